Context: an optimization exercise on an open-source flow, tuned for small area. The choices shown serve that exercise and are no tape-out recipe. At most, simulation tests tie the RTL to the original design; equivalence was not proved. The runs stand in the order in which they began. Some may have run side by side, so a run need not build on the results above it, and the first need not be the original design. The series may have gaps, and a smaller design here may also do less where the tests do not look. For runs 20, 21, 23 and 27 to 30, only the layout was checked, not whether the RTL still works. No activity file was given, so power comes from the tool's default toggle rates.

==> design/flow/design.v <==
module bm_noise_out #(
   parameter int DEPTH = 8,
   parameter int AW    = 3
) (
   input  logic          clk,
   input  logic          rst_n,
   input  logic          in_valid,
   output logic          in_ready,
   input  logic [16:0]   f,
   input  logic [15:0]   g0,
   input  logic [15:0]   g1,
   output logic          out_valid,
   input  logic          out_ready,
   output logic [15:0]   out_data,
   output logic          out_idx,
   output logic [AW:0]   fifo_level
);
   typedef enum logic {HALF0 = 1'b0, HALF1 = 1'b1} half_t;
   logic               init_reg;
   logic               s0_valid_reg;
   logic [16:0]        s0_f_reg;
   logic [15:0]        s0_g0_reg;
   logic [15:0]        s0_g1_reg;
   logic               s1_valid_reg;
   logic signed [33:0] s1_p0_reg;
   logic signed [33:0] s1_p1_reg;
   logic               s2_valid_reg;
   logic [15:0]        s2_x0_reg;
   logic [15:0]        s2_x1_reg;
   logic [31:0]        mem [0:DEPTH-1];
   logic [AW-1:0]      wr_ptr_reg;
   logic [AW-1:0]      rd_ptr_reg;
   logic [AW:0]        level_reg;
   half_t              half_reg;
   logic               accept;
   logic               push;
   logic               pop;
   logic [AW+1:0]      occupancy;
   logic [33:0]        f_ext;
   logic [33:0]        g0_ext;
   logic [33:0]        g1_ext;
   logic signed [33:0] rnd0;
   logic signed [33:0] rnd1;
   logic [31:0]        head;
   logic               rnd_unused;
   assign f_ext  = {17'b0, s0_f_reg};
   assign g0_ext = {{18{s0_g0_reg[15]}}, s0_g0_reg};
   assign g1_ext = {{18{s0_g1_reg[15]}}, s0_g1_reg};
   assign rnd0 = s1_p0_reg + 34'sd65536;
   assign rnd1 = s1_p1_reg + 34'sd65536;
   assign rnd_unused = ^{rnd0[33], rnd0[16:0], rnd1[33], rnd1[16:0]};
   assign occupancy = (AW+2)'(level_reg) + (AW+2)'(s0_valid_reg)
                    + (AW+2)'(s1_valid_reg) + (AW+2)'(s2_valid_reg);
   assign in_ready  = init_reg && (occupancy <= (AW+2)'(DEPTH - 1));
   assign accept        = in_valid && in_ready;
   assign push          = s2_valid_reg;
   assign out_valid = (level_reg != '0);
   assign pop           = out_valid && out_ready && (half_reg == HALF1);
   assign head          = mem[rd_ptr_reg];
   assign out_data  = !out_valid     ? 16'h0000 :
                          (half_reg == HALF1) ? head[31:16] : head[15:0];
   assign out_idx   = (half_reg == HALF1);
   assign fifo_level    = level_reg;
   always_ff @(posedge clk or negedge rst_n) begin
      if (!rst_n) begin
         init_reg     <= 1'b0;
         s0_valid_reg <= 1'b0;
         s0_f_reg     <= '0;
         s0_g0_reg    <= '0;
         s0_g1_reg    <= '0;
         s1_valid_reg <= 1'b0;
         s1_p0_reg    <= '0;
         s1_p1_reg    <= '0;
         s2_valid_reg <= 1'b0;
         s2_x0_reg    <= '0;
         s2_x1_reg    <= '0;
         wr_ptr_reg   <= '0;
         rd_ptr_reg   <= '0;
         level_reg    <= '0;
      end else begin
         init_reg     <= 1'b1;
         s0_valid_reg <= accept;
         if (accept) begin
            s0_f_reg  <= f;
            s0_g0_reg <= g0;
            s0_g1_reg <= g1;
         end
         s1_valid_reg <= s0_valid_reg;
         s1_p0_reg    <= $signed(f_ext * g0_ext);
         s1_p1_reg    <= $signed(f_ext * g1_ext);
         s2_valid_reg <= s1_valid_reg;
         s2_x0_reg    <= rnd0[32:17];
         s2_x1_reg    <= rnd1[32:17];
         if (push) wr_ptr_reg <= wr_ptr_reg + AW'(1);
         if (pop)  rd_ptr_reg <= rd_ptr_reg + AW'(1);
         level_reg <= level_reg + (AW+1)'(push) - (AW+1)'(pop);
      end
   end
   always_ff @(posedge clk) begin
      if (push) mem[wr_ptr_reg] <= {s2_x1_reg, s2_x0_reg};
   end
   always_ff @(posedge clk or negedge rst_n) begin
      if (!rst_n) begin
         half_reg <= HALF0;
      end else if (out_valid && out_ready) begin
         case (half_reg)
            HALF0:   half_reg <= HALF1;
            default: half_reg <= HALF0;
         endcase
      end
   end
endmodule
==> design/flow/run.sh <==
#!/bin/bash
# synth_recipe.tcl (not shown) runs the flow's synth.tcl, then flattens the netlist and writes it again
# the make line also repeats each setting of config.mk as NAME=value (left out here)
make -C /OpenROAD-flow-scripts/flow DESIGN_CONFIG=/design/flow/config.mk WORK_HOME=/design/flow/orfs CLKGATE_MAP_FILE= SYNTH_SCRIPT=/design/flow/synth_recipe.tcl finish
==> design/flow/config.mk <==
export PLATFORM = sky130hd
export DESIGN_NAME = bm_noise_out
export DESIGN_NICKNAME = bm_noise_out
export VERILOG_FILES = /design/flow/design.v
export SDC_FILE = /design/flow/constraint.sdc
export NUM_CORES = 4
export LEC_CHECK = 0
export CAP_MARGIN = 20
export CORE_MARGIN = 2
export CORE_UTILIZATION = 40
export SLEW_MARGIN = 20
==> design/flow/constraint.sdc <==
create_clock -name core_clock -period 8.0 [get_ports {clk}]
set_input_delay 1.6000 -clock core_clock [delete_from_list [all_inputs] [get_ports {clk}]]
set_output_delay 1.6000 -clock core_clock [all_outputs]
set_load 0.01 [all_outputs]
==> run summary, run 1 <==
sort of element at the start of the critical path register; setup repair after global routing missed its margin false; number of clock buffers inserted by TritonCTS 40; largest net degree at the start of global routing 75; number of gates given a new drive strength after cts 0; aggregate global-route resource usage 18.8%; Worst Setup End Kind register; Clock Tree Root sky130_fd_sc_hd__clkbuf_16; post-synthesis cell count 2709; number of warnings printed during yosys synthesis 1; critical path class register to register; cell seen most often among critical-path stages sky130_fd_sc_hd__fa_1; post-route worst setup slack 1.26 ns; length in cells of the worst reg-to-reg path 20; number of vias in the routed layout 19600; terminating pin of the worst hold path s1_valid_reg; starting DRC count in detailed routing 1157; Die W 288 um; hold path depth 0; DRC 0; final number of setup-violating endpoints 0; detailed route wirelength on metal2 36200 um; cell accounting for the most synthesized area sky130_fd_sc_hd__fa_1; Core Box Area 79300 um2; clock latency on the worst-skew pair 0.58 ns; crit-path cells buf_4, nand2_1, fa_1, fa_1, fa_1, inv_1, fa_1, fa_1, inv_1, fa_1, inv_1, ha_1, a21oi_1, nor2_1, nor4b_2, a41oi_2, a31oi_2, o21bai_1, a21oi_1, xnor2_1; Post-Route WL 74600 um; Die H 288 um; delay of the slowest critical-path stage 1.00 ns; final sum of negative setup slack 0 ns; proportion of register bits with asynchronous set or reset after synthesis 33.7%; total nets after synthesis 3423; number of flops mapped to enable cells by yosys 256; TritonCTS clock tree built; routability congestion estimate from global placement 0.902; via/cell ratio 5.13; uppermost layer routed met5; number of clock sinks 386; critical path's slowest cell sky130_fd_sc_hd__dfrtp_1; synthesized area divided by synthesized cell count 11.9 um2; number of inserted filler cells in the final layout 7222; total count of max-transition violations in the final report 0; Hold Path Class register to register; count of boundary I/O pins 76; commonest non-fill, non-tap cell in the layout sky130_fd_sc_hd__inv_1; crit path DAT 7.22 ns; quantity of hold-fixing buffers added after cts 0; number of hold violations in the final report 0; max reg flops 256; crit share post-route 84.3%; post-layout net count 3450; number of max-cap violations 0; most frequent cells in the layout 501 x sky130_fd_sc_hd__inv_1, 417 x sky130_fd_sc_hd__fa_1, 299 x sky130_fd_sc_hd__nand2_1; Post-CTS Setup Bufs 0; area of the mapped netlist 32200 um2; routed length on met1 32300 um; Max Root-Sink Buffers 3; routed length on met3 4360 um; actual transition at the worst max-transition pin 1.13 ns; area of the die 82700 um2; layout overhead on the synthesized area 10.2%; setup slack of the most critical reg-to-reg path 1.26 ns; antenna-violating nets left 0; top cells by area in the synthesized netlist sky130_fd_sc_hd__fa_1 26%, sky130_fd_sc_hd__edfxtp_1 24%, sky130_fd_sc_hd__dfrtp_1 10%, sky130_fd_sc_hd__ha_1 9.5%, sky130_fd_sc_hd__inv_1 5.8%; synthesis-stage register bit count 386; Reg-to-Reg Start s0_f_reg[14]; critical path required time 8.48 ns; maximum fanout encountered on the critical timing path 24; Primary FF master, synth sky130_fd_sc_hd__edfxtp_1; count of cell types in the netlist 55; Max Clock Freq 0.148 GHz; sequential area share after synthesis 34.0%; shortest period the worst path allows 6.74 ns; outcome timing/DRC/antenna clean; final global-route overflow total 0; largest reg by FF count mem; initial core utilization 40.6%; share of the synthesized area in the top cell type 26.0%; port buffer count 75; wire length of the first global-routing pass 121000 um; post-place setup slack 1.24 ns; fraction of final layout cells with drive strength greater than 1 9.14%; First-pass DRT Iterations 5; number of placement rows 103; hold path start s0_valid_reg; endpoint of the worst register-to-register path s1_p0_reg[26]; average wire length per cell after detail routing 19.5 um; final worst clock skew 0.0331 ns; Ant. Diodes 0; number of global-route vias before repair 21900; normalized max-slew margin 25.0%; H-tree levels 2; HPWL after detailed placement 53900 um; clock slew seen by the registers of the worst setup and hold paths 0.06 ns; number of antenna violations at the first check in global routing 4
worst max-delay path by stage:
stage	startpoint	to	slack, ns	cells past startpoint
after CTS	s0_f_reg[7]	s1_p1_reg[30]	1.20	20
final	s0_f_reg[14]	s1_p0_reg[26]	1.26	20
after global placement	s0_f_reg[5]	s1_p0_reg[32]	1.32	20
after floorplan	s0_g0_reg[7]	s1_p0_reg[23]	2.14	23
after global routing	s0_f_reg[12]	s1_p0_reg[23]	0.85	20
after detailed placement	s0_f_reg[7]	s1_p1_reg[30]	1.24	20
metrics by stage:
stage	utilization [%]	std cells	area [um2]	hold WS, ns
after floorplan	-	2709	32200	0.372
after global placement	42.9	3743	34000	0.380
after detailed placement	43.0	3744	34100	0.385
after CTS	44.7	3817	35400	0.401
after global routing	44.7	3817	35400	0.417
final	44.7	3817	35400	0.401
cell type report:
| class | instances | area [um2] | area share [%] |
|---|---|---|---|
| Clock buffer | 47 | 1080 | 3.04 |
| Clock inverter | 26 | 309 | 0.872 |
| Inverter | 501 | 1880 | 5.31 |
| Multi-Input combinational cell | 1703 | 18900 | 53.4 |
| Sequential cell | 386 | 11000 | 30.9 |
| Tap cell | 1050 | 1310 | 3.71 |
| Timing Repair Buffer | 104 | 977 | 2.76 |
logic make-up (layout without fill, tap and decap cells):
logic type | count (synthesis) | in the layout | synth area share [%]
and+or+nand+nor | 701 | 701 | 10.9
adders and majority gates | 661 | 661 | 35.5
buffers and inverters | 620 | 678 | 7.28
DFF | 386 | 386 | 34.0
AOI/OAI and AO/OA | 134 | 134 | 2.93
muxes | 129 | 129 | 7.32
xor gates and xnor gates | 77 | 77 | 2.10
other | 1 | 1 | 0.0117
synthesized netlist by cell type, types with 45 or more instances:
master / n
sky130_fd_sc_hd__mux4_2: 80
sky130_fd_sc_hd__and2_1: 267
sky130_fd_sc_hd__fa_1: 417
sky130_fd_sc_hd__edfxtp_1: 256
sky130_fd_sc_hd__nor2_1: 45
sky130_fd_sc_hd__ha_1: 244
sky130_fd_sc_hd__xnor2_1: 54
sky130_fd_sc_hd__dfrtp_1: 130
sky130_fd_sc_hd__nand2_1: 299
sky130_fd_sc_hd__mux2_2: 49
sky130_fd_sc_hd__inv_1: 501
sky130_fd_sc_hd__clkbuf_1: 105
critical path, delay by kind of cell, from the launching register on:
kind / cells / cell delay [ns]
buffers and inverters: 4 / 0.48
AOI/OAI and AO/OA: 5 / 1.14
and+or+nand+nor: 3 / 0.49
DFF: 1 / 1.00
xor gates and xnor gates: 1 / 0.14
adders and majority gates: 7 / 3.38
routing by layer:
metal  up-vias  global-route usage [%]
li1       8685                       -
met1     10200                    25.4
met2       584                    31.9
met3       114                    2.84
met4         6                    4.62
met5         -                       0
Power of run 1 is not shown: default switching activity piles up to over one toggle a cycle in this logic, so the estimate is an artifact.
==> inputs of run 2 (changes only) <==
==> design/flow/design.v (replaced) <==
module bm_noise_out #(
   parameter int DEPTH = 8,
   parameter int AW    = 3
) (
   input  logic          clk,
   input  logic          rst_n,
   input  logic          in_valid,
   output logic          in_ready,
   input  logic [16:0]   f,
   input  logic [15:0]   g0,
   input  logic [15:0]   g1,
   output logic          out_valid,
   input  logic          out_ready,
   output logic [15:0]   out_data,
   output logic          out_idx,
   output logic [AW:0]   fifo_level
);
   logic               init_reg;
   logic               s0_valid_reg;
   logic               s1_valid_reg;
   logic               s2_valid_reg;
   logic [AW-1:0]      wr_ptr_reg;
   logic [AW-1:0]      rd_ptr_reg;
   logic [AW:0]        level_reg;
   logic               half_reg;
   logic [16:0]        mem_f  [0:DEPTH-1];
   logic [15:0]        mem_g0 [0:DEPTH-1];
   logic [15:0]        mem_g1 [0:DEPTH-1];
   logic               accept;
   logic               push;
   logic               pop;
   logic [AW+1:0]      occupancy;
   logic [16:0]        head_f;
   logic [15:0]        head_g;
   logic signed [33:0] prod;
   logic signed [33:0] rnd;
   assign occupancy = (AW+2)'(level_reg) + (AW+2)'(s0_valid_reg)
                    + (AW+2)'(s1_valid_reg) + (AW+2)'(s2_valid_reg);
   assign in_ready   = init_reg && (occupancy <= (AW+2)'(DEPTH - 1));
   assign accept     = in_valid && in_ready;
   assign push       = s2_valid_reg;
   assign out_valid  = (level_reg != '0);
   assign pop        = out_valid && out_ready && half_reg;
   assign out_idx    = half_reg;
   assign fifo_level = level_reg;
   assign head_f   = mem_f[rd_ptr_reg];
   assign head_g   = half_reg ? mem_g1[rd_ptr_reg] : mem_g0[rd_ptr_reg];
   assign prod     = $signed({1'b0, head_f}) * $signed(head_g);
   assign rnd      = prod + 34'sd65536;
   assign out_data = out_valid ? rnd[32:17] : 16'h0000;
   always_ff @(posedge clk or negedge rst_n) begin
      if (!rst_n) begin
         init_reg     <= 1'b0;
         s0_valid_reg <= 1'b0;
         s1_valid_reg <= 1'b0;
         s2_valid_reg <= 1'b0;
         wr_ptr_reg   <= '0;
         rd_ptr_reg   <= '0;
         level_reg    <= '0;
         half_reg     <= 1'b0;
      end else begin
         init_reg     <= 1'b1;
         s0_valid_reg <= accept;
         s1_valid_reg <= s0_valid_reg;
         s2_valid_reg <= s1_valid_reg;
         if (accept) wr_ptr_reg <= wr_ptr_reg + AW'(1);
         if (pop)    rd_ptr_reg <= rd_ptr_reg + AW'(1);
         level_reg <= level_reg + (AW+1)'(push) - (AW+1)'(pop);
         if (out_valid && out_ready) half_reg <= ~half_reg;
      end
   end
   always_ff @(posedge clk) begin
      if (accept) begin
         mem_f[wr_ptr_reg]  <= f;
         mem_g0[wr_ptr_reg] <= g0;
         mem_g1[wr_ptr_reg] <= g1;
      end
   end
endmodule
==> run 2 against run 1 <==
Against the previous run:
- area after synthesis down 23%
- now fails the layout checks on setup timing
- critical path type is now register to output pin
- final cell count down 22%
- largest cell class is now registers
- synthesized cell count down 34%
- global-route usage up 0.37 points
==> run summary, run 2 <==
commonest non-fill, non-tap cell in the layout sky130_fd_sc_hd__edfxtp_1 (was sky130_fd_sc_hd__inv_1); clock latency on the worst-skew pair 0.53 ns (was 0.58 ns); largest net degree at the start of global routing 50 (was 75); Core Box Area 61600 um2 (was 79300 um2); most used standard cells in the synthesized netlist 392 x sky130_fd_sc_hd__edfxtp_1, 272 x sky130_fd_sc_hd__inv_1, 210 x sky130_fd_sc_hd__fa_1 (was 501 x sky130_fd_sc_hd__inv_1, 417 x sky130_fd_sc_hd__fa_1, 299 x sky130_fd_sc_hd__nand2_1); wire length of the first global-routing pass 94000 um (was 121000 um); outcome failed layout checks (was timing/DRC/antenna clean); normalized max-slew margin 39.2% (was 25.0%); Clock Tree Root sky130_fd_sc_hd__clkbuf_16 (unchanged); hold path depth 0 (unchanged); top cells by area in the synthesized netlist sky130_fd_sc_hd__edfxtp_1 47%, sky130_fd_sc_hd__fa_1 17%, sky130_fd_sc_hd__mux4_2 9.0%, sky130_fd_sc_hd__ha_1 6.3%, sky130_fd_sc_hd__inv_1 4.1% (was sky130_fd_sc_hd__fa_1 26%, sky130_fd_sc_hd__edfxtp_1 24%, sky130_fd_sc_hd__dfrtp_1 10%, sky130_fd_sc_hd__ha_1 9.5%, sky130_fd_sc_hd__inv_1 5.8%); share of the synthesized area in the top cell type 47.3% (was 26.0%); HPWL after detailed placement 43000 um (was 53900 um); Ant. Diodes 0 (unchanged); violated layout checks setup timing; instance area at placement 28800 um2 (was 34100 um2); count of boundary I/O pins 76 (unchanged); initial core utilization 40.4% (was 40.6%); final standard cell count with taps included and fillers excluded 2973 (was 3817); cell accounting for the most synthesized area sky130_fd_sc_hd__edfxtp_1 (was sky130_fd_sc_hd__fa_1); fraction of final layout cells with drive strength greater than 1 27.7% (was 9.14%); Primary FF master, synth sky130_fd_sc_hd__edfxtp_1 (unchanged); number of inserted filler cells in the final layout 5262 (was 7222); post-layout net count 2498 (was 3450); count leader, synth sky130_fd_sc_hd__edfxtp_1 (was sky130_fd_sc_hd__inv_1); Die H 253 um (was 288 um); post-synthesis cell count 1792 (was 2709); final worst clock skew 0.0126 ns (was 0.0331 ns); DRC 0 (unchanged); number of hold violations in the final report 0 (unchanged); actual transition at the worst max-transition pin 0.912 ns (was 1.13 ns); area of the die 64200 um2 (was 82700 um2); antenna-violating nets left 0 (unchanged); length in cells of the worst reg-to-reg path 10 (was 20); synthesis-stage register bit count 407 (was 386); quantity of hold-fixing buffers added after cts 0 (unchanged); area of the mapped netlist 24900 um2 (was 32200 um2); sort of element at the start of the critical path register (unchanged); average wire length per cell after detail routing 20.0 um (was 19.5 um); cell seen most often among critical-path stages sky130_fd_sc_hd__fa_1 (unchanged); delay of the slowest critical-path stage 0.58 ns (was 1.00 ns); number of flops mapped to enable cells by yosys 392 (was 256); max reg flops 136 (was 256); H-tree levels 2 (unchanged); proportion of register bits with asynchronous set or reset after synthesis 3.69% (was 33.7%); total count of max-transition violations in the final report 0 (unchanged); number of vias in the routed layout 14900 (was 19600); setup slack of the most critical reg-to-reg path 4.42 ns (was 1.26 ns); number of global-route vias before repair 16300 (was 21900); critical path required time 6.40 ns (was 8.48 ns); number of max-cap violations 0 (unchanged); most frequent cells in the layout 392 x sky130_fd_sc_hd__edfxtp_1, 255 x sky130_fd_sc_hd__inv_1, 219 x sky130_fd_sc_hd__buf_4 (was 501 x sky130_fd_sc_hd__inv_1, 417 x sky130_fd_sc_hd__fa_1, 299 x sky130_fd_sc_hd__nand2_1); TritonCTS clock tree built (unchanged); number of placement rows 91 (was 103); post-route cell area 30900 um2 (was 35400 um2); Hold Path Class register to register (unchanged); count of cell types in the netlist 63 (was 55); Die W 253 um (was 288 um); maximum fanout encountered on the critical timing path 7 (was 24); grt met3 use 2.35% (was 2.84%); number of clock buffers inserted by TritonCTS 38 (was 40); synthesized area divided by synthesized cell count 13.9 um2 (was 11.9 um2); layout overhead on the synthesized area 24.1% (was 10.2%); GRT busiest layer met2 (unchanged); via/cell ratio 5.00 (was 5.13); critical path class register to output pin (was register to register); clock slew seen by the registers of the worst setup and hold paths 0.07 ns (was 0.06 ns); sequential area share after synthesis 48.8% (was 34.0%); Worst Setup End Kind output pin (was register); crit share post-route 117% (was 84.3%); Max Root-Sink Buffers 3 (unchanged); number of clock sinks 407 (was 386); routability congestion estimate from global placement 0.904 (was 0.902); largest reg by FF count mem_f (was mem); post-route worst setup slack -1.34 ns (was 1.26 ns); Post-Route WL 59500 um (was 74600 um); final number of setup-violating endpoints 16 (was 0); total nets after synthesis 2181 (was 3423); met2 usage 33.6% (was 31.9%); number of warnings printed during yosys synthesis 1 (unchanged); number of antenna violations at the first check in global routing 5 (was 4); placed cell count 2872 (was 3744); First-pass DRT Iterations 5 (unchanged); crit path DAT 7.74 ns (was 7.22 ns); starting DRC count in detailed routing 796 (was 1157); Max Clock Freq 0.107 GHz (was 0.148 GHz); final global-route overflow total 0 (unchanged); Regs by FF count mem_f: 136 flops, mem_g0: 128 flops, mem_g1: 128 flops; met1 track utilization from global routing 25.5% (was 25.4%); port buffer count 75 (unchanged); setup repair after global routing missed its margin true (was false); critical path's slowest cell sky130_fd_sc_hd__mux4_2 (was sky130_fd_sc_hd__dfrtp_1); aggregate global-route resource usage 19.2% (was 18.8%); shortest period the worst path allows 9.34 ns (was 6.74 ns)
run 2: cell count changes after synthesis, sizes merged, moves of 30 or more:
cell | before | now
xnor2 | 54 | 12
nand2 | 299 | 193
inv | 501 | 273
mux2 | 49 | 13
fa | 417 | 210
nor2b | 5 | 35
and2 | 267 | 33
clkbuf | 105 | 38
ha | 244 | 126
nor2 | 45 | 104
dfrtp | 130 | 15
edfxtp | 256 | 392
run 2: what timing repair did:
action | CTS | global route
cloned | 2 | 0
endpoints found under the setup margin | 16 | 16
setup buffers | 27 | 6
pin swaps | 28 | 29
resized for setup | 130 | 59
run 2: layout make-up:
class	count	area, um2	area share [%]
clock buffers	42	1030	3.34
clock inverters	25	310	1.01
inverters	274	1030	3.34
multi-input cells	1036	12000	38.9
flip-flops and latches	407	12200	39.4
well taps	837	1050	3.39
repair buffers	352	3300	10.7
run 2: critical path, delay by kind of cell (launching register included):
kind            cells  cell delay, ns
compound gates      6            1.19
xor+xnor            1            0.17
fa+ha+maj           7            3.15
buf+inv             9            0.91
flops               1            0.52
mux                 2            1.00
simple gates        2            0.24
run 2: metal layers:
metal  vias up  wire [um]
li1       6804          -
met5         -         67
met1      7647      26000
met4        10       1200
met2       321      29800
met3        87       2520
run 2: cell families after synthesis:
kind of cell,synth area share (%)
fa+ha+maj,23.2
xor+xnor,0.704
compound gates,3.15
simple gates,7.93
flops,48.8
other cells,0.0151
mux,10.7
buf+inv,5.46
run 2: stage by stage:
| step | hold WS (ns) | utilization (%) | setup WS (ns) | setup TNS (ns) |
|---|---|---|---|---|
| 2_1_floorplan | 0.372 | - | -0.395 | -4.94 |
| 3_3_place_gp | 0.383 | 46.7 | -1.28 | -18.66 |
| 5_1_grt | 0.419 | 50.1 | -1.56 | -22.78 |
| 6_report | 0.399 | 50.1 | -1.34 | -19.19 |
| 3_5_place_dp | 0.388 | 46.7 | -1.38 | -20.03 |
| 4_1_cts | 0.399 | 49.8 | -1.34 | -19.46 |
run 2: worst paths after layout:
path | from | end
setup / recovery | rd_ptr_reg[0] | out_data[5]
hold / removal | s1_valid_reg | s2_valid_reg
setup reg to reg | level_reg[0] | mem_g1[2][4]
hold reg to reg | s1_valid_reg | s2_valid_reg
max in group asynchronous | rst_n | rd_ptr_reg[0]
min in group asynchronous | rst_n | wr_ptr_reg[1]
Power of run 2 is left out for the same reason.
==> inputs of run 3 (changes only) <==
--- a/design/flow/design.v
+++ b/design/flow/design.v
@@ -32,6 +32,8 @@
    logic [AW+1:0]      occupancy;
-   logic [16:0]        head_f;
-   logic [15:0]        head_g;
-   logic signed [33:0] prod;
-   logic signed [33:0] rnd;
+   logic [AW-1:0]      mul_slot;
+   logic               mul_hi;
+   logic [16:0]        mul_f;
+   logic [15:0]        mul_g;
+   logic [15:0]        mul_x;
+   logic [15:0]        out_reg;
    assign occupancy = (AW+2)'(level_reg) + (AW+2)'(s0_valid_reg)
@@ -45,7 +47,10 @@
    assign fifo_level = level_reg;
-   assign head_f   = mem_f[rd_ptr_reg];
-   assign head_g   = half_reg ? mem_g1[rd_ptr_reg] : mem_g0[rd_ptr_reg];
-   assign prod     = $signed({1'b0, head_f}) * $signed(head_g);
-   assign rnd      = prod + 34'sd65536;
-   assign out_data = out_valid ? rnd[32:17] : 16'h0000;
+   assign mul_slot = rd_ptr_reg + AW'(half_reg);
+   assign mul_hi   = out_valid && !half_reg;
+   assign mul_f    = mem_f[mul_slot];
+   assign mul_g    = mul_hi ? mem_g1[mul_slot] : mem_g0[mul_slot];
+   logic signed [33:0] prod;
+   assign prod  = $signed({1'b0, mul_f}) * $signed(mul_g) + 34'sd65536;
+   assign mul_x = prod[32:17];
+   assign out_data = out_valid ? out_reg : 16'h0000;
    always_ff @(posedge clk or negedge rst_n) begin
@@ -72,2 +77,5 @@
    always_ff @(posedge clk) begin
+      if (!out_valid || out_ready) out_reg <= mul_x;
+   end
+   always_ff @(posedge clk) begin
       if (accept) begin
==> run 3 against run 2 <==
Against the previous run:
- now clean on timing, DRC and antenna
- largest cell class unchanged
- sequential share of layout area is 3.6 points higher
- first-iteration DRC count is 44% higher
- core utilization is 3.3 points lower
- highest routed layer unchanged
==> run summary, run 3 <==
routability congestion estimate from global placement 0.886 (was 0.904); clock slew seen by the registers of the worst setup and hold paths 0.06 ns (was 0.07 ns); layout overhead on the synthesized area 16.1% (was 24.1%); Worst Setup End Kind register (was output pin); wire length of the first global-routing pass 89300 um (was 94000 um); proportion of register bits with asynchronous set or reset after synthesis 3.55% (was 3.69%); shortest period the worst path allows 7.78 ns (was 9.34 ns); delay of the slowest critical-path stage 0.67 ns (was 0.58 ns); Max Clock Freq 0.129 GHz (was 0.107 GHz); hold path depth 0 (unchanged); critical path class register to register (was register to output pin); critical path required time 8.29 ns (was 6.40 ns); largest net degree at the start of global routing 50 (unchanged); total nets after synthesis 2184 (was 2181); cell seen most often among critical-path stages sky130_fd_sc_hd__fa_1 (unchanged); final core occ 46.8% (was 50.1%); share of the synthesized area in the top cell type 48.4% (was 47.3%); final number of setup-violating endpoints 0 (was 16); number of inserted filler cells in the final layout 5487 (was 5262); total count of max-transition violations in the final report 0 (unchanged); largest reg by FF count mem_f (unchanged); final sum of negative setup slack 0 ns (was -19.19 ns); storage element area 12600 um2 (was 12200 um2); port buffer count 75 (unchanged); First-pass DRT Iterations 5 (unchanged); max reg flops 136 (unchanged); Ant. Diodes 0 (unchanged); fraction of final layout cells with drive strength greater than 1 15.3% (was 27.7%); post-synthesis cell count 1793 (was 1792); Hold Worst Slack 0.409 ns (was 0.399 ns); H-tree levels 2 (unchanged); Regs by FF count mem_f: 136 flops, mem_g0: 128 flops, mem_g1: 128 flops (unchanged); crit path DAT 8.07 ns (was 7.74 ns); most used standard cells in the synthesized netlist 408 x sky130_fd_sc_hd__edfxtp_1, 257 x sky130_fd_sc_hd__inv_1, 210 x sky130_fd_sc_hd__fa_1 (was 392 x sky130_fd_sc_hd__edfxtp_1, 272 x sky130_fd_sc_hd__inv_1, 210 x sky130_fd_sc_hd__fa_1); starting DRC count in detailed routing 1150 (was 796); Clock Tree Root sky130_fd_sc_hd__clkbuf_16 (unchanged); number of antenna violations at the first check in global routing 1 (was 5); count leader, synth sky130_fd_sc_hd__edfxtp_1 (unchanged); aggregate global-route resource usage 17.6% (was 19.2%); number of clock sinks 423 (was 407); initial core utilization 40.3% (was 40.4%); number of clock buffers inserted by TritonCTS 43 (was 38); commonest non-fill, non-tap cell in the layout sky130_fd_sc_hd__edfxtp_1 (unchanged); number of max-cap violations 0 (unchanged); Hold Path Class register to register (unchanged); count of boundary I/O pins 76 (unchanged); synthesized area divided by synthesized cell count 14.1 um2 (was 13.9 um2); most frequent cells in the layout 408 x sky130_fd_sc_hd__edfxtp_1, 257 x sky130_fd_sc_hd__inv_1, 210 x sky130_fd_sc_hd__fa_1 (was 392 x sky130_fd_sc_hd__edfxtp_1, 255 x sky130_fd_sc_hd__inv_1, 219 x sky130_fd_sc_hd__buf_4); Die W 256 um (was 253 um); number of hold violations in the final report 0 (unchanged); sequential area share after synthesis 49.9% (was 48.8%); Post-Route WL 56700 um (was 59500 um); cell accounting for the most synthesized area sky130_fd_sc_hd__edfxtp_1 (unchanged); number of warnings printed during yosys synthesis 1 (unchanged); normalized max-slew margin 36.7% (was 39.2%); crit-path cells ha_4, ha_4, buf_12, buf_12, buf_4, mux4_2, mux4_2, inv_1, nor2_1, fa_1, fa_1, fa_1, fa_1, fa_1, fa_1, ha_1, a21o_1, a21o_1, a21oi_1, o21ai_0, a21oi_1, o21ai_0, a311oi_1, nor3_1; Max Root-Sink Buffers 3 (unchanged); final standard cell count with taps included and fillers excluded 2818 (was 2973); post-layout net count 2330 (was 2498); count of cell instances traversed by the critical path 24 (was 27); antenna-violating nets left 0 (unchanged); critical path's slowest cell sky130_fd_sc_hd__mux4_2 (unchanged); actual transition at the worst max-transition pin 0.949 ns (was 0.912 ns); top cells by area in the synthesized netlist sky130_fd_sc_hd__edfxtp_1 48%, sky130_fd_sc_hd__fa_1 17%, sky130_fd_sc_hd__mux4_2 9.4%, sky130_fd_sc_hd__ha_1 6.3%, sky130_fd_sc_hd__inv_1 3.8% (was sky130_fd_sc_hd__edfxtp_1 47%, sky130_fd_sc_hd__fa_1 17%, sky130_fd_sc_hd__mux4_2 9.0%, sky130_fd_sc_hd__ha_1 6.3%, sky130_fd_sc_hd__inv_1 4.1%); number of vias in the routed layout 14400 (was 14900); Die H 256 um (was 253 um); final global-route overflow total 0 (unchanged); clock latency on the worst-skew pair 0.58 ns (was 0.53 ns); number of flops mapped to enable cells by yosys 408 (was 392); average wire length per cell after detail routing 20.1 um (was 20.0 um); Primary FF master, synth sky130_fd_sc_hd__edfxtp_1 (unchanged); maximum fanout encountered on the critical timing path 19 (was 7); quantity of hold-fixing buffers added after cts 0 (unchanged); TritonCTS clock tree built (unchanged); via/cell ratio 5.10 (was 5.00); synthesis-stage register bit count 423 (was 407); count of cell types in the netlist 56 (was 63); length in cells of the worst reg-to-reg path 24 (was 10); sort of element at the start of the critical path register (unchanged); area of the mapped netlist 25300 um2 (was 24900 um2); Core Box Area 62900 um2 (was 61600 um2); area of the die 65300 um2 (was 64200 um2); HPWL after detailed placement 39700 um (was 43000 um); final worst clock skew 0.0367 ns (was 0.0126 ns); outcome timing/DRC/antenna clean (was failed layout checks); multi-input combinational cell area 11500 um2 (was 12000 um2); sum of buffers and inverters on the critical path 4 (was 9); DRC 0 (unchanged); kind of cell adding the most delay to the critical path adder cells (unchanged); number of global-route vias before repair 15500 (was 16300); placed cell count 2731 (was 2872); crit share post-route 97.2% (was 117%); number of placement rows 92 (was 91)
==> run 3: final cells by class <==
| cell class | count | area share [%] |
|---|---|---|
| Inverter | 257 | 3.28 |
| Multi-Input combinational cell | 1045 | 39.2 |
| Timing Repair Buffer | 169 | 5.69 |
| Clock inverter | 32 | 1.52 |
| Clock buffer | 46 | 3.70 |
| Tap cell | 846 | 3.60 |
| Sequential cell | 423 | 43.0 |
==> run 3: worst paths after layout <==
path / from / endpoint / slack (ns)
min in group asynchronous: rst_n / level_reg[2] / 1.46
worst min-delay path: s1_valid_reg / s2_valid_reg / 0.41
max in group asynchronous: rst_n / rd_ptr_reg[0] / 6.10
worst min register to register: s1_valid_reg / s2_valid_reg / 0.41
worst max register to register: rd_ptr_reg[0] / out_reg[10] / 0.22
worst max-delay path: rd_ptr_reg[0] / out_reg[10] / 0.22
==> run 3: metrics by stage <==
step / setup slack, ns / area, um2
3_3_place_gp: 0.171 / 27700
2_1_floorplan: 0.0324 / 25300
4_1_cts: 0.107 / 29200
6_report: 0.220 / 29400
3_5_place_dp: 0.146 / 27700
5_1_grt: -0.000729 / 29400
==> run 3: cells by family after synthesis <==
kind of cell	after synthesis	share of synthesized area [%]
other	1	0.0148
muxes	114	9.82
adders and majority gates	338	22.9
DFF	423	49.9
xor gates and xnor gates	27	0.934
and+or+nand+nor	455	8.34
buffers and inverters	325	5.21
AOI/OAI and AO/OA	110	2.91
==> run 3: timing repair <==
| action | CTS | global route |
|---|---|---|
| resized for setup | 0 | 11 |
| setup buffers | 0 | 7 |
| setup endpoints to repair | 0 | 13 |
==> run 3: worst register-to-register path, delay by kind of cell, from the launching register on <==
| kind | cells | cell delay (ns) |
|---|---|---|
| compound gates | 7 | 1.37 |
| fa+ha+maj | 9 | 3.75 |
| buf+inv | 4 | 0.77 |
| flops | 1 | 0.43 |
| mux | 2 | 0.96 |
| simple gates | 2 | 0.20 |
==> run 3: layer usage <==
metal | wire (um) | track usage, %
met1 | 24700 | 24.2
met2 | 27600 | 29.2
met3 | 3040 | 2.85
met4 | 1380 | 4.82
met5 | 13 | 0
Power of run 3 is left out for the same reason.
==> inputs of run 4 (changes only) <==
--- a/design/flow/design.v
+++ b/design/flow/design.v
@@ -51,5 +51,3 @@
    assign mul_g    = mul_hi ? mem_g1[mul_slot] : mem_g0[mul_slot];
-   logic signed [33:0] prod;
-   assign prod  = $signed({1'b0, mul_f}) * $signed(mul_g) + 34'sd65536;
-   assign mul_x = prod[32:17];
+   bm_mul u_mul (.a(mul_f), .b(mul_g), .x(mul_x));
    assign out_data = out_valid ? out_reg : 16'h0000;
@@ -87 +85,586 @@
 endmodule
+module bm_mul (
+   input  logic [16:0] a,
+   input  logic [15:0] b,
+   output logic [15:0] x
+);
+   logic p1, p2, p3, p4, p5, p6, p7, p8, p9, p10, p11, p12;
+   logic p13, p14, p15, p16, p17, p18, p19, p20, p21, p22, p23, p24;
+   logic p25, p26, p27, p28, p29, p30, p31, p32, p33, p34, p35, p36;
+   logic p37, p38, p39, p40, p41, p42, p43, p44, p45, p46, p47, p48;
+   logic p49, p50, p51, p52, p53, p54, p55, p56, p57, p58, p59, p60;
+   logic p61, p62, p63, p64, p65, p66, p67, p68, p69, p70, p71, p72;
+   logic p73, p74, p75, p76, p77, p78, p79, p80, p81, p82, p83, p84;
+   logic p85, p86, p87, p88, p89, p90, p91, p92, p93, p94, p95, p96;
+   logic p97, p98, p99, p100, p101, p102, p103, p104, p105, p106, p107, p108;
+   logic p109, p110, p111, p112, p113, p114, p115, p116, p117, p118, p119, p120;
+   logic p121, p122, p123, p124, p125, p126, p127, p128, p129, p130, p131, p132;
+   logic p133, p134, p135, p136, p137, p138, p139, p140, p141, p142, p143, p144;
+   logic p145, p146, p147, p148, p149, p150, p151, p152, p153, p154, p155, p156;
+   logic p157, p158, p159, p160, p161, p162, p163, p164, p165, p166, p167, p168;
+   logic p169, p170, p171, p172, p173, p174, p175, p176, p177, p178, p179, p180;
+   logic p181, p182, p183, p184, p185, p186, p187, p188, p189, p190, p191, p192;
+   logic p193, p194, p195, p196, p197, p198, p199, p200, p201, p202, p203, p204;
+   logic p205, p206, p207, p208, p209, p210, p211, p212, p213, p214, p215, p216;
+   logic p217, p218, p219, p220, p221, p222, p223, p224, p225, p226, p227, p228;
+   logic p229, p230, p231, p232, p233, p234, p235, p236, p237, p238, p239, p240;
+   logic p241, p242, p243, p244, p245, p246, p247, p248, p249, p250, p251, p252;
+   logic p253, p254, p255, p256, p257, p258, p259, p260, p261, p262, p263, p264;
+   logic p265, p266, p267, p268, p269, p270, p271, p272, s273, c274, s275, c276;
+   logic s277, c278, s279, c280, s281, c282, s283, c284, s285, c286, s287, c288;
+   logic s289, c290, s291, c292, s293, c294, s295, c296, s297, c298, s299, c300;
+   logic s301, c302, s303, c304, s305, c306, s307, c308, s309, c310, s311, c312;
+   logic s313, c314, s315, c316, s317, c318, s319, c320, s321, c322, s323, c324;
+   logic s325, c326, s327, c328, s329, c330, s331, c332, s333, c334, s335, c336;
+   logic s337, c338, s339, c340, s341, c342, s343, c344, s345, c346, s347, c348;
+   logic s349, c350, s351, c352, s353, c354, s355, c356, s357, c358, s359, c360;
+   logic s361, c362, s363, c364, s365, c366, s367, c368, s369, c370, s371, c372;
+   logic s373, c374, s375, c376, s377, c378, s379, c380, s381, c382, s383, c384;
+   logic s385, c386, s387, c388, s389, c390, s391, c392, s393, c394, s395, c396;
+   logic s397, c398, s399, c400, s401, c402, s403, c404, s405, c406, s407, c408;
+   logic s409, c410, s411, c412, s413, c414, s415, c416, s417, c418, s419, c420;
+   logic s421, c422, s423, c424, s425, c426, s427, c428, s429, c430, s431, c432;
+   logic s433, c434, s435, c436, s437, c438, s439, c440, s441, c442, s443, c444;
+   logic s445, c446, s447, c448, s449, c450, s451, c452, s453, c454, s455, c456;
+   logic s457, c458, s459, c460, s461, c462, s463, c464, s465, c466, s467, c468;
+   logic s469, c470, s471, c472, s473, c474, s475, c476, s477, c478, s479, c480;
+   logic s481, c482, s483, c484, s485, c486, s487, c488, s489, c490, s491, c492;
+   logic s493, c494, s495, c496, s497, c498, s499, c500, s501, c502, s503, c504;
+   logic s505, c506, s507, c508, s509, c510, s511, c512, s513, c514, s515, c516;
+   logic s517, c518, s519, c520, s521, c522, s523, c524, s525, c526, s527, c528;
+   logic s529, c530, s531, c532, s533, c534, s535, c536, s537, c538, s539, c540;
+   logic s541, c542, s543, c544, s545, c546, s547, c548, s549, c550, s551, c552;
+   logic s553, c554, s555, c556, s557, c558, s559, c560, s561, c562, s563, c564;
+   logic s565, c566, s567, c568, s569, c570, s571, c572, s573, c574, s575, c576;
+   logic s577, c578, s579, c580, s581, c582, s583, c584, s585, c586, s587, c588;
+   logic s589, c590, s591, c592, s593, c594, s595, c596, s597, c598, s599, c600;
+   logic s601, c602, s603, c604, s605, c606, s607, c608, s609, c610, s611, c612;
+   logic s613, c614, s615, c616, s617, c618, s619, c620, s621, c622, s623, c624;
+   logic s625, c626, s627, c628, s629, c630, s631, c632, s633, c634, s635, c636;
+   logic s637, c638, s639, c640, s641, c642, s643, c644, s645, c646, s647, c648;
+   logic s649, c650, s651, c652, s653, c654, s655, c656, s657, c658, s659, c660;
+   logic s661, c662, s663, c664, s665, c666, s667, c668, s669, c670, s671, c672;
+   logic s673, c674, s675, c676, s677, c678, s679, c680, s681, c682, s683, c684;
+   logic s685, c686, s687, c688, s689, c690, s691, c692, s693, c694, s695, c696;
+   logic s697, c698, s699, c700, s701, c702, s703, c704, s705, c706, s707, c708;
+   logic s709, c710, s711, c712, s713, c714, s715, c716, s717, c718, s719, c720;
+   logic s721, c722;
+   assign p1 = ~(a[0] & b[0]);
+   assign p2 = ~(a[0] & b[1]);
+   assign p3 = ~(a[0] & b[2]);
+   assign p4 = ~(a[0] & b[3]);
+   assign p5 = ~(a[0] & b[4]);
+   assign p6 = ~(a[0] & b[5]);
+   assign p7 = ~(a[0] & b[6]);
+   assign p8 = ~(a[0] & b[7]);
+   assign p9 = ~(a[0] & b[8]);
+   assign p10 = ~(a[0] & b[9]);
+   assign p11 = ~(a[0] & b[10]);
+   assign p12 = ~(a[0] & b[11]);
+   assign p13 = ~(a[0] & b[12]);
+   assign p14 = ~(a[0] & b[13]);
+   assign p15 = ~(a[0] & b[14]);
+   assign p16 = a[0] & b[15];
+   assign p17 = ~(a[1] & b[0]);
+   assign p18 = ~(a[1] & b[1]);
+   assign p19 = ~(a[1] & b[2]);
+   assign p20 = ~(a[1] & b[3]);
+   assign p21 = ~(a[1] & b[4]);
+   assign p22 = ~(a[1] & b[5]);
+   assign p23 = ~(a[1] & b[6]);
+   assign p24 = ~(a[1] & b[7]);
+   assign p25 = ~(a[1] & b[8]);
+   assign p26 = ~(a[1] & b[9]);
+   assign p27 = ~(a[1] & b[10]);
+   assign p28 = ~(a[1] & b[11]);
+   assign p29 = ~(a[1] & b[12]);
+   assign p30 = ~(a[1] & b[13]);
+   assign p31 = ~(a[1] & b[14]);
+   assign p32 = a[1] & b[15];
+   assign p33 = ~(a[2] & b[0]);
+   assign p34 = ~(a[2] & b[1]);
+   assign p35 = ~(a[2] & b[2]);
+   assign p36 = ~(a[2] & b[3]);
+   assign p37 = ~(a[2] & b[4]);
+   assign p38 = ~(a[2] & b[5]);
+   assign p39 = ~(a[2] & b[6]);
+   assign p40 = ~(a[2] & b[7]);
+   assign p41 = ~(a[2] & b[8]);
+   assign p42 = ~(a[2] & b[9]);
+   assign p43 = ~(a[2] & b[10]);
+   assign p44 = ~(a[2] & b[11]);
+   assign p45 = ~(a[2] & b[12]);
+   assign p46 = ~(a[2] & b[13]);
+   assign p47 = ~(a[2] & b[14]);
+   assign p48 = a[2] & b[15];
+   assign p49 = ~(a[3] & b[0]);
+   assign p50 = ~(a[3] & b[1]);
+   assign p51 = ~(a[3] & b[2]);
+   assign p52 = ~(a[3] & b[3]);
+   assign p53 = ~(a[3] & b[4]);
+   assign p54 = ~(a[3] & b[5]);
+   assign p55 = ~(a[3] & b[6]);
+   assign p56 = ~(a[3] & b[7]);
+   assign p57 = ~(a[3] & b[8]);
+   assign p58 = ~(a[3] & b[9]);
+   assign p59 = ~(a[3] & b[10]);
+   assign p60 = ~(a[3] & b[11]);
+   assign p61 = ~(a[3] & b[12]);
+   assign p62 = ~(a[3] & b[13]);
+   assign p63 = ~(a[3] & b[14]);
+   assign p64 = a[3] & b[15];
+   assign p65 = ~(a[4] & b[0]);
+   assign p66 = ~(a[4] & b[1]);
+   assign p67 = ~(a[4] & b[2]);
+   assign p68 = ~(a[4] & b[3]);
+   assign p69 = ~(a[4] & b[4]);
+   assign p70 = ~(a[4] & b[5]);
+   assign p71 = ~(a[4] & b[6]);
+   assign p72 = ~(a[4] & b[7]);
+   assign p73 = ~(a[4] & b[8]);
+   assign p74 = ~(a[4] & b[9]);
+   assign p75 = ~(a[4] & b[10]);
+   assign p76 = ~(a[4] & b[11]);
+   assign p77 = ~(a[4] & b[12]);
+   assign p78 = ~(a[4] & b[13]);
+   assign p79 = ~(a[4] & b[14]);
+   assign p80 = a[4] & b[15];
+   assign p81 = ~(a[5] & b[0]);
+   assign p82 = ~(a[5] & b[1]);
+   assign p83 = ~(a[5] & b[2]);
+   assign p84 = ~(a[5] & b[3]);
+   assign p85 = ~(a[5] & b[4]);
+   assign p86 = ~(a[5] & b[5]);
+   assign p87 = ~(a[5] & b[6]);
+   assign p88 = ~(a[5] & b[7]);
+   assign p89 = ~(a[5] & b[8]);
+   assign p90 = ~(a[5] & b[9]);
+   assign p91 = ~(a[5] & b[10]);
+   assign p92 = ~(a[5] & b[11]);
+   assign p93 = ~(a[5] & b[12]);
+   assign p94 = ~(a[5] & b[13]);
+   assign p95 = ~(a[5] & b[14]);
+   assign p96 = a[5] & b[15];
+   assign p97 = ~(a[6] & b[0]);
+   assign p98 = ~(a[6] & b[1]);
+   assign p99 = ~(a[6] & b[2]);
+   assign p100 = ~(a[6] & b[3]);
+   assign p101 = ~(a[6] & b[4]);
+   assign p102 = ~(a[6] & b[5]);
+   assign p103 = ~(a[6] & b[6]);
+   assign p104 = ~(a[6] & b[7]);
+   assign p105 = ~(a[6] & b[8]);
+   assign p106 = ~(a[6] & b[9]);
+   assign p107 = ~(a[6] & b[10]);
+   assign p108 = ~(a[6] & b[11]);
+   assign p109 = ~(a[6] & b[12]);
+   assign p110 = ~(a[6] & b[13]);
+   assign p111 = ~(a[6] & b[14]);
+   assign p112 = a[6] & b[15];
+   assign p113 = ~(a[7] & b[0]);
+   assign p114 = ~(a[7] & b[1]);
+   assign p115 = ~(a[7] & b[2]);
+   assign p116 = ~(a[7] & b[3]);
+   assign p117 = ~(a[7] & b[4]);
+   assign p118 = ~(a[7] & b[5]);
+   assign p119 = ~(a[7] & b[6]);
+   assign p120 = ~(a[7] & b[7]);
+   assign p121 = ~(a[7] & b[8]);
+   assign p122 = ~(a[7] & b[9]);
+   assign p123 = ~(a[7] & b[10]);
+   assign p124 = ~(a[7] & b[11]);
+   assign p125 = ~(a[7] & b[12]);
+   assign p126 = ~(a[7] & b[13]);
+   assign p127 = ~(a[7] & b[14]);
+   assign p128 = a[7] & b[15];
+   assign p129 = ~(a[8] & b[0]);
+   assign p130 = ~(a[8] & b[1]);
+   assign p131 = ~(a[8] & b[2]);
+   assign p132 = ~(a[8] & b[3]);
+   assign p133 = ~(a[8] & b[4]);
+   assign p134 = ~(a[8] & b[5]);
+   assign p135 = ~(a[8] & b[6]);
+   assign p136 = ~(a[8] & b[7]);
+   assign p137 = ~(a[8] & b[8]);
+   assign p138 = ~(a[8] & b[9]);
+   assign p139 = ~(a[8] & b[10]);
+   assign p140 = ~(a[8] & b[11]);
+   assign p141 = ~(a[8] & b[12]);
+   assign p142 = ~(a[8] & b[13]);
+   assign p143 = ~(a[8] & b[14]);
+   assign p144 = a[8] & b[15];
+   assign p145 = ~(a[9] & b[0]);
+   assign p146 = ~(a[9] & b[1]);
+   assign p147 = ~(a[9] & b[2]);
+   assign p148 = ~(a[9] & b[3]);
+   assign p149 = ~(a[9] & b[4]);
+   assign p150 = ~(a[9] & b[5]);
+   assign p151 = ~(a[9] & b[6]);
+   assign p152 = ~(a[9] & b[7]);
+   assign p153 = ~(a[9] & b[8]);
+   assign p154 = ~(a[9] & b[9]);
+   assign p155 = ~(a[9] & b[10]);
+   assign p156 = ~(a[9] & b[11]);
+   assign p157 = ~(a[9] & b[12]);
+   assign p158 = ~(a[9] & b[13]);
+   assign p159 = ~(a[9] & b[14]);
+   assign p160 = a[9] & b[15];
+   assign p161 = ~(a[10] & b[0]);
+   assign p162 = ~(a[10] & b[1]);
+   assign p163 = ~(a[10] & b[2]);
+   assign p164 = ~(a[10] & b[3]);
+   assign p165 = ~(a[10] & b[4]);
+   assign p166 = ~(a[10] & b[5]);
+   assign p167 = ~(a[10] & b[6]);
+   assign p168 = ~(a[10] & b[7]);
+   assign p169 = ~(a[10] & b[8]);
+   assign p170 = ~(a[10] & b[9]);
+   assign p171 = ~(a[10] & b[10]);
+   assign p172 = ~(a[10] & b[11]);
+   assign p173 = ~(a[10] & b[12]);
+   assign p174 = ~(a[10] & b[13]);
+   assign p175 = ~(a[10] & b[14]);
+   assign p176 = a[10] & b[15];
+   assign p177 = ~(a[11] & b[0]);
+   assign p178 = ~(a[11] & b[1]);
+   assign p179 = ~(a[11] & b[2]);
+   assign p180 = ~(a[11] & b[3]);
+   assign p181 = ~(a[11] & b[4]);
+   assign p182 = ~(a[11] & b[5]);
+   assign p183 = ~(a[11] & b[6]);
+   assign p184 = ~(a[11] & b[7]);
+   assign p185 = ~(a[11] & b[8]);
+   assign p186 = ~(a[11] & b[9]);
+   assign p187 = ~(a[11] & b[10]);
+   assign p188 = ~(a[11] & b[11]);
+   assign p189 = ~(a[11] & b[12]);
+   assign p190 = ~(a[11] & b[13]);
+   assign p191 = ~(a[11] & b[14]);
+   assign p192 = a[11] & b[15];
+   assign p193 = ~(a[12] & b[0]);
+   assign p194 = ~(a[12] & b[1]);
+   assign p195 = ~(a[12] & b[2]);
+   assign p196 = ~(a[12] & b[3]);
+   assign p197 = ~(a[12] & b[4]);
+   assign p198 = ~(a[12] & b[5]);
+   assign p199 = ~(a[12] & b[6]);
+   assign p200 = ~(a[12] & b[7]);
+   assign p201 = ~(a[12] & b[8]);
+   assign p202 = ~(a[12] & b[9]);
+   assign p203 = ~(a[12] & b[10]);
+   assign p204 = ~(a[12] & b[11]);
+   assign p205 = ~(a[12] & b[12]);
+   assign p206 = ~(a[12] & b[13]);
+   assign p207 = ~(a[12] & b[14]);
+   assign p208 = a[12] & b[15];
+   assign p209 = ~(a[13] & b[0]);
+   assign p210 = ~(a[13] & b[1]);
+   assign p211 = ~(a[13] & b[2]);
+   assign p212 = ~(a[13] & b[3]);
+   assign p213 = ~(a[13] & b[4]);
+   assign p214 = ~(a[13] & b[5]);
+   assign p215 = ~(a[13] & b[6]);
+   assign p216 = ~(a[13] & b[7]);
+   assign p217 = ~(a[13] & b[8]);
+   assign p218 = ~(a[13] & b[9]);
+   assign p219 = ~(a[13] & b[10]);
+   assign p220 = ~(a[13] & b[11]);
+   assign p221 = ~(a[13] & b[12]);
+   assign p222 = ~(a[13] & b[13]);
+   assign p223 = ~(a[13] & b[14]);
+   assign p224 = a[13] & b[15];
+   assign p225 = ~(a[14] & b[0]);
+   assign p226 = ~(a[14] & b[1]);
+   assign p227 = ~(a[14] & b[2]);
+   assign p228 = ~(a[14] & b[3]);
+   assign p229 = ~(a[14] & b[4]);
+   assign p230 = ~(a[14] & b[5]);
+   assign p231 = ~(a[14] & b[6]);
+   assign p232 = ~(a[14] & b[7]);
+   assign p233 = ~(a[14] & b[8]);
+   assign p234 = ~(a[14] & b[9]);
+   assign p235 = ~(a[14] & b[10]);
+   assign p236 = ~(a[14] & b[11]);
+   assign p237 = ~(a[14] & b[12]);
+   assign p238 = ~(a[14] & b[13]);
+   assign p239 = ~(a[14] & b[14]);
+   assign p240 = a[14] & b[15];
+   assign p241 = ~(a[15] & b[0]);
+   assign p242 = ~(a[15] & b[1]);
+   assign p243 = ~(a[15] & b[2]);
+   assign p244 = ~(a[15] & b[3]);
+   assign p245 = ~(a[15] & b[4]);
+   assign p246 = ~(a[15] & b[5]);
+   assign p247 = ~(a[15] & b[6]);
+   assign p248 = ~(a[15] & b[7]);
+   assign p249 = ~(a[15] & b[8]);
+   assign p250 = ~(a[15] & b[9]);
+   assign p251 = ~(a[15] & b[10]);
+   assign p252 = ~(a[15] & b[11]);
+   assign p253 = ~(a[15] & b[12]);
+   assign p254 = ~(a[15] & b[13]);
+   assign p255 = ~(a[15] & b[14]);
+   assign p256 = a[15] & b[15];
+   assign p257 = ~(a[16] & b[0]);
+   assign p258 = ~(a[16] & b[1]);
+   assign p259 = ~(a[16] & b[2]);
+   assign p260 = ~(a[16] & b[3]);
+   assign p261 = ~(a[16] & b[4]);
+   assign p262 = ~(a[16] & b[5]);
+   assign p263 = ~(a[16] & b[6]);
+   assign p264 = ~(a[16] & b[7]);
+   assign p265 = ~(a[16] & b[8]);
+   assign p266 = ~(a[16] & b[9]);
+   assign p267 = ~(a[16] & b[10]);
+   assign p268 = ~(a[16] & b[11]);
+   assign p269 = ~(a[16] & b[12]);
+   assign p270 = ~(a[16] & b[13]);
+   assign p271 = ~(a[16] & b[14]);
+   assign p272 = a[16] & b[15];
+   assign s273 = ~(p14 ^ p29);
+   assign c274 = p14 | p29;
+   assign {c276, s275} = {1'b0, p15} + {1'b0, p30} + {1'b0, p45};
+   assign s277 = ~(p60 ^ p75);
+   assign c278 = p60 | p75;
+   assign s279 = p16 ^ p31;
+   assign c280 = p16 & p31;
+   assign {c282, s281} = {1'b0, p46} + {1'b0, p61} + {1'b0, p76};
+   assign {c284, s283} = {1'b0, p91} + {1'b0, p106} + {1'b0, p121};
+   assign s285 = p32 ^ p47;
+   assign c286 = p32 & p47;
+   assign {c288, s287} = {1'b0, p62} + {1'b0, p77} + {1'b0, p92};
+   assign {c290, s289} = {1'b0, p107} + {1'b0, p122} + {1'b0, p137};
+   assign s291 = ~(p152 ^ p167);
+   assign c292 = p152 | p167;
+   assign {c294, s293} = {1'b0, p48} + {1'b0, p63} + {1'b0, p78};
+   assign {c296, s295} = {1'b0, p93} + {1'b0, p108} + {1'b0, p123};
+   assign {c298, s297} = {1'b0, p138} + {1'b0, p153} + {1'b0, p168};
+   assign {c300, s299} = {1'b0, p64} + {1'b0, p79} + {1'b0, p94};
+   assign {c302, s301} = {1'b0, p109} + {1'b0, p124} + {1'b0, p139};
+   assign {c304, s303} = {1'b0, p80} + {1'b0, p95} + {1'b0, p110};
+   assign s305 = ~(p10 ^ p25);
+   assign c306 = p10 | p25;
+   assign {c308, s307} = {1'b0, p11} + {1'b0, p26} + {1'b0, p41};
+   assign s309 = ~(p56 ^ p71);
+   assign c310 = p56 | p71;
+   assign {c312, s311} = {1'b0, p12} + {1'b0, p27} + {1'b0, p42};
+   assign {c314, s313} = {1'b0, p57} + {1'b0, p72} + {1'b0, p87};
+   assign s315 = ~(p102 ^ p117);
+   assign c316 = p102 | p117;
+   assign {c318, s317} = {1'b0, p13} + {1'b0, p28} + {1'b0, p43};
+   assign {c320, s319} = {1'b0, p58} + {1'b0, p73} + {1'b0, p88};
+   assign {c322, s321} = {1'b0, p103} + {1'b0, p118} + {1'b0, p133};
+   assign s323 = ~(p148 ^ p163);
+   assign c324 = p148 | p163;
+   assign {c326, s325} = {1'b0, p44} + {1'b0, p59} + {1'b0, p74};
+   assign {c328, s327} = {1'b0, p89} + {1'b0, p104} + {1'b0, p119};
+   assign {c330, s329} = {1'b0, p134} + {1'b0, p149} + {1'b0, p164};
+   assign {c332, s331} = {1'b0, p179} + {1'b0, p194} + {1'b0, p209};
+   assign {c334, s333} = {1'b0, p90} + {1'b0, p105} + {1'b0, p120};
+   assign {c336, s335} = {1'b0, p135} + {1'b0, p150} + {1'b0, p165};
+   assign {c338, s337} = {1'b0, p180} + {1'b0, p195} + {1'b0, p210};
+   assign {c340, s339} = {1'b0, p225} + {1'b0, c274} + {1'b0, s275};
+   assign {c342, s341} = {1'b0, p136} + {1'b0, p151} + {1'b0, p166};
+   assign {c344, s343} = {1'b0, p181} + {1'b0, p196} + {1'b0, p211};
+   assign {c346, s345} = {1'b0, p226} + {1'b0, p241} + {1'b0, c276};
+   assign {c348, s347} = {1'b0, c278} + {1'b0, s279} + {1'b0, s281};
+   assign {c350, s349} = {1'b0, p182} + {1'b0, p197} + {1'b0, p212};
+   assign {c352, s351} = {1'b0, p227} + {1'b0, p242} + {1'b0, p257};
+   assign {c354, s353} = {1'b0, c280} + {1'b0, c282} + {1'b0, c284};
+   assign {c356, s355} = {1'b0, s285} + {1'b0, s287} + {1'b0, s289};
+   assign {c358, s357} = {1'b0, p183} + {1'b0, p198} + {1'b0, p213};
+   assign {c360, s359} = {1'b0, p228} + {1'b0, p243} + {1'b0, p258};
+   assign {c362, s361} = {1'b0, c286} + {1'b0, c288} + {1'b0, c290};
+   assign {c364, s363} = {1'b0, c292} + {1'b0, s293} + {1'b0, s295};
+   assign {c366, s365} = {1'b0, p154} + {1'b0, p169} + {1'b0, p184};
+   assign {c368, s367} = {1'b0, p199} + {1'b0, p214} + {1'b0, p229};
+   assign {c370, s369} = {1'b0, p244} + {1'b0, p259} + {1'b0, c294};
+   assign {c372, s371} = {1'b0, c296} + {1'b0, c298} + {1'b0, s299};
+   assign {c374, s373} = {1'b0, p125} + {1'b0, p140} + {1'b0, p155};
+   assign {c376, s375} = {1'b0, p170} + {1'b0, p185} + {1'b0, p200};
+   assign {c378, s377} = {1'b0, p215} + {1'b0, p230} + {1'b0, p245};
+   assign {c380, s379} = {1'b0, p260} + {1'b0, c300} + {1'b0, c302};
+   assign {c382, s381} = {1'b0, p96} + {1'b0, p111} + {1'b0, p126};
+   assign {c384, s383} = {1'b0, p141} + {1'b0, p156} + {1'b0, p171};
+   assign {c386, s385} = {1'b0, p186} + {1'b0, p201} + {1'b0, p216};
+   assign {c388, s387} = {1'b0, p231} + {1'b0, p246} + {1'b0, p261};
+   assign {c390, s389} = {1'b0, p112} + {1'b0, p127} + {1'b0, p142};
+   assign {c392, s391} = {1'b0, p157} + {1'b0, p172} + {1'b0, p187};
+   assign {c394, s393} = {1'b0, p202} + {1'b0, p217} + {1'b0, p232};
+   assign {c396, s395} = {1'b0, p128} + {1'b0, p143} + {1'b0, p158};
+   assign {c398, s397} = {1'b0, p173} + {1'b0, p188} + {1'b0, p203};
+   assign {c400, s399} = {1'b0, p144} + {1'b0, p159} + {1'b0, p174};
+   assign s401 = ~(p7 ^ p22);
+   assign c402 = p7 | p22;
+   assign {c404, s403} = {1'b0, p8} + {1'b0, p23} + {1'b0, p38};
+   assign s405 = ~(p53 ^ p68);
+   assign c406 = p53 | p68;
+   assign {c408, s407} = {1'b0, p9} + {1'b0, p24} + {1'b0, p39};
+   assign {c410, s409} = {1'b0, p54} + {1'b0, p69} + {1'b0, p84};
+   assign s411 = ~(p99 ^ p114);
+   assign c412 = p99 | p114;
+   assign {c414, s413} = {1'b0, p40} + {1'b0, p55} + {1'b0, p70};
+   assign {c416, s415} = {1'b0, p85} + {1'b0, p100} + {1'b0, p115};
+   assign {c418, s417} = {1'b0, p130} + {1'b0, p145} + {1'b0, s305};
+   assign {c420, s419} = {1'b0, p86} + {1'b0, p101} + {1'b0, p116};
+   assign {c422, s421} = {1'b0, p131} + {1'b0, p146} + {1'b0, p161};
+   assign {c424, s423} = {1'b0, c306} + {1'b0, s307} + {1'b0, s309};
+   assign {c426, s425} = {1'b0, p132} + {1'b0, p147} + {1'b0, p162};
+   assign {c428, s427} = {1'b0, p177} + {1'b0, c308} + {1'b0, c310};
+   assign {c430, s429} = {1'b0, s311} + {1'b0, s313} + {1'b0, s315};
+   assign {c432, s431} = {1'b0, p178} + {1'b0, p193} + {1'b0, c312};
+   assign {c434, s433} = {1'b0, c314} + {1'b0, c316} + {1'b0, s317};
+   assign {c436, s435} = {1'b0, s319} + {1'b0, s321} + {1'b0, s323};
+   assign {c438, s437} = {1'b0, c318} + {1'b0, c320} + {1'b0, c322};
+   assign {c440, s439} = {1'b0, c324} + {1'b0, s325} + {1'b0, s327};
+   assign {c442, s441} = {1'b0, s329} + {1'b0, s331} + {1'b0, s273};
+   assign {c444, s443} = {1'b0, c326} + {1'b0, c328} + {1'b0, c330};
+   assign {c446, s445} = {1'b0, c332} + {1'b0, s333} + {1'b0, s335};
+   assign {c448, s447} = {1'b0, s337} + {1'b0, s277} + {1'b0, s339};
+   assign {c450, s449} = {1'b0, c334} + {1'b0, c336} + {1'b0, c338};
+   assign {c452, s451} = {1'b0, s341} + {1'b0, s343} + {1'b0, s283};
+   assign {c454, s453} = {1'b0, c340} + {1'b0, s345} + {1'b0, s347};
+   assign {c456, s455} = {1'b0, c342} + {1'b0, c344} + {1'b0, s349};
+   assign {c458, s457} = {1'b0, s351} + {1'b0, s291} + {1'b0, c346};
+   assign {c460, s459} = {1'b0, c348} + {1'b0, s353} + {1'b0, s355};
+   assign {c462, s461} = {1'b0, c350} + {1'b0, c352} + {1'b0, s357};
+   assign {c464, s463} = {1'b0, s359} + {1'b0, s297} + {1'b0, c354};
+   assign {c466, s465} = {1'b0, c356} + {1'b0, s361} + {1'b0, s363};
+   assign {c468, s467} = {1'b0, c358} + {1'b0, c360} + {1'b0, s365};
+   assign {c470, s469} = {1'b0, s367} + {1'b0, s301} + {1'b0, c362};
+   assign {c472, s471} = {1'b0, c364} + {1'b0, s369} + {1'b0, s371};
+   assign {c474, s473} = {1'b0, c366} + {1'b0, c368} + {1'b0, s373};
+   assign {c476, s475} = {1'b0, s375} + {1'b0, s377} + {1'b0, s303};
+   assign {c478, s477} = {1'b0, c370} + {1'b0, c372} + {1'b0, s379};
+   assign {c480, s479} = {1'b0, c374} + {1'b0, c376} + {1'b0, c378};
+   assign {c482, s481} = {1'b0, c304} + {1'b0, s381} + {1'b0, s383};
+   assign {c484, s483} = {1'b0, s385} + {1'b0, s387} + {1'b0, c380};
+   assign {c486, s485} = {1'b0, p247} + {1'b0, p262} + {1'b0, c382};
+   assign {c488, s487} = {1'b0, c384} + {1'b0, c386} + {1'b0, c388};
+   assign {c490, s489} = {1'b0, s389} + {1'b0, s391} + {1'b0, s393};
+   assign {c492, s491} = {1'b0, p218} + {1'b0, p233} + {1'b0, p248};
+   assign {c494, s493} = {1'b0, p263} + {1'b0, c390} + {1'b0, c392};
+   assign {c496, s495} = {1'b0, c394} + {1'b0, s395} + {1'b0, s397};
+   assign {c498, s497} = {1'b0, p189} + {1'b0, p204} + {1'b0, p219};
+   assign {c500, s499} = {1'b0, p234} + {1'b0, p249} + {1'b0, p264};
+   assign {c502, s501} = {1'b0, c396} + {1'b0, c398} + {1'b0, s399};
+   assign {c504, s503} = {1'b0, p160} + {1'b0, p175} + {1'b0, p190};
+   assign {c506, s505} = {1'b0, p205} + {1'b0, p220} + {1'b0, p235};
+   assign {c508, s507} = {1'b0, p250} + {1'b0, p265} + {1'b0, c400};
+   assign {c510, s509} = {1'b0, p176} + {1'b0, p191} + {1'b0, p206};
+   assign {c512, s511} = {1'b0, p221} + {1'b0, p236} + {1'b0, p251};
+   assign {c514, s513} = {1'b0, p192} + {1'b0, p207} + {1'b0, p222};
+   assign s515 = ~(p5 ^ p20);
+   assign c516 = p5 | p20;
+   assign {c518, s517} = {1'b0, p6} + {1'b0, p21} + {1'b0, p36};
+   assign s519 = ~(p51 ^ p66);
+   assign c520 = p51 | p66;
+   assign {c522, s521} = {1'b0, p37} + {1'b0, p52} + {1'b0, p67};
+   assign {c524, s523} = {1'b0, p82} + {1'b0, p97} + {1'b0, s401};
+   assign {c526, s525} = {1'b0, p83} + {1'b0, p98} + {1'b0, p113};
+   assign {c528, s527} = {1'b0, c402} + {1'b0, s403} + {1'b0, s405};
+   assign {c530, s529} = {1'b0, p129} + {1'b0, c404} + {1'b0, c406};
+   assign {c532, s531} = {1'b0, s407} + {1'b0, s409} + {1'b0, s411};
+   assign {c534, s533} = {1'b0, c408} + {1'b0, c410} + {1'b0, c412};
+   assign {c536, s535} = {1'b0, s413} + {1'b0, s415} + {1'b0, s417};
+   assign {c538, s537} = {1'b0, c414} + {1'b0, c416} + {1'b0, s419};
+   assign {c540, s539} = {1'b0, s421} + {1'b0, c418} + {1'b0, s423};
+   assign {c542, s541} = {1'b0, c420} + {1'b0, c422} + {1'b0, s425};
+   assign {c544, s543} = {1'b0, c424} + {1'b0, s427} + {1'b0, s429};
+   assign {c546, s545} = {1'b0, c426} + {1'b0, c428} + {1'b0, c430};
+   assign {c548, s547} = {1'b0, s431} + {1'b0, s433} + {1'b0, s435};
+   assign {c550, s549} = {1'b0, c432} + {1'b0, c434} + {1'b0, c436};
+   assign {c552, s551} = {1'b0, s437} + {1'b0, s439} + {1'b0, s441};
+   assign {c554, s553} = {1'b0, c438} + {1'b0, c440} + {1'b0, c442};
+   assign {c556, s555} = {1'b0, s443} + {1'b0, s445} + {1'b0, s447};
+   assign {c558, s557} = {1'b0, c444} + {1'b0, c446} + {1'b0, s449};
+   assign {c560, s559} = {1'b0, s451} + {1'b0, c448} + {1'b0, s453};
+   assign {c562, s561} = {1'b0, c450} + {1'b0, c452} + {1'b0, s455};
+   assign {c564, s563} = {1'b0, s457} + {1'b0, c454} + {1'b0, s459};
+   assign {c566, s565} = {1'b0, c456} + {1'b0, s461} + {1'b0, c458};
+   assign {c568, s567} = {1'b0, s463} + {1'b0, c460} + {1'b0, s465};
+   assign {c570, s569} = {1'b0, c462} + {1'b0, s467} + {1'b0, c464};
+   assign {c572, s571} = {1'b0, s469} + {1'b0, c466} + {1'b0, s471};
+   assign {c574, s573} = {1'b0, c468} + {1'b0, s473} + {1'b0, s475};
+   assign {c576, s575} = {1'b0, c470} + {1'b0, c472} + {1'b0, s477};
+   assign {c578, s577} = {1'b0, c474} + {1'b0, c476} + {1'b0, s479};
+   assign {c580, s579} = {1'b0, s481} + {1'b0, c478} + {1'b0, s483};
+   assign {c582, s581} = {1'b0, c480} + {1'b0, c482} + {1'b0, s485};
+   assign {c584, s583} = {1'b0, s487} + {1'b0, s489} + {1'b0, c484};
+   assign {c586, s585} = {1'b0, s491} + {1'b0, c486} + {1'b0, c488};
+   assign {c588, s587} = {1'b0, c490} + {1'b0, s493} + {1'b0, s495};
+   assign {c590, s589} = {1'b0, c492} + {1'b0, s497} + {1'b0, s499};
+   assign {c592, s591} = {1'b0, c494} + {1'b0, c496} + {1'b0, s501};
+   assign {c594, s593} = {1'b0, c498} + {1'b0, c500} + {1'b0, s503};
+   assign {c596, s595} = {1'b0, s505} + {1'b0, c502} + {1'b0, s507};
+   assign {c598, s597} = {1'b0, p266} + {1'b0, c504} + {1'b0, c506};
+   assign {c600, s599} = {1'b0, s509} + {1'b0, s511} + {1'b0, c508};
+   assign {c602, s601} = {1'b0, p237} + {1'b0, p252} + {1'b0, p267};
+   assign {c604, s603} = {1'b0, c510} + {1'b0, c512} + {1'b0, s513};
+   assign {c606, s605} = {1'b0, p208} + {1'b0, p223} + {1'b0, p238};
+   assign {c608, s607} = {1'b0, p253} + {1'b0, p268} + {1'b0, c514};
+   assign {c610, s609} = {1'b0, p224} + {1'b0, p239} + {1'b0, p254};
+   assign s611 = ~(p4 ^ p19);
+   assign c612 = p4 | p19;
+   assign {c614, s613} = {1'b0, p35} + {1'b0, p50} + {1'b0, p65};
+   assign {c616, s615} = {1'b0, p81} + {1'b0, c516} + {1'b0, s517};
+   assign {c618, s617} = {1'b0, c518} + {1'b0, c520} + {1'b0, s521};
+   assign {c620, s619} = {1'b0, c522} + {1'b0, s525} + {1'b0, c524};
+   assign {c622, s621} = {1'b0, c526} + {1'b0, c528} + {1'b0, s529};
+   assign {c624, s623} = {1'b0, c530} + {1'b0, c532} + {1'b0, s533};
+   assign {c626, s625} = {1'b0, c534} + {1'b0, s537} + {1'b0, c536};
+   assign {c628, s627} = {1'b0, c538} + {1'b0, s541} + {1'b0, c540};
+   assign {c630, s629} = {1'b0, c542} + {1'b0, c544} + {1'b0, s545};
+   assign {c632, s631} = {1'b0, c546} + {1'b0, c548} + {1'b0, s549};
+   assign {c634, s633} = {1'b0, c550} + {1'b0, c552} + {1'b0, s553};
+   assign {c636, s635} = {1'b0, c554} + {1'b0, s557} + {1'b0, c556};
+   assign {c638, s637} = {1'b0, c558} + {1'b0, s561} + {1'b0, c560};
+   assign {c640, s639} = {1'b0, c562} + {1'b0, s565} + {1'b0, c564};
+   assign {c642, s641} = {1'b0, c566} + {1'b0, s569} + {1'b0, c568};
+   assign {c644, s643} = {1'b0, s573} + {1'b0, c570} + {1'b0, c572};
+   assign {c646, s645} = {1'b0, c574} + {1'b0, s577} + {1'b0, c576};
+   assign {c648, s647} = {1'b0, c578} + {1'b0, s581} + {1'b0, s583};
+   assign {c650, s649} = {1'b0, c582} + {1'b0, s585} + {1'b0, s587};
+   assign {c652, s651} = {1'b0, s589} + {1'b0, c586} + {1'b0, c588};
+   assign {c654, s653} = {1'b0, c590} + {1'b0, s593} + {1'b0, c592};
+   assign {c656, s655} = {1'b0, c594} + {1'b0, s597} + {1'b0, c596};
+   assign {c658, s657} = {1'b0, s601} + {1'b0, c598} + {1'b0, s603};
+   assign {c660, s659} = {1'b0, c602} + {1'b0, s605} + {1'b0, c604};
+   assign {c662, s661} = {1'b0, p269} + {1'b0, c606} + {1'b0, s609};
+   assign {c664, s663} = {1'b0, p240} + {1'b0, p255} + {1'b0, p270};
+   assign s665 = ~(p3 ^ p18);
+   assign c666 = p3 | p18;
+   assign {c668, s667} = {1'b0, p34} + {1'b0, p49} + {1'b0, s611};
+   assign {c670, s669} = {1'b0, c612} + {1'b0, s613} + {1'b0, s515};
+   assign {c672, s671} = {1'b0, c614} + {1'b0, s519} + {1'b0, s615};
+   assign {c674, s673} = {1'b0, c616} + {1'b0, s617} + {1'b0, s523};
+   assign {c676, s675} = {1'b0, c618} + {1'b0, s527} + {1'b0, s619};
+   assign {c678, s677} = {1'b0, s531} + {1'b0, c620} + {1'b0, s621};
+   assign {c680, s679} = {1'b0, c622} + {1'b0, s623} + {1'b0, s535};
+   assign {c682, s681} = {1'b0, c624} + {1'b0, s539} + {1'b0, s625};
+   assign {c684, s683} = {1'b0, s543} + {1'b0, c626} + {1'b0, s627};
+   assign {c686, s685} = {1'b0, s547} + {1'b0, c628} + {1'b0, s629};
+   assign {c688, s687} = {1'b0, s551} + {1'b0, c630} + {1'b0, s631};
+   assign {c690, s689} = {1'b0, c632} + {1'b0, s633} + {1'b0, s555};
+   assign {c692, s691} = {1'b0, c634} + {1'b0, s559} + {1'b0, s635};
+   assign {c694, s693} = {1'b0, s563} + {1'b0, c636} + {1'b0, s637};
+   assign {c696, s695} = {1'b0, s567} + {1'b0, c638} + {1'b0, s639};
+   assign {c698, s697} = {1'b0, s571} + {1'b0, c640} + {1'b0, s641};
+   assign {c700, s699} = {1'b0, s575} + {1'b0, c642} + {1'b0, s643};
+   assign {c702, s701} = {1'b0, s579} + {1'b0, c644} + {1'b0, s645};
+   assign {c704, s703} = {1'b0, c580} + {1'b0, c646} + {1'b0, s647};
+   assign {c706, s705} = {1'b0, c584} + {1'b0, s649} + {1'b0, c648};
+   assign {c708, s707} = {1'b0, s591} + {1'b0, c650} + {1'b0, s651};
+   assign {c710, s709} = {1'b0, s595} + {1'b0, c652} + {1'b0, s653};
+   assign {c712, s711} = {1'b0, s599} + {1'b0, c654} + {1'b0, s655};
+   assign {c714, s713} = {1'b0, c600} + {1'b0, s657} + {1'b0, c656};
+   assign {c716, s715} = {1'b0, s607} + {1'b0, c658} + {1'b0, s659};
+   assign {c718, s717} = {1'b0, c608} + {1'b0, s661} + {1'b0, c660};
+   assign {c720, s719} = {1'b0, c610} + {1'b0, s663} + {1'b0, c662};
+   assign {c722, s721} = {1'b0, p256} + {1'b0, p271} + {1'b0, c664};
+   logic [32:0] ra, rb, sum;
+   assign ra = {1'b0, c722, c720, c718, c716, c714, c712, c710, c708, c706, c704, c702, c700, c698, c696, c694, c692, c690, c688, c686, c684, c682, c680, c678, c676, c674, c672, c670, c668, c666, s665, p2, p1};
+   assign rb = {1'b1, p272, s721, s719, s717, s715, s713, s711, s709, s707, s705, s703, s701, s699, s697, s695, s693, s691, s689, s687, s685, s683, s681, s679, s677, s675, s673, s671, s669, s667, p33, p17, 1'b1};
+   assign sum = ra + rb + 33'd1;
+   assign x = ~sum[32:17];
+endmodule
==> run 4 against run 3 <==
Against the previous run:
- cell area down 7.8%
- clock skew down 0.016 ns
- area after synthesis down 7.5%
- synthesized cell count down 13%
- non-clock buffer count down 6
==> run summary, run 4 <==
outcome timing/DRC/antenna clean (unchanged); share of the synthesized netlist area taken by xor and xnor gates 0.822% (was 0.934%); area share of fa/ha/maj cells after synthesis 21.2% (was 22.9%); kind of cell adding the most delay to the critical path adder cells (unchanged); TritonCTS clock tree built (unchanged); top cells by area in the synthesized netlist sky130_fd_sc_hd__edfxtp_1 52%, sky130_fd_sc_hd__fa_1 18%, sky130_fd_sc_hd__mux4_2 9.5%, sky130_fd_sc_hd__nor2_1 4.1%, sky130_fd_sc_hd__ha_1 3.1% (was sky130_fd_sc_hd__edfxtp_1 48%, sky130_fd_sc_hd__fa_1 17%, sky130_fd_sc_hd__mux4_2 9.4%, sky130_fd_sc_hd__ha_1 6.3%, sky130_fd_sc_hd__inv_1 3.8%); critical path's slowest cell sky130_fd_sc_hd__or4_1 (was sky130_fd_sc_hd__mux4_2); cell accounting for the most synthesized area sky130_fd_sc_hd__edfxtp_1 (unchanged); actual transition at the worst max-transition pin 0.924 ns (was 0.949 ns); number of global-route vias before repair 14400 (was 15500); max reg flops 136 (unchanged); number of antenna violations at the first check in global routing 2 (was 1); number of vias in the routed layout 13300 (was 14400); post-synthesis cell count 1555 (was 1793); Primary FF master, synth sky130_fd_sc_hd__edfxtp_1 (unchanged); post-layout net count 2017 (was 2330); Ant. Diodes 0 (unchanged); initial core utilization 40.5% (was 40.3%); placed cell count 2405 (was 2731); area of the mapped netlist 23400 um2 (was 25300 um2); synthesized-area fraction occupied by and/or/nand/nor cells 8.61% (was 8.34%); cell seen most often among critical-path stages sky130_fd_sc_hd__fa_1 (unchanged); clock latency on the worst-skew pair 0.56 ns (was 0.58 ns); most frequent cells in the layout 408 x sky130_fd_sc_hd__edfxtp_1, 247 x sky130_fd_sc_hd__nor2_1, 212 x sky130_fd_sc_hd__fa_1 (was 408 x sky130_fd_sc_hd__edfxtp_1, 257 x sky130_fd_sc_hd__inv_1, 210 x sky130_fd_sc_hd__fa_1); setup repair after global routing missed its margin false; number of placement rows 88 (was 92); most used standard cells in the synthesized netlist 408 x sky130_fd_sc_hd__edfxtp_1, 253 x sky130_fd_sc_hd__nor2_1, 212 x sky130_fd_sc_hd__fa_1 (was 408 x sky130_fd_sc_hd__edfxtp_1, 257 x sky130_fd_sc_hd__inv_1, 210 x sky130_fd_sc_hd__fa_1); count of cell types in the netlist 55 (was 56); quantity of hold-fixing buffers added after cts 0 (unchanged); Worst Setup SP rd_ptr_reg[0] (unchanged); routability congestion estimate from global placement 0.856 (was 0.886); Hold Path Class register to register (unchanged); total nets after synthesis 1878 (was 2184); H-tree levels 2 (unchanged); critical path class register to register (unchanged); aggregate global-route resource usage 18.5% (was 17.6%); antenna-violating nets left 0 (unchanged); critical path required time 8.38 ns (was 8.29 ns); largest net degree at the start of global routing 50 (unchanged); First-pass DRT Iterations 5 (unchanged); Max Root-Sink Buffers 3 (unchanged); HPWL after detailed placement 36500 um (was 39700 um); compound-gate portion of the synthesized area 2.09% (was 2.91%); average wire length per cell after detail routing 21.8 um (was 20.1 um); maximum fanout encountered on the critical timing path 16 (was 19); normalized max-slew margin 38.4% (was 36.7%); area of the die 60500 um2 (was 65300 um2); number of clock sinks 423 (unchanged); clock slew seen by the registers of the worst setup and hold paths 0.06 ns (about the same); hold path start s1_valid_reg (unchanged); main combinational cell family by area after synthesis adder cells (unchanged); Worst Setup End Kind register (unchanged); via/cell ratio 5.33 (was 5.10); Die W 246 um (was 256 um); wire length of the first global-routing pass 84800 um (was 89300 um); DRC 0 (unchanged); number of hold violations in the final report 0 (unchanged); synthesis-stage register bit count 423 (unchanged); sequential area share after synthesis 53.9% (was 49.9%); starting DRC count in detailed routing 938 (was 1150); Clock Tree Root sky130_fd_sc_hd__clkbuf_16 (unchanged); total count of max-transition violations in the final report 0 (unchanged); final sum of negative setup slack 0 ns (unchanged); final standard cell count with taps included and fillers excluded 2489 (was 2818); commonest non-fill, non-tap cell in the layout sky130_fd_sc_hd__edfxtp_1 (unchanged); fraction of final layout cells with drive strength greater than 1 17.2% (was 15.3%); Max Clock Freq 0.130 GHz (was 0.129 GHz); number of max-cap violations 0 (unchanged); crit share post-route 96.0% (was 97.2%); Regs by FF count mem_f: 136 flops, mem_g0: 128 flops, mem_g1: 128 flops (unchanged); synthesized area divided by synthesized cell count 15.1 um2 (was 14.1 um2); sort of element at the start of the critical path register (unchanged); port buffer count 75 (unchanged); Die H 246 um (was 256 um); crit path DAT 8.05 ns (was 8.07 ns); largest reg by FF count mem_f (unchanged); share of the synthesized area in the top cell type 52.3% (was 48.4%); final worst clock skew 0.0204 ns (was 0.0367 ns); Reg-to-Reg Start rd_ptr_reg[0] (unchanged); layout overhead on the synthesized area 15.6% (was 16.1%); count of boundary I/O pins 76 (unchanged); proportion of register bits with asynchronous set or reset after synthesis 3.55% (unchanged); final number of setup-violating endpoints 0 (unchanged); shortest period the worst path allows 7.68 ns (was 7.78 ns); Post-Route WL 54400 um (was 56700 um); count leader, synth sky130_fd_sc_hd__edfxtp_1 (unchanged); number of warnings printed during yosys synthesis 1 (unchanged); multiplexer area fraction after synthesis 10.4% (was 9.82%); number of flops mapped to enable cells by yosys 408 (unchanged); sum of buffers and inverters on the critical path 4 (unchanged); Core Box Area 57800 um2 (was 62900 um2); final global-route overflow total 0 (unchanged); number of clock buffers inserted by TritonCTS 43 (unchanged); delay of the slowest critical-path stage 0.60 ns (was 0.67 ns)
## run 4: kinds of logic (layout without fill, tap and decap cells)
| family | after synthesis | after routing |
|---|---|---|
| fa+ha+maj | 270 | 270 |
| mux | 119 | 119 |
| flops | 423 | 423 |
| xor+xnor | 22 | 22 |
| buf+inv | 181 | 350 |
| other cells | 1 | 1 |
| compound gates | 74 | 74 |
| simple gates | 465 | 465 |
## run 4: through the flow
| step | worst slack (ns) | util, % | hold WS, ns | cell area [um2] |
|---|---|---|---|---|
| 3_3_place_gp | 0.0800 | 44.4 | 0.385 | 25700 |
| 5_1_grt | 0.0170 | 46.9 | 0.426 | 27100 |
| 3_5_place_dp | 0.0825 | 44.4 | 0.394 | 25700 |
| 6_report | 0.322 | 46.9 | 0.405 | 27100 |
| 4_1_cts | 0.0469 | 46.6 | 0.412 | 26900 |
| 2_1_floorplan | 0.00542 | - | 0.372 | 23500 |
## run 4: repair_timing
action                                  4_1_cts  5_1_grt
resized for setup                             0       16
endpoints found under the setup margin        0       10
setup buffers                                 0        9
## run 4: worst paths after layout
kind | end | slack (ns) | cells past startpoint
worst min-delay path | s2_valid_reg | 0.41 | 0
worst min register to register | s2_valid_reg | 0.41 | 0
worst max register to register | out_reg[12] | 0.32 | 26
min in group asynchronous | init_reg | 1.49 | 1
worst max-delay path | out_reg[12] | 0.32 | 26
max in group asynchronous | rd_ptr_reg[0] | 6.02 | 1
## run 4: routing by layer
layer / share of wire, % / vias to the layer above / GRT usage (%) / wire length [um]
met3: 6.0 / 78 / 3.65 / 3240
met2: 49 / 389 / 30.8 / 26600
li1: - / 5776 / - / -
met1: 43 / 7022 / 24.8 / 23200
met4: 2.5 / 4 / 5.22 / 1340
met5: 0.053 / - / 0 / 29
## run 4: final cells by class
type,count,area [um2]
clock inverters,18,158
flip-flops and latches,423,12600
multi-input cells,951,10300
fillers,4957,30700
well taps,765,957
clock buffers,57,1130
repair buffers,163,1530
inverters,112,420
Power of run 4 is left out for the same reason.
==> inputs of run 5 (changes only) <==
--- a/design/flow/config.mk
+++ b/design/flow/config.mk
@@ -7,5 +7,6 @@
 export LEC_CHECK = 0
-export CAP_MARGIN = 20
+export CAP_MARGIN = 0
 export CORE_MARGIN = 2
 export CORE_UTILIZATION = 40
-export SLEW_MARGIN = 20
+export CTS_BUF_LIST = sky130_fd_sc_hd__clkbuf_4
+export SLEW_MARGIN = 0
==> run 5 against run 4 <==
Against the previous run:
- still clean on timing, DRC and antenna
- die area unchanged
- via count up 2.6%
- sequential cell count did not move
==> run summary, run 5 <==
outcome timing/DRC/antenna clean (unchanged); critical path required time 8.59 ns (was 8.38 ns); Max Clock Freq 0.129 GHz (was 0.130 GHz); aggregate global-route resource usage 18.9% (was 18.5%); fraction of final layout cells with drive strength greater than 1 22.3% (was 17.2%); total nets after synthesis 1878 (unchanged); largest net degree at the start of global routing 50 (unchanged); count leader, synth sky130_fd_sc_hd__edfxtp_1 (unchanged); number of antenna violations at the first check in global routing 5 (was 2); final worst clock skew 0.0561 ns (was 0.0204 ns); synthesized area divided by synthesized cell count 15.1 um2 (unchanged); final standard cell count with taps included and fillers excluded 2612 (was 2489); critical path's slowest cell sky130_fd_sc_hd__or4_1 (unchanged); shortest period the worst path allows 7.75 ns (was 7.68 ns); Hold Worst Slack 0.406 ns (was 0.405 ns); number of max-cap violations 0 (unchanged); number of inserted filler cells in the final layout 5035 (was 4957); number of vias in the routed layout 13600 (was 13300); final global-route overflow total 0 (unchanged); GRT busiest layer met2 (unchanged); initial core utilization 40.5% (unchanged); Primary FF master, synth sky130_fd_sc_hd__edfxtp_1 (unchanged); final core occ 47.0% (was 46.9%); clock latency on the worst-skew pair 0.84 ns (was 0.56 ns); sequential area share after synthesis 53.9% (unchanged); count of cell types in the netlist 55 (unchanged); total count of max-transition violations in the final report 0 (unchanged); met1 track utilization from global routing 24.3% (was 24.8%); Regs by FF count mem_f: 136 flops, mem_g0: 128 flops, mem_g1: 128 flops (unchanged); cell seen most often among critical-path stages sky130_fd_sc_hd__fa_1 (unchanged); area of the mapped netlist 23400 um2 (unchanged); synthesis-stage register bit count 423 (unchanged); max reg flops 136 (unchanged); critical path class register to register (unchanged); layout overhead on the synthesized area 15.9% (was 15.6%); TritonCTS clock tree built (unchanged); top cells by area in the synthesized netlist sky130_fd_sc_hd__edfxtp_1 52%, sky130_fd_sc_hd__fa_1 18%, sky130_fd_sc_hd__mux4_2 9.5%, sky130_fd_sc_hd__nor2_1 4.1%, sky130_fd_sc_hd__ha_1 3.1% (unchanged); count of boundary I/O pins 76 (unchanged); proportion of register bits with asynchronous set or reset after synthesis 3.55% (unchanged); share of the synthesized area in the top cell type 52.3% (unchanged); clock slew seen by the registers of the worst setup and hold paths 0.06 ns (about the same); wire length of the first global-routing pass 85900 um (was 84800 um); Worst Setup End Kind register (unchanged); H-tree levels 3 (was 2); antenna-violating nets left 0 (unchanged); area of the die 60500 um2 (unchanged); final number of setup-violating endpoints 0 (unchanged); final sum of negative setup slack 0 ns (unchanged); sum of buffers and inverters on the critical path 4 (unchanged); port buffer count 75 (unchanged); post-layout net count 2078 (was 2017); kind of cell adding the most delay to the critical path adder cells (unchanged); number of global-route vias before repair 15000 (was 14400); routability congestion estimate from global placement 0.856 (unchanged); number of clock sinks 423 (unchanged); Die W 246 um (unchanged); delay of the slowest critical-path stage 0.60 ns (about the same); post-synthesis cell count 1555 (unchanged); Hold Path Class register to register (unchanged); number of clock buffers inserted by TritonCTS 103 (was 43); average wire length per cell after detail routing 21.0 um (was 21.8 um); largest reg by FF count mem_f (unchanged); First-pass DRT Iterations 5 (unchanged); DRC 0 (unchanged); placed cell count 2405 (unchanged); most frequent cells in the layout 408 x sky130_fd_sc_hd__edfxtp_1, 247 x sky130_fd_sc_hd__nor2_1, 212 x sky130_fd_sc_hd__fa_1 (unchanged); normalized max-slew margin 37.8% (was 38.4%); sort of element at the start of the critical path register (unchanged); number of flops mapped to enable cells by yosys 408 (unchanged); met2 usage 31.0% (was 30.8%); HPWL after detailed placement 36500 um (unchanged); starting DRC count in detailed routing 871 (was 938); cell accounting for the most synthesized area sky130_fd_sc_hd__edfxtp_1 (unchanged); crit path DAT 8.34 ns (was 8.05 ns); most used standard cells in the synthesized netlist 408 x sky130_fd_sc_hd__edfxtp_1, 253 x sky130_fd_sc_hd__nor2_1, 212 x sky130_fd_sc_hd__fa_1 (unchanged); Post-Route WL 54800 um (was 54400 um); number of placement rows 88 (unchanged); crit share post-route 96.9% (was 96.0%); maximum fanout encountered on the critical timing path 16 (unchanged); commonest non-fill, non-tap cell in the layout sky130_fd_sc_hd__edfxtp_1 (unchanged); Die H 246 um (unchanged); number of hold violations in the final report 0 (unchanged); grt met3 use 4.58% (was 3.65%); actual transition at the worst max-transition pin 0.932 ns (was 0.924 ns); Clock Tree Root sky130_fd_sc_hd__clkbuf_4 (was sky130_fd_sc_hd__clkbuf_16); Core Box Area 57800 um2 (unchanged); number of warnings printed during yosys synthesis 1 (unchanged); Max Root-Sink Buffers 3 (unchanged); via/cell ratio 5.21 (was 5.33)
run 5: cells by family (layout without fill, tap and decap cells):
logic type	after synthesis	in the layout	share of synthesized area (%)
compound gates	74	74	2.09
fa+ha+maj	270	270	21.2
simple gates	465	465	8.61
flops	423	423	53.9
buf+inv	181	467	2.98
other cells	1	7	0.0160
xor+xnor	22	22	0.822
mux	119	119	10.4
run 5: stage by stage:
| step | cell area (um2) | setup slack [ns] |
|---|---|---|
| 6_report | 27200 | 0.247 |
| 5_1_grt | 27200 | -0.00759 |
| 3_5_place_dp | 25700 | 0.0825 |
| 2_1_floorplan | 23500 | 0.00542 |
| 4_1_cts | 27000 | 0.0508 |
| 3_3_place_gp | 25700 | 0.0800 |
run 5: area by class of cell:
cell class              count  area [um2]  area share, %
diodes                      6        15.0         0.0553
multi-input cells         951       10300           37.8
clock buffers             160        1200           4.42
flip-flops and latches    423       12600           46.5
repair buffers            164        1530           5.65
well taps                 765         957           3.52
clock inverters            31         138          0.507
inverters                 112         420           1.55
run 5: timing repair:
action / CTS / global route
gates resized for setup: 0 / 13
hold buffers: 0 / 0
endpoints found under the hold margin: 0 / 0
setup endpoints to repair: 0 / 10
setup buffers: 0 / 10
run 5: worst paths after layout:
check                         startpoint           end  slack [ns]  depth (start not counted)
setup / recovery           rd_ptr_reg[0]   out_reg[11]        0.25                         26
hold / removal              s1_valid_reg  s2_valid_reg        0.41                          0
min in group asynchronous          rst_n      init_reg        1.21                          1
setup reg to reg           rd_ptr_reg[0]   out_reg[11]        0.25                         26
max in group asynchronous          rst_n      half_reg        6.29                          1
hold reg to reg             s1_valid_reg  s2_valid_reg        0.41                          0
run 5: metal layers:
layer / wire (um) / share of wire [%]
met5: 0 / 0
met4: 1510 / 2.8
met2: 26800 / 49
met1: 23100 / 42
met3: 3440 / 6.3
run 5: worst reg2reg max path, cell delays in order (launching register included):
cell and delay (ns):
sky130_fd_sc_hd__dfrtp_1 0.43, sky130_fd_sc_hd__ha_4 0.19, sky130_fd_sc_hd__ha_4 0.37, sky130_fd_sc_hd__buf_6 0.20, sky130_fd_sc_hd__mux4_2 0.30, sky130_fd_sc_hd__nand2_1 0.08
sky130_fd_sc_hd__nand3_1 0.11, sky130_fd_sc_hd__nand2_2 0.11, sky130_fd_sc_hd__buf_6 0.21, sky130_fd_sc_hd__nor2_1 0.09, sky130_fd_sc_hd__fa_1 0.47, sky130_fd_sc_hd__fa_1 0.53
sky130_fd_sc_hd__fa_1 0.52, sky130_fd_sc_hd__fa_1 0.48, sky130_fd_sc_hd__fa_1 0.53, sky130_fd_sc_hd__fa_1 0.55, sky130_fd_sc_hd__inv_1 0.04, sky130_fd_sc_hd__ha_1 0.32
sky130_fd_sc_hd__and3_1 0.19, sky130_fd_sc_hd__nand4_1 0.12, sky130_fd_sc_hd__or4_1 0.60, sky130_fd_sc_hd__a31oi_2 0.22, sky130_fd_sc_hd__nor3_1 0.10, sky130_fd_sc_hd__a311oi_2 0.36
sky130_fd_sc_hd__buf_4 0.18, sky130_fd_sc_hd__nor2_1 0.05, sky130_fd_sc_hd__xor2_1 0.15
Power of run 5 is left out for the same reason.
==> inputs of run 6 (changes only) <==
--- a/design/flow/config.mk
+++ b/design/flow/config.mk
@@ -7,6 +7,6 @@
 export LEC_CHECK = 0
-export CAP_MARGIN = 0
+export CAP_MARGIN = 20
 export CORE_MARGIN = 2
-export CORE_UTILIZATION = 40
-export CTS_BUF_LIST = sky130_fd_sc_hd__clkbuf_4
-export SLEW_MARGIN = 0
+export CORE_UTILIZATION = 60
+export CTS_BUF_LIST = sky130_fd_sc_hd__clkbuf_8
+export SLEW_MARGIN = 20
==> run 6 against run 5 <==
Against the previous run:
- global-route usage is 8.3 points higher
- worst hold slack got worse by 0.019 ns
- largest cell class unchanged
- highest routed layer unchanged
- final cell count down 12%
- non-clock buffer count increased by 3
- sequential cell count is the same
- worst setup slack got worse by 0.017 ns
- area after synthesis did not move
- clock-buffer cell count down 87
- register-to-register slack lost 0.02 ns
==> run summary, run 6 <==
outcome timing/DRC/antenna clean (unchanged); Regs by FF count mem_f: 136 flops, mem_g0: 128 flops, mem_g1: 128 flops (unchanged); sequential area share after synthesis 53.9% (unchanged); hold path start s1_valid_reg (unchanged); wire length of the first global-routing pass 82400 um (was 85900 um); total count of max-transition violations in the final report 0 (unchanged); count of boundary I/O pins 76 (unchanged); maximum fanout encountered on the critical timing path 7 (was 16); Post-Route WL 51900 um (was 54800 um); final worst clock skew 0.0271 ns (was 0.0561 ns); share of the synthesized netlist area taken by xor and xnor gates 0.822% (unchanged); sort of element at the start of the critical path register (unchanged); compound-gate portion of the synthesized area 2.09% (unchanged); critical path class register to register (unchanged); average wire length per cell after detail routing 22.6 um (was 21.0 um); Die W 202 um (was 246 um); TritonCTS clock tree built (unchanged); number of warnings printed during yosys synthesis 1 (unchanged); number of max-cap violations 0 (unchanged); via/cell ratio 5.83 (was 5.21); placed cell count 2151 (was 2405); crit path DAT 8.14 ns (was 8.34 ns); aggregate global-route resource usage 27.2% (was 18.9%); area of the mapped netlist 23400 um2 (unchanged); Clock Tree Root sky130_fd_sc_hd__clkbuf_8 (was sky130_fd_sc_hd__clkbuf_4); Core Box Area 38600 um2 (was 57800 um2); cell accounting for the most synthesized area sky130_fd_sc_hd__edfxtp_1 (unchanged); final standard cell count with taps included and fillers excluded 2296 (was 2612); area share of fa/ha/maj cells after synthesis 21.2% (unchanged); setup slack of the most critical reg-to-reg path 0.23 ns (was 0.25 ns); crit share post-route 97.1% (was 96.9%); number of inserted filler cells in the final layout 2717 (was 5035); Hold Path Class register to register (unchanged); number of vias in the routed layout 13400 (was 13600); Reg-to-Reg Start rd_ptr_reg[0] (unchanged); multiplexer area fraction after synthesis 10.4% (unchanged); synthesized area divided by synthesized cell count 15.1 um2 (unchanged); normalized max-slew margin 40.2% (was 37.8%); final core occ 69.5% (was 47.0%); count leader, synth sky130_fd_sc_hd__edfxtp_1 (unchanged); number of clock buffers inserted by TritonCTS 71 (was 103); HPWL after detailed placement 34100 um (was 36500 um); main combinational cell family by area after synthesis adder cells (unchanged); Max Root-Sink Buffers 3 (unchanged); clock latency on the worst-skew pair 0.63 ns (was 0.84 ns); post-synthesis cell count 1555 (unchanged); total nets after synthesis 1878 (unchanged); actual transition at the worst max-transition pin 0.897 ns (was 0.932 ns); final global-route overflow total 0 (unchanged); DRC 0 (unchanged); most used standard cells in the synthesized netlist 408 x sky130_fd_sc_hd__edfxtp_1, 253 x sky130_fd_sc_hd__nor2_1, 212 x sky130_fd_sc_hd__fa_1 (unchanged); number of clock sinks 423 (unchanged); First-pass DRT Iterations 5 (unchanged); largest net degree at the start of global routing 50 (unchanged); initial core utilization 60.8% (was 40.5%); synthesized-area fraction occupied by and/or/nand/nor cells 8.61% (unchanged); shortest period the worst path allows 7.77 ns (was 7.75 ns); share of the synthesized area in the top cell type 52.3% (unchanged); synthesis-stage register bit count 423 (unchanged); clock slew seen by the registers of the worst setup and hold paths 0.06 ns (about the same); proportion of register bits with asynchronous set or reset after synthesis 3.55% (unchanged); post-layout net count 2049 (was 2078); number of hold violations in the final report 0 (unchanged); storage element area 12600 um2 (unchanged); fraction of final layout cells with drive strength greater than 1 18.5% (was 22.3%); critical path required time 8.37 ns (was 8.59 ns); post-route worst setup slack 0.229 ns (was 0.247 ns); post-place setup slack 0.0911 ns (was 0.0825 ns); port buffer count 75 (unchanged); layout overhead on the synthesized area 14.4% (was 15.9%); most frequent cells in the layout 408 x sky130_fd_sc_hd__edfxtp_1, 246 x sky130_fd_sc_hd__nor2_1, 212 x sky130_fd_sc_hd__fa_1 (was 408 x sky130_fd_sc_hd__edfxtp_1, 247 x sky130_fd_sc_hd__nor2_1, 212 x sky130_fd_sc_hd__fa_1); number of flops mapped to enable cells by yosys 408 (unchanged); H-tree levels 3 (unchanged); Worst Setup End Kind register (unchanged); Die H 202 um (was 246 um); top cells by area in the synthesized netlist sky130_fd_sc_hd__edfxtp_1 52%, sky130_fd_sc_hd__fa_1 18%, sky130_fd_sc_hd__mux4_2 9.5%, sky130_fd_sc_hd__nor2_1 4.1%, sky130_fd_sc_hd__ha_1 3.1% (unchanged); number of global-route vias before repair 14600 (was 15000); number of antenna violations at the first check in global routing 1 (was 5); routability congestion estimate from global placement 0.845 (was 0.856); number of placement rows 72 (was 88); max reg flops 136 (unchanged); final number of setup-violating endpoints 0 (unchanged); starting DRC count in detailed routing 945 (was 871); Primary FF master, synth sky130_fd_sc_hd__edfxtp_1 (unchanged); Max Clock Freq 0.129 GHz (about the same); largest reg by FF count mem_f (unchanged); count of cell types in the netlist 55 (unchanged); Worst Setup SP rd_ptr_reg[0] (unchanged); multi-input combinational cell area 10300 um2 (about the same); commonest non-fill, non-tap cell in the layout sky130_fd_sc_hd__edfxtp_1 (unchanged); antenna-violating nets left 0 (unchanged); area of the die 40700 um2 (was 60500 um2)
-- run 6: worst max-delay path, cell delays in order, from the launching register on --
cell and delay, ns:
sky130_fd_sc_hd__dfrtp_1 0.43, sky130_fd_sc_hd__ha_4 0.31, sky130_fd_sc_hd__clkbuf_4 0.20, sky130_fd_sc_hd__buf_4 0.13
sky130_fd_sc_hd__mux4_2 0.53, sky130_fd_sc_hd__mux2i_4 0.30, sky130_fd_sc_hd__nor2_1 0.12, sky130_fd_sc_hd__fa_1 0.53
sky130_fd_sc_hd__fa_1 0.55, sky130_fd_sc_hd__inv_1 0.06, sky130_fd_sc_hd__fa_1 0.53, sky130_fd_sc_hd__inv_1 0.06
sky130_fd_sc_hd__fa_1 0.45, sky130_fd_sc_hd__fa_1 0.54, sky130_fd_sc_hd__inv_1 0.05, sky130_fd_sc_hd__fa_1 0.47
sky130_fd_sc_hd__ha_1 0.32, sky130_fd_sc_hd__and3_1 0.19, sky130_fd_sc_hd__nand4_1 0.14, sky130_fd_sc_hd__or4_1 0.61
sky130_fd_sc_hd__a31oi_2 0.21, sky130_fd_sc_hd__nor3_1 0.09, sky130_fd_sc_hd__a311oi_1 0.30, sky130_fd_sc_hd__buf_4 0.18
sky130_fd_sc_hd__nor2_1 0.05, sky130_fd_sc_hd__xor2_1 0.15
-- run 6: per-stage QoR --
step                area, um2  hold slack, ns  setup TNS, ns
floorplan               23500           0.372              0
global placement        25300           0.380              0
detailed placement      25300           0.390              0
CTS                     26600           0.395              0
global route            26800           0.395       -0.00935
finish                  26800           0.387              0
-- run 6: timing repair --
item | 4_1_cts | 5_1_grt
setup buffers | 0 | 19
resized for setup | 0 | 12
endpoints found under the setup margin | 0 | 7
hold buffers | 0 | 0
-- run 6: routing by layer --
layer | track usage [%] | wire (um) | part of all wire, % | vias up
li1 | - | - | - | 5854
met1 | 38.0 | 21200 | 41 | 6953
met2 | 44.2 | 25700 | 50 | 475
met3 | 4.99 | 3630 | 7.0 | 103
met4 | 8.67 | 1300 | 2.5 | 0
met5 | 0 | 0 | 0 | -
-- run 6: path summary, 6_finish.rpt --
path                                      to  cells after the start
worst min-delay path            s2_valid_reg                      0
worst max-delay path             out_reg[11]                     25
max in group asynchronous           half_reg                      1
worst max register to register   out_reg[11]                     25
worst min register to register  s2_valid_reg                      0
min in group asynchronous           init_reg                      1
-- run 6: cell type report --
type | instances | area share, %
multi-input combinational | 951 | 38.3
clock inverter | 50 | 0.873
antenna | 2 | 0.0187
tap | 518 | 2.42
clock buffer | 73 | 3.75
inverter | 112 | 1.57
sequential | 423 | 47.1
timing repair buffer | 167 | 5.93
-- run 6: logic make-up after synthesis --
family          Yosys count
compound gates           74
mux                     119
flops                   423
xor+xnor                 22
buf+inv                 181
fa+ha+maj               270
simple gates            465
other cells               1
Power of run 6 is left out for the same reason.
==> inputs of run 7 (changes only) <==
--- a/design/flow/config.mk
+++ b/design/flow/config.mk
@@ -9,4 +9,6 @@
 export CORE_MARGIN = 2
-export CORE_UTILIZATION = 60
-export CTS_BUF_LIST = sky130_fd_sc_hd__clkbuf_8
+export CORE_UTILIZATION = 40
+export CTS_BUF_LIST = sky130_fd_sc_hd__clkbuf_16
+export CTS_CLUSTER_DIAMETER = 80
+export CTS_CLUSTER_SIZE = 24
 export SLEW_MARGIN = 20
==> run 7 against run 6 <==
Against the previous run:
- largest cell class unchanged
- cell area shrank 0.96%
- clock-buffer cell count shrank 50
- global-route usage shrank 9.0 points
- sequential cell count is the same
- highest routed layer is now met5
==> run summary, run 7 <==
outcome timing/DRC/antenna clean (unchanged); synthesized-area fraction occupied by and/or/nand/nor cells 8.61% (unchanged); count of cell instances traversed by the critical path 28 (was 25); cell accounting for the most synthesized area sky130_fd_sc_hd__edfxtp_1 (unchanged); top cells by area in the synthesized netlist sky130_fd_sc_hd__edfxtp_1 52%, sky130_fd_sc_hd__fa_1 18%, sky130_fd_sc_hd__mux4_2 9.5%, sky130_fd_sc_hd__nor2_1 4.1%, sky130_fd_sc_hd__ha_1 3.1% (unchanged); synthesis-stage register bit count 423 (unchanged); Hold Path Class register to register (unchanged); number of global-route vias before repair 14200 (was 14600); H-tree levels 1 (was 3); crit path DAT 8.05 ns (was 8.14 ns); sort of element at the start of the critical path register (unchanged); most frequent cells in the layout 408 x sky130_fd_sc_hd__edfxtp_1, 247 x sky130_fd_sc_hd__nor2_1, 212 x sky130_fd_sc_hd__fa_1 (was 408 x sky130_fd_sc_hd__edfxtp_1, 246 x sky130_fd_sc_hd__nor2_1, 212 x sky130_fd_sc_hd__fa_1); largest net degree at the start of global routing 50 (unchanged); Max Root-Sink Buffers 3 (unchanged); kind of cell adding the most delay to the critical path adder cells (unchanged); DRC 0 (unchanged); setup slack of the most critical reg-to-reg path 0.32 ns (was 0.23 ns); Max Clock Freq 0.130 GHz (was 0.129 GHz); post-synthesis cell count 1555 (unchanged); number of hold violations in the final report 0 (unchanged); share of the synthesized area in the top cell type 52.3% (unchanged); number of antenna violations at the first check in global routing 3 (was 1); average wire length per cell after detail routing 22.0 um (was 22.6 um); crit share post-route 96.0% (was 97.1%); post-layout net count 1998 (was 2049); number of max-cap violations 0 (unchanged); multi-input combinational cell area 10300 um2 (about the same); number of clock buffers inserted by TritonCTS 23 (was 71); number of warnings printed during yosys synthesis 1 (unchanged); aggregate global-route resource usage 18.2% (was 27.2%); Die H 246 um (was 202 um); multiplexer area fraction after synthesis 10.4% (unchanged); largest reg by FF count mem_f (unchanged); number of vias in the routed layout 13100 (was 13400); length in cells of the worst reg-to-reg path 28 (was 25); First-pass DRT Iterations 5 (unchanged); number of flops mapped to enable cells by yosys 408 (unchanged); initial core utilization 40.5% (was 60.8%); actual transition at the worst max-transition pin 0.925 ns (was 0.897 ns); shortest period the worst path allows 7.68 ns (was 7.77 ns); synthesized area divided by synthesized cell count 15.1 um2 (unchanged); count of cell types in the netlist 55 (unchanged); commonest non-fill, non-tap cell in the layout sky130_fd_sc_hd__edfxtp_1 (unchanged); port buffer count 75 (unchanged); cell seen most often among critical-path stages sky130_fd_sc_hd__fa_1 (unchanged); count of boundary I/O pins 76 (unchanged); sequential area share after synthesis 53.9% (unchanged); storage element area 12600 um2 (about the same); Reg-to-Reg Start rd_ptr_reg[0] (unchanged); final sum of negative setup slack 0 ns (unchanged); critical path required time 8.36 ns (was 8.37 ns); Worst Setup SP rd_ptr_reg[0] (unchanged); Die W 246 um (was 202 um); Regs by FF count mem_f: 136 flops, mem_g0: 128 flops, mem_g1: 128 flops (unchanged); normalized max-slew margin 38.3% (was 40.2%); sum of buffers and inverters on the critical path 6 (unchanged); final worst clock skew 0.0288 ns (was 0.0271 ns); maximum fanout encountered on the critical timing path 7 (unchanged); via/cell ratio 5.35 (was 5.83); number of placement rows 88 (was 72); total count of max-transition violations in the final report 0 (unchanged); setup repair after global routing missed its margin false; main combinational cell family by area after synthesis adder cells (unchanged); final number of setup-violating endpoints 0 (unchanged); proportion of register bits with asynchronous set or reset after synthesis 3.55% (unchanged); Worst Setup End Kind register (unchanged); quantity of hold-fixing buffers added after cts 0 (unchanged); layout overhead on the synthesized area 13.3% (was 14.4%); compound-gate portion of the synthesized area 2.09% (unchanged); count leader, synth sky130_fd_sc_hd__edfxtp_1 (unchanged); Primary FF master, synth sky130_fd_sc_hd__edfxtp_1 (unchanged); max reg flops 136 (unchanged); instance area at placement 25700 um2 (was 25300 um2); total nets after synthesis 1878 (unchanged); most used standard cells in the synthesized netlist 408 x sky130_fd_sc_hd__edfxtp_1, 253 x sky130_fd_sc_hd__nor2_1, 212 x sky130_fd_sc_hd__fa_1 (unchanged); starting DRC count in detailed routing 916 (was 945); share of the synthesized netlist area taken by xor and xnor gates 0.822% (unchanged); wire length of the first global-routing pass 83900 um (was 82400 um); delay of the slowest critical-path stage 0.58 ns (was 0.61 ns); critical path's slowest cell sky130_fd_sc_hd__or4_4 (was sky130_fd_sc_hd__or4_1); clock latency on the worst-skew pair 0.56 ns (was 0.63 ns); area share of fa/ha/maj cells after synthesis 21.2% (unchanged); Core Box Area 57800 um2 (was 38600 um2); clock slew seen by the registers of the worst setup and hold paths 0.10 ns (was 0.06 ns); endpoint of the worst register-to-register path out_reg[12] (was out_reg[11]); area of the die 60500 um2 (was 40700 um2); critical path class register to register (unchanged); TritonCTS clock tree built (unchanged); number of clock sinks 423 (unchanged); final global-route overflow total 0 (unchanged); routability congestion estimate from global placement 0.856 (was 0.845); HPWL after detailed placement 36500 um (was 34100 um); fraction of final layout cells with drive strength greater than 1 16.4% (was 18.5%); antenna-violating nets left 0 (unchanged); Post-Route WL 53900 um (was 51900 um); Clock Tree Root sky130_fd_sc_hd__clkbuf_16 (was sky130_fd_sc_hd__clkbuf_8); post-route cell area 26500 um2 (was 26800 um2); crit path to out_reg[12] (was out_reg[11]); area of the mapped netlist 23400 um2 (unchanged); number of inserted filler cells in the final layout 4993 (was 2717)
[run 7: cell counts after synthesis]
No cell type changed its count.
[run 7: worst reg2reg max path, delay by kind of cell, from the launching register on]
kind                     cells  cell delay (ns)
flip-flops                   1             0.45
multiplexers                 1             0.27
AND/OR/NAND/NOR              8             1.30
AO/OA/AOI/OAI                4             0.95
buffers and inverters        6             0.61
adder cells (fa/ha/maj)      9             3.92
[run 7: stage by stage]
step                std cells  hold WS (ns)  utilization, %  setup slack, ns
floorplan                1555         0.372               -          0.00542
global placement         2405         0.385            44.4           0.0800
detailed placement       2405         0.394            44.4           0.0825
CTS                      2443         0.421            45.6           0.0187
global route             2454         0.436            45.9           0.0267
finish                   2454         0.414            45.9            0.318
[run 7: cell families after synthesis]
| group | after synthesis |
|---|---|
| and+or+nand+nor | 465 |
| DFF | 423 |
| adders and majority gates | 270 |
| buffers and inverters | 181 |
| muxes | 119 |
| AOI/OAI and AO/OA | 74 |
| xor gates and xnor gates | 22 |
| other | 1 |
[run 7: cell type report]
class,count,area share (%)
Timing Repair Buffer,164,5.83
Inverter,112,1.58
Clock inverter,15,0.519
Clock buffer,23,2.17
Antenna cell,1,0.00943
Multi-Input combinational cell,951,38.7
Tap cell,765,3.61
Sequential cell,423,47.6
[run 7: layer usage]
| metal | part of all wire, % | track usage [%] | routed length, um | up-vias |
|---|---|---|---|---|
| li1 | - | - | - | 5713 |
| met5 | 0.054 | 0 | 29 | - |
| met3 | 6.0 | 2.86 | 3220 | 69 |
| met4 | 2.5 | 4.85 | 1360 | 4 |
| met2 | 49 | 30.5 | 26200 | 379 |
| met1 | 43 | 24.9 | 23100 | 6959 |
[run 7: worst min-delay path by stage]
stage | slack (ns) | startpoint | endpoint | cells after the start
after floorplan | 0.37 | s1_valid_reg | s2_valid_reg | 0
after global placement | 0.39 | s1_valid_reg | s2_valid_reg | 0
after detailed placement | 0.39 | s1_valid_reg | s2_valid_reg | 0
after CTS | 0.42 | s1_valid_reg | s2_valid_reg | 0
after global routing | 0.44 | s1_valid_reg | s2_valid_reg | 0
final | 0.41 | s1_valid_reg | s2_valid_reg | 0
[run 7: timing repair]
action,4_1_cts,5_1_grt
setup buffers,0,10
endpoints found under the hold margin,0,0
gates resized for setup,0,20
setup endpoints to repair,0,10
Power of run 7 is left out for the same reason.
==> inputs of run 8 (changes only) <==
--- a/design/flow/config.mk
+++ b/design/flow/config.mk
@@ -10,5 +10,5 @@
 export CORE_UTILIZATION = 40
-export CTS_BUF_LIST = sky130_fd_sc_hd__clkbuf_16
-export CTS_CLUSTER_DIAMETER = 80
-export CTS_CLUSTER_SIZE = 24
+export CTS_BUF_LIST = sky130_fd_sc_hd__clkbuf_8
+export CTS_CLUSTER_DIAMETER = 60
+export CTS_CLUSTER_SIZE = 18
 export SLEW_MARGIN = 20
==> run 8 against run 7 <==
Against the previous run:
- still clean on timing, DRC and antenna
- clock-buffer cell count rose by 8
- first-iteration DRC count grew 7.4%
- global-route usage is 0.13 points higher
==> run summary, run 8 <==
final worst clock skew 0.0382 ns (was 0.0288 ns); Hold Path Class register to register (unchanged); number of warnings printed during yosys synthesis 1 (unchanged); quantity of hold-fixing buffers added after cts 0 (unchanged); critical path class register to register (unchanged); uppermost layer routed met5 (unchanged); synthesized area divided by synthesized cell count 15.1 um2 (unchanged); critical path's slowest cell sky130_fd_sc_hd__or4_4 (unchanged); number of placement rows 88 (unchanged); HPWL after detailed placement 36500 um (unchanged); final standard cell count with taps included and fillers excluded 2469 (was 2454); crit share post-route 97.0% (was 96.0%); cell accounting for the most synthesized area sky130_fd_sc_hd__edfxtp_1 (unchanged); area of the mapped netlist 23400 um2 (unchanged); routed length on met3 3410 um (was 3220 um); Hold Worst Slack 0.416 ns (was 0.414 ns); crit-path cells ha_4, ha_4, buf_4, buf_6, mux4_2, mux2i_2, nor2_1, fa_1, fa_1, fa_1, fa_1, fa_1, fa_1, inv_1, ha_1, and3_1, nand4_1, or4_4, a31oi_2, nor3_1, a311oi_2, buf_4, nor4b_1, a211oi_1; detailed route wirelength on metal2 26700 um (was 26200 um); Max Root-Sink Buffers 3 (unchanged); proportion of register bits with asynchronous set or reset after synthesis 3.55% (unchanged); count of boundary I/O pins 76 (unchanged); antenna-violating nets left 0 (unchanged); via/cell ratio 5.33 (was 5.35); post-synthesis cell count 1555 (unchanged); normalized max-slew margin 38.5% (was 38.3%); max reg flops 136 (unchanged); sort of element at the start of the critical path register (unchanged); wire length of the first global-routing pass 84500 um (was 83900 um); storage element area 12600 um2 (unchanged); number of flops mapped to enable cells by yosys 408 (unchanged); average wire length per cell after detail routing 22.1 um (was 22.0 um); Worst Setup End Kind register (unchanged); commonest non-fill, non-tap cell in the layout sky130_fd_sc_hd__edfxtp_1 (unchanged); maximum fanout encountered on the critical timing path 16 (was 7); synthesis-stage register bit count 423 (unchanged); initial core utilization 40.5% (unchanged); fraction of final layout cells with drive strength greater than 1 17.1% (was 16.4%); Regs by FF count mem_f: 136 flops, mem_g0: 128 flops, mem_g1: 128 flops (unchanged); Max Clock Freq 0.129 GHz (was 0.130 GHz); TritonCTS clock tree built (unchanged); routed length on met1 23100 um (about the same); total nets after synthesis 1878 (unchanged); Die H 246 um (unchanged); final global-route overflow total 0 (unchanged); most frequent cells in the layout 408 x sky130_fd_sc_hd__edfxtp_1, 247 x sky130_fd_sc_hd__nor2_1, 212 x sky130_fd_sc_hd__fa_1 (unchanged); Post-Route WL 54500 um (was 53900 um); routability congestion estimate from global placement 0.856 (unchanged); number of clock sinks 423 (unchanged); largest reg by FF count mem_f (unchanged); crit path DAT 8.22 ns (was 8.05 ns); critical path required time 8.46 ns (was 8.36 ns); post-layout net count 2008 (was 1998); Ant. Diodes 0 (was 1); count of cell types in the netlist 55 (unchanged); Primary FF master, synth sky130_fd_sc_hd__edfxtp_1 (unchanged); First-pass DRT Iterations 5 (unchanged); delay of the slowest critical-path stage 0.57 ns (was 0.58 ns); area of the die 60500 um2 (unchanged); number of hold violations in the final report 0 (unchanged); starting DRC count in detailed routing 984 (was 916); total count of max-transition violations in the final report 0 (unchanged); sequential area share after synthesis 53.9% (unchanged); shortest period the worst path allows 7.76 ns (was 7.68 ns); final sum of negative setup slack 0 ns (unchanged); aggregate global-route resource usage 18.4% (was 18.2%); placed cell count 2405 (unchanged); DRC 0 (unchanged); clock slew seen by the registers of the worst setup and hold paths 0.11 ns (was 0.10 ns); number of vias in the routed layout 13200 (was 13100); outcome timing/DRC/antenna clean (unchanged); largest net degree at the start of global routing 50 (unchanged); Core Box Area 57800 um2 (unchanged); number of clock buffers inserted by TritonCTS 31 (was 23); number of inserted filler cells in the final layout 5022 (was 4993); top cells by area in the synthesized netlist sky130_fd_sc_hd__edfxtp_1 52%, sky130_fd_sc_hd__fa_1 18%, sky130_fd_sc_hd__mux4_2 9.5%, sky130_fd_sc_hd__nor2_1 4.1%, sky130_fd_sc_hd__ha_1 3.1% (unchanged); count leader, synth sky130_fd_sc_hd__edfxtp_1 (unchanged); number of max-cap violations 0 (unchanged); clock latency on the worst-skew pair 0.67 ns (was 0.56 ns); layout overhead on the synthesized area 12.9% (was 13.3%); setup repair after global routing missed its margin true (was false); final number of setup-violating endpoints 0 (unchanged); Die W 246 um (unchanged); cell seen most often among critical-path stages sky130_fd_sc_hd__fa_1 (unchanged); number of antenna violations at the first check in global routing 2 (was 3); multi-input combinational cell area 10300 um2 (about the same); number of global-route vias before repair 14300 (was 14200); H-tree levels 1 (unchanged); most used standard cells in the synthesized netlist 408 x sky130_fd_sc_hd__edfxtp_1, 253 x sky130_fd_sc_hd__nor2_1, 212 x sky130_fd_sc_hd__fa_1 (unchanged); Clock Tree Root sky130_fd_sc_hd__clkbuf_8 (was sky130_fd_sc_hd__clkbuf_16); share of the synthesized area in the top cell type 52.3% (unchanged); actual transition at the worst max-transition pin 0.923 ns (was 0.925 ns); port buffer count 75 (unchanged)
[run 8: critical path: cells and delay by family, from the launching register on]
family | cells | cell delay, ns
AND/OR/NAND/NOR | 6 | 1.15
buffers and inverters | 4 | 0.62
AO/OA/AOI/OAI | 3 | 0.77
adder cells (fa/ha/maj) | 9 | 3.96
flip-flops | 1 | 0.46
multiplexers | 2 | 0.58
[run 8: stage by stage]
| stage | instance area, um2 | setup WS, ns | util [%] |
|---|---|---|---|
| 2_1_floorplan | 23500 | 0.00542 | - |
| 3_3_place_gp | 25700 | 0.0800 | 44.4 |
| 3_5_place_dp | 25700 | 0.0825 | 44.4 |
| 4_1_cts | 26300 | 0.0104 | 45.5 |
| 5_1_grt | 26500 | -0.00938 | 45.8 |
| 6_report | 26500 | 0.243 | 45.8 |
[run 8: logic make-up (layout without fill, tap and decap cells)]
group	Yosys count	count (layout)	synth area share (%)
AND/OR/NAND/NOR	465	465	8.61
flip-flops	423	423	53.9
adder cells (fa/ha/maj)	270	270	21.2
buffers and inverters	181	330	2.98
multiplexers	119	119	10.4
AO/OA/AOI/OAI	74	74	2.09
XOR/XNOR	22	22	0.822
other	1	1	0.0160
[run 8: cell type report]
type,instances,area share (%)
clock buffers,31,1.61
repair buffers,166,5.89
inverters,112,1.59
flip-flops and latches,423,47.7
clock inverters,21,0.752
multi-input cells,951,38.8
well taps,765,3.62
[run 8: worst paths after layout]
kind,start,endpoint,slack [ns],cells past startpoint
setup / recovery,rd_ptr_reg[0],out_reg[12],0.24,24
hold / removal,s1_valid_reg,s2_valid_reg,0.42,0
setup reg to reg,rd_ptr_reg[0],out_reg[12],0.24,24
hold reg to reg,s1_valid_reg,s2_valid_reg,0.42,0
max in group asynchronous,rst_n,rd_ptr_reg[0],6.10,1
min in group asynchronous,rst_n,half_reg,1.38,1
[run 8: metal layers]
metal	vias to the layer above	global-route usage, %
met5	-	0
met4	4	4.62
met3	63	3.07
met2	412	31.0
met1	6958	24.7
li1	5729	-
[run 8: repair_timing]
item | in CTS | in global routing
setup buffers | 0 | 12
gates resized for setup | 0 | 20
setup endpoints to repair | 0 | 10
Power of run 8 is left out for the same reason.
==> inputs of run 9 (changes only) <==
==> design/flow/flow/run.sh (new file) <==
#!/bin/bash
# The standard layout (standard.sh: standard synthesis, then ORFS
# floorplan to finish), with the port buffers made as the smallest buffer
# cell instead of the resizer's default pick.
set -euo pipefail
export BUFFER_PORTS_ARGS="-buffer_cell sky130_fd_sc_hd__buf_1"
bash standard.sh > standard.log 2>&1
==> design/flow/standard.sh (new file) <==
#!/bin/bash
# synth_recipe.tcl (not shown) runs the flow's synth.tcl, then flattens the netlist and writes it again
# the make line also repeats each setting of config.mk as NAME=value (left out here)
make -C /OpenROAD-flow-scripts/flow DESIGN_CONFIG=/design/flow/config.mk WORK_HOME=/design/flow/orfs CLKGATE_MAP_FILE= SYNTH_SCRIPT=/design/flow/synth_recipe.tcl "${@:-finish}"
removed: design/flow/run.sh
==> run 9 against run 8 <==
Against the previous run:
- worst hold slack worse by 0.0096 ns
- sequential cell count stayed put
- critical path depth stayed put
- critical path type unchanged
- core utilization is 0.67 points lower
- critical endpoint is now out_reg[7]
- largest cell class unchanged
- die area stayed put
- area after synthesis stayed put
- fmax is 0.53% higher
- via count is 0.87% lower
==> run summary, run 9 <==
outcome timing/DRC/antenna clean (unchanged); Hold Worst Slack 0.406 ns (was 0.416 ns); final worst clock skew 0.0390 ns (was 0.0382 ns); via/cell ratio 5.29 (was 5.33); post-place setup slack 0.118 ns (was 0.0825 ns); crit path to out_reg[7] (was out_reg[12]); number of antenna violations at the first check in global routing 4 (was 2); top cells by area in the synthesized netlist sky130_fd_sc_hd__edfxtp_1 52%, sky130_fd_sc_hd__fa_1 18%, sky130_fd_sc_hd__mux4_2 9.5%, sky130_fd_sc_hd__nor2_1 4.1%, sky130_fd_sc_hd__ha_1 3.1% (unchanged); antenna-violating nets left 0 (unchanged); storage element area 12600 um2 (unchanged); critical path class register to register (unchanged); Core Box Area 57800 um2 (unchanged); multi-input combinational cell area 10300 um2 (about the same); length in cells of the worst reg-to-reg path 24 (unchanged); final global-route overflow total 0 (unchanged); area of the die 60500 um2 (unchanged); initial core utilization 40.5% (unchanged); endpoint of the worst register-to-register path out_reg[7] (was out_reg[12]); number of warnings printed during yosys synthesis 1 (unchanged); Die H 246 um (unchanged); sequential area share after synthesis 53.9% (unchanged); First-pass DRT Iterations 7 (was 5); number of hold violations in the final report 0 (unchanged); starting DRC count in detailed routing 960 (was 984); max reg flops 136 (unchanged); commonest non-fill, non-tap cell in the layout sky130_fd_sc_hd__edfxtp_1 (unchanged); cell accounting for the most synthesized area sky130_fd_sc_hd__edfxtp_1 (unchanged); area of the mapped netlist 23400 um2 (unchanged); final number of setup-violating endpoints 0 (unchanged); aggregate global-route resource usage 18.5% (was 18.4%); instance area at placement 25200 um2 (was 25700 um2); layout overhead on the synthesized area 11.3% (was 12.9%); H-tree levels 2 (was 1); clock latency on the worst-skew pair 0.63 ns (was 0.67 ns); count leader, synth sky130_fd_sc_hd__edfxtp_1 (unchanged); Post-Route WL 54200 um (was 54500 um); total nets after synthesis 1878 (unchanged); synthesis-stage register bit count 423 (unchanged); routability congestion estimate from global placement 0.835 (was 0.856); number of vias in the routed layout 13100 (was 13200); post-synthesis cell count 1555 (unchanged); share of the synthesized area in the top cell type 52.3% (unchanged); number of clock buffers inserted by TritonCTS 35 (was 31); shortest period the worst path allows 7.72 ns (was 7.76 ns); critical path required time 8.36 ns (was 8.46 ns); number of max-cap violations 0 (unchanged); Regs by FF count mem_f: 136 flops, mem_g0: 128 flops, mem_g1: 128 flops (unchanged); DRC 0 (unchanged); port buffer count 75 (unchanged); count of cell types in the netlist 55 (unchanged); most used standard cells in the synthesized netlist 408 x sky130_fd_sc_hd__edfxtp_1, 253 x sky130_fd_sc_hd__nor2_1, 212 x sky130_fd_sc_hd__fa_1 (unchanged); crit share post-route 96.5% (was 97.0%); Die W 246 um (unchanged); crit path DAT 8.07 ns (was 8.22 ns); post-route cell area 26100 um2 (was 26500 um2); Primary FF master, synth sky130_fd_sc_hd__edfxtp_1 (unchanged); largest reg by FF count mem_f (unchanged); most frequent cells in the layout 408 x sky130_fd_sc_hd__edfxtp_1, 247 x sky130_fd_sc_hd__nor2_1, 212 x sky130_fd_sc_hd__fa_1 (unchanged); post-route worst setup slack 0.284 ns (was 0.243 ns); total count of max-transition violations in the final report 0 (unchanged); count of boundary I/O pins 76 (unchanged); average wire length per cell after detail routing 22.0 um (was 22.1 um); Hold Path Class register to register (unchanged); number of placement rows 88 (unchanged); HPWL after detailed placement 35800 um (was 36500 um); number of clock sinks 423 (unchanged); fraction of final layout cells with drive strength greater than 1 17.0% (was 17.1%); maximum fanout encountered on the critical timing path 16 (unchanged); Worst Setup End Kind register (unchanged); wire length of the first global-routing pass 84100 um (was 84500 um); sort of element at the start of the critical path register (unchanged); proportion of register bits with asynchronous set or reset after synthesis 3.55% (unchanged); Clock Tree Root sky130_fd_sc_hd__clkbuf_8 (unchanged); Worst Setup SP rd_ptr_reg[0] (unchanged); number of flops mapped to enable cells by yosys 408 (unchanged); largest net degree at the start of global routing 50 (unchanged); actual transition at the worst max-transition pin 0.913 ns (was 0.923 ns); setup slack of the most critical reg-to-reg path 0.28 ns (was 0.24 ns); Max Root-Sink Buffers 3 (unchanged); number of inserted filler cells in the final layout 5134 (was 5022); synthesized area divided by synthesized cell count 15.1 um2 (unchanged); post-layout net count 2006 (was 2008); Reg-to-Reg Start rd_ptr_reg[0] (unchanged); clock slew seen by the registers of the worst setup and hold paths 0.11 ns (about the same); Max Clock Freq 0.130 GHz (was 0.129 GHz); normalized max-slew margin 39.1% (was 38.5%); number of global-route vias before repair 14200 (was 14300); TritonCTS clock tree built (unchanged)
-- run 9: cell counts after synthesis --
No cell type changed its count.
-- run 9: timing repair --
| item | in CTS | in global routing |
|---|---|---|
| endpoints found under the setup margin | 0 | 7 |
| hold buffers | 0 | 0 |
| gates resized for setup | 0 | 15 |
| setup buffers | 0 | 5 |
-- run 9: how the worst min path moves through the flow --
stage                      start  slack, ns  cells after the start            to
floorplan           s1_valid_reg       0.37                      0  s2_valid_reg
global placement    s1_valid_reg       0.38                      0  s2_valid_reg
detailed placement  s1_valid_reg       0.39                      0  s2_valid_reg
CTS                 s1_valid_reg       0.41                      0  s2_valid_reg
global route        s1_valid_reg       0.43                      0  s2_valid_reg
finish              s1_valid_reg       0.41                      0  s2_valid_reg
-- run 9: routing by layer --
layer	vias to the layer above	share of wire (%)	GRT usage [%]	wire length, um
met5	-	0.055	0	30
met4	4	3.3	6.58	1780
met3	102	5.7	3.08	3100
met2	392	49	30.7	26500
met1	6818	42	24.5	22800
li1	5735	-	-	-
-- run 9: cell type report --
cell class / count / share of cell area (%)
flip-flops and latches: 423 / 48.4
well taps: 765 / 3.67
clock buffers: 36 / 1.90
clock inverters: 20 / 0.734
multi-input cells: 951 / 39.4
diodes: 2 / 0.0192
inverters: 112 / 1.61
repair buffers: 160 / 4.29
-- run 9: kinds of logic (layout without fill, tap and decap cells) --
family	after synthesis	count (layout)	synth area share, %
adders and majority gates	270	270	21.2
xor gates and xnor gates	22	22	0.822
muxes	119	119	10.4
buffers and inverters	181	328	2.98
other	1	3	0.0160
AOI/OAI and AO/OA	74	74	2.09
and+or+nand+nor	465	465	8.61
DFF	423	423	53.9
-- run 9: per-stage QoR --
stage	utilization (%)	cells	TNS [ns]
5_1_grt	45.1	2468	-0.00553
2_1_floorplan	-	1555	0
3_3_place_gp	43.7	2404	0
4_1_cts	44.8	2460	0
6_report	45.1	2469	0
3_5_place_dp	43.7	2404	0
-- run 9: critical path: stages, from the launching register on --
cell and delay (ns):
sky130_fd_sc_hd__dfrtp_2 0.46, sky130_fd_sc_hd__ha_4 0.18, sky130_fd_sc_hd__ha_4 0.38, sky130_fd_sc_hd__buf_4 0.33, sky130_fd_sc_hd__mux4_2 0.55, sky130_fd_sc_hd__mux2i_1 0.15, sky130_fd_sc_hd__buf_4 0.32, sky130_fd_sc_hd__nor2_1 0.10
sky130_fd_sc_hd__fa_1 0.51, sky130_fd_sc_hd__fa_1 0.52, sky130_fd_sc_hd__fa_1 0.56, sky130_fd_sc_hd__fa_1 0.47, sky130_fd_sc_hd__fa_1 0.57, sky130_fd_sc_hd__fa_1 0.56, sky130_fd_sc_hd__inv_1 0.04, sky130_fd_sc_hd__ha_1 0.28
sky130_fd_sc_hd__a21o_1 0.19, sky130_fd_sc_hd__a21o_1 0.20, sky130_fd_sc_hd__nor2_1 0.12, sky130_fd_sc_hd__nand2_1 0.08, sky130_fd_sc_hd__nor4_2 0.27, sky130_fd_sc_hd__buf_4 0.20, sky130_fd_sc_hd__o31ai_2 0.08, sky130_fd_sc_hd__a31oi_1 0.21
sky130_fd_sc_hd__xor2_1 0.08
Power of run 9 is left out for the same reason.
==> inputs of run 10 (changes only) <==
==> design/flow/design.v (replaced) <==
module bm_noise_out #(
   parameter int DEPTH = 8,
   parameter int AW    = 3
) (
   input  logic          clk,
   input  logic          rst_n,
   input  logic          in_valid,
   output logic          in_ready,
   input  logic [16:0]   f,
   input  logic [15:0]   g0,
   input  logic [15:0]   g1,
   output logic          out_valid,
   input  logic          out_ready,
   output logic [15:0]   out_data,
   output logic          out_idx,
   output logic [AW:0]   fifo_level
);
   logic               init_reg;
   logic               s0_valid_reg;
   logic               s1_valid_reg;
   logic               s2_valid_reg;
   logic [AW-1:0]      wr_ptr_reg;
   logic [AW-1:0]      rd_ptr_reg;
   logic [AW:0]        level_reg;
   logic               half_reg;
   logic [16:0]        mem_f  [0:DEPTH-1];
   logic [15:0]        mem_g0 [0:DEPTH-1];
   logic [15:0]        mem_g1 [0:DEPTH-1];
   logic               accept;
   logic               push;
   logic               pop;
   logic [AW+1:0]      occupancy;
   logic [AW-1:0]      mul_slot;
   logic               mul_hi;
   logic [16:0]        mul_f;
   logic [15:0]        mul_g;
   logic [15:0]        mul_x;
   logic [15:0]        out_reg;
   assign occupancy = (AW+2)'(level_reg) + (AW+2)'(s0_valid_reg)
                    + (AW+2)'(s1_valid_reg) + (AW+2)'(s2_valid_reg);
   assign in_ready   = init_reg && (occupancy <= (AW+2)'(DEPTH - 1));
   assign accept     = in_valid && in_ready;
   assign push       = s2_valid_reg;
   assign out_valid  = (level_reg != '0);
   assign pop        = out_valid && out_ready && half_reg;
   assign out_idx    = half_reg;
   assign fifo_level = level_reg;
   assign mul_slot = rd_ptr_reg + AW'(half_reg);
   assign mul_hi   = out_valid && !half_reg;
   assign mul_f    = mem_f[mul_slot];
   assign mul_g    = mul_hi ? mem_g1[mul_slot] : mem_g0[mul_slot];
   logic p1, p2, p3, p4, p5, p6, p7, p8, p9, p10, p11, p12;
   logic p13, p14, p15, p16, p17, p18, p19, p20, p21, p22, p23, p24;
   logic p25, p26, p27, p28, p29, p30, p31, p32, p33, p34, p35, p36;
   logic p37, p38, p39, p40, p41, p42, p43, p44, p45, p46, p47, p48;
   logic p49, p50, p51, p52, p53, p54, p55, p56, p57, p58, p59, p60;
   logic p61, p62, p63, p64, p65, p66, p67, p68, p69, p70, p71, p72;
   logic p73, p74, p75, p76, p77, p78, p79, p80, p81, p82, p83, p84;
   logic p85, p86, p87, p88, p89, p90, p91, p92, p93, p94, p95, p96;
   logic p97, p98, p99, p100, p101, p102, p103, p104, p105, p106, p107, p108;
   logic p109, p110, p111, p112, p113, p114, p115, p116, p117, p118, p119, p120;
   logic p121, p122, p123, p124, p125, p126, p127, p128, p129, p130, p131, p132;
   logic p133, p134, p135, p136, p137, p138, p139, p140, p141, p142, p143, p144;
   logic p145, p146, p147, p148, p149, p150, p151, p152, p153, p154, p155, p156;
   logic p157, p158, p159, p160, p161, p162, p163, p164, p165, p166, p167, p168;
   logic p169, p170, p171, p172, p173, p174, p175, p176, p177, p178, p179, p180;
   logic p181, p182, p183, p184, p185, p186, p187, p188, p189, p190, p191, p192;
   logic p193, p194, p195, p196, p197, p198, p199, p200, p201, p202, p203, p204;
   logic p205, p206, p207, p208, p209, p210, p211, p212, p213, p214, p215, p216;
   logic p217, p218, p219, p220, p221, p222, p223, p224, p225, p226, p227, p228;
   logic p229, p230, p231, p232, p233, p234, p235, p236, p237, p238, p239, p240;
   logic p241, p242, p243, p244, p245, p246, p247, p248, p249, p250, p251, p252;
   logic p253, p254, p255, p256, p257, p258, p259, p260, p261, p262, p263, p264;
   logic p265, p266, p267, p268, p269, p270, p271, p272, s273, c274, s275, c276;
   logic s277, c278, s279, c280, s281, c282, s283, c284, s285, c286, s287, c288;
   logic s289, c290, s291, c292, s293, c294, s295, c296, s297, c298, s299, c300;
   logic s301, c302, s303, c304, s305, c306, s307, c308, s309, c310, s311, c312;
   logic s313, c314, s315, c316, s317, c318, s319, c320, s321, c322, s323, c324;
   logic s325, c326, s327, c328, s329, c330, s331, c332, s333, c334, s335, c336;
   logic s337, c338, s339, c340, s341, c342, s343, c344, s345, c346, s347, c348;
   logic s349, c350, s351, c352, s353, c354, s355, c356, s357, c358, s359, c360;
   logic s361, c362, s363, c364, s365, c366, s367, c368, s369, c370, s371, c372;
   logic s373, c374, s375, c376, s377, c378, s379, c380, s381, c382, s383, c384;
   logic s385, c386, s387, c388, s389, c390, s391, c392, s393, c394, s395, c396;
   logic s397, c398, s399, c400, s401, c402, s403, c404, s405, c406, s407, c408;
   logic s409, c410, s411, c412, s413, c414, s415, c416, s417, c418, s419, c420;
   logic s421, c422, s423, c424, s425, c426, s427, c428, s429, c430, s431, c432;
   logic s433, c434, s435, c436, s437, c438, s439, c440, s441, c442, s443, c444;
   logic s445, c446, s447, c448, s449, c450, s451, c452, s453, c454, s455, c456;
   logic s457, c458, s459, c460, s461, c462, s463, c464, s465, c466, s467, c468;
   logic s469, c470, s471, c472, s473, c474, s475, c476, s477, c478, s479, c480;
   logic s481, c482, s483, c484, s485, c486, s487, c488, s489, c490, s491, c492;
   logic s493, c494, s495, c496, s497, c498, s499, c500, s501, c502, s503, c504;
   logic s505, c506, s507, c508, s509, c510, s511, c512, s513, c514, s515, c516;
   logic s517, c518, s519, c520, s521, c522, s523, c524, s525, c526, s527, c528;
   logic s529, c530, s531, c532, s533, c534, s535, c536, s537, c538, s539, c540;
   logic s541, c542, s543, c544, s545, c546, s547, c548, s549, c550, s551, c552;
   logic s553, c554, s555, c556, s557, c558, s559, c560, s561, c562, s563, c564;
   logic s565, c566, s567, c568, s569, c570, s571, c572, s573, c574, s575, c576;
   logic s577, c578, s579, c580, s581, c582, s583, c584, s585, c586, s587, c588;
   logic s589, c590, s591, c592, s593, c594, s595, c596, s597, c598, s599, c600;
   logic s601, c602, s603, c604, s605, c606, s607, c608, s609, c610, s611, c612;
   logic s613, c614, s615, c616, s617, c618, s619, c620, s621, c622, s623, c624;
   logic s625, c626, s627, c628, s629, c630, s631, c632, s633, c634, s635, c636;
   logic s637, c638, s639, c640, s641, c642, s643, c644, s645, c646, s647, c648;
   logic s649, c650, s651, c652, s653, c654, s655, c656, s657, c658, s659, c660;
   logic s661, c662, s663, c664, s665, c666, s667, c668, s669, c670, s671, c672;
   logic s673, c674, s675, c676, s677, c678, s679, c680, s681, c682, s683, c684;
   logic s685, c686, s687, c688, s689, c690, s691, c692, s693, c694, s695, c696;
   logic s697, c698, s699, c700, s701, c702, s703, c704, s705, c706, s707, c708;
   logic s709, c710, s711, c712, s713, c714, s715, c716, s717, c718, s719, c720;
   logic s721, c722;
   assign p1 = ~(mul_f[0] & mul_g[0]);
   assign p2 = ~(mul_f[0] & mul_g[1]);
   assign p3 = ~(mul_f[0] & mul_g[2]);
   assign p4 = ~(mul_f[0] & mul_g[3]);
   assign p5 = ~(mul_f[0] & mul_g[4]);
   assign p6 = ~(mul_f[0] & mul_g[5]);
   assign p7 = ~(mul_f[0] & mul_g[6]);
   assign p8 = ~(mul_f[0] & mul_g[7]);
   assign p9 = ~(mul_f[0] & mul_g[8]);
   assign p10 = ~(mul_f[0] & mul_g[9]);
   assign p11 = ~(mul_f[0] & mul_g[10]);
   assign p12 = ~(mul_f[0] & mul_g[11]);
   assign p13 = ~(mul_f[0] & mul_g[12]);
   assign p14 = ~(mul_f[0] & mul_g[13]);
   assign p15 = ~(mul_f[0] & mul_g[14]);
   assign p16 = mul_f[0] & mul_g[15];
   assign p17 = ~(mul_f[1] & mul_g[0]);
   assign p18 = ~(mul_f[1] & mul_g[1]);
   assign p19 = ~(mul_f[1] & mul_g[2]);
   assign p20 = ~(mul_f[1] & mul_g[3]);
   assign p21 = ~(mul_f[1] & mul_g[4]);
   assign p22 = ~(mul_f[1] & mul_g[5]);
   assign p23 = ~(mul_f[1] & mul_g[6]);
   assign p24 = ~(mul_f[1] & mul_g[7]);
   assign p25 = ~(mul_f[1] & mul_g[8]);
   assign p26 = ~(mul_f[1] & mul_g[9]);
   assign p27 = ~(mul_f[1] & mul_g[10]);
   assign p28 = ~(mul_f[1] & mul_g[11]);
   assign p29 = ~(mul_f[1] & mul_g[12]);
   assign p30 = ~(mul_f[1] & mul_g[13]);
   assign p31 = ~(mul_f[1] & mul_g[14]);
   assign p32 = mul_f[1] & mul_g[15];
   assign p33 = ~(mul_f[2] & mul_g[0]);
   assign p34 = ~(mul_f[2] & mul_g[1]);
   assign p35 = ~(mul_f[2] & mul_g[2]);
   assign p36 = ~(mul_f[2] & mul_g[3]);
   assign p37 = ~(mul_f[2] & mul_g[4]);
   assign p38 = ~(mul_f[2] & mul_g[5]);
   assign p39 = ~(mul_f[2] & mul_g[6]);
   assign p40 = ~(mul_f[2] & mul_g[7]);
   assign p41 = ~(mul_f[2] & mul_g[8]);
   assign p42 = ~(mul_f[2] & mul_g[9]);
   assign p43 = ~(mul_f[2] & mul_g[10]);
   assign p44 = ~(mul_f[2] & mul_g[11]);
   assign p45 = ~(mul_f[2] & mul_g[12]);
   assign p46 = ~(mul_f[2] & mul_g[13]);
   assign p47 = ~(mul_f[2] & mul_g[14]);
   assign p48 = mul_f[2] & mul_g[15];
   assign p49 = ~(mul_f[3] & mul_g[0]);
   assign p50 = ~(mul_f[3] & mul_g[1]);
   assign p51 = ~(mul_f[3] & mul_g[2]);
   assign p52 = ~(mul_f[3] & mul_g[3]);
   assign p53 = ~(mul_f[3] & mul_g[4]);
   assign p54 = ~(mul_f[3] & mul_g[5]);
   assign p55 = ~(mul_f[3] & mul_g[6]);
   assign p56 = ~(mul_f[3] & mul_g[7]);
   assign p57 = ~(mul_f[3] & mul_g[8]);
   assign p58 = ~(mul_f[3] & mul_g[9]);
   assign p59 = ~(mul_f[3] & mul_g[10]);
   assign p60 = ~(mul_f[3] & mul_g[11]);
   assign p61 = ~(mul_f[3] & mul_g[12]);
   assign p62 = ~(mul_f[3] & mul_g[13]);
   assign p63 = ~(mul_f[3] & mul_g[14]);
   assign p64 = mul_f[3] & mul_g[15];
   assign p65 = ~(mul_f[4] & mul_g[0]);
   assign p66 = ~(mul_f[4] & mul_g[1]);
   assign p67 = ~(mul_f[4] & mul_g[2]);
   assign p68 = ~(mul_f[4] & mul_g[3]);
   assign p69 = ~(mul_f[4] & mul_g[4]);
   assign p70 = ~(mul_f[4] & mul_g[5]);
   assign p71 = ~(mul_f[4] & mul_g[6]);
   assign p72 = ~(mul_f[4] & mul_g[7]);
   assign p73 = ~(mul_f[4] & mul_g[8]);
   assign p74 = ~(mul_f[4] & mul_g[9]);
   assign p75 = ~(mul_f[4] & mul_g[10]);
   assign p76 = ~(mul_f[4] & mul_g[11]);
   assign p77 = ~(mul_f[4] & mul_g[12]);
   assign p78 = ~(mul_f[4] & mul_g[13]);
   assign p79 = ~(mul_f[4] & mul_g[14]);
   assign p80 = mul_f[4] & mul_g[15];
   assign p81 = ~(mul_f[5] & mul_g[0]);
   assign p82 = ~(mul_f[5] & mul_g[1]);
   assign p83 = ~(mul_f[5] & mul_g[2]);
   assign p84 = ~(mul_f[5] & mul_g[3]);
   assign p85 = ~(mul_f[5] & mul_g[4]);
   assign p86 = ~(mul_f[5] & mul_g[5]);
   assign p87 = ~(mul_f[5] & mul_g[6]);
   assign p88 = ~(mul_f[5] & mul_g[7]);
   assign p89 = ~(mul_f[5] & mul_g[8]);
   assign p90 = ~(mul_f[5] & mul_g[9]);
   assign p91 = ~(mul_f[5] & mul_g[10]);
   assign p92 = ~(mul_f[5] & mul_g[11]);
   assign p93 = ~(mul_f[5] & mul_g[12]);
   assign p94 = ~(mul_f[5] & mul_g[13]);
   assign p95 = ~(mul_f[5] & mul_g[14]);
   assign p96 = mul_f[5] & mul_g[15];
   assign p97 = ~(mul_f[6] & mul_g[0]);
   assign p98 = ~(mul_f[6] & mul_g[1]);
   assign p99 = ~(mul_f[6] & mul_g[2]);
   assign p100 = ~(mul_f[6] & mul_g[3]);
   assign p101 = ~(mul_f[6] & mul_g[4]);
   assign p102 = ~(mul_f[6] & mul_g[5]);
   assign p103 = ~(mul_f[6] & mul_g[6]);
   assign p104 = ~(mul_f[6] & mul_g[7]);
   assign p105 = ~(mul_f[6] & mul_g[8]);
   assign p106 = ~(mul_f[6] & mul_g[9]);
   assign p107 = ~(mul_f[6] & mul_g[10]);
   assign p108 = ~(mul_f[6] & mul_g[11]);
   assign p109 = ~(mul_f[6] & mul_g[12]);
   assign p110 = ~(mul_f[6] & mul_g[13]);
   assign p111 = ~(mul_f[6] & mul_g[14]);
   assign p112 = mul_f[6] & mul_g[15];
   assign p113 = ~(mul_f[7] & mul_g[0]);
   assign p114 = ~(mul_f[7] & mul_g[1]);
   assign p115 = ~(mul_f[7] & mul_g[2]);
   assign p116 = ~(mul_f[7] & mul_g[3]);
   assign p117 = ~(mul_f[7] & mul_g[4]);
   assign p118 = ~(mul_f[7] & mul_g[5]);
   assign p119 = ~(mul_f[7] & mul_g[6]);
   assign p120 = ~(mul_f[7] & mul_g[7]);
   assign p121 = ~(mul_f[7] & mul_g[8]);
   assign p122 = ~(mul_f[7] & mul_g[9]);
   assign p123 = ~(mul_f[7] & mul_g[10]);
   assign p124 = ~(mul_f[7] & mul_g[11]);
   assign p125 = ~(mul_f[7] & mul_g[12]);
   assign p126 = ~(mul_f[7] & mul_g[13]);
   assign p127 = ~(mul_f[7] & mul_g[14]);
   assign p128 = mul_f[7] & mul_g[15];
   assign p129 = ~(mul_f[8] & mul_g[0]);
   assign p130 = ~(mul_f[8] & mul_g[1]);
   assign p131 = ~(mul_f[8] & mul_g[2]);
   assign p132 = ~(mul_f[8] & mul_g[3]);
   assign p133 = ~(mul_f[8] & mul_g[4]);
   assign p134 = ~(mul_f[8] & mul_g[5]);
   assign p135 = ~(mul_f[8] & mul_g[6]);
   assign p136 = ~(mul_f[8] & mul_g[7]);
   assign p137 = ~(mul_f[8] & mul_g[8]);
   assign p138 = ~(mul_f[8] & mul_g[9]);
   assign p139 = ~(mul_f[8] & mul_g[10]);
   assign p140 = ~(mul_f[8] & mul_g[11]);
   assign p141 = ~(mul_f[8] & mul_g[12]);
   assign p142 = ~(mul_f[8] & mul_g[13]);
   assign p143 = ~(mul_f[8] & mul_g[14]);
   assign p144 = mul_f[8] & mul_g[15];
   assign p145 = ~(mul_f[9] & mul_g[0]);
   assign p146 = ~(mul_f[9] & mul_g[1]);
   assign p147 = ~(mul_f[9] & mul_g[2]);
   assign p148 = ~(mul_f[9] & mul_g[3]);
   assign p149 = ~(mul_f[9] & mul_g[4]);
   assign p150 = ~(mul_f[9] & mul_g[5]);
   assign p151 = ~(mul_f[9] & mul_g[6]);
   assign p152 = ~(mul_f[9] & mul_g[7]);
   assign p153 = ~(mul_f[9] & mul_g[8]);
   assign p154 = ~(mul_f[9] & mul_g[9]);
   assign p155 = ~(mul_f[9] & mul_g[10]);
   assign p156 = ~(mul_f[9] & mul_g[11]);
   assign p157 = ~(mul_f[9] & mul_g[12]);
   assign p158 = ~(mul_f[9] & mul_g[13]);
   assign p159 = ~(mul_f[9] & mul_g[14]);
   assign p160 = mul_f[9] & mul_g[15];
   assign p161 = ~(mul_f[10] & mul_g[0]);
   assign p162 = ~(mul_f[10] & mul_g[1]);
   assign p163 = ~(mul_f[10] & mul_g[2]);
   assign p164 = ~(mul_f[10] & mul_g[3]);
   assign p165 = ~(mul_f[10] & mul_g[4]);
   assign p166 = ~(mul_f[10] & mul_g[5]);
   assign p167 = ~(mul_f[10] & mul_g[6]);
   assign p168 = ~(mul_f[10] & mul_g[7]);
   assign p169 = ~(mul_f[10] & mul_g[8]);
   assign p170 = ~(mul_f[10] & mul_g[9]);
   assign p171 = ~(mul_f[10] & mul_g[10]);
   assign p172 = ~(mul_f[10] & mul_g[11]);
   assign p173 = ~(mul_f[10] & mul_g[12]);
   assign p174 = ~(mul_f[10] & mul_g[13]);
   assign p175 = ~(mul_f[10] & mul_g[14]);
   assign p176 = mul_f[10] & mul_g[15];
   assign p177 = ~(mul_f[11] & mul_g[0]);
   assign p178 = ~(mul_f[11] & mul_g[1]);
   assign p179 = ~(mul_f[11] & mul_g[2]);
   assign p180 = ~(mul_f[11] & mul_g[3]);
   assign p181 = ~(mul_f[11] & mul_g[4]);
   assign p182 = ~(mul_f[11] & mul_g[5]);
   assign p183 = ~(mul_f[11] & mul_g[6]);
   assign p184 = ~(mul_f[11] & mul_g[7]);
   assign p185 = ~(mul_f[11] & mul_g[8]);
   assign p186 = ~(mul_f[11] & mul_g[9]);
   assign p187 = ~(mul_f[11] & mul_g[10]);
   assign p188 = ~(mul_f[11] & mul_g[11]);
   assign p189 = ~(mul_f[11] & mul_g[12]);
   assign p190 = ~(mul_f[11] & mul_g[13]);
   assign p191 = ~(mul_f[11] & mul_g[14]);
   assign p192 = mul_f[11] & mul_g[15];
   assign p193 = ~(mul_f[12] & mul_g[0]);
   assign p194 = ~(mul_f[12] & mul_g[1]);
   assign p195 = ~(mul_f[12] & mul_g[2]);
   assign p196 = ~(mul_f[12] & mul_g[3]);
   assign p197 = ~(mul_f[12] & mul_g[4]);
   assign p198 = ~(mul_f[12] & mul_g[5]);
   assign p199 = ~(mul_f[12] & mul_g[6]);
   assign p200 = ~(mul_f[12] & mul_g[7]);
   assign p201 = ~(mul_f[12] & mul_g[8]);
   assign p202 = ~(mul_f[12] & mul_g[9]);
   assign p203 = ~(mul_f[12] & mul_g[10]);
   assign p204 = ~(mul_f[12] & mul_g[11]);
   assign p205 = ~(mul_f[12] & mul_g[12]);
   assign p206 = ~(mul_f[12] & mul_g[13]);
   assign p207 = ~(mul_f[12] & mul_g[14]);
   assign p208 = mul_f[12] & mul_g[15];
   assign p209 = ~(mul_f[13] & mul_g[0]);
   assign p210 = ~(mul_f[13] & mul_g[1]);
   assign p211 = ~(mul_f[13] & mul_g[2]);
   assign p212 = ~(mul_f[13] & mul_g[3]);
   assign p213 = ~(mul_f[13] & mul_g[4]);
   assign p214 = ~(mul_f[13] & mul_g[5]);
   assign p215 = ~(mul_f[13] & mul_g[6]);
   assign p216 = ~(mul_f[13] & mul_g[7]);
   assign p217 = ~(mul_f[13] & mul_g[8]);
   assign p218 = ~(mul_f[13] & mul_g[9]);
   assign p219 = ~(mul_f[13] & mul_g[10]);
   assign p220 = ~(mul_f[13] & mul_g[11]);
   assign p221 = ~(mul_f[13] & mul_g[12]);
   assign p222 = ~(mul_f[13] & mul_g[13]);
   assign p223 = ~(mul_f[13] & mul_g[14]);
   assign p224 = mul_f[13] & mul_g[15];
   assign p225 = ~(mul_f[14] & mul_g[0]);
   assign p226 = ~(mul_f[14] & mul_g[1]);
   assign p227 = ~(mul_f[14] & mul_g[2]);
   assign p228 = ~(mul_f[14] & mul_g[3]);
   assign p229 = ~(mul_f[14] & mul_g[4]);
   assign p230 = ~(mul_f[14] & mul_g[5]);
   assign p231 = ~(mul_f[14] & mul_g[6]);
   assign p232 = ~(mul_f[14] & mul_g[7]);
   assign p233 = ~(mul_f[14] & mul_g[8]);
   assign p234 = ~(mul_f[14] & mul_g[9]);
   assign p235 = ~(mul_f[14] & mul_g[10]);
   assign p236 = ~(mul_f[14] & mul_g[11]);
   assign p237 = ~(mul_f[14] & mul_g[12]);
   assign p238 = ~(mul_f[14] & mul_g[13]);
   assign p239 = ~(mul_f[14] & mul_g[14]);
   assign p240 = mul_f[14] & mul_g[15];
   assign p241 = ~(mul_f[15] & mul_g[0]);
   assign p242 = ~(mul_f[15] & mul_g[1]);
   assign p243 = ~(mul_f[15] & mul_g[2]);
   assign p244 = ~(mul_f[15] & mul_g[3]);
   assign p245 = ~(mul_f[15] & mul_g[4]);
   assign p246 = ~(mul_f[15] & mul_g[5]);
   assign p247 = ~(mul_f[15] & mul_g[6]);
   assign p248 = ~(mul_f[15] & mul_g[7]);
   assign p249 = ~(mul_f[15] & mul_g[8]);
   assign p250 = ~(mul_f[15] & mul_g[9]);
   assign p251 = ~(mul_f[15] & mul_g[10]);
   assign p252 = ~(mul_f[15] & mul_g[11]);
   assign p253 = ~(mul_f[15] & mul_g[12]);
   assign p254 = ~(mul_f[15] & mul_g[13]);
   assign p255 = ~(mul_f[15] & mul_g[14]);
   assign p256 = mul_f[15] & mul_g[15];
   assign p257 = ~(mul_f[16] & mul_g[0]);
   assign p258 = ~(mul_f[16] & mul_g[1]);
   assign p259 = ~(mul_f[16] & mul_g[2]);
   assign p260 = ~(mul_f[16] & mul_g[3]);
   assign p261 = ~(mul_f[16] & mul_g[4]);
   assign p262 = ~(mul_f[16] & mul_g[5]);
   assign p263 = ~(mul_f[16] & mul_g[6]);
   assign p264 = ~(mul_f[16] & mul_g[7]);
   assign p265 = ~(mul_f[16] & mul_g[8]);
   assign p266 = ~(mul_f[16] & mul_g[9]);
   assign p267 = ~(mul_f[16] & mul_g[10]);
   assign p268 = ~(mul_f[16] & mul_g[11]);
   assign p269 = ~(mul_f[16] & mul_g[12]);
   assign p270 = ~(mul_f[16] & mul_g[13]);
   assign p271 = ~(mul_f[16] & mul_g[14]);
   assign p272 = mul_f[16] & mul_g[15];
   assign s273 = ~(p14 ^ p29);
   assign c274 = p14 | p29;
   bm_fa u_s275 (.x(p15), .y(p30), .z(p45), .s(s275), .c(c276));
   assign s277 = ~(p60 ^ p75);
   assign c278 = p60 | p75;
   assign s279 = p16 ^ p31;
   assign c280 = p16 & p31;
   bm_fa u_s281 (.x(p46), .y(p61), .z(p76), .s(s281), .c(c282));
   bm_fa u_s283 (.x(p91), .y(p106), .z(p121), .s(s283), .c(c284));
   assign s285 = p32 ^ p47;
   assign c286 = p32 & p47;
   bm_fa u_s287 (.x(p62), .y(p77), .z(p92), .s(s287), .c(c288));
   bm_fa u_s289 (.x(p107), .y(p122), .z(p137), .s(s289), .c(c290));
   assign s291 = ~(p152 ^ p167);
   assign c292 = p152 | p167;
   bm_fa u_s293 (.x(p48), .y(p63), .z(p78), .s(s293), .c(c294));
   bm_fa u_s295 (.x(p93), .y(p108), .z(p123), .s(s295), .c(c296));
   bm_fa u_s297 (.x(p138), .y(p153), .z(p168), .s(s297), .c(c298));
   bm_fa u_s299 (.x(p64), .y(p79), .z(p94), .s(s299), .c(c300));
   bm_fa u_s301 (.x(p109), .y(p124), .z(p139), .s(s301), .c(c302));
   bm_fa u_s303 (.x(p80), .y(p95), .z(p110), .s(s303), .c(c304));
   assign s305 = ~(p10 ^ p25);
   assign c306 = p10 | p25;
   bm_fa u_s307 (.x(p11), .y(p26), .z(p41), .s(s307), .c(c308));
   assign s309 = ~(p56 ^ p71);
   assign c310 = p56 | p71;
   bm_fa u_s311 (.x(p12), .y(p27), .z(p42), .s(s311), .c(c312));
   bm_fa u_s313 (.x(p57), .y(p72), .z(p87), .s(s313), .c(c314));
   assign s315 = ~(p102 ^ p117);
   assign c316 = p102 | p117;
   bm_fa u_s317 (.x(p13), .y(p28), .z(p43), .s(s317), .c(c318));
   bm_fa u_s319 (.x(p58), .y(p73), .z(p88), .s(s319), .c(c320));
   bm_fa u_s321 (.x(p103), .y(p118), .z(p133), .s(s321), .c(c322));
   assign s323 = ~(p148 ^ p163);
   assign c324 = p148 | p163;
   bm_fa u_s325 (.x(p44), .y(p59), .z(p74), .s(s325), .c(c326));
   bm_fa u_s327 (.x(p89), .y(p104), .z(p119), .s(s327), .c(c328));
   bm_fa u_s329 (.x(p134), .y(p149), .z(p164), .s(s329), .c(c330));
   bm_fa u_s331 (.x(p179), .y(p194), .z(p209), .s(s331), .c(c332));
   bm_fa u_s333 (.x(p90), .y(p105), .z(p120), .s(s333), .c(c334));
   bm_fa u_s335 (.x(p135), .y(p150), .z(p165), .s(s335), .c(c336));
   bm_fa u_s337 (.x(p180), .y(p195), .z(p210), .s(s337), .c(c338));
   bm_fa u_s339 (.x(p225), .y(c274), .z(s275), .s(s339), .c(c340));
   bm_fa u_s341 (.x(p136), .y(p151), .z(p166), .s(s341), .c(c342));
   bm_fa u_s343 (.x(p181), .y(p196), .z(p211), .s(s343), .c(c344));
   bm_fa u_s345 (.x(p226), .y(p241), .z(c276), .s(s345), .c(c346));
   bm_fa u_s347 (.x(c278), .y(s279), .z(s281), .s(s347), .c(c348));
   bm_fa u_s349 (.x(p182), .y(p197), .z(p212), .s(s349), .c(c350));
   bm_fa u_s351 (.x(p227), .y(p242), .z(p257), .s(s351), .c(c352));
   bm_fa u_s353 (.x(c280), .y(c282), .z(c284), .s(s353), .c(c354));
   bm_fa u_s355 (.x(s285), .y(s287), .z(s289), .s(s355), .c(c356));
   bm_fa u_s357 (.x(p183), .y(p198), .z(p213), .s(s357), .c(c358));
   bm_fa u_s359 (.x(p228), .y(p243), .z(p258), .s(s359), .c(c360));
   bm_fa u_s361 (.x(c286), .y(c288), .z(c290), .s(s361), .c(c362));
   bm_fa u_s363 (.x(c292), .y(s293), .z(s295), .s(s363), .c(c364));
   bm_fa u_s365 (.x(p154), .y(p169), .z(p184), .s(s365), .c(c366));
   bm_fa u_s367 (.x(p199), .y(p214), .z(p229), .s(s367), .c(c368));
   bm_fa u_s369 (.x(p244), .y(p259), .z(c294), .s(s369), .c(c370));
   bm_fa u_s371 (.x(c296), .y(c298), .z(s299), .s(s371), .c(c372));
   bm_fa u_s373 (.x(p125), .y(p140), .z(p155), .s(s373), .c(c374));
   bm_fa u_s375 (.x(p170), .y(p185), .z(p200), .s(s375), .c(c376));
   bm_fa u_s377 (.x(p215), .y(p230), .z(p245), .s(s377), .c(c378));
   bm_fa u_s379 (.x(p260), .y(c300), .z(c302), .s(s379), .c(c380));
   bm_fa u_s381 (.x(p96), .y(p111), .z(p126), .s(s381), .c(c382));
   bm_fa u_s383 (.x(p141), .y(p156), .z(p171), .s(s383), .c(c384));
   bm_fa u_s385 (.x(p186), .y(p201), .z(p216), .s(s385), .c(c386));
   bm_fa u_s387 (.x(p231), .y(p246), .z(p261), .s(s387), .c(c388));
   bm_fa u_s389 (.x(p112), .y(p127), .z(p142), .s(s389), .c(c390));
   bm_fa u_s391 (.x(p157), .y(p172), .z(p187), .s(s391), .c(c392));
   bm_fa u_s393 (.x(p202), .y(p217), .z(p232), .s(s393), .c(c394));
   bm_fa u_s395 (.x(p128), .y(p143), .z(p158), .s(s395), .c(c396));
   bm_fa u_s397 (.x(p173), .y(p188), .z(p203), .s(s397), .c(c398));
   bm_fa u_s399 (.x(p144), .y(p159), .z(p174), .s(s399), .c(c400));
   assign s401 = ~(p7 ^ p22);
   assign c402 = p7 | p22;
   bm_fa u_s403 (.x(p8), .y(p23), .z(p38), .s(s403), .c(c404));
   assign s405 = ~(p53 ^ p68);
   assign c406 = p53 | p68;
   bm_fa u_s407 (.x(p9), .y(p24), .z(p39), .s(s407), .c(c408));
   bm_fa u_s409 (.x(p54), .y(p69), .z(p84), .s(s409), .c(c410));
   assign s411 = ~(p99 ^ p114);
   assign c412 = p99 | p114;
   bm_fa u_s413 (.x(p40), .y(p55), .z(p70), .s(s413), .c(c414));
   bm_fa u_s415 (.x(p85), .y(p100), .z(p115), .s(s415), .c(c416));
   bm_fa u_s417 (.x(p130), .y(p145), .z(s305), .s(s417), .c(c418));
   bm_fa u_s419 (.x(p86), .y(p101), .z(p116), .s(s419), .c(c420));
   bm_fa u_s421 (.x(p131), .y(p146), .z(p161), .s(s421), .c(c422));
   bm_fa u_s423 (.x(c306), .y(s307), .z(s309), .s(s423), .c(c424));
   bm_fa u_s425 (.x(p132), .y(p147), .z(p162), .s(s425), .c(c426));
   bm_fa u_s427 (.x(p177), .y(c308), .z(c310), .s(s427), .c(c428));
   bm_fa u_s429 (.x(s311), .y(s313), .z(s315), .s(s429), .c(c430));
   bm_fa u_s431 (.x(p178), .y(p193), .z(c312), .s(s431), .c(c432));
   bm_fa u_s433 (.x(c314), .y(c316), .z(s317), .s(s433), .c(c434));
   bm_fa u_s435 (.x(s319), .y(s321), .z(s323), .s(s435), .c(c436));
   bm_fa u_s437 (.x(c318), .y(c320), .z(c322), .s(s437), .c(c438));
   bm_fa u_s439 (.x(c324), .y(s325), .z(s327), .s(s439), .c(c440));
   bm_fa u_s441 (.x(s329), .y(s331), .z(s273), .s(s441), .c(c442));
   bm_fa u_s443 (.x(c326), .y(c328), .z(c330), .s(s443), .c(c444));
   bm_fa u_s445 (.x(c332), .y(s333), .z(s335), .s(s445), .c(c446));
   bm_fa u_s447 (.x(s337), .y(s277), .z(s339), .s(s447), .c(c448));
   bm_fa u_s449 (.x(c334), .y(c336), .z(c338), .s(s449), .c(c450));
   bm_fa u_s451 (.x(s341), .y(s343), .z(s283), .s(s451), .c(c452));
   bm_fa u_s453 (.x(c340), .y(s345), .z(s347), .s(s453), .c(c454));
   bm_fa u_s455 (.x(c342), .y(c344), .z(s349), .s(s455), .c(c456));
   bm_fa u_s457 (.x(s351), .y(s291), .z(c346), .s(s457), .c(c458));
   bm_fa u_s459 (.x(c348), .y(s353), .z(s355), .s(s459), .c(c460));
   bm_fa u_s461 (.x(c350), .y(c352), .z(s357), .s(s461), .c(c462));
   bm_fa u_s463 (.x(s359), .y(s297), .z(c354), .s(s463), .c(c464));
   bm_fa u_s465 (.x(c356), .y(s361), .z(s363), .s(s465), .c(c466));
   bm_fa u_s467 (.x(c358), .y(c360), .z(s365), .s(s467), .c(c468));
   bm_fa u_s469 (.x(s367), .y(s301), .z(c362), .s(s469), .c(c470));
   bm_fa u_s471 (.x(c364), .y(s369), .z(s371), .s(s471), .c(c472));
   bm_fa u_s473 (.x(c366), .y(c368), .z(s373), .s(s473), .c(c474));
   bm_fa u_s475 (.x(s375), .y(s377), .z(s303), .s(s475), .c(c476));
   bm_fa u_s477 (.x(c370), .y(c372), .z(s379), .s(s477), .c(c478));
   bm_fa u_s479 (.x(c374), .y(c376), .z(c378), .s(s479), .c(c480));
   bm_fa u_s481 (.x(c304), .y(s381), .z(s383), .s(s481), .c(c482));
   bm_fa u_s483 (.x(s385), .y(s387), .z(c380), .s(s483), .c(c484));
   bm_fa u_s485 (.x(p247), .y(p262), .z(c382), .s(s485), .c(c486));
   bm_fa u_s487 (.x(c384), .y(c386), .z(c388), .s(s487), .c(c488));
   bm_fa u_s489 (.x(s389), .y(s391), .z(s393), .s(s489), .c(c490));
   bm_fa u_s491 (.x(p218), .y(p233), .z(p248), .s(s491), .c(c492));
   bm_fa u_s493 (.x(p263), .y(c390), .z(c392), .s(s493), .c(c494));
   bm_fa u_s495 (.x(c394), .y(s395), .z(s397), .s(s495), .c(c496));
   bm_fa u_s497 (.x(p189), .y(p204), .z(p219), .s(s497), .c(c498));
   bm_fa u_s499 (.x(p234), .y(p249), .z(p264), .s(s499), .c(c500));
   bm_fa u_s501 (.x(c396), .y(c398), .z(s399), .s(s501), .c(c502));
   bm_fa u_s503 (.x(p160), .y(p175), .z(p190), .s(s503), .c(c504));
   bm_fa u_s505 (.x(p205), .y(p220), .z(p235), .s(s505), .c(c506));
   bm_fa u_s507 (.x(p250), .y(p265), .z(c400), .s(s507), .c(c508));
   bm_fa u_s509 (.x(p176), .y(p191), .z(p206), .s(s509), .c(c510));
   bm_fa u_s511 (.x(p221), .y(p236), .z(p251), .s(s511), .c(c512));
   bm_fa u_s513 (.x(p192), .y(p207), .z(p222), .s(s513), .c(c514));
   assign s515 = ~(p5 ^ p20);
   assign c516 = p5 | p20;
   bm_fa u_s517 (.x(p6), .y(p21), .z(p36), .s(s517), .c(c518));
   assign s519 = ~(p51 ^ p66);
   assign c520 = p51 | p66;
   bm_fa u_s521 (.x(p37), .y(p52), .z(p67), .s(s521), .c(c522));
   bm_fa u_s523 (.x(p82), .y(p97), .z(s401), .s(s523), .c(c524));
   bm_fa u_s525 (.x(p83), .y(p98), .z(p113), .s(s525), .c(c526));
   bm_fa u_s527 (.x(c402), .y(s403), .z(s405), .s(s527), .c(c528));
   bm_fa u_s529 (.x(p129), .y(c404), .z(c406), .s(s529), .c(c530));
   bm_fa u_s531 (.x(s407), .y(s409), .z(s411), .s(s531), .c(c532));
   bm_fa u_s533 (.x(c408), .y(c410), .z(c412), .s(s533), .c(c534));
   bm_fa u_s535 (.x(s413), .y(s415), .z(s417), .s(s535), .c(c536));
   bm_fa u_s537 (.x(c414), .y(c416), .z(s419), .s(s537), .c(c538));
   bm_fa u_s539 (.x(s421), .y(c418), .z(s423), .s(s539), .c(c540));
   bm_fa u_s541 (.x(c420), .y(c422), .z(s425), .s(s541), .c(c542));
   bm_fa u_s543 (.x(c424), .y(s427), .z(s429), .s(s543), .c(c544));
   bm_fa u_s545 (.x(c426), .y(c428), .z(c430), .s(s545), .c(c546));
   bm_fa u_s547 (.x(s431), .y(s433), .z(s435), .s(s547), .c(c548));
   bm_fa u_s549 (.x(c432), .y(c434), .z(c436), .s(s549), .c(c550));
   bm_fa u_s551 (.x(s437), .y(s439), .z(s441), .s(s551), .c(c552));
   bm_fa u_s553 (.x(c438), .y(c440), .z(c442), .s(s553), .c(c554));
   bm_fa u_s555 (.x(s443), .y(s445), .z(s447), .s(s555), .c(c556));
   bm_fa u_s557 (.x(c444), .y(c446), .z(s449), .s(s557), .c(c558));
   bm_fa u_s559 (.x(s451), .y(c448), .z(s453), .s(s559), .c(c560));
   bm_fa u_s561 (.x(c450), .y(c452), .z(s455), .s(s561), .c(c562));
   bm_fa u_s563 (.x(s457), .y(c454), .z(s459), .s(s563), .c(c564));
   bm_fa u_s565 (.x(c456), .y(s461), .z(c458), .s(s565), .c(c566));
   bm_fa u_s567 (.x(s463), .y(c460), .z(s465), .s(s567), .c(c568));
   bm_fa u_s569 (.x(c462), .y(s467), .z(c464), .s(s569), .c(c570));
   bm_fa u_s571 (.x(s469), .y(c466), .z(s471), .s(s571), .c(c572));
   bm_fa u_s573 (.x(c468), .y(s473), .z(s475), .s(s573), .c(c574));
   bm_fa u_s575 (.x(c470), .y(c472), .z(s477), .s(s575), .c(c576));
   bm_fa u_s577 (.x(c474), .y(c476), .z(s479), .s(s577), .c(c578));
   bm_fa u_s579 (.x(s481), .y(c478), .z(s483), .s(s579), .c(c580));
   bm_fa u_s581 (.x(c480), .y(c482), .z(s485), .s(s581), .c(c582));
   bm_fa u_s583 (.x(s487), .y(s489), .z(c484), .s(s583), .c(c584));
   bm_fa u_s585 (.x(s491), .y(c486), .z(c488), .s(s585), .c(c586));
   bm_fa u_s587 (.x(c490), .y(s493), .z(s495), .s(s587), .c(c588));
   bm_fa u_s589 (.x(c492), .y(s497), .z(s499), .s(s589), .c(c590));
   bm_fa u_s591 (.x(c494), .y(c496), .z(s501), .s(s591), .c(c592));
   bm_fa u_s593 (.x(c498), .y(c500), .z(s503), .s(s593), .c(c594));
   bm_fa u_s595 (.x(s505), .y(c502), .z(s507), .s(s595), .c(c596));
   bm_fa u_s597 (.x(p266), .y(c504), .z(c506), .s(s597), .c(c598));
   bm_fa u_s599 (.x(s509), .y(s511), .z(c508), .s(s599), .c(c600));
   bm_fa u_s601 (.x(p237), .y(p252), .z(p267), .s(s601), .c(c602));
   bm_fa u_s603 (.x(c510), .y(c512), .z(s513), .s(s603), .c(c604));
   bm_fa u_s605 (.x(p208), .y(p223), .z(p238), .s(s605), .c(c606));
   bm_fa u_s607 (.x(p253), .y(p268), .z(c514), .s(s607), .c(c608));
   bm_fa u_s609 (.x(p224), .y(p239), .z(p254), .s(s609), .c(c610));
   assign s611 = ~(p4 ^ p19);
   assign c612 = p4 | p19;
   bm_fa u_s613 (.x(p35), .y(p50), .z(p65), .s(s613), .c(c614));
   bm_fa u_s615 (.x(p81), .y(c516), .z(s517), .s(s615), .c(c616));
   bm_fa u_s617 (.x(c518), .y(c520), .z(s521), .s(s617), .c(c618));
   bm_fa u_s619 (.x(c522), .y(s525), .z(c524), .s(s619), .c(c620));
   bm_fa u_s621 (.x(c526), .y(c528), .z(s529), .s(s621), .c(c622));
   bm_fa u_s623 (.x(c530), .y(c532), .z(s533), .s(s623), .c(c624));
   bm_fa u_s625 (.x(c534), .y(s537), .z(c536), .s(s625), .c(c626));
   bm_fa u_s627 (.x(c538), .y(s541), .z(c540), .s(s627), .c(c628));
   bm_fa u_s629 (.x(c542), .y(c544), .z(s545), .s(s629), .c(c630));
   bm_fa u_s631 (.x(c546), .y(c548), .z(s549), .s(s631), .c(c632));
   bm_fa u_s633 (.x(c550), .y(c552), .z(s553), .s(s633), .c(c634));
   bm_fa u_s635 (.x(c554), .y(s557), .z(c556), .s(s635), .c(c636));
   bm_fa u_s637 (.x(c558), .y(s561), .z(c560), .s(s637), .c(c638));
   bm_fa u_s639 (.x(c562), .y(s565), .z(c564), .s(s639), .c(c640));
   bm_fa u_s641 (.x(c566), .y(s569), .z(c568), .s(s641), .c(c642));
   bm_fa u_s643 (.x(s573), .y(c570), .z(c572), .s(s643), .c(c644));
   bm_fa u_s645 (.x(c574), .y(s577), .z(c576), .s(s645), .c(c646));
   bm_fa u_s647 (.x(c578), .y(s581), .z(s583), .s(s647), .c(c648));
   bm_fa u_s649 (.x(c582), .y(s585), .z(s587), .s(s649), .c(c650));
   bm_fa u_s651 (.x(s589), .y(c586), .z(c588), .s(s651), .c(c652));
   bm_fa u_s653 (.x(c590), .y(s593), .z(c592), .s(s653), .c(c654));
   bm_fa u_s655 (.x(c594), .y(s597), .z(c596), .s(s655), .c(c656));
   bm_fa u_s657 (.x(s601), .y(c598), .z(s603), .s(s657), .c(c658));
   bm_fa u_s659 (.x(c602), .y(s605), .z(c604), .s(s659), .c(c660));
   bm_fa u_s661 (.x(p269), .y(c606), .z(s609), .s(s661), .c(c662));
   bm_fa u_s663 (.x(p240), .y(p255), .z(p270), .s(s663), .c(c664));
   assign s665 = ~(p3 ^ p18);
   assign c666 = p3 | p18;
   bm_fa u_s667 (.x(p34), .y(p49), .z(s611), .s(s667), .c(c668));
   bm_fa u_s669 (.x(c612), .y(s613), .z(s515), .s(s669), .c(c670));
   bm_fa u_s671 (.x(c614), .y(s519), .z(s615), .s(s671), .c(c672));
   bm_fa u_s673 (.x(c616), .y(s617), .z(s523), .s(s673), .c(c674));
   bm_fa u_s675 (.x(c618), .y(s527), .z(s619), .s(s675), .c(c676));
   bm_fa u_s677 (.x(s531), .y(c620), .z(s621), .s(s677), .c(c678));
   bm_fa u_s679 (.x(c622), .y(s623), .z(s535), .s(s679), .c(c680));
   bm_fa u_s681 (.x(c624), .y(s539), .z(s625), .s(s681), .c(c682));
   bm_fa u_s683 (.x(s543), .y(c626), .z(s627), .s(s683), .c(c684));
   bm_fa u_s685 (.x(s547), .y(c628), .z(s629), .s(s685), .c(c686));
   bm_fa u_s687 (.x(s551), .y(c630), .z(s631), .s(s687), .c(c688));
   bm_fa u_s689 (.x(c632), .y(s633), .z(s555), .s(s689), .c(c690));
   bm_fa u_s691 (.x(c634), .y(s559), .z(s635), .s(s691), .c(c692));
   bm_fa u_s693 (.x(s563), .y(c636), .z(s637), .s(s693), .c(c694));
   bm_fa u_s695 (.x(s567), .y(c638), .z(s639), .s(s695), .c(c696));
   bm_fa u_s697 (.x(s571), .y(c640), .z(s641), .s(s697), .c(c698));
   bm_fa u_s699 (.x(s575), .y(c642), .z(s643), .s(s699), .c(c700));
   bm_fa u_s701 (.x(s579), .y(c644), .z(s645), .s(s701), .c(c702));
   bm_fa u_s703 (.x(c580), .y(c646), .z(s647), .s(s703), .c(c704));
   bm_fa u_s705 (.x(c584), .y(s649), .z(c648), .s(s705), .c(c706));
   bm_fa u_s707 (.x(s591), .y(c650), .z(s651), .s(s707), .c(c708));
   bm_fa u_s709 (.x(s595), .y(c652), .z(s653), .s(s709), .c(c710));
   bm_fa u_s711 (.x(s599), .y(c654), .z(s655), .s(s711), .c(c712));
   bm_fa u_s713 (.x(c600), .y(s657), .z(c656), .s(s713), .c(c714));
   bm_fa u_s715 (.x(s607), .y(c658), .z(s659), .s(s715), .c(c716));
   bm_fa u_s717 (.x(c608), .y(s661), .z(c660), .s(s717), .c(c718));
   bm_fa u_s719 (.x(c610), .y(s663), .z(c662), .s(s719), .c(c720));
   bm_fa u_s721 (.x(p256), .y(p271), .z(c664), .s(s721), .c(c722));
   logic [32:0] ra, rb, sum;
   assign ra = {1'b0, c722, c720, c718, c716, c714, c712, c710, c708, c706, c704, c702, c700, c698, c696, c694, c692, c690, c688, c686, c684, c682, c680, c678, c676, c674, c672, c670, c668, c666, s665, p2, p1};
   assign rb = {1'b1, p272, s721, s719, s717, s715, s713, s711, s709, s707, s705, s703, s701, s699, s697, s695, s693, s691, s689, s687, s685, s683, s681, s679, s677, s675, s673, s671, s669, s667, p33, p17, 1'b1};
   assign sum = ra + rb + 33'd1;
   assign mul_x = ~sum[32:17];
   assign out_data = out_valid ? out_reg : 16'h0000;
   always_ff @(posedge clk or negedge rst_n) begin
      if (!rst_n) begin
         init_reg     <= 1'b0;
         s0_valid_reg <= 1'b0;
         s1_valid_reg <= 1'b0;
         s2_valid_reg <= 1'b0;
         wr_ptr_reg   <= '0;
         rd_ptr_reg   <= '0;
         level_reg    <= '0;
         half_reg     <= 1'b0;
      end else begin
         init_reg     <= 1'b1;
         s0_valid_reg <= accept;
         s1_valid_reg <= s0_valid_reg;
         s2_valid_reg <= s1_valid_reg;
         if (accept) wr_ptr_reg <= wr_ptr_reg + AW'(1);
         if (pop)    rd_ptr_reg <= rd_ptr_reg + AW'(1);
         level_reg <= level_reg + (AW+1)'(push) - (AW+1)'(pop);
         if (out_valid && out_ready) half_reg <= ~half_reg;
      end
   end
   always_ff @(posedge clk) begin
      if (!out_valid || out_ready) out_reg <= mul_x;
   end
   always_ff @(posedge clk) begin
      if (accept) begin
         mem_f[wr_ptr_reg]  <= f;
         mem_g0[wr_ptr_reg] <= g0;
         mem_g1[wr_ptr_reg] <= g1;
      end
   end
endmodule
module bm_fa (
   input  logic x, y, z,
   output logic s, c
);
   assign s = x ^ y ^ z;
   assign c = (x & y) | (x & z) | (y & z);
endmodule
==> design/flow/flow/run.sh (replaced) <==
#!/bin/bash
# The standard layout (standard.sh: standard synthesis, then ORFS
# floorplan to finish) with two placement/CTS choices changed:
#  - port buffers use the smallest buffer cell (every port still gets one);
#  - clock tree synthesis adds no dummy loads (same buffers and clustering
#    as config.mk asks for).
set -euo pipefail
export BUFFER_PORTS_ARGS="-buffer_cell sky130_fd_sc_hd__buf_1"
export CTS_ARGS="-sink_clustering_enable -repair_clock_nets -dont_use_dummy_load -buf_list sky130_fd_sc_hd__clkbuf_8 -sink_clustering_size 18 -sink_clustering_max_diameter 60"
bash standard.sh > standard.log 2>&1
--- a/design/flow/config.mk
+++ b/design/flow/config.mk
@@ -14 +14,3 @@
 export SLEW_MARGIN = 20
+export SYNTH_HIERARCHICAL = 1
+export SYNTH_MINIMUM_KEEP_SIZE = 0
==> run 10 against run 9 <==
Against the previous run:
- die area down 0.90%
- sequential share of layout area increased by 1.8 points
- critical path type unchanged
- critical endpoint is now out_reg[15]
- area after synthesis is 0.92% lower
- clock-buffer cell count down 5
- core utilization decreased by 1.5 points
==> run summary, run 10 <==
shortest period the worst path allows 7.62 ns (was 7.72 ns); number of global-route vias before repair 13400 (was 14200); HPWL after detailed placement 34900 um (was 35800 um); cell seen most often among critical-path stages sky130_fd_sc_hd__fa_1 (unchanged); crit share post-route 95.3% (was 96.5%); port buffer count 75 (unchanged); sequential area share after synthesis 54.4% (was 53.9%); critical path required time 8.35 ns (was 8.36 ns); sort of element at the start of the critical path register (unchanged); count of cell instances traversed by the critical path 21 (was 24); actual transition at the worst max-transition pin 0.992 ns (was 0.913 ns); starting DRC count in detailed routing 871 (was 960); largest net degree at the start of global routing 50 (unchanged); TritonCTS clock tree built (unchanged); total count of max-transition violations in the final report 0 (unchanged); aggregate global-route resource usage 18.0% (was 18.5%); post-synthesis cell count 1430 (was 1555); most used standard cells in the synthesized netlist 408 x sky130_fd_sc_hd__edfxtp_1, 295 x sky130_fd_sc_hd__nand2_1, 212 x sky130_fd_sc_hd__fa_1 (was 408 x sky130_fd_sc_hd__edfxtp_1, 253 x sky130_fd_sc_hd__nor2_1, 212 x sky130_fd_sc_hd__fa_1); final global-route overflow total 0 (unchanged); proportion of register bits with asynchronous set or reset after synthesis 3.55% (unchanged); number of clock sinks 423 (unchanged); largest reg by FF count mem_f (unchanged); length in cells of the worst reg-to-reg path 21 (was 24); number of warnings printed during yosys synthesis 7 (was 1); critical path's slowest cell sky130_fd_sc_hd__mux4_2 (was sky130_fd_sc_hd__fa_1); critical path class register to register (unchanged); number of placement rows 88 (unchanged); H-tree levels 1 (was 2); share of the synthesized area in the top cell type 52.8% (was 52.3%); final worst clock skew 0.0927 ns (was 0.0390 ns); hold path depth 0 (unchanged); total nets after synthesis 1753 (was 1878); Regs by FF count mem_f: 136 flops, mem_g0: 128 flops, mem_g1: 128 flops (unchanged); top cells by area in the synthesized netlist sky130_fd_sc_hd__edfxtp_1 53%, sky130_fd_sc_hd__fa_1 18%, sky130_fd_sc_hd__mux4_2 11%, sky130_fd_sc_hd__nand2_1 4.8%, sky130_fd_sc_hd__ha_1 3.1% (was sky130_fd_sc_hd__edfxtp_1 52%, sky130_fd_sc_hd__fa_1 18%, sky130_fd_sc_hd__mux4_2 9.5%, sky130_fd_sc_hd__nor2_1 4.1%, sky130_fd_sc_hd__ha_1 3.1%); Die H 245 um (was 246 um); initial core utilization 40.3% (was 40.5%); number of vias in the routed layout 12400 (was 13100); maximum fanout encountered on the critical timing path 14 (was 16); Hold Path Class register to register (unchanged); DRC 0 (unchanged); quantity of hold-fixing buffers added after cts 0 (unchanged); Core Box Area 57600 um2 (was 57800 um2); Die W 245 um (was 246 um); via/cell ratio 5.42 (was 5.29); number of clock buffers inserted by TritonCTS 31 (was 35); Primary FF master, synth sky130_fd_sc_hd__edfxtp_1 (unchanged); normalized max-slew margin 33.8% (was 39.1%); number of antenna violations at the first check in global routing 2 (was 4); Max Clock Freq 0.131 GHz (was 0.130 GHz); synthesized area divided by synthesized cell count 16.2 um2 (was 15.1 um2); area of the die 60000 um2 (was 60500 um2); wire length of the first global-routing pass 81000 um (was 84100 um); commonest non-fill, non-tap cell in the layout sky130_fd_sc_hd__edfxtp_1 (unchanged); count of cell types in the netlist 58 (was 55); outcome timing/DRC/antenna clean (unchanged); antenna-violating nets left 0 (unchanged); Post-Route WL 52800 um (was 54200 um); Hold Worst Slack 0.399 ns (was 0.406 ns); sum of buffers and inverters on the critical path 2 (was 4); number of hold violations in the final report 0 (unchanged); Reg-to-Reg Start rd_ptr_reg[0] (unchanged); average wire length per cell after detail routing 23.1 um (was 22.0 um); delay of the slowest critical-path stage 0.58 ns (was 0.57 ns); number of flops mapped to enable cells by yosys 408 (unchanged); layout overhead on the synthesized area 8.22% (was 11.3%); setup repair after global routing missed its margin false; most frequent cells in the layout 408 x sky130_fd_sc_hd__edfxtp_1, 294 x sky130_fd_sc_hd__nand2_1, 212 x sky130_fd_sc_hd__fa_1 (was 408 x sky130_fd_sc_hd__edfxtp_1, 247 x sky130_fd_sc_hd__nor2_1, 212 x sky130_fd_sc_hd__fa_1); fraction of final layout cells with drive strength greater than 1 15.0% (was 17.0%); kind of cell adding the most delay to the critical path adder cells (unchanged); Clock Tree Root sky130_fd_sc_hd__clkbuf_8 (unchanged); cell accounting for the most synthesized area sky130_fd_sc_hd__edfxtp_1 (unchanged); number of max-cap violations 0 (unchanged); count of boundary I/O pins 76 (unchanged); crit-path cells ha_4, buf_4, mux4_2, mux4_2, buf_4, nand2_1, fa_1, fa_1, fa_1, fa_1, fa_1, fa_1, ha_1, a21o_1, a21o_1, a21oi_1, nand3_1, a311o_4, a31oi_4, nand2b_2, a21o_1 (was ha_4, ha_4, buf_4, mux4_2, mux2i_1, buf_4, nor2_1, fa_1, fa_1, fa_1, fa_1, fa_1, fa_1, inv_1, ha_1, a21o_1, a21o_1, nor2_1, nand2_1, nor4_2, buf_4, o31ai_2, a31oi_1, xor2_1); clock slew seen by the registers of the worst setup and hold paths 0.09 ns (was 0.11 ns); setup slack of the most critical reg-to-reg path 0.38 ns (was 0.28 ns); Worst Setup End Kind register (unchanged); final sum of negative setup slack 0 ns (unchanged); clock latency on the worst-skew pair 0.64 ns (was 0.63 ns); area of the mapped netlist 23200 um2 (was 23400 um2); First-pass DRT Iterations 5 (was 7); max reg flops 136 (unchanged); crit path DAT 7.97 ns (was 8.07 ns); count leader, synth sky130_fd_sc_hd__edfxtp_1 (unchanged); final number of setup-violating endpoints 0 (unchanged); Worst Setup SP rd_ptr_reg[0] (unchanged); post-layout net count 1846 (was 2006); routability congestion estimate from global placement 0.867 (was 0.835); synthesis-stage register bit count 423 (unchanged); Max Root-Sink Buffers 3 (unchanged); hold path start s1_valid_reg (unchanged)
## run 10: path summary, 6_finish.rpt
check	end
setup / recovery	out_reg[15]
hold / removal	s2_valid_reg
setup reg to reg	out_reg[15]
hold reg to reg	s2_valid_reg
max in group asynchronous	level_reg[1]
min in group asynchronous	wr_ptr_reg[1]
## run 10: per-stage QoR
step	util (%)	area (um2)	worst slack, ns	cells
2_1_floorplan	-	23200	0.487	1430
3_3_place_gp	42.9	24700	0.389	2254
3_5_place_dp	42.9	24700	0.309	2254
4_1_cts	43.6	25100	0.247	2285
5_1_grt	43.6	25100	0.0688	2287
6_report	43.6	25100	0.375	2288
## run 10: cell type report
cell class / instances / area (um2)
well taps: 765 / 957
clock buffers: 31 / 427
flip-flops and latches: 423 / 12600
fillers: 5035 / 32500
inverters: 43 / 161
multi-input cells: 897 / 10200
repair buffers: 127 / 754
diodes: 2 / 5.00
## run 10: kinds of logic after synthesis
group | Yosys count | synth area share, %
AOI/OAI and AO/OA | 92 | 2.87
xor gates and xnor gates | 20 | 0.754
adders and majority gates | 270 | 21.4
buffers and inverters | 110 | 2.15
DFF | 423 | 54.4
muxes | 113 | 10.9
other | 1 | 0.0162
and+or+nand+nor | 401 | 7.55
## run 10: layer usage
metal	track usage, %	share of wire (%)	vias up
met5	0	0.025	-
met4	4.86	2.3	2
met3	3.00	5.4	74
met2	30.7	50	319
met1	23.9	42	6672
li1	-	-	5336
## run 10: timing repair
| action | in CTS | in global routing |
|---|---|---|
| resized for setup | 0 | 1 |
| endpoints found under the setup margin | 0 | 2 |
| setup buffers | 0 | 1 |
## run 10: Yosys stat by module (local to each module, per instance)
module,flip-flops and latches,cell area [um2],copies in the design
bm_fa,0,20.0,209
bm_noise_out,423,19000,1
## run 10: worst reg2reg max path: cells and delay by family, from the launching register on
kind	cells	cell delay [ns]
AO/OA/AOI/OAI	6	1.45
multiplexers	2	1.13
flip-flops	1	0.44
buffers and inverters	2	0.53
adder cells (fa/ha/maj)	8	3.47
AND/OR/NAND/NOR	3	0.34
Power of run 10 is left out for the same reason.
==> inputs of run 11 (changes only) <==
==> design/flow/run.sh (new file) <==
#!/bin/bash
# synth_recipe.tcl (not shown) runs the flow's synth.tcl, then flattens the netlist and writes it again
# the make line also repeats each setting of config.mk as NAME=value (left out here)
make -C /OpenROAD-flow-scripts/flow DESIGN_CONFIG=/design/flow/config.mk WORK_HOME=/design/flow/orfs CLKGATE_MAP_FILE= SYNTH_SCRIPT=/design/flow/synth_recipe.tcl finish
removed: design/flow/flow/run.sh
removed: design/flow/standard.sh
==> run 11 against run 10 <==
Against the previous run:
- still clean on timing, DRC and antenna
- worst hold slack improved by 0.010 ns
- clock skew down 0.053 ns
- sequential share of layout area decreased by 1.3 points
- core utilization rose by 1.2 points
- wire length is 2.2% higher
- critical path depth decreased by 1
- synthesized cell count stayed put
- clock-buffer cell count grew 1
- critical endpoint unchanged
==> run summary, run 11 <==
HPWL after detailed placement 36800 um (was 34900 um); detailed route wirelength on metal2 27600 um (was 26600 um); Reg-to-Reg Start rd_ptr_reg[0] (unchanged); average wire length per cell after detail routing 23.3 um (was 23.1 um); post-route cell area 25800 um2 (was 25100 um2); share of the synthesized area in the top cell type 52.8% (unchanged); Die H 245 um (unchanged); number of max-cap violations 0 (unchanged); normalized max-slew margin 36.4% (was 33.8%); setup repair after global routing missed its margin false (unchanged); cell accounting for the most synthesized area sky130_fd_sc_hd__edfxtp_1 (unchanged); most used standard cells in the synthesized netlist 408 x sky130_fd_sc_hd__edfxtp_1, 295 x sky130_fd_sc_hd__nand2_1, 212 x sky130_fd_sc_hd__fa_1 (unchanged); aggregate global-route resource usage 18.5% (was 18.0%); number of placement rows 88 (unchanged); final worst clock skew 0.0396 ns (was 0.0927 ns); outcome timing/DRC/antenna clean (unchanged); routed length on met1 22000 um (was 22100 um); uppermost layer routed met5 (unchanged); Max Clock Freq 0.131 GHz (about the same); shortest period the worst path allows 7.66 ns (was 7.62 ns); final sum of negative setup slack 0 ns (unchanged); H-tree levels 1 (unchanged); post-route worst setup slack 0.339 ns (was 0.375 ns); number of global-route vias before repair 13700 (was 13400); max reg flops 136 (unchanged); proportion of register bits with asynchronous set or reset after synthesis 3.55% (unchanged); Primary FF master, synth sky130_fd_sc_hd__edfxtp_1 (unchanged); total nets after synthesis 1753 (unchanged); clock latency on the worst-skew pair 0.65 ns (was 0.64 ns); routed length on met3 2500 um (was 2850 um); synthesized area divided by synthesized cell count 16.2 um2 (unchanged); number of gates given a new drive strength after cts 0 (unchanged); total count of max-transition violations in the final report 0 (unchanged); largest net degree at the start of global routing 50 (unchanged); crit path DAT 8.06 ns (was 7.97 ns); Clock Tree Root sky130_fd_sc_hd__clkbuf_8 (unchanged); most frequent cells in the layout 408 x sky130_fd_sc_hd__edfxtp_1, 295 x sky130_fd_sc_hd__nand2_1, 212 x sky130_fd_sc_hd__fa_1 (was 408 x sky130_fd_sc_hd__edfxtp_1, 294 x sky130_fd_sc_hd__nand2_1, 212 x sky130_fd_sc_hd__fa_1); First-pass DRT Iterations 5 (unchanged); largest reg by FF count mem_f (unchanged); count of boundary I/O pins 76 (unchanged); sort of element at the start of the critical path register (unchanged); initial core utilization 40.3% (unchanged); via/cell ratio 5.38 (was 5.42); endpoint of the worst register-to-register path out_reg[15] (unchanged); post-synthesis cell count 1430 (unchanged); number of clock sinks 423 (unchanged); number of vias in the routed layout 12500 (was 12400); maximum fanout encountered on the critical timing path 17 (was 14); critical path required time 8.40 ns (was 8.35 ns); Max Root-Sink Buffers 3 (unchanged); setup slack of the most critical reg-to-reg path 0.34 ns (was 0.38 ns); length in cells of the worst reg-to-reg path 20 (was 21); wire length of the first global-routing pass 83000 um (was 81000 um); post-place setup slack 0.304 ns (was 0.309 ns); clock slew seen by the registers of the worst setup and hold paths 0.10 ns (was 0.09 ns); TritonCTS clock tree built (unchanged); count leader, synth sky130_fd_sc_hd__edfxtp_1 (unchanged); area of the die 60000 um2 (unchanged); area of the mapped netlist 23200 um2 (unchanged); final number of setup-violating endpoints 0 (unchanged); routability congestion estimate from global placement 0.847 (was 0.867); Worst Setup End Kind register (unchanged); quantity of hold-fixing buffers added after cts 0 (unchanged); number of warnings printed during yosys synthesis 7 (unchanged); number of antenna violations at the first check in global routing 2 (unchanged); post-layout net count 1852 (was 1846); Regs by FF count mem_f: 136 flops, mem_g0: 128 flops, mem_g1: 128 flops (unchanged); number of clock buffers inserted by TritonCTS 31 (unchanged); Die W 245 um (unchanged); Post-Route WL 53900 um (was 52800 um); sequential area share after synthesis 54.4% (unchanged); critical path class register to register (unchanged); fraction of final layout cells with drive strength greater than 1 15.9% (was 15.0%); layout overhead on the synthesized area 11.2% (was 8.22%); number of hold violations in the final report 0 (unchanged); crit share post-route 95.8% (was 95.3%); starting DRC count in detailed routing 877 (was 871); Hold Path Class register to register (unchanged); count of cell types in the netlist 58 (unchanged); antenna-violating nets left 0 (unchanged); final global-route overflow total 0 (unchanged); hold path depth 0 (unchanged); top cells by area in the synthesized netlist sky130_fd_sc_hd__edfxtp_1 53%, sky130_fd_sc_hd__fa_1 18%, sky130_fd_sc_hd__mux4_2 11%, sky130_fd_sc_hd__nand2_1 4.8%, sky130_fd_sc_hd__ha_1 3.1% (unchanged); port buffer count 75 (unchanged); synthesis-stage register bit count 423 (unchanged); hold path start s1_valid_reg (unchanged); commonest non-fill, non-tap cell in the layout sky130_fd_sc_hd__edfxtp_1 (unchanged); actual transition at the worst max-transition pin 0.954 ns (was 0.992 ns); instance area at placement 25200 um2 (was 24700 um2); terminating pin of the worst hold path s2_valid_reg (unchanged); number of flops mapped to enable cells by yosys 408 (unchanged); DRC 0 (unchanged); Hold Worst Slack 0.409 ns (was 0.399 ns); Core Box Area 57600 um2 (unchanged)
run 11: changes by cell type in the layout (fill, tap and decap cells not counted), sizes merged:
cell / before / now
buf: 127 / 58
bufinv: 0 / 2
clkbuf: 31 / 32
clkdlybuf4s50: 0 / 75
clkinv: 0 / 6
clkinvlp: 0 / 1
diode: 2 / 1
inv: 43 / 56
run 11: kinds of logic after synthesis:
| family | after synthesis | synth area share [%] |
|---|---|---|
| buffers and inverters | 110 | 2.15 |
| adders and majority gates | 270 | 21.4 |
| AOI/OAI and AO/OA | 92 | 2.87 |
| other | 1 | 0.0162 |
| and+or+nand+nor | 401 | 7.55 |
| DFF | 423 | 54.4 |
| muxes | 113 | 10.9 |
| xor gates and xnor gates | 20 | 0.754 |
run 11: area by class of cell:
class                           instances  area, um2
Timing Repair Buffer                  133       1250
Multi-Input combinational cell        897      10200
Clock buffer                           32        440
Fill cell                            5016      31800
Antenna cell                            1       2.50
Tap cell                              765        957
Clock inverter                         22        189
Sequential cell                       423      12600
Inverter                               43        161
run 11: worst max-delay path, stage by stage (launching register included):
cell and delay [ns]:
sky130_fd_sc_hd__dfrtp_1 0.44, sky130_fd_sc_hd__ha_4 0.47, sky130_fd_sc_hd__buf_4 0.21, sky130_fd_sc_hd__mux4_2 0.50, sky130_fd_sc_hd__mux4_2 0.73, sky130_fd_sc_hd__nand2_1 0.19, sky130_fd_sc_hd__fa_1 0.45, sky130_fd_sc_hd__fa_1 0.57
sky130_fd_sc_hd__fa_1 0.44, sky130_fd_sc_hd__fa_1 0.43, sky130_fd_sc_hd__fa_1 0.55, sky130_fd_sc_hd__fa_1 0.42, sky130_fd_sc_hd__ha_1 0.36, sky130_fd_sc_hd__a21o_1 0.18, sky130_fd_sc_hd__a21o_1 0.16, sky130_fd_sc_hd__a21oi_1 0.26
sky130_fd_sc_hd__nand3_1 0.14, sky130_fd_sc_hd__a311o_4 0.44, sky130_fd_sc_hd__a31oi_4 0.16, sky130_fd_sc_hd__nand2b_2 0.09, sky130_fd_sc_hd__a21o_1 0.17
run 11: what timing repair did:
item	4_1_cts	5_1_grt
endpoints found under the hold margin	0	0
endpoints found under the setup margin	0	1
setup buffers	0	2
run 11: modules after synthesis, one instance, submodules excluded:
module	flops+latches	cell area (um2)	times used
bm_fa	0	20.0	209
bm_noise_out	423	19000	1
run 11: worst max path at each step:
stage	start	to	slack, ns	depth (start not counted)
finish	rd_ptr_reg[0]	out_reg[15]	0.34	20
global route	rd_ptr_reg[0]	out_reg[15]	0.05	20
CTS	rd_ptr_reg[0]	out_reg[15]	0.25	20
detailed placement	rd_ptr_reg[0]	out_reg[15]	0.30	20
global placement	rd_ptr_reg[0]	out_reg[15]	0.40	20
floorplan	half_reg	out_reg[15]	0.49	24
run 11: stage by stage:
step | instances | utilization (%)
finish | 2316 | 44.8
global route | 2316 | 44.8
CTS | 2313 | 44.8
detailed placement | 2259 | 43.7
global placement | 2259 | 43.7
floorplan | 1430 | -
run 11: metal layers:
layer	vias up	global-route usage [%]
li1	5371	-
met1	6634	24.2
met2	354	32.0
met3	95	2.15
met4	2	6.37
met5	-	0
Power of run 11 is left out for the same reason.
==> inputs of run 12 (changes only) <==
--- a/design/flow/design.v
+++ b/design/flow/design.v
@@ -22,3 +22,3 @@
    logic [AW-1:0]      wr_ptr_reg;
-   logic [AW-1:0]      rd_ptr_reg;
+   logic [DEPTH-1:0]   rd_sel_reg;
    logic [AW:0]        level_reg;
@@ -32,3 +32,3 @@
    logic [AW+1:0]      occupancy;
-   logic [AW-1:0]      mul_slot;
+   logic [DEPTH-1:0]   mul_sel;
    logic               mul_hi;
@@ -47,6 +47,14 @@
    assign fifo_level = level_reg;
-   assign mul_slot = rd_ptr_reg + AW'(half_reg);
+   assign mul_sel  = half_reg ? {rd_sel_reg[DEPTH-2:0], rd_sel_reg[DEPTH-1]}
+                              : rd_sel_reg;
    assign mul_hi   = out_valid && !half_reg;
-   assign mul_f    = mem_f[mul_slot];
-   assign mul_g    = mul_hi ? mem_g1[mul_slot] : mem_g0[mul_slot];
+   always_comb begin
+      mul_f = '0;
+      mul_g = '0;
+      for (int k = 0; k < DEPTH; k++) begin
+         mul_f = mul_f | ({17{mul_sel[k]}} & mem_f[k]);
+         mul_g = mul_g | ({16{mul_sel[k] && !mul_hi}} & mem_g0[k])
+                       | ({16{mul_sel[k] &&  mul_hi}} & mem_g1[k]);
+      end
+   end
    logic p1, p2, p3, p4, p5, p6, p7, p8, p9, p10, p11, p12;
@@ -127,3 +135,3 @@
    assign p15 = ~(mul_f[0] & mul_g[14]);
-   assign p16 = mul_f[0] & mul_g[15];
+   assign p16 = ~(~(mul_f[0] & mul_g[15]));
    assign p17 = ~(mul_f[1] & mul_g[0]);
@@ -143,3 +151,3 @@
    assign p31 = ~(mul_f[1] & mul_g[14]);
-   assign p32 = mul_f[1] & mul_g[15];
+   assign p32 = ~(~(mul_f[1] & mul_g[15]));
    assign p33 = ~(mul_f[2] & mul_g[0]);
@@ -159,3 +167,3 @@
    assign p47 = ~(mul_f[2] & mul_g[14]);
-   assign p48 = mul_f[2] & mul_g[15];
+   assign p48 = ~(~(mul_f[2] & mul_g[15]));
    assign p49 = ~(mul_f[3] & mul_g[0]);
@@ -175,3 +183,3 @@
    assign p63 = ~(mul_f[3] & mul_g[14]);
-   assign p64 = mul_f[3] & mul_g[15];
+   assign p64 = ~(~(mul_f[3] & mul_g[15]));
    assign p65 = ~(mul_f[4] & mul_g[0]);
@@ -191,3 +199,3 @@
    assign p79 = ~(mul_f[4] & mul_g[14]);
-   assign p80 = mul_f[4] & mul_g[15];
+   assign p80 = ~(~(mul_f[4] & mul_g[15]));
    assign p81 = ~(mul_f[5] & mul_g[0]);
@@ -207,3 +215,3 @@
    assign p95 = ~(mul_f[5] & mul_g[14]);
-   assign p96 = mul_f[5] & mul_g[15];
+   assign p96 = ~(~(mul_f[5] & mul_g[15]));
    assign p97 = ~(mul_f[6] & mul_g[0]);
@@ -223,3 +231,3 @@
    assign p111 = ~(mul_f[6] & mul_g[14]);
-   assign p112 = mul_f[6] & mul_g[15];
+   assign p112 = ~(~(mul_f[6] & mul_g[15]));
    assign p113 = ~(mul_f[7] & mul_g[0]);
@@ -239,3 +247,3 @@
    assign p127 = ~(mul_f[7] & mul_g[14]);
-   assign p128 = mul_f[7] & mul_g[15];
+   assign p128 = ~(~(mul_f[7] & mul_g[15]));
    assign p129 = ~(mul_f[8] & mul_g[0]);
@@ -255,3 +263,3 @@
    assign p143 = ~(mul_f[8] & mul_g[14]);
-   assign p144 = mul_f[8] & mul_g[15];
+   assign p144 = ~(~(mul_f[8] & mul_g[15]));
    assign p145 = ~(mul_f[9] & mul_g[0]);
@@ -271,3 +279,3 @@
    assign p159 = ~(mul_f[9] & mul_g[14]);
-   assign p160 = mul_f[9] & mul_g[15];
+   assign p160 = ~(~(mul_f[9] & mul_g[15]));
    assign p161 = ~(mul_f[10] & mul_g[0]);
@@ -287,3 +295,3 @@
    assign p175 = ~(mul_f[10] & mul_g[14]);
-   assign p176 = mul_f[10] & mul_g[15];
+   assign p176 = ~(~(mul_f[10] & mul_g[15]));
    assign p177 = ~(mul_f[11] & mul_g[0]);
@@ -303,3 +311,3 @@
    assign p191 = ~(mul_f[11] & mul_g[14]);
-   assign p192 = mul_f[11] & mul_g[15];
+   assign p192 = ~(~(mul_f[11] & mul_g[15]));
    assign p193 = ~(mul_f[12] & mul_g[0]);
@@ -319,3 +327,3 @@
    assign p207 = ~(mul_f[12] & mul_g[14]);
-   assign p208 = mul_f[12] & mul_g[15];
+   assign p208 = ~(~(mul_f[12] & mul_g[15]));
    assign p209 = ~(mul_f[13] & mul_g[0]);
@@ -335,3 +343,3 @@
    assign p223 = ~(mul_f[13] & mul_g[14]);
-   assign p224 = mul_f[13] & mul_g[15];
+   assign p224 = ~(~(mul_f[13] & mul_g[15]));
    assign p225 = ~(mul_f[14] & mul_g[0]);
@@ -351,3 +359,3 @@
    assign p239 = ~(mul_f[14] & mul_g[14]);
-   assign p240 = mul_f[14] & mul_g[15];
+   assign p240 = ~(~(mul_f[14] & mul_g[15]));
    assign p241 = ~(mul_f[15] & mul_g[0]);
@@ -367,3 +375,3 @@
    assign p255 = ~(mul_f[15] & mul_g[14]);
-   assign p256 = mul_f[15] & mul_g[15];
+   assign p256 = ~(~(mul_f[15] & mul_g[15]));
    assign p257 = ~(mul_f[16] & mul_g[0]);
@@ -383,18 +391,13 @@
    assign p271 = ~(mul_f[16] & mul_g[14]);
-   assign p272 = mul_f[16] & mul_g[15];
-   assign s273 = ~(p14 ^ p29);
-   assign c274 = p14 | p29;
+   assign p272 = ~(~(mul_f[16] & mul_g[15]));
+   bm_hao u_s273 (.x(p14), .y(p29), .s(s273), .c(c274));
    bm_fa u_s275 (.x(p15), .y(p30), .z(p45), .s(s275), .c(c276));
-   assign s277 = ~(p60 ^ p75);
-   assign c278 = p60 | p75;
-   assign s279 = p16 ^ p31;
-   assign c280 = p16 & p31;
+   bm_hao u_s277 (.x(p60), .y(p75), .s(s277), .c(c278));
+   bm_ha u_s279 (.x(p16), .y(p31), .s(s279), .c(c280));
    bm_fa u_s281 (.x(p46), .y(p61), .z(p76), .s(s281), .c(c282));
    bm_fa u_s283 (.x(p91), .y(p106), .z(p121), .s(s283), .c(c284));
-   assign s285 = p32 ^ p47;
-   assign c286 = p32 & p47;
+   bm_ha u_s285 (.x(p32), .y(p47), .s(s285), .c(c286));
    bm_fa u_s287 (.x(p62), .y(p77), .z(p92), .s(s287), .c(c288));
    bm_fa u_s289 (.x(p107), .y(p122), .z(p137), .s(s289), .c(c290));
-   assign s291 = ~(p152 ^ p167);
-   assign c292 = p152 | p167;
+   bm_hao u_s291 (.x(p152), .y(p167), .s(s291), .c(c292));
    bm_fa u_s293 (.x(p48), .y(p63), .z(p78), .s(s293), .c(c294));
@@ -405,11 +408,8 @@
    bm_fa u_s303 (.x(p80), .y(p95), .z(p110), .s(s303), .c(c304));
-   assign s305 = ~(p10 ^ p25);
-   assign c306 = p10 | p25;
+   bm_hao u_s305 (.x(p10), .y(p25), .s(s305), .c(c306));
    bm_fa u_s307 (.x(p11), .y(p26), .z(p41), .s(s307), .c(c308));
-   assign s309 = ~(p56 ^ p71);
-   assign c310 = p56 | p71;
+   bm_hao u_s309 (.x(p56), .y(p71), .s(s309), .c(c310));
    bm_fa u_s311 (.x(p12), .y(p27), .z(p42), .s(s311), .c(c312));
    bm_fa u_s313 (.x(p57), .y(p72), .z(p87), .s(s313), .c(c314));
-   assign s315 = ~(p102 ^ p117);
-   assign c316 = p102 | p117;
+   bm_hao u_s315 (.x(p102), .y(p117), .s(s315), .c(c316));
    bm_fa u_s317 (.x(p13), .y(p28), .z(p43), .s(s317), .c(c318));
@@ -417,4 +417,3 @@
    bm_fa u_s321 (.x(p103), .y(p118), .z(p133), .s(s321), .c(c322));
-   assign s323 = ~(p148 ^ p163);
-   assign c324 = p148 | p163;
+   bm_hao u_s323 (.x(p148), .y(p163), .s(s323), .c(c324));
    bm_fa u_s325 (.x(p44), .y(p59), .z(p74), .s(s325), .c(c326));
@@ -457,11 +456,8 @@
    bm_fa u_s399 (.x(p144), .y(p159), .z(p174), .s(s399), .c(c400));
-   assign s401 = ~(p7 ^ p22);
-   assign c402 = p7 | p22;
+   bm_hao u_s401 (.x(p7), .y(p22), .s(s401), .c(c402));
    bm_fa u_s403 (.x(p8), .y(p23), .z(p38), .s(s403), .c(c404));
-   assign s405 = ~(p53 ^ p68);
-   assign c406 = p53 | p68;
+   bm_hao u_s405 (.x(p53), .y(p68), .s(s405), .c(c406));
    bm_fa u_s407 (.x(p9), .y(p24), .z(p39), .s(s407), .c(c408));
    bm_fa u_s409 (.x(p54), .y(p69), .z(p84), .s(s409), .c(c410));
-   assign s411 = ~(p99 ^ p114);
-   assign c412 = p99 | p114;
+   bm_hao u_s411 (.x(p99), .y(p114), .s(s411), .c(c412));
    bm_fa u_s413 (.x(p40), .y(p55), .z(p70), .s(s413), .c(c414));
@@ -517,7 +513,5 @@
    bm_fa u_s513 (.x(p192), .y(p207), .z(p222), .s(s513), .c(c514));
-   assign s515 = ~(p5 ^ p20);
-   assign c516 = p5 | p20;
+   bm_hao u_s515 (.x(p5), .y(p20), .s(s515), .c(c516));
    bm_fa u_s517 (.x(p6), .y(p21), .z(p36), .s(s517), .c(c518));
-   assign s519 = ~(p51 ^ p66);
-   assign c520 = p51 | p66;
+   bm_hao u_s519 (.x(p51), .y(p66), .s(s519), .c(c520));
    bm_fa u_s521 (.x(p37), .y(p52), .z(p67), .s(s521), .c(c522));
@@ -567,4 +561,3 @@
    bm_fa u_s609 (.x(p224), .y(p239), .z(p254), .s(s609), .c(c610));
-   assign s611 = ~(p4 ^ p19);
-   assign c612 = p4 | p19;
+   bm_hao u_s611 (.x(p4), .y(p19), .s(s611), .c(c612));
    bm_fa u_s613 (.x(p35), .y(p50), .z(p65), .s(s613), .c(c614));
@@ -595,4 +588,3 @@
    bm_fa u_s663 (.x(p240), .y(p255), .z(p270), .s(s663), .c(c664));
-   assign s665 = ~(p3 ^ p18);
-   assign c666 = p3 | p18;
+   bm_hao u_s665 (.x(p3), .y(p18), .s(s665), .c(c666));
    bm_fa u_s667 (.x(p34), .y(p49), .z(s611), .s(s667), .c(c668));
@@ -626,4 +618,4 @@
    logic [32:0] ra, rb, sum;
-   assign ra = {1'b0, c722, c720, c718, c716, c714, c712, c710, c708, c706, c704, c702, c700, c698, c696, c694, c692, c690, c688, c686, c684, c682, c680, c678, c676, c674, c672, c670, c668, c666, s665, p2, p1};
-   assign rb = {1'b1, p272, s721, s719, s717, s715, s713, s711, s709, s707, s705, s703, s701, s699, s697, s695, s693, s691, s689, s687, s685, s683, s681, s679, s677, s675, s673, s671, s669, s667, p33, p17, 1'b1};
+   assign ra = {1'b0, p272, s721, s719, c716, s715, c712, c710, c708, s707, c704, c702, c700, c698, c696, c694, c692, c690, c688, c686, c684, c682, c680, c678, c676, c674, c672, c670, c668, c666, p33, p2, p1};
+   assign rb = {1'b1, c722, c720, c718, s717, c714, s713, s711, s709, c706, s705, s703, s701, s699, s697, s695, s693, s691, s689, s687, s685, s683, s681, s679, s677, s675, s673, s671, s669, s667, s665, p17, 1'b1};
    assign sum = ra + rb + 33'd1;
@@ -638,3 +630,3 @@
          wr_ptr_reg   <= '0;
-         rd_ptr_reg   <= '0;
+         rd_sel_reg   <= DEPTH'(1);
          level_reg    <= '0;
@@ -647,3 +639,3 @@
          if (accept) wr_ptr_reg <= wr_ptr_reg + AW'(1);
-         if (pop)    rd_ptr_reg <= rd_ptr_reg + AW'(1);
+         if (pop)    rd_sel_reg <= {rd_sel_reg[DEPTH-2:0], rd_sel_reg[DEPTH-1]};
          level_reg <= level_reg + (AW+1)'(push) - (AW+1)'(pop);
@@ -670 +662,15 @@
 endmodule
+module bm_ha (
+   input  logic x, y,
+   output logic s, c
+);
+   assign s = x ^ y;
+   assign c = x & y;
+endmodule
+module bm_hao (
+   input  logic x, y,
+   output logic s, c
+);
+   assign s = ~(x ^ y);
+   assign c = x | y;
+endmodule
==> run 12 against run 11 <==
Against the previous run:
- worst setup slack got worse by 0.088 ns
- worst hold slack improved by 0.0077 ns
- global-route usage increased by 1.1 points
- final cell count increased by 9.6%
- die area decreased by 1.4%
- cell area increased by 1.1%
- sequential share of layout area about the same
- non-clock buffer count increased by 48
- synthesized cell count increased by 14%
==> run summary, run 12 <==
outcome timing/DRC/antenna clean (unchanged); post-layout net count 2082 (was 1852); cell accounting for the most synthesized area sky130_fd_sc_hd__edfxtp_1 (unchanged); number of clock sinks 428 (was 423); Hold Worst Slack 0.417 ns (was 0.409 ns); clock latency on the worst-skew pair 0.63 ns (was 0.65 ns); port buffer count 75 (unchanged); number of warnings printed during yosys synthesis 7 (unchanged); aggregate global-route resource usage 19.6% (was 18.5%); clock slew seen by the registers of the worst setup and hold paths 0.10 ns (about the same); final global-route overflow total 0 (unchanged); maximum fanout encountered on the critical timing path 16 (was 17); crit share post-route 96.9% (was 95.8%); number of clock buffers inserted by TritonCTS 35 (was 31); shortest period the worst path allows 7.75 ns (was 7.66 ns); antenna-violating nets left 0 (unchanged); H-tree levels 2 (was 1); final core occ 46.2% (was 44.8%); crit path DAT 8.10 ns (was 8.06 ns); post-synthesis cell count 1628 (was 1430); count leader, synth sky130_fd_sc_hd__edfxtp_1 (unchanged); max reg flops 136 (unchanged); synthesis-stage register bit count 428 (was 423); routability congestion estimate from global placement 0.861 (was 0.847); Clock Tree Root sky130_fd_sc_hd__clkbuf_8 (unchanged); sort of element at the start of the critical path register (unchanged); Max Root-Sink Buffers 3 (unchanged); final number of setup-violating endpoints 0 (unchanged); number of inserted filler cells in the final layout 5006 (was 5016); final worst clock skew 0.0468 ns (was 0.0396 ns); HPWL after detailed placement 39500 um (was 36800 um); critical path class register to register (unchanged); Regs by FF count mem_f: 136 flops, mem_g0: 128 flops, mem_g1: 128 flops (unchanged); Primary FF master, synth sky130_fd_sc_hd__edfxtp_1 (unchanged); most used standard cells in the synthesized netlist 408 x sky130_fd_sc_hd__edfxtp_1, 316 x sky130_fd_sc_hd__nand2_1, 212 x sky130_fd_sc_hd__fa_1 (was 408 x sky130_fd_sc_hd__edfxtp_1, 295 x sky130_fd_sc_hd__nand2_1, 212 x sky130_fd_sc_hd__fa_1); area of the die 59200 um2 (was 60000 um2); instance area at placement 25100 um2 (was 25200 um2); storage element area 12800 um2 (was 12600 um2); largest net degree at the start of global routing 50 (unchanged); crit-path cells buf_4, mux2_2, a22o_1, a221oi_1, nand3_1, nand2_1, fa_1, fa_1, fa_1, fa_2, fa_1, fa_1, ha_1, nand4_1, nor3_1, a32o_1, a311o_1, a21o_1, a31oi_4, o31ai_4, a22o_1, or2_1 (was ha_4, buf_4, mux4_2, mux4_2, nand2_1, fa_1, fa_1, fa_1, fa_1, fa_1, fa_1, ha_1, a21o_1, a21o_1, a21oi_1, nand3_1, a311o_4, a31oi_4, nand2b_2, a21o_1); Post-Route WL 57900 um (was 53900 um); total nets after synthesis 1948 (was 1753); number of global-route vias before repair 15000 (was 13700); total count of max-transition violations in the final report 0 (unchanged); top cells by area in the synthesized netlist sky130_fd_sc_hd__edfxtp_1 54%, sky130_fd_sc_hd__fa_1 19%, sky130_fd_sc_hd__nand2_1 5.2%, sky130_fd_sc_hd__ha_1 3.0%, sky130_fd_sc_hd__a22oi_1 2.9% (was sky130_fd_sc_hd__edfxtp_1 53%, sky130_fd_sc_hd__fa_1 18%, sky130_fd_sc_hd__mux4_2 11%, sky130_fd_sc_hd__nand2_1 4.8%, sky130_fd_sc_hd__ha_1 3.1%); critical path's slowest cell sky130_fd_sc_hd__fa_1 (was sky130_fd_sc_hd__mux4_2); Hold Path Class register to register (unchanged); TritonCTS clock tree built (unchanged); critical path required time 8.35 ns (was 8.40 ns); proportion of register bits with asynchronous set or reset after synthesis 4.67% (was 3.55%); static leakage 8.13 nW; largest reg by FF count mem_f (unchanged); number of hold violations in the final report 0 (unchanged); delay of the slowest critical-path stage 0.60 ns (was 0.73 ns); fraction of final layout cells with drive strength greater than 1 12.4% (was 15.9%); most frequent cells in the layout 408 x sky130_fd_sc_hd__edfxtp_1, 311 x sky130_fd_sc_hd__nand2_1, 210 x sky130_fd_sc_hd__fa_1 (was 408 x sky130_fd_sc_hd__edfxtp_1, 295 x sky130_fd_sc_hd__nand2_1, 212 x sky130_fd_sc_hd__fa_1); count of cell types in the netlist 56 (was 58); multi-input combinational cell area 9750 um2 (was 10200 um2); number of placement rows 87 (was 88); commonest non-fill, non-tap cell in the layout sky130_fd_sc_hd__edfxtp_1 (unchanged); Max Clock Freq 0.129 GHz (was 0.131 GHz); share of the synthesized area in the top cell type 53.5% (was 52.8%); synthesized area divided by synthesized cell count 14.1 um2 (was 16.2 um2); Max IR drop VDD 178 uV; post-route cell area 26100 um2 (was 25800 um2); cell seen most often among critical-path stages sky130_fd_sc_hd__fa_1 (unchanged); setup slack of the most critical reg-to-reg path 0.25 ns (was 0.34 ns); sequential area share after synthesis 55.7% (was 54.4%); count of boundary I/O pins 76 (unchanged); number of max-cap violations 0 (unchanged); normalized max-slew margin 40.7% (was 36.4%); area of the mapped netlist 22900 um2 (was 23200 um2); First-pass DRT Iterations 10 (was 5); initial core utilization 40.5% (was 40.3%); via/cell ratio 5.54 (was 5.38); number of flops mapped to enable cells by yosys 408 (unchanged); actual transition at the worst max-transition pin 0.889 ns (was 0.954 ns); number of vias in the routed layout 14100 (was 12500); Core Box Area 56500 um2 (was 57600 um2); Power Dens Cells 179 nW/um2; layout overhead on the synthesized area 14.0% (was 11.2%); Worst Setup End Kind register (unchanged); DRC 0 (unchanged); Die W 243 um (was 245 um); wire length of the first global-routing pass 89200 um (was 83000 um); starting DRC count in detailed routing 1462 (was 877); number of antenna violations at the first check in global routing 4 (was 2); Die H 243 um (was 245 um); average wire length per cell after detail routing 22.8 um (was 23.3 um)
-- run 12: changes by cell type after synthesis, sizes merged, moves of 11 or more --
cell and delta:
a22oi +89, inv +30, a22o +22, a221oi +28
and2 -11, nand2 +19, clkbuf +55, buf -38
a222oi +43, mux4 -111, nand3 +29, mux2 +13
and3 +20
-- run 12: cell families (layout without fill, tap and decap cells) --
logic type | Yosys count | in the layout | synth area share, %
multiplexers | 16 | 16 | 0.798
adder cells (fa/ha/maj) | 267 | 267 | 21.5
other | 1 | 3 | 0.0164
AO/OA/AOI/OAI | 273 | 273 | 9.60
flip-flops | 428 | 428 | 55.7
buffers and inverters | 157 | 309 | 2.63
XOR/XNOR | 18 | 18 | 0.688
AND/OR/NAND/NOR | 468 | 468 | 9.04
-- run 12: final timing paths --
| path | from | to | cells after the start |
|---|---|---|---|
| setup / recovery | half_reg | out_reg[15] | 22 |
| hold / removal | s0_valid_reg | s1_valid_reg | 0 |
| setup reg to reg | half_reg | out_reg[15] | 22 |
| hold reg to reg | s0_valid_reg | s1_valid_reg | 0 |
| max in group asynchronous | rst_n | rd_sel_reg[0] | 1 |
| min in group asynchronous | rst_n | half_reg | 1 |
-- run 12: repair_timing --
item	4_1_cts	5_1_grt
hold buffers	0	0
gates resized for setup	3	34
cloned	0	0
pin swaps	0	17
setup endpoints to repair	5	8
setup buffers	1	11
-- run 12: metal layers --
metal / routed length (um) / vias to the layer above / GRT usage (%)
met5: 22 / - / 0
met4: 1400 / 4 / 6.03
met3: 3930 / 90 / 3.58
met2: 28400 / 481 / 33.0
met1: 24100 / 7270 / 25.9
li1: - / 6228 / -
-- run 12: area by class of cell --
cell class              instances  share of cell area, %
well taps                     756                   3.62
inverters                      73                   1.06
diodes                          2                 0.0192
clock inverters                20                   1.09
multi-input cells            1043                   37.3
flip-flops and latches        428                   48.9
clock buffers                  35                   1.85
repair buffers                181                   6.15
-- run 12: worst max-delay path, delay by kind of cell, from the launching register on --
| family | cells | cell delay, ns |
|---|---|---|
| simple gates | 5 | 1.15 |
| mux | 1 | 0.52 |
| buf+inv | 1 | 0.26 |
| fa+ha+maj | 7 | 3.17 |
| flops | 1 | 0.46 |
| compound gates | 8 | 1.94 |
-- run 12: per-stage QoR --
step	worst slack, ns	std cells	total power, W	TNS [ns]
finish	0.251	2538	0.00466	0
floorplan	0.00411	1628	0.00304	0
global placement	0.0201	2469	0.00333	0
CTS	0.000771	2525	0.00470	0
global route	-0.0580	2537	0.00484	-0.0652
detailed placement	-0.166	2469	0.00335	-0.430
-- run 12: modules after synthesis, one instance, submodules excluded --
module | cell area [um2] | cells inside
bm_fa | 20.0 | 1
bm_ha | 12.5 | 1
bm_hao | 27.5 | 5
bm_noise_out | 18300 | 1347
-- run 12: power breakdown --
part / switching, W / leakage, nW / internal, W
combinational: 0.000399 / 3.78 / 0.000233
sequential: 0.0000650 / 3.95 / 0.00260
clock: 0.000763 / 0.398 / 0.000598
total: 0.00123 / 8.13 / 0.00344
==> inputs of run 13 (changes only) <==
==> design/flow/flow/run.sh (new file) <==
#!/bin/bash
# The standard layout (standard.sh: standard synthesis, then ORFS
# floorplan to finish) with two placement/CTS choices changed:
#  - port buffers use the smallest buffer cell (every port still gets one);
#  - clock tree synthesis adds no dummy loads (same buffers and clustering
#    as config.mk asks for).
set -euo pipefail
export BUFFER_PORTS_ARGS="-buffer_cell sky130_fd_sc_hd__buf_1"
export CTS_ARGS="-sink_clustering_enable -repair_clock_nets -dont_use_dummy_load -buf_list sky130_fd_sc_hd__clkbuf_8 -sink_clustering_size 18 -sink_clustering_max_diameter 60"
bash standard.sh > standard.log 2>&1
==> design/flow/standard.sh (new file) <==
#!/bin/bash
# synth_recipe.tcl (not shown) runs the flow's synth.tcl, then flattens the netlist and writes it again
# the make line also repeats each setting of config.mk as NAME=value (left out here)
make -C /OpenROAD-flow-scripts/flow DESIGN_CONFIG=/design/flow/config.mk WORK_HOME=/design/flow/orfs CLKGATE_MAP_FILE= SYNTH_SCRIPT=/design/flow/synth_recipe.tcl "${@:-finish}"
removed: design/flow/run.sh
==> run 13 against run 12 <==
Against the previous run:
- global-route usage grew 0.053 points
- largest cell class unchanged
- sequential share of layout area increased by 1.5 points
- critical endpoint unchanged
- total power down 7.3%
- register-to-register slack hardly changed
- still clean on timing, DRC and antenna
- clock skew increased by 0.037 ns
- largest power group unchanged
==> run summary, run 13 <==
outcome timing/DRC/antenna clean (unchanged); number of hold violations in the final report 0 (unchanged); Tot Pwr 0.00432 W (was 0.00466 W); Max Clock Freq 0.129 GHz (about the same); Reg-to-Reg Start level_reg[2] (was half_reg); number of max-cap violations 0 (unchanged); most used standard cells in the synthesized netlist 408 x sky130_fd_sc_hd__edfxtp_1, 316 x sky130_fd_sc_hd__nand2_1, 212 x sky130_fd_sc_hd__fa_1 (unchanged); HPWL after detailed placement 39500 um (about the same); sequential area share after synthesis 55.7% (unchanged); total nets after synthesis 1948 (unchanged); post-synthesis cell count 1628 (unchanged); synthesized area divided by synthesized cell count 14.1 um2 (unchanged); delay of the slowest critical-path stage 0.62 ns (was 0.60 ns); initial core utilization 40.5% (unchanged); antenna-violating nets left 0 (unchanged); cell accounting for the most synthesized area sky130_fd_sc_hd__edfxtp_1 (unchanged); multi-input combinational cell area 9710 um2 (was 9750 um2); crit path DAT 8.04 ns (was 8.10 ns); post-place setup slack -0.160 ns (was -0.166 ns); Hold Path Class register to register (unchanged); wire length of the first global-routing pass 89400 um (was 89200 um); crit path to out_reg[15] (unchanged); port buffer count 75 (unchanged); normalized max-slew margin 39.6% (was 40.7%); critical path's slowest cell sky130_fd_sc_hd__a2111o_1 (was sky130_fd_sc_hd__fa_1); Primary FF master, synth sky130_fd_sc_hd__edfxtp_1 (unchanged); H-tree levels 2 (unchanged); sum of buffers and inverters on the critical path 4 (was 1); endpoint of the worst register-to-register path out_reg[15] (unchanged); post-route worst setup slack 0.248 ns (was 0.251 ns); count of cell instances traversed by the critical path 25 (was 22); TritonCTS clock tree built (unchanged); Post-Route WL 58200 um (was 57900 um); number of flops mapped to enable cells by yosys 408 (unchanged); Worst Setup End Kind register (unchanged); maximum fanout encountered on the critical timing path 26 (was 16); Core Box Area 56500 um2 (unchanged); number of inserted filler cells in the final layout 5040 (was 5006); fraction of final layout cells with drive strength greater than 1 11.7% (was 12.4%); cell seen most often among critical-path stages sky130_fd_sc_hd__fa_1 (unchanged); Die W 243 um (unchanged); Max Root-Sink Buffers 3 (unchanged); final sum of negative setup slack 0 ns (unchanged); First-pass DRT Iterations 6 (was 10); critical path required time 8.29 ns (was 8.35 ns); final number of setup-violating endpoints 0 (unchanged); Power Dens Cells 171 nW/um2 (was 179 nW/um2); Die H 243 um (unchanged); Clock Tree Root sky130_fd_sc_hd__clkbuf_8 (unchanged); crit share post-route 96.9% (about the same); count of cell types in the netlist 56 (unchanged); count of boundary I/O pins 76 (unchanged); Regs by FF count mem_f: 136 flops, mem_g0: 128 flops, mem_g1: 128 flops (unchanged); kind of cell adding the most delay to the critical path adder cells (unchanged); largest net degree at the start of global routing 50 (unchanged); starting DRC count in detailed routing 1322 (was 1462); number of warnings printed during yosys synthesis 7 (unchanged); via/cell ratio 5.65 (was 5.54); number of placement rows 87 (unchanged); Worst Setup SP level_reg[2] (was half_reg); synthesis-stage register bit count 428 (unchanged); static leakage 7.79 nW (was 8.13 nW); quantity of hold-fixing buffers added after cts 0 (unchanged); actual transition at the worst max-transition pin 0.906 ns (was 0.889 ns); average wire length per cell after detail routing 23.1 um (was 22.8 um); shortest period the worst path allows 7.75 ns (about the same); number of antenna violations at the first check in global routing 8 (was 4); most frequent cells in the layout 408 x sky130_fd_sc_hd__edfxtp_1, 313 x sky130_fd_sc_hd__nand2_1, 211 x sky130_fd_sc_hd__fa_1 (was 408 x sky130_fd_sc_hd__edfxtp_1, 311 x sky130_fd_sc_hd__nand2_1, 210 x sky130_fd_sc_hd__fa_1); commonest non-fill, non-tap cell in the layout sky130_fd_sc_hd__edfxtp_1 (unchanged); final core occ 44.8% (was 46.2%); number of global-route vias before repair 15000 (about the same); area of the mapped netlist 22900 um2 (unchanged); routability congestion estimate from global placement 0.906 (was 0.861); max reg flops 136 (unchanged); largest reg by FF count mem_f (unchanged); final worst clock skew 0.0833 ns (was 0.0468 ns); storage element area 12800 um2 (unchanged); setup slack of the most critical reg-to-reg path 0.25 ns (about the same); final global-route overflow total 0 (unchanged); number of vias in the routed layout 14300 (was 14100); sort of element at the start of the critical path register (unchanged); clock slew seen by the registers of the worst setup and hold paths 0.06 ns (was 0.10 ns); area of the die 59200 um2 (unchanged); Max IR drop VDD 174 uV (was 178 uV); clock latency on the worst-skew pair 0.63 ns (about the same); total count of max-transition violations in the final report 0 (unchanged); count leader, synth sky130_fd_sc_hd__edfxtp_1 (unchanged); DRC 0 (unchanged); layout overhead on the synthesized area 10.5% (was 14.0%); number of clock sinks 428 (unchanged); aggregate global-route resource usage 19.7% (was 19.6%); top cells by area in the synthesized netlist sky130_fd_sc_hd__edfxtp_1 54%, sky130_fd_sc_hd__fa_1 19%, sky130_fd_sc_hd__nand2_1 5.2%, sky130_fd_sc_hd__ha_1 3.0%, sky130_fd_sc_hd__a22oi_1 2.9% (unchanged); critical path class register to register (unchanged); share of the synthesized area in the top cell type 53.5% (unchanged); length in cells of the worst reg-to-reg path 25 (was 22); post-layout net count 2085 (was 2082); proportion of register bits with asynchronous set or reset after synthesis 4.67% (unchanged); number of clock buffers inserted by TritonCTS 35 (unchanged)
## run 13: cell counts after synthesis
No cell type changed its count.
## run 13: modules after synthesis, one instance, submodules excluded
module,cell area (um2),flip-flops and latches,cells inside
bm_fa,20.0,0,1
bm_ha,12.5,0,1
bm_noise_out,18300,428,1347
bm_hao,27.5,0,5
## run 13: worst reg2reg max path, stage by stage (launching register included)
cell	delay, ns
sky130_fd_sc_hd__dfrtp_1	0.38
sky130_fd_sc_hd__inv_1	0.09
sky130_fd_sc_hd__ha_1	0.19
sky130_fd_sc_hd__nor3b_4	0.15
sky130_fd_sc_hd__buf_12	0.14
sky130_fd_sc_hd__inv_4	0.10
sky130_fd_sc_hd__buf_4	0.30
sky130_fd_sc_hd__mux2_4	0.34
sky130_fd_sc_hd__a221o_1	0.36
sky130_fd_sc_hd__a2111o_1	0.62
sky130_fd_sc_hd__nand2_1	0.16
sky130_fd_sc_hd__fa_1	0.45
sky130_fd_sc_hd__fa_1	0.52
sky130_fd_sc_hd__fa_1	0.44
sky130_fd_sc_hd__fa_1	0.56
sky130_fd_sc_hd__fa_1	0.43
sky130_fd_sc_hd__ha_1	0.35
sky130_fd_sc_hd__nand4_1	0.20
sky130_fd_sc_hd__nor3_1	0.10
sky130_fd_sc_hd__a32o_1	0.26
sky130_fd_sc_hd__a311o_1	0.34
sky130_fd_sc_hd__a21o_1	0.21
sky130_fd_sc_hd__a31oi_4	0.23
sky130_fd_sc_hd__o31ai_4	0.13
sky130_fd_sc_hd__a22o_1	0.23
sky130_fd_sc_hd__or2_1	0.21
## run 13: cells by family after synthesis
group / synth area share [%]
buf+inv: 2.63
other cells: 0.0164
compound gates: 9.60
mux: 0.798
fa+ha+maj: 21.5
simple gates: 9.04
xor+xnor: 0.688
flops: 55.7
## run 13: area by class of cell
class                   count  area share, %
diodes                      3         0.0297
clock buffers              35           1.90
inverters                  73           1.09
multi-input cells        1043           38.4
flip-flops and latches    428           50.4
well taps                 756           3.74
repair buffers            184           4.46
## run 13: report_power, final
part | leakage (nW) | internal [W] | switching [W]
Sequential | 3.95 | 0.00261 | 0.0000651
Clock | 0.252 | 0.000393 | 0.000666
Combinational | 3.58 | 0.000187 | 0.000405
Total | 7.79 | 0.00318 | 0.00114
## run 13: timing repair
action                                  CTS  global route
pin swaps                                 0             9
resized for setup                         3            32
setup buffers                             1            10
endpoints found under the setup margin    5             9
## run 13: metal layers
metal,vias up,track usage (%),part of all wire [%]
met1,7383,26.3,42
met5,-,0,0.12
met3,101,3.55,7.1
met2,558,32.8,48
li1,6208,-,-
met4,10,6.13,2.6
## run 13: worst min-delay path by stage
stage                 startpoint            to  slack [ns]  cells after the start
floorplan           s1_valid_reg  s2_valid_reg        0.37                      0
global placement    s1_valid_reg  s2_valid_reg        0.38                      0
detailed placement  s1_valid_reg  s2_valid_reg        0.41                      0
CTS                 s1_valid_reg  s2_valid_reg        0.42                      0
global route        s1_valid_reg  s2_valid_reg        0.43                      0
finish              s1_valid_reg  s2_valid_reg        0.42                      0
## run 13: stage by stage
step / cells / hold slack [ns] / instance area, um2
after global routing: 2521 / 0.435 / 25300
after floorplan: 1628 / 0.372 / 22900
after global placement: 2473 / 0.375 / 24600
after detailed placement: 2473 / 0.405 / 24600
after CTS: 2509 / 0.424 / 25100
final: 2522 / 0.419 / 25300
==> inputs of run 14 (changes only) <==
==> design/flow/design.v: back to that of run 10 <==
--- a/design/flow/config.mk
+++ b/design/flow/config.mk
@@ -13,2 +13,3 @@
 export CTS_CLUSTER_SIZE = 18
+export GPL_TIMING_DRIVEN = 0
 export SLEW_MARGIN = 20
==> run 14 against run 13 <==
Against the previous run:
- non-clock buffer count is 3 lower
- worst setup slack worse by 0.055 ns
- wire length is 5.5% lower
- still clean
- die area is 1.4% higher
- first-iteration DRC count is 24% lower
- clock-buffer cell count is 4 lower
- final cell count is 7.2% lower
- sequential cell count is 5 lower
==> run summary, run 14 <==
Post-Route WL 55000 um (was 58200 um); length in cells of the worst reg-to-reg path 23 (was 25); port buffer count 75 (unchanged); count of boundary I/O pins 76 (unchanged); final global-route overflow total 0 (unchanged); setup repair after global routing missed its margin true; count leader, synth sky130_fd_sc_hd__edfxtp_1 (unchanged); cell accounting for the most synthesized area sky130_fd_sc_hd__edfxtp_1 (unchanged); First-pass DRT Iterations 5 (was 6); max reg flops 136 (unchanged); total count of max-transition violations in the final report 0 (unchanged); Max Root-Sink Buffers 3 (unchanged); Hold Path Class register to register (unchanged); hold path start s1_valid_reg (unchanged); setup slack of the most critical reg-to-reg path 0.19 ns (was 0.25 ns); most used standard cells in the synthesized netlist 408 x sky130_fd_sc_hd__edfxtp_1, 295 x sky130_fd_sc_hd__nand2_1, 212 x sky130_fd_sc_hd__fa_1 (was 408 x sky130_fd_sc_hd__edfxtp_1, 316 x sky130_fd_sc_hd__nand2_1, 212 x sky130_fd_sc_hd__fa_1); number of inserted filler cells in the final layout 5044 (was 5040); number of hold violations in the final report 0 (unchanged); number of clock sinks 423 (was 428); area of the die 60000 um2 (was 59200 um2); via/cell ratio 5.42 (was 5.65); routability congestion estimate from global placement 0.894 (was 0.906); Regs by FF count mem_f: 136 flops, mem_g0: 128 flops, mem_g1: 128 flops (unchanged); largest reg by FF count mem_f (unchanged); final number of setup-violating endpoints 0 (unchanged); crit path DAT 8.22 ns (was 8.04 ns); Clock Tree Root sky130_fd_sc_hd__clkbuf_8 (unchanged); proportion of register bits with asynchronous set or reset after synthesis 3.55% (was 4.67%); Reg-to-Reg Start half_reg (was level_reg[2]); outcome timing/DRC/antenna clean (unchanged); Primary FF master, synth sky130_fd_sc_hd__edfxtp_1 (unchanged); synthesis-stage register bit count 423 (was 428); hold path depth 0 (unchanged); clock slew seen by the registers of the worst setup and hold paths 0.10 ns (was 0.06 ns); area of the mapped netlist 23200 um2 (was 22900 um2); shortest period the worst path allows 7.81 ns (was 7.75 ns); Core Box Area 57600 um2 (was 56500 um2); commonest non-fill, non-tap cell in the layout sky130_fd_sc_hd__edfxtp_1 (unchanged); TritonCTS clock tree built (unchanged); DRC 0 (unchanged); number of warnings printed during yosys synthesis 7 (unchanged); starting DRC count in detailed routing 1006 (was 1322); number of clock buffers inserted by TritonCTS 31 (was 35); cell seen most often among critical-path stages sky130_fd_sc_hd__fa_1 (unchanged); Max Clock Freq 0.128 GHz (was 0.129 GHz); wire length of the first global-routing pass 84900 um (was 89400 um); number of global-route vias before repair 13900 (was 15000); critical path required time 8.41 ns (was 8.29 ns); fraction of final layout cells with drive strength greater than 1 18.5% (was 11.7%); number of placement rows 88 (was 87); aggregate global-route resource usage 18.9% (was 19.7%); crit-path cells ha_1, buf_8, buf_12, buf_16, mux4_2, mux4_2, clkbuf_8, nand2_1, fa_1, fa_1, fa_1, fa_1, fa_1, fa_1, ha_2, a21o_1, a21o_1, a21oi_2, nand3_2, a311o_4, a31oi_4, nand2b_2, a21o_1; Die H 245 um (was 243 um); sort of element at the start of the critical path register (unchanged); critical path class register to register (unchanged); initial core utilization 40.3% (was 40.5%); post-layout net count 1900 (was 2085); number of max-cap violations 0 (unchanged); top cells by area in the synthesized netlist sky130_fd_sc_hd__edfxtp_1 53%, sky130_fd_sc_hd__fa_1 18%, sky130_fd_sc_hd__mux4_2 11%, sky130_fd_sc_hd__nand2_1 4.8%, sky130_fd_sc_hd__ha_1 3.1% (was sky130_fd_sc_hd__edfxtp_1 54%, sky130_fd_sc_hd__fa_1 19%, sky130_fd_sc_hd__nand2_1 5.2%, sky130_fd_sc_hd__ha_1 3.0%, sky130_fd_sc_hd__a22oi_1 2.9%); clock latency on the worst-skew pair 0.66 ns (was 0.63 ns); crit share post-route 97.6% (was 96.9%); terminating pin of the worst hold path s2_valid_reg (unchanged); sequential area share after synthesis 54.4% (was 55.7%); layout overhead on the synthesized area 11.4% (was 10.5%); final worst clock skew 0.146 ns (was 0.0833 ns); post-synthesis cell count 1430 (was 1628); actual transition at the worst max-transition pin 0.847 ns (was 0.906 ns); synthesized area divided by synthesized cell count 16.2 um2 (was 14.1 um2); share of the synthesized area in the top cell type 52.8% (was 53.5%); number of antenna violations at the first check in global routing 1 (was 8); Die W 245 um (was 243 um); H-tree levels 1 (was 2); delay of the slowest critical-path stage 0.62 ns (about the same); antenna-violating nets left 0 (unchanged); endpoint of the worst register-to-register path out_reg[15] (unchanged); number of vias in the routed layout 12700 (was 14300); HPWL after detailed placement 40300 um (was 39500 um); Ant. Diodes 0 (was 3); Hold Worst Slack 0.408 ns (was 0.419 ns); count of cell types in the netlist 58 (was 56); largest net degree at the start of global routing 20 (was 50); total nets after synthesis 1753 (was 1948); critical path's slowest cell sky130_fd_sc_hd__mux4_2 (was sky130_fd_sc_hd__a2111o_1); normalized max-slew margin 42.9% (was 39.6%); Worst Setup End Kind register (unchanged); number of flops mapped to enable cells by yosys 408 (unchanged); maximum fanout encountered on the critical timing path 10 (was 26); most frequent cells in the layout 408 x sky130_fd_sc_hd__edfxtp_1, 283 x sky130_fd_sc_hd__nand2_1, 212 x sky130_fd_sc_hd__fa_1 (was 408 x sky130_fd_sc_hd__edfxtp_1, 313 x sky130_fd_sc_hd__nand2_1, 211 x sky130_fd_sc_hd__fa_1); average wire length per cell after detail routing 23.5 um (was 23.1 um)
[run 14: per-stage QoR]
step / setup TNS (ns) / setup WS [ns] / instances / utilization, % / cell area [um2]
2_1_floorplan: 0 / 0.487 / 1430 / - / 23200
3_3_place_gp: -188.91 / -1.91 / 2270 / 42.5 / 24500
3_5_place_dp: -11.88 / -1.19 / 2299 / 43.3 / 24900
4_1_cts: 0 / 0.000212 / 2334 / 44.6 / 25700
5_1_grt: -0.0157 / -0.0157 / 2340 / 44.9 / 25900
6_report: 0 / 0.193 / 2340 / 44.9 / 25900
[run 14: final cells by class]
cell class / count / area [um2] / share of cell area [%]
flip-flops and latches: 423 / 12600 / 48.8
multi-input cells: 897 / 10300 / 39.7
well taps: 765 / 957 / 3.70
repair buffers: 121 / 858 / 3.32
plain buffers: 60 / 573 / 2.22
clock buffers: 31 / 427 / 1.65
inverters: 43 / 161 / 0.624
[run 14: worst max-delay path, delay by kind of cell, from the launching register on]
family	cells	cell delay, ns
fa+ha+maj	8	3.54
compound gates	6	1.37
mux	2	1.13
buf+inv	4	0.73
flops	1	0.42
simple gates	3	0.33
[run 14: cells by family (layout without fill, tap and decap cells)]
kind of cell	count (synthesis)	after routing	synth area share, %
compound gates	92	92	2.87
xor+xnor	20	20	0.754
fa+ha+maj	270	270	21.4
buf+inv	110	255	2.15
flops	423	423	54.4
mux	113	113	10.9
other cells	1	1	0.0162
simple gates	401	401	7.55
[run 14: worst max path at each step]
stage | startpoint | end | slack, ns | cells past startpoint
after global routing | half_reg | out_reg[15] | -0.02 | 26
after global placement | level_reg[0] | mem_f[0][3] | -1.91 | 9
after floorplan | half_reg | out_reg[15] | 0.49 | 24
after CTS | half_reg | out_reg[15] | 0.0002 | 24
final | half_reg | out_reg[15] | 0.19 | 23
after detailed placement | half_reg | out_reg[15] | -1.19 | 27
[run 14: timing repair]
action	4_1_cts	5_1_grt
hold buffers	0	0
endpoints found under the setup margin	16	13
pin swaps	1	3
setup buffers	6	11
gates resized for setup	79	44
[run 14: Yosys stat by module (local to each module, per instance)]
module,cell area (um2),flops+latches,cells inside
bm_fa,20.0,0,1
bm_noise_out,19000,423,1221
[run 14: routing by layer]
layer  up-vias  GRT usage (%)  wire [um]
met4         2           3.82       1040
met3        71           2.71       3240
met1      6756           25.9      23100
met2       385           32.3      27600
li1       5459              -          -
met5         -              0         13
Power of run 14 is not shown: default switching activity piles up to over one toggle a cycle in this logic, so the estimate is an artifact.
==> inputs of run 15 (changes only) <==
--- a/design/flow/config.mk
+++ b/design/flow/config.mk
@@ -9,3 +9,3 @@
 export CORE_MARGIN = 2
-export CORE_UTILIZATION = 40
+export CORE_UTILIZATION = 65
 export CTS_BUF_LIST = sky130_fd_sc_hd__clkbuf_8
@@ -13,3 +13,2 @@
 export CTS_CLUSTER_SIZE = 18
-export GPL_TIMING_DRIVEN = 0
 export SLEW_MARGIN = 20
==> run 15 against run 14 <==
Against the previous run:
- clock skew is 0.078 ns lower
- die area is 38% lower
- core utilization is 25 points higher
- sequential share of layout area is 2.3 points higher
- wire length is 8.9% lower
- fmax is 1.1% higher
- non-clock buffer count is 52 lower
- area after synthesis stayed put
- cell area is 4.5% lower
- critical endpoint unchanged
- largest cell class unchanged
==> run summary, run 15 <==
Die W 193 um (was 245 um); count leader, synth sky130_fd_sc_hd__edfxtp_1 (unchanged); hold path start s1_valid_reg (unchanged); total count of max-transition violations in the final report 0 (unchanged); most used standard cells in the synthesized netlist 408 x sky130_fd_sc_hd__edfxtp_1, 295 x sky130_fd_sc_hd__nand2_1, 212 x sky130_fd_sc_hd__fa_1 (unchanged); placed cell count 1953 (was 2299); largest reg by FF count mem_f (unchanged); actual transition at the worst max-transition pin 0.966 ns (was 0.847 ns); TritonCTS clock tree built (unchanged); port buffer count 75 (unchanged); count of boundary I/O pins 76 (unchanged); total nets after synthesis 1753 (unchanged); Worst Setup End Kind register (unchanged); First-pass DRT Iterations 5 (unchanged); number of hold violations in the final report 0 (unchanged); maximum fanout encountered on the critical timing path 31 (was 10); starting DRC count in detailed routing 986 (was 1006); cell seen most often among critical-path stages sky130_fd_sc_hd__fa_1 (unchanged); setup repair after global routing missed its margin false (was true); delay of the slowest critical-path stage 0.69 ns (was 0.62 ns); critical path's slowest cell sky130_fd_sc_hd__mux4_2 (unchanged); antenna-violating nets left 0 (unchanged); number of clock sinks 423 (unchanged); Reg-to-Reg Start half_reg (unchanged); number of global-route vias before repair 13100 (was 13900); sequential area share after synthesis 54.4% (unchanged); crit-path cells ha_4, ha_4, buf_12, mux4_2, mux4_2, nand2_1, fa_1, fa_1, fa_1, fa_1, fa_1, fa_1, ha_1, a21o_1, a21o_1, a21oi_1, nand3_1, a311o_4, a31oi_4, nand2b_2, a21o_1 (was ha_1, buf_8, buf_12, buf_16, mux4_2, mux4_2, clkbuf_8, nand2_1, fa_1, fa_1, fa_1, fa_1, fa_1, fa_1, ha_2, a21o_1, a21o_1, a21oi_2, nand3_2, a311o_4, a31oi_4, nand2b_2, a21o_1); routability congestion estimate from global placement 0.846 (was 0.894); wire length of the first global-routing pass 75400 um (was 84900 um); most frequent cells in the layout 408 x sky130_fd_sc_hd__edfxtp_1, 295 x sky130_fd_sc_hd__nand2_1, 212 x sky130_fd_sc_hd__fa_1 (was 408 x sky130_fd_sc_hd__edfxtp_1, 283 x sky130_fd_sc_hd__nand2_1, 212 x sky130_fd_sc_hd__fa_1); commonest non-fill, non-tap cell in the layout sky130_fd_sc_hd__edfxtp_1 (unchanged); Max Clock Freq 0.129 GHz (was 0.128 GHz); top cells by area in the synthesized netlist sky130_fd_sc_hd__edfxtp_1 53%, sky130_fd_sc_hd__fa_1 18%, sky130_fd_sc_hd__mux4_2 11%, sky130_fd_sc_hd__nand2_1 4.8%, sky130_fd_sc_hd__ha_1 3.1% (unchanged); storage element area 12600 um2 (unchanged); Regs by FF count mem_f: 136 flops, mem_g0: 128 flops, mem_g1: 128 flops (unchanged); area of the die 37200 um2 (was 60000 um2); number of max-cap violations 0 (unchanged); share of the synthesized area in the top cell type 52.8% (unchanged); outcome timing/DRC/antenna clean (unchanged); critical path required time 8.36 ns (was 8.41 ns); synthesized area divided by synthesized cell count 16.2 um2 (unchanged); final global-route overflow total 0 (unchanged); final number of setup-violating endpoints 0 (unchanged); Max Root-Sink Buffers 3 (unchanged); layout overhead on the synthesized area 6.43% (was 11.4%); HPWL after detailed placement 33700 um (was 40300 um); post-layout net count 1846 (was 1900); quantity of hold-fixing buffers added after cts 0 (unchanged); setup slack of the most critical reg-to-reg path 0.28 ns (was 0.19 ns); Die H 193 um (was 245 um); final core occ 69.8% (was 44.9%); kind of cell adding the most delay to the critical path adder cells (unchanged); max reg flops 136 (unchanged); cell accounting for the most synthesized area sky130_fd_sc_hd__edfxtp_1 (unchanged); crit share post-route 96.5% (was 97.6%); number of vias in the routed layout 12400 (was 12700); number of flops mapped to enable cells by yosys 408 (unchanged); proportion of register bits with asynchronous set or reset after synthesis 3.55% (unchanged); synthesis-stage register bit count 423 (unchanged); post-route cell area 24700 um2 (was 25900 um2); area of the mapped netlist 23200 um2 (unchanged); largest net degree at the start of global routing 50 (was 20); Primary FF master, synth sky130_fd_sc_hd__edfxtp_1 (unchanged); instance area at placement 24300 um2 (was 24900 um2); terminating pin of the worst hold path s2_valid_reg (unchanged); Core Box Area 35400 um2 (was 57600 um2); final standard cell count with taps included and fillers excluded 1982 (was 2340); DRC 0 (unchanged); crit path DAT 8.08 ns (was 8.22 ns); count of cell types in the netlist 58 (unchanged); post-synthesis cell count 1430 (unchanged); Clock Tree Root sky130_fd_sc_hd__clkbuf_8 (unchanged); Post-Route WL 50100 um (was 55000 um); Post-CTS Setup Bufs 0 (was 6); Ant. Diodes 0 (unchanged); hold path depth 0 (unchanged); fraction of final layout cells with drive strength greater than 1 14.9% (was 18.5%); shortest period the worst path allows 7.72 ns (was 7.81 ns); average wire length per cell after detail routing 25.3 um (was 23.5 um); number of clock buffers inserted by TritonCTS 29 (was 31); initial core utilization 65.6% (was 40.3%); sum of buffers and inverters on the critical path 1 (was 4); Hold Path Class register to register (unchanged); normalized max-slew margin 35.4% (was 42.9%); final sum of negative setup slack 0 ns (unchanged); length in cells of the worst reg-to-reg path 21 (was 23); number of placement rows 69 (was 88); endpoint of the worst register-to-register path out_reg[15] (unchanged); clock latency on the worst-skew pair 0.64 ns (was 0.66 ns); number of warnings printed during yosys synthesis 7 (unchanged); critical path class register to register (unchanged); final worst clock skew 0.0678 ns (was 0.146 ns); sort of element at the start of the critical path register (unchanged); clock slew seen by the registers of the worst setup and hold paths 0.10 ns (about the same); aggregate global-route resource usage 27.9% (was 18.9%); number of inserted filler cells in the final layout 2412 (was 5044); via/cell ratio 6.27 (was 5.42); number of antenna violations at the first check in global routing 0 (was 1); H-tree levels 1 (unchanged); multi-input combinational cell area 10200 um2 (was 10300 um2)
run 15: cell count changes in the layout (fill, tap and decap cells not counted), moves of 3 or more:
| cell | delta |
|---|---|
| sky130_fd_sc_hd__buf_8 | -4 |
| sky130_fd_sc_hd__clkbuf_2 | -5 |
| sky130_fd_sc_hd__clkbuf_1 | -6 |
| sky130_fd_sc_hd__clkbuf_8 | -3 |
| sky130_fd_sc_hd__nand2_2 | -6 |
| sky130_fd_sc_hd__buf_4 | +8 |
| sky130_fd_sc_hd__buf_16 | -9 |
| sky130_fd_sc_hd__buf_12 | -9 |
| sky130_fd_sc_hd__nand2_4 | -6 |
| sky130_fd_sc_hd__nand2_1 | +12 |
| sky130_fd_sc_hd__buf_2 | -16 |
| sky130_fd_sc_hd__buf_6 | -9 |
run 15: kinds of logic after synthesis:
| logic type | count (synthesis) | synth area share (%) |
|---|---|---|
| fa+ha+maj | 270 | 21.4 |
| buf+inv | 110 | 2.15 |
| xor+xnor | 20 | 0.754 |
| simple gates | 401 | 7.55 |
| compound gates | 92 | 2.87 |
| flops | 423 | 54.4 |
| other cells | 1 | 0.0162 |
| mux | 113 | 10.9 |
run 15: Yosys stat by module, one instance, submodules excluded:
module	times used	cells
bm_fa	209	1
bm_noise_out	1	1221
run 15: metrics by stage:
stage          hold WS [ns]  setup slack, ns
2_1_floorplan         0.372            0.487
3_3_place_gp          0.380            0.437
3_5_place_dp          0.401            0.324
4_1_cts               0.423            0.286
5_1_grt               0.432          0.00736
6_report              0.412            0.278
run 15: cell type report:
cell class / count / share of cell area [%]
inverter: 43 / 0.653
timing repair buffer: 129 / 3.05
tap: 461 / 2.33
multi-input combinational: 897 / 41.2
clock buffer: 29 / 1.62
sequential: 423 / 51.1
run 15: how the worst max path moves through the flow:
stage              from          end  slack, ns  depth (start not counted)
3_3_place_gp   half_reg  out_reg[15]       0.44                         21
2_1_floorplan  half_reg  out_reg[15]       0.49                         24
3_5_place_dp   half_reg  out_reg[15]       0.32                         21
5_1_grt        half_reg  out_reg[15]      0.007                         26
4_1_cts        half_reg  out_reg[15]       0.29                         21
6_report       half_reg  out_reg[15]       0.28                         21
run 15: metal layers:
layer | part of all wire (%) | wire, um | track usage, %
met1 | 41 | 20300 | 39.8
met2 | 49 | 24700 | 45.6
met3 | 6.8 | 3390 | 3.86
met4 | 3.4 | 1710 | 9.27
met5 | 0 | 0 | 0
run 15: what timing repair did:
item | in CTS | in global routing
gates resized for setup | 0 | 1
setup endpoints to repair | 0 | 1
endpoints found under the hold margin | 0 | 0
Power of run 15 is left out for the same reason.
==> inputs of run 16 (changes only) <==
==> design/flow/flow/run.sh (replaced) <==
#!/bin/bash
# The standard layout (standard.sh: standard synthesis, then ORFS
# floorplan to finish) with some placement/CTS choices changed:
#  - port buffers use the smallest buffer cell (every port still gets one);
#  - clock tree synthesis adds no dummy loads (same buffers and clustering
#    as config.mk asks for);
#  - after synthesis, the resizer may insert only the small buffers.
set -euo pipefail
bash standard.sh synth > synth.log 2>&1
export BUFFER_PORTS_ARGS="-buffer_cell sky130_fd_sc_hd__buf_1"
export CTS_ARGS="-sink_clustering_enable -repair_clock_nets -dont_use_dummy_load -buf_list sky130_fd_sc_hd__clkbuf_8 -sink_clustering_size 18 -sink_clustering_max_diameter 60"
export DONT_USE_CELLS="sky130_fd_sc_hd__buf_8 sky130_fd_sc_hd__buf_12 sky130_fd_sc_hd__buf_16"
bash standard.sh > standard.log 2>&1
--- a/design/flow/config.mk
+++ b/design/flow/config.mk
@@ -9,3 +9,3 @@
 export CORE_MARGIN = 2
-export CORE_UTILIZATION = 65
+export CORE_UTILIZATION = 40
 export CTS_BUF_LIST = sky130_fd_sc_hd__clkbuf_8
==> run 16 against run 15 <==
Against the previous run:
- still clean
- via count shrank 0.27%
- fmax grew 1.3%
- clock skew grew 0.025 ns
- critical path depth is the same
- final cell count grew 15%
- sequential share of layout area shrank 0.85 points
- first-iteration DRC count shrank 12%
- area after synthesis is the same
- non-clock buffer count shrank 2
- global-route usage shrank 9.9 points
- largest cell class unchanged
- highest routed layer is now met5
==> run summary, run 16 <==
synthesized area divided by synthesized cell count 16.2 um2 (unchanged); max reg flops 136 (unchanged); share of the synthesized netlist area taken by xor and xnor gates 0.754% (unchanged); aggregate global-route resource usage 18.0% (was 27.9%); number of antenna violations at the first check in global routing 2 (was 0); normalized max-slew margin 33.8% (was 35.4%); quantity of hold-fixing buffers added after cts 0 (unchanged); Worst Setup End Kind register (unchanged); synthesis-stage register bit count 423 (unchanged); number of clock sinks 423 (unchanged); count of cell instances traversed by the critical path 21 (unchanged); total nets after synthesis 1753 (unchanged); TritonCTS clock tree built (unchanged); number of flops mapped to enable cells by yosys 408 (unchanged); routability congestion estimate from global placement 0.867 (was 0.846); First-pass DRT Iterations 5 (unchanged); final sum of negative setup slack 0 ns (unchanged); Post-Route WL 52800 um (was 50100 um); number of global-route vias before repair 13400 (was 13100); sum of buffers and inverters on the critical path 2 (was 1); DRC 0 (unchanged); share of the synthesized area in the top cell type 52.8% (unchanged); met1 track utilization from global routing 23.9% (was 39.8%); number of max-cap violations 0 (unchanged); Clock Tree Root sky130_fd_sc_hd__clkbuf_8 (unchanged); post-synthesis cell count 1430 (unchanged); number of warnings printed during yosys synthesis 7 (unchanged); crit-path cells ha_4, buf_4, mux4_2, mux4_2, buf_4, nand2_1, fa_1, fa_1, fa_1, fa_1, fa_1, fa_1, ha_1, a21o_1, a21o_1, a21oi_1, nand3_1, a311o_4, a31oi_4, nand2b_2, a21o_1 (was ha_4, ha_4, buf_12, mux4_2, mux4_2, nand2_1, fa_1, fa_1, fa_1, fa_1, fa_1, fa_1, ha_1, a21o_1, a21o_1, a21oi_1, nand3_1, a311o_4, a31oi_4, nand2b_2, a21o_1); crit path DAT 7.97 ns (was 8.08 ns); maximum fanout encountered on the critical timing path 14 (was 31); area of the mapped netlist 23200 um2 (unchanged); clock latency on the worst-skew pair 0.64 ns (about the same); number of vias in the routed layout 12400 (about the same); number of inserted filler cells in the final layout 5035 (was 2412); actual transition at the worst max-transition pin 0.992 ns (was 0.966 ns); multi-input combinational cell area 10200 um2 (about the same); Die W 245 um (was 193 um); HPWL after detailed placement 34900 um (was 33700 um); storage element area 12600 um2 (unchanged); most frequent cells in the layout 408 x sky130_fd_sc_hd__edfxtp_1, 294 x sky130_fd_sc_hd__nand2_1, 212 x sky130_fd_sc_hd__fa_1 (was 408 x sky130_fd_sc_hd__edfxtp_1, 295 x sky130_fd_sc_hd__nand2_1, 212 x sky130_fd_sc_hd__fa_1); top cells by area in the synthesized netlist sky130_fd_sc_hd__edfxtp_1 53%, sky130_fd_sc_hd__fa_1 18%, sky130_fd_sc_hd__mux4_2 11%, sky130_fd_sc_hd__nand2_1 4.8%, sky130_fd_sc_hd__ha_1 3.1% (unchanged); length in cells of the worst reg-to-reg path 21 (unchanged); synthesized-area fraction occupied by and/or/nand/nor cells 7.55% (unchanged); Max Root-Sink Buffers 3 (unchanged); grt met3 use 3.00% (was 3.86%); crit share post-route 95.3% (was 96.5%); critical path's slowest cell sky130_fd_sc_hd__mux4_2 (unchanged); number of hold violations in the final report 0 (unchanged); kind of cell adding the most delay to the critical path adder cells (unchanged); post-layout net count 1846 (unchanged); via/cell ratio 5.42 (was 6.27); cell seen most often among critical-path stages sky130_fd_sc_hd__fa_1 (unchanged); port buffer count 75 (unchanged); antenna-violating nets left 0 (unchanged); GRT busiest layer met2 (unchanged); count of boundary I/O pins 76 (unchanged); shortest period the worst path allows 7.62 ns (was 7.72 ns); Core Box Area 57600 um2 (was 35400 um2); cell accounting for the most synthesized area sky130_fd_sc_hd__edfxtp_1 (unchanged); Hold Path Class register to register (unchanged); sort of element at the start of the critical path register (unchanged); Die H 245 um (was 193 um); met2 usage 30.7% (was 45.6%); Primary FF master, synth sky130_fd_sc_hd__edfxtp_1 (unchanged); count of cell types in the netlist 58 (unchanged); multiplexer area fraction after synthesis 10.9% (unchanged); clock slew seen by the registers of the worst setup and hold paths 0.09 ns (was 0.10 ns); starting DRC count in detailed routing 871 (was 986); area share of fa/ha/maj cells after synthesis 21.4% (unchanged); H-tree levels 1 (unchanged); largest net degree at the start of global routing 50 (unchanged); compound-gate portion of the synthesized area 2.87% (unchanged); sequential area share after synthesis 54.4% (unchanged); Max Clock Freq 0.131 GHz (was 0.129 GHz); proportion of register bits with asynchronous set or reset after synthesis 3.55% (unchanged); final global-route overflow total 0 (unchanged); wire length of the first global-routing pass 81000 um (was 75400 um); number of clock buffers inserted by TritonCTS 31 (was 29); layout overhead on the synthesized area 8.22% (was 6.43%); outcome timing/DRC/antenna clean (unchanged); delay of the slowest critical-path stage 0.58 ns (was 0.69 ns); setup repair after global routing missed its margin false (unchanged); area of the die 60000 um2 (was 37200 um2); average wire length per cell after detail routing 23.1 um (was 25.3 um); fraction of final layout cells with drive strength greater than 1 15.0% (was 14.9%); commonest non-fill, non-tap cell in the layout sky130_fd_sc_hd__edfxtp_1 (unchanged); initial core utilization 40.3% (was 65.6%); hold path depth 0 (unchanged); critical path class register to register (unchanged); largest reg by FF count mem_f (unchanged); final number of setup-violating endpoints 0 (unchanged); final worst clock skew 0.0927 ns (was 0.0678 ns); number of placement rows 88 (was 69); most used standard cells in the synthesized netlist 408 x sky130_fd_sc_hd__edfxtp_1, 295 x sky130_fd_sc_hd__nand2_1, 212 x sky130_fd_sc_hd__fa_1 (unchanged); count leader, synth sky130_fd_sc_hd__edfxtp_1 (unchanged); total count of max-transition violations in the final report 0 (unchanged); main combinational cell family by area after synthesis adder cells (unchanged); critical path required time 8.35 ns (was 8.36 ns); Regs by FF count mem_f: 136 flops, mem_g0: 128 flops, mem_g1: 128 flops (unchanged)
-- run 16: cell counts after synthesis --
Identical to the previous run, type by type.
-- run 16: modules after synthesis, one instance, submodules excluded --
module	cells	flip-flops and latches
bm_noise_out	1221	423
bm_fa	1	0
-- run 16: through the flow --
step	cell area [um2]	hold WS (ns)	setup slack [ns]	util, %	instances
after floorplan	23200	0.372	0.487	-	1430
after global placement	24700	0.383	0.389	42.9	2254
after detailed placement	24700	0.391	0.309	42.9	2254
after CTS	25100	0.404	0.247	43.6	2285
after global routing	25100	0.413	0.0688	43.6	2287
final	25100	0.399	0.375	43.6	2288
-- run 16: kinds of logic (layout without fill, tap and decap cells) --
| kind of cell | after synthesis | after routing |
|---|---|---|
| adder cells (fa/ha/maj) | 270 | 270 |
| other | 1 | 3 |
| buffers and inverters | 110 | 201 |
| XOR/XNOR | 20 | 20 |
| multiplexers | 113 | 113 |
| AND/OR/NAND/NOR | 401 | 401 |
| flip-flops | 423 | 423 |
| AO/OA/AOI/OAI | 92 | 92 |
-- run 16: cell type report --
type                    count  share of cell area [%]
flip-flops and latches    423                    50.3
repair buffers            127                    3.00
inverters                  43                   0.642
clock buffers              31                    1.70
diodes                      2                  0.0199
well taps                 765                    3.81
multi-input cells         897                    40.6
-- run 16: per-layer routing --
layer  part of all wire, %  routed length (um)  up-vias
met3                   5.4                2850       74
met2                    50               26600      319
met1                    42               22100     6672
met4                   2.3                1210        2
li1                      -                   -     5336
met5                 0.025                  13        -
-- run 16: path summary, 6_finish.rpt --
check,startpoint,endpoint,slack (ns)
setup / recovery,rd_ptr_reg[0],out_reg[15],0.38
hold / removal,s1_valid_reg,s2_valid_reg,0.40
setup reg to reg,rd_ptr_reg[0],out_reg[15],0.38
hold reg to reg,s1_valid_reg,s2_valid_reg,0.40
max in group asynchronous,rst_n,level_reg[1],6.28
min in group asynchronous,rst_n,wr_ptr_reg[1],1.09
-- run 16: what timing repair did --
item | CTS | global route
setup endpoints to repair | 0 | 2
resized for setup | 0 | 1
setup buffers | 0 | 1
Power of run 16 is left out for the same reason.
==> inputs of run 17 (changes only) <==
--- a/design/flow/flow/run.sh
+++ b/design/flow/flow/run.sh
@@ -11,3 +11,3 @@
 export CTS_ARGS="-sink_clustering_enable -repair_clock_nets -dont_use_dummy_load -buf_list sky130_fd_sc_hd__clkbuf_8 -sink_clustering_size 18 -sink_clustering_max_diameter 60"
-export DONT_USE_CELLS="sky130_fd_sc_hd__buf_8 sky130_fd_sc_hd__buf_12 sky130_fd_sc_hd__buf_16"
+export DONT_USE_CELLS="sky130_fd_sc_hd__buf_4 sky130_fd_sc_hd__buf_6 sky130_fd_sc_hd__buf_8 sky130_fd_sc_hd__buf_12 sky130_fd_sc_hd__buf_16"
 bash standard.sh > standard.log 2>&1
==> run 17 against run 16 <==
Against the previous run:
- fmax did not move
- via count unchanged
- sequential cell count stayed put
- global-route usage is the same
- first-iteration DRC count unchanged
- sequential share of layout area did not move
- clock-buffer cell count did not move
- non-clock buffer count unchanged
- wire length stayed put
==> run summary, run 17 <==
fraction of final layout cells with drive strength greater than 1 15.0% (unchanged); number of warnings printed during yosys synthesis 7 (unchanged); outcome timing/DRC/antenna clean (unchanged); shortest period the worst path allows 7.62 ns (unchanged); clock slew seen by the registers of the worst setup and hold paths 0.09 ns (about the same); setup repair after global routing missed its margin false (unchanged); hold path start s1_valid_reg (unchanged); final worst clock skew 0.0927 ns (unchanged); Max Root-Sink Buffers 3 (unchanged); number of clock buffers inserted by TritonCTS 31 (unchanged); DRC 0 (unchanged); final sum of negative setup slack 0 ns (unchanged); Hold Path Class register to register (unchanged); Die W 245 um (unchanged); normalized max-slew margin 33.8% (unchanged); delay of the slowest critical-path stage 0.58 ns (about the same); largest reg by FF count mem_f (unchanged); area of the die 60000 um2 (unchanged); maximum fanout encountered on the critical timing path 14 (unchanged); average wire length per cell after detail routing 23.1 um (unchanged); critical path class register to register (unchanged); proportion of register bits with asynchronous set or reset after synthesis 3.55% (unchanged); Clock Tree Root sky130_fd_sc_hd__clkbuf_8 (unchanged); post-layout net count 1846 (unchanged); placed cell count 2254 (unchanged); hold path depth 0 (unchanged); post-place setup slack 0.309 ns (unchanged); endpoint of the worst register-to-register path out_reg[15] (unchanged); via/cell ratio 5.42 (unchanged); quantity of hold-fixing buffers added after cts 0 (unchanged); actual transition at the worst max-transition pin 0.992 ns (unchanged); final global-route overflow total 0 (unchanged); post-route worst setup slack 0.375 ns (unchanged); total nets after synthesis 1753 (unchanged); wire length of the first global-routing pass 81000 um (unchanged); cell seen most often among critical-path stages sky130_fd_sc_hd__fa_1 (unchanged); Core Box Area 57600 um2 (unchanged); Die H 245 um (unchanged); clock latency on the worst-skew pair 0.64 ns (about the same); count leader, synth sky130_fd_sc_hd__edfxtp_1 (unchanged); total count of max-transition violations in the final report 0 (unchanged); number of max-cap violations 0 (unchanged); final core occ 43.6% (unchanged); crit share post-route 95.3% (unchanged); number of flops mapped to enable cells by yosys 408 (unchanged); starting DRC count in detailed routing 871 (unchanged); most frequent cells in the layout 408 x sky130_fd_sc_hd__edfxtp_1, 294 x sky130_fd_sc_hd__nand2_1, 212 x sky130_fd_sc_hd__fa_1 (unchanged); final standard cell count with taps included and fillers excluded 2288 (unchanged); length in cells of the worst reg-to-reg path 21 (unchanged); H-tree levels 1 (unchanged); First-pass DRT Iterations 5 (unchanged); count of cell types in the netlist 58 (unchanged); Worst Setup SP rd_ptr_reg[0] (unchanged); HPWL after detailed placement 34900 um (unchanged); number of placement rows 88 (unchanged); port buffer count 75 (unchanged); commonest non-fill, non-tap cell in the layout sky130_fd_sc_hd__edfxtp_1 (unchanged); sequential area share after synthesis 54.4% (unchanged); crit path DAT 7.97 ns (about the same); setup slack of the most critical reg-to-reg path 0.38 ns (about the same); Worst Setup End Kind register (unchanged); initial core utilization 40.3% (unchanged); layout overhead on the synthesized area 8.22% (unchanged); terminating pin of the worst hold path s2_valid_reg (unchanged); TritonCTS clock tree built (unchanged); Reg-to-Reg Start rd_ptr_reg[0] (unchanged); critical path required time 8.35 ns (about the same); max reg flops 136 (unchanged); aggregate global-route resource usage 18.0% (unchanged); number of hold violations in the final report 0 (unchanged); antenna-violating nets left 0 (unchanged); synthesis-stage register bit count 423 (unchanged); largest net degree at the start of global routing 50 (unchanged); critical path's slowest cell sky130_fd_sc_hd__mux4_2 (unchanged); count of boundary I/O pins 76 (unchanged); Max Clock Freq 0.131 GHz (unchanged); Regs by FF count mem_f: 136 flops, mem_g0: 128 flops, mem_g1: 128 flops (unchanged); cell accounting for the most synthesized area sky130_fd_sc_hd__edfxtp_1 (unchanged); number of vias in the routed layout 12400 (unchanged); share of the synthesized area in the top cell type 52.8% (unchanged); post-synthesis cell count 1430 (unchanged); area of the mapped netlist 23200 um2 (unchanged); number of global-route vias before repair 13400 (unchanged); top cells by area in the synthesized netlist sky130_fd_sc_hd__edfxtp_1 53%, sky130_fd_sc_hd__fa_1 18%, sky130_fd_sc_hd__mux4_2 11%, sky130_fd_sc_hd__nand2_1 4.8%, sky130_fd_sc_hd__ha_1 3.1% (unchanged); routability congestion estimate from global placement 0.867 (unchanged); Post-Route WL 52800 um (unchanged); Primary FF master, synth sky130_fd_sc_hd__edfxtp_1 (unchanged); number of clock sinks 423 (unchanged); crit-path cells ha_4, buf_4, mux4_2, mux4_2, buf_4, nand2_1, fa_1, fa_1, fa_1, fa_1, fa_1, fa_1, ha_1, a21o_1, a21o_1, a21oi_1, nand3_1, a311o_4, a31oi_4, nand2b_2, a21o_1 (unchanged); sort of element at the start of the critical path register (unchanged); most used standard cells in the synthesized netlist 408 x sky130_fd_sc_hd__edfxtp_1, 295 x sky130_fd_sc_hd__nand2_1, 212 x sky130_fd_sc_hd__fa_1 (unchanged); final number of setup-violating endpoints 0 (unchanged); number of antenna violations at the first check in global routing 2 (unchanged); synthesized area divided by synthesized cell count 16.2 um2 (unchanged)
-- run 17: per-module statistics from Yosys (local to each module, per instance) --
module	times used	area, um2
bm_fa	209	20.0
bm_noise_out	1	19000
-- run 17: worst max path at each step --
stage                              to  slack, ns
after floorplan           out_reg[15]       0.49
after global placement    out_reg[15]       0.39
after detailed placement  out_reg[15]       0.31
after CTS                 out_reg[15]       0.25
after global routing      out_reg[15]       0.07
final                     out_reg[15]       0.38
-- run 17: critical path: cells and delay by family (launching register included) --
kind | cells | cell delay [ns]
adders and majority gates | 8 | 3.46
AOI/OAI and AO/OA | 6 | 1.44
muxes | 2 | 1.13
buffers and inverters | 2 | 0.53
DFF | 1 | 0.44
and+or+nand+nor | 3 | 0.34
-- run 17: cells by family after synthesis --
logic type	Yosys count	share of synthesized area, %
compound gates	92	2.87
xor+xnor	20	0.754
fa+ha+maj	270	21.4
buf+inv	110	2.15
flops	423	54.4
mux	113	10.9
other cells	1	0.0162
simple gates	401	7.55
-- run 17: what timing repair did --
item,CTS,global route
setup buffers,0,1
resized for setup,0,1
endpoints found under the setup margin,0,2
-- run 17: cell type report --
class	instances	area (um2)
Clock buffer	31	427
Multi-Input combinational cell	897	10200
Inverter	43	161
Tap cell	765	957
Antenna cell	2	5.00
Fill cell	5035	32500
Sequential cell	423	12600
Timing Repair Buffer	127	754
-- run 17: routing by layer --
layer,vias to the layer above,track usage [%],part of all wire (%)
met2,319,30.7,50
li1,5336,-,-
met1,6672,23.9,42
met3,74,3.00,5.4
met4,2,4.86,2.3
met5,-,0,0.025
-- run 17: metrics by stage --
step / hold WS (ns) / instance area [um2]
final: 0.399 / 25100
after global routing: 0.413 / 25100
after CTS: 0.404 / 25100
after detailed placement: 0.391 / 24700
after global placement: 0.383 / 24700
after floorplan: 0.372 / 23200
Power of run 17 is left out for the same reason.
==> inputs of run 18 (changes only) <==
==> design/flow/flow/run.sh (replaced) <==
#!/bin/bash
# The standard layout (standard.sh: standard synthesis, then ORFS
# floorplan to finish) with some placement/CTS choices changed:
#  - port buffers use the smallest buffer cell (every port still gets one);
#  - clock tree synthesis adds no dummy loads (same buffers and clustering
#    as config.mk asks for);
#  - after synthesis, the resizer may not use the larger buffer cells.
set -euo pipefail
bash standard.sh synth > synth.log 2>&1
base=$(make -s -C "$FLOW_HOME" DESIGN_CONFIG="$PWD/config.mk" print-DONT_USE_CELLS 2>/dev/null | sed -n 's/^DONT_USE_CELLS *[:=] *//p')
[[ -n "$base" ]] || { echo "could not read DONT_USE_CELLS" >&2; exit 1; }
echo "platform DONT_USE_CELLS: $base" > dont_use.log
export BUFFER_PORTS_ARGS="-buffer_cell sky130_fd_sc_hd__buf_1"
export CTS_ARGS="-sink_clustering_enable -repair_clock_nets -dont_use_dummy_load -buf_list sky130_fd_sc_hd__clkbuf_8 -sink_clustering_size 18 -sink_clustering_max_diameter 60"
bash standard.sh "DONT_USE_CELLS=$base sky130_fd_sc_hd__buf_8 sky130_fd_sc_hd__buf_12 sky130_fd_sc_hd__buf_16" finish > standard.log 2>&1
==> run 18 against run 17 <==
Against the previous run:
- fmax is 0.88% lower
- non-clock buffer count up 41
- synthesized cell count stayed put
- die area is the same
- core utilization shrank 0.056 points
- worst hold slack gained 0.0077 ns
- via count grew 1.9%
- critical path depth rose by 2
- global-route usage is 0.42 points higher
- clock skew decreased by 0.033 ns
- critical endpoint unchanged
==> run summary, run 18 <==
outcome timing/DRC/antenna clean (unchanged); count leader, synth sky130_fd_sc_hd__edfxtp_1 (unchanged); Worst Setup End Kind register (unchanged); number of warnings printed during yosys synthesis 7 (unchanged); number of clock sinks 423 (unchanged); Clock Tree Root sky130_fd_sc_hd__clkbuf_8 (unchanged); port buffer count 75 (unchanged); post-layout net count 1885 (was 1846); total nets after synthesis 1753 (unchanged); final worst clock skew 0.0596 ns (was 0.0927 ns); Regs by FF count mem_f: 136 flops, mem_g0: 128 flops, mem_g1: 128 flops (unchanged); via/cell ratio 5.43 (was 5.42); largest net degree at the start of global routing 28 (was 50); Max Root-Sink Buffers 3 (unchanged); Post-Route WL 53900 um (was 52800 um); share of the synthesized area in the top cell type 52.8% (unchanged); Primary FF master, synth sky130_fd_sc_hd__edfxtp_1 (unchanged); number of hold violations in the final report 0 (unchanged); cell accounting for the most synthesized area sky130_fd_sc_hd__edfxtp_1 (unchanged); crit share post-route 96.2% (was 95.3%); fraction of final layout cells with drive strength greater than 1 17.1% (was 15.0%); shortest period the worst path allows 7.69 ns (was 7.62 ns); number of antenna violations at the first check in global routing 2 (unchanged); number of flops mapped to enable cells by yosys 408 (unchanged); clock latency on the worst-skew pair 0.63 ns (was 0.64 ns); Hold Path Class register to register (unchanged); antenna-violating nets left 0 (unchanged); Die W 245 um (unchanged); proportion of register bits with asynchronous set or reset after synthesis 3.55% (unchanged); max reg flops 136 (unchanged); area of the mapped netlist 23200 um2 (unchanged); starting DRC count in detailed routing 918 (was 871); sort of element at the start of the critical path register (unchanged); critical path class register to register (unchanged); maximum fanout encountered on the critical timing path 19 (was 14); final sum of negative setup slack 0 ns (unchanged); final number of setup-violating endpoints 0 (unchanged); average wire length per cell after detail routing 23.2 um (was 23.1 um); HPWL after detailed placement 39100 um (was 34900 um); aggregate global-route resource usage 18.4% (was 18.0%); crit path DAT 8.10 ns (was 7.97 ns); number of max-cap violations 0 (unchanged); critical path required time 8.40 ns (was 8.35 ns); Core Box Area 57600 um2 (unchanged); storage element area 12600 um2 (unchanged); initial core utilization 40.3% (unchanged); DRC 0 (unchanged); count of boundary I/O pins 76 (unchanged); area of the die 60000 um2 (unchanged); total count of max-transition violations in the final report 0 (unchanged); number of inserted filler cells in the final layout 5111 (was 5035); number of clock buffers inserted by TritonCTS 29 (was 31); setup repair after global routing missed its margin false (unchanged); commonest non-fill, non-tap cell in the layout sky130_fd_sc_hd__edfxtp_1 (unchanged); normalized max-slew margin 37.5% (was 33.8%); synthesized area divided by synthesized cell count 16.2 um2 (unchanged); count of cell types in the netlist 58 (unchanged); number of vias in the routed layout 12600 (was 12400); largest reg by FF count mem_f (unchanged); post-synthesis cell count 1430 (unchanged); number of global-route vias before repair 13900 (was 13400); quantity of hold-fixing buffers added after cts 0 (unchanged); layout overhead on the synthesized area 8.08% (was 8.22%); top cells by area in the synthesized netlist sky130_fd_sc_hd__edfxtp_1 53%, sky130_fd_sc_hd__fa_1 18%, sky130_fd_sc_hd__mux4_2 11%, sky130_fd_sc_hd__nand2_1 4.8%, sky130_fd_sc_hd__ha_1 3.1% (unchanged); TritonCTS clock tree built (unchanged); multi-input combinational cell area 10200 um2 (about the same); synthesis-stage register bit count 423 (unchanged); routability congestion estimate from global placement 0.873 (was 0.867); number of placement rows 88 (unchanged); wire length of the first global-routing pass 82700 um (was 81000 um); most frequent cells in the layout 408 x sky130_fd_sc_hd__edfxtp_1, 295 x sky130_fd_sc_hd__nand2_1, 212 x sky130_fd_sc_hd__fa_1 (was 408 x sky130_fd_sc_hd__edfxtp_1, 294 x sky130_fd_sc_hd__nand2_1, 212 x sky130_fd_sc_hd__fa_1); Die H 245 um (unchanged); clock slew seen by the registers of the worst setup and hold paths 0.11 ns (was 0.09 ns); final global-route overflow total 0 (unchanged); First-pass DRT Iterations 5 (unchanged); most used standard cells in the synthesized netlist 408 x sky130_fd_sc_hd__edfxtp_1, 295 x sky130_fd_sc_hd__nand2_1, 212 x sky130_fd_sc_hd__fa_1 (unchanged); Max Clock Freq 0.130 GHz (was 0.131 GHz); H-tree levels 1 (unchanged); sequential area share after synthesis 54.4% (unchanged); actual transition at the worst max-transition pin 0.935 ns (was 0.992 ns)
[run 18: cell counts after synthesis]
No cell type changed its count.
[run 18: critical path, stage by stage, from the launching register on]
cell and delay (ns):
sky130_fd_sc_hd__dfrtp_1 0.45, sky130_fd_sc_hd__ha_4 0.52, sky130_fd_sc_hd__buf_2 0.30, sky130_fd_sc_hd__mux4_2 0.52, sky130_fd_sc_hd__nand2_1 0.09, sky130_fd_sc_hd__nand2_1 0.06, sky130_fd_sc_hd__o21ai_1 0.60, sky130_fd_sc_hd__buf_2 0.28
sky130_fd_sc_hd__a21oi_1 0.10, sky130_fd_sc_hd__ha_1 0.34, sky130_fd_sc_hd__fa_1 0.57, sky130_fd_sc_hd__fa_1 0.46, sky130_fd_sc_hd__fa_1 0.42, sky130_fd_sc_hd__fa_1 0.54, sky130_fd_sc_hd__fa_1 0.42, sky130_fd_sc_hd__ha_1 0.29
sky130_fd_sc_hd__a21o_1 0.15, sky130_fd_sc_hd__a21o_1 0.17, sky130_fd_sc_hd__a21oi_1 0.17, sky130_fd_sc_hd__nand3_1 0.12, sky130_fd_sc_hd__a311o_4 0.46, sky130_fd_sc_hd__a31oi_4 0.16, sky130_fd_sc_hd__nand2b_2 0.09, sky130_fd_sc_hd__a21o_1 0.18
[run 18: per-layer routing]
| layer | global-route usage, % | routed length, um | vias to the layer above |
|---|---|---|---|
| met5 | 0 | 12 | - |
| met4 | 7.41 | 2220 | 2 |
| met3 | 2.37 | 2870 | 98 |
| met2 | 30.8 | 26700 | 403 |
| met1 | 24.4 | 22100 | 6717 |
| li1 | - | - | 5413 |
[run 18: final timing paths]
path,startpoint,end,slack (ns),cells after the start
max,rd_ptr_reg[0],out_reg[15],0.31,23
min,s1_valid_reg,s2_valid_reg,0.41,0
max reg2reg,rd_ptr_reg[0],out_reg[15],0.31,23
min reg2reg,s1_valid_reg,s2_valid_reg,0.41,0
max in group asynchronous,rst_n,rd_ptr_reg[2],6.40,1
min in group asynchronous,rst_n,level_reg[3],1.05,1
[run 18: through the flow]
step	area [um2]	std cells	setup WS (ns)	util [%]	hold WS, ns
2_1_floorplan	23200	1430	0.487	-	0.372
3_3_place_gp	24700	2296	0.383	42.9	0.377
3_5_place_dp	24700	2296	0.275	42.9	0.385
4_1_cts	25100	2325	0.249	43.6	0.411
5_1_grt	25100	2326	0.00891	43.6	0.420
6_report	25100	2326	0.307	43.6	0.407
[run 18: kinds of logic after synthesis]
| family | Yosys count | share of synthesized area [%] |
|---|---|---|
| fa+ha+maj | 270 | 21.4 |
| simple gates | 401 | 7.55 |
| other cells | 1 | 0.0162 |
| buf+inv | 110 | 2.15 |
| compound gates | 92 | 2.87 |
| xor+xnor | 20 | 0.754 |
| mux | 113 | 10.9 |
| flops | 423 | 54.4 |
[run 18: what timing repair did]
item                                   4_1_cts  5_1_grt
endpoints found under the hold margin        0        0
setup buffers                                0        0
setup endpoints to repair                    0        5
gates resized for setup                      0        3
[run 18: area by class of cell]
cell class	instances	area share, %
tap	765	3.81
sequential	423	50.3
multi-input combinational	897	40.6
antenna	1	0.00997
timing repair buffer	168	3.01
inverter	43	0.643
clock buffer	29	1.59
[run 18: Yosys stat by module, one instance, submodules excluded]
module	cell area (um2)	times used	cells	flops+latches
bm_noise_out	19000	1	1221	423
bm_fa	20.0	209	1	0
Power of run 18 is left out for the same reason.
==> inputs of run 19 (changes only) <==
--- a/design/flow/flow/run.sh
+++ b/design/flow/flow/run.sh
@@ -14,2 +14,2 @@
 export CTS_ARGS="-sink_clustering_enable -repair_clock_nets -dont_use_dummy_load -buf_list sky130_fd_sc_hd__clkbuf_8 -sink_clustering_size 18 -sink_clustering_max_diameter 60"
-bash standard.sh "DONT_USE_CELLS=$base sky130_fd_sc_hd__buf_8 sky130_fd_sc_hd__buf_12 sky130_fd_sc_hd__buf_16" finish > standard.log 2>&1
+bash standard.sh "DONT_USE_CELLS=$base sky130_fd_sc_hd__buf_4 sky130_fd_sc_hd__buf_6 sky130_fd_sc_hd__buf_8 sky130_fd_sc_hd__buf_12 sky130_fd_sc_hd__buf_16" finish > standard.log 2>&1
==> run 19 against run 18 <==
Against the previous run:
- final cell count down 0.73%
- area after synthesis unchanged
- worst hold slack better by 0.0070 ns
- core utilization up 0.94 points
- critical endpoint unchanged
- highest routed layer is now met4
==> run summary, run 19 <==
outcome timing/DRC/antenna clean (unchanged); Regs by FF count mem_f: 136 flops, mem_g0: 128 flops, mem_g1: 128 flops (unchanged); via/cell ratio 5.37 (was 5.43); max reg flops 136 (unchanged); port buffer count 75 (unchanged); Core Box Area 57600 um2 (unchanged); number of clock sinks 423 (unchanged); antenna-violating nets left 0 (unchanged); wire length of the first global-routing pass 81600 um (was 82700 um); Hold Worst Slack 0.414 ns (was 0.407 ns); DRC 0 (unchanged); layout overhead on the synthesized area 10.4% (was 8.08%); average wire length per cell after detail routing 23.1 um (was 23.2 um); storage element area 12600 um2 (unchanged); count leader, synth sky130_fd_sc_hd__edfxtp_1 (unchanged); most used standard cells in the synthesized netlist 408 x sky130_fd_sc_hd__edfxtp_1, 295 x sky130_fd_sc_hd__nand2_1, 212 x sky130_fd_sc_hd__fa_1 (unchanged); Worst Setup SP rd_ptr_reg[0] (unchanged); Hold Path Class register to register (unchanged); maximum fanout encountered on the critical timing path 20 (was 19); routability congestion estimate from global placement 0.866 (was 0.873); final number of setup-violating endpoints 0 (unchanged); Post-Route WL 53400 um (was 53900 um); post-route cell area 25600 um2 (was 25100 um2); critical path class register to register (unchanged); endpoint of the worst register-to-register path out_reg[15] (unchanged); First-pass DRT Iterations 5 (unchanged); commonest non-fill, non-tap cell in the layout sky130_fd_sc_hd__edfxtp_1 (unchanged); sequential area share after synthesis 54.4% (unchanged); final worst clock skew 0.120 ns (was 0.0596 ns); actual transition at the worst max-transition pin 1.02 ns (was 0.935 ns); crit path DAT 8.08 ns (was 8.10 ns); Reg-to-Reg Start rd_ptr_reg[0] (unchanged); starting DRC count in detailed routing 931 (was 918); Max Clock Freq 0.129 GHz (was 0.130 GHz); top cells by area in the synthesized netlist sky130_fd_sc_hd__edfxtp_1 53%, sky130_fd_sc_hd__fa_1 18%, sky130_fd_sc_hd__mux4_2 11%, sky130_fd_sc_hd__nand2_1 4.8%, sky130_fd_sc_hd__ha_1 3.1% (unchanged); cell accounting for the most synthesized area sky130_fd_sc_hd__edfxtp_1 (unchanged); H-tree levels 2 (was 1); aggregate global-route resource usage 18.3% (was 18.4%); count of boundary I/O pins 76 (unchanged); sort of element at the start of the critical path register (unchanged); total count of max-transition violations in the final report 0 (unchanged); largest net degree at the start of global routing 50 (was 28); total nets after synthesis 1753 (unchanged); proportion of register bits with asynchronous set or reset after synthesis 3.55% (unchanged); crit path to out_reg[15] (unchanged); number of placement rows 88 (unchanged); Die H 245 um (unchanged); crit share post-route 96.6% (was 96.2%); clock latency on the worst-skew pair 0.63 ns (about the same); area of the mapped netlist 23200 um2 (unchanged); instance area at placement 25000 um2 (was 24700 um2); Max Root-Sink Buffers 3 (unchanged); setup repair after global routing missed its margin false (unchanged); TritonCTS clock tree built (unchanged); number of hold violations in the final report 0 (unchanged); critical path required time 8.35 ns (was 8.40 ns); number of clock buffers inserted by TritonCTS 34 (was 29); number of vias in the routed layout 12400 (was 12600); initial core utilization 40.3% (unchanged); normalized max-slew margin 31.8% (was 37.5%); Worst Setup End Kind register (unchanged); synthesis-stage register bit count 423 (unchanged); number of flops mapped to enable cells by yosys 408 (unchanged); shortest period the worst path allows 7.73 ns (was 7.69 ns); largest reg by FF count mem_f (unchanged); number of global-route vias before repair 13600 (was 13900); area of the die 60000 um2 (unchanged); final global-route overflow total 0 (unchanged); setup slack of the most critical reg-to-reg path 0.27 ns (was 0.31 ns); multi-input combinational cell area 10200 um2 (about the same); length in cells of the worst reg-to-reg path 21 (was 23); Die W 245 um (unchanged); clock slew seen by the registers of the worst setup and hold paths 0.10 ns (was 0.11 ns); number of max-cap violations 0 (unchanged); count of cell types in the netlist 58 (unchanged); post-layout net count 1869 (was 1885); final sum of negative setup slack 0 ns (unchanged); fraction of final layout cells with drive strength greater than 1 13.7% (was 17.1%); most frequent cells in the layout 408 x sky130_fd_sc_hd__edfxtp_1, 290 x sky130_fd_sc_hd__nand2_1, 212 x sky130_fd_sc_hd__fa_1 (was 408 x sky130_fd_sc_hd__edfxtp_1, 295 x sky130_fd_sc_hd__nand2_1, 212 x sky130_fd_sc_hd__fa_1); post-synthesis cell count 1430 (unchanged); HPWL after detailed placement 37000 um (was 39100 um); Ant. Diodes 0 (was 1); share of the synthesized area in the top cell type 52.8% (unchanged); Primary FF master, synth sky130_fd_sc_hd__edfxtp_1 (unchanged); synthesized area divided by synthesized cell count 16.2 um2 (unchanged); number of antenna violations at the first check in global routing 2 (unchanged); Clock Tree Root sky130_fd_sc_hd__clkbuf_8 (unchanged); number of inserted filler cells in the final layout 5039 (was 5111); number of warnings printed during yosys synthesis 7 (unchanged)
[run 19: timing repair]
item,in CTS,in global routing
hold buffers,0,0
resized for setup,0,7
setup buffers,0,17
endpoints found under the setup margin,0,7
[run 19: stage by stage]
stage	setup WS (ns)	utilization (%)	instances
floorplan	0.487	-	1430
global route	0.00322	44.5	2309
finish	0.271	44.5	2309
CTS	0.144	44.2	2292
detailed placement	0.160	43.4	2258
global placement	0.238	43.3	2256
[run 19: metal layers]
metal  GRT usage (%)  share of wire (%)  up-vias  wire [um]
met5               0                  0        -          0
met4            6.31                3.2        0       1730
met3            2.60                5.1       93       2710
met2            31.3                 50      351      26800
met1            24.1                 41     6575      22100
li1                -                  -     5380          -
[run 19: final cells by class]
class | count | share of cell area, %
Tap cell | 765 | 3.73
Inverter | 43 | 0.630
Timing Repair Buffer | 147 | 4.72
Sequential cell | 423 | 49.3
Multi-Input combinational cell | 897 | 39.8
Clock buffer | 34 | 1.83
[run 19: logic make-up (layout without fill, tap and decap cells)]
group | Yosys count | in the layout | share of synthesized area (%)
fa+ha+maj | 270 | 270 | 21.4
mux | 113 | 113 | 10.9
buf+inv | 110 | 224 | 2.15
other cells | 1 | 1 | 0.0162
simple gates | 401 | 401 | 7.55
compound gates | 92 | 92 | 2.87
xor+xnor | 20 | 20 | 0.754
flops | 423 | 423 | 54.4
[run 19: Yosys stat by module (local to each module, per instance)]
module | times used | flip-flops and latches | cells
bm_noise_out | 1 | 423 | 1221
bm_fa | 209 | 0 | 1
[run 19: worst max-delay path: stages (launching register included)]
cell,delay (ns)
sky130_fd_sc_hd__dfrtp_1,0.45
sky130_fd_sc_hd__ha_4,0.19
sky130_fd_sc_hd__ha_4,0.38
sky130_fd_sc_hd__bufbuf_8,0.38
sky130_fd_sc_hd__mux4_2,0.32
sky130_fd_sc_hd__mux4_2,0.72
sky130_fd_sc_hd__nand2_1,0.19
sky130_fd_sc_hd__fa_1,0.45
sky130_fd_sc_hd__fa_1,0.58
sky130_fd_sc_hd__fa_1,0.46
sky130_fd_sc_hd__fa_1,0.43
sky130_fd_sc_hd__fa_1,0.54
sky130_fd_sc_hd__fa_1,0.42
sky130_fd_sc_hd__ha_1,0.37
sky130_fd_sc_hd__a21o_1,0.19
sky130_fd_sc_hd__a21o_1,0.17
sky130_fd_sc_hd__a21oi_1,0.17
sky130_fd_sc_hd__nand3_1,0.14
sky130_fd_sc_hd__a311o_4,0.47
sky130_fd_sc_hd__a31oi_4,0.17
sky130_fd_sc_hd__nand2b_2,0.09
sky130_fd_sc_hd__a21o_1,0.18
[run 19: worst min-delay path by stage]
stage                            start           end  slack [ns]  cells after the start
after global routing      s1_valid_reg  s2_valid_reg        0.43                      0
after CTS                 s1_valid_reg  s2_valid_reg        0.42                      0
after detailed placement  s1_valid_reg  s2_valid_reg        0.38                      0
after floorplan           s1_valid_reg  s2_valid_reg        0.37                      0
after global placement    s1_valid_reg  s2_valid_reg        0.38                      0
final                     s1_valid_reg  s2_valid_reg        0.41                      0
Power of run 19 is left out for the same reason.
==> inputs of run 20 (changes only) <==
--- a/design/flow/design.v
+++ b/design/flow/design.v
@@ -127,3 +127,3 @@
    assign p15 = ~(mul_f[0] & mul_g[14]);
-   assign p16 = mul_f[0] & mul_g[15];
+   assign p16 = ~(~(mul_f[0] & mul_g[15]));
    assign p17 = ~(mul_f[1] & mul_g[0]);
@@ -143,3 +143,3 @@
    assign p31 = ~(mul_f[1] & mul_g[14]);
-   assign p32 = mul_f[1] & mul_g[15];
+   assign p32 = ~(~(mul_f[1] & mul_g[15]));
    assign p33 = ~(mul_f[2] & mul_g[0]);
@@ -159,3 +159,3 @@
    assign p47 = ~(mul_f[2] & mul_g[14]);
-   assign p48 = mul_f[2] & mul_g[15];
+   assign p48 = ~(~(mul_f[2] & mul_g[15]));
    assign p49 = ~(mul_f[3] & mul_g[0]);
@@ -175,3 +175,3 @@
    assign p63 = ~(mul_f[3] & mul_g[14]);
-   assign p64 = mul_f[3] & mul_g[15];
+   assign p64 = ~(~(mul_f[3] & mul_g[15]));
    assign p65 = ~(mul_f[4] & mul_g[0]);
@@ -191,3 +191,3 @@
    assign p79 = ~(mul_f[4] & mul_g[14]);
-   assign p80 = mul_f[4] & mul_g[15];
+   assign p80 = ~(~(mul_f[4] & mul_g[15]));
    assign p81 = ~(mul_f[5] & mul_g[0]);
@@ -207,3 +207,3 @@
    assign p95 = ~(mul_f[5] & mul_g[14]);
-   assign p96 = mul_f[5] & mul_g[15];
+   assign p96 = ~(~(mul_f[5] & mul_g[15]));
    assign p97 = ~(mul_f[6] & mul_g[0]);
@@ -223,3 +223,3 @@
    assign p111 = ~(mul_f[6] & mul_g[14]);
-   assign p112 = mul_f[6] & mul_g[15];
+   assign p112 = ~(~(mul_f[6] & mul_g[15]));
    assign p113 = ~(mul_f[7] & mul_g[0]);
@@ -239,3 +239,3 @@
    assign p127 = ~(mul_f[7] & mul_g[14]);
-   assign p128 = mul_f[7] & mul_g[15];
+   assign p128 = ~(~(mul_f[7] & mul_g[15]));
    assign p129 = ~(mul_f[8] & mul_g[0]);
@@ -255,3 +255,3 @@
    assign p143 = ~(mul_f[8] & mul_g[14]);
-   assign p144 = mul_f[8] & mul_g[15];
+   assign p144 = ~(~(mul_f[8] & mul_g[15]));
    assign p145 = ~(mul_f[9] & mul_g[0]);
@@ -271,3 +271,3 @@
    assign p159 = ~(mul_f[9] & mul_g[14]);
-   assign p160 = mul_f[9] & mul_g[15];
+   assign p160 = ~(~(mul_f[9] & mul_g[15]));
    assign p161 = ~(mul_f[10] & mul_g[0]);
@@ -287,3 +287,3 @@
    assign p175 = ~(mul_f[10] & mul_g[14]);
-   assign p176 = mul_f[10] & mul_g[15];
+   assign p176 = ~(~(mul_f[10] & mul_g[15]));
    assign p177 = ~(mul_f[11] & mul_g[0]);
@@ -303,3 +303,3 @@
    assign p191 = ~(mul_f[11] & mul_g[14]);
-   assign p192 = mul_f[11] & mul_g[15];
+   assign p192 = ~(~(mul_f[11] & mul_g[15]));
    assign p193 = ~(mul_f[12] & mul_g[0]);
@@ -319,3 +319,3 @@
    assign p207 = ~(mul_f[12] & mul_g[14]);
-   assign p208 = mul_f[12] & mul_g[15];
+   assign p208 = ~(~(mul_f[12] & mul_g[15]));
    assign p209 = ~(mul_f[13] & mul_g[0]);
@@ -335,3 +335,3 @@
    assign p223 = ~(mul_f[13] & mul_g[14]);
-   assign p224 = mul_f[13] & mul_g[15];
+   assign p224 = ~(~(mul_f[13] & mul_g[15]));
    assign p225 = ~(mul_f[14] & mul_g[0]);
@@ -351,3 +351,3 @@
    assign p239 = ~(mul_f[14] & mul_g[14]);
-   assign p240 = mul_f[14] & mul_g[15];
+   assign p240 = ~(~(mul_f[14] & mul_g[15]));
    assign p241 = ~(mul_f[15] & mul_g[0]);
@@ -367,3 +367,3 @@
    assign p255 = ~(mul_f[15] & mul_g[14]);
-   assign p256 = mul_f[15] & mul_g[15];
+   assign p256 = ~(~(mul_f[15] & mul_g[15]));
    assign p257 = ~(mul_f[16] & mul_g[0]);
@@ -383,3 +383,3 @@
    assign p271 = ~(mul_f[16] & mul_g[14]);
-   assign p272 = mul_f[16] & mul_g[15];
+   assign p272 = ~(~(mul_f[16] & mul_g[15]));
    assign s273 = ~(p14 ^ p29);
@@ -626,5 +626,9 @@
    logic [32:0] ra, rb, sum;
-   assign ra = {1'b0, c722, c720, c718, c716, c714, c712, c710, c708, c706, c704, c702, c700, c698, c696, c694, c692, c690, c688, c686, c684, c682, c680, c678, c676, c674, c672, c670, c668, c666, s665, p2, p1};
-   assign rb = {1'b1, p272, s721, s719, s717, s715, s713, s711, s709, s707, s705, s703, s701, s699, s697, s695, s693, s691, s689, s687, s685, s683, s681, s679, s677, s675, s673, s671, s669, s667, p33, p17, 1'b1};
-   assign sum = ra + rb + 33'd1;
+   assign ra = {1'b0, p272, s721, s719, c716, s715, c712, c710, c708, s707, c704, c702, c700, c698, c696, c694, c692, c690, c688, c686, c684, c682, c680, c678, c676, c674, c672, c670, c668, c666, p33, p2, p1};
+   assign rb = {1'b1, c722, c720, c718, s717, c714, s713, s711, s709, c706, s705, s703, s701, s699, s697, s695, s693, s691, s689, s687, s685, s683, s681, s679, s677, s675, s673, s671, s669, s667, s665, p17, 1'b1};
+   logic [17:0] lo;
+   logic [15:0] hi;
+   assign lo = {1'b0, ra[16:0]} + {1'b0, rb[16:0]} + 18'd1;
+   assign hi = ra[32:17] + rb[32:17] + 16'(lo[17]);
+   assign sum = {hi, lo[16:0]};
    assign mul_x = ~sum[32:17];
==> design/flow/flow/run.sh (replaced) <==
#!/bin/bash
# The standard layout (standard.sh: standard synthesis, then ORFS
# floorplan to finish) with two placement/CTS choices changed:
#  - port buffers use the smallest buffer cell (every port still gets one);
#  - clock tree synthesis adds no dummy loads (same buffers and clustering
#    as config.mk asks for).
set -euo pipefail
export BUFFER_PORTS_ARGS="-buffer_cell sky130_fd_sc_hd__buf_1"
export CTS_ARGS="-sink_clustering_enable -repair_clock_nets -dont_use_dummy_load -buf_list sky130_fd_sc_hd__clkbuf_8 -sink_clustering_size 18 -sink_clustering_max_diameter 60"
bash standard.sh > standard.log 2>&1
==> run 20 against run 19 <==
Against the previous run:
- the layout now fails its checks (setup timing)
- final cell count fell by 0.22%
- highest routed layer is now met5
- sequential cell count stayed put
- area after synthesis is 1.4% lower
- register-to-register slack worse by 0.37 ns
- sequential share of layout area grew 0.067 points
- critical endpoint is now out_reg[14]
- worst setup slack worse by 0.37 ns
- via count decreased by 1.1%
==> run summary, run 20 <==
Hold Path Class register to register (unchanged); number of warnings printed during yosys synthesis 7 (unchanged); post-layout net count 1874 (was 1869); final worst clock skew 0.0556 ns (was 0.120 ns); largest reg by FF count mem_f (unchanged); Die W 243 um (was 245 um); TritonCTS clock tree built (unchanged); Post-Route WL 52600 um (was 53400 um); maximum fanout encountered on the critical timing path 8 (was 20); outcome failed layout checks (was timing/DRC/antenna clean); setup repair after global routing missed its margin true (was false); routability congestion estimate from global placement 0.888 (was 0.866); area of the mapped netlist 22900 um2 (was 23200 um2); crit share post-route 101% (was 96.6%); synthesis-stage register bit count 423 (unchanged); share of the synthesized netlist area taken by xor and xnor gates 0.804% (was 0.754%); final global-route overflow total 0 (unchanged); normalized max-slew margin 36.0% (was 31.8%); proportion of register bits with asynchronous set or reset after synthesis 3.55% (unchanged); Die H 243 um (was 245 um); First-pass DRT Iterations 6 (was 5); crit path DAT 8.41 ns (was 8.08 ns); total nets after synthesis 1709 (was 1753); clock slew seen by the registers of the worst setup and hold paths 0.11 ns (was 0.10 ns); clock latency on the worst-skew pair 0.63 ns (about the same); Ant. Diodes 0 (unchanged); critical path required time 8.31 ns (was 8.35 ns); average wire length per cell after detail routing 22.8 um (was 23.1 um); count leader, synth sky130_fd_sc_hd__edfxtp_1 (unchanged); Clock Tree Root sky130_fd_sc_hd__clkbuf_8 (unchanged); share of the synthesized area in the top cell type 53.5% (was 52.8%); max reg flops 136 (unchanged); HPWL after detailed placement 35600 um (was 37000 um); sequential area share after synthesis 55.2% (was 54.4%); most used standard cells in the synthesized netlist 408 x sky130_fd_sc_hd__edfxtp_1, 290 x sky130_fd_sc_hd__nand2_1, 214 x sky130_fd_sc_hd__fa_1 (was 408 x sky130_fd_sc_hd__edfxtp_1, 295 x sky130_fd_sc_hd__nand2_1, 212 x sky130_fd_sc_hd__fa_1); critical path class register to register (unchanged); initial core utilization 40.5% (was 40.3%); compound-gate portion of the synthesized area 1.82% (was 2.87%); number of flops mapped to enable cells by yosys 408 (unchanged); main combinational cell family by area after synthesis adder cells (unchanged); number of clock sinks 423 (unchanged); multiplexer area fraction after synthesis 11.3% (was 10.9%); number of placement rows 87 (was 88); antenna-violating nets left 0 (unchanged); Worst Setup End Kind register (unchanged); post-synthesis cell count 1385 (was 1430); synthesized-area fraction occupied by and/or/nand/nor cells 6.96% (was 7.55%); violated layout checks setup timing; number of max-cap violations 0 (unchanged); H-tree levels 1 (was 2); port buffer count 75 (unchanged); starting DRC count in detailed routing 934 (was 931); number of antenna violations at the first check in global routing 5 (was 2); Core Box Area 56500 um2 (was 57600 um2); commonest non-fill, non-tap cell in the layout sky130_fd_sc_hd__edfxtp_1 (unchanged); synthesized area divided by synthesized cell count 16.5 um2 (was 16.2 um2); number of hold violations in the final report 0 (unchanged); shortest period the worst path allows 8.10 ns (was 7.73 ns); area of the die 59100 um2 (was 60000 um2); actual transition at the worst max-transition pin 0.960 ns (was 1.02 ns); number of vias in the routed layout 12300 (was 12400); Max Root-Sink Buffers 3 (unchanged); Max Clock Freq 0.123 GHz (was 0.129 GHz); aggregate global-route resource usage 17.9% (was 18.3%); wire length of the first global-routing pass 80300 um (was 81600 um); count of boundary I/O pins 76 (unchanged); fraction of final layout cells with drive strength greater than 1 19.5% (was 13.7%); layout overhead on the synthesized area 11.9% (was 10.4%); Primary FF master, synth sky130_fd_sc_hd__edfxtp_1 (unchanged); sort of element at the start of the critical path register (unchanged); number of global-route vias before repair 13400 (was 13600); final sum of negative setup slack -0.112 ns (was 0 ns); top cells by area in the synthesized netlist sky130_fd_sc_hd__edfxtp_1 54%, sky130_fd_sc_hd__fa_1 19%, sky130_fd_sc_hd__mux4_2 11%, sky130_fd_sc_hd__nand2_1 4.8%, sky130_fd_sc_hd__ha_1 3.1% (was sky130_fd_sc_hd__edfxtp_1 53%, sky130_fd_sc_hd__fa_1 18%, sky130_fd_sc_hd__mux4_2 11%, sky130_fd_sc_hd__nand2_1 4.8%, sky130_fd_sc_hd__ha_1 3.1%); cell accounting for the most synthesized area sky130_fd_sc_hd__edfxtp_1 (unchanged); final number of setup-violating endpoints 2 (was 0); number of clock buffers inserted by TritonCTS 30 (was 34); Regs by FF count mem_f: 136 flops, mem_g0: 128 flops, mem_g1: 128 flops (unchanged); largest net degree at the start of global routing 50 (unchanged); total count of max-transition violations in the final report 0 (unchanged); post-route worst setup slack -0.0988 ns (was 0.271 ns); quantity of hold-fixing buffers added after cts 0 (unchanged); DRC 0 (unchanged); post-place setup slack -0.300 ns (was 0.160 ns); most frequent cells in the layout 408 x sky130_fd_sc_hd__edfxtp_1, 283 x sky130_fd_sc_hd__nand2_1, 207 x sky130_fd_sc_hd__fa_1 (was 408 x sky130_fd_sc_hd__edfxtp_1, 290 x sky130_fd_sc_hd__nand2_1, 212 x sky130_fd_sc_hd__fa_1); count of cell types in the netlist 45 (was 58); via/cell ratio 5.32 (was 5.37); area share of fa/ha/maj cells after synthesis 21.8% (was 21.4%)
==> run 20: worst max-delay path, cell delays in order (launching register included) <==
cell and delay [ns]:
sky130_fd_sc_hd__dfrtp_1 0.43, sky130_fd_sc_hd__ha_4 0.38, sky130_fd_sc_hd__buf_12 0.13, sky130_fd_sc_hd__buf_16 0.13
sky130_fd_sc_hd__mux4_2 0.49, sky130_fd_sc_hd__mux4_2 0.65, sky130_fd_sc_hd__buf_4 0.24, sky130_fd_sc_hd__nand2_1 0.10
sky130_fd_sc_hd__fa_1 0.46, sky130_fd_sc_hd__fa_1 0.52, sky130_fd_sc_hd__fa_1 0.43, sky130_fd_sc_hd__fa_1 0.56
sky130_fd_sc_hd__fa_1 0.42, sky130_fd_sc_hd__ha_1 0.32, sky130_fd_sc_hd__a21o_1 0.11, sky130_fd_sc_hd__a21oi_1 0.07
sky130_fd_sc_hd__nand2_2 0.12, sky130_fd_sc_hd__a41oi_2 0.04, sky130_fd_sc_hd__a211o_1 0.34, sky130_fd_sc_hd__fa_2 0.38
sky130_fd_sc_hd__fa_2 0.35, sky130_fd_sc_hd__nor2b_1 0.12, sky130_fd_sc_hd__o21a_1 0.16, sky130_fd_sc_hd__o21ai_2 0.07
sky130_fd_sc_hd__a211o_1 0.31, sky130_fd_sc_hd__a31o_4 0.26, sky130_fd_sc_hd__nor3_2 0.15, sky130_fd_sc_hd__a311oi_1 0.06
==> run 20: repair_timing <==
action	4_1_cts	5_1_grt
setup buffers	15	0
gates cloned	2	0
pin swaps	4	4
gates resized for setup	24	5
setup endpoints to repair	10	10
==> run 20: final timing paths <==
kind	startpoint	end	slack [ns]	cells after the start
hold / removal	s1_valid_reg	s2_valid_reg	0.41	0
setup / recovery	rd_ptr_reg[0]	out_reg[14]	-0.1	27
setup reg to reg	rd_ptr_reg[0]	out_reg[14]	-0.1	27
min in group asynchronous	rst_n	half_reg	1.09	1
hold reg to reg	s1_valid_reg	s2_valid_reg	0.41	0
max in group asynchronous	rst_n	rd_ptr_reg[2]	6.26	1
==> run 20: per-layer routing <==
metal | global-route usage (%) | up-vias | share of wire, %
li1 | - | 5312 | -
met4 | 5.90 | 10 | 3.4
met2 | 29.9 | 323 | 50
met1 | 24.0 | 6525 | 42
met5 | 0 | - | 0.12
met3 | 2.74 | 90 | 5.0
==> run 20: metrics by stage <==
step                cell area [um2]  utilization, %  hold WS, ns  cells
floorplan                     23100               -        0.372   1385
global placement              24900            44.0        0.383   2257
detailed placement            24900            44.0        0.393   2257
CTS                           25600            45.3        0.410   2304
global route                  25600            45.3        0.422   2304
finish                        25600            45.3        0.406   2304
==> run 20: per-module statistics from Yosys (local to each module, per instance) <==
| module | flops+latches | cells inside | copies in the design |
|---|---|---|---|
| bm_fa | 0 | 1 | 209 |
| bm_noise_out | 423 | 1176 | 1 |
==> run 20: logic make-up (layout without fill, tap and decap cells) <==
family	count (synthesis)	count (layout)
compound gates	66	66
xor+xnor	21	21
fa+ha+maj	271	271
buf+inv	110	273
flops	423	423
mux	116	116
other cells	1	1
simple gates	377	377
==> run 20: layout make-up <==
type	count	area, um2
inverter	47	176
tap	756	946
clock buffer	30	413
timing repair buffer	196	1480
fill	4867	30900
multi-input combinational	852	9960
sequential	423	12600
Power of run 20 is left out for the same reason.
==> inputs of run 21 (changes only) <==
--- a/design/flow/design.v
+++ b/design/flow/design.v
@@ -22,3 +22,3 @@
    logic [AW-1:0]      wr_ptr_reg;
-   logic [AW-1:0]      rd_ptr_reg;
+   logic [AW-1:0]      slot_reg;
    logic [AW:0]        level_reg;
@@ -32,3 +32,2 @@
    logic [AW+1:0]      occupancy;
-   logic [AW-1:0]      mul_slot;
    logic               mul_hi;
@@ -47,6 +46,5 @@
    assign fifo_level = level_reg;
-   assign mul_slot = rd_ptr_reg + AW'(half_reg);
    assign mul_hi   = out_valid && !half_reg;
-   assign mul_f    = mem_f[mul_slot];
-   assign mul_g    = mul_hi ? mem_g1[mul_slot] : mem_g0[mul_slot];
+   assign mul_f    = mem_f[slot_reg];
+   assign mul_g    = mul_hi ? mem_g1[slot_reg] : mem_g0[slot_reg];
    logic p1, p2, p3, p4, p5, p6, p7, p8, p9, p10, p11, p12;
@@ -642,3 +640,3 @@
          wr_ptr_reg   <= '0;
-         rd_ptr_reg   <= '0;
+         slot_reg     <= '0;
          level_reg    <= '0;
@@ -651,3 +649,3 @@
          if (accept) wr_ptr_reg <= wr_ptr_reg + AW'(1);
-         if (pop)    rd_ptr_reg <= rd_ptr_reg + AW'(1);
+         if (out_valid && out_ready && !half_reg) slot_reg <= slot_reg + AW'(1);
          level_reg <= level_reg + (AW+1)'(push) - (AW+1)'(pop);
==> run 21 against run 20 <==
Against the previous run:
- now clean on timing, DRC and antenna
- final cell count is 1.7% lower
- via count is 2.2% lower
- worst setup slack better by 0.42 ns
- non-clock buffer count is 22 lower
- worst hold slack better by 0.015 ns
- clock skew is 0.029 ns higher
- cell area is 0.71% lower
- register-to-register slack better by 0.42 ns
- wire length is 4.2% lower
- fmax is 5.5% higher
- clock-buffer cell count is 1 lower
- critical endpoint unchanged
==> run summary, run 21 <==
outcome timing/DRC/antenna clean (was failed layout checks); final number of setup-violating endpoints 0 (was 2); top cells by area in the synthesized netlist sky130_fd_sc_hd__edfxtp_1 53%, sky130_fd_sc_hd__fa_1 19%, sky130_fd_sc_hd__mux4_2 11%, sky130_fd_sc_hd__nand2_1 3.6%, sky130_fd_sc_hd__ha_1 3.0% (was sky130_fd_sc_hd__edfxtp_1 54%, sky130_fd_sc_hd__fa_1 19%, sky130_fd_sc_hd__mux4_2 11%, sky130_fd_sc_hd__nand2_1 4.8%, sky130_fd_sc_hd__ha_1 3.1%); shortest period the worst path allows 7.68 ns (was 8.10 ns); H-tree levels 1 (unchanged); cell accounting for the most synthesized area sky130_fd_sc_hd__edfxtp_1 (unchanged); Clock Tree Root sky130_fd_sc_hd__clkbuf_8 (unchanged); via/cell ratio 5.29 (was 5.32); Ant. Diodes 0 (unchanged); normalized max-slew margin 37.8% (was 36.0%); clock latency on the worst-skew pair 0.65 ns (was 0.63 ns); most frequent cells in the layout 408 x sky130_fd_sc_hd__edfxtp_1, 218 x sky130_fd_sc_hd__nand2_1, 209 x sky130_fd_sc_hd__fa_1 (was 408 x sky130_fd_sc_hd__edfxtp_1, 283 x sky130_fd_sc_hd__nand2_1, 207 x sky130_fd_sc_hd__fa_1); max reg flops 136 (unchanged); crit share post-route 96.0% (was 101%); initial core utilization 40.3% (was 40.5%); layout overhead on the synthesized area 10.0% (was 11.9%); proportion of register bits with asynchronous set or reset after synthesis 3.55% (unchanged); number of inserted filler cells in the final layout 5019 (was 4867); wire length of the first global-routing pass 75900 um (was 80300 um); commonest non-fill, non-tap cell in the layout sky130_fd_sc_hd__edfxtp_1 (unchanged); Core Box Area 57400 um2 (was 56500 um2); Regs by FF count mem_f: 136 flops, mem_g0: 128 flops, mem_g1: 128 flops (unchanged); Die W 244 um (was 243 um); clock slew seen by the registers of the worst setup and hold paths 0.11 ns (about the same); Hold Worst Slack 0.420 ns (was 0.406 ns); sequential area share after synthesis 54.7% (was 55.2%); DRC 0 (unchanged); share of the synthesized area in the top cell type 53.0% (was 53.5%); most used standard cells in the synthesized netlist 408 x sky130_fd_sc_hd__edfxtp_1, 220 x sky130_fd_sc_hd__nand2_1, 214 x sky130_fd_sc_hd__fa_1 (was 408 x sky130_fd_sc_hd__edfxtp_1, 290 x sky130_fd_sc_hd__nand2_1, 214 x sky130_fd_sc_hd__fa_1); synthesized area divided by synthesized cell count 16.9 um2 (was 16.5 um2); actual transition at the worst max-transition pin 0.932 ns (was 0.960 ns); largest reg by FF count mem_f (unchanged); count leader, synth sky130_fd_sc_hd__edfxtp_1 (unchanged); Primary FF master, synth sky130_fd_sc_hd__edfxtp_1 (unchanged); number of placement rows 88 (was 87); First-pass DRT Iterations 6 (unchanged); sum of buffers and inverters on the critical path 3 (unchanged); Post-Route WL 50400 um (was 52600 um); sort of element at the start of the critical path register (unchanged); hold path depth 0 (unchanged); total count of max-transition violations in the final report 0 (unchanged); TritonCTS clock tree built (unchanged); Max Root-Sink Buffers 3 (unchanged); final global-route overflow total 0 (unchanged); antenna-violating nets left 0 (unchanged); total nets after synthesis 1685 (was 1709); starting DRC count in detailed routing 874 (was 934); maximum fanout encountered on the critical timing path 10 (was 8); critical path class register to register (unchanged); fraction of final layout cells with drive strength greater than 1 20.4% (was 19.5%); post-synthesis cell count 1363 (was 1385); critical path's slowest cell sky130_fd_sc_hd__mux4_2 (unchanged); number of max-cap violations 0 (unchanged); largest net degree at the start of global routing 50 (unchanged); kind of cell adding the most delay to the critical path adder cells (unchanged); post-layout net count 1824 (was 1874); area of the mapped netlist 23100 um2 (was 22900 um2); area of the die 59700 um2 (was 59100 um2); Max Clock Freq 0.130 GHz (was 0.123 GHz); storage element area 12600 um2 (about the same); HPWL after detailed placement 33100 um (was 35600 um); Hold Path Class register to register (unchanged); average wire length per cell after detail routing 22.3 um (was 22.8 um); number of flops mapped to enable cells by yosys 408 (unchanged); number of clock sinks 423 (unchanged); synthesis-stage register bit count 423 (unchanged); count of cell types in the netlist 50 (was 45); aggregate global-route resource usage 16.7% (was 17.9%); routability congestion estimate from global placement 0.817 (was 0.888); length in cells of the worst reg-to-reg path 26 (was 27); delay of the slowest critical-path stage 0.63 ns (was 0.65 ns); critical path required time 8.34 ns (was 8.31 ns); port buffer count 75 (unchanged); count of cell instances traversed by the critical path 26 (was 27); multi-input combinational cell area 9950 um2 (was 9960 um2); quantity of hold-fixing buffers added after cts 0 (unchanged); number of clock buffers inserted by TritonCTS 29 (was 30); count of boundary I/O pins 76 (unchanged); final worst clock skew 0.0851 ns (was 0.0556 ns); Die H 244 um (was 243 um); cell seen most often among critical-path stages sky130_fd_sc_hd__fa_1 (unchanged); number of antenna violations at the first check in global routing 3 (was 5); number of warnings printed during yosys synthesis 7 (unchanged); number of vias in the routed layout 12000 (was 12300); number of hold violations in the final report 0 (unchanged); crit path DAT 8.02 ns (was 8.41 ns); number of global-route vias before repair 12800 (was 13400); Worst Setup End Kind register (unchanged)
==> run 21: area by class of cell <==
class,count,share of cell area [%]
Timing Repair Buffer,174,5.11
Tap cell,765,3.77
Inverter,48,0.709
Multi-Input combinational cell,826,39.1
Sequential cell,423,49.7
Clock buffer,29,1.57
==> run 21: logic make-up (layout without fill, tap and decap cells) <==
kind of cell / count (synthesis) / in the layout / synth area share [%]
buffers and inverters: 114 / 251 / 2.71
DFF: 423 / 423 / 54.7
AOI/OAI and AO/OA: 50 / 50 / 1.37
other: 1 / 1 / 0.0162
adders and majority gates: 269 / 269 / 21.5
muxes: 134 / 134 / 12.1
and+or+nand+nor: 356 / 356 / 7.03
xor gates and xnor gates: 16 / 16 / 0.607
==> run 21: stage by stage <==
stage                     setup TNS (ns)  instances  util, %  instance area, um2  worst slack [ns]
after floorplan                        0       1363        -               23100             0.397
after global placement                 0       2202     42.9               24600             0.116
after detailed placement               0       2202     42.9               24600            0.0600
after CTS                              0       2231     43.6               25000           0.00622
after global routing            -0.00301       2265     44.3               25400          -0.00301
final                                  0       2265     44.3               25400             0.322
==> run 21: worst paths after layout <==
check                      slack [ns]            to          from
max                              0.32   out_reg[14]   slot_reg[0]
min                              0.42  s2_valid_reg  s1_valid_reg
max reg2reg                      0.32   out_reg[14]   slot_reg[0]
min reg2reg                      0.42  s2_valid_reg  s1_valid_reg
max in group asynchronous        6.28   slot_reg[0]         rst_n
min in group asynchronous        1.08      init_reg         rst_n
==> run 21: modules after synthesis, one instance, submodules excluded <==
module | cell area (um2) | flip-flops and latches | cells inside
bm_noise_out | 18900 | 423 | 1154
bm_fa | 20.0 | 0 | 1
==> run 21: metal layers <==
metal | wire [um] | global-route usage, % | part of all wire (%) | vias up
met5 | 41 | 0 | 0.081 | -
met4 | 675 | 3.78 | 1.3 | 6
met3 | 2300 | 2.54 | 4.6 | 47
met2 | 25800 | 28.8 | 51 | 293
met1 | 21600 | 22.5 | 43 | 6465
li1 | - | - | - | 5180
==> run 21: worst reg2reg max path, stage by stage (launching register included) <==
cell	delay [ns]
sky130_fd_sc_hd__dfrtp_4	0.49
sky130_fd_sc_hd__buf_12	0.15
sky130_fd_sc_hd__buf_4	0.15
sky130_fd_sc_hd__buf_12	0.16
sky130_fd_sc_hd__mux4_2	0.53
sky130_fd_sc_hd__mux4_2	0.63
sky130_fd_sc_hd__nand2_1	0.15
sky130_fd_sc_hd__fa_1	0.44
sky130_fd_sc_hd__fa_1	0.48
sky130_fd_sc_hd__fa_1	0.56
sky130_fd_sc_hd__fa_1	0.59
sky130_fd_sc_hd__fa_1	0.45
sky130_fd_sc_hd__ha_1	0.32
sky130_fd_sc_hd__nand4_1	0.09
sky130_fd_sc_hd__nor2_1	0.11
sky130_fd_sc_hd__o21ai_0	0.10
sky130_fd_sc_hd__a41oi_1	0.21
sky130_fd_sc_hd__nor3_2	0.07
sky130_fd_sc_hd__fa_2	0.41
sky130_fd_sc_hd__fa_2	0.36
sky130_fd_sc_hd__nor2b_1	0.10
sky130_fd_sc_hd__o21ai_0	0.10
sky130_fd_sc_hd__a21boi_1	0.20
sky130_fd_sc_hd__or2_4	0.17
sky130_fd_sc_hd__a31o_2	0.18
sky130_fd_sc_hd__mux2i_1	0.18
sky130_fd_sc_hd__nor2_1	0.06
==> run 21: what timing repair did <==
item / CTS / global route
gates resized for setup: 0 / 19
setup buffers: 0 / 31
endpoints found under the setup margin: 0 / 9
Power of run 21 is left out for the same reason.
==> inputs of run 22 (changes only) <==
--- a/design/flow/design.v
+++ b/design/flow/design.v
@@ -125,3 +125,3 @@
    assign p15 = ~(mul_f[0] & mul_g[14]);
-   assign p16 = ~(~(mul_f[0] & mul_g[15]));
+   assign p16 = mul_f[0] & mul_g[15];
    assign p17 = ~(mul_f[1] & mul_g[0]);
@@ -141,3 +141,3 @@
    assign p31 = ~(mul_f[1] & mul_g[14]);
-   assign p32 = ~(~(mul_f[1] & mul_g[15]));
+   assign p32 = mul_f[1] & mul_g[15];
    assign p33 = ~(mul_f[2] & mul_g[0]);
@@ -157,3 +157,3 @@
    assign p47 = ~(mul_f[2] & mul_g[14]);
-   assign p48 = ~(~(mul_f[2] & mul_g[15]));
+   assign p48 = mul_f[2] & mul_g[15];
    assign p49 = ~(mul_f[3] & mul_g[0]);
@@ -173,3 +173,3 @@
    assign p63 = ~(mul_f[3] & mul_g[14]);
-   assign p64 = ~(~(mul_f[3] & mul_g[15]));
+   assign p64 = mul_f[3] & mul_g[15];
    assign p65 = ~(mul_f[4] & mul_g[0]);
@@ -189,3 +189,3 @@
    assign p79 = ~(mul_f[4] & mul_g[14]);
-   assign p80 = ~(~(mul_f[4] & mul_g[15]));
+   assign p80 = mul_f[4] & mul_g[15];
    assign p81 = ~(mul_f[5] & mul_g[0]);
@@ -205,3 +205,3 @@
    assign p95 = ~(mul_f[5] & mul_g[14]);
-   assign p96 = ~(~(mul_f[5] & mul_g[15]));
+   assign p96 = mul_f[5] & mul_g[15];
    assign p97 = ~(mul_f[6] & mul_g[0]);
@@ -221,3 +221,3 @@
    assign p111 = ~(mul_f[6] & mul_g[14]);
-   assign p112 = ~(~(mul_f[6] & mul_g[15]));
+   assign p112 = mul_f[6] & mul_g[15];
    assign p113 = ~(mul_f[7] & mul_g[0]);
@@ -237,3 +237,3 @@
    assign p127 = ~(mul_f[7] & mul_g[14]);
-   assign p128 = ~(~(mul_f[7] & mul_g[15]));
+   assign p128 = mul_f[7] & mul_g[15];
    assign p129 = ~(mul_f[8] & mul_g[0]);
@@ -253,3 +253,3 @@
    assign p143 = ~(mul_f[8] & mul_g[14]);
-   assign p144 = ~(~(mul_f[8] & mul_g[15]));
+   assign p144 = mul_f[8] & mul_g[15];
    assign p145 = ~(mul_f[9] & mul_g[0]);
@@ -269,3 +269,3 @@
    assign p159 = ~(mul_f[9] & mul_g[14]);
-   assign p160 = ~(~(mul_f[9] & mul_g[15]));
+   assign p160 = mul_f[9] & mul_g[15];
    assign p161 = ~(mul_f[10] & mul_g[0]);
@@ -285,3 +285,3 @@
    assign p175 = ~(mul_f[10] & mul_g[14]);
-   assign p176 = ~(~(mul_f[10] & mul_g[15]));
+   assign p176 = mul_f[10] & mul_g[15];
    assign p177 = ~(mul_f[11] & mul_g[0]);
@@ -301,3 +301,3 @@
    assign p191 = ~(mul_f[11] & mul_g[14]);
-   assign p192 = ~(~(mul_f[11] & mul_g[15]));
+   assign p192 = mul_f[11] & mul_g[15];
    assign p193 = ~(mul_f[12] & mul_g[0]);
@@ -317,3 +317,3 @@
    assign p207 = ~(mul_f[12] & mul_g[14]);
-   assign p208 = ~(~(mul_f[12] & mul_g[15]));
+   assign p208 = mul_f[12] & mul_g[15];
    assign p209 = ~(mul_f[13] & mul_g[0]);
@@ -333,3 +333,3 @@
    assign p223 = ~(mul_f[13] & mul_g[14]);
-   assign p224 = ~(~(mul_f[13] & mul_g[15]));
+   assign p224 = mul_f[13] & mul_g[15];
    assign p225 = ~(mul_f[14] & mul_g[0]);
@@ -349,3 +349,3 @@
    assign p239 = ~(mul_f[14] & mul_g[14]);
-   assign p240 = ~(~(mul_f[14] & mul_g[15]));
+   assign p240 = mul_f[14] & mul_g[15];
    assign p241 = ~(mul_f[15] & mul_g[0]);
@@ -365,3 +365,3 @@
    assign p255 = ~(mul_f[15] & mul_g[14]);
-   assign p256 = ~(~(mul_f[15] & mul_g[15]));
+   assign p256 = mul_f[15] & mul_g[15];
    assign p257 = ~(mul_f[16] & mul_g[0]);
@@ -381,3 +381,3 @@
    assign p271 = ~(mul_f[16] & mul_g[14]);
-   assign p272 = ~(~(mul_f[16] & mul_g[15]));
+   assign p272 = mul_f[16] & mul_g[15];
    assign s273 = ~(p14 ^ p29);
@@ -624,9 +624,5 @@
    logic [32:0] ra, rb, sum;
-   assign ra = {1'b0, p272, s721, s719, c716, s715, c712, c710, c708, s707, c704, c702, c700, c698, c696, c694, c692, c690, c688, c686, c684, c682, c680, c678, c676, c674, c672, c670, c668, c666, p33, p2, p1};
-   assign rb = {1'b1, c722, c720, c718, s717, c714, s713, s711, s709, c706, s705, s703, s701, s699, s697, s695, s693, s691, s689, s687, s685, s683, s681, s679, s677, s675, s673, s671, s669, s667, s665, p17, 1'b1};
-   logic [17:0] lo;
-   logic [15:0] hi;
-   assign lo = {1'b0, ra[16:0]} + {1'b0, rb[16:0]} + 18'd1;
-   assign hi = ra[32:17] + rb[32:17] + 16'(lo[17]);
-   assign sum = {hi, lo[16:0]};
+   assign ra = {1'b0, c722, c720, c718, c716, c714, c712, c710, c708, c706, c704, c702, c700, c698, c696, c694, c692, c690, c688, c686, c684, c682, c680, c678, c676, c674, c672, c670, c668, c666, s665, p2, p1};
+   assign rb = {1'b1, p272, s721, s719, s717, s715, s713, s711, s709, s707, s705, s703, s701, s699, s697, s695, s693, s691, s689, s687, s685, s683, s681, s679, s677, s675, s673, s671, s669, s667, p33, p17, 1'b1};
+   assign sum = ra + rb + 33'd1;
    assign mul_x = ~sum[32:17];
--- a/design/flow/flow/run.sh
+++ b/design/flow/flow/run.sh
@@ -5,3 +5,5 @@
 #  - clock tree synthesis adds no dummy loads (same buffers and clustering
-#    as config.mk asks for).
+#    as config.mk asks for);
+#  - after global routing, gates off the critical paths are downsized
+#    (ORFS power recovery, RECOVER_POWER=100).
 set -euo pipefail
@@ -9,2 +11,2 @@
 export CTS_ARGS="-sink_clustering_enable -repair_clock_nets -dont_use_dummy_load -buf_list sky130_fd_sc_hd__clkbuf_8 -sink_clustering_size 18 -sink_clustering_max_diameter 60"
-bash standard.sh > standard.log 2>&1
+bash standard.sh RECOVER_POWER=100 finish > standard.log 2>&1
==> run 22 against run 21 <==
Against the previous run:
- now fails the layout checks on capacitance limit, slew limit
- area after synthesis rose by 0.53%
- clock-buffer cell count rose by 5
- via count rose by 4.1%
- final cell count rose by 1.5%
==> run summary, run 22 <==
crit share post-route 93.0% (was 96.0%); number of max-cap violations 8 (was 0); area of the die 60000 um2 (was 59700 um2); layout overhead on the synthesized area 7.75% (was 10.0%); aggregate global-route resource usage 18.1% (was 16.7%); crit path DAT 7.83 ns (was 8.02 ns); number of placement rows 88 (unchanged); Die W 245 um (was 244 um); First-pass DRT Iterations 5 (was 6); Post-CTS Setup Bufs 0 (unchanged); post-route worst setup slack 0.560 ns (was 0.322 ns); Hold Path Class register to register (unchanged); maximum fanout encountered on the critical timing path 25 (was 10); number of hold violations in the final report 0 (unchanged); hold path start s1_valid_reg (unchanged); actual transition at the worst max-transition pin 3.77 ns (was 0.932 ns); Max Root-Sink Buffers 3 (unchanged); Regs by FF count mem_f: 136 flops, mem_g0: 128 flops, mem_g1: 128 flops (unchanged); starting DRC count in detailed routing 925 (was 874); number of antenna violations at the first check in global routing 6 (was 3); sequential area share after synthesis 54.4% (was 54.7%); port buffer count 75 (unchanged); routability congestion estimate from global placement 0.825 (was 0.817); critical path required time 8.39 ns (was 8.34 ns); wire length of the first global-routing pass 82100 um (was 75900 um); storage element area 12600 um2 (unchanged); Clock Tree Root sky130_fd_sc_hd__clkbuf_8 (unchanged); number of warnings printed during yosys synthesis 7 (unchanged); total count of max-transition violations in the final report 397 (was 0); sort of element at the start of the critical path register (unchanged); largest reg by FF count mem_f (unchanged); quantity of hold-fixing buffers added after cts 0 (unchanged); hold path depth 0 (unchanged); setup slack of the most critical reg-to-reg path 0.56 ns (was 0.32 ns); instance area at placement 24600 um2 (about the same); count of cell types in the netlist 54 (was 50); length in cells of the worst reg-to-reg path 18 (was 26); cell accounting for the most synthesized area sky130_fd_sc_hd__edfxtp_1 (unchanged); post-layout net count 1855 (was 1824); max reg flops 136 (unchanged); post-route cell area 25000 um2 (was 25400 um2); post-place setup slack 0.528 ns (was 0.0600 ns); Core Box Area 57600 um2 (was 57400 um2); initial core utilization 40.3% (about the same); final number of setup-violating endpoints 0 (unchanged); violated layout checks capacitance limit, slew limit; largest net degree at the start of global routing 50 (unchanged); fraction of final layout cells with drive strength greater than 1 12.9% (was 20.4%); H-tree levels 2 (was 1); Max Clock Freq 0.134 GHz (was 0.130 GHz); count leader, synth sky130_fd_sc_hd__edfxtp_1 (unchanged); outcome failed layout checks (was timing/DRC/antenna clean); number of inserted filler cells in the final layout 5064 (was 5019); total nets after synthesis 1771 (was 1685); post-synthesis cell count 1450 (was 1363); average wire length per cell after detail routing 22.9 um (was 22.3 um); Primary FF master, synth sky130_fd_sc_hd__edfxtp_1 (unchanged); count of boundary I/O pins 76 (unchanged); Die H 245 um (was 244 um); HPWL after detailed placement 34400 um (was 33100 um); antenna-violating nets left 0 (unchanged); critical path class register to register (unchanged); shortest period the worst path allows 7.44 ns (was 7.68 ns); Post-Route WL 52600 um (was 50400 um); synthesized area divided by synthesized cell count 16.0 um2 (was 16.9 um2); DRC 0 (unchanged); via/cell ratio 5.43 (was 5.29); number of clock sinks 423 (unchanged); synthesis-stage register bit count 423 (unchanged); number of gates given a new drive strength after cts 0 (unchanged); multi-input combinational cell area 10200 um2 (was 9950 um2); final worst clock skew 0.126 ns (was 0.0851 ns); Worst Setup End Kind register (unchanged); number of global-route vias before repair 13900 (was 12800); share of the synthesized area in the top cell type 52.8% (was 53.0%); final global-route overflow total 0 (unchanged); final core occ 43.5% (was 44.3%); clock latency on the worst-skew pair 0.63 ns (was 0.65 ns); final sum of negative setup slack 0 ns (unchanged); area of the mapped netlist 23200 um2 (was 23100 um2); TritonCTS clock tree built (unchanged); number of flops mapped to enable cells by yosys 408 (unchanged); top cells by area in the synthesized netlist sky130_fd_sc_hd__edfxtp_1 53%, sky130_fd_sc_hd__fa_1 18%, sky130_fd_sc_hd__mux4_2 11%, sky130_fd_sc_hd__nand2_1 4.8%, sky130_fd_sc_hd__ha_1 3.0% (was sky130_fd_sc_hd__edfxtp_1 53%, sky130_fd_sc_hd__fa_1 19%, sky130_fd_sc_hd__mux4_2 11%, sky130_fd_sc_hd__nand2_1 3.6%, sky130_fd_sc_hd__ha_1 3.0%); commonest non-fill, non-tap cell in the layout sky130_fd_sc_hd__edfxtp_1 (unchanged); proportion of register bits with asynchronous set or reset after synthesis 3.55% (unchanged); normalized max-slew margin -151% (was 37.8%); terminating pin of the worst hold path s2_valid_reg (unchanged); clock slew seen by the registers of the worst setup and hold paths 0.09 ns (was 0.11 ns); Reg-to-Reg Start slot_reg[0] (unchanged); setup repair after global routing missed its margin false; number of vias in the routed layout 12500 (was 12000); endpoint of the worst register-to-register path out_reg[14] (unchanged); most frequent cells in the layout 408 x sky130_fd_sc_hd__edfxtp_1, 296 x sky130_fd_sc_hd__nand2_1, 212 x sky130_fd_sc_hd__fa_1 (was 408 x sky130_fd_sc_hd__edfxtp_1, 218 x sky130_fd_sc_hd__nand2_1, 209 x sky130_fd_sc_hd__fa_1); most used standard cells in the synthesized netlist 408 x sky130_fd_sc_hd__edfxtp_1, 296 x sky130_fd_sc_hd__nand2_1, 212 x sky130_fd_sc_hd__fa_1 (was 408 x sky130_fd_sc_hd__edfxtp_1, 220 x sky130_fd_sc_hd__nand2_1, 214 x sky130_fd_sc_hd__fa_1); number of clock buffers inserted by TritonCTS 34 (was 29)
[run 22: cell count changes after synthesis, sizes merged, moves of 4 or more]
cell	change
o21bai	+6
clkbuf	+29
o211ai	+7
o21ai	-4
a21o	+8
nand2	+56
buf	-25
a21oi	+5
mux2	-16
nand4	+10
[run 22: Yosys stat by module (local to each module, per instance)]
module	copies in the design	flip-flops and latches	cells	area [um2]
bm_fa	209	0	1	20.0
bm_noise_out	1	423	1241	19000
[run 22: stage by stage]
step / hold slack, ns / cells
after global routing: 0.432 / 2298
after CTS: 0.414 / 2297
after floorplan: 0.372 / 1450
final: 0.408 / 2298
after global placement: 0.382 / 2263
after detailed placement: 0.397 / 2263
[run 22: critical path, stage by stage (launching register included)]
cell and delay (ns):
sky130_fd_sc_hd__dfrtp_4 0.82, sky130_fd_sc_hd__mux4_2 0.58, sky130_fd_sc_hd__mux4_2 0.73, sky130_fd_sc_hd__nand2_1 0.18, sky130_fd_sc_hd__fa_1 0.45, sky130_fd_sc_hd__fa_1 0.57
sky130_fd_sc_hd__fa_1 0.46, sky130_fd_sc_hd__fa_1 0.43, sky130_fd_sc_hd__fa_1 0.54, sky130_fd_sc_hd__fa_1 0.42, sky130_fd_sc_hd__ha_1 0.35, sky130_fd_sc_hd__nand2_1 0.08
sky130_fd_sc_hd__nor2_1 0.05, sky130_fd_sc_hd__a211oi_1 0.26, sky130_fd_sc_hd__nand2_1 0.10, sky130_fd_sc_hd__a211o_1 0.26, sky130_fd_sc_hd__a221oi_2 0.39, sky130_fd_sc_hd__or4b_1 0.47
sky130_fd_sc_hd__o211ai_1 0.11
[run 22: logic make-up (layout without fill, tap and decap cells)]
family          Yosys count  after routing  share of synthesized area (%)
other cells               1              2                         0.0161
mux                     116            116                           11.1
buf+inv                 115            197                           2.01
fa+ha+maj               268            268                           21.3
flops                   423            423                           54.4
simple gates            426            426                           8.08
xor+xnor                 16             16                          0.603
compound gates           85             85                           2.57
[run 22: how the worst max path moves through the flow]
stage,start,slack [ns],endpoint,cells after the start
global placement,slot_reg[0],0.59,out_reg[10],19
finish,slot_reg[0],0.56,out_reg[14],18
floorplan,slot_reg[0],0.87,out_reg[14],22
CTS,slot_reg[0],0.50,out_reg[10],19
global route,slot_reg[0],0.05,out_reg[13],21
detailed placement,slot_reg[0],0.53,out_reg[10],19
[run 22: cell type report]
class / instances / area share, %
clock buffer: 34 / 1.87
timing repair buffer: 118 / 2.53
multi-input combinational: 912 / 40.6
inverter: 45 / 0.675
antenna: 1 / 0.0100
sequential: 423 / 50.5
tap: 765 / 3.83
[run 22: layer usage]
layer,part of all wire (%),up-vias,routed length [um],track usage [%]
met5,0.13,-,67,0
met4,1.7,10,875,4.52
met3,7.2,70,3780,4.72
met1,43,6654,22700,24.2
li1,-,5405,-,-
met2,48,342,25200,29.5
Power of run 22 is left out for the same reason.
==> inputs of run 23 (changes only) <==
==> design/flow/design.v: back to that of run 21 <==
==> run 23 against run 22 <==
Against the previous run:
- still fails the layout checks on capacitance limit, slew limit
- non-clock buffer count rose by 56
- worst setup slack got worse by 0.24 ns
- fmax fell by 3.2%
- core utilization rose by 0.77 points
- sequential share of layout area fell by 0.69 points
- final cell count fell by 1.4%
- area after synthesis fell by 0.53%
- worst hold slack improved by 0.012 ns
- clock-buffer cell count fell by 5
- register-to-register slack got worse by 0.24 ns
==> run summary, run 23 <==
outcome failed layout checks (unchanged); violated layout checks capacitance limit, slew limit (unchanged); TritonCTS clock tree built (unchanged); antenna-violating nets left 0 (unchanged); synthesized area divided by synthesized cell count 16.9 um2 (was 16.0 um2); Regs by FF count mem_f: 136 flops, mem_g0: 128 flops, mem_g1: 128 flops (unchanged); max reg flops 136 (unchanged); setup slack of the most critical reg-to-reg path 0.32 ns (was 0.56 ns); largest reg by FF count mem_f (unchanged); aggregate global-route resource usage 16.7% (was 18.1%); endpoint of the worst register-to-register path out_reg[14] (unchanged); clock latency on the worst-skew pair 0.64 ns (was 0.63 ns); share of the synthesized netlist area taken by xor and xnor gates 0.607% (was 0.603%); routability congestion estimate from global placement 0.817 (was 0.825); total nets after synthesis 1685 (was 1771); final worst clock skew 0.0810 ns (was 0.126 ns); area of the mapped netlist 23100 um2 (was 23200 um2); sequential area share after synthesis 54.7% (was 54.4%); Die W 244 um (was 245 um); number of max-cap violations 8 (unchanged); via/cell ratio 5.28 (was 5.43); final number of setup-violating endpoints 0 (unchanged); DRC 0 (unchanged); layout overhead on the synthesized area 9.83% (was 7.75%); synthesized-area fraction occupied by and/or/nand/nor cells 7.03% (was 8.08%); area share of fa/ha/maj cells after synthesis 21.5% (was 21.3%); share of the synthesized area in the top cell type 53.0% (was 52.8%); final sum of negative setup slack 0 ns (unchanged); Core Box Area 57400 um2 (was 57600 um2); starting DRC count in detailed routing 844 (was 925); Die H 244 um (was 245 um); crit path to out_reg[14] (unchanged); number of flops mapped to enable cells by yosys 408 (unchanged); proportion of register bits with asynchronous set or reset after synthesis 3.55% (unchanged); quantity of hold-fixing buffers added after cts 0 (unchanged); largest net degree at the start of global routing 50 (unchanged); critical path required time 8.33 ns (was 8.39 ns); post-synthesis cell count 1363 (was 1450); count of cell types in the netlist 50 (was 54); multiplexer area fraction after synthesis 12.1% (was 11.1%); Max Root-Sink Buffers 3 (unchanged); commonest non-fill, non-tap cell in the layout sky130_fd_sc_hd__edfxtp_1 (unchanged); number of hold violations in the final report 0 (unchanged); final core occ 44.2% (was 43.5%); area of the die 59700 um2 (was 60000 um2); Hold Path Class register to register (unchanged); Post-Route WL 50400 um (was 52600 um); main combinational cell family by area after synthesis adder cells (unchanged); HPWL after detailed placement 33100 um (was 34400 um); post-layout net count 1824 (was 1855); Worst Setup SP slot_reg[0] (unchanged); number of placement rows 88 (unchanged); number of clock buffers inserted by TritonCTS 29 (was 34); cell accounting for the most synthesized area sky130_fd_sc_hd__edfxtp_1 (unchanged); count leader, synth sky130_fd_sc_hd__edfxtp_1 (unchanged); wire length of the first global-routing pass 75900 um (was 82100 um); length in cells of the worst reg-to-reg path 26 (was 18); crit share post-route 96.0% (was 93.0%); initial core utilization 40.3% (about the same); Worst Setup End Kind register (unchanged); final global-route overflow total 0 (unchanged); top cells by area in the synthesized netlist sky130_fd_sc_hd__edfxtp_1 53%, sky130_fd_sc_hd__fa_1 19%, sky130_fd_sc_hd__mux4_2 11%, sky130_fd_sc_hd__nand2_1 3.6%, sky130_fd_sc_hd__ha_1 3.0% (was sky130_fd_sc_hd__edfxtp_1 53%, sky130_fd_sc_hd__fa_1 18%, sky130_fd_sc_hd__mux4_2 11%, sky130_fd_sc_hd__nand2_1 4.8%, sky130_fd_sc_hd__ha_1 3.0%); most frequent cells in the layout 408 x sky130_fd_sc_hd__edfxtp_1, 218 x sky130_fd_sc_hd__nand2_1, 209 x sky130_fd_sc_hd__fa_1 (was 408 x sky130_fd_sc_hd__edfxtp_1, 296 x sky130_fd_sc_hd__nand2_1, 212 x sky130_fd_sc_hd__fa_1); Hold Worst Slack 0.420 ns (was 0.408 ns); Primary FF master, synth sky130_fd_sc_hd__edfxtp_1 (unchanged); average wire length per cell after detail routing 22.2 um (was 22.9 um); normalized max-slew margin -156% (was -151%); critical path class register to register (unchanged); Max Clock Freq 0.130 GHz (was 0.134 GHz); most used standard cells in the synthesized netlist 408 x sky130_fd_sc_hd__edfxtp_1, 220 x sky130_fd_sc_hd__nand2_1, 214 x sky130_fd_sc_hd__fa_1 (was 408 x sky130_fd_sc_hd__edfxtp_1, 296 x sky130_fd_sc_hd__nand2_1, 212 x sky130_fd_sc_hd__fa_1); Reg-to-Reg Start slot_reg[0] (unchanged); total count of max-transition violations in the final report 400 (was 397); crit path DAT 8.02 ns (was 7.83 ns); actual transition at the worst max-transition pin 3.83 ns (was 3.77 ns); maximum fanout encountered on the critical timing path 7 (was 25); post-route cell area 25400 um2 (was 25000 um2); compound-gate portion of the synthesized area 1.37% (was 2.57%); fraction of final layout cells with drive strength greater than 1 19.7% (was 12.9%); sort of element at the start of the critical path register (unchanged); number of warnings printed during yosys synthesis 7 (unchanged); number of global-route vias before repair 12800 (was 13900); H-tree levels 1 (was 2); number of antenna violations at the first check in global routing 3 (was 6); Clock Tree Root sky130_fd_sc_hd__clkbuf_8 (unchanged); clock slew seen by the registers of the worst setup and hold paths 0.11 ns (was 0.09 ns); port buffer count 75 (unchanged); instance area at placement 24600 um2 (about the same); number of vias in the routed layout 12000 (was 12500); First-pass DRT Iterations 5 (unchanged); number of clock sinks 423 (unchanged); count of boundary I/O pins 76 (unchanged); synthesis-stage register bit count 423 (unchanged); shortest period the worst path allows 7.68 ns (was 7.44 ns)
## run 23: worst min path at each step
stage | start | endpoint | depth (start not counted)
6_report | s1_valid_reg | s2_valid_reg | 0
5_1_grt | s1_valid_reg | s2_valid_reg | 0
4_1_cts | s1_valid_reg | s2_valid_reg | 0
3_5_place_dp | s1_valid_reg | s2_valid_reg | 0
3_3_place_gp | s1_valid_reg | s2_valid_reg | 0
2_1_floorplan | s1_valid_reg | s2_valid_reg | 0
## run 23: routing by layer
layer	vias up	share of wire, %	track usage, %
met2	274	51	28.8
met3	52	4.5	2.54
li1	5186	-	-
met1	6447	43	22.5
met4	4	1.5	3.78
met5	-	0.042	0
## run 23: logic make-up after synthesis
family	Yosys count
multiplexers	134
AND/OR/NAND/NOR	356
flip-flops	423
XOR/XNOR	16
adder cells (fa/ha/maj)	269
AO/OA/AOI/OAI	50
buffers and inverters	114
other	1
## run 23: timing repair
item	in CTS	in global routing
setup buffers	0	31
resized for setup	0	19
endpoints found under the setup margin	0	9
## run 23: per-module statistics from Yosys, one instance, submodules excluded
module	flip-flops and latches	area, um2	times used	cells inside
bm_noise_out	423	18900	1	1154
bm_fa	0	20.0	209	1
## run 23: cell type report
| type | count | area [um2] |
|---|---|---|
| tap | 765 | 957 |
| sequential | 423 | 12600 |
| fill | 5028 | 32000 |
| multi-input combinational | 826 | 9920 |
| clock buffer | 29 | 399 |
| timing repair buffer | 174 | 1270 |
| inverter | 48 | 180 |
| antenna | 1 | 2.50 |
## run 23: through the flow
stage	instances	setup WS [ns]
after CTS	2231	0.00622
final	2266	0.317
after global placement	2202	0.116
after detailed placement	2202	0.0600
after global routing	2265	-0.00162
after floorplan	1363	0.397
## run 23: worst max-delay path, stage by stage (launching register included)
cell	delay, ns
sky130_fd_sc_hd__dfrtp_4	0.49
sky130_fd_sc_hd__buf_12	0.15
sky130_fd_sc_hd__buf_6	0.15
sky130_fd_sc_hd__mux4_2	0.53
sky130_fd_sc_hd__mux4_2	0.64
sky130_fd_sc_hd__buf_4	0.23
sky130_fd_sc_hd__nand2_1	0.10
sky130_fd_sc_hd__fa_1	0.45
sky130_fd_sc_hd__fa_1	0.44
sky130_fd_sc_hd__fa_1	0.54
sky130_fd_sc_hd__fa_1	0.59
sky130_fd_sc_hd__fa_1	0.45
sky130_fd_sc_hd__ha_1	0.32
sky130_fd_sc_hd__nand4_1	0.09
sky130_fd_sc_hd__nor2_1	0.11
sky130_fd_sc_hd__o21ai_0	0.09
sky130_fd_sc_hd__a41oi_1	0.21
sky130_fd_sc_hd__nor3_2	0.07
sky130_fd_sc_hd__fa_2	0.41
sky130_fd_sc_hd__fa_2	0.36
sky130_fd_sc_hd__nor2b_1	0.10
sky130_fd_sc_hd__o21ai_0	0.10
sky130_fd_sc_hd__a21boi_1	0.20
sky130_fd_sc_hd__or2_4	0.17
sky130_fd_sc_hd__a31o_2	0.18
sky130_fd_sc_hd__mux2i_1	0.18
sky130_fd_sc_hd__nor2_1	0.06
Power of run 23 is left out for the same reason.
==> inputs of run 24 (changes only) <==
==> design/flow/design.v: back to that of run 22 <==
==> design/flow/flow/run.sh (replaced) <==
#!/bin/bash
# The standard layout (standard.sh: standard synthesis, then ORFS
# floorplan to finish) with two placement/CTS choices changed:
#  - port buffers use the smallest buffer cell (every port still gets one);
#  - clock tree synthesis adds no dummy loads (same buffers and clustering
#    as config.mk asks for).
set -euo pipefail
export BUFFER_PORTS_ARGS="-buffer_cell sky130_fd_sc_hd__buf_1"
export CTS_ARGS="-sink_clustering_enable -repair_clock_nets -dont_use_dummy_load -buf_list sky130_fd_sc_hd__clkbuf_8 -sink_clustering_size 22 -sink_clustering_max_diameter 60"
bash standard.sh > standard.log 2>&1
--- a/design/flow/config.mk
+++ b/design/flow/config.mk
@@ -12,3 +12,3 @@
 export CTS_CLUSTER_DIAMETER = 60
-export CTS_CLUSTER_SIZE = 18
+export CTS_CLUSTER_SIZE = 22
 export SLEW_MARGIN = 20
==> run 24 against run 23 <==
Against the previous run:
- the run now finishes clean
- sequential share of layout area is 0.67 points higher
- cell area fell by 1.3%
- clock-buffer cell count rose by 1
- largest cell class unchanged
==> run summary, run 24 <==
TritonCTS clock tree built (unchanged); critical path required time 8.38 ns (was 8.33 ns); Regs by FF count mem_f: 136 flops, mem_g0: 128 flops, mem_g1: 128 flops (unchanged); Reg-to-Reg Start slot_reg[0] (unchanged); Worst Setup SP slot_reg[0] (unchanged); endpoint of the worst register-to-register path out_reg[10] (was out_reg[14]); Clock Tree Root sky130_fd_sc_hd__clkbuf_8 (unchanged); normalized max-slew margin 37.4% (was -156%); aggregate global-route resource usage 17.9% (was 16.7%); number of hold violations in the final report 0 (unchanged); area share of fa/ha/maj cells after synthesis 21.3% (was 21.5%); via/cell ratio 5.42 (was 5.28); max reg flops 136 (unchanged); clock slew seen by the registers of the worst setup and hold paths 0.09 ns (was 0.11 ns); initial core utilization 40.3% (about the same); outcome timing/DRC/antenna clean (was failed layout checks); synthesized-area fraction occupied by and/or/nand/nor cells 8.08% (was 7.03%); number of vias in the routed layout 12400 (was 12000); final number of setup-violating endpoints 0 (unchanged); quantity of hold-fixing buffers added after cts 0 (unchanged); largest reg by FF count mem_f (unchanged); actual transition at the worst max-transition pin 0.939 ns (was 3.83 ns); Die H 245 um (was 244 um); final global-route overflow total 0 (unchanged); Hold Path Class register to register (unchanged); layout overhead on the synthesized area 7.80% (was 9.83%); clock latency on the worst-skew pair 0.66 ns (was 0.64 ns); Core Box Area 57600 um2 (was 57400 um2); HPWL after detailed placement 34400 um (was 33100 um); Max Root-Sink Buffers 3 (unchanged); routability congestion estimate from global placement 0.825 (was 0.817); total count of max-transition violations in the final report 0 (was 400); top cells by area in the synthesized netlist sky130_fd_sc_hd__edfxtp_1 53%, sky130_fd_sc_hd__fa_1 18%, sky130_fd_sc_hd__mux4_2 11%, sky130_fd_sc_hd__nand2_1 4.8%, sky130_fd_sc_hd__ha_1 3.0% (was sky130_fd_sc_hd__edfxtp_1 53%, sky130_fd_sc_hd__fa_1 19%, sky130_fd_sc_hd__mux4_2 11%, sky130_fd_sc_hd__nand2_1 3.6%, sky130_fd_sc_hd__ha_1 3.0%); shortest period the worst path allows 7.38 ns (was 7.68 ns); Post-CTS Setup Bufs 0 (unchanged); number of clock sinks 423 (unchanged); Primary FF master, synth sky130_fd_sc_hd__edfxtp_1 (unchanged); sequential area share after synthesis 54.4% (was 54.7%); multiplexer area fraction after synthesis 11.1% (was 12.1%); largest net degree at the start of global routing 50 (unchanged); commonest non-fill, non-tap cell in the layout sky130_fd_sc_hd__edfxtp_1 (unchanged); synthesized area divided by synthesized cell count 16.0 um2 (was 16.9 um2); proportion of register bits with asynchronous set or reset after synthesis 3.55% (unchanged); count leader, synth sky130_fd_sc_hd__edfxtp_1 (unchanged); post-synthesis cell count 1450 (was 1363); crit-path cells buf_12, mux4_2, mux4_2, nand2_1, fa_1, fa_1, fa_1, fa_1, fa_1, fa_1, ha_1, nand4_1, nor2_1, inv_1, a311oi_1, o21ai_0, a21oi_1, or4_1, nand3_1; length in cells of the worst reg-to-reg path 19 (was 26); First-pass DRT Iterations 5 (unchanged); area of the mapped netlist 23200 um2 (was 23100 um2); cell accounting for the most synthesized area sky130_fd_sc_hd__edfxtp_1 (unchanged); crit path to out_reg[10] (was out_reg[14]); DRC 0 (unchanged); share of the synthesized netlist area taken by xor and xnor gates 0.603% (was 0.607%); final sum of negative setup slack 0 ns (unchanged); count of cell types in the netlist 54 (was 50); crit share post-route 92.3% (was 96.0%); Worst Setup End Kind register (unchanged); total nets after synthesis 1771 (was 1685); area of the die 60000 um2 (was 59700 um2); synthesis-stage register bit count 423 (unchanged); setup repair after global routing missed its margin false; main combinational cell family by area after synthesis adder cells (unchanged); number of flops mapped to enable cells by yosys 408 (unchanged); number of placement rows 88 (unchanged); starting DRC count in detailed routing 934 (was 844); critical path's slowest cell sky130_fd_sc_hd__dfrtp_4 (was sky130_fd_sc_hd__mux4_2); H-tree levels 1 (unchanged); compound-gate portion of the synthesized area 2.57% (was 1.37%); number of global-route vias before repair 13800 (was 12800); final core occ 43.5% (was 44.2%); cell seen most often among critical-path stages sky130_fd_sc_hd__fa_1 (unchanged); fraction of final layout cells with drive strength greater than 1 13.4% (was 19.7%); number of antenna violations at the first check in global routing 7 (was 3); final worst clock skew 0.0761 ns (was 0.0810 ns); setup slack of the most critical reg-to-reg path 0.62 ns (was 0.32 ns); critical path class register to register (unchanged); maximum fanout encountered on the critical timing path 25 (was 7); number of clock buffers inserted by TritonCTS 30 (was 29); number of warnings printed during yosys synthesis 7 (unchanged); number of max-cap violations 0 (was 8); antenna-violating nets left 0 (unchanged); most used standard cells in the synthesized netlist 408 x sky130_fd_sc_hd__edfxtp_1, 296 x sky130_fd_sc_hd__nand2_1, 212 x sky130_fd_sc_hd__fa_1 (was 408 x sky130_fd_sc_hd__edfxtp_1, 220 x sky130_fd_sc_hd__nand2_1, 214 x sky130_fd_sc_hd__fa_1); Post-Route WL 52300 um (was 50400 um); Max Clock Freq 0.135 GHz (was 0.130 GHz); delay of the slowest critical-path stage 0.82 ns (was 0.64 ns); port buffer count 75 (unchanged); share of the synthesized area in the top cell type 52.8% (was 53.0%); Hold Worst Slack 0.407 ns (was 0.420 ns); average wire length per cell after detail routing 22.8 um (was 22.2 um); wire length of the first global-routing pass 81800 um (was 75900 um); post-layout net count 1851 (was 1824); number of gates given a new drive strength after cts 0 (unchanged); most frequent cells in the layout 408 x sky130_fd_sc_hd__edfxtp_1, 296 x sky130_fd_sc_hd__nand2_1, 212 x sky130_fd_sc_hd__fa_1 (was 408 x sky130_fd_sc_hd__edfxtp_1, 218 x sky130_fd_sc_hd__nand2_1, 209 x sky130_fd_sc_hd__fa_1); count of boundary I/O pins 76 (unchanged); crit path DAT 7.76 ns (was 8.02 ns); Die W 245 um (was 244 um); sort of element at the start of the critical path register (unchanged)
## run 24: area by class of cell
class	instances	area [um2]
well taps	765	957
clock buffers	30	413
inverters	45	169
fillers	5062	32600
flip-flops and latches	423	12600
multi-input cells	912	10200
repair buffers	118	667
diodes	2	5.00
## run 24: worst min-delay path by stage
stage | depth (start not counted) | to | startpoint | slack [ns]
final | 0 | s2_valid_reg | s1_valid_reg | 0.41
after global routing | 0 | s2_valid_reg | s1_valid_reg | 0.43
after CTS | 0 | s2_valid_reg | s1_valid_reg | 0.41
after detailed placement | 0 | s2_valid_reg | s1_valid_reg | 0.40
after global placement | 0 | s2_valid_reg | s1_valid_reg | 0.38
after floorplan | 0 | s2_valid_reg | s1_valid_reg | 0.37
## run 24: per-module statistics from Yosys (local to each module, per instance)
module | copies in the design | cells inside | cell area [um2] | flops+latches
bm_fa | 209 | 1 | 20.0 | 0
bm_noise_out | 1 | 1241 | 19000 | 423
## run 24: metrics by stage
stage	instances	worst slack (ns)	instance area, um2
floorplan	1450	0.871	23200
global placement	2263	0.595	24600
detailed placement	2263	0.528	24600
CTS	2293	0.527	25000
global route	2294	0.0881	25000
finish	2295	0.617	25000
## run 24: worst max-delay path: cells and delay by family, from the launching register on
| family | cells | cell delay [ns] |
|---|---|---|
| buffers and inverters | 2 | 0.37 |
| multiplexers | 2 | 1.23 |
| adder cells (fa/ha/maj) | 7 | 3.19 |
| flip-flops | 1 | 0.82 |
| AO/OA/AOI/OAI | 3 | 0.79 |
| AND/OR/NAND/NOR | 5 | 0.70 |
## run 24: cell families (layout without fill, tap and decap cells)
| family | Yosys count | after routing |
|---|---|---|
| AO/OA/AOI/OAI | 85 | 85 |
| XOR/XNOR | 16 | 16 |
| adder cells (fa/ha/maj) | 268 | 268 |
| buffers and inverters | 115 | 193 |
| flip-flops | 423 | 423 |
| multiplexers | 116 | 116 |
| other | 1 | 3 |
| AND/OR/NAND/NOR | 426 | 426 |
## run 24: metal layers
layer | share of wire, % | wire length, um | track usage (%) | up-vias
li1 | - | - | - | 5393
met1 | 43 | 22500 | 24.3 | 6596
met2 | 48 | 25300 | 29.5 | 372
met3 | 7.3 | 3830 | 4.40 | 61
met4 | 1.3 | 657 | 3.52 | 10
met5 | 0.13 | 69 | 0 | -
Power of run 24 is left out for the same reason.
==> inputs of run 25 (changes only) <==
--- a/design/flow/flow/run.sh
+++ b/design/flow/flow/run.sh
@@ -8,3 +8,3 @@
 export BUFFER_PORTS_ARGS="-buffer_cell sky130_fd_sc_hd__buf_1"
-export CTS_ARGS="-sink_clustering_enable -repair_clock_nets -dont_use_dummy_load -buf_list sky130_fd_sc_hd__clkbuf_8 -sink_clustering_size 22 -sink_clustering_max_diameter 60"
+export CTS_ARGS="-sink_clustering_enable -repair_clock_nets -dont_use_dummy_load -buf_list sky130_fd_sc_hd__clkbuf_16 -sink_clustering_size 30 -sink_clustering_max_diameter 70"
 bash standard.sh > standard.log 2>&1
--- a/design/flow/config.mk
+++ b/design/flow/config.mk
@@ -10,5 +10,5 @@
 export CORE_UTILIZATION = 40
-export CTS_BUF_LIST = sky130_fd_sc_hd__clkbuf_8
-export CTS_CLUSTER_DIAMETER = 60
-export CTS_CLUSTER_SIZE = 22
+export CTS_BUF_LIST = sky130_fd_sc_hd__clkbuf_16
+export CTS_CLUSTER_DIAMETER = 70
+export CTS_CLUSTER_SIZE = 30
 export SLEW_MARGIN = 20
==> run 25 against run 24 <==
Against the previous run:
- final cell count shrank 0.35%
- cell area rose by 0.55%
- worst setup slack worse by 0.018 ns
- global-route usage is essentially flat
- fmax is 0.24% lower
- wire length decreased by 0.54%
- worst hold slack gained 0.0012 ns
- non-clock buffer count unchanged
- sequential cell count did not move
- core utilization up 0.24 points
- register-to-register slack got worse by 0.02 ns
- critical path type unchanged
- critical endpoint unchanged
- largest cell class unchanged
==> run summary, run 25 <==
outcome timing/DRC/antenna clean (unchanged); cell seen most often among critical-path stages sky130_fd_sc_hd__fa_1 (unchanged); number of global-route vias before repair 13700 (was 13800); number of clock buffers inserted by TritonCTS 22 (was 30); instance area at placement 24600 um2 (unchanged); most used standard cells in the synthesized netlist 408 x sky130_fd_sc_hd__edfxtp_1, 296 x sky130_fd_sc_hd__nand2_1, 212 x sky130_fd_sc_hd__fa_1 (unchanged); number of gates given a new drive strength after cts 0 (unchanged); count of boundary I/O pins 76 (unchanged); shortest period the worst path allows 7.40 ns (was 7.38 ns); clock latency on the worst-skew pair 0.57 ns (was 0.66 ns); number of hold violations in the final report 0 (unchanged); area share of fa/ha/maj cells after synthesis 21.3% (unchanged); Hold Path Class register to register (unchanged); proportion of register bits with asynchronous set or reset after synthesis 3.55% (unchanged); maximum fanout encountered on the critical timing path 25 (unchanged); DRC 0 (unchanged); initial core utilization 40.3% (unchanged); kind of cell adding the most delay to the critical path adder cells (unchanged); sum of buffers and inverters on the critical path 2 (unchanged); Post-CTS Setup Bufs 0 (unchanged); share of the synthesized netlist area taken by xor and xnor gates 0.603% (unchanged); aggregate global-route resource usage 17.8% (was 17.9%); delay of the slowest critical-path stage 0.81 ns (was 0.82 ns); normalized max-slew margin 37.9% (was 37.4%); crit-path cells buf_12, mux4_2, mux4_2, nand2_1, fa_1, fa_1, fa_1, fa_1, fa_1, fa_1, ha_1, nand4_1, nor2_1, inv_1, a311oi_1, o21ai_0, a21oi_1, or4_1, nand3_1 (unchanged); wire length of the first global-routing pass 81700 um (was 81800 um); Post-Route WL 52000 um (was 52300 um); sort of element at the start of the critical path register (unchanged); Max Clock Freq 0.135 GHz (about the same); storage element area 12600 um2 (unchanged); routability congestion estimate from global placement 0.825 (unchanged); number of vias in the routed layout 12400 (about the same); port buffer count 75 (unchanged); Hold Worst Slack 0.408 ns (was 0.407 ns); number of clock sinks 423 (unchanged); number of warnings printed during yosys synthesis 7 (unchanged); TritonCTS clock tree built (unchanged); synthesized-area fraction occupied by and/or/nand/nor cells 8.08% (unchanged); cell accounting for the most synthesized area sky130_fd_sc_hd__edfxtp_1 (unchanged); quantity of hold-fixing buffers added after cts 0 (unchanged); starting DRC count in detailed routing 915 (was 934); synthesis-stage register bit count 423 (unchanged); Core Box Area 57600 um2 (unchanged); top cells by area in the synthesized netlist sky130_fd_sc_hd__edfxtp_1 53%, sky130_fd_sc_hd__fa_1 18%, sky130_fd_sc_hd__mux4_2 11%, sky130_fd_sc_hd__nand2_1 4.8%, sky130_fd_sc_hd__ha_1 3.0% (unchanged); total count of max-transition violations in the final report 0 (unchanged); HPWL after detailed placement 34400 um (unchanged); Die H 245 um (unchanged); final sum of negative setup slack 0 ns (unchanged); crit path DAT 7.68 ns (was 7.76 ns); layout overhead on the synthesized area 8.39% (was 7.80%); area of the mapped netlist 23200 um2 (unchanged); fraction of final layout cells with drive strength greater than 1 13.0% (was 13.4%); post-layout net count 1843 (was 1851); number of max-cap violations 0 (unchanged); multiplexer area fraction after synthesis 11.1% (unchanged); post-synthesis cell count 1450 (unchanged); max reg flops 136 (unchanged); setup repair after global routing missed its margin false (unchanged); crit share post-route 92.5% (was 92.3%); H-tree levels 1 (unchanged); commonest non-fill, non-tap cell in the layout sky130_fd_sc_hd__edfxtp_1 (unchanged); area of the die 60000 um2 (unchanged); most frequent cells in the layout 408 x sky130_fd_sc_hd__edfxtp_1, 296 x sky130_fd_sc_hd__nand2_1, 212 x sky130_fd_sc_hd__fa_1 (unchanged); post-route cell area 25200 um2 (was 25000 um2); number of inserted filler cells in the final layout 5037 (was 5062); compound-gate portion of the synthesized area 2.57% (unchanged); count of cell types in the netlist 54 (unchanged); Regs by FF count mem_f: 136 flops, mem_g0: 128 flops, mem_g1: 128 flops (unchanged); largest reg by FF count mem_f (unchanged); total nets after synthesis 1771 (unchanged); count leader, synth sky130_fd_sc_hd__edfxtp_1 (unchanged); largest net degree at the start of global routing 50 (unchanged); Worst Setup End Kind register (unchanged); average wire length per cell after detail routing 22.8 um (about the same); actual transition at the worst max-transition pin 0.931 ns (was 0.939 ns); First-pass DRT Iterations 5 (unchanged); critical path's slowest cell sky130_fd_sc_hd__dfrtp_4 (unchanged); Primary FF master, synth sky130_fd_sc_hd__edfxtp_1 (unchanged); final worst clock skew 0.0425 ns (was 0.0761 ns); share of the synthesized area in the top cell type 52.8% (unchanged); number of flops mapped to enable cells by yosys 408 (unchanged); critical path required time 8.28 ns (was 8.38 ns); number of placement rows 88 (unchanged); Clock Tree Root sky130_fd_sc_hd__clkbuf_16 (was sky130_fd_sc_hd__clkbuf_8); via/cell ratio 5.41 (was 5.42); post-place setup slack 0.528 ns (unchanged); post-route worst setup slack 0.599 ns (was 0.617 ns); Die W 245 um (unchanged); final number of setup-violating endpoints 0 (unchanged); final global-route overflow total 0 (unchanged); clock slew seen by the registers of the worst setup and hold paths 0.08 ns (was 0.09 ns); main combinational cell family by area after synthesis adder cells (unchanged); multi-input combinational cell area 10200 um2 (unchanged); Max Root-Sink Buffers 3 (unchanged); synthesized area divided by synthesized cell count 16.0 um2 (unchanged); critical path class register to register (unchanged); sequential area share after synthesis 54.4% (unchanged); antenna-violating nets left 0 (unchanged); number of antenna violations at the first check in global routing 7 (unchanged)
run 25: changes by cell type in the layout (fill, tap and decap cells not counted), sizes merged:
cell / delta
clkbuf: -8
run 25: per-stage QoR:
step	cells	utilization (%)
3_5_place_dp	2263	42.7
3_3_place_gp	2263	42.7
5_1_grt	2286	43.7
6_report	2287	43.7
2_1_floorplan	1450	-
4_1_cts	2285	43.7
run 25: kinds of logic after synthesis:
family | Yosys count
flip-flops | 423
buffers and inverters | 115
other | 1
adder cells (fa/ha/maj) | 268
AND/OR/NAND/NOR | 426
multiplexers | 116
AO/OA/AOI/OAI | 85
XOR/XNOR | 16
run 25: path summary, 6_finish.rpt:
check                             start            to  slack (ns)  cells after the start
setup / recovery            slot_reg[0]   out_reg[10]        0.60                     19
hold / removal             s1_valid_reg  s2_valid_reg        0.41                      0
setup reg to reg            slot_reg[0]   out_reg[10]        0.60                     19
hold reg to reg            s1_valid_reg  s2_valid_reg        0.41                      0
max in group asynchronous         rst_n   slot_reg[1]        6.16                      1
min in group asynchronous         rst_n      half_reg        1.16                      1
run 25: modules after synthesis (local to each module, per instance):
| module | times used | cells inside | flip-flops and latches | cell area, um2 |
|---|---|---|---|---|
| bm_noise_out | 1 | 1241 | 423 | 19000 |
| bm_fa | 209 | 1 | 0 | 20.0 |
run 25: worst reg2reg max path: cells and delay by family, from the launching register on:
family / cells / cell delay, ns
DFF: 1 / 0.81
adders and majority gates: 7 / 3.19
buffers and inverters: 2 / 0.40
AOI/OAI and AO/OA: 3 / 0.79
muxes: 2 / 1.24
and+or+nand+nor: 5 / 0.70
run 25: cell type report:
| class | instances | area share [%] |
|---|---|---|
| timing repair buffer | 118 | 2.65 |
| multi-input combinational | 912 | 40.5 |
| sequential | 423 | 50.2 |
| clock buffer | 22 | 2.19 |
| antenna | 2 | 0.0199 |
| tap | 765 | 3.80 |
| inverter | 45 | 0.671 |
run 25: per-layer routing:
metal / vias up / GRT usage (%) / wire length (um) / share of wire [%]
li1: 5388 / - / - / -
met1: 6560 / 24.2 / 22400 / 43
met2: 357 / 29.5 / 25100 / 48
met3: 67 / 4.23 / 3800 / 7.3
met4: 10 / 3.68 / 725 / 1.4
met5: - / 0 / 77 / 0.15
Power of run 25 is left out for the same reason.
==> inputs of run 26 (changes only) <==
--- a/design/flow/flow/run.sh
+++ b/design/flow/flow/run.sh
@@ -8,3 +8,3 @@
 export BUFFER_PORTS_ARGS="-buffer_cell sky130_fd_sc_hd__buf_1"
-export CTS_ARGS="-sink_clustering_enable -repair_clock_nets -dont_use_dummy_load -buf_list sky130_fd_sc_hd__clkbuf_16 -sink_clustering_size 30 -sink_clustering_max_diameter 70"
+export CTS_ARGS="-sink_clustering_enable -repair_clock_nets -dont_use_dummy_load -buf_list sky130_fd_sc_hd__clkbuf_8 -sink_clustering_size 18 -sink_clustering_max_diameter 60"
 bash standard.sh > standard.log 2>&1
--- a/design/flow/config.mk
+++ b/design/flow/config.mk
@@ -10,5 +10,5 @@
 export CORE_UTILIZATION = 40
-export CTS_BUF_LIST = sky130_fd_sc_hd__clkbuf_16
-export CTS_CLUSTER_DIAMETER = 70
-export CTS_CLUSTER_SIZE = 30
+export CTS_BUF_LIST = sky130_fd_sc_hd__clkbuf_8
+export CTS_CLUSTER_DIAMETER = 60
+export CTS_CLUSTER_SIZE = 18
 export SLEW_MARGIN = 20
==> run 26 against run 25 <==
Against the previous run:
- clock-buffer cell count grew 12
- final cell count grew 0.52%
- cell area shrank 0.33%
- critical path type unchanged
==> run summary, run 26 <==
outcome timing/DRC/antenna clean (unchanged); count of boundary I/O pins 76 (unchanged); cell accounting for the most synthesized area sky130_fd_sc_hd__edfxtp_1 (unchanged); number of warnings printed during yosys synthesis 7 (unchanged); most frequent cells in the layout 408 x sky130_fd_sc_hd__edfxtp_1, 296 x sky130_fd_sc_hd__nand2_1, 212 x sky130_fd_sc_hd__fa_1 (unchanged); largest reg by FF count mem_f (unchanged); count of cell types in the netlist 54 (unchanged); top cells by area in the synthesized netlist sky130_fd_sc_hd__edfxtp_1 53%, sky130_fd_sc_hd__fa_1 18%, sky130_fd_sc_hd__mux4_2 11%, sky130_fd_sc_hd__nand2_1 4.8%, sky130_fd_sc_hd__ha_1 3.0% (unchanged); largest net degree at the start of global routing 50 (unchanged); count leader, synth sky130_fd_sc_hd__edfxtp_1 (unchanged); area of the die 60000 um2 (unchanged); crit-path cells buf_12, mux4_2, mux4_2, nand2_1, fa_1, fa_1, fa_1, fa_1, fa_1, fa_1, ha_1, nand4_1, nor2_1, inv_1, a311oi_1, o21ai_0, a21oi_1, or4_1, nand3_1 (unchanged); maximum fanout encountered on the critical timing path 25 (unchanged); antenna-violating nets left 0 (unchanged); number of antenna violations at the first check in global routing 7 (unchanged); quantity of hold-fixing buffers added after cts 0 (unchanged); H-tree levels 2 (was 1); total nets after synthesis 1771 (unchanged); First-pass DRT Iterations 5 (unchanged); Die W 245 um (unchanged); port buffer count 75 (unchanged); critical path class register to register (unchanged); proportion of register bits with asynchronous set or reset after synthesis 3.55% (unchanged); number of max-cap violations 0 (unchanged); multi-input combinational cell area 10200 um2 (unchanged); Max Root-Sink Buffers 3 (unchanged); average wire length per cell after detail routing 22.8 um (about the same); number of clock sinks 423 (unchanged); storage element area 12600 um2 (unchanged); delay of the slowest critical-path stage 0.82 ns (was 0.81 ns); wire length of the first global-routing pass 82100 um (was 81700 um); initial core utilization 40.3% (unchanged); cell seen most often among critical-path stages sky130_fd_sc_hd__fa_1 (unchanged); max reg flops 136 (unchanged); Hold Path Class register to register (unchanged); Regs by FF count mem_f: 136 flops, mem_g0: 128 flops, mem_g1: 128 flops (unchanged); Clock Tree Root sky130_fd_sc_hd__clkbuf_8 (was sky130_fd_sc_hd__clkbuf_16); normalized max-slew margin 37.2% (was 37.9%); via/cell ratio 5.43 (was 5.41); Max Clock Freq 0.135 GHz (about the same); critical path's slowest cell sky130_fd_sc_hd__dfrtp_4 (unchanged); post-layout net count 1855 (was 1843); number of global-route vias before repair 13900 (was 13700); number of flops mapped to enable cells by yosys 408 (unchanged); share of the synthesized area in the top cell type 52.8% (unchanged); routability congestion estimate from global placement 0.825 (unchanged); DRC 0 (unchanged); aggregate global-route resource usage 18.1% (was 17.8%); commonest non-fill, non-tap cell in the layout sky130_fd_sc_hd__edfxtp_1 (unchanged); number of gates given a new drive strength after cts 0 (unchanged); post-synthesis cell count 1450 (unchanged); final worst clock skew 0.128 ns (was 0.0425 ns); setup repair after global routing missed its margin false (unchanged); Post-CTS Setup Bufs 0 (unchanged); clock slew seen by the registers of the worst setup and hold paths 0.09 ns (was 0.08 ns); clock latency on the worst-skew pair 0.63 ns (was 0.57 ns); sort of element at the start of the critical path register (unchanged); Primary FF master, synth sky130_fd_sc_hd__edfxtp_1 (unchanged); placed cell count 2263 (unchanged); number of vias in the routed layout 12500 (was 12400); TritonCTS clock tree built (unchanged); number of hold violations in the final report 0 (unchanged); actual transition at the worst max-transition pin 0.941 ns (was 0.931 ns); Worst Setup End Kind register (unchanged); critical path required time 8.30 ns (was 8.28 ns); synthesized area divided by synthesized cell count 16.0 um2 (unchanged); starting DRC count in detailed routing 864 (was 915); final number of setup-violating endpoints 0 (unchanged); number of placement rows 88 (unchanged); final standard cell count with taps included and fillers excluded 2299 (was 2287); synthesis-stage register bit count 423 (unchanged); number of inserted filler cells in the final layout 5052 (was 5037); Post-Route WL 52400 um (was 52000 um); fraction of final layout cells with drive strength greater than 1 13.6% (was 13.0%); crit path DAT 7.70 ns (was 7.68 ns); number of clock buffers inserted by TritonCTS 34 (was 22); crit share post-route 92.5% (about the same); most used standard cells in the synthesized netlist 408 x sky130_fd_sc_hd__edfxtp_1, 296 x sky130_fd_sc_hd__nand2_1, 212 x sky130_fd_sc_hd__fa_1 (unchanged); layout overhead on the synthesized area 8.03% (was 8.39%); HPWL after detailed placement 34400 um (unchanged); final sum of negative setup slack 0 ns (unchanged); sequential area share after synthesis 54.4% (unchanged); shortest period the worst path allows 7.40 ns (about the same); Die H 245 um (unchanged); area of the mapped netlist 23200 um2 (unchanged); Core Box Area 57600 um2 (unchanged); final global-route overflow total 0 (unchanged); total count of max-transition violations in the final report 0 (unchanged)
run 26: per-module statistics from Yosys (local to each module, per instance):
module,cells,area (um2)
bm_fa,1,20.0
bm_noise_out,1241,19000
run 26: worst paths after layout:
path                               from            to  slack, ns  cells after the start
max                         slot_reg[0]   out_reg[10]       0.60                     19
max in group asynchronous         rst_n   slot_reg[0]       6.17                      1
min reg2reg                s1_valid_reg  s2_valid_reg       0.41                      0
min                        s1_valid_reg  s2_valid_reg       0.41                      0
max reg2reg                 slot_reg[0]   out_reg[10]       0.60                     19
min in group asynchronous         rst_n      half_reg       1.15                      1
run 26: logic make-up after synthesis:
group                      count (synthesis)  synth area share, %
adders and majority gates                268                 21.3
muxes                                    116                 11.1
and+or+nand+nor                          426                 8.08
buffers and inverters                    115                 2.01
xor gates and xnor gates                  16                0.603
DFF                                      423                 54.4
other                                      1               0.0161
AOI/OAI and AO/OA                         85                 2.57
run 26: critical path: cells and delay by family, from the launching register on:
| family | cells | cell delay (ns) |
|---|---|---|
| flops | 1 | 0.82 |
| simple gates | 5 | 0.70 |
| compound gates | 3 | 0.79 |
| fa+ha+maj | 7 | 3.19 |
| mux | 2 | 1.22 |
| buf+inv | 2 | 0.37 |
run 26: cell type report:
cell class	count	share of cell area, %
flip-flops and latches	423	50.4
inverters	45	0.673
multi-input cells	912	40.6
repair buffers	118	2.66
clock buffers	34	1.87
well taps	765	3.82
diodes	2	0.0200
run 26: layer usage:
| layer | part of all wire, % | track usage [%] | up-vias | routed length [um] |
|---|---|---|---|---|
| met1 | 43 | 24.2 | 6611 | 22400 |
| met4 | 1.7 | 4.52 | 10 | 873 |
| met2 | 48 | 29.5 | 383 | 25200 |
| met5 | 0.13 | 0 | - | 69 |
| li1 | - | - | 5403 | - |
| met3 | 7.5 | 4.72 | 71 | 3940 |
run 26: through the flow:
step / area [um2] / hold WS [ns] / util (%) / setup slack [ns]
after global placement: 24600 / 0.382 / 42.7 / 0.595
after detailed placement: 24600 / 0.397 / 42.7 / 0.528
after global routing: 25100 / 0.432 / 43.6 / 0.0663
after CTS: 25100 / 0.414 / 43.6 / 0.500
final: 25100 / 0.407 / 43.6 / 0.601
after floorplan: 23200 / 0.372 / - / 0.871
Power of run 26 is left out for the same reason.
==> inputs of run 27 (changes only) <==
--- a/design/flow/design.v
+++ b/design/flow/design.v
@@ -626,3 +626,15 @@
    assign rb = {1'b1, p272, s721, s719, s717, s715, s713, s711, s709, s707, s705, s703, s701, s699, s697, s695, s693, s691, s689, s687, s685, s683, s681, s679, s677, s675, s673, s671, s669, s667, p33, p17, 1'b1};
-   assign sum = ra + rb + 33'd1;
+   logic [8:0] rc;
+   assign rc[0] = 1'b1;
+   assign rc[1] = (ra[0] & rb[0]) | (ra[0] & rc[0]) | (rb[0] & rc[0]);
+   assign rc[2] = (ra[1] & rb[1]) | (ra[1] & rc[1]) | (rb[1] & rc[1]);
+   assign rc[3] = (ra[2] & rb[2]) | (ra[2] & rc[2]) | (rb[2] & rc[2]);
+   assign rc[4] = (ra[3] & rb[3]) | (ra[3] & rc[3]) | (rb[3] & rc[3]);
+   assign rc[5] = (ra[4] & rb[4]) | (ra[4] & rc[4]) | (rb[4] & rc[4]);
+   assign rc[6] = (ra[5] & rb[5]) | (ra[5] & rc[5]) | (rb[5] & rc[5]);
+   assign rc[7] = (ra[6] & rb[6]) | (ra[6] & rc[6]) | (rb[6] & rc[6]);
+   assign rc[8] = (ra[7] & rb[7]) | (ra[7] & rc[7]) | (rb[7] & rc[7]);
+   logic [24:0] hi;
+   assign hi = ra[32:8] + rb[32:8] + 25'(rc[8]);
+   assign sum = {hi, 8'(0)};
    assign mul_x = ~sum[32:17];
==> run 27 against run 26 <==
Against the previous run:
- sequential cell count stayed put
- highest routed layer unchanged
- global-route usage decreased by 0.70 points
- die area fell by 1.0%
- cell area shrank 0.77%
- area after synthesis down 1.0%
- clock-buffer cell count stayed put
- worst hold slack gained 0.0036 ns
- worst setup slack got worse by 0.061 ns
- non-clock buffer count up 10
- wire length shrank 4.1%
- critical path depth is 1 higher
==> run summary, run 27 <==
grt met3 use 3.86% (was 4.72%); number of clock buffers inserted by TritonCTS 34 (unchanged); total count of max-transition violations in the final report 0 (unchanged); layout overhead on the synthesized area 8.34% (was 8.03%); GRT busiest layer met2 (unchanged); H-tree levels 2 (unchanged); share of the synthesized area in the top cell type 53.3% (was 52.8%); share of the synthesized netlist area taken by xor and xnor gates 0.762% (was 0.603%); starting DRC count in detailed routing 860 (was 864); wire length of the first global-routing pass 78800 um (was 82100 um); number of hold violations in the final report 0 (unchanged); number of max-cap violations 0 (unchanged); actual transition at the worst max-transition pin 0.939 ns (was 0.941 ns); endpoint of the worst register-to-register path out_reg[14] (was out_reg[10]); Worst Setup End Kind register (unchanged); number of clock sinks 423 (unchanged); Primary FF master, synth sky130_fd_sc_hd__edfxtp_1 (unchanged); terminating pin of the worst hold path s2_valid_reg (unchanged); Die W 244 um (was 245 um); Post-CTS Setup Bufs 0 (unchanged); shortest period the worst path allows 7.46 ns (was 7.40 ns); proportion of register bits with asynchronous set or reset after synthesis 3.55% (unchanged); cell accounting for the most synthesized area sky130_fd_sc_hd__edfxtp_1 (unchanged); final number of setup-violating endpoints 0 (unchanged); antenna-violating nets left 0 (unchanged); most frequent cells in the layout 408 x sky130_fd_sc_hd__edfxtp_1, 296 x sky130_fd_sc_hd__nand2_1, 212 x sky130_fd_sc_hd__fa_1 (unchanged); top cells by area in the synthesized netlist sky130_fd_sc_hd__edfxtp_1 53%, sky130_fd_sc_hd__fa_1 18%, sky130_fd_sc_hd__mux4_2 11%, sky130_fd_sc_hd__nand2_1 4.8%, sky130_fd_sc_hd__ha_1 2.7% (was sky130_fd_sc_hd__edfxtp_1 53%, sky130_fd_sc_hd__fa_1 18%, sky130_fd_sc_hd__mux4_2 11%, sky130_fd_sc_hd__nand2_1 4.8%, sky130_fd_sc_hd__ha_1 3.0%); count of cell types in the netlist 55 (was 54); number of vias in the routed layout 12100 (was 12500); compound-gate portion of the synthesized area 1.93% (was 2.57%); maximum fanout encountered on the critical timing path 19 (was 25); fraction of final layout cells with drive strength greater than 1 14.5% (was 13.6%); HPWL after detailed placement 33200 um (was 34400 um); total nets after synthesis 1723 (was 1771); number of placement rows 87 (was 88); area of the die 59400 um2 (was 60000 um2); length in cells of the worst reg-to-reg path 20 (was 19); count of boundary I/O pins 76 (unchanged); final worst clock skew 0.0829 ns (was 0.128 ns); outcome timing/DRC/antenna clean (unchanged); met2 usage 28.8% (was 29.5%); quantity of hold-fixing buffers added after cts 0 (unchanged); hold path depth 0 (unchanged); number of gates given a new drive strength after cts 0 (unchanged); instance area at placement 24400 um2 (was 24600 um2); synthesized area divided by synthesized cell count 16.3 um2 (was 16.0 um2); initial core utilization 40.6% (was 40.3%); critical path required time 8.36 ns (was 8.30 ns); Post-Route WL 50300 um (was 52400 um); routability congestion estimate from global placement 0.792 (was 0.825); post-route cell area 24900 um2 (was 25100 um2); final global-route overflow total 0 (unchanged); number of warnings printed during yosys synthesis 7 (unchanged); synthesis-stage register bit count 423 (unchanged); post-layout net count 1821 (was 1855); storage element area 12600 um2 (unchanged); TritonCTS clock tree built (unchanged); Ant. Diodes 0 (was 2); final sum of negative setup slack 0 ns (unchanged); First-pass DRT Iterations 5 (unchanged); Hold Path Class register to register (unchanged); clock latency on the worst-skew pair 0.61 ns (was 0.63 ns); clock slew seen by the registers of the worst setup and hold paths 0.09 ns (about the same); area of the mapped netlist 23000 um2 (was 23200 um2); DRC 0 (unchanged); setup repair after global routing missed its margin false (unchanged); critical path class register to register (unchanged); Max Clock Freq 0.134 GHz (was 0.135 GHz); via/cell ratio 5.35 (was 5.43); synthesized-area fraction occupied by and/or/nand/nor cells 7.80% (was 8.08%); Reg-to-Reg Start slot_reg[0] (unchanged); multi-input combinational cell area 9930 um2 (was 10200 um2); sequential area share after synthesis 55.0% (was 54.4%); main combinational cell family by area after synthesis adder cells (unchanged); count leader, synth sky130_fd_sc_hd__edfxtp_1 (unchanged); crit path DAT 7.82 ns (was 7.70 ns); aggregate global-route resource usage 17.4% (was 18.1%); Clock Tree Root sky130_fd_sc_hd__clkbuf_8 (unchanged); most used standard cells in the synthesized netlist 408 x sky130_fd_sc_hd__edfxtp_1, 296 x sky130_fd_sc_hd__nand2_1, 212 x sky130_fd_sc_hd__fa_1 (unchanged); commonest non-fill, non-tap cell in the layout sky130_fd_sc_hd__edfxtp_1 (unchanged); number of flops mapped to enable cells by yosys 408 (unchanged); multiplexer area fraction after synthesis 11.3% (was 11.1%); Die H 244 um (was 245 um); hold path start s1_valid_reg (unchanged); number of global-route vias before repair 13200 (was 13900); average wire length per cell after detail routing 22.2 um (was 22.8 um); number of antenna violations at the first check in global routing 6 (was 7); crit share post-route 93.3% (was 92.5%); normalized max-slew margin 37.4% (was 37.2%); setup slack of the most critical reg-to-reg path 0.54 ns (was 0.60 ns); met1 track utilization from global routing 23.5% (was 24.2%); max reg flops 136 (unchanged); largest net degree at the start of global routing 50 (unchanged); sort of element at the start of the critical path register (unchanged); largest reg by FF count mem_f (unchanged); Core Box Area 56600 um2 (was 57600 um2); post-synthesis cell count 1408 (was 1450); final core occ 44.0% (was 43.6%); Regs by FF count mem_f: 136 flops, mem_g0: 128 flops, mem_g1: 128 flops (unchanged); port buffer count 75 (unchanged); Max Root-Sink Buffers 3 (unchanged); area share of fa/ha/maj cells after synthesis 21.2% (was 21.3%); number of inserted filler cells in the final layout 5062 (was 5052)
run 27: cell count changes after synthesis, moves of 5 or more:
cell / previous run / this run
sky130_fd_sc_hd__a21o_1: 11 / 6
sky130_fd_sc_hd__a31oi_1: 5 / 0
sky130_fd_sc_hd__a21oi_1: 22 / 17
sky130_fd_sc_hd__ha_1: 56 / 50
sky130_fd_sc_hd__buf_2: 13 / 21
sky130_fd_sc_hd__clkbuf_1: 45 / 33
sky130_fd_sc_hd__nor2_1: 21 / 15
sky130_fd_sc_hd__nand4_1: 12 / 6
run 27: modules after synthesis, one instance, submodules excluded:
module	copies in the design	cell area (um2)	flops+latches
bm_noise_out	1	18800	423
bm_fa	209	20.0	0
run 27: area by class of cell:
cell class | count | share of cell area [%]
flip-flops and latches | 423 | 50.8
multi-input cells | 873 | 39.9
inverters | 46 | 0.694
repair buffers | 128 | 2.98
well taps | 756 | 3.80
clock buffers | 34 | 1.88
run 27: how the worst max path moves through the flow:
| stage | start | endpoint | slack (ns) | cells past startpoint |
|---|---|---|---|---|
| after CTS | slot_reg[0] | out_reg[14] | 0.44 | 21 |
| after global placement | slot_reg[0] | out_reg[14] | 0.50 | 21 |
| final | slot_reg[0] | out_reg[14] | 0.54 | 20 |
| after detailed placement | slot_reg[0] | out_reg[14] | 0.46 | 21 |
| after floorplan | slot_reg[0] | out_reg[5] | 0.54 | 22 |
| after global routing | slot_reg[0] | out_reg[14] | 0.13 | 21 |
run 27: through the flow:
stage          hold WS (ns)  std cells  worst slack [ns]
5_1_grt               0.438       2260             0.125
2_1_floorplan         0.372       1408             0.542
3_3_place_gp          0.379       2226             0.503
4_1_cts               0.410       2260             0.436
3_5_place_dp          0.396       2226             0.460
6_report              0.411       2260             0.540
run 27: logic make-up (layout without fill, tap and decap cells):
group | Yosys count | in the layout
muxes | 118 | 118
AOI/OAI and AO/OA | 61 | 61
xor gates and xnor gates | 20 | 20
other | 1 | 1
DFF | 423 | 423
and+or+nand+nor | 411 | 411
buffers and inverters | 112 | 208
adders and majority gates | 262 | 262
run 27: critical path, stage by stage, from the launching register on:
cell	delay, ns
sky130_fd_sc_hd__dfrtp_4	0.61
sky130_fd_sc_hd__buf_12	0.24
sky130_fd_sc_hd__mux4_2	0.51
sky130_fd_sc_hd__mux4_2	0.75
sky130_fd_sc_hd__nand2_1	0.20
sky130_fd_sc_hd__fa_1	0.45
sky130_fd_sc_hd__fa_1	0.57
sky130_fd_sc_hd__fa_1	0.45
sky130_fd_sc_hd__fa_1	0.45
sky130_fd_sc_hd__fa_1	0.55
sky130_fd_sc_hd__fa_1	0.42
sky130_fd_sc_hd__ha_1	0.37
sky130_fd_sc_hd__o21a_1	0.14
sky130_fd_sc_hd__o21ai_0	0.07
sky130_fd_sc_hd__nand2b_1	0.08
sky130_fd_sc_hd__a21oi_1	0.06
sky130_fd_sc_hd__a311oi_1	0.53
sky130_fd_sc_hd__o211ai_1	0.21
sky130_fd_sc_hd__o211ai_2	0.15
sky130_fd_sc_hd__mux2i_1	0.12
sky130_fd_sc_hd__a2111oi_2	0.32
run 27: routing by layer:
layer  vias to the layer above  routed length (um)
met4                        12                 988
met1                      6397               21700
met5                         -                  80
li1                       5259                   -
met2                       335               24400
met3                        79                3120
Power of run 27 is left out for the same reason.
==> inputs of run 28 (changes only) <==
--- a/design/flow/design.v
+++ b/design/flow/design.v
@@ -626,3 +626,3 @@
    assign rb = {1'b1, p272, s721, s719, s717, s715, s713, s711, s709, s707, s705, s703, s701, s699, s697, s695, s693, s691, s689, s687, s685, s683, s681, s679, s677, s675, s673, s671, s669, s667, p33, p17, 1'b1};
-   logic [8:0] rc;
+   logic [11:0] rc;
    assign rc[0] = 1'b1;
@@ -636,5 +636,8 @@
    assign rc[8] = (ra[7] & rb[7]) | (ra[7] & rc[7]) | (rb[7] & rc[7]);
-   logic [24:0] hi;
-   assign hi = ra[32:8] + rb[32:8] + 25'(rc[8]);
-   assign sum = {hi, 8'(0)};
+   assign rc[9] = (ra[8] & rb[8]) | (ra[8] & rc[8]) | (rb[8] & rc[8]);
+   assign rc[10] = (ra[9] & rb[9]) | (ra[9] & rc[9]) | (rb[9] & rc[9]);
+   assign rc[11] = (ra[10] & rb[10]) | (ra[10] & rc[10]) | (rb[10] & rc[10]);
+   logic [21:0] hi;
+   assign hi = ra[32:11] + rb[32:11] + 22'(rc[11]);
+   assign sum = {hi, 11'(0)};
    assign mul_x = ~sum[32:17];
==> run 28 against run 27 <==
Against the previous run:
- worst setup slack got worse by 0.041 ns
- via count is 0.50% lower
- cell area decreased by 0.39%
- core utilization hardly changed
- critical endpoint is now out_reg[12]
- largest cell class unchanged
- highest routed layer unchanged
- synthesized cell count shrank 1.8%
==> run summary, run 28 <==
outcome timing/DRC/antenna clean (unchanged); maximum fanout encountered on the critical timing path 17 (was 19); critical path required time 8.36 ns (about the same); post-synthesis cell count 1382 (was 1408); Die H 243 um (was 244 um); count of cell types in the netlist 56 (was 55); shortest period the worst path allows 7.50 ns (was 7.46 ns); Core Box Area 56400 um2 (was 56600 um2); final worst clock skew 0.0741 ns (was 0.0829 ns); cell accounting for the most synthesized area sky130_fd_sc_hd__edfxtp_1 (unchanged); grt met3 use 3.34% (was 3.86%); Hold Path Class register to register (unchanged); number of hold violations in the final report 0 (unchanged); TritonCTS clock tree built (unchanged); number of clock sinks 423 (unchanged); Regs by FF count mem_f: 136 flops, mem_g0: 128 flops, mem_g1: 128 flops (unchanged); largest reg by FF count mem_f (unchanged); GRT busiest layer met2 (unchanged); DRC 0 (unchanged); sequential area share after synthesis 55.3% (was 55.0%); post-place setup slack 0.509 ns (was 0.460 ns); number of vias in the routed layout 12000 (was 12100); area of the die 59000 um2 (was 59400 um2); number of warnings printed during yosys synthesis 7 (unchanged); number of max-cap violations 0 (unchanged); synthesis-stage register bit count 423 (unchanged); synthesized area divided by synthesized cell count 16.5 um2 (was 16.3 um2); First-pass DRT Iterations 6 (was 5); post-route cell area 24800 um2 (was 24900 um2); fraction of final layout cells with drive strength greater than 1 15.6% (was 14.5%); top cells by area in the synthesized netlist sky130_fd_sc_hd__edfxtp_1 54%, sky130_fd_sc_hd__fa_1 19%, sky130_fd_sc_hd__mux4_2 11%, sky130_fd_sc_hd__nand2_1 4.8%, sky130_fd_sc_hd__ha_1 2.6% (was sky130_fd_sc_hd__edfxtp_1 53%, sky130_fd_sc_hd__fa_1 18%, sky130_fd_sc_hd__mux4_2 11%, sky130_fd_sc_hd__nand2_1 4.8%, sky130_fd_sc_hd__ha_1 2.7%); number of gates given a new drive strength after cts 0 (unchanged); area of the mapped netlist 22800 um2 (was 23000 um2); clock slew seen by the registers of the worst setup and hold paths 0.11 ns (was 0.09 ns); final global-route overflow total 0 (unchanged); routability congestion estimate from global placement 0.844 (was 0.792); Max Root-Sink Buffers 3 (unchanged); total nets after synthesis 1694 (was 1723); average wire length per cell after detail routing 22.8 um (was 22.2 um); quantity of hold-fixing buffers added after cts 0 (unchanged); largest net degree at the start of global routing 50 (unchanged); number of placement rows 87 (unchanged); H-tree levels 1 (was 2); most used standard cells in the synthesized netlist 408 x sky130_fd_sc_hd__edfxtp_1, 291 x sky130_fd_sc_hd__nand2_1, 212 x sky130_fd_sc_hd__fa_1 (was 408 x sky130_fd_sc_hd__edfxtp_1, 296 x sky130_fd_sc_hd__nand2_1, 212 x sky130_fd_sc_hd__fa_1); post-layout net count 1799 (was 1821); number of antenna violations at the first check in global routing 5 (was 6); total count of max-transition violations in the final report 0 (unchanged); crit share post-route 93.8% (was 93.3%); Primary FF master, synth sky130_fd_sc_hd__edfxtp_1 (unchanged); number of inserted filler cells in the final layout 4995 (was 5062); instance area at placement 24400 um2 (about the same); Post-CTS Setup Bufs 0 (unchanged); layout overhead on the synthesized area 8.60% (was 8.34%); actual transition at the worst max-transition pin 0.907 ns (was 0.939 ns); count of boundary I/O pins 76 (unchanged); sort of element at the start of the critical path register (unchanged); via/cell ratio 5.36 (was 5.35); antenna-violating nets left 0 (unchanged); normalized max-slew margin 39.5% (was 37.4%); Max Clock Freq 0.133 GHz (was 0.134 GHz); wire length of the first global-routing pass 79200 um (was 78800 um); post-route worst setup slack 0.499 ns (was 0.540 ns); count leader, synth sky130_fd_sc_hd__edfxtp_1 (unchanged); final number of setup-violating endpoints 0 (unchanged); final sum of negative setup slack 0 ns (unchanged); number of global-route vias before repair 13200 (about the same); Post-Route WL 51000 um (was 50300 um); setup repair after global routing missed its margin false (unchanged); share of the synthesized area in the top cell type 53.7% (was 53.3%); number of clock buffers inserted by TritonCTS 30 (was 34); number of flops mapped to enable cells by yosys 408 (unchanged); max reg flops 136 (unchanged); Worst Setup End Kind register (unchanged); crit path DAT 7.86 ns (was 7.82 ns); most frequent cells in the layout 408 x sky130_fd_sc_hd__edfxtp_1, 291 x sky130_fd_sc_hd__nand2_1, 212 x sky130_fd_sc_hd__fa_1 (was 408 x sky130_fd_sc_hd__edfxtp_1, 296 x sky130_fd_sc_hd__nand2_1, 212 x sky130_fd_sc_hd__fa_1); met2 usage 29.4% (was 28.8%); commonest non-fill, non-tap cell in the layout sky130_fd_sc_hd__edfxtp_1 (unchanged); Clock Tree Root sky130_fd_sc_hd__clkbuf_8 (unchanged); port buffer count 75 (unchanged); starting DRC count in detailed routing 877 (was 860); met1 track utilization from global routing 23.9% (was 23.5%); clock latency on the worst-skew pair 0.64 ns (was 0.61 ns); aggregate global-route resource usage 17.6% (was 17.4%); HPWL after detailed placement 34100 um (was 33200 um); initial core utilization 40.5% (was 40.6%); critical path class register to register (unchanged); proportion of register bits with asynchronous set or reset after synthesis 3.55% (unchanged); Die W 243 um (was 244 um)
run 28: cell count changes in the layout (fill, tap and decap cells not counted), moves of 3 or more:
cell	delta
sky130_fd_sc_hd__nand2_1	-5
sky130_fd_sc_hd__xnor2_1	+3
sky130_fd_sc_hd__ha_1	-3
sky130_fd_sc_hd__buf_12	+3
sky130_fd_sc_hd__and3_1	-3
sky130_fd_sc_hd__clkbuf_8	-4
sky130_fd_sc_hd__mux2i_1	-3
sky130_fd_sc_hd__buf_4	+6
sky130_fd_sc_hd__nor3_1	-3
sky130_fd_sc_hd__a2111oi_0	+3
sky130_fd_sc_hd__o211ai_1	-3
sky130_fd_sc_hd__nor2b_1	-4
run 28: Yosys stat by module (local to each module, per instance):
| module | flops+latches | area [um2] | cells |
|---|---|---|---|
| bm_fa | 0 | 20.0 | 1 |
| bm_noise_out | 423 | 18600 | 1173 |
run 28: per-layer routing:
| metal | vias to the layer above | wire length [um] |
|---|---|---|
| met2 | 342 | 24900 |
| met3 | 78 | 2890 |
| met1 | 6426 | 22100 |
| met4 | 8 | 1050 |
| met5 | - | 54 |
| li1 | 5167 | - |
run 28: area by class of cell:
| cell class | count | area, um2 | share of cell area (%) |
|---|---|---|---|
| tap | 756 | 946 | 3.81 |
| multi-input combinational | 846 | 9760 | 39.4 |
| timing repair buffer | 137 | 848 | 3.42 |
| inverter | 49 | 184 | 0.742 |
| sequential | 423 | 12600 | 51.0 |
| antenna | 2 | 5.00 | 0.0202 |
| clock buffer | 30 | 413 | 1.67 |
run 28: kinds of logic after synthesis:
group | share of synthesized area [%]
buffers and inverters | 2.18
DFF | 55.3
other | 0.0164
adders and majority gates | 21.2
and+or+nand+nor | 7.36
muxes | 11.3
AOI/OAI and AO/OA | 1.89
xor gates and xnor gates | 0.805
run 28: path summary, 6_finish.rpt:
path | from | endpoint | cells past startpoint | slack, ns
max | slot_reg[0] | out_reg[12] | 20 | 0.50
min | s1_valid_reg | s2_valid_reg | 0 | 0.40
max reg2reg | slot_reg[0] | out_reg[12] | 20 | 0.50
min reg2reg | s1_valid_reg | s2_valid_reg | 0 | 0.40
max in group asynchronous | rst_n | slot_reg[1] | 1 | 6.70
min in group asynchronous | rst_n | slot_reg[0] | 1 | 0.93
run 28: metrics by stage:
| stage | instances | util, % | hold WS (ns) |
|---|---|---|---|
| final | 2243 | 44.0 | 0.405 |
| after global routing | 2241 | 44.0 | 0.431 |
| after CTS | 2241 | 44.0 | 0.411 |
| after detailed placement | 2211 | 43.2 | 0.390 |
| after global placement | 2211 | 43.2 | 0.385 |
| after floorplan | 1382 | - | 0.372 |
run 28: worst max-delay path, stage by stage, from the launching register on:
cell	delay, ns
sky130_fd_sc_hd__dfrtp_4	0.61
sky130_fd_sc_hd__buf_12	0.24
sky130_fd_sc_hd__mux4_2	0.52
sky130_fd_sc_hd__mux4_2	0.62
sky130_fd_sc_hd__nand2_1	0.13
sky130_fd_sc_hd__fa_1	0.43
sky130_fd_sc_hd__fa_1	0.55
sky130_fd_sc_hd__fa_1	0.44
sky130_fd_sc_hd__fa_1	0.43
sky130_fd_sc_hd__fa_1	0.60
sky130_fd_sc_hd__fa_1	0.44
sky130_fd_sc_hd__ha_1	0.33
sky130_fd_sc_hd__a21o_1	0.17
sky130_fd_sc_hd__a21o_1	0.17
sky130_fd_sc_hd__a21oi_1	0.15
sky130_fd_sc_hd__o21a_1	0.17
sky130_fd_sc_hd__o21a_1	0.20
sky130_fd_sc_hd__a211oi_2	0.11
sky130_fd_sc_hd__or3b_4	0.40
sky130_fd_sc_hd__a2111oi_0	0.44
sky130_fd_sc_hd__a311oi_1	0.09
Power of run 28 is left out for the same reason.
==> inputs of run 29 (changes only) <==
--- a/design/flow/design.v
+++ b/design/flow/design.v
@@ -626,3 +626,3 @@
    assign rb = {1'b1, p272, s721, s719, s717, s715, s713, s711, s709, s707, s705, s703, s701, s699, s697, s695, s693, s691, s689, s687, s685, s683, s681, s679, s677, s675, s673, s671, s669, s667, p33, p17, 1'b1};
-   logic [11:0] rc;
+   logic [17:0] rc;
    assign rc[0] = 1'b1;
@@ -639,5 +639,11 @@
    assign rc[11] = (ra[10] & rb[10]) | (ra[10] & rc[10]) | (rb[10] & rc[10]);
-   logic [21:0] hi;
-   assign hi = ra[32:11] + rb[32:11] + 22'(rc[11]);
-   assign sum = {hi, 11'(0)};
+   assign rc[12] = (ra[11] & rb[11]) | (ra[11] & rc[11]) | (rb[11] & rc[11]);
+   assign rc[13] = (ra[12] & rb[12]) | (ra[12] & rc[12]) | (rb[12] & rc[12]);
+   assign rc[14] = (ra[13] & rb[13]) | (ra[13] & rc[13]) | (rb[13] & rc[13]);
+   assign rc[15] = (ra[14] & rb[14]) | (ra[14] & rc[14]) | (rb[14] & rc[14]);
+   assign rc[16] = (ra[15] & rb[15]) | (ra[15] & rc[15]) | (rb[15] & rc[15]);
+   assign rc[17] = (ra[16] & rb[16]) | (ra[16] & rc[16]) | (rb[16] & rc[16]);
+   logic [15:0] hi;
+   assign hi = ra[32:17] + rb[32:17] + 16'(rc[17]);
+   assign sum = {hi, 17'(0)};
    assign mul_x = ~sum[32:17];
==> run 29 against run 28 <==
Against the previous run:
- core utilization up 1.2 points
- fmax down 4.0%
- global-route usage down 0.67 points
- via count down 0.60%
- clock skew down 0.017 ns
- sequential cell count unchanged
- worst hold slack worse by 0.0032 ns
- wire length down 3.4%
- synthesized cell count down 0.58%
- die area down 0.36%
- worst setup slack worse by 0.31 ns
- still clean
- largest cell class unchanged
- critical path type unchanged
==> run summary, run 29 <==
outcome timing/DRC/antenna clean (unchanged); proportion of register bits with asynchronous set or reset after synthesis 3.55% (unchanged); number of flops mapped to enable cells by yosys 408 (unchanged); final sum of negative setup slack 0 ns (unchanged); setup repair after global routing missed its margin true (was false); cell seen most often among critical-path stages sky130_fd_sc_hd__fa_1 (unchanged); area of the mapped netlist 22700 um2 (was 22800 um2); fraction of final layout cells with drive strength greater than 1 20.1% (was 15.6%); post-layout net count 1845 (was 1799); routability congestion estimate from global placement 0.833 (was 0.844); aggregate global-route resource usage 16.9% (was 17.6%); total nets after synthesis 1681 (was 1694); synthesized area divided by synthesized cell count 16.6 um2 (was 16.5 um2); Reg-to-Reg Start slot_reg[0] (unchanged); clock latency on the worst-skew pair 0.65 ns (was 0.64 ns); count of boundary I/O pins 76 (unchanged); final worst clock skew 0.0568 ns (was 0.0741 ns); compound-gate portion of the synthesized area 1.45% (was 1.89%); commonest non-fill, non-tap cell in the layout sky130_fd_sc_hd__edfxtp_1 (unchanged); number of clock buffers inserted by TritonCTS 30 (unchanged); kind of cell adding the most delay to the critical path adder cells (unchanged); critical path class register to register (unchanged); area share of fa/ha/maj cells after synthesis 21.3% (was 21.2%); total count of max-transition violations in the final report 0 (unchanged); area of the die 58800 um2 (was 59000 um2); wire length of the first global-routing pass 76400 um (was 79200 um); count of cell types in the netlist 46 (was 56); Ant. Diodes 0 (was 2); post-route worst setup slack 0.187 ns (was 0.499 ns); shortest period the worst path allows 7.81 ns (was 7.50 ns); most frequent cells in the layout 408 x sky130_fd_sc_hd__edfxtp_1, 276 x sky130_fd_sc_hd__nand2_1, 205 x sky130_fd_sc_hd__fa_1 (was 408 x sky130_fd_sc_hd__edfxtp_1, 291 x sky130_fd_sc_hd__nand2_1, 212 x sky130_fd_sc_hd__fa_1); Clock Tree Root sky130_fd_sc_hd__clkbuf_8 (unchanged); number of hold violations in the final report 0 (unchanged); Core Box Area 56300 um2 (was 56400 um2); Worst Setup End Kind register (unchanged); DRC 0 (unchanged); main combinational cell family by area after synthesis adder cells (unchanged); quantity of hold-fixing buffers added after cts 0 (unchanged); initial core utilization 40.4% (was 40.5%); post-synthesis cell count 1374 (was 1382); number of clock sinks 423 (unchanged); number of placement rows 87 (unchanged); antenna-violating nets left 0 (unchanged); average wire length per cell after detail routing 21.5 um (was 22.8 um); number of warnings printed during yosys synthesis 7 (unchanged); final global-route overflow total 0 (unchanged); crit share post-route 97.7% (was 93.8%); number of max-cap violations 0 (unchanged); Worst Setup SP slot_reg[0] (unchanged); maximum fanout encountered on the critical timing path 8 (was 17); share of the synthesized area in the top cell type 53.9% (was 53.7%); crit path DAT 8.18 ns (was 7.86 ns); Die W 242 um (was 243 um); Max Root-Sink Buffers 3 (unchanged); hold path start s1_valid_reg (unchanged); HPWL after detailed placement 33500 um (was 34100 um); critical path's slowest cell sky130_fd_sc_hd__mux4_2 (unchanged); share of the synthesized netlist area taken by xor and xnor gates 0.770% (was 0.806%); H-tree levels 1 (unchanged); clock slew seen by the registers of the worst setup and hold paths 0.11 ns (about the same); layout overhead on the synthesized area 11.7% (was 8.60%); number of vias in the routed layout 11900 (was 12000); number of antenna violations at the first check in global routing 4 (was 5); placed cell count 2249 (was 2211); via/cell ratio 5.21 (was 5.36); number of global-route vias before repair 13000 (was 13200); post-place setup slack -0.318 ns (was 0.509 ns); sequential area share after synthesis 55.5% (was 55.3%); cell accounting for the most synthesized area sky130_fd_sc_hd__edfxtp_1 (unchanged); Max Clock Freq 0.128 GHz (was 0.133 GHz); sort of element at the start of the critical path register (unchanged); final number of setup-violating endpoints 0 (unchanged); normalized max-slew margin 38.1% (was 39.5%); top cells by area in the synthesized netlist sky130_fd_sc_hd__edfxtp_1 54%, sky130_fd_sc_hd__fa_1 19%, sky130_fd_sc_hd__mux4_2 11%, sky130_fd_sc_hd__nand2_1 4.6%, sky130_fd_sc_hd__ha_1 2.2% (was sky130_fd_sc_hd__edfxtp_1 54%, sky130_fd_sc_hd__fa_1 19%, sky130_fd_sc_hd__mux4_2 11%, sky130_fd_sc_hd__nand2_1 4.8%, sky130_fd_sc_hd__ha_1 2.6%); most used standard cells in the synthesized netlist 408 x sky130_fd_sc_hd__edfxtp_1, 281 x sky130_fd_sc_hd__nand2_1, 214 x sky130_fd_sc_hd__fa_1 (was 408 x sky130_fd_sc_hd__edfxtp_1, 291 x sky130_fd_sc_hd__nand2_1, 212 x sky130_fd_sc_hd__fa_1); Regs by FF count mem_f: 136 flops, mem_g0: 128 flops, mem_g1: 128 flops (unchanged); Die H 242 um (was 243 um); largest reg by FF count mem_f (unchanged); Hold Path Class register to register (unchanged); synthesized-area fraction occupied by and/or/nand/nor cells 7.42% (was 7.36%); multiplexer area fraction after synthesis 11.4% (was 11.3%); Post-Route WL 49300 um (was 51000 um); starting DRC count in detailed routing 907 (was 877); Primary FF master, synth sky130_fd_sc_hd__edfxtp_1 (unchanged); largest net degree at the start of global routing 50 (unchanged); First-pass DRT Iterations 5 (was 6); actual transition at the worst max-transition pin 0.928 ns (was 0.907 ns); port buffer count 75 (unchanged); TritonCTS clock tree built (unchanged); critical path required time 8.37 ns (was 8.36 ns); max reg flops 136 (unchanged); synthesis-stage register bit count 423 (unchanged); Hold Worst Slack 0.401 ns (was 0.405 ns); delay of the slowest critical-path stage 0.62 ns (about the same); final standard cell count with taps included and fillers excluded 2292 (was 2243); count leader, synth sky130_fd_sc_hd__edfxtp_1 (unchanged); sum of buffers and inverters on the critical path 2 (was 1)
run 29: cell types whose count changed in the layout (fill, tap and decap cells not counted), sizes merged, moves of 7 or more:
cell / before / now
nand2: 291 / 281
buf: 136 / 196
xor2: 4 / 11
ha: 47 / 40
xnor2: 17 / 9
run 29: metal layers:
metal / global-route usage, % / routed length, um
met3: 3.22 / 2740
met2: 28.9 / 24400
met5: 0 / 56
met4: 3.70 / 979
met1: 22.6 / 21100
run 29: cell families (layout without fill, tap and decap cells):
family / count (synthesis) / after routing
adder cells (fa/ha/maj): 259 / 259
AO/OA/AOI/OAI: 51 / 51
AND/OR/NAND/NOR: 391 / 391
other: 1 / 1
multiplexers: 117 / 117
XOR/XNOR: 20 / 20
buffers and inverters: 112 / 274
flip-flops: 423 / 423
run 29: final timing paths:
| kind | cells after the start | end | slack, ns |
|---|---|---|---|
| worst max register to register | 26 | out_reg[14] | 0.19 |
| worst min register to register | 0 | s2_valid_reg | 0.40 |
| worst max-delay path | 26 | out_reg[14] | 0.19 |
| max in group asynchronous | 1 | slot_reg[1] | 6.26 |
| worst min-delay path | 0 | s2_valid_reg | 0.40 |
| min in group asynchronous | 1 | slot_reg[0] | 1.06 |
run 29: area by class of cell:
| type | count | area (um2) |
|---|---|---|
| fill | 4914 | 30900 |
| sequential | 423 | 12600 |
| multi-input combinational | 839 | 9800 |
| timing repair buffer | 196 | 1430 |
| tap | 756 | 946 |
| clock buffer | 30 | 413 |
| inverter | 48 | 180 |
run 29: timing repair:
action,4_1_cts,5_1_grt
setup endpoints to repair,7,8
pin swaps,5,21
setup buffers,3,9
gates resized for setup,14,35
gates cloned,1,0
run 29: per-stage QoR:
stage	cell area, um2	utilization [%]
floorplan	22800	-
global placement	24700	43.9
detailed placement	24700	43.9
CTS	25200	44.8
global route	25400	45.1
finish	25400	45.1
run 29: worst reg2reg max path, stage by stage (launching register included):
cell and delay [ns]:
sky130_fd_sc_hd__dfrtp_4 0.55, sky130_fd_sc_hd__buf_12 0.18, sky130_fd_sc_hd__buf_4 0.15, sky130_fd_sc_hd__mux4_2 0.49, sky130_fd_sc_hd__mux4_2 0.62, sky130_fd_sc_hd__nand2_1 0.15
sky130_fd_sc_hd__fa_1 0.46, sky130_fd_sc_hd__fa_1 0.53, sky130_fd_sc_hd__fa_1 0.46, sky130_fd_sc_hd__fa_1 0.53, sky130_fd_sc_hd__fa_1 0.59, sky130_fd_sc_hd__a22oi_1 0.09
sky130_fd_sc_hd__nand2_1 0.08, sky130_fd_sc_hd__a221oi_2 0.04, sky130_fd_sc_hd__o311ai_1 0.10, sky130_fd_sc_hd__a211oi_1 0.09, sky130_fd_sc_hd__or3_4 0.40, sky130_fd_sc_hd__maj3_2 0.33
sky130_fd_sc_hd__fa_2 0.36, sky130_fd_sc_hd__fa_2 0.35, sky130_fd_sc_hd__nand2b_4 0.16, sky130_fd_sc_hd__a21boi_4 0.18, sky130_fd_sc_hd__o21ai_2 0.08, sky130_fd_sc_hd__a21oi_2 0.23
sky130_fd_sc_hd__a31oi_2 0.14, sky130_fd_sc_hd__a21oi_2 0.15, sky130_fd_sc_hd__xnor2_1 0.08
run 29: modules after synthesis (local to each module, per instance):
module | flops+latches | cells | copies in the design | cell area (um2)
bm_noise_out | 423 | 1165 | 1 | 18600
bm_fa | 0 | 1 | 209 | 20.0
Power of run 29 is left out for the same reason.
==> inputs of run 30 (changes only) <==
--- a/design/flow/design.v
+++ b/design/flow/design.v
@@ -626,3 +626,3 @@
    assign rb = {1'b1, p272, s721, s719, s717, s715, s713, s711, s709, s707, s705, s703, s701, s699, s697, s695, s693, s691, s689, s687, s685, s683, s681, s679, s677, s675, s673, s671, s669, s667, p33, p17, 1'b1};
-   logic [17:0] rc;
+   logic [15:0] rc;
    assign rc[0] = 1'b1;
@@ -643,7 +643,5 @@
    assign rc[15] = (ra[14] & rb[14]) | (ra[14] & rc[14]) | (rb[14] & rc[14]);
-   assign rc[16] = (ra[15] & rb[15]) | (ra[15] & rc[15]) | (rb[15] & rc[15]);
-   assign rc[17] = (ra[16] & rb[16]) | (ra[16] & rc[16]) | (rb[16] & rc[16]);
-   logic [15:0] hi;
-   assign hi = ra[32:17] + rb[32:17] + 16'(rc[17]);
-   assign sum = {hi, 17'(0)};
+   logic [17:0] hi;
+   assign hi = ra[32:15] + rb[32:15] + 18'(rc[15]);
+   assign sum = {hi, 15'(0)};
    assign mul_x = ~sum[32:17];
==> run 30 against run 29 <==
Against the previous run:
- clock-buffer cell count did not move
- non-clock buffer count shrank 55
- still clean
- largest cell class unchanged
- area after synthesis rose by 0.16%
==> run summary, run 30 <==
DRC 0 (unchanged); final global-route overflow total 0 (unchanged); sequential area share after synthesis 55.4% (was 55.5%); critical path's slowest cell sky130_fd_sc_hd__dfrtp_4 (was sky130_fd_sc_hd__mux4_2); Die W 243 um (was 242 um); outcome timing/DRC/antenna clean (unchanged); hold path start s1_valid_reg (unchanged); delay of the slowest critical-path stage 0.81 ns (was 0.62 ns); synthesized-area fraction occupied by and/or/nand/nor cells 7.69% (was 7.42%); total count of max-transition violations in the final report 0 (unchanged); number of inserted filler cells in the final layout 5063 (was 4914); final sum of negative setup slack 0 ns (unchanged); largest reg by FF count mem_f (unchanged); actual transition at the worst max-transition pin 0.959 ns (was 0.928 ns); number of global-route vias before repair 13200 (was 13000); critical path class register to register (unchanged); most frequent cells in the layout 408 x sky130_fd_sc_hd__edfxtp_1, 289 x sky130_fd_sc_hd__nand2_1, 212 x sky130_fd_sc_hd__fa_1 (was 408 x sky130_fd_sc_hd__edfxtp_1, 276 x sky130_fd_sc_hd__nand2_1, 205 x sky130_fd_sc_hd__fa_1); routability congestion estimate from global placement 0.863 (was 0.833); Clock Tree Root sky130_fd_sc_hd__clkbuf_8 (unchanged); count leader, synth sky130_fd_sc_hd__edfxtp_1 (unchanged); normalized max-slew margin 36.1% (was 38.1%); terminating pin of the worst hold path s2_valid_reg (unchanged); number of clock buffers inserted by TritonCTS 30 (unchanged); area of the mapped netlist 22800 um2 (was 22700 um2); number of max-cap violations 0 (unchanged); number of clock sinks 423 (unchanged); fraction of final layout cells with drive strength greater than 1 15.1% (was 20.1%); Core Box Area 56400 um2 (was 56300 um2); Ant. Diodes 0 (unchanged); number of warnings printed during yosys synthesis 7 (unchanged); commonest non-fill, non-tap cell in the layout sky130_fd_sc_hd__edfxtp_1 (unchanged); clock slew seen by the registers of the worst setup and hold paths 0.10 ns (was 0.11 ns); setup repair after global routing missed its margin false (was true); top cells by area in the synthesized netlist sky130_fd_sc_hd__edfxtp_1 54%, sky130_fd_sc_hd__fa_1 19%, sky130_fd_sc_hd__mux4_2 11%, sky130_fd_sc_hd__nand2_1 4.8%, sky130_fd_sc_hd__ha_1 2.4% (was sky130_fd_sc_hd__edfxtp_1 54%, sky130_fd_sc_hd__fa_1 19%, sky130_fd_sc_hd__mux4_2 11%, sky130_fd_sc_hd__nand2_1 4.6%, sky130_fd_sc_hd__ha_1 2.2%); crit path DAT 7.91 ns (was 8.18 ns); aggregate global-route resource usage 17.6% (was 16.9%); multiplexer area fraction after synthesis 11.1% (was 11.4%); Die H 243 um (was 242 um); antenna-violating nets left 0 (unchanged); share of the synthesized netlist area taken by xor and xnor gates 0.653% (was 0.770%); TritonCTS clock tree built (unchanged); synthesis-stage register bit count 423 (unchanged); average wire length per cell after detail routing 22.6 um (was 21.5 um); compound-gate portion of the synthesized area 2.17% (was 1.45%); share of the synthesized area in the top cell type 53.8% (was 53.9%); crit-path cells buf_4, mux4_2, mux4_2, nand2_1, fa_1, fa_1, fa_1, fa_1, fa_1, fa_1, ha_1, a21o_1, a21o_1, nor4_1, o2111ai_1, o21a_1, a211oi_2, buf_4, o31ai_2, a21o_1, a22o_1; total nets after synthesis 1702 (was 1681); main combinational cell family by area after synthesis adder cells (unchanged); Hold Path Class register to register (unchanged); number of flops mapped to enable cells by yosys 408 (unchanged); number of hold violations in the final report 0 (unchanged); max reg flops 136 (unchanged); number of gates given a new drive strength after cts 0 (was 14); proportion of register bits with asynchronous set or reset after synthesis 3.55% (unchanged); length in cells of the worst reg-to-reg path 21 (was 26); largest net degree at the start of global routing 50 (unchanged); final number of setup-violating endpoints 0 (unchanged); synthesized area divided by synthesized cell count 16.3 um2 (was 16.6 um2); Worst Setup SP slot_reg[1] (was slot_reg[0]); port buffer count 75 (unchanged); kind of cell adding the most delay to the critical path adder cells (unchanged); shortest period the worst path allows 7.51 ns (was 7.81 ns); endpoint of the worst register-to-register path out_reg[14] (unchanged); count of cell types in the netlist 51 (was 46); count of boundary I/O pins 76 (unchanged); Reg-to-Reg Start slot_reg[1] (was slot_reg[0]); area of the die 58900 um2 (was 58800 um2); layout overhead on the synthesized area 8.79% (was 11.7%); Regs by FF count mem_f: 136 flops, mem_g0: 128 flops, mem_g1: 128 flops (unchanged); Primary FF master, synth sky130_fd_sc_hd__edfxtp_1 (unchanged); number of placement rows 87 (unchanged); sum of buffers and inverters on the critical path 2 (unchanged); H-tree levels 1 (unchanged); cell seen most often among critical-path stages sky130_fd_sc_hd__fa_1 (unchanged); sort of element at the start of the critical path register (unchanged); via/cell ratio 5.33 (was 5.21); area share of fa/ha/maj cells after synthesis 21.0% (was 21.3%); clock latency on the worst-skew pair 0.67 ns (was 0.65 ns); Max Clock Freq 0.133 GHz (was 0.128 GHz); post-layout net count 1809 (was 1845); Max Root-Sink Buffers 3 (unchanged); post-synthesis cell count 1394 (was 1374); starting DRC count in detailed routing 1012 (was 907); Post-Route WL 50900 um (was 49300 um); maximum fanout encountered on the critical timing path 39 (was 8); final worst clock skew 0.0792 ns (was 0.0568 ns); cell accounting for the most synthesized area sky130_fd_sc_hd__edfxtp_1 (unchanged); number of vias in the routed layout 12000 (was 11900); initial core utilization 40.4% (about the same); most used standard cells in the synthesized netlist 408 x sky130_fd_sc_hd__edfxtp_1, 289 x sky130_fd_sc_hd__nand2_1, 212 x sky130_fd_sc_hd__fa_1 (was 408 x sky130_fd_sc_hd__edfxtp_1, 281 x sky130_fd_sc_hd__nand2_1, 214 x sky130_fd_sc_hd__fa_1); First-pass DRT Iterations 4 (was 5); quantity of hold-fixing buffers added after cts 0 (unchanged); hold path depth 0 (unchanged); HPWL after detailed placement 33800 um (was 33500 um); crit share post-route 93.9% (was 97.7%); Post-CTS Setup Bufs 0 (was 3); wire length of the first global-routing pass 79600 um (was 76400 um); critical path required time 8.40 ns (was 8.37 ns); number of antenna violations at the first check in global routing 4 (unchanged); setup slack of the most critical reg-to-reg path 0.49 ns (was 0.19 ns); Worst Setup End Kind register (unchanged)
## run 30: cell types whose count changed after synthesis, sizes merged, moves of 5 or more
| cell | before | now |
|---|---|---|
| clkbuf | 34 | 42 |
| nand2 | 281 | 289 |
| a21o | 5 | 11 |
| buf | 30 | 24 |
| o211ai | 2 | 8 |
| maj3 | 5 | 0 |
| nand2b | 10 | 5 |
## run 30: per-stage QoR
| stage | utilization [%] | cells | setup WS, ns | hold slack (ns) | instance area [um2] |
|---|---|---|---|---|---|
| global placement | 43.2 | 2225 | 0.463 | 0.382 | 24400 |
| finish | 44.0 | 2255 | 0.486 | 0.411 | 24800 |
| detailed placement | 43.2 | 2225 | 0.460 | 0.390 | 24400 |
| global route | 44.0 | 2255 | 0.139 | 0.425 | 24800 |
| CTS | 44.0 | 2255 | 0.481 | 0.414 | 24800 |
| floorplan | - | 1394 | 0.217 | 0.372 | 22800 |
## run 30: cell type report
cell class | count | area (um2) | area share [%]
flip-flops and latches | 423 | 12600 | 51.0
multi-input cells | 860 | 9760 | 39.4
well taps | 756 | 946 | 3.82
repair buffers | 141 | 865 | 3.49
clock buffers | 30 | 413 | 1.67
inverters | 45 | 169 | 0.681
## run 30: cells by family after synthesis
kind of cell,Yosys count
mux,114
buf+inv,111
flops,423
other cells,1
simple gates,402
fa+ha+maj,255
compound gates,71
xor+xnor,17
## run 30: per-layer routing
metal	track usage [%]	vias to the layer above	wire (um)
met5	0	-	50
met4	3.10	8	684
met3	3.07	55	2650
met2	29.4	278	24900
met1	24.5	6464	22600
li1	-	5223	-
## run 30: worst max path at each step
stage	end	slack (ns)	cells past startpoint
after floorplan	out_reg[14]	0.22	22
after global placement	out_reg[14]	0.46	21
after detailed placement	out_reg[14]	0.46	21
after CTS	out_reg[14]	0.48	21
after global routing	out_reg[14]	0.14	22
final	out_reg[14]	0.49	21
## run 30: per-module statistics from Yosys (local to each module, per instance)
module	cells inside	flops+latches	copies in the design
bm_fa	1	0	209
bm_noise_out	1185	423	1
Power of run 30 is left out for the same reason.
==> inputs of run 31 (changes only) <==
--- a/design/flow/design.v
+++ b/design/flow/design.v
@@ -626,3 +626,3 @@
    assign rb = {1'b1, p272, s721, s719, s717, s715, s713, s711, s709, s707, s705, s703, s701, s699, s697, s695, s693, s691, s689, s687, s685, s683, s681, s679, s677, s675, s673, s671, s669, s667, p33, p17, 1'b1};
-   logic [15:0] rc;
+   logic [14:0] rc;
    assign rc[0] = 1'b1;
@@ -642,6 +642,5 @@
    assign rc[14] = (ra[13] & rb[13]) | (ra[13] & rc[13]) | (rb[13] & rc[13]);
-   assign rc[15] = (ra[14] & rb[14]) | (ra[14] & rc[14]) | (rb[14] & rc[14]);
-   logic [17:0] hi;
-   assign hi = ra[32:15] + rb[32:15] + 18'(rc[15]);
-   assign sum = {hi, 15'(0)};
+   logic [18:0] hi;
+   assign hi = ra[32:14] + rb[32:14] + 19'(rc[14]);
+   assign sum = {hi, 14'(0)};
    assign mul_x = ~sum[32:17];
==> run 31 against run 30 <==
Against the previous run:
- via count down 1.0%
- final cell count down 0.49%
- sequential cell count unchanged
- core utilization down 0.19 points
- critical path depth down 2
- highest routed layer unchanged
==> run summary, run 31 <==
quantity of hold-fixing buffers added after cts 0 (unchanged); count of boundary I/O pins 76 (unchanged); actual transition at the worst max-transition pin 0.983 ns (was 0.959 ns); number of clock sinks 423 (unchanged); number of clock buffers inserted by TritonCTS 31 (was 30); final global-route overflow total 0 (unchanged); total count of max-transition violations in the final report 0 (unchanged); final number of setup-violating endpoints 0 (unchanged); cell accounting for the most synthesized area sky130_fd_sc_hd__edfxtp_1 (unchanged); number of max-cap violations 0 (unchanged); Die W 243 um (about the same); number of antenna violations at the first check in global routing 7 (was 4); TritonCTS clock tree built (unchanged); clock slew seen by the registers of the worst setup and hold paths 0.11 ns (was 0.10 ns); Reg-to-Reg Start slot_reg[0] (was slot_reg[1]); setup repair after global routing missed its margin false (unchanged); count of cell types in the netlist 52 (was 51); Core Box Area 56400 um2 (unchanged); max reg flops 136 (unchanged); number of vias in the routed layout 11900 (was 12000); number of inserted filler cells in the final layout 5055 (was 5063); sort of element at the start of the critical path register (unchanged); most used standard cells in the synthesized netlist 408 x sky130_fd_sc_hd__edfxtp_1, 283 x sky130_fd_sc_hd__nand2_1, 212 x sky130_fd_sc_hd__fa_1 (was 408 x sky130_fd_sc_hd__edfxtp_1, 289 x sky130_fd_sc_hd__nand2_1, 212 x sky130_fd_sc_hd__fa_1); normalized max-slew margin 34.4% (was 36.1%); Primary FF master, synth sky130_fd_sc_hd__edfxtp_1 (unchanged); commonest non-fill, non-tap cell in the layout sky130_fd_sc_hd__edfxtp_1 (unchanged); Worst Setup End Kind register (unchanged); number of hold violations in the final report 0 (unchanged); Hold Worst Slack 0.406 ns (was 0.411 ns); sequential area share after synthesis 55.4% (about the same); average wire length per cell after detail routing 22.3 um (was 22.6 um); Max Root-Sink Buffers 3 (unchanged); hold path depth 0 (unchanged); final core occ 43.8% (was 44.0%); final sum of negative setup slack 0 ns (unchanged); starting DRC count in detailed routing 892 (was 1012); number of placement rows 87 (unchanged); endpoint of the worst register-to-register path out_reg[13] (was out_reg[14]); synthesized area divided by synthesized cell count 16.4 um2 (was 16.3 um2); largest net degree at the start of global routing 50 (unchanged); number of warnings printed during yosys synthesis 7 (unchanged); count leader, synth sky130_fd_sc_hd__edfxtp_1 (unchanged); largest reg by FF count mem_f (unchanged); critical path required time 8.38 ns (was 8.40 ns); Clock Tree Root sky130_fd_sc_hd__clkbuf_8 (unchanged); Regs by FF count mem_f: 136 flops, mem_g0: 128 flops, mem_g1: 128 flops (unchanged); final standard cell count with taps included and fillers excluded 2244 (was 2255); hold path start s1_valid_reg (unchanged); DRC 0 (unchanged); maximum fanout encountered on the critical timing path 23 (was 39); Post-Route WL 50000 um (was 50900 um); clock latency on the worst-skew pair 0.63 ns (was 0.67 ns); terminating pin of the worst hold path s2_valid_reg (unchanged); synthesis-stage register bit count 423 (unchanged); crit share post-route 92.7% (was 93.9%); number of gates given a new drive strength after cts 0 (unchanged); Post-CTS Setup Bufs 0 (unchanged); fraction of final layout cells with drive strength greater than 1 14.8% (was 15.1%); post-layout net count 1796 (was 1809); share of the synthesized area in the top cell type 53.7% (was 53.8%); post-synthesis cell count 1388 (was 1394); most frequent cells in the layout 408 x sky130_fd_sc_hd__edfxtp_1, 283 x sky130_fd_sc_hd__nand2_1, 212 x sky130_fd_sc_hd__fa_1 (was 408 x sky130_fd_sc_hd__edfxtp_1, 289 x sky130_fd_sc_hd__nand2_1, 212 x sky130_fd_sc_hd__fa_1); HPWL after detailed placement 33400 um (was 33800 um); length in cells of the worst reg-to-reg path 19 (was 21); proportion of register bits with asynchronous set or reset after synthesis 3.55% (unchanged); Die H 243 um (about the same); number of global-route vias before repair 12900 (was 13200); wire length of the first global-routing pass 78300 um (was 79600 um); number of flops mapped to enable cells by yosys 408 (unchanged); Max Clock Freq 0.135 GHz (was 0.133 GHz); outcome timing/DRC/antenna clean (unchanged); routability congestion estimate from global placement 0.803 (was 0.863); initial core utilization 40.4% (about the same); critical path class register to register (unchanged); top cells by area in the synthesized netlist sky130_fd_sc_hd__edfxtp_1 54%, sky130_fd_sc_hd__fa_1 19%, sky130_fd_sc_hd__mux4_2 11%, sky130_fd_sc_hd__nand2_1 4.7%, sky130_fd_sc_hd__ha_1 2.4% (was sky130_fd_sc_hd__edfxtp_1 54%, sky130_fd_sc_hd__fa_1 19%, sky130_fd_sc_hd__mux4_2 11%, sky130_fd_sc_hd__nand2_1 4.8%, sky130_fd_sc_hd__ha_1 2.4%); layout overhead on the synthesized area 8.22% (was 8.79%); placed cell count 2210 (was 2225); port buffer count 75 (unchanged); Hold Path Class register to register (unchanged); area of the die 58900 um2 (about the same); via/cell ratio 5.30 (was 5.33); First-pass DRT Iterations 5 (was 4); antenna-violating nets left 0 (unchanged); setup slack of the most critical reg-to-reg path 0.58 ns (was 0.49 ns); aggregate global-route resource usage 17.3% (was 17.6%); crit path DAT 7.80 ns (was 7.91 ns); total nets after synthesis 1697 (was 1702); H-tree levels 1 (unchanged); area of the mapped netlist 22800 um2 (about the same); shortest period the worst path allows 7.42 ns (was 7.51 ns); final worst clock skew 0.0917 ns (was 0.0792 ns)
-- run 31: changes by cell type in the layout (fill, tap and decap cells not counted), moves of 3 or more --
cell | previous run | this run
sky130_fd_sc_hd__a21o_1 | 11 | 8
sky130_fd_sc_hd__buf_12 | 7 | 2
sky130_fd_sc_hd__buf_4 | 59 | 55
sky130_fd_sc_hd__diode_2 | 0 | 3
sky130_fd_sc_hd__nand2_1 | 289 | 283
sky130_fd_sc_hd__o211ai_1 | 8 | 5
sky130_fd_sc_hd__o21ai_0 | 12 | 7
sky130_fd_sc_hd__o21bai_1 | 0 | 3
sky130_fd_sc_hd__xnor2_1 | 10 | 13
sky130_fd_sc_hd__xor2_1 | 7 | 4
-- run 31: cell families (layout without fill, tap and decap cells) --
family / Yosys count / in the layout / synth area share (%)
and+or+nand+nor: 401 / 401 / 7.71
adders and majority gates: 256 / 256 / 21.0
AOI/OAI and AO/OA: 64 / 64 / 1.93
buffers and inverters: 111 / 208 / 2.08
other: 1 / 4 / 0.0164
muxes: 115 / 115 / 11.2
xor gates and xnor gates: 17 / 17 / 0.653
DFF: 423 / 423 / 55.4
-- run 31: worst max-delay path by stage --
stage	slack [ns]	end	from	depth (start not counted)
floorplan	0.31	out_reg[13]	slot_reg[0]	26
global placement	0.56	out_reg[13]	slot_reg[0]	19
detailed placement	0.50	out_reg[13]	slot_reg[0]	19
CTS	0.52	out_reg[13]	slot_reg[0]	19
global route	0.26	out_reg[13]	slot_reg[0]	19
finish	0.58	out_reg[13]	slot_reg[0]	19
-- run 31: area by class of cell --
cell class	count	area, um2	area share (%)
Antenna cell	3	7.51	0.0304
Clock buffer	31	427	1.73
Inverter	45	169	0.684
Multi-Input combinational cell	854	9760	39.5
Sequential cell	423	12600	51.2
Tap cell	756	946	3.83
Timing Repair Buffer	132	734	2.98
-- run 31: Yosys stat by module (local to each module, per instance) --
module        times used  area [um2]
bm_fa                209        20.0
bm_noise_out           1       18600
-- run 31: metrics by stage --
stage,instance area (um2),setup WS [ns]
after floorplan,22800,0.309
after CTS,24700,0.521
final,24700,0.584
after detailed placement,24200,0.502
after global routing,24700,0.264
after global placement,24200,0.561
-- run 31: critical path, stage by stage (launching register included) --
cell	delay (ns)
sky130_fd_sc_hd__dfrtp_4	0.50
sky130_fd_sc_hd__buf_12	0.23
sky130_fd_sc_hd__mux4_2	0.52
sky130_fd_sc_hd__mux4_2	0.66
sky130_fd_sc_hd__and2_1	0.22
sky130_fd_sc_hd__fa_1	0.47
sky130_fd_sc_hd__fa_1	0.57
sky130_fd_sc_hd__fa_1	0.44
sky130_fd_sc_hd__fa_1	0.44
sky130_fd_sc_hd__fa_1	0.55
sky130_fd_sc_hd__fa_1	0.43
sky130_fd_sc_hd__ha_1	0.34
sky130_fd_sc_hd__a21o_1	0.18
sky130_fd_sc_hd__a21oi_1	0.17
sky130_fd_sc_hd__nor4bb_1	0.29
sky130_fd_sc_hd__a221o_1	0.25
sky130_fd_sc_hd__o21ai_2	0.10
sky130_fd_sc_hd__o21a_1	0.22
sky130_fd_sc_hd__and4_1	0.21
sky130_fd_sc_hd__or3_1	0.36
-- run 31: metal layers --
metal	vias up	global-route usage, %	share of wire, %
met2	287	29.3	49
met4	10	4.01	1.8
li1	5178	-	-
met1	6364	23.5	44
met3	65	2.85	5.2
met5	-	0	0.13
Power of run 31 is left out for the same reason.
==> inputs of run 32 (changes only) <==
--- a/design/flow/design.v
+++ b/design/flow/design.v
@@ -22,3 +22,3 @@
    logic [AW-1:0]      wr_ptr_reg;
-   logic [AW-1:0]      slot_reg;
+   logic [DEPTH-1:0]   slot_sel_reg;
    logic [AW:0]        level_reg;
@@ -47,4 +47,11 @@
    assign mul_hi   = out_valid && !half_reg;
-   assign mul_f    = mem_f[slot_reg];
-   assign mul_g    = mul_hi ? mem_g1[slot_reg] : mem_g0[slot_reg];
+   always_comb begin
+      mul_f = '0;
+      mul_g = '0;
+      for (int k = 0; k < DEPTH; k++) begin
+         mul_f = mul_f | ({17{slot_sel_reg[k]}} & mem_f[k]);
+         mul_g = mul_g | ({16{slot_sel_reg[k] && !mul_hi}} & mem_g0[k])
+                       | ({16{slot_sel_reg[k] &&  mul_hi}} & mem_g1[k]);
+      end
+   end
    logic p1, p2, p3, p4, p5, p6, p7, p8, p9, p10, p11, p12;
@@ -654,3 +661,3 @@
          wr_ptr_reg   <= '0;
-         slot_reg     <= '0;
+         slot_sel_reg <= DEPTH'(1);
          level_reg    <= '0;
@@ -663,3 +670,4 @@
          if (accept) wr_ptr_reg <= wr_ptr_reg + AW'(1);
-         if (out_valid && out_ready && !half_reg) slot_reg <= slot_reg + AW'(1);
+         if (out_valid && out_ready && !half_reg)
+            slot_sel_reg <= {slot_sel_reg[DEPTH-2:0], slot_sel_reg[DEPTH-1]};
          level_reg <= level_reg + (AW+1)'(push) - (AW+1)'(pop);
==> run 32 against run 31 <==
Against the previous run:
- non-clock buffer count rose by 23
- clock-buffer cell count did not move
- clock skew shrank 0.034 ns
- die area fell by 1.5%
- largest cell class unchanged
- highest routed layer unchanged
==> run summary, run 32 <==
outcome timing/DRC/antenna clean (unchanged); most used standard cells in the synthesized netlist 408 x sky130_fd_sc_hd__edfxtp_1, 313 x sky130_fd_sc_hd__nand2_1, 212 x sky130_fd_sc_hd__fa_1 (was 408 x sky130_fd_sc_hd__edfxtp_1, 283 x sky130_fd_sc_hd__nand2_1, 212 x sky130_fd_sc_hd__fa_1); proportion of register bits with asynchronous set or reset after synthesis 4.67% (was 3.55%); clock slew seen by the registers of the worst setup and hold paths 0.08 ns (was 0.11 ns); sequential area share after synthesis 56.8% (was 55.4%); Regs by FF count mem_f: 136 flops, mem_g0: 128 flops, mem_g1: 128 flops (unchanged); H-tree levels 1 (unchanged); total nets after synthesis 1892 (was 1697); starting DRC count in detailed routing 1263 (was 892); critical path's slowest cell sky130_fd_sc_hd__or4_1 (was sky130_fd_sc_hd__mux4_2); First-pass DRT Iterations 5 (unchanged); number of max-cap violations 0 (unchanged); largest net degree at the start of global routing 50 (unchanged); Clock Tree Root sky130_fd_sc_hd__clkbuf_8 (unchanged); port buffer count 75 (unchanged); final number of setup-violating endpoints 0 (unchanged); shortest period the worst path allows 7.59 ns (was 7.42 ns); kind of cell adding the most delay to the critical path adder cells (unchanged); number of hold violations in the final report 0 (unchanged); Max Clock Freq 0.132 GHz (was 0.135 GHz); via/cell ratio 5.57 (was 5.30); TritonCTS clock tree built (unchanged); normalized max-slew margin 35.9% (was 34.4%); number of clock buffers inserted by TritonCTS 31 (unchanged); aggregate global-route resource usage 20.2% (was 17.3%); number of vias in the routed layout 13600 (was 11900); multiplexer area fraction after synthesis 0.736% (was 11.2%); count of cell types in the netlist 58 (was 52); number of placement rows 86 (was 87); wire length of the first global-routing pass 88100 um (was 78300 um); final global-route overflow total 0 (unchanged); final worst clock skew 0.0575 ns (was 0.0917 ns); layout overhead on the synthesized area 9.29% (was 8.22%); crit path DAT 7.95 ns (was 7.80 ns); top cells by area in the synthesized netlist sky130_fd_sc_hd__edfxtp_1 55%, sky130_fd_sc_hd__fa_1 19%, sky130_fd_sc_hd__nand2_1 5.2%, sky130_fd_sc_hd__a22oi_1 4.6%, sky130_fd_sc_hd__ha_1 2.4% (was sky130_fd_sc_hd__edfxtp_1 54%, sky130_fd_sc_hd__fa_1 19%, sky130_fd_sc_hd__mux4_2 11%, sky130_fd_sc_hd__nand2_1 4.7%, sky130_fd_sc_hd__ha_1 2.4%); number of inserted filler cells in the final layout 5060 (was 5055); fraction of final layout cells with drive strength greater than 1 8.96% (was 14.8%); critical path class register to register (unchanged); Reg-to-Reg Start level_reg[2] (was slot_reg[0]); Primary FF master, synth sky130_fd_sc_hd__edfxtp_1 (unchanged); synthesized area divided by synthesized cell count 14.2 um2 (was 16.4 um2); initial core utilization 40.6% (was 40.4%); actual transition at the worst max-transition pin 0.962 ns (was 0.983 ns); main combinational cell family by area after synthesis adder cells (unchanged); largest reg by FF count mem_f (unchanged); final core occ 44.4% (was 43.8%); cell seen most often among critical-path stages sky130_fd_sc_hd__fa_1 (unchanged); sum of buffers and inverters on the critical path 4 (was 1); share of the synthesized netlist area taken by xor and xnor gates 0.585% (was 0.653%); setup slack of the most critical reg-to-reg path 0.41 ns (was 0.58 ns); final sum of negative setup slack 0 ns (unchanged); delay of the slowest critical-path stage 0.60 ns (was 0.66 ns); max reg flops 136 (unchanged); number of global-route vias before repair 14500 (was 12900); number of antenna violations at the first check in global routing 4 (was 7); area of the die 58000 um2 (was 58900 um2); number of clock sinks 428 (was 423); commonest non-fill, non-tap cell in the layout sky130_fd_sc_hd__edfxtp_1 (unchanged); crit share post-route 94.9% (was 92.7%); post-synthesis cell count 1584 (was 1388); area share of fa/ha/maj cells after synthesis 21.4% (was 21.0%); Die H 241 um (was 243 um); synthesized-area fraction occupied by and/or/nand/nor cells 9.32% (was 7.71%); Worst Setup SP level_reg[2] (was slot_reg[0]); average wire length per cell after detail routing 23.7 um (was 22.3 um); cell accounting for the most synthesized area sky130_fd_sc_hd__edfxtp_1 (unchanged); number of warnings printed during yosys synthesis 7 (unchanged); synthesis-stage register bit count 428 (was 423); quantity of hold-fixing buffers added after cts 0 (unchanged); post-layout net count 1995 (was 1796); DRC 0 (unchanged); Core Box Area 55300 um2 (was 56400 um2); Die W 241 um (was 243 um); hold path start s0_valid_reg (was s1_valid_reg); total count of max-transition violations in the final report 0 (unchanged); setup repair after global routing missed its margin false (unchanged); Post-Route WL 57700 um (was 50000 um); count leader, synth sky130_fd_sc_hd__edfxtp_1 (unchanged); number of flops mapped to enable cells by yosys 408 (unchanged); HPWL after detailed placement 37400 um (was 33400 um); critical path required time 8.36 ns (was 8.38 ns); antenna-violating nets left 0 (unchanged); count of boundary I/O pins 76 (unchanged); Max Root-Sink Buffers 3 (unchanged); sort of element at the start of the critical path register (unchanged); routability congestion estimate from global placement 0.879 (was 0.803); clock latency on the worst-skew pair 0.65 ns (was 0.63 ns); area of the mapped netlist 22400 um2 (was 22800 um2); Hold Path Class register to register (unchanged); maximum fanout encountered on the critical timing path 27 (was 23); compound-gate portion of the synthesized area 8.84% (was 1.93%); share of the synthesized area in the top cell type 54.6% (was 53.7%); most frequent cells in the layout 408 x sky130_fd_sc_hd__edfxtp_1, 312 x sky130_fd_sc_hd__nand2_1, 212 x sky130_fd_sc_hd__fa_1 (was 408 x sky130_fd_sc_hd__edfxtp_1, 283 x sky130_fd_sc_hd__nand2_1, 212 x sky130_fd_sc_hd__fa_1); Worst Setup End Kind register (unchanged)
run 32: cell count changes in the layout (fill, tap and decap cells not counted), sizes merged, moves of 8 or more:
cell / before / now
a22oi: 4 / 138
mux4: 112 / 0
nor2b: 5 / 19
a21oi: 14 / 26
nand3: 3 / 15
buf: 132 / 155
o21ai: 9 / 17
nand2: 283 / 314
nand4: 7 / 26
and2: 62 / 47
a222oi: 0 / 21
run 32: metrics by stage:
step / worst slack (ns) / hold slack [ns] / instances / instance area, um2
5_1_grt: 0.0933 / 0.418 / 2435 / 24500
3_3_place_gp: 0.368 / 0.383 / 2397 / 24000
6_report: 0.410 / 0.390 / 2435 / 24500
2_1_floorplan: 0.662 / 0.372 / 1584 / 22400
4_1_cts: 0.185 / 0.395 / 2428 / 24500
3_5_place_dp: 0.206 / 0.385 / 2397 / 24000
run 32: kinds of logic after synthesis:
| family | after synthesis |
|---|---|
| flops | 428 |
| xor+xnor | 15 |
| other cells | 1 |
| simple gates | 468 |
| mux | 15 |
| compound gates | 266 |
| fa+ha+maj | 257 |
| buf+inv | 134 |
run 32: worst paths after layout:
path,end,cells after the start
max reg2reg,out_reg[9],26
min,s1_valid_reg,0
max,out_reg[9],26
max in group asynchronous,half_reg,2
min in group asynchronous,slot_sel_reg[3],2
min reg2reg,s1_valid_reg,0
run 32: per-module statistics from Yosys (local to each module, per instance):
module / copies in the design / flops+latches / cell area, um2 / cells
bm_fa: 209 / 0 / 20.0 / 1
bm_noise_out: 1 / 428 / 18300 / 1375
run 32: final cells by class:
class	count	area, um2	share of cell area (%)
multi-input combinational	1023	9270	37.8
sequential	428	12800	52.0
timing repair buffer	155	957	3.90
tap	748	936	3.81
antenna	2	5.00	0.0204
clock buffer	31	427	1.74
inverter	48	180	0.734
run 32: layer usage:
| metal | share of wire [%] | vias up | track usage (%) |
|---|---|---|---|
| met2 | 50 | 453 | 34.7 |
| met3 | 6.3 | 64 | 2.87 |
| met4 | 1.6 | 4 | 4.41 |
| met1 | 42 | 7117 | 27.4 |
| li1 | - | 5920 | - |
| met5 | 0.047 | - | 0 |
run 32: worst reg2reg max path, cell delays in order, from the launching register on:
cell and delay, ns:
sky130_fd_sc_hd__dfrtp_1 0.40, sky130_fd_sc_hd__inv_1 0.11, sky130_fd_sc_hd__ha_1 0.15, sky130_fd_sc_hd__nor3b_4 0.31
sky130_fd_sc_hd__inv_1 0.14, sky130_fd_sc_hd__nand2_4 0.33, sky130_fd_sc_hd__buf_4 0.25, sky130_fd_sc_hd__nand2_1 0.07
sky130_fd_sc_hd__nand2_1 0.06, sky130_fd_sc_hd__a222oi_1 0.10, sky130_fd_sc_hd__o211ai_1 0.14, sky130_fd_sc_hd__buf_4 0.30
sky130_fd_sc_hd__nand2_1 0.14, sky130_fd_sc_hd__fa_1 0.51, sky130_fd_sc_hd__fa_1 0.46, sky130_fd_sc_hd__fa_1 0.53
sky130_fd_sc_hd__fa_1 0.59, sky130_fd_sc_hd__fa_1 0.44, sky130_fd_sc_hd__ha_1 0.31, sky130_fd_sc_hd__o2111ai_1 0.13
sky130_fd_sc_hd__a31oi_1 0.15, sky130_fd_sc_hd__o21ai_0 0.12, sky130_fd_sc_hd__or4_1 0.60, sky130_fd_sc_hd__a311oi_4 0.44
sky130_fd_sc_hd__o21ai_0 0.21, sky130_fd_sc_hd__a211oi_1 0.28, sky130_fd_sc_hd__a311oi_1 0.07
run 32: timing repair:
action / CTS / global route
endpoints found under the setup margin: 0 / 15
resized for setup: 0 / 4
setup buffers: 0 / 4
Power of run 32 is left out for the same reason.
==> inputs of run 33 (changes only) <==
--- a/design/flow/config.mk
+++ b/design/flow/config.mk
@@ -9,3 +9,3 @@
 export CORE_MARGIN = 2
-export CORE_UTILIZATION = 40
+export CORE_UTILIZATION = 65
 export CTS_BUF_LIST = sky130_fd_sc_hd__clkbuf_8
==> run 33 against run 32 <==
Against the previous run:
- still clean on timing, DRC and antenna
- clock skew up 0.0038 ns
- critical path depth unchanged
- wire length down 6.6%
- clock-buffer cell count down 1
- non-clock buffer count down 11
- fmax down 0.33%
- worst setup slack worse by 0.025 ns
- core utilization up 26 points
- critical path type unchanged
- largest cell class unchanged
==> run summary, run 33 <==
final number of setup-violating endpoints 0 (unchanged); synthesis-stage register bit count 428 (unchanged); antenna-violating nets left 0 (unchanged); sort of element at the start of the critical path register (unchanged); number of flops mapped to enable cells by yosys 408 (unchanged); count of boundary I/O pins 76 (unchanged); number of global-route vias before repair 14000 (was 14500); Die H 190 um (was 241 um); First-pass DRT Iterations 6 (was 5); number of placement rows 68 (was 86); final worst clock skew 0.0613 ns (was 0.0575 ns); post-route cell area 24000 um2 (was 24500 um2); number of clock buffers inserted by TritonCTS 30 (was 31); setup repair after global routing missed its margin false (unchanged); count leader, synth sky130_fd_sc_hd__edfxtp_1 (unchanged); Max Clock Freq 0.131 GHz (was 0.132 GHz); Post-Route WL 53900 um (was 57700 um); shortest period the worst path allows 7.62 ns (was 7.59 ns); commonest non-fill, non-tap cell in the layout sky130_fd_sc_hd__edfxtp_1 (unchanged); number of hold violations in the final report 0 (unchanged); length in cells of the worst reg-to-reg path 26 (unchanged); clock latency on the worst-skew pair 0.62 ns (was 0.65 ns); proportion of register bits with asynchronous set or reset after synthesis 4.67% (unchanged); HPWL after detailed placement 34500 um (was 37400 um); Primary FF master, synth sky130_fd_sc_hd__edfxtp_1 (unchanged); Max Root-Sink Buffers 3 (unchanged); most frequent cells in the layout 408 x sky130_fd_sc_hd__edfxtp_1, 313 x sky130_fd_sc_hd__nand2_1, 212 x sky130_fd_sc_hd__fa_1 (was 408 x sky130_fd_sc_hd__edfxtp_1, 312 x sky130_fd_sc_hd__nand2_1, 212 x sky130_fd_sc_hd__fa_1); number of max-cap violations 0 (unchanged); wire length of the first global-routing pass 82800 um (was 88100 um); hold path depth 0 (unchanged); most used standard cells in the synthesized netlist 408 x sky130_fd_sc_hd__edfxtp_1, 313 x sky130_fd_sc_hd__nand2_1, 212 x sky130_fd_sc_hd__fa_1 (unchanged); total nets after synthesis 1892 (unchanged); initial core utilization 65.5% (was 40.6%); critical path required time 8.34 ns (was 8.36 ns); total count of max-transition violations in the final report 0 (unchanged); final sum of negative setup slack 0 ns (unchanged); Clock Tree Root sky130_fd_sc_hd__clkbuf_8 (unchanged); top cells by area in the synthesized netlist sky130_fd_sc_hd__edfxtp_1 55%, sky130_fd_sc_hd__fa_1 19%, sky130_fd_sc_hd__nand2_1 5.2%, sky130_fd_sc_hd__a22oi_1 4.6%, sky130_fd_sc_hd__ha_1 2.4% (unchanged); Core Box Area 34300 um2 (was 55300 um2); max reg flops 136 (unchanged); actual transition at the worst max-transition pin 0.913 ns (was 0.962 ns); final standard cell count with taps included and fillers excluded 2129 (was 2435); critical path's slowest cell sky130_fd_sc_hd__or4_1 (unchanged); quantity of hold-fixing buffers added after cts 0 (unchanged); final global-route overflow total 0 (unchanged); synthesized area divided by synthesized cell count 14.2 um2 (unchanged); cell seen most often among critical-path stages sky130_fd_sc_hd__fa_1 (unchanged); cell accounting for the most synthesized area sky130_fd_sc_hd__edfxtp_1 (unchanged); Worst Setup End Kind register (unchanged); normalized max-slew margin 39.1% (was 35.9%); routability congestion estimate from global placement 0.897 (was 0.879); number of antenna violations at the first check in global routing 1 (was 4); maximum fanout encountered on the critical timing path 10 (was 27); H-tree levels 1 (unchanged); layout overhead on the synthesized area 7.02% (was 9.29%); starting DRC count in detailed routing 1148 (was 1263); TritonCTS clock tree built (unchanged); sequential area share after synthesis 56.8% (unchanged); clock slew seen by the registers of the worst setup and hold paths 0.08 ns (about the same); post-synthesis cell count 1584 (unchanged); port buffer count 75 (unchanged); area of the die 36000 um2 (was 58000 um2); fraction of final layout cells with drive strength greater than 1 8.19% (was 8.96%); outcome timing/DRC/antenna clean (unchanged); largest net degree at the start of global routing 50 (unchanged); average wire length per cell after detail routing 25.3 um (was 23.7 um); Die W 190 um (was 241 um); share of the synthesized area in the top cell type 54.6% (unchanged); number of clock sinks 428 (unchanged); kind of cell adding the most delay to the critical path adder cells (unchanged); DRC 0 (unchanged); crit share post-route 95.2% (was 94.9%); Regs by FF count mem_f: 136 flops, mem_g0: 128 flops, mem_g1: 128 flops (unchanged); post-layout net count 1983 (was 1995); crit path DAT 7.95 ns (about the same); largest reg by FF count mem_f (unchanged); delay of the slowest critical-path stage 0.60 ns (about the same); post-place setup slack 0.434 ns (was 0.206 ns); post-route worst setup slack 0.385 ns (was 0.410 ns); aggregate global-route resource usage 30.8% (was 20.2%); critical path class register to register (unchanged); instance area at placement 23600 um2 (was 24000 um2); number of vias in the routed layout 13800 (was 13600); number of warnings printed during yosys synthesis 7 (unchanged); count of cell instances traversed by the critical path 26 (unchanged); sum of buffers and inverters on the critical path 3 (was 4); count of cell types in the netlist 58 (unchanged); Hold Path Class register to register (unchanged); via/cell ratio 6.48 (was 5.57); placed cell count 2093 (was 2397); area of the mapped netlist 22400 um2 (unchanged)
[run 33: per-stage QoR]
step / util, % / hold slack (ns)
after floorplan: - / 0.372
after detailed placement: 68.7 / 0.396
after global routing: 70.1 / 0.430
after global placement: 68.7 / 0.385
after CTS: 69.9 / 0.415
final: 70.1 / 0.417
[run 33: final cells by class]
| type | count | area (um2) |
|---|---|---|
| repair buffers | 144 | 850 |
| clock buffers | 30 | 413 |
| diodes | 1 | 2.50 |
| well taps | 455 | 569 |
| flip-flops and latches | 428 | 12800 |
| inverters | 48 | 180 |
| multi-input cells | 1023 | 9250 |
| fillers | 2349 | 10300 |
[run 33: Yosys stat by module (local to each module, per instance)]
| module | cells | copies in the design | cell area [um2] |
|---|---|---|---|
| bm_fa | 1 | 209 | 20.0 |
| bm_noise_out | 1375 | 1 | 18300 |
[run 33: path summary, 6_finish.rpt]
path | startpoint | endpoint | slack, ns
worst max register to register | level_reg[3] | out_reg[9] | 0.38
max in group asynchronous | rst_n | slot_sel_reg[3] | 6.77
worst min register to register | s0_valid_reg | s1_valid_reg | 0.42
worst min-delay path | s0_valid_reg | s1_valid_reg | 0.42
min in group asynchronous | rst_n | slot_sel_reg[1] | 0.93
worst max-delay path | level_reg[3] | out_reg[9] | 0.38
[run 33: timing repair]
| action | 4_1_cts | 5_1_grt |
|---|---|---|
| resized for setup | 0 | 1 |
| endpoints found under the setup margin | 0 | 2 |
| setup buffers | 0 | 4 |
[run 33: kinds of logic after synthesis]
logic type,after synthesis,share of synthesized area [%]
AND/OR/NAND/NOR,468,9.32
AO/OA/AOI/OAI,266,8.84
adder cells (fa/ha/maj),257,21.4
buffers and inverters,134,2.29
other,1,0.0167
XOR/XNOR,15,0.585
multiplexers,15,0.736
flip-flops,428,56.8
[run 33: worst reg2reg max path: stages, from the launching register on]
cell	delay, ns
sky130_fd_sc_hd__dfrtp_1	0.39
sky130_fd_sc_hd__inv_1	0.08
sky130_fd_sc_hd__ha_1	0.18
sky130_fd_sc_hd__nor3b_4	0.16
sky130_fd_sc_hd__buf_4	0.17
sky130_fd_sc_hd__buf_4	0.15
sky130_fd_sc_hd__nor2_2	0.48
sky130_fd_sc_hd__nand2_1	0.11
sky130_fd_sc_hd__nand2_1	0.07
sky130_fd_sc_hd__a22oi_1	0.08
sky130_fd_sc_hd__o211ai_1	0.15
sky130_fd_sc_hd__nand2_1	0.14
sky130_fd_sc_hd__fa_1	0.51
sky130_fd_sc_hd__fa_1	0.56
sky130_fd_sc_hd__fa_1	0.44
sky130_fd_sc_hd__fa_1	0.43
sky130_fd_sc_hd__fa_1	0.55
sky130_fd_sc_hd__fa_1	0.43
sky130_fd_sc_hd__ha_1	0.32
sky130_fd_sc_hd__o2111ai_1	0.13
sky130_fd_sc_hd__a31oi_1	0.15
sky130_fd_sc_hd__o21ai_0	0.12
sky130_fd_sc_hd__or4_1	0.60
sky130_fd_sc_hd__a311oi_4	0.41
sky130_fd_sc_hd__o21ai_0	0.19
sky130_fd_sc_hd__a211oi_1	0.29
sky130_fd_sc_hd__a311oi_1	0.07
[run 33: routing by layer]
layer | up-vias | global-route usage [%] | part of all wire (%)
li1 | 5905 | - | -
met4 | 0 | 8.50 | 2.6
met2 | 710 | 49.4 | 48
met5 | - | 0 | 0
met3 | 101 | 5.64 | 9.3
met1 | 7089 | 44.4 | 40
Power of run 33 is left out for the same reason.
==> inputs of run 34 (changes only) <==
--- a/design/flow/flow/run.sh
+++ b/design/flow/flow/run.sh
@@ -8,3 +8,3 @@
 export BUFFER_PORTS_ARGS="-buffer_cell sky130_fd_sc_hd__buf_1"
-export CTS_ARGS="-sink_clustering_enable -repair_clock_nets -dont_use_dummy_load -buf_list sky130_fd_sc_hd__clkbuf_8 -sink_clustering_size 18 -sink_clustering_max_diameter 60"
+export CTS_ARGS="-sink_clustering_enable -repair_clock_nets -dont_use_dummy_load -buf_list sky130_fd_sc_hd__clkbuf_8 -sink_clustering_size 18 -sink_clustering_max_diameter 100"
 bash standard.sh > standard.log 2>&1
--- a/design/flow/config.mk
+++ b/design/flow/config.mk
@@ -9,5 +9,5 @@
 export CORE_MARGIN = 2
-export CORE_UTILIZATION = 65
+export CORE_UTILIZATION = 40
 export CTS_BUF_LIST = sky130_fd_sc_hd__clkbuf_8
-export CTS_CLUSTER_DIAMETER = 60
+export CTS_CLUSTER_DIAMETER = 100
 export CTS_CLUSTER_SIZE = 18
==> run 34 against run 33 <==
Against the previous run:
- critical path depth did not move
- die area rose by 61%
- sequential cell count did not move
- wire length rose by 7.2%
- clock-buffer cell count fell by 2
- critical path type unchanged
- global-route usage fell by 11 points
- still clean on timing, DRC and antenna
- largest cell class unchanged
- synthesized cell count did not move
- via count fell by 1.4%
==> run summary, run 34 <==
post-route cell area 24500 um2 (was 24000 um2); number of placement rows 86 (was 68); max reg flops 136 (unchanged); synthesis-stage register bit count 428 (unchanged); Clock Tree Root sky130_fd_sc_hd__clkbuf_8 (unchanged); share of the synthesized area in the top cell type 54.6% (unchanged); shortest period the worst path allows 7.62 ns (about the same); largest net degree at the start of global routing 50 (unchanged); crit path DAT 7.98 ns (was 7.95 ns); critical path's slowest cell sky130_fd_sc_hd__or4_1 (unchanged); Primary FF master, synth sky130_fd_sc_hd__edfxtp_1 (unchanged); GRT busiest layer met2 (unchanged); met1 track utilization from global routing 27.5% (was 44.4%); number of inserted filler cells in the final layout 5055 (was 2349); port buffer count 75 (unchanged); fraction of final layout cells with drive strength greater than 1 8.80% (was 8.19%); number of hold violations in the final report 0 (unchanged); critical path required time 8.35 ns (was 8.34 ns); average wire length per cell after detail routing 23.8 um (was 25.3 um); maximum fanout encountered on the critical timing path 27 (was 10); final global-route overflow total 0 (unchanged); number of max-cap violations 0 (unchanged); actual transition at the worst max-transition pin 0.944 ns (was 0.913 ns); largest reg by FF count mem_f (unchanged); First-pass DRT Iterations 5 (was 6); post-synthesis cell count 1584 (unchanged); H-tree levels 1 (unchanged); crit path to out_reg[9] (unchanged); HPWL after detailed placement 37400 um (was 34500 um); routability congestion estimate from global placement 0.879 (was 0.897); synthesized area divided by synthesized cell count 14.2 um2 (unchanged); layout overhead on the synthesized area 9.11% (was 7.02%); Max Clock Freq 0.131 GHz (about the same); most used standard cells in the synthesized netlist 408 x sky130_fd_sc_hd__edfxtp_1, 313 x sky130_fd_sc_hd__nand2_1, 212 x sky130_fd_sc_hd__fa_1 (unchanged); met2 usage 34.6% (was 49.4%); delay of the slowest critical-path stage 0.60 ns (about the same); final worst clock skew 0.0343 ns (was 0.0613 ns); DRC 0 (unchanged); number of antenna violations at the first check in global routing 5 (was 1); crit share post-route 95.3% (was 95.2%); Core Box Area 55300 um2 (was 34300 um2); cell accounting for the most synthesized area sky130_fd_sc_hd__edfxtp_1 (unchanged); post-layout net count 1992 (was 1983); setup repair after global routing missed its margin false (unchanged); commonest non-fill, non-tap cell in the layout sky130_fd_sc_hd__edfxtp_1 (unchanged); aggregate global-route resource usage 20.2% (was 30.8%); wire length of the first global-routing pass 88000 um (was 82800 um); number of vias in the routed layout 13600 (was 13800); setup slack of the most critical reg-to-reg path 0.38 ns (about the same); via/cell ratio 5.60 (was 6.48); kind of cell adding the most delay to the critical path adder cells (unchanged); grt met3 use 2.78% (was 5.64%); multi-input combinational cell area 9270 um2 (was 9250 um2); initial core utilization 40.6% (was 65.5%); number of clock buffers inserted by TritonCTS 28 (was 30); Hold Path Class register to register (unchanged); antenna-violating nets left 0 (unchanged); clock latency on the worst-skew pair 0.62 ns (about the same); count of cell types in the netlist 58 (unchanged); Die H 241 um (was 190 um); count leader, synth sky130_fd_sc_hd__edfxtp_1 (unchanged); length in cells of the worst reg-to-reg path 26 (unchanged); Reg-to-Reg Start level_reg[2] (was level_reg[3]); quantity of hold-fixing buffers added after cts 0 (unchanged); number of clock sinks 428 (unchanged); final number of setup-violating endpoints 0 (unchanged); Worst Setup End Kind register (unchanged); total count of max-transition violations in the final report 0 (unchanged); most frequent cells in the layout 408 x sky130_fd_sc_hd__edfxtp_1, 312 x sky130_fd_sc_hd__nand2_1, 212 x sky130_fd_sc_hd__fa_1 (was 408 x sky130_fd_sc_hd__edfxtp_1, 313 x sky130_fd_sc_hd__nand2_1, 212 x sky130_fd_sc_hd__fa_1); proportion of register bits with asynchronous set or reset after synthesis 4.67% (unchanged); area of the mapped netlist 22400 um2 (unchanged); final sum of negative setup slack 0 ns (unchanged); final core occ 44.3% (was 70.1%); count of boundary I/O pins 76 (unchanged); sort of element at the start of the critical path register (unchanged); Post-Route WL 57800 um (was 53900 um); number of global-route vias before repair 14400 (was 14000); outcome timing/DRC/antenna clean (unchanged); normalized max-slew margin 37.1% (was 39.1%); Max Root-Sink Buffers 3 (unchanged); clock slew seen by the registers of the worst setup and hold paths 0.11 ns (was 0.08 ns); TritonCTS clock tree built (unchanged); number of flops mapped to enable cells by yosys 408 (unchanged); Worst Setup SP level_reg[2] (was level_reg[3]); Regs by FF count mem_f: 136 flops, mem_g0: 128 flops, mem_g1: 128 flops (unchanged); endpoint of the worst register-to-register path out_reg[9] (unchanged); number of warnings printed during yosys synthesis 7 (unchanged); cell seen most often among critical-path stages sky130_fd_sc_hd__fa_1 (unchanged); instance area at placement 24000 um2 (was 23600 um2); sequential area share after synthesis 56.8% (unchanged); count of cell instances traversed by the critical path 26 (unchanged); area of the die 58000 um2 (was 36000 um2); critical path class register to register (unchanged); storage element area 12800 um2 (unchanged); Die W 241 um (was 190 um); starting DRC count in detailed routing 1357 (was 1148); sum of buffers and inverters on the critical path 4 (was 3); total nets after synthesis 1892 (unchanged); top cells by area in the synthesized netlist sky130_fd_sc_hd__edfxtp_1 55%, sky130_fd_sc_hd__fa_1 19%, sky130_fd_sc_hd__nand2_1 5.2%, sky130_fd_sc_hd__a22oi_1 4.6%, sky130_fd_sc_hd__ha_1 2.4% (unchanged)
## run 34: changes by cell type in the layout (fill, tap and decap cells not counted)
cell,before,now
sky130_fd_sc_hd__buf_4,65,74
sky130_fd_sc_hd__buf_12,4,6
sky130_fd_sc_hd__clkbuf_8,30,28
sky130_fd_sc_hd__a31oi_1,6,5
sky130_fd_sc_hd__a31oi_2,0,1
sky130_fd_sc_hd__diode_2,1,2
sky130_fd_sc_hd__nand2_1,313,312
sky130_fd_sc_hd__nand2_4,0,1
sky130_fd_sc_hd__nor2_2,1,0
sky130_fd_sc_hd__nor2_4,7,8
## run 34: cell type report
cell class              count  area share, %
diodes                      2         0.0204
clock buffers              28           1.57
inverters                  48          0.736
multi-input cells        1023           37.8
flip-flops and latches    428           52.1
well taps                 748           3.82
repair buffers            155           3.91
## run 34: kinds of logic (layout without fill, tap and decap cells)
logic type | count (synthesis) | count (layout) | synth area share [%]
compound gates | 266 | 266 | 8.84
buf+inv | 134 | 231 | 2.29
simple gates | 468 | 469 | 9.32
xor+xnor | 15 | 15 | 0.585
flops | 428 | 428 | 56.8
fa+ha+maj | 257 | 257 | 21.4
mux | 15 | 15 | 0.736
other cells | 1 | 3 | 0.0167
## run 34: modules after synthesis, one instance, submodules excluded
module        cells  flops+latches  area (um2)  times used
bm_fa             1              0        20.0         209
bm_noise_out   1375            428       18300           1
## run 34: stage by stage
stage	hold slack (ns)	worst slack, ns	instances
CTS	0.421	0.144	2425
finish	0.413	0.376	2432
global route	0.435	0.0525	2432
detailed placement	0.385	0.206	2397
global placement	0.383	0.368	2397
floorplan	0.372	0.662	1584
## run 34: layer usage
layer / share of wire, % / up-vias
met5: 0.048 / -
met4: 1.5 / 4
met3: 6.2 / 61
met2: 50 / 422
met1: 42 / 7211
li1: - / 5919
## run 34: worst min-delay path by stage
stage,from,endpoint,slack [ns],cells after the start
6_report,s1_valid_reg,s2_valid_reg,0.41,0
5_1_grt,s1_valid_reg,s2_valid_reg,0.43,0
4_1_cts,s1_valid_reg,s2_valid_reg,0.42,0
3_5_place_dp,s1_valid_reg,s2_valid_reg,0.38,0
3_3_place_gp,s1_valid_reg,s2_valid_reg,0.38,0
2_1_floorplan,s1_valid_reg,s2_valid_reg,0.37,0
## run 34: worst register-to-register path, delay by kind of cell, from the launching register on
| kind | cells | cell delay (ns) |
|---|---|---|
| AOI/OAI and AO/OA | 9 | 1.64 |
| adders and majority gates | 7 | 2.99 |
| buffers and inverters | 4 | 0.82 |
| DFF | 1 | 0.41 |
| and+or+nand+nor | 6 | 1.50 |
## run 34: what timing repair did
action | CTS | global route
hold endpoints to repair | 0 | 0
setup buffers | 0 | 4
resized for setup | 0 | 4
setup endpoints to repair | 0 | 15
Power of run 34 is left out for the same reason.
==> inputs of run 35 (changes only) <==
--- a/design/flow/flow/run.sh
+++ b/design/flow/flow/run.sh
@@ -8,3 +8,3 @@
 export BUFFER_PORTS_ARGS="-buffer_cell sky130_fd_sc_hd__buf_1"
-export CTS_ARGS="-sink_clustering_enable -repair_clock_nets -dont_use_dummy_load -buf_list sky130_fd_sc_hd__clkbuf_8 -sink_clustering_size 18 -sink_clustering_max_diameter 100"
+export CTS_ARGS="-sink_clustering_enable -repair_clock_nets -dont_use_dummy_load -buf_list sky130_fd_sc_hd__clkbuf_8 -sink_clustering_size 18 -sink_clustering_max_diameter 60"
 bash standard.sh > standard.log 2>&1
--- a/design/flow/config.mk
+++ b/design/flow/config.mk
@@ -9,5 +9,5 @@
 export CORE_MARGIN = 2
-export CORE_UTILIZATION = 40
+export CORE_UTILIZATION = 75
 export CTS_BUF_LIST = sky130_fd_sc_hd__clkbuf_8
-export CTS_CLUSTER_DIAMETER = 100
+export CTS_CLUSTER_DIAMETER = 60
 export CTS_CLUSTER_SIZE = 18
==> run 35 against run 34 <==
Against the previous run:
- still clean
- worst setup slack lost 0.0038 ns
- non-clock buffer count is the same
- first-iteration DRC count grew 17%
- area after synthesis is the same
- highest routed layer is now met4
==> run summary, run 35 <==
outcome timing/DRC/antenna clean (unchanged); proportion of register bits with asynchronous set or reset after synthesis 4.67% (unchanged); final standard cell count with taps included and fillers excluded 2079 (was 2432); count leader, synth sky130_fd_sc_hd__edfxtp_1 (unchanged); port buffer count 75 (unchanged); endpoint of the worst register-to-register path out_reg[9] (unchanged); final worst clock skew 0.113 ns (was 0.0343 ns); routability congestion estimate from global placement 0.923 (was 0.879); clock latency on the worst-skew pair 0.66 ns (was 0.62 ns); DRC 0 (unchanged); largest reg by FF count mem_f (unchanged); normalized max-slew margin 29.4% (was 37.1%); hold path depth 0 (unchanged); number of hold violations in the final report 0 (unchanged); final number of setup-violating endpoints 0 (unchanged); post-place setup slack 0.257 ns (was 0.206 ns); area of the die 31300 um2 (was 58000 um2); placed cell count 2035 (was 2397); HPWL after detailed placement 36100 um (was 37400 um); critical path required time 8.32 ns (was 8.35 ns); Hold Path Class register to register (unchanged); First-pass DRT Iterations 8 (was 5); critical path class register to register (unchanged); Clock Tree Root sky130_fd_sc_hd__clkbuf_8 (unchanged); cell accounting for the most synthesized area sky130_fd_sc_hd__edfxtp_1 (unchanged); final global-route overflow total 0 (unchanged); synthesis-stage register bit count 428 (unchanged); number of clock buffers inserted by TritonCTS 31 (was 28); number of warnings printed during yosys synthesis 7 (unchanged); Max Root-Sink Buffers 3 (unchanged); number of clock sinks 428 (unchanged); shortest period the worst path allows 7.63 ns (was 7.62 ns); count of boundary I/O pins 76 (unchanged); via/cell ratio 6.81 (was 5.60); sequential area share after synthesis 56.8% (unchanged); number of placement rows 63 (was 86); Die H 177 um (was 241 um); Post-Route WL 54400 um (was 57800 um); antenna-violating nets left 0 (unchanged); layout overhead on the synthesized area 7.11% (was 9.11%); clock slew seen by the registers of the worst setup and hold paths 0.11 ns (about the same); hold path start s1_valid_reg (unchanged); Max Clock Freq 0.131 GHz (about the same); actual transition at the worst max-transition pin 1.05 ns (was 0.944 ns); Hold Worst Slack 0.421 ns (was 0.413 ns); post-layout net count 1995 (was 1992); number of vias in the routed layout 14100 (was 13600); quantity of hold-fixing buffers added after cts 0 (unchanged); commonest non-fill, non-tap cell in the layout sky130_fd_sc_hd__edfxtp_1 (unchanged); number of global-route vias before repair 15100 (was 14400); H-tree levels 1 (unchanged); aggregate global-route resource usage 36.3% (was 20.2%); crit share post-route 95.4% (was 95.3%); length in cells of the worst reg-to-reg path 24 (was 26); sort of element at the start of the critical path register (unchanged); number of max-cap violations 0 (unchanged); count of cell types in the netlist 58 (unchanged); Worst Setup End Kind register (unchanged); post-synthesis cell count 1584 (unchanged); share of the synthesized area in the top cell type 54.6% (unchanged); top cells by area in the synthesized netlist sky130_fd_sc_hd__edfxtp_1 55%, sky130_fd_sc_hd__fa_1 19%, sky130_fd_sc_hd__nand2_1 5.2%, sky130_fd_sc_hd__a22oi_1 4.6%, sky130_fd_sc_hd__ha_1 2.4% (unchanged); Die W 177 um (was 241 um); number of antenna violations at the first check in global routing 3 (was 5); synthesized area divided by synthesized cell count 14.2 um2 (unchanged); average wire length per cell after detail routing 26.1 um (was 23.8 um); most used standard cells in the synthesized netlist 408 x sky130_fd_sc_hd__edfxtp_1, 313 x sky130_fd_sc_hd__nand2_1, 212 x sky130_fd_sc_hd__fa_1 (unchanged); most frequent cells in the layout 408 x sky130_fd_sc_hd__edfxtp_1, 311 x sky130_fd_sc_hd__nand2_1, 212 x sky130_fd_sc_hd__fa_1 (was 408 x sky130_fd_sc_hd__edfxtp_1, 312 x sky130_fd_sc_hd__nand2_1, 212 x sky130_fd_sc_hd__fa_1); area of the mapped netlist 22400 um2 (unchanged); setup slack of the most critical reg-to-reg path 0.37 ns (was 0.38 ns); Primary FF master, synth sky130_fd_sc_hd__edfxtp_1 (unchanged); largest net degree at the start of global routing 50 (unchanged); Regs by FF count mem_f: 136 flops, mem_g0: 128 flops, mem_g1: 128 flops (unchanged); post-route worst setup slack 0.372 ns (was 0.376 ns); total count of max-transition violations in the final report 0 (unchanged); total nets after synthesis 1892 (unchanged); maximum fanout encountered on the critical timing path 11 (was 27); fraction of final layout cells with drive strength greater than 1 9.08% (was 8.80%); final sum of negative setup slack 0 ns (unchanged); max reg flops 136 (unchanged); Reg-to-Reg Start level_reg[2] (unchanged); initial core utilization 75.9% (was 40.6%); starting DRC count in detailed routing 1590 (was 1357); wire length of the first global-routing pass 84000 um (was 88000 um); terminating pin of the worst hold path s2_valid_reg (unchanged); Core Box Area 29600 um2 (was 55300 um2); number of flops mapped to enable cells by yosys 408 (unchanged); crit path DAT 7.95 ns (was 7.98 ns); TritonCTS clock tree built (unchanged)
==> run 35: worst max-delay path by stage <==
stage / from / end / slack [ns] / depth (start not counted)
after floorplan: level_reg[2] / out_reg[9] / 0.66 / 27
after global placement: level_reg[2] / out_reg[9] / 0.50 / 24
after detailed placement: level_reg[2] / out_reg[9] / 0.26 / 24
after CTS: level_reg[2] / out_reg[12] / 0.12 / 24
after global routing: level_reg[2] / out_reg[14] / -0.03 / 27
final: level_reg[2] / out_reg[9] / 0.37 / 24
==> run 35: layout make-up <==
cell class                 count  area, um2
sequential                   428      12800
multi-input combinational   1023       9270
fill                        1627       5520
timing repair buffer         155        911
tap                          390        488
clock buffer                  31        427
inverter                      48        180
antenna                        4       10.0
==> run 35: logic make-up (layout without fill, tap and decap cells) <==
kind of cell	Yosys count	after routing	share of synthesized area, %
muxes	15	15	0.736
xor gates and xnor gates	15	15	0.585
DFF	428	428	56.8
buffers and inverters	134	234	2.29
other	1	5	0.0167
AOI/OAI and AO/OA	266	266	8.84
adders and majority gates	257	257	21.4
and+or+nand+nor	468	469	9.32
==> run 35: critical path, cell delays in order (launching register included) <==
cell and delay (ns):
sky130_fd_sc_hd__dfrtp_1 0.42, sky130_fd_sc_hd__inv_1 0.13, sky130_fd_sc_hd__ha_1 0.17, sky130_fd_sc_hd__nor3b_4 0.27
sky130_fd_sc_hd__buf_4 0.19, sky130_fd_sc_hd__nor2_4 0.04, sky130_fd_sc_hd__buf_12 0.16, sky130_fd_sc_hd__mux2i_1 0.12
sky130_fd_sc_hd__o21ai_1 0.81, sky130_fd_sc_hd__buf_4 0.24, sky130_fd_sc_hd__nand2_1 0.06, sky130_fd_sc_hd__fa_1 0.42
sky130_fd_sc_hd__fa_1 0.54, sky130_fd_sc_hd__fa_1 0.45, sky130_fd_sc_hd__fa_1 0.57, sky130_fd_sc_hd__fa_1 0.42
sky130_fd_sc_hd__ha_1 0.30, sky130_fd_sc_hd__o2111ai_1 0.12, sky130_fd_sc_hd__a31oi_1 0.15, sky130_fd_sc_hd__o21ai_0 0.14
sky130_fd_sc_hd__or4_1 0.61, sky130_fd_sc_hd__a311oi_4 0.38, sky130_fd_sc_hd__o21ai_0 0.21, sky130_fd_sc_hd__a211oi_1 0.27
sky130_fd_sc_hd__a311oi_1 0.07
==> run 35: per-module statistics from Yosys, one instance, submodules excluded <==
module | cells | flops+latches
bm_fa | 1 | 0
bm_noise_out | 1375 | 428
==> run 35: timing repair <==
| item | CTS | global route |
|---|---|---|
| setup endpoints to repair | 0 | 14 |
| setup buffers | 0 | 8 |
| gates resized for setup | 0 | 9 |
==> run 35: stage by stage <==
stage	util (%)	cell area [um2]
after CTS	81.0	23900
after global routing	81.3	24000
after detailed placement	79.5	23500
after global placement	79.5	23500
after floorplan	-	22400
final	81.3	24000
==> run 35: layer usage <==
layer | up-vias | global-route usage (%) | wire [um]
met3 | 166 | 7.41 | 6510
li1 | 5933 | - | -
met4 | 0 | 14.7 | 2260
met2 | 981 | 59.3 | 26400
met5 | - | 0 | 0
met1 | 7068 | 48.7 | 19200
Power of run 35 is left out for the same reason.
==> inputs of run 36 (changes only) <==
--- a/design/flow/flow/run.sh
+++ b/design/flow/flow/run.sh
@@ -8,3 +8,3 @@
 export BUFFER_PORTS_ARGS="-buffer_cell sky130_fd_sc_hd__buf_1"
-export CTS_ARGS="-sink_clustering_enable -repair_clock_nets -dont_use_dummy_load -buf_list sky130_fd_sc_hd__clkbuf_8 -sink_clustering_size 18 -sink_clustering_max_diameter 60"
+export CTS_ARGS="-sink_clustering_enable -repair_clock_nets -dont_use_dummy_load -buf_list sky130_fd_sc_hd__clkbuf_8 -sink_clustering_size 18 -sink_clustering_max_diameter 100"
 bash standard.sh > standard.log 2>&1
--- a/design/flow/config.mk
+++ b/design/flow/config.mk
@@ -9,5 +9,5 @@
 export CORE_MARGIN = 2
-export CORE_UTILIZATION = 75
+export CORE_UTILIZATION = 65
 export CTS_BUF_LIST = sky130_fd_sc_hd__clkbuf_8
-export CTS_CLUSTER_DIAMETER = 60
+export CTS_CLUSTER_DIAMETER = 100
 export CTS_CLUSTER_SIZE = 18
==> run 36 against run 35 <==
Against the previous run:
- clock skew shrank 0.047 ns
- first-iteration DRC count is 20% lower
- final cell count grew 2.3%
- still clean
- highest routed layer unchanged
- sequential share of layout area is 0.11 points higher
- die area up 15%
- critical path type unchanged
- worst hold slack is essentially flat
- register-to-register slack better by 0.02 ns
- largest cell class unchanged
- critical endpoint unchanged
==> run summary, run 36 <==
setup repair after global routing missed its margin false; top cells by area in the synthesized netlist sky130_fd_sc_hd__edfxtp_1 55%, sky130_fd_sc_hd__fa_1 19%, sky130_fd_sc_hd__nand2_1 5.2%, sky130_fd_sc_hd__a22oi_1 4.6%, sky130_fd_sc_hd__ha_1 2.4% (unchanged); crit share post-route 95.1% (was 95.4%); number of antenna violations at the first check in global routing 1 (was 3); number of hold violations in the final report 0 (unchanged); aggregate global-route resource usage 30.8% (was 36.3%); area of the die 36000 um2 (was 31300 um2); number of clock buffers inserted by TritonCTS 27 (was 31); critical path's slowest cell sky130_fd_sc_hd__dfstp_2 (was sky130_fd_sc_hd__o21ai_1); Post-Route WL 53700 um (was 54400 um); sequential area share after synthesis 56.8% (unchanged); Max Root-Sink Buffers 3 (unchanged); final worst clock skew 0.0655 ns (was 0.113 ns); Clock Tree Root sky130_fd_sc_hd__clkbuf_8 (unchanged); share of the synthesized area in the top cell type 54.6% (unchanged); Reg-to-Reg Start slot_sel_reg[0] (was level_reg[2]); count of cell instances traversed by the critical path 20 (was 24); normalized max-slew margin 39.2% (was 29.4%); cell seen most often among critical-path stages sky130_fd_sc_hd__fa_1 (unchanged); number of vias in the routed layout 13800 (was 14100); total count of max-transition violations in the final report 0 (unchanged); number of max-cap violations 0 (unchanged); clock latency on the worst-skew pair 0.63 ns (was 0.66 ns); First-pass DRT Iterations 8 (unchanged); proportion of register bits with asynchronous set or reset after synthesis 4.67% (unchanged); delay of the slowest critical-path stage 1.15 ns (was 0.81 ns); total nets after synthesis 1892 (unchanged); clock slew seen by the registers of the worst setup and hold paths 0.11 ns (about the same); length in cells of the worst reg-to-reg path 20 (was 24); most used standard cells in the synthesized netlist 408 x sky130_fd_sc_hd__edfxtp_1, 313 x sky130_fd_sc_hd__nand2_1, 212 x sky130_fd_sc_hd__fa_1 (unchanged); most frequent cells in the layout 408 x sky130_fd_sc_hd__edfxtp_1, 313 x sky130_fd_sc_hd__nand2_1, 212 x sky130_fd_sc_hd__fa_1 (was 408 x sky130_fd_sc_hd__edfxtp_1, 311 x sky130_fd_sc_hd__nand2_1, 212 x sky130_fd_sc_hd__fa_1); crit-path cells a22oi_1, nand3_1, o21ai_0, o211ai_1, nand2_1, fa_1, fa_1, fa_1, fa_1, fa_1, fa_1, ha_1, o2111ai_1, a31oi_1, o21ai_0, or4_1, a311oi_4, o21ai_0, a211oi_1, a311oi_1 (was inv_1, ha_1, nor3b_4, buf_4, nor2_4, buf_12, mux2i_1, o21ai_1, buf_4, nand2_1, fa_1, fa_1, fa_1, fa_1, fa_1, ha_1, o2111ai_1, a31oi_1, o21ai_0, or4_1, a311oi_4, o21ai_0, a211oi_1, a311oi_1); number of warnings printed during yosys synthesis 7 (unchanged); fraction of final layout cells with drive strength greater than 1 8.08% (was 9.08%); count leader, synth sky130_fd_sc_hd__edfxtp_1 (unchanged); DRC 0 (unchanged); Worst Setup SP slot_sel_reg[0] (was level_reg[2]); Regs by FF count mem_f: 136 flops, mem_g0: 128 flops, mem_g1: 128 flops (unchanged); number of inserted filler cells in the final layout 2350 (was 1627); final global-route overflow total 0 (unchanged); initial core utilization 65.5% (was 75.9%); critical path class register to register (unchanged); average wire length per cell after detail routing 25.3 um (was 26.1 um); number of flops mapped to enable cells by yosys 408 (unchanged); wire length of the first global-routing pass 82600 um (was 84000 um); number of clock sinks 428 (unchanged); Max Clock Freq 0.131 GHz (about the same); max reg flops 136 (unchanged); Hold Path Class register to register (unchanged); Worst Setup End Kind register (unchanged); kind of cell adding the most delay to the critical path adder cells (unchanged); largest net degree at the start of global routing 50 (unchanged); largest reg by FF count mem_f (unchanged); maximum fanout encountered on the critical timing path 34 (was 11); quantity of hold-fixing buffers added after cts 0 (unchanged); Die H 190 um (was 177 um); count of cell types in the netlist 58 (unchanged); hold path start s0_valid_reg (was s1_valid_reg); routability congestion estimate from global placement 0.897 (was 0.923); synthesis-stage register bit count 428 (unchanged); post-synthesis cell count 1584 (unchanged); shortest period the worst path allows 7.61 ns (was 7.63 ns); via/cell ratio 6.49 (was 6.81); area of the mapped netlist 22400 um2 (unchanged); post-layout net count 1981 (was 1995); number of placement rows 68 (was 63); cell accounting for the most synthesized area sky130_fd_sc_hd__edfxtp_1 (unchanged); final sum of negative setup slack 0 ns (unchanged); final number of setup-violating endpoints 0 (unchanged); crit path DAT 7.91 ns (was 7.95 ns); outcome timing/DRC/antenna clean (unchanged); critical path required time 8.30 ns (was 8.32 ns); Die W 190 um (was 177 um); commonest non-fill, non-tap cell in the layout sky130_fd_sc_hd__edfxtp_1 (unchanged); synthesized area divided by synthesized cell count 14.2 um2 (unchanged); layout overhead on the synthesized area 6.90% (was 7.11%); sort of element at the start of the critical path register (unchanged); HPWL after detailed placement 34500 um (was 36100 um); sum of buffers and inverters on the critical path 0 (was 4); actual transition at the worst max-transition pin 0.912 ns (was 1.05 ns); hold path depth 0 (unchanged); Core Box Area 34300 um2 (was 29600 um2); number of global-route vias before repair 14000 (was 15100); antenna-violating nets left 0 (unchanged); count of boundary I/O pins 76 (unchanged); starting DRC count in detailed routing 1271 (was 1590); TritonCTS clock tree built (unchanged); Primary FF master, synth sky130_fd_sc_hd__edfxtp_1 (unchanged); port buffer count 75 (unchanged); H-tree levels 1 (unchanged)
run 36: worst paths after layout:
kind                                    to  slack, ns
min in group asynchronous  slot_sel_reg[6]       0.93
min reg2reg                   s1_valid_reg       0.42
max                             out_reg[9]       0.39
min                           s1_valid_reg       0.42
max reg2reg                     out_reg[9]       0.39
max in group asynchronous  slot_sel_reg[0]       6.78
run 36: cell families after synthesis:
group | count (synthesis) | synth area share (%)
multiplexers | 15 | 0.736
other | 1 | 0.0167
buffers and inverters | 134 | 2.29
adder cells (fa/ha/maj) | 257 | 21.4
flip-flops | 428 | 56.8
AND/OR/NAND/NOR | 468 | 9.32
XOR/XNOR | 15 | 0.585
AO/OA/AOI/OAI | 266 | 8.84
run 36: metrics by stage:
stage                     worst slack (ns)  hold WS (ns)  area [um2]  instances  util (%)
final                                0.395         0.421       24000       2127      70.0
after global placement               0.555         0.385       23600       2093      68.7
after floorplan                      0.662         0.372       22400       1584         -
after CTS                            0.349         0.423       23900       2120      69.8
after global routing                0.0356         0.439       24000       2127      70.0
after detailed placement             0.434         0.396       23600       2093      68.7
run 36: what timing repair did:
item,CTS,global route
resized for setup,0,2
setup buffers,0,5
setup endpoints to repair,0,6
hold endpoints to repair,0,0
run 36: modules after synthesis, one instance, submodules excluded:
module        cell area [um2]  flip-flops and latches
bm_noise_out            18300                     428
bm_fa                    20.0                       0
run 36: cell type report:
cell class              count  area [um2]  area share (%)
multi-input cells        1023        9250            38.6
repair buffers            145         857            3.57
inverters                  48         180           0.751
clock buffers              27         372            1.55
flip-flops and latches    428       12800            53.2
diodes                      1        2.50          0.0104
well taps                 455         569            2.37
run 36: routing by layer:
metal	routed length, um	GRT usage, %	up-vias	share of wire [%]
li1	-	-	5901	-
met1	21400	44.5	7089	40
met2	25600	49.2	724	48
met3	5360	5.70	93	10
met4	1370	8.53	0	2.5
met5	0	0	-	0
Power of run 36 is left out for the same reason.
==> inputs of run 37 (changes only) <==
--- a/design/flow/design.v
+++ b/design/flow/design.v
@@ -389,17 +389,12 @@
    assign p272 = mul_f[16] & mul_g[15];
-   assign s273 = ~(p14 ^ p29);
-   assign c274 = p14 | p29;
+   bm_hao u_s273 (.x(p14), .y(p29), .s(s273), .c(c274));
    bm_fa u_s275 (.x(p15), .y(p30), .z(p45), .s(s275), .c(c276));
-   assign s277 = ~(p60 ^ p75);
-   assign c278 = p60 | p75;
-   assign s279 = p16 ^ p31;
-   assign c280 = p16 & p31;
+   bm_hao u_s277 (.x(p60), .y(p75), .s(s277), .c(c278));
+   bm_ha u_s279 (.x(p16), .y(p31), .s(s279), .c(c280));
    bm_fa u_s281 (.x(p46), .y(p61), .z(p76), .s(s281), .c(c282));
    bm_fa u_s283 (.x(p91), .y(p106), .z(p121), .s(s283), .c(c284));
-   assign s285 = p32 ^ p47;
-   assign c286 = p32 & p47;
+   bm_ha u_s285 (.x(p32), .y(p47), .s(s285), .c(c286));
    bm_fa u_s287 (.x(p62), .y(p77), .z(p92), .s(s287), .c(c288));
    bm_fa u_s289 (.x(p107), .y(p122), .z(p137), .s(s289), .c(c290));
-   assign s291 = ~(p152 ^ p167);
-   assign c292 = p152 | p167;
+   bm_hao u_s291 (.x(p152), .y(p167), .s(s291), .c(c292));
    bm_fa u_s293 (.x(p48), .y(p63), .z(p78), .s(s293), .c(c294));
@@ -410,11 +405,8 @@
    bm_fa u_s303 (.x(p80), .y(p95), .z(p110), .s(s303), .c(c304));
-   assign s305 = ~(p10 ^ p25);
-   assign c306 = p10 | p25;
+   bm_hao u_s305 (.x(p10), .y(p25), .s(s305), .c(c306));
    bm_fa u_s307 (.x(p11), .y(p26), .z(p41), .s(s307), .c(c308));
-   assign s309 = ~(p56 ^ p71);
-   assign c310 = p56 | p71;
+   bm_hao u_s309 (.x(p56), .y(p71), .s(s309), .c(c310));
    bm_fa u_s311 (.x(p12), .y(p27), .z(p42), .s(s311), .c(c312));
    bm_fa u_s313 (.x(p57), .y(p72), .z(p87), .s(s313), .c(c314));
-   assign s315 = ~(p102 ^ p117);
-   assign c316 = p102 | p117;
+   bm_hao u_s315 (.x(p102), .y(p117), .s(s315), .c(c316));
    bm_fa u_s317 (.x(p13), .y(p28), .z(p43), .s(s317), .c(c318));
@@ -422,4 +414,3 @@
    bm_fa u_s321 (.x(p103), .y(p118), .z(p133), .s(s321), .c(c322));
-   assign s323 = ~(p148 ^ p163);
-   assign c324 = p148 | p163;
+   bm_hao u_s323 (.x(p148), .y(p163), .s(s323), .c(c324));
    bm_fa u_s325 (.x(p44), .y(p59), .z(p74), .s(s325), .c(c326));
@@ -462,11 +453,8 @@
    bm_fa u_s399 (.x(p144), .y(p159), .z(p174), .s(s399), .c(c400));
-   assign s401 = ~(p7 ^ p22);
-   assign c402 = p7 | p22;
+   bm_hao u_s401 (.x(p7), .y(p22), .s(s401), .c(c402));
    bm_fa u_s403 (.x(p8), .y(p23), .z(p38), .s(s403), .c(c404));
-   assign s405 = ~(p53 ^ p68);
-   assign c406 = p53 | p68;
+   bm_hao u_s405 (.x(p53), .y(p68), .s(s405), .c(c406));
    bm_fa u_s407 (.x(p9), .y(p24), .z(p39), .s(s407), .c(c408));
    bm_fa u_s409 (.x(p54), .y(p69), .z(p84), .s(s409), .c(c410));
-   assign s411 = ~(p99 ^ p114);
-   assign c412 = p99 | p114;
+   bm_hao u_s411 (.x(p99), .y(p114), .s(s411), .c(c412));
    bm_fa u_s413 (.x(p40), .y(p55), .z(p70), .s(s413), .c(c414));
@@ -522,7 +510,5 @@
    bm_fa u_s513 (.x(p192), .y(p207), .z(p222), .s(s513), .c(c514));
-   assign s515 = ~(p5 ^ p20);
-   assign c516 = p5 | p20;
+   bm_hao u_s515 (.x(p5), .y(p20), .s(s515), .c(c516));
    bm_fa u_s517 (.x(p6), .y(p21), .z(p36), .s(s517), .c(c518));
-   assign s519 = ~(p51 ^ p66);
-   assign c520 = p51 | p66;
+   bm_hao u_s519 (.x(p51), .y(p66), .s(s519), .c(c520));
    bm_fa u_s521 (.x(p37), .y(p52), .z(p67), .s(s521), .c(c522));
@@ -572,4 +558,3 @@
    bm_fa u_s609 (.x(p224), .y(p239), .z(p254), .s(s609), .c(c610));
-   assign s611 = ~(p4 ^ p19);
-   assign c612 = p4 | p19;
+   bm_hao u_s611 (.x(p4), .y(p19), .s(s611), .c(c612));
    bm_fa u_s613 (.x(p35), .y(p50), .z(p65), .s(s613), .c(c614));
@@ -600,4 +585,3 @@
    bm_fa u_s663 (.x(p240), .y(p255), .z(p270), .s(s663), .c(c664));
-   assign s665 = ~(p3 ^ p18);
-   assign c666 = p3 | p18;
+   bm_hao u_s665 (.x(p3), .y(p18), .s(s665), .c(c666));
    bm_fa u_s667 (.x(p34), .y(p49), .z(s611), .s(s667), .c(c668));
@@ -694 +678,15 @@
 endmodule
+module bm_ha (
+   input  logic x, y,
+   output logic s, c
+);
+   assign s = x ^ y;
+   assign c = x & y;
+endmodule
+module bm_hao (
+   input  logic x, y,
+   output logic s, c
+);
+   assign s = ~(x ^ y);
+   assign c = x | y;
+endmodule
==> run 37 against run 36 <==
Against the previous run:
- clock skew is 0.017 ns lower
- synthesized cell count is 0.32% lower
- worst setup slack better by 0.065 ns
- via count is 2.3% lower
==> run summary, run 37 <==
outcome timing/DRC/antenna clean (unchanged); number of flops mapped to enable cells by yosys 408 (unchanged); fraction of final layout cells with drive strength greater than 1 8.53% (was 8.08%); critical path class register to register (unchanged); critical path required time 8.35 ns (was 8.30 ns); average wire length per cell after detail routing 25.5 um (was 25.3 um); Worst Setup End Kind register (unchanged); count of cell types in the netlist 66 (was 58); number of warnings printed during yosys synthesis 7 (unchanged); most frequent cells in the layout 408 x sky130_fd_sc_hd__edfxtp_1, 345 x sky130_fd_sc_hd__nand2_1, 212 x sky130_fd_sc_hd__fa_1 (was 408 x sky130_fd_sc_hd__edfxtp_1, 313 x sky130_fd_sc_hd__nand2_1, 212 x sky130_fd_sc_hd__fa_1); number of max-cap violations 0 (unchanged); Max Root-Sink Buffers 3 (unchanged); HPWL after detailed placement 34000 um (was 34500 um); number of vias in the routed layout 13500 (was 13800); total count of max-transition violations in the final report 0 (unchanged); number of clock buffers inserted by TritonCTS 28 (was 27); sequential area share after synthesis 56.9% (was 56.8%); maximum fanout encountered on the critical timing path 17 (was 34); final core occ 71.0% (was 70.0%); top cells by area in the synthesized netlist sky130_fd_sc_hd__edfxtp_1 55%, sky130_fd_sc_hd__fa_1 19%, sky130_fd_sc_hd__nand2_1 5.8%, sky130_fd_sc_hd__a22oi_1 4.5%, sky130_fd_sc_hd__ha_1 2.4% (was sky130_fd_sc_hd__edfxtp_1 55%, sky130_fd_sc_hd__fa_1 19%, sky130_fd_sc_hd__nand2_1 5.2%, sky130_fd_sc_hd__a22oi_1 4.6%, sky130_fd_sc_hd__ha_1 2.4%); Die H 190 um (about the same); clock latency on the worst-skew pair 0.60 ns (was 0.63 ns); Regs by FF count mem_f: 136 flops, mem_g0: 128 flops, mem_g1: 128 flops (unchanged); actual transition at the worst max-transition pin 1.02 ns (was 0.912 ns); number of hold violations in the final report 0 (unchanged); DRC 0 (unchanged); wire length of the first global-routing pass 82100 um (was 82600 um); clock slew seen by the registers of the worst setup and hold paths 0.12 ns (was 0.11 ns); most used standard cells in the synthesized netlist 408 x sky130_fd_sc_hd__edfxtp_1, 345 x sky130_fd_sc_hd__nand2_1, 212 x sky130_fd_sc_hd__fa_1 (was 408 x sky130_fd_sc_hd__edfxtp_1, 313 x sky130_fd_sc_hd__nand2_1, 212 x sky130_fd_sc_hd__fa_1); starting DRC count in detailed routing 1360 (was 1271); Post-Route WL 53800 um (was 53700 um); Hold Path Class register to register (unchanged); Max Clock Freq 0.133 GHz (was 0.131 GHz); Die W 190 um (about the same); normalized max-slew margin 31.8% (was 39.2%); number of placement rows 67 (was 68); number of global-route vias before repair 14200 (was 14000); H-tree levels 1 (unchanged); count of boundary I/O pins 76 (unchanged); setup repair after global routing missed its margin false (unchanged); number of clock sinks 428 (unchanged); sort of element at the start of the critical path register (unchanged); post-synthesis cell count 1579 (was 1584); via/cell ratio 6.38 (was 6.49); Clock Tree Root sky130_fd_sc_hd__clkbuf_8 (unchanged); Core Box Area 33700 um2 (was 34300 um2); final number of setup-violating endpoints 0 (unchanged); First-pass DRT Iterations 7 (was 8); port buffer count 75 (unchanged); max reg flops 136 (unchanged); TritonCTS clock tree built (unchanged); count leader, synth sky130_fd_sc_hd__edfxtp_1 (unchanged); storage element area 12800 um2 (unchanged); final global-route overflow total 0 (unchanged); post-layout net count 1975 (was 1981); layout overhead on the synthesized area 6.80% (was 6.90%); sum of buffers and inverters on the critical path 4 (was 0); largest reg by FF count mem_f (unchanged); kind of cell adding the most delay to the critical path adder cells (unchanged); commonest non-fill, non-tap cell in the layout sky130_fd_sc_hd__edfxtp_1 (unchanged); delay of the slowest critical-path stage 0.54 ns (was 1.15 ns); antenna-violating nets left 0 (unchanged); aggregate global-route resource usage 30.7% (was 30.8%); Primary FF master, synth sky130_fd_sc_hd__edfxtp_1 (unchanged); cell accounting for the most synthesized area sky130_fd_sc_hd__edfxtp_1 (unchanged); crit share post-route 94.2% (was 95.1%); final sum of negative setup slack 0 ns (unchanged); cell seen most often among critical-path stages sky130_fd_sc_hd__fa_1 (unchanged); crit path DAT 7.89 ns (was 7.91 ns); multi-input combinational cell area 9070 um2 (was 9250 um2); final worst clock skew 0.0482 ns (was 0.0655 ns); proportion of register bits with asynchronous set or reset after synthesis 4.67% (unchanged); routability congestion estimate from global placement 0.873 (was 0.897); number of antenna violations at the first check in global routing 2 (was 1); synthesized area divided by synthesized cell count 14.2 um2 (about the same); shortest period the worst path allows 7.54 ns (was 7.61 ns); initial core utilization 66.5% (was 65.5%); critical path's slowest cell sky130_fd_sc_hd__fa_1 (was sky130_fd_sc_hd__dfstp_2); total nets after synthesis 1887 (was 1892); number of inserted filler cells in the final layout 2302 (was 2350); largest net degree at the start of global routing 51 (was 50); area of the mapped netlist 22400 um2 (about the same); synthesis-stage register bit count 428 (unchanged); share of the synthesized area in the top cell type 54.7% (was 54.6%); area of the die 36000 um2 (about the same)
-- run 37: cell count changes in the layout (fill, tap and decap cells not counted), sizes merged, moves of 5 or more --
cell	delta
and2	-46
nor2b	+16
o211ai	-5
nand2	+31
nor2	-6
a21oi	-7
a211oi	-5
o21ai	-8
inv	+23
-- run 37: worst register-to-register path: cells and delay by family, from the launching register on --
family	cells	cell delay, ns
buf+inv	4	0.75
fa+ha+maj	8	3.38
flops	1	0.38
simple gates	6	0.94
compound gates	7	1.78
xor+xnor	1	0.09
-- run 37: worst paths after layout --
kind | from | end | slack [ns] | depth (start not counted)
setup / recovery | level_reg[2] | out_reg[12] | 0.46 | 26
hold / removal | s1_valid_reg | s2_valid_reg | 0.41 | 0
setup reg to reg | level_reg[2] | out_reg[12] | 0.46 | 26
hold reg to reg | s1_valid_reg | s2_valid_reg | 0.41 | 0
max in group asynchronous | rst_n | slot_sel_reg[0] | 6.76 | 2
min in group asynchronous | rst_n | slot_sel_reg[5] | 0.97 | 2
-- run 37: per-stage QoR --
step           instances  setup WS [ns]  hold slack [ns]  instance area, um2
6_report            2115          0.460            0.408               23900
2_1_floorplan       1579          0.871            0.372               22400
3_3_place_gp        2083          0.436            0.379               23500
4_1_cts             2111          0.248            0.410               23900
3_5_place_dp        2083          0.264            0.384               23500
5_1_grt             2115        0.00102            0.432               23900
-- run 37: kinds of logic after synthesis --
group | share of synthesized area [%]
AOI/OAI and AO/OA | 8.46
other | 0.0167
and+or+nand+nor | 8.89
muxes | 0.693
xor gates and xnor gates | 0.704
DFF | 56.9
buffers and inverters | 2.89
adders and majority gates | 21.4
-- run 37: final cells by class --
type	instances	area share, %
repair buffers	146	3.61
diodes	2	0.0209
flip-flops and latches	428	53.4
multi-input cells	991	37.9
well taps	448	2.34
inverters	72	1.13
clock buffers	28	1.61
-- run 37: timing repair --
action / CTS / global route
resized for setup: 0 / 2
hold buffers: 0 / 0
setup buffers: 0 / 1
setup endpoints to repair: 0 / 10
-- run 37: per-layer routing --
layer | track usage, % | vias up | share of wire [%] | wire length [um]
met5 | 0 | - | 0 | 0
met4 | 8.74 | 0 | 2.4 | 1310
met3 | 4.32 | 99 | 7.3 | 3930
met2 | 52.1 | 578 | 50 | 27000
met1 | 42.3 | 6990 | 40 | 21600
li1 | - | 5819 | - | -
-- run 37: modules after synthesis (local to each module, per instance) --
module / cells inside / flops+latches / times used / area (um2)
bm_noise_out: 1298 / 428 / 1 / 17800
bm_ha: 1 / 0 / 2 / 12.5
bm_fa: 1 / 0 / 209 / 20.0
bm_hao: 5 / 0 / 14 / 27.5
Power of run 37 is left out for the same reason.

[port drivers added, routing unchanged]
Ports are ideal in the flow. The routed layouts listed here were re-timed in OpenROAD. Step 1 (the two cells are an assumption about what drives the block):
set clk [get_ports {clk}]
set_driving_cell -lib_cell sky130_fd_sc_hd__clkbuf_16 $clk
set_driving_cell -lib_cell sky130_fd_sc_hd__buf_2 [delete_from_list [all_inputs] $clk]
Step 2 also shifts input and output timing later by t, the mid clock arrival at the registers, as if the neighbouring blocks saw the same clock. Slacks: ideal ports / drivers / drivers and shift; pairs: ideal ports / drivers.
run	t, ns	setup WS [ns]	worst setup path after step 2	worst data-port slew with drivers (ns)	cell pins on the clock port's net
run 1	0.625	1.256 / 1.256 / 1.256	register to register	0.12	1
run 2	0.570	-1.340 / -1.388 / -0.819	register to output	0.11	1
run 3	0.623	0.220 / 0.220 / 0.220	register to register	0.10	1
run 4	0.607	0.322 / 0.322 / 0.322	register to register	0.10	1
run 5	0.868	0.247 / 0.247 / 0.247	register to register	0.11	1
run 6	0.668	0.229 / 0.229 / 0.229	register to register	0.09	1
run 7	0.601	0.318 / 0.318 / 0.318	register to register	0.10	1
run 8	0.700	0.243 / 0.243 / 0.243	register to register	0.10	1
run 9	0.661	0.284 / 0.284 / 0.284	register to register	0.13	1
run 10	0.648	0.375 / 0.375 / 0.375	register to register	0.08	1
run 11	0.685	0.339 / 0.339 / 0.339	register to register	0.08	1
run 12	0.660	0.251 / 0.251 / 0.251	register to register	0.15	1
run 13	0.629	0.248 / 0.248 / 0.248	register to register	0.15	1
run 14	0.643	0.193 / 0.193 / 0.193	register to register	0.08	1
run 15	0.660	0.278 / 0.278 / 0.278	register to register	0.06	1
run 16	0.648	0.375 / 0.375 / 0.375	register to register	0.08	1
run 17	0.648	0.375 / 0.375 / 0.375	register to register	0.08	1
run 18	0.655	0.307 / 0.307 / 0.307	register to register	0.08	1
run 19	0.621	0.271 / 0.271 / 0.271	register to register	0.08	1
run 20	0.655	-0.099 / -0.099 / -0.099	register to register	0.08	1
run 21	0.654	0.322 / 0.322 / 0.322	register to register	0.10	1
run 22	0.624	0.560 / 0.560 / 0.560	register to register	0.14	1
run 23	0.650	0.317 / 0.317 / 0.317	register to register	0.09	1
run 24	0.669	0.617 / 0.617 / 0.617	register to register	0.15	1
run 25	0.603	0.599 / 0.599 / 0.599	register to register	0.15	1
run 26	0.624	0.601 / 0.601 / 0.601	register to register	0.15	1
run 27	0.623	0.540 / 0.540 / 0.540	register to register	0.12	1
run 28	0.651	0.499 / 0.499 / 0.499	register to register	0.11	1
run 29	0.671	0.187 / 0.187 / 0.187	register to register	0.13	1
run 30	0.672	0.486 / 0.486 / 0.486	register to register	0.11	1
run 31	0.649	0.584 / 0.584 / 0.584	register to register	0.12	1
run 32	0.672	0.410 / 0.410 / 0.410	register to register	0.13	1
run 33	0.642	0.385 / 0.385 / 0.385	register to register	0.11	1
run 34	0.657	0.376 / 0.376 / 0.376	register to register	0.13	1
run 35	0.650	0.372 / 0.372 / 0.372	register to register	0.10	1
run 36	0.648	0.395 / 0.395 / 0.395	register to register	0.11	1
run 37	0.635	0.460 / 0.460 / 0.460	register to register	0.11	1
